This design comes from an exercise in tuning for small area and few clock cycles per item on the open sky130 flow, not from production work. At most, simulation tests tie the RTL to the original design; equivalence was not proved. Runs are listed by start time; runs that overlapped did not see each other's results, and the first one shown may already differ from the original design. The series may have gaps, and a smaller design here may also do less where the tests do not look. For runs 2 to 5, 7 to 10 and 12, only the layout was checked, not whether the RTL still works. Power and IR drop assume default switching activity.

==> flow/design.v <==
package yuv2rgb_pkg;
    localparam int K_PIXELS   = 2;
    localparam int K_CHANNELS = 3 * K_PIXELS;
    localparam int K_SUM_W    = 21;
    localparam int K_PROD_W   = 31;
    localparam logic signed [8:0] K_LUMA_OFS   = 9'sd16;
    localparam logic signed [8:0] K_CHROMA_OFS = 9'sd128;
    localparam logic signed [K_SUM_W-1:0] K_COEF_Y  = 21'sd1164;
    localparam logic signed [K_SUM_W-1:0] K_COEF_RV = 21'sd1596;
    localparam logic signed [K_SUM_W-1:0] K_COEF_GU = 21'sd391;
    localparam logic signed [K_SUM_W-1:0] K_COEF_GV = 21'sd813;
    localparam logic signed [K_SUM_W-1:0] K_COEF_BU = 21'sd2018;
    localparam int K_SCALE    = 1000;
    localparam int K_CHAN_MAX = 255;
    localparam logic signed [K_SUM_W-1:0] K_SAT_LIMIT = K_SUM_W'((K_CHAN_MAX + 1) * K_SCALE);
    localparam int K_RECIP_SHIFT = 22;
    localparam logic [15:0] K_RECIP = 16'((2 ** K_RECIP_SHIFT + 124) / 125);
    localparam int K_CH_R = 0;
    localparam int K_CH_G = 1;
    localparam int K_CH_B = 2;
    typedef struct packed {
        logic [7:0] luma_first;
        logic [7:0] chroma_blue;
        logic [7:0] luma_second;
        logic [7:0] chroma_red;
        logic       frame_end;
    } t_yuyv_group;
    typedef struct packed {
        logic [7:0] red_first;
        logic [7:0] green_first;
        logic [7:0] blue_first;
        logic [7:0] red_second;
        logic [7:0] green_second;
        logic [7:0] blue_second;
        logic       frame_end_out;
    } t_rgb_pair;
endpackage
import yuv2rgb_pkg::*;
module yuyv_to_rgb_converter_unit (
    input  logic           i_clk,
    input  logic           i_rst_n,
    input  logic           i_yuyv_valid,
    output logic           o_yuyv_ready,
    input  logic [32:0]    i_yuyv_data,
    output logic           o_rgb_valid,
    input  logic           i_rgb_ready,
    output logic [48:0]    o_rgb_data
);
    yuv2rgb_pkg::t_yuyv_group w_in;
    logic w_adv;
    logic                      r1_v, r2_v, r3_v, r4_v;
    logic                      r1_fe, r2_fe, r3_fe;
    logic signed [K_SUM_W-1:0] r1_yt [K_PIXELS];
    logic signed [K_SUM_W-1:0] r1_rv, r1_gu, r1_gv, r1_bu;
    logic signed [K_SUM_W-1:0] r2_sum [K_CHANNELS];
    logic [K_PROD_W-1:0]       r3_prod [K_CHANNELS];
    logic                      r3_low [K_CHANNELS];
    logic                      r3_high [K_CHANNELS];
    yuv2rgb_pkg::t_rgb_pair    r4_data;
    logic signed [8:0]         n1_yoff [K_PIXELS];
    logic signed [8:0]         n1_uoff, n1_voff;
    logic signed [K_SUM_W-1:0] n1_yt [K_PIXELS];
    logic signed [K_SUM_W-1:0] n2_sum [K_CHANNELS];
    logic [K_PROD_W-1:0]       n3_prod [K_CHANNELS];
    logic                      n3_low [K_CHANNELS];
    logic                      n3_high [K_CHANNELS];
    logic [7:0]                n4_chan [K_CHANNELS];
    assign w_in         = yuv2rgb_pkg::t_yuyv_group'(i_yuyv_data);
    assign w_adv        = !r4_v || i_rgb_ready;
    assign o_yuyv_ready = w_adv;
    assign o_rgb_valid  = r4_v;
    assign o_rgb_data   = r4_data;
    always_comb begin
        n1_yoff[0] = $signed({1'b0, w_in.luma_first}) - K_LUMA_OFS;
        n1_yoff[1] = $signed({1'b0, w_in.luma_second}) - K_LUMA_OFS;
        n1_uoff    = $signed({1'b0, w_in.chroma_blue}) - K_CHROMA_OFS;
        n1_voff    = $signed({1'b0, w_in.chroma_red}) - K_CHROMA_OFS;
        for (int p = 0; p < K_PIXELS; p++) begin
            n1_yt[p] = K_SUM_W'(n1_yoff[p]) * K_COEF_Y;
        end
    end
    always_comb begin
        for (int p = 0; p < K_PIXELS; p++) begin
            n2_sum[3 * p + K_CH_R] = r1_yt[p] + r1_rv;
            n2_sum[3 * p + K_CH_G] = r1_yt[p] - r1_gu - r1_gv;
            n2_sum[3 * p + K_CH_B] = r1_yt[p] + r1_bu;
        end
    end
    always_comb begin
        for (int c = 0; c < K_CHANNELS; c++) begin
            n3_low[c]  = r2_sum[c][K_SUM_W-1];
            n3_high[c] = !r2_sum[c][K_SUM_W-1] && (r2_sum[c] >= K_SAT_LIMIT);
            n3_prod[c] = K_PROD_W'(r2_sum[c][17:3]) * K_PROD_W'(K_RECIP);
        end
    end
    always_comb begin
        for (int c = 0; c < K_CHANNELS; c++) begin
            if (r3_low[c]) begin
                n4_chan[c] = 8'd0;
            end else if (r3_high[c]) begin
                n4_chan[c] = 8'(K_CHAN_MAX);
            end else begin
                n4_chan[c] = r3_prod[c][K_RECIP_SHIFT +: 8];
            end
        end
    end
    always_ff @(posedge i_clk) begin
        if (!i_rst_n) begin
            r1_v <= 1'b0;
            r2_v <= 1'b0;
            r3_v <= 1'b0;
            r4_v <= 1'b0;
        end else if (w_adv) begin
            r1_v <= i_yuyv_valid;
            r2_v <= r1_v;
            r3_v <= r2_v;
            r4_v <= r3_v;
        end
    end
    always_ff @(posedge i_clk) begin
        if (w_adv) begin
            for (int p = 0; p < K_PIXELS; p++) begin
                r1_yt[p] <= n1_yt[p];
            end
            r1_rv  <= K_SUM_W'(n1_voff) * K_COEF_RV;
            r1_gu  <= K_SUM_W'(n1_uoff) * K_COEF_GU;
            r1_gv  <= K_SUM_W'(n1_voff) * K_COEF_GV;
            r1_bu  <= K_SUM_W'(n1_uoff) * K_COEF_BU;
            r1_fe  <= w_in.frame_end;
            for (int c = 0; c < K_CHANNELS; c++) begin
                r2_sum[c]  <= n2_sum[c];
                r3_prod[c] <= n3_prod[c];
                r3_low[c]  <= n3_low[c];
                r3_high[c] <= n3_high[c];
            end
            r2_fe  <= r1_fe;
            r3_fe   <= r2_fe;
            r4_data.red_first     <= n4_chan[K_CH_R];
            r4_data.green_first   <= n4_chan[K_CH_G];
            r4_data.blue_first    <= n4_chan[K_CH_B];
            r4_data.red_second    <= n4_chan[3 + K_CH_R];
            r4_data.green_second  <= n4_chan[3 + K_CH_G];
            r4_data.blue_second   <= n4_chan[3 + K_CH_B];
            r4_data.frame_end_out <= r3_fe;
        end
    end
endmodule
==> flow/run.sh <==
#!/bin/bash
# synth_recipe.tcl (not shown) runs the flow's synth.tcl, then flattens the netlist and writes it again
# the make line also repeats each setting of config.mk as NAME=value (left out here)
make -C /OpenROAD-flow-scripts/flow DESIGN_CONFIG=/design/flow/config.mk WORK_HOME=/design/flow/orfs CLKGATE_MAP_FILE= SYNTH_SCRIPT=/design/flow/synth_recipe.tcl finish
==> flow/config.mk <==
export PLATFORM = sky130hd
export DESIGN_NAME = yuyv_to_rgb_converter_unit
export DESIGN_NICKNAME = yuyv_to_rgb_converter_unit
export VERILOG_FILES = /design/flow/design.v
export SDC_FILE = /design/flow/constraint.sdc
export NUM_CORES = 4
export LEC_CHECK = 0
export CAP_MARGIN = 20
export CORE_MARGIN = 2
export CORE_UTILIZATION = 40
export SLEW_MARGIN = 20
==> flow/constraint.sdc <==
create_clock -name core_clock -period 6.5 [get_ports {i_clk}]
set_input_delay 1.3000 -clock core_clock [delete_from_list [all_inputs] [get_ports {i_clk}]]
set_output_delay 1.3000 -clock core_clock [all_outputs]
set_load 0.01 [all_outputs]
==> notes.md, run 1 <==
Finish-stage setup viols 0; post-synth cell types 77; Fin Clk Skew 0.02428 ns; share of layout cells above drive strength 1 0.03172; ys flop type edfxtp_1; first-pass GRT wire length 150800 µm; slowest CP cell edfxtp_1; Final period util 0.8981; Routed WL 93840 µm; Ys Warns 13; number of synthesized flops with an enable pin 340; Clk Latency, worst-skew pair 0.60 ns; status finished clean; drt drc 0; DRT Pass-1 Iters 5; total die area 107900 µm²; gp weighted congestion 0.9002; Tmin final 5.838 ns; Hold-fix buffers, CTS 0; H-tree depth 2; Antenna Cells 0; FP Rows 119; sequential share of the synthesized area 0.2443; Root Buffer Master clkbuf_16; Max Cap Viol 0; Ports 88; gr ovfl total 0; Slew HR 0.4220; Initial DRC Count 1272; Crit path required time 6.84 ns; mapped cell area 42130 µm²; Max Clk Rate 171.3 MHz; crit path buf inv count 4; CTS-repair resized insts 0; Core Area 104800 µm²; number of synthesized register bits 344; Detail Placement HPWL 78970 µm; nets 5519; clock slew at reported path FFs 0.05 ns; Avg Vias per Cell 5.065; vias in the first global route 28.16k; Bufs on Longest Clock Path 3; initial antenna violation count 0; RSZ-0062 raised after global routing no; Mapped Cells 3903; Die X-Extent 328.5 µm; Max FO, Critical Path 6; WL/cell 17.19 µm; Final ANT Viol Nets 0; CTS Sinks 344; chip height 328.5 µm; WHS 0.4204 ns; CP Data Arrival Time 6.18 ns; share of flip-flops with an asynchronous set or reset 0; cts bufs inserted 44; Mapped Nets 5386; class of the worst hold path flop to flop; largest net degree at the start of global routing 134; final hold vios 0; worst-path cell chain inv_1 > ha_1 > inv_1 > fa_1 > inv_1 > fa_1 > inv_1 > fa_1 > fa_1 > ha_1 > ha_1 > nand4_1 > nor4_1 > o211ai_1 > nand3_1 > a211oi_1 > o31ai_1 > a21oi_1 > xnor2_1; CTS tree done; Layout area overhead 9.840%; Filler Cell Count 9970; Vias 27.65k; post-CTS setup buffers 0; Worst setup EP type flop; Slew Limit Fails 0; Starting Density 0.4019; most frequent cells in the layout ha_1, inv_1, edfxtp_1, fa_1, nor2_1; Post-Route Setup TNS 0 ns; max incr delay on CP 0.53 ns; crit start category flop; Syn Area/Cell 10.79 µm²; CP top delay family adder cells; most common cell after layout, fill and taps aside ha_1; Total GRT Usage 0.1776; r2r startpoint r2_sum[4][16]; crit path from r2_sum[4][16]; IO Port Bufs 87; worst hold start r3_fe; worst slew pin tran 0.8669 ns; Crit Path Class flop to flop
per-layer routing:
metal	up-vias	track usage	routed length [µm]
li1	13790	-	-
met1	13340	0.2530	45530
met2	420	0.2856	42060
met3	104	0.02153	3890
met4	0	0.04556	2351
met5	-	0	0
worst reg2reg max path: stages (launching register included):
cell      delay (ns)
edfxtp_1        0.53
inv_1           0.09
ha_1            0.28
inv_1           0.06
fa_1            0.52
inv_1           0.06
fa_1            0.50
inv_1           0.06
fa_1            0.53
fa_1            0.52
ha_1            0.32
ha_1            0.28
nand4_1         0.13
nor4_1          0.42
o211ai_1        0.22
nand3_1         0.26
a211oi_1        0.15
o31ai_1         0.37
a21oi_1         0.14
xnor2_1         0.13
stage by stage:
stage / instances / area, µm² / utilization / setup WS [ns]
after floorplan: 3903 / 42130 / - / -0.5928
after global placement: 5381 / 44830 / 0.4277 / 0.1647
after detailed placement: 5381 / 44830 / 0.4277 / 0.1148
after CTS: 5458 / 46270 / 0.4414 / 0.5967
after global routing: 5458 / 46270 / 0.4414 / 0.4049
final: 5458 / 46270 / 0.4414 / 0.6624
state kept, by name, indices dropped and copies added (netlist names), 6 cells and up:
signal   cells
r1_bu       19
r1_gu       19
r1_gv       20
r1_rv       18
r1_yt       38
r2_sum     114
r3_high      6
r3_low       6
r3_prod     48
r4_data     49
synthesized netlist by cell type (all sizes together) (9+ instances only):
cell     number  area (µm²)
edfxtp      340       10210
a211oi       26       210.2
or3          18       112.6
nand2        92       345.3
o21bai       12       90.09
inv         738        2770
nor3         66       330.3
and3         26       162.7
clkbuf       20       75.07
xnor2       129        1130
a2111oi      11       152.6
ha         1113       13930
a21o         60       450.4
o21a         43       322.8
a21oi       135       690.7
xor2         60       525.5
a31oi        21       131.4
nor4         14       93.84
nor2b        36       225.2
nand2b       11       68.82
or2          17       106.4
o211ai       21       162.6
o31ai        12       90.09
nand4        22       143.9
mux2i        10       100.1
fa          333        6666
nor2        248       930.9
o21ai        88       444.2
a21boi       10       75.07
and2          9       56.30
nand3        46       230.2
cells by family (layout without fill, tap and decap cells):
kind of cell,count (synthesis),count (layout),synth area share
flops,344,344,0.2443
xor+xnor,189,189,0.03929
compound gates,527,527,0.08643
mux,10,10,0.002376
simple gates,629,629,0.07128
buf+inv,758,922,0.06754
fa+ha+maj,1446,1446,0.4888
worst paths after layout:
check / end / cells after the start / slack, ns
setup / recovery: r3_prod[4][29] / 19 / 0.66
hold / removal: r4_data[0] / 0 / 0.42
setup reg to reg: r3_prod[4][29] / 19 / 0.66
hold reg to reg: r4_data[0] / 0 / 0.42
layout make-up:
| type | instances | area, µm² | area share |
|---|---|---|---|
| multi-input combinational | 2801 | 28990 | 0.6265 |
| sequential | 344 | 10290 | 0.2224 |
| timing repair buffer | 107 | 1033 | 0.02234 |
| tap | 1391 | 1740 | 0.03761 |
| clock buffer | 52 | 1174 | 0.02536 |
| inverter | 738 | 2774 | 0.05995 |
| clock inverter | 25 | 269.0 | 0.005814 |
Testbench counts, summed over its fixed seeds: cycles 12,032, items 12,000.
Power of run 1 is not shown: default switching activity piles up to over one toggle a cycle in this logic, so the estimate is an artifact.
==> inputs of run 2 (changes only) <==
==> flow/design.v (replaced) <==
package yuv2rgb_pkg;
    localparam int K_PIXELS   = 2;
    localparam int K_CHANNELS = 3 * K_PIXELS;
    localparam int K_SUM_W    = 21;
    localparam int K_PROD_W   = 31;
    localparam logic signed [8:0] K_LUMA_OFS   = 9'sd16;
    localparam logic signed [8:0] K_CHROMA_OFS = 9'sd128;
    localparam logic signed [K_SUM_W-1:0] K_COEF_Y  = 21'sd1164;
    localparam logic signed [K_SUM_W-1:0] K_COEF_RV = 21'sd1596;
    localparam logic signed [K_SUM_W-1:0] K_COEF_GU = 21'sd391;
    localparam logic signed [K_SUM_W-1:0] K_COEF_GV = 21'sd813;
    localparam logic signed [K_SUM_W-1:0] K_COEF_BU = 21'sd2018;
    localparam int K_SCALE    = 1000;
    localparam int K_CHAN_MAX = 255;
    localparam logic signed [K_SUM_W-1:0] K_SAT_LIMIT = K_SUM_W'((K_CHAN_MAX + 1) * K_SCALE);
    localparam int K_RECIP_SHIFT = 22;
    localparam logic [15:0] K_RECIP = 16'((2 ** K_RECIP_SHIFT + 124) / 125);
    localparam int K_CH_R = 0;
    localparam int K_CH_G = 1;
    localparam int K_CH_B = 2;
    typedef struct packed {
        logic [7:0] luma_first;
        logic [7:0] chroma_blue;
        logic [7:0] luma_second;
        logic [7:0] chroma_red;
        logic       frame_end;
    } t_yuyv_group;
    typedef struct packed {
        logic [7:0] red_first;
        logic [7:0] green_first;
        logic [7:0] blue_first;
        logic [7:0] red_second;
        logic [7:0] green_second;
        logic [7:0] blue_second;
        logic       frame_end_out;
    } t_rgb_pair;
endpackage
import yuv2rgb_pkg::*;
module yuyv_to_rgb_converter_unit (
    input  logic           i_clk,
    input  logic           i_rst_n,
    input  logic           i_yuyv_valid,
    output logic           o_yuyv_ready,
    input  logic [32:0]    i_yuyv_data,
    output logic           o_rgb_valid,
    input  logic           i_rgb_ready,
    output logic [48:0]    o_rgb_data
);
    yuv2rgb_pkg::t_yuyv_group r_in;
    yuv2rgb_pkg::t_rgb_pair   w_out;
    logic                     r_v;
    logic                     w_adv;
    assign w_adv        = !r_v || i_rgb_ready;
    assign o_yuyv_ready = w_adv;
    assign o_rgb_valid  = r_v;
    assign o_rgb_data   = w_out;
    always_ff @(posedge i_clk) begin
        if (!i_rst_n) begin
            r_v <= 1'b0;
        end else if (w_adv) begin
            r_v <= i_yuyv_valid;
        end
    end
    always_ff @(posedge i_clk) begin
        if (w_adv) begin
            r_in <= yuv2rgb_pkg::t_yuyv_group'(i_yuyv_data);
        end
    end
    logic [22:0] w_p0, w_p1;
    assign w_p0 = 23'(r_in.luma_first)  * 23'd19071;
    assign w_p1 = 23'(r_in.luma_second) * 23'd19071;
    logic signed [24:0] w_cr, w_cb;    
    logic signed [28:0] w_cg;          
    assign w_cr = $signed(25'(r_in.chroma_red))  * 25'sd26149 - 25'sd3652170;
    assign w_cb = $signed(25'(r_in.chroma_blue)) * 25'sd33063 - 25'sd4537180;
    assign w_cg = 29'sd35517400 - $signed(29'(r_in.chroma_blue)) * 29'sd102498
                                - $signed(29'(r_in.chroma_red))  * 29'sd213123;
    function automatic logic [7:0] clamp14(input logic signed [24:0] t);
        if (t[24])            clamp14 = 8'd0;
        else if (|t[23:22])   clamp14 = 8'd255;
        else                  clamp14 = t[21:14];
    endfunction
    function automatic logic [7:0] clamp18(input logic signed [28:0] t);
        if (t[28])            clamp18 = 8'd0;
        else if (|t[27:26])   clamp18 = 8'd255;
        else                  clamp18 = t[25:18];
    endfunction
    assign w_out.red_first     = clamp14($signed({2'b0, w_p0}) + w_cr);
    assign w_out.green_first   = clamp18($signed({2'b0, w_p0, 4'b0}) + w_cg);
    assign w_out.blue_first    = clamp14($signed({2'b0, w_p0}) + w_cb);
    assign w_out.red_second    = clamp14($signed({2'b0, w_p1}) + w_cr);
    assign w_out.green_second  = clamp18($signed({2'b0, w_p1, 4'b0}) + w_cg);
    assign w_out.blue_second   = clamp14($signed({2'b0, w_p1}) + w_cb);
    assign w_out.frame_end_out = r_in.frame_end;
endmodule
==> run 2 against run 1 <==
  * Global-route usage increased by 8.2 points
  * Critical path type is now flop to output pin
  * Clock skew decreased by 0.0087 ns
  * Final area decreased by 42%
  * Synthesized area decreased by 59%
  * Now fails the layout checks on negative setup slack
  * Setup slack got worse by 2.9 ns
  * Worst hold slack improved by 0.52 ns
  * Critical path depth increased by 17
  * Critical endpoint is now o_rgb_data[34]
  * Non-clock buffer count increased by 758
  * Largest cell class unchanged
==> notes.md, run 2 <==
gp weighted congestion 0.8930 (-0.80%); Bufs on Longest Clock Path 2 (-1); worst r2r dst r_in[5]; final hold vios 0 (unchanged); most frequent cells in the layout buf_4, ha_1, inv_1, nor2_1, fa_1; gr ovfl total 0 (unchanged); Syn Area/Cell 8.746 µm² (-19%); post-synth cell types 67 (-13%); crit start category flop; Detail Placement HPWL 48420 µm (-39%); grt met3 use 0.02596 (+0.004432); Layout area overhead 56.62%; Vias 17.70k (-36%); Final ANT Viol Nets 0 (unchanged); Max Cap Viol 0 (unchanged); Tmin final 8.725 ns (+2.887 ns); met2 usage 0.4784 (+0.1929); Crit Path Class flop to output pin; top flop regs r_in: 33 flops, r_v: 1 flops; worst setup margin -2.225 ns (-2.887 ns); Worst setup EP type output pin; FP Rows 76 (-36%); H-tree depth 2 (unchanged); Initial DRC Count 703 (-45%); Clk Latency, worst-skew pair 0.34 ns (-0.26 ns); Ports 88 (unchanged); first-pass GRT wire length 91820 µm (-39%); final std cells w/o fill 3386 (-38%); most common cell after layout, fill and taps aside buf_4; CP top delay family compound AO/OA/AOI/OAI gates; Avg Vias per Cell 5.228 (+3.2%); cts bufs inserted 5 (-89%); share of layout cells above drive strength 1 0.4075 (+0.3758); ys flop type edfxtp_1; clock slew at reported path FFs 0.09 ns (+0.04 ns); Filler Cell Count 3477 (-65%); Area contributors post-synth ha_1, fa_1, xnor2_1; total die area 44810 µm² (-58%); max incr delay on CP 0.51 ns (-0.02 ns); share of the synthesized area in the top cell type 0.3604 (+0.02981); CTS tree done; grt peak-use layer met2; initial antenna violation count 1 (+1); most frequent CP cell buf_4; met1 Usage GRT 0.3162 (+0.06316); RSZ-0062 raised after global routing yes; count leader, synth ha_1; largest reg by FF count r_in; WL/cell 17.33 µm (+0.81%); class of the worst hold path flop to flop; Fin Clk Skew 0.01553 ns (-0.008749 ns); Max FO, Critical Path 6 (unchanged); Layout Check Fails negative setup slack; mapped cell area 17260 µm² (-59%); Mapped Cells 1973 (-49%); Final period util 1.342 (+0.4442); number of synthesized register bits 34 (-90%); post-place setup slack -2.304 ns (-2.418 ns); Slew Limit Fails 0 (unchanged); share of flip-flops with an asynchronous set or reset 0 (unchanged); Starting Density 0.4032 (+0.001352); Finish-stage setup viols 48 (+48); area leader, netlist ha_1; nets 3481 (-37%); placed cell count 3253 (-40%); sequential share of the synthesized area 0.05859 (-0.1857); number of synthesized flops with an enable pin 33 (-90%); CTS Sinks 34 (-90%); drt drc 0 (unchanged); R2R Setup Slk 5.24 ns (+4.58 ns); Die X-Extent 211.7 µm (-36%); Slew HR 0.5598 (+0.1377); Synth top cells by count ha_1, inv_1, a21oi_1; crit path buf inv count 9 (+5); Mapped Nets 2616 (-51%); Routed WL 58690 µm (-37%); r2r startpoint r_v; DRT Pass-1 Iters 5 (unchanged); Root Buffer Master clkbuf_16; WHS 0.9429 ns (+0.5226 ns); CP Depth 36 (+17); largest net degree at the start of global routing 35 (-74%); worst slew pin tran 0.6557 ns (-0.2113 ns); crit path from r_in[23]; worst-case reg-to-reg path depth 2 (-17); Total GRT Usage 0.2592 (+0.08153); chip height 211.7 µm (-36%); IO Port Bufs 87 (unchanged); CP Data Arrival Time 7.42 ns (+1.24 ns); Crit path required time 5.20 ns (-1.64 ns); vias in the first global route 18.70k (-34%); Core Area 42790 µm² (-59%); status failed layout checks; max reg flops 33 (-71%); slowest CP cell fa_1; Ys Warns 1 (-12); Max Clk Rate 114.6 MHz (-33%); CP Capture Point o_rgb_data[34]
[run 2: cell count changes after synthesis, moves of 15 or more]
| cell | change |
|---|---|
| fa_1 | -224 |
| nor2_1 | -112 |
| clkbuf_1 | -15 |
| nor3_1 | -24 |
| nor2b_1 | -21 |
| ha_1 | -616 |
| nand2_1 | -21 |
| a21o_1 | +21 |
| edfxtp_1 | -307 |
| inv_1 | -506 |
[run 2: worst min path at each step]
stage / from / endpoint / slack, ns / cells past startpoint
global placement: r_v / r_in[0] / 0.95 / 2
finish: r_v / r_in[9] / 0.94 / 2
CTS: r_v / r_in[9] / 0.98 / 2
global route: r_v / r_in[9] / 1.01 / 2
floorplan: r_v / r_in[0] / 1.40 / 1
detailed placement: r_v / r_in[0] / 0.96 / 2
[run 2: what timing repair did]
action                                 CTS  global route
setup endpoints to repair               48            48
hold buffers                             0             0
pin swaps                              144           146
endpoints found under the hold margin    0             0
gates resized for setup                371           104
setup buffers                           95            50
[run 2: cells by family (layout without fill, tap and decap cells)]
family | count (synthesis) | count (layout) | synth area share
mux | 1 | 1 | 0.0005801
compound gates | 490 | 490 | 0.1878
fa+ha+maj | 606 | 606 | 0.4868
other cells | 0 | 1 | 0
buf+inv | 239 | 1105 | 0.05228
flops | 34 | 34 | 0.05859
simple gates | 417 | 417 | 0.1179
xor+xnor | 186 | 186 | 0.09600
[run 2: worst register-to-register path, stage by stage (launching register included)]
cell and delay (ns):
dfxtp_1 0.32, nand2b_2 0.08, buf_4 0.46
[run 2: cell type report]
class	instances	area, µm²	share of cell area
timing repair buffer	865	6797	0.2515
antenna	1	2.502	0.00009260
inverter	232	875.8	0.03241
sequential	34	1011	0.03741
tap	546	683.2	0.02528
multi-input combinational	1700	17500	0.6477
clock inverter	2	12.51	0.0004630
clock buffer	6	138.9	0.005139
[run 2: stage by stage]
step | TNS (ns) | area, µm² | util
finish | -84.19 | 27020 | 0.6316
global route | -98.04 | 27020 | 0.6315
CTS | -81.02 | 26200 | 0.6124
floorplan | -38.95 | 18070 | -
detailed placement | -89.82 | 24530 | 0.5732
global placement | -85.73 | 24530 | 0.5732
[run 2: layer usage]
metal / wire, µm / share of wire
met1: 25460 / 0.43
met2: 29450 / 0.50
met3: 1996 / 0.034
met4: 1783 / 0.030
met5: 0 / 0
Power of run 2 is left out for the same reason.
==> run 3: too many edits to list; what changed since run 2 <==
flow/design.v: 95 -> 3003 lines; modules unchanged: 0
  yuyv_to_rgb_converter_unit: edited, 57 -> 2965 lines, shown in part
==> module yuyv_to_rgb_converter_unit, changes in run 3, first 35 of 2963 lines <==
@@ -29,29 +29,2937 @@
         end
     end
-    logic [22:0] w_p0, w_p1;
-    assign w_p0 = 23'(r_in.luma_first)  * 23'd19071;
-    assign w_p1 = 23'(r_in.luma_second) * 23'd19071;
-    logic signed [24:0] w_cr, w_cb;    
-    logic signed [28:0] w_cg;          
-    assign w_cr = $signed(25'(r_in.chroma_red))  * 25'sd26149 - 25'sd3652170;
-    assign w_cb = $signed(25'(r_in.chroma_blue)) * 25'sd33063 - 25'sd4537180;
-    assign w_cg = 29'sd35517400 - $signed(29'(r_in.chroma_blue)) * 29'sd102498
-                                - $signed(29'(r_in.chroma_red))  * 29'sd213123;
-    function automatic logic [7:0] clamp14(input logic signed [24:0] t);
-        if (t[24])            clamp14 = 8'd0;
-        else if (|t[23:22])   clamp14 = 8'd255;
-        else                  clamp14 = t[21:14];
-    endfunction
-    function automatic logic [7:0] clamp18(input logic signed [28:0] t);
-        if (t[28])            clamp18 = 8'd0;
-        else if (|t[27:26])   clamp18 = 8'd255;
-        else                  clamp18 = t[25:18];
-    endfunction
-    assign w_out.red_first     = clamp14($signed({2'b0, w_p0}) + w_cr);
-    assign w_out.green_first   = clamp18($signed({2'b0, w_p0, 4'b0}) + w_cg);
-    assign w_out.blue_first    = clamp14($signed({2'b0, w_p0}) + w_cb);
-    assign w_out.red_second    = clamp14($signed({2'b0, w_p1}) + w_cr);
-    assign w_out.green_second  = clamp18($signed({2'b0, w_p1, 4'b0}) + w_cg);
-    assign w_out.blue_second   = clamp14($signed({2'b0, w_p1}) + w_cb);
     assign w_out.frame_end_out = r_in.frame_end;
+    wire n1 = ~r_in.luma_first[0];
+    wire n2 = ~r_in.luma_first[1];
+    wire n3 = ~r_in.luma_first[2];
+    wire n4 = ~r_in.luma_first[3];
+    wire n5 = ~r_in.luma_first[4];
+    wire n6 = ~r_in.luma_first[5];
==> run 3 against run 2 <==
  * Sequential share of layout area grew 1.9 points
  * Critical path depth is 7 lower
  * Fmax is 17% higher
  * The layout still fails its checks (negative setup slack)
  * Critical path type unchanged
  * Final area shrank 34%
  * Worst hold slack gained 0.058 ns
  * Synthesized area down 26%
  * Setup slack better by 1.3 ns
  * Clock skew decreased by 0.0077 ns
  * Non-clock buffer count down 343
  * Wire length decreased by 35%
  * Clock-buffer cell count fell by 1
  * Flip-flop and latch count unchanged
==> notes.md, run 3 <==
Final ANT Viol Nets 0 (unchanged); vias in the first global route 11.78k (-37%); max reg flops 33 (unchanged); Crit path required time 5.20 ns (about the same); Fin Clk Skew 0.007794 ns (-0.007738 ns); CTS Sinks 34 (unchanged); Synth top cells by count ha_1, inv_1, fa_1; gp weighted congestion 0.9396 (+5.2%); Filler Cell Count 2815 (-19%); CP top delay family adder cells; WL/cell 16.32 µm (-5.8%); top flop regs r_in: 33 flops, r_v: 1 flops; sequential share of the synthesized area 0.07932 (+0.02074); FF/Latch Area 1011 µm² (unchanged); worst setup margin -0.9611 ns (+1.264 ns); clock slew at reported path FFs 0.06 ns (-0.03 ns); most common cell after layout, fill and taps aside buf_4; CTS tree done; RSZ-0062 raised after global routing yes; ys flop type edfxtp_1; post-synth cell types 81 (+21%); Antenna Cells 0 (-1); largest reg by FF count r_in; nets 2364 (-32%); R2R Setup Slk 5.22 ns (-0.02 ns); status failed layout checks; Routed WL 37900 µm (-35%); share of layout cells above drive strength 1 0.3370 (-0.07056); Layout Check Fails negative setup slack; Max FO, Critical Path 4 (-2); Detail Placement HPWL 33130 µm (-32%); class of the worst hold path flop to flop; Vias 11.50k (-35%); Avg Vias per Cell 4.951 (-5.3%); post-place setup slack -1.146 ns (+1.158 ns); Root Buffer Master clkbuf_16; Crit Path Class flop to output pin; H-tree depth 2 (unchanged); total die area 33310 µm² (-26%); multi-input logic area 11170 µm² (-36%); largest net degree at the start of global routing 35 (unchanged); first-pass GRT wire length 59370 µm (-35%); Syn Area/Cell 8.838 µm² (+1.1%); Worst setup EP type output pin; Bufs on Longest Clock Path 2 (unchanged); crit path buf inv count 8 (-1); Area contributors post-synth ha_1, fa_1, edfxtp_1; Finish-stage setup viols 48 (unchanged); Mapped Nets 1887 (-28%); number of synthesized flops with an enable pin 33 (unchanged); cts bufs inserted 5 (unchanged); IO Port Bufs 87 (unchanged); Core Area 31470 µm² (-26%); Mapped Cells 1442 (-27%); crit start category flop; Initial DRC Count 520 (-26%); Tmin final 7.461 ns (-1.264 ns); worst hold start r_v; most frequent CP cell buf_4; share of flip-flops with an asynchronous set or reset 0 (unchanged); number of synthesized register bits 34 (unchanged); FP Rows 65 (-14%); CP Data Arrival Time 6.16 ns (-1.26 ns); mapped cell area 12740 µm² (-26%); max incr delay on CP 0.53 ns (+0.02 ns); Total GRT Usage 0.2290 (-0.03017); WHS 1.001 ns (+0.05787 ns); share of the synthesized area in the top cell type 0.3122 (-0.04819); final hold vios 0 (unchanged); DRT Pass-1 Iters 5 (unchanged); worst slew pin tran 0.7620 ns (+0.1064 ns); Starting Density 0.4049 (+0.001684); Hold-fix buffers, CTS 0 (unchanged); Die X-Extent 182.5 µm (-14%); Slew Limit Fails 0 (unchanged); area leader, netlist ha_1; count leader, synth ha_1; worst r2r dst r_in[30]; worst-case reg-to-reg path depth 2 (unchanged); Max Cap Viol 0 (unchanged); initial antenna violation count 0 (-1); Post-Route Setup TNS -31.26 ns (+52.92 ns); Cells on Worst Hold Path 2 (unchanged); Clk Latency, worst-skew pair 0.30 ns (-0.04 ns); Ys Warns 1 (unchanged); drt drc 0 (unchanged); most frequent cells in the layout buf_4, ha_1, inv_1, nor2_1, fa_1; Worst Hold Path EP r_in[20]; r2r startpoint r_v; Ports 88 (unchanged); Layout area overhead 39.72%; slowest CP cell fa_2; gr ovfl total 0 (unchanged); Final period util 1.148 (-0.1944); Max Clk Rate 134.0 MHz (+17%); Slew HR 0.4883 (-0.07144); chip height 182.5 µm (-14%)
## run 3: cells by family (layout without fill, tap and decap cells)
logic type,count (synthesis),after routing,share of synthesized area
adder cells (fa/ha/maj),409,409,0.4544
AO/OA/AOI/OAI,319,319,0.1802
buffers and inverters,311,789,0.1067
AND/OR/NAND/NOR,253,253,0.09729
XOR/XNOR,116,116,0.08207
flip-flops,34,34,0.07932
## run 3: cell type report
type	count	share of cell area
clock buffer	5	0.007026
clock inverter	3	0.002248
inverter	259	0.05516
multi-input combinational	1097	0.6272
sequential	34	0.05677
tap	402	0.02825
timing repair buffer	522	0.2234
## run 3: repair_timing
action,4_1_cts,5_1_grt
resized for setup,250,59
setup buffers,54,10
pin swaps,92,63
cloned,0,0
setup endpoints to repair,48,48
## run 3: worst register-to-register path, cell delays in order (launching register included)
cell	delay [ns]
dfxtp_1	0.32
nand2b_2	0.14
buf_4	0.44
## run 3: per-stage QoR
| step | instance area, µm² | instances | utilization |
|---|---|---|---|
| detailed placement | 16810 | 2266 | 0.5340 |
| CTS | 17690 | 2319 | 0.5620 |
| floorplan | 12910 | 1442 | - |
| finish | 17810 | 2322 | 0.5658 |
| global placement | 16810 | 2266 | 0.5340 |
| global route | 17810 | 2322 | 0.5658 |
## run 3: routing by layer
layer,up-vias,track usage,wire [µm],part of all wire
met4,0,0.08806,1333,0.035
met3,52,0.01477,1009,0.027
met1,5408,0.2860,17010,0.45
met5,-,0,0,0
met2,189,0.4125,18540,0.49
li1,5847,-,-,-
## run 3: worst max-delay path by stage
stage                     startpoint        endpoint  slack (ns)  depth (start not counted)
final                       r_in[23]  o_rgb_data[14]       -0.96                         29
after global routing        r_in[23]  o_rgb_data[36]       -1.23                         26
after CTS                   r_in[23]  o_rgb_data[34]       -1.01                         24
after detailed placement    r_in[19]  o_rgb_data[15]       -1.15                         24
after global placement      r_in[19]  o_rgb_data[16]       -0.97                         24
after floorplan             r_in[23]  o_rgb_data[34]       -0.46                         25
Power of run 3 is left out for the same reason.
==> inputs of run 4 (changes only) <==
==> flow/design.v (replaced) <==
package yuv2rgb_pkg;
    localparam int K_PIXELS   = 2;
    localparam int K_CHANNELS = 3 * K_PIXELS;
    localparam int K_SUM_W    = 21;
    localparam int K_PROD_W   = 31;
    localparam logic signed [8:0] K_LUMA_OFS   = 9'sd16;
    localparam logic signed [8:0] K_CHROMA_OFS = 9'sd128;
    localparam logic signed [K_SUM_W-1:0] K_COEF_Y  = 21'sd1164;
    localparam logic signed [K_SUM_W-1:0] K_COEF_RV = 21'sd1596;
    localparam logic signed [K_SUM_W-1:0] K_COEF_GU = 21'sd391;
    localparam logic signed [K_SUM_W-1:0] K_COEF_GV = 21'sd813;
    localparam logic signed [K_SUM_W-1:0] K_COEF_BU = 21'sd2018;
    localparam int K_SCALE    = 1000;
    localparam int K_CHAN_MAX = 255;
    localparam logic signed [K_SUM_W-1:0] K_SAT_LIMIT = K_SUM_W'((K_CHAN_MAX + 1) * K_SCALE);
    localparam int K_RECIP_SHIFT = 22;
    localparam logic [15:0] K_RECIP = 16'((2 ** K_RECIP_SHIFT + 124) / 125);
    localparam int K_CH_R = 0;
    localparam int K_CH_G = 1;
    localparam int K_CH_B = 2;
    typedef struct packed {
        logic [7:0] luma_first;
        logic [7:0] chroma_blue;
        logic [7:0] luma_second;
        logic [7:0] chroma_red;
        logic       frame_end;
    } t_yuyv_group;
    typedef struct packed {
        logic [7:0] red_first;
        logic [7:0] green_first;
        logic [7:0] blue_first;
        logic [7:0] red_second;
        logic [7:0] green_second;
        logic [7:0] blue_second;
        logic       frame_end_out;
    } t_rgb_pair;
endpackage
import yuv2rgb_pkg::*;
module yuyv_to_rgb_converter_unit (
    input  logic           i_clk,
    input  logic           i_rst_n,
    input  logic           i_yuyv_valid,
    output logic           o_yuyv_ready,
    input  logic [32:0]    i_yuyv_data,
    output logic           o_rgb_valid,
    input  logic           i_rgb_ready,
    output logic [48:0]    o_rgb_data
);
    yuv2rgb_pkg::t_yuyv_group r_in;
    yuv2rgb_pkg::t_rgb_pair   w_out;
    logic                     r_v;
    logic                     w_adv;
    assign w_adv        = !r_v || i_rgb_ready;
    assign o_yuyv_ready = w_adv;
    assign o_rgb_valid  = r_v;
    assign o_rgb_data   = w_out;
    always_ff @(posedge i_clk) begin
        if (!i_rst_n) begin
            r_v <= 1'b0;
        end else if (w_adv) begin
            r_v <= i_yuyv_valid;
        end
    end
    always_ff @(posedge i_clk) begin
        if (w_adv) begin
            r_in <= yuv2rgb_pkg::t_yuyv_group'(i_yuyv_data);
        end
    end
    assign w_out.frame_end_out = r_in.frame_end;
    wire n1 = ~r_in.luma_first[0];
    wire n2 = ~r_in.luma_first[1];
    wire n3 = ~r_in.luma_first[2];
    wire n4 = ~r_in.luma_first[3];
    wire n5 = ~r_in.luma_first[4];
    wire n6 = ~r_in.luma_first[5];
    wire n7 = ~r_in.luma_first[6];
    wire n8 = ~r_in.luma_first[7];
    wire s9 = r_in.luma_first[7] ^ r_in.luma_first[5];
    wire c10 = r_in.luma_first[7] & r_in.luma_first[5];
    wire s11 = r_in.luma_first[6] ^ r_in.luma_first[4];
    wire c12 = r_in.luma_first[6] & r_in.luma_first[4];
    wire s13 = r_in.luma_first[7] ^ r_in.luma_first[5];
    wire c14 = r_in.luma_first[7] & r_in.luma_first[5];
    wire s15 = r_in.luma_first[4] ^ r_in.luma_first[2];
    wire c16 = r_in.luma_first[4] & r_in.luma_first[2];
    wire s17 = r_in.luma_first[5] ^ r_in.luma_first[3] ^ r_in.luma_first[1];
    wire c18 = (r_in.luma_first[5] & r_in.luma_first[3]) | (r_in.luma_first[5] & r_in.luma_first[1]) | (r_in.luma_first[3] & r_in.luma_first[1]);
    wire s19 = r_in.luma_first[6] ^ r_in.luma_first[4] ^ r_in.luma_first[2];
    wire c20 = (r_in.luma_first[6] & r_in.luma_first[4]) | (r_in.luma_first[6] & r_in.luma_first[2]) | (r_in.luma_first[4] & r_in.luma_first[2]);
    wire s21 = s9 ^ r_in.luma_first[3] ^ r_in.luma_first[0];
    wire c22 = (s9 & r_in.luma_first[3]) | (s9 & r_in.luma_first[0]) | (r_in.luma_first[3] & r_in.luma_first[0]);
    wire s23 = c10 ^ s11 ^ r_in.luma_first[1];
    wire c24 = (c10 & s11) | (c10 & r_in.luma_first[1]) | (s11 & r_in.luma_first[1]);
    wire s25 = c12 ^ s13 ^ r_in.luma_first[2];
    wire c26 = (c12 & s13) | (c12 & r_in.luma_first[2]) | (s13 & r_in.luma_first[2]);
    wire s27 = c14 ^ r_in.luma_first[6] ^ r_in.luma_first[3];
    wire c28 = (c14 & r_in.luma_first[6]) | (c14 & r_in.luma_first[3]) | (r_in.luma_first[6] & r_in.luma_first[3]);
    wire s29 = r_in.luma_first[7] ^ r_in.luma_first[4];
    wire c30 = r_in.luma_first[7] & r_in.luma_first[4];
    wire s31 = r_in.luma_first[2] ^ r_in.luma_first[0];
    wire c32 = r_in.luma_first[2] & r_in.luma_first[0];
    wire s33 = ~(r_in.luma_first[3] ^ r_in.luma_first[1]);
    wire c34 = r_in.luma_first[3] | r_in.luma_first[1];
    wire s35 = ~(s15 ^ r_in.luma_first[0]);
    wire c36 = s15 | r_in.luma_first[0];
    wire s37 = ~(c16 ^ s17);
    wire c38 = c16 | s17;
    wire s39 = ~(c18 ^ s19);
    wire c40 = c18 | s19;
    wire s41 = ~(c20 ^ s21);
    wire c42 = c20 | s21;
    wire s43 = ~(c22 ^ s23);
    wire c44 = c22 | s23;
    wire s45 = ~(c24 ^ s25);
    wire c46 = c24 | s25;
    wire s47 = ~(c26 ^ s27);
    wire c48 = c26 | s27;
    wire s49 = ~(c28 ^ s29);
    wire c50 = c28 | s29;
    wire s51 = ~(c30 ^ r_in.luma_first[5]);
    wire c52 = c30 | r_in.luma_first[5];
    wire n53 = ~r_in.luma_first[6];
    wire n54 = ~r_in.luma_first[7];
    wire n55 = ~n1;
    wire s56 = n2 ^ n1;
    wire c57 = n2 & n1;
    wire s58 = n3 ^ c57;
    wire c59 = n3 & c57;
    wire s60 = n4 ^ c59;
    wire c61 = n4 & c59;
    wire s62 = n5 ^ c61;
    wire c63 = n5 & c61;
    wire s64 = n6 ^ c63;
    wire c65 = n6 & c63;
    wire s66 = n7 ^ c65;
    wire c67 = n7 & c65;
    wire s68 = n8 ^ r_in.luma_first[0] ^ c67;
    wire c69 = (n8 & r_in.luma_first[0]) | (n8 & c67) | (r_in.luma_first[0] & c67);
    wire s70 = ~(r_in.luma_first[1] ^ c69);
    wire c71 = r_in.luma_first[1] | c69;
    wire s72 = ~(s31 ^ c71);
    wire c73 = s31 | c71;
    wire s74 = c32 ^ s33 ^ c73;
    wire c75 = (c32 & s33) | (c32 & c73) | (s33 & c73);
    wire s76 = c34 ^ s35 ^ c75;
    wire c77 = (c34 & s35) | (c34 & c75) | (s35 & c75);
    wire s78 = c36 ^ s37 ^ c77;
    wire c79 = (c36 & s37) | (c36 & c77) | (s37 & c77);
    wire s80 = c38 ^ s39 ^ c79;
    wire c81 = (c38 & s39) | (c38 & c79) | (s39 & c79);
    wire s82 = c40 ^ s41 ^ c81;
    wire c83 = (c40 & s41) | (c40 & c81) | (s41 & c81);
    wire s84 = c42 ^ s43 ^ c83;
    wire c85 = (c42 & s43) | (c42 & c83) | (s43 & c83);
    wire s86 = c44 ^ s45 ^ c85;
    wire c87 = (c44 & s45) | (c44 & c85) | (s45 & c85);
    wire s88 = c46 ^ s47 ^ c87;
    wire c89 = (c46 & s47) | (c46 & c87) | (s47 & c87);
    wire s90 = c48 ^ s49 ^ c89;
    wire c91 = (c48 & s49) | (c48 & c89) | (s49 & c89);
    wire s92 = c50 ^ s51 ^ c91;
    wire c93 = (c50 & s51) | (c50 & c91) | (s51 & c91);
    wire s94 = c52 ^ n53 ^ c93;
    wire c95 = (c52 & n53) | (c52 & c93) | (n53 & c93);
    wire s96 = r_in.luma_first[6] ^ n54 ^ c95;
    wire c97 = (r_in.luma_first[6] & n54) | (r_in.luma_first[6] & c95) | (n54 & c95);
    wire s98 = ~(r_in.luma_first[7] ^ c97);
    wire c99 = r_in.luma_first[7] | c97;
    wire n100 = ~r_in.luma_second[0];
    wire n101 = ~r_in.luma_second[1];
    wire n102 = ~r_in.luma_second[2];
    wire n103 = ~r_in.luma_second[3];
    wire n104 = ~r_in.luma_second[4];
    wire n105 = ~r_in.luma_second[5];
    wire n106 = ~r_in.luma_second[6];
    wire n107 = ~r_in.luma_second[7];
    wire s108 = r_in.luma_second[7] ^ r_in.luma_second[5];
    wire c109 = r_in.luma_second[7] & r_in.luma_second[5];
    wire s110 = r_in.luma_second[6] ^ r_in.luma_second[4];
    wire c111 = r_in.luma_second[6] & r_in.luma_second[4];
    wire s112 = r_in.luma_second[7] ^ r_in.luma_second[5];
    wire c113 = r_in.luma_second[7] & r_in.luma_second[5];
    wire s114 = r_in.luma_second[4] ^ r_in.luma_second[2];
    wire c115 = r_in.luma_second[4] & r_in.luma_second[2];
    wire s116 = r_in.luma_second[5] ^ r_in.luma_second[3] ^ r_in.luma_second[1];
    wire c117 = (r_in.luma_second[5] & r_in.luma_second[3]) | (r_in.luma_second[5] & r_in.luma_second[1]) | (r_in.luma_second[3] & r_in.luma_second[1]);
    wire s118 = r_in.luma_second[6] ^ r_in.luma_second[4] ^ r_in.luma_second[2];
    wire c119 = (r_in.luma_second[6] & r_in.luma_second[4]) | (r_in.luma_second[6] & r_in.luma_second[2]) | (r_in.luma_second[4] & r_in.luma_second[2]);
    wire s120 = s108 ^ r_in.luma_second[3] ^ r_in.luma_second[0];
    wire c121 = (s108 & r_in.luma_second[3]) | (s108 & r_in.luma_second[0]) | (r_in.luma_second[3] & r_in.luma_second[0]);
    wire s122 = c109 ^ s110 ^ r_in.luma_second[1];
    wire c123 = (c109 & s110) | (c109 & r_in.luma_second[1]) | (s110 & r_in.luma_second[1]);
    wire s124 = c111 ^ s112 ^ r_in.luma_second[2];
    wire c125 = (c111 & s112) | (c111 & r_in.luma_second[2]) | (s112 & r_in.luma_second[2]);
    wire s126 = c113 ^ r_in.luma_second[6] ^ r_in.luma_second[3];
    wire c127 = (c113 & r_in.luma_second[6]) | (c113 & r_in.luma_second[3]) | (r_in.luma_second[6] & r_in.luma_second[3]);
    wire s128 = r_in.luma_second[7] ^ r_in.luma_second[4];
    wire c129 = r_in.luma_second[7] & r_in.luma_second[4];
    wire s130 = r_in.luma_second[2] ^ r_in.luma_second[0];
    wire c131 = r_in.luma_second[2] & r_in.luma_second[0];
    wire s132 = ~(r_in.luma_second[3] ^ r_in.luma_second[1]);
    wire c133 = r_in.luma_second[3] | r_in.luma_second[1];
    wire s134 = ~(s114 ^ r_in.luma_second[0]);
    wire c135 = s114 | r_in.luma_second[0];
    wire s136 = ~(c115 ^ s116);
    wire c137 = c115 | s116;
    wire s138 = ~(c117 ^ s118);
    wire c139 = c117 | s118;
    wire s140 = ~(c119 ^ s120);
    wire c141 = c119 | s120;
    wire s142 = ~(c121 ^ s122);
    wire c143 = c121 | s122;
    wire s144 = ~(c123 ^ s124);
    wire c145 = c123 | s124;
    wire s146 = ~(c125 ^ s126);
    wire c147 = c125 | s126;
    wire s148 = ~(c127 ^ s128);
    wire c149 = c127 | s128;
    wire s150 = ~(c129 ^ r_in.luma_second[5]);
    wire c151 = c129 | r_in.luma_second[5];
    wire n152 = ~r_in.luma_second[6];
    wire n153 = ~r_in.luma_second[7];
    wire n154 = ~n100;
    wire s155 = n101 ^ n100;
    wire c156 = n101 & n100;
    wire s157 = n102 ^ c156;
    wire c158 = n102 & c156;
    wire s159 = n103 ^ c158;
    wire c160 = n103 & c158;
    wire s161 = n104 ^ c160;
    wire c162 = n104 & c160;
    wire s163 = n105 ^ c162;
    wire c164 = n105 & c162;
    wire s165 = n106 ^ c164;
    wire c166 = n106 & c164;
    wire s167 = n107 ^ r_in.luma_second[0] ^ c166;
    wire c168 = (n107 & r_in.luma_second[0]) | (n107 & c166) | (r_in.luma_second[0] & c166);
    wire s169 = ~(r_in.luma_second[1] ^ c168);
    wire c170 = r_in.luma_second[1] | c168;
    wire s171 = ~(s130 ^ c170);
    wire c172 = s130 | c170;
    wire s173 = c131 ^ s132 ^ c172;
    wire c174 = (c131 & s132) | (c131 & c172) | (s132 & c172);
    wire s175 = c133 ^ s134 ^ c174;
    wire c176 = (c133 & s134) | (c133 & c174) | (s134 & c174);
    wire s177 = c135 ^ s136 ^ c176;
    wire c178 = (c135 & s136) | (c135 & c176) | (s136 & c176);
    wire s179 = c137 ^ s138 ^ c178;
    wire c180 = (c137 & s138) | (c137 & c178) | (s138 & c178);
    wire s181 = c139 ^ s140 ^ c180;
    wire c182 = (c139 & s140) | (c139 & c180) | (s140 & c180);
    wire s183 = c141 ^ s142 ^ c182;
    wire c184 = (c141 & s142) | (c141 & c182) | (s142 & c182);
    wire s185 = c143 ^ s144 ^ c184;
    wire c186 = (c143 & s144) | (c143 & c184) | (s144 & c184);
    wire s187 = c145 ^ s146 ^ c186;
    wire c188 = (c145 & s146) | (c145 & c186) | (s146 & c186);
    wire s189 = c147 ^ s148 ^ c188;
    wire c190 = (c147 & s148) | (c147 & c188) | (s148 & c188);
    wire s191 = c149 ^ s150 ^ c190;
    wire c192 = (c149 & s150) | (c149 & c190) | (s150 & c190);
    wire s193 = c151 ^ n152 ^ c192;
    wire c194 = (c151 & n152) | (c151 & c192) | (n152 & c192);
    wire s195 = r_in.luma_second[6] ^ n153 ^ c194;
    wire c196 = (r_in.luma_second[6] & n153) | (r_in.luma_second[6] & c194) | (n153 & c194);
    wire s197 = ~(r_in.luma_second[7] ^ c196);
    wire c198 = r_in.luma_second[7] | c196;
    wire n199 = ~r_in.chroma_red[0];
    wire n200 = ~r_in.chroma_red[1];
    wire n201 = ~r_in.chroma_red[2];
    wire n202 = ~r_in.chroma_red[3];
    wire n203 = ~r_in.chroma_red[4];
    wire n204 = ~r_in.chroma_red[5];
    wire n205 = ~r_in.chroma_red[6];
    wire n206 = ~r_in.chroma_red[7];
    wire n207 = ~r_in.chroma_red[0];
    wire n208 = ~r_in.chroma_red[1];
    wire n209 = ~r_in.chroma_red[2];
    wire n210 = ~r_in.chroma_red[3];
    wire n211 = ~r_in.chroma_red[4];
    wire n212 = ~r_in.chroma_red[5];
    wire n213 = ~r_in.chroma_red[6];
    wire n214 = ~r_in.chroma_red[7];
    wire s215 = r_in.chroma_red[5] ^ r_in.chroma_red[3];
    wire c216 = r_in.chroma_red[5] & r_in.chroma_red[3];
    wire s217 = r_in.chroma_red[6] ^ r_in.chroma_red[4];
    wire c218 = r_in.chroma_red[6] & r_in.chroma_red[4];
    wire s219 = r_in.chroma_red[7] ^ r_in.chroma_red[5] ^ r_in.chroma_red[2];
    wire c220 = (r_in.chroma_red[7] & r_in.chroma_red[5]) | (r_in.chroma_red[7] & r_in.chroma_red[2]) | (r_in.chroma_red[5] & r_in.chroma_red[2]);
    wire s221 = r_in.chroma_red[6] ^ r_in.chroma_red[3];
    wire c222 = r_in.chroma_red[6] & r_in.chroma_red[3];
    wire s223 = r_in.chroma_red[7] ^ r_in.chroma_red[4] ^ n199;
    wire c224 = (r_in.chroma_red[7] & r_in.chroma_red[4]) | (r_in.chroma_red[7] & n199) | (r_in.chroma_red[4] & n199);
    wire s225 = r_in.chroma_red[5] ^ n200;
    wire c226 = r_in.chroma_red[5] & n200;
    wire s227 = r_in.chroma_red[6] ^ n201;
    wire c228 = r_in.chroma_red[6] & n201;
    wire s229 = r_in.chroma_red[7] ^ n202;
    wire c230 = r_in.chroma_red[7] & n202;
    wire s231 = n203 ^ r_in.chroma_red[2] ^ n207;
    wire c232 = (n203 & r_in.chroma_red[2]) | (n203 & n207) | (r_in.chroma_red[2] & n207);
    wire s233 = n204 ^ r_in.chroma_red[3] ^ n208;
    wire c234 = (n204 & r_in.chroma_red[3]) | (n204 & n208) | (r_in.chroma_red[3] & n208);
    wire s235 = n205 ^ r_in.chroma_red[4] ^ n209;
    wire c236 = (n205 & r_in.chroma_red[4]) | (n205 & n209) | (r_in.chroma_red[4] & n209);
    wire s237 = n206 ^ r_in.chroma_red[5] ^ n210;
    wire c238 = (n206 & r_in.chroma_red[5]) | (n206 & n210) | (r_in.chroma_red[5] & n210);
    wire s239 = r_in.chroma_red[6] ^ n211 ^ r_in.chroma_red[2];
    wire c240 = (r_in.chroma_red[6] & n211) | (r_in.chroma_red[6] & r_in.chroma_red[2]) | (n211 & r_in.chroma_red[2]);
    wire s241 = r_in.chroma_red[7] ^ n212 ^ r_in.chroma_red[3];
    wire c242 = (r_in.chroma_red[7] & n212) | (r_in.chroma_red[7] & r_in.chroma_red[3]) | (n212 & r_in.chroma_red[3]);
    wire s243 = r_in.chroma_red[2] ^ r_in.chroma_red[0];
    wire c244 = r_in.chroma_red[2] & r_in.chroma_red[0];
    wire s245 = r_in.chroma_red[3] ^ r_in.chroma_red[1];
    wire c246 = r_in.chroma_red[3] & r_in.chroma_red[1];
    wire s247 = ~(r_in.chroma_red[4] ^ r_in.chroma_red[2]);
    wire c248 = r_in.chroma_red[4] | r_in.chroma_red[2];
    wire s249 = ~(s215 ^ r_in.chroma_red[0]);
    wire c250 = s215 | r_in.chroma_red[0];
    wire s251 = c216 ^ s217 ^ r_in.chroma_red[1];
    wire c252 = (c216 & s217) | (c216 & r_in.chroma_red[1]) | (s217 & r_in.chroma_red[1]);
    wire s253 = ~(c218 ^ s219);
    wire c254 = c218 | s219;
    wire s255 = ~(c220 ^ s221);
    wire c256 = c220 | s221;
    wire s257 = ~(c222 ^ s223);
    wire c258 = c222 | s223;
    wire s259 = ~(c224 ^ s225);
    wire c260 = c224 | s225;
    wire s261 = c226 ^ s227 ^ r_in.chroma_red[0];
    wire c262 = (c226 & s227) | (c226 & r_in.chroma_red[0]) | (s227 & r_in.chroma_red[0]);
    wire s263 = c228 ^ s229 ^ r_in.chroma_red[1];
    wire c264 = (c228 & s229) | (c228 & r_in.chroma_red[1]) | (s229 & r_in.chroma_red[1]);
    wire s265 = ~(c230 ^ s231);
    wire c266 = c230 | s231;
    wire s267 = ~(c232 ^ s233);
    wire c268 = c232 | s233;
    wire s269 = c234 ^ s235 ^ r_in.chroma_red[0];
    wire c270 = (c234 & s235) | (c234 & r_in.chroma_red[0]) | (s235 & r_in.chroma_red[0]);
    wire s271 = c236 ^ s237 ^ r_in.chroma_red[1];
    wire c272 = (c236 & s237) | (c236 & r_in.chroma_red[1]) | (s237 & r_in.chroma_red[1]);
    wire s273 = ~(c238 ^ s239);
    wire c274 = c238 | s239;
    wire s275 = ~(c240 ^ s241);
    wire c276 = c240 | s241;
    wire s277 = c242 ^ n213 ^ r_in.chroma_red[4];
    wire c278 = (c242 & n213) | (c242 & r_in.chroma_red[4]) | (n213 & r_in.chroma_red[4]);
    wire s279 = n214 ^ r_in.chroma_red[5];
    wire c280 = n214 & r_in.chroma_red[5];
    wire n281 = ~r_in.chroma_red[6];
    wire n282 = ~r_in.chroma_red[1];
    wire s283 = ~(s243 ^ r_in.chroma_red[1]);
    wire c284 = s243 | r_in.chroma_red[1];
    wire s285 = c244 ^ s245 ^ c284;
    wire c286 = (c244 & s245) | (c244 & c284) | (s245 & c284);
    wire s287 = c246 ^ s247 ^ c286;
    wire c288 = (c246 & s247) | (c246 & c286) | (s247 & c286);
    wire s289 = c248 ^ s249 ^ c288;
    wire c290 = (c248 & s249) | (c248 & c288) | (s249 & c288);
    wire s291 = c250 ^ s251 ^ c290;
    wire c292 = (c250 & s251) | (c250 & c290) | (s251 & c290);
    wire s293 = c252 ^ s253 ^ c292;
    wire c294 = (c252 & s253) | (c252 & c292) | (s253 & c292);
    wire s295 = c254 ^ s255 ^ c294;
    wire c296 = (c254 & s255) | (c254 & c294) | (s255 & c294);
    wire s297 = c256 ^ s257 ^ c296;
    wire c298 = (c256 & s257) | (c256 & c296) | (s257 & c296);
    wire s299 = c258 ^ s259 ^ c298;
    wire c300 = (c258 & s259) | (c258 & c298) | (s259 & c298);
    wire s301 = c260 ^ s261 ^ c300;
    wire c302 = (c260 & s261) | (c260 & c300) | (s261 & c300);
    wire s303 = c262 ^ s263 ^ c302;
    wire c304 = (c262 & s263) | (c262 & c302) | (s263 & c302);
    wire s305 = c264 ^ s265 ^ c304;
    wire c306 = (c264 & s265) | (c264 & c304) | (s265 & c304);
    wire s307 = c266 ^ s267 ^ c306;
    wire c308 = (c266 & s267) | (c266 & c306) | (s267 & c306);
    wire s309 = c268 ^ s269 ^ c308;
    wire c310 = (c268 & s269) | (c268 & c308) | (s269 & c308);
    wire s311 = c270 ^ s271 ^ c310;
    wire c312 = (c270 & s271) | (c270 & c310) | (s271 & c310);
    wire s313 = c272 ^ s273 ^ c312;
    wire c314 = (c272 & s273) | (c272 & c312) | (s273 & c312);
    wire s315 = c274 ^ s275 ^ c314;
    wire c316 = (c274 & s275) | (c274 & c314) | (s275 & c314);
    wire s317 = c276 ^ s277 ^ c316;
    wire c318 = (c276 & s277) | (c276 & c316) | (s277 & c316);
    wire s319 = c278 ^ s279 ^ c318;
    wire c320 = (c278 & s279) | (c278 & c318) | (s279 & c318);
    wire s321 = c280 ^ n281 ^ c320;
    wire c322 = (c280 & n281) | (c280 & c320) | (n281 & c320);
    wire s323 = r_in.chroma_red[6] ^ r_in.chroma_red[7] ^ c322;
    wire c324 = (r_in.chroma_red[6] & r_in.chroma_red[7]) | (r_in.chroma_red[6] & c322) | (r_in.chroma_red[7] & c322);
    wire n325 = ~c324;
    wire n326 = ~r_in.chroma_blue[0];
    wire n327 = ~r_in.chroma_blue[1];
    wire n328 = ~r_in.chroma_blue[2];
    wire n329 = ~r_in.chroma_blue[3];
    wire n330 = ~r_in.chroma_blue[4];
    wire n331 = ~r_in.chroma_blue[5];
    wire n332 = ~r_in.chroma_blue[6];
    wire n333 = ~r_in.chroma_blue[7];
    wire n334 = ~r_in.chroma_blue[0];
    wire n335 = ~r_in.chroma_blue[1];
    wire n336 = ~r_in.chroma_blue[2];
    wire n337 = ~r_in.chroma_blue[3];
    wire n338 = ~r_in.chroma_blue[4];
    wire n339 = ~r_in.chroma_blue[5];
    wire n340 = ~r_in.chroma_blue[6];
    wire n341 = ~r_in.chroma_blue[7];
    wire n342 = ~r_in.chroma_blue[0];
    wire n343 = ~r_in.chroma_blue[1];
    wire n344 = ~r_in.chroma_blue[2];
    wire n345 = ~r_in.chroma_blue[3];
    wire n346 = ~r_in.chroma_blue[4];
    wire n347 = ~r_in.chroma_blue[5];
    wire n348 = ~r_in.chroma_blue[6];
    wire n349 = ~r_in.chroma_blue[7];
    wire n350 = ~r_in.chroma_blue[0];
    wire n351 = ~r_in.chroma_blue[1];
    wire n352 = ~r_in.chroma_blue[2];
    wire n353 = ~r_in.chroma_blue[3];
    wire n354 = ~r_in.chroma_blue[4];
    wire n355 = ~r_in.chroma_blue[5];
    wire n356 = ~r_in.chroma_blue[6];
    wire n357 = ~r_in.chroma_blue[7];
    wire n358 = ~r_in.chroma_red[0];
    wire n359 = ~r_in.chroma_red[1];
    wire n360 = ~r_in.chroma_red[2];
    wire n361 = ~r_in.chroma_red[3];
    wire n362 = ~r_in.chroma_red[4];
    wire n363 = ~r_in.chroma_red[5];
    wire n364 = ~r_in.chroma_red[6];
    wire n365 = ~r_in.chroma_red[7];
    wire n366 = ~r_in.chroma_red[0];
    wire n367 = ~r_in.chroma_red[1];
    wire n368 = ~r_in.chroma_red[2];
    wire n369 = ~r_in.chroma_red[3];
    wire n370 = ~r_in.chroma_red[4];
    wire n371 = ~r_in.chroma_red[5];
    wire n372 = ~r_in.chroma_red[6];
    wire n373 = ~r_in.chroma_red[7];
    wire n374 = ~r_in.chroma_red[0];
    wire n375 = ~r_in.chroma_red[1];
    wire n376 = ~r_in.chroma_red[2];
    wire n377 = ~r_in.chroma_red[3];
    wire n378 = ~r_in.chroma_red[4];
    wire n379 = ~r_in.chroma_red[5];
    wire n380 = ~r_in.chroma_red[6];
    wire n381 = ~r_in.chroma_red[7];
    wire n382 = ~r_in.chroma_red[0];
    wire n383 = ~r_in.chroma_red[1];
    wire n384 = ~r_in.chroma_red[2];
    wire n385 = ~r_in.chroma_red[3];
    wire n386 = ~r_in.chroma_red[4];
    wire n387 = ~r_in.chroma_red[5];
    wire n388 = ~r_in.chroma_red[6];
    wire n389 = ~r_in.chroma_red[7];
    wire s390 = n332 ^ r_in.chroma_blue[2];
    wire c391 = n332 & r_in.chroma_blue[2];
    wire s392 = n331 ^ r_in.chroma_blue[1];
    wire c393 = n331 & r_in.chroma_blue[1];
    wire s394 = s390 ^ n334 ^ r_in.chroma_red[7];
    wire c395 = (s390 & n334) | (s390 & r_in.chroma_red[7]) | (n334 & r_in.chroma_red[7]);
    wire s396 = n363 ^ n366;
    wire c397 = n363 & n366;
    wire s398 = c391 ^ n333 ^ r_in.chroma_blue[3];
    wire c399 = (c391 & n333) | (c391 & r_in.chroma_blue[3]) | (n333 & r_in.chroma_blue[3]);
    wire s400 = n335 ^ n364 ^ n367;
    wire c401 = (n335 & n364) | (n335 & n367) | (n364 & n367);
    wire s402 = r_in.chroma_blue[4] ^ n336 ^ n365;
    wire c403 = (r_in.chroma_blue[4] & n336) | (r_in.chroma_blue[4] & n365) | (n336 & n365);
    wire n404 = ~n368;
    wire s405 = r_in.chroma_blue[5] ^ n337 ^ n369;
    wire c406 = (r_in.chroma_blue[5] & n337) | (r_in.chroma_blue[5] & n369) | (n337 & n369);
    wire s407 = r_in.chroma_blue[6] ^ n338;
    wire c408 = r_in.chroma_blue[6] & n338;
    wire s409 = r_in.chroma_blue[7] ^ n339 ^ n342;
    wire c410 = (r_in.chroma_blue[7] & n339) | (r_in.chroma_blue[7] & n342) | (n339 & n342);
    wire s411 = n340 ^ n343;
    wire c412 = n340 & n343;
    wire s413 = n341 ^ n344;
    wire c414 = n341 & n344;
    wire s415 = n346 ^ r_in.chroma_blue[1];
    wire c416 = n346 & r_in.chroma_blue[1];
    wire s417 = n347 ^ r_in.chroma_blue[2] ^ n350;
    wire c418 = (n347 & r_in.chroma_blue[2]) | (n347 & n350) | (r_in.chroma_blue[2] & n350);
    wire s419 = n377 ^ r_in.chroma_red[1];
    wire c420 = n377 & r_in.chroma_red[1];
    wire s421 = n348 ^ r_in.chroma_blue[3] ^ n351;
    wire c422 = (n348 & r_in.chroma_blue[3]) | (n348 & n351) | (r_in.chroma_blue[3] & n351);
    wire s423 = n378 ^ r_in.chroma_red[2] ^ n382;
    wire c424 = (n378 & r_in.chroma_red[2]) | (n378 & n382) | (r_in.chroma_red[2] & n382);
    wire s425 = n349 ^ r_in.chroma_blue[4] ^ n352;
    wire c426 = (n349 & r_in.chroma_blue[4]) | (n349 & n352) | (r_in.chroma_blue[4] & n352);
    wire s427 = n379 ^ r_in.chroma_red[3] ^ n383;
    wire c428 = (n379 & r_in.chroma_red[3]) | (n379 & n383) | (r_in.chroma_red[3] & n383);
    wire s429 = r_in.chroma_blue[5] ^ n353 ^ n380;
    wire c430 = (r_in.chroma_blue[5] & n353) | (r_in.chroma_blue[5] & n380) | (n353 & n380);
    wire s431 = ~(r_in.chroma_red[4] ^ n384);
    wire c432 = r_in.chroma_red[4] | n384;
    wire s433 = r_in.chroma_blue[6] ^ n354 ^ n381;
    wire c434 = (r_in.chroma_blue[6] & n354) | (r_in.chroma_blue[6] & n381) | (n354 & n381);
    wire s435 = r_in.chroma_red[5] ^ n385;
    wire c436 = r_in.chroma_red[5] & n385;
    wire s437 = r_in.chroma_blue[7] ^ n355 ^ r_in.chroma_red[6];
    wire c438 = (r_in.chroma_blue[7] & n355) | (r_in.chroma_blue[7] & r_in.chroma_red[6]) | (n355 & r_in.chroma_red[6]);
    wire n439 = ~n386;
    wire s440 = n356 ^ r_in.chroma_red[7] ^ n387;
    wire c441 = (n356 & r_in.chroma_red[7]) | (n356 & n387) | (r_in.chroma_red[7] & n387);
    wire s442 = n327 ^ r_in.chroma_red[2];
    wire c443 = n327 & r_in.chroma_red[2];
    wire s444 = n328 ^ r_in.chroma_red[3] ^ n359;
    wire c445 = (n328 & r_in.chroma_red[3]) | (n328 & n359) | (r_in.chroma_red[3] & n359);
    wire s446 = n329 ^ r_in.chroma_red[4] ^ n360;
    wire c447 = (n329 & r_in.chroma_red[4]) | (n329 & n360) | (r_in.chroma_red[4] & n360);
    wire s448 = n330 ^ r_in.chroma_blue[0] ^ r_in.chroma_red[5];
    wire c449 = (n330 & r_in.chroma_blue[0]) | (n330 & r_in.chroma_red[5]) | (r_in.chroma_blue[0] & r_in.chroma_red[5]);
    wire s450 = s392 ^ r_in.chroma_red[6] ^ n362;
    wire c451 = (s392 & r_in.chroma_red[6]) | (s392 & n362) | (r_in.chroma_red[6] & n362);
    wire s452 = c393 ^ s394 ^ s396;
    wire c453 = (c393 & s394) | (c393 & s396) | (s394 & s396);
    wire s454 = c395 ^ c397 ^ s398;
    wire c455 = (c395 & c397) | (c395 & s398) | (c397 & s398);
    wire s456 = c399 ^ c401 ^ s402;
    wire c457 = (c399 & c401) | (c399 & s402) | (c401 & s402);
    wire s458 = c403 ^ n368 ^ s405;
    wire c459 = (c403 & n368) | (c403 & s405) | (n368 & s405);
    wire s460 = c406 ^ s407 ^ n370;
    wire c461 = (c406 & s407) | (c406 & n370) | (s407 & n370);
    wire s462 = c408 ^ s409 ^ n371;
    wire c463 = (c408 & s409) | (c408 & n371) | (s409 & n371);
    wire s464 = c410 ^ s411 ^ n372;
    wire c465 = (c410 & s411) | (c410 & n372) | (s411 & n372);
    wire s466 = c412 ^ s413 ^ n373;
    wire c467 = (c412 & s413) | (c412 & n373) | (s413 & n373);
    wire s468 = c414 ^ n345 ^ r_in.chroma_blue[0];
    wire c469 = (c414 & n345) | (c414 & r_in.chroma_blue[0]) | (n345 & r_in.chroma_blue[0]);
    wire s470 = s415 ^ n376 ^ r_in.chroma_red[0];
    wire c471 = (s415 & n376) | (s415 & r_in.chroma_red[0]) | (n376 & r_in.chroma_red[0]);
    wire s472 = c416 ^ s417 ^ s419;
    wire c473 = (c416 & s417) | (c416 & s419) | (s417 & s419);
    wire s474 = c418 ^ c420 ^ s421;
    wire c475 = (c418 & c420) | (c418 & s421) | (c420 & s421);
    wire s476 = c422 ^ c424 ^ s425;
    wire c477 = (c422 & c424) | (c422 & s425) | (c424 & s425);
    wire s478 = c426 ^ c428 ^ s429;
    wire c479 = (c426 & c428) | (c426 & s429) | (c428 & s429);
    wire s480 = c430 ^ c432 ^ s433;
    wire c481 = (c430 & c432) | (c430 & s433) | (c432 & s433);
    wire s482 = c434 ^ c436 ^ s437;
    wire c483 = (c434 & c436) | (c434 & s437) | (c436 & s437);
    wire s484 = c438 ^ n386 ^ s440;
    wire c485 = (c438 & n386) | (c438 & s440) | (n386 & s440);
    wire s486 = c441 ^ n357 ^ n388;
    wire c487 = (c441 & n357) | (c441 & n388) | (n357 & n388);
    wire s488 = n326 ^ r_in.chroma_red[1];
    wire c489 = n326 & r_in.chroma_red[1];
    wire s490 = ~(s442 ^ n358);
    wire c491 = s442 | n358;
    wire s492 = ~(c443 ^ s444);
    wire c493 = c443 | s444;
    wire s494 = ~(c445 ^ s446);
    wire c495 = c445 | s446;
    wire s496 = c447 ^ s448 ^ n361;
    wire c497 = (c447 & s448) | (c447 & n361) | (s448 & n361);
    wire s498 = ~(c449 ^ s450);
    wire c499 = c449 | s450;
    wire s500 = ~(c451 ^ s452);
    wire c501 = c451 | s452;
    wire s502 = c453 ^ s454 ^ s400;
    wire c503 = (c453 & s454) | (c453 & s400) | (s454 & s400);
    wire s504 = c455 ^ s456 ^ n404;
    wire c505 = (c455 & s456) | (c455 & n404) | (s456 & n404);
    wire s506 = ~(c457 ^ s458);
    wire c507 = c457 | s458;
    wire s508 = ~(c459 ^ s460);
    wire c509 = c459 | s460;
    wire s510 = ~(c461 ^ s462);
    wire c511 = c461 | s462;
    wire s512 = ~(c463 ^ s464);
    wire c513 = c463 | s464;
    wire s514 = c465 ^ s466 ^ n374;
    wire c515 = (c465 & s466) | (c465 & n374) | (s466 & n374);
    wire s516 = c467 ^ s468 ^ n375;
    wire c517 = (c467 & s468) | (c467 & n375) | (s468 & n375);
    wire s518 = ~(c469 ^ s470);
    wire c519 = c469 | s470;
    wire s520 = ~(c471 ^ s472);
    wire c521 = c471 | s472;
    wire s522 = c473 ^ s474 ^ s423;
    wire c523 = (c473 & s474) | (c473 & s423) | (s474 & s423);
    wire s524 = c475 ^ s476 ^ s427;
    wire c525 = (c475 & s476) | (c475 & s427) | (s476 & s427);
    wire s526 = c477 ^ s478 ^ s431;
    wire c527 = (c477 & s478) | (c477 & s431) | (s478 & s431);
    wire s528 = c479 ^ s480 ^ s435;
    wire c529 = (c479 & s480) | (c479 & s435) | (s480 & s435);
    wire s530 = c481 ^ s482 ^ n439;
    wire c531 = (c481 & s482) | (c481 & n439) | (s482 & n439);
    wire s532 = ~(c483 ^ s484);
    wire c533 = c483 | s484;
    wire s534 = ~(c485 ^ s486);
    wire c535 = c485 | s486;
    wire s536 = ~(c487 ^ n389);
    wire c537 = c487 | n389;
    wire n538 = ~s488;
    wire s539 = c489 ^ s490 ^ s488;
    wire c540 = (c489 & s490) | (c489 & s488) | (s490 & s488);
    wire s541 = c491 ^ s492 ^ c540;
    wire c542 = (c491 & s492) | (c491 & c540) | (s492 & c540);
    wire s543 = c493 ^ s494 ^ c542;
    wire c544 = (c493 & s494) | (c493 & c542) | (s494 & c542);
    wire s545 = c495 ^ s496 ^ c544;
    wire c546 = (c495 & s496) | (c495 & c544) | (s496 & c544);
    wire s547 = c497 ^ s498 ^ c546;
    wire c548 = (c497 & s498) | (c497 & c546) | (s498 & c546);
    wire s549 = c499 ^ s500 ^ c548;
    wire c550 = (c499 & s500) | (c499 & c548) | (s500 & c548);
    wire s551 = c501 ^ s502 ^ c550;
    wire c552 = (c501 & s502) | (c501 & c550) | (s502 & c550);
    wire s553 = c503 ^ s504 ^ c552;
    wire c554 = (c503 & s504) | (c503 & c552) | (s504 & c552);
    wire s555 = c505 ^ s506 ^ c554;
    wire c556 = (c505 & s506) | (c505 & c554) | (s506 & c554);
    wire s557 = c507 ^ s508 ^ c556;
    wire c558 = (c507 & s508) | (c507 & c556) | (s508 & c556);
    wire s559 = c509 ^ s510 ^ c558;
    wire c560 = (c509 & s510) | (c509 & c558) | (s510 & c558);
    wire s561 = c511 ^ s512 ^ c560;
    wire c562 = (c511 & s512) | (c511 & c560) | (s512 & c560);
    wire s563 = c513 ^ s514 ^ c562;
    wire c564 = (c513 & s514) | (c513 & c562) | (s514 & c562);
    wire s565 = c515 ^ s516 ^ c564;
    wire c566 = (c515 & s516) | (c515 & c564) | (s516 & c564);
    wire s567 = c517 ^ s518 ^ c566;
    wire c568 = (c517 & s518) | (c517 & c566) | (s518 & c566);
    wire s569 = c519 ^ s520 ^ c568;
    wire c570 = (c519 & s520) | (c519 & c568) | (s520 & c568);
    wire s571 = c521 ^ s522 ^ c570;
    wire c572 = (c521 & s522) | (c521 & c570) | (s522 & c570);
    wire s573 = c523 ^ s524 ^ c572;
    wire c574 = (c523 & s524) | (c523 & c572) | (s524 & c572);
    wire s575 = c525 ^ s526 ^ c574;
    wire c576 = (c525 & s526) | (c525 & c574) | (s526 & c574);
    wire s577 = c527 ^ s528 ^ c576;
    wire c578 = (c527 & s528) | (c527 & c576) | (s528 & c576);
    wire s579 = c529 ^ s530 ^ c578;
    wire c580 = (c529 & s530) | (c529 & c578) | (s530 & c578);
    wire s581 = c531 ^ s532 ^ c580;
    wire c582 = (c531 & s532) | (c531 & c580) | (s532 & c580);
    wire s583 = c533 ^ s534 ^ c582;
    wire c584 = (c533 & s534) | (c533 & c582) | (s534 & c582);
    wire s585 = c535 ^ s536 ^ c584;
    wire c586 = (c535 & s536) | (c535 & c584) | (s536 & c584);
    wire s587 = c537 ^ c586;
    wire c588 = c537 & c586;
    wire n589 = ~c588;
    wire n590 = ~r_in.chroma_blue[0];
    wire n591 = ~r_in.chroma_blue[1];
    wire n592 = ~r_in.chroma_blue[2];
    wire n593 = ~r_in.chroma_blue[3];
    wire n594 = ~r_in.chroma_blue[4];
    wire n595 = ~r_in.chroma_blue[5];
    wire n596 = ~r_in.chroma_blue[6];
    wire n597 = ~r_in.chroma_blue[7];
    wire s598 = n595 ^ r_in.chroma_blue[2];
    wire c599 = n595 & r_in.chroma_blue[2];
    wire s600 = n596 ^ r_in.chroma_blue[3];
    wire c601 = n596 & r_in.chroma_blue[3];
    wire s602 = n597 ^ r_in.chroma_blue[4] ^ r_in.chroma_blue[2];
    wire c603 = (n597 & r_in.chroma_blue[4]) | (n597 & r_in.chroma_blue[2]) | (r_in.chroma_blue[4] & r_in.chroma_blue[2]);
    wire s604 = r_in.chroma_blue[5] ^ r_in.chroma_blue[3] ^ r_in.chroma_blue[0];
    wire c605 = (r_in.chroma_blue[5] & r_in.chroma_blue[3]) | (r_in.chroma_blue[5] & r_in.chroma_blue[0]) | (r_in.chroma_blue[3] & r_in.chroma_blue[0]);
    wire s606 = r_in.chroma_blue[6] ^ r_in.chroma_blue[4] ^ r_in.chroma_blue[1];
    wire c607 = (r_in.chroma_blue[6] & r_in.chroma_blue[4]) | (r_in.chroma_blue[6] & r_in.chroma_blue[1]) | (r_in.chroma_blue[4] & r_in.chroma_blue[1]);
    wire s608 = r_in.chroma_blue[7] ^ r_in.chroma_blue[5];
    wire c609 = r_in.chroma_blue[7] & r_in.chroma_blue[5];
    wire s610 = s598 ^ r_in.chroma_blue[0];
    wire c611 = s598 & r_in.chroma_blue[0];
    wire s612 = c599 ^ s600 ^ r_in.chroma_blue[1];
    wire c613 = (c599 & s600) | (c599 & r_in.chroma_blue[1]) | (s600 & r_in.chroma_blue[1]);
    wire s614 = ~(c601 ^ s602);
    wire c615 = c601 | s602;
    wire s616 = ~(c603 ^ s604);
    wire c617 = c603 | s604;
    wire s618 = ~(c605 ^ s606);
    wire c619 = c605 | s606;
    wire s620 = c607 ^ s608 ^ r_in.chroma_blue[2];
    wire c621 = (c607 & s608) | (c607 & r_in.chroma_blue[2]) | (s608 & r_in.chroma_blue[2]);
    wire s622 = c609 ^ r_in.chroma_blue[6] ^ r_in.chroma_blue[3];
    wire c623 = (c609 & r_in.chroma_blue[6]) | (c609 & r_in.chroma_blue[3]) | (r_in.chroma_blue[6] & r_in.chroma_blue[3]);
    wire s624 = r_in.chroma_blue[7] ^ r_in.chroma_blue[4];
    wire c625 = r_in.chroma_blue[7] & r_in.chroma_blue[4];
    wire s626 = r_in.chroma_blue[7] ^ r_in.chroma_blue[0];
    wire c627 = r_in.chroma_blue[7] & r_in.chroma_blue[0];
    wire n628 = ~n590;
    wire s629 = n591 ^ n590;
    wire c630 = n591 & n590;
    wire s631 = ~(n592 ^ c630);
    wire c632 = n592 | c630;
    wire s633 = n593 ^ r_in.chroma_blue[0] ^ c632;
    wire c634 = (n593 & r_in.chroma_blue[0]) | (n593 & c632) | (r_in.chroma_blue[0] & c632);
    wire s635 = n594 ^ r_in.chroma_blue[1] ^ c634;
    wire c636 = (n594 & r_in.chroma_blue[1]) | (n594 & c634) | (r_in.chroma_blue[1] & c634);
    wire s637 = ~(s610 ^ c636);
    wire c638 = s610 | c636;
    wire s639 = c611 ^ s612 ^ c638;
    wire c640 = (c611 & s612) | (c611 & c638) | (s612 & c638);
    wire s641 = c613 ^ s614 ^ c640;
    wire c642 = (c613 & s614) | (c613 & c640) | (s614 & c640);
    wire s643 = c615 ^ s616 ^ c642;
    wire c644 = (c615 & s616) | (c615 & c642) | (s616 & c642);
    wire s645 = c617 ^ s618 ^ c644;
    wire c646 = (c617 & s618) | (c617 & c644) | (s618 & c644);
    wire s647 = c619 ^ s620 ^ c646;
    wire c648 = (c619 & s620) | (c619 & c646) | (s620 & c646);
    wire s649 = c621 ^ s622 ^ c648;
    wire c650 = (c621 & s622) | (c621 & c648) | (s622 & c648);
    wire s651 = c623 ^ s624 ^ c650;
    wire c652 = (c623 & s624) | (c623 & c650) | (s624 & c650);
    wire s653 = c625 ^ r_in.chroma_blue[5] ^ c652;
    wire c654 = (c625 & r_in.chroma_blue[5]) | (c625 & c652) | (r_in.chroma_blue[5] & c652);
    wire s655 = ~(r_in.chroma_blue[6] ^ c654);
    wire c656 = r_in.chroma_blue[6] | c654;
    wire s657 = ~(s626 ^ c656);
    wire c658 = s626 | c656;
    wire s659 = c627 ^ r_in.chroma_blue[1] ^ c658;
    wire c660 = (c627 & r_in.chroma_blue[1]) | (c627 & c658) | (r_in.chroma_blue[1] & c658);
    wire s661 = ~(r_in.chroma_blue[2] ^ c660);
    wire c662 = r_in.chroma_blue[2] | c660;
    wire s663 = r_in.chroma_blue[3] ^ c662;
    wire c664 = r_in.chroma_blue[3] & c662;
    wire s665 = ~(r_in.chroma_blue[4] ^ c664);
    wire c666 = r_in.chroma_blue[4] | c664;
    wire s667 = ~(r_in.chroma_blue[5] ^ c666);
    wire c668 = r_in.chroma_blue[5] | c666;
    wire s669 = ~(r_in.chroma_blue[6] ^ c668);
    wire c670 = r_in.chroma_blue[6] | c668;
    wire s671 = r_in.chroma_blue[7] ^ c670;
    wire c672 = r_in.chroma_blue[7] & c670;
    wire n673 = ~c672;
    wire n674 = ~c672;
    wire s675 = n55 ^ r_in.chroma_red[0];
    wire c676 = n55 & r_in.chroma_red[0];
    wire s677 = s56 ^ n282 ^ c676;
    wire c678 = (s56 & n282) | (s56 & c676) | (n282 & c676);
    wire s679 = s58 ^ s283 ^ c678;
    wire c680 = (s58 & s283) | (s58 & c678) | (s283 & c678);
    wire s681 = s60 ^ s285 ^ c680;
    wire c682 = (s60 & s285) | (s60 & c680) | (s285 & c680);
    wire s683 = s62 ^ s287 ^ c682;
    wire c684 = (s62 & s287) | (s62 & c682) | (s287 & c682);
    wire s685 = s64 ^ s289 ^ c684;
    wire c686 = (s64 & s289) | (s64 & c684) | (s289 & c684);
    wire s687 = s66 ^ s291 ^ c686;
    wire c688 = (s66 & s291) | (s66 & c686) | (s291 & c686);
    wire s689 = s68 ^ s293 ^ c688;
    wire c690 = (s68 & s293) | (s68 & c688) | (s293 & c688);
    wire s691 = s70 ^ s295 ^ c690;
    wire c692 = (s70 & s295) | (s70 & c690) | (s295 & c690);
    wire s693 = s72 ^ s297 ^ c692;
    wire c694 = (s72 & s297) | (s72 & c692) | (s297 & c692);
    wire s695 = s74 ^ s299 ^ c694;
    wire c696 = (s74 & s299) | (s74 & c694) | (s299 & c694);
    wire s697 = s76 ^ s301 ^ c696;
    wire c698 = (s76 & s301) | (s76 & c696) | (s301 & c696);
    wire s699 = s78 ^ s303 ^ c698;
    wire c700 = (s78 & s303) | (s78 & c698) | (s303 & c698);
    wire s701 = s80 ^ s305 ^ c700;
    wire c702 = (s80 & s305) | (s80 & c700) | (s305 & c700);
    wire s703 = s82 ^ s307 ^ c702;
    wire c704 = (s82 & s307) | (s82 & c702) | (s307 & c702);
    wire s705 = s84 ^ s309 ^ c704;
    wire c706 = (s84 & s309) | (s84 & c704) | (s309 & c704);
    wire s707 = s86 ^ s311 ^ c706;
    wire c708 = (s86 & s311) | (s86 & c706) | (s311 & c706);
    wire s709 = s88 ^ s313 ^ c708;
    wire c710 = (s88 & s313) | (s88 & c708) | (s313 & c708);
    wire s711 = s90 ^ s315 ^ c710;
    wire c712 = (s90 & s315) | (s90 & c710) | (s315 & c710);
    wire s713 = s92 ^ s317 ^ c712;
    wire c714 = (s92 & s317) | (s92 & c712) | (s317 & c712);
    wire s715 = s94 ^ s319 ^ c714;
    wire c716 = (s94 & s319) | (s94 & c714) | (s319 & c714);
    wire s717 = s96 ^ s321 ^ c716;
    wire c718 = (s96 & s321) | (s96 & c716) | (s321 & c716);
    wire s719 = s98 ^ s323 ^ c718;
    wire c720 = (s98 & s323) | (s98 & c718) | (s323 & c718);
    wire s721 = n325 ^ c720;
    wire c722 = n325 & c720;
    wire n723 = ~s721 & (s719 | s703);
    wire n724 = ~s721 & (s719 | s705);
    wire n725 = ~s721 & (s719 | s707);
    wire n726 = ~s721 & (s719 | s709);
    wire n727 = ~s721 & (s719 | s711);
    wire n728 = ~s721 & (s719 | s713);
    wire n729 = ~s721 & (s719 | s715);
    wire n730 = ~s721 & (s719 | s717);
    assign w_out.red_first = {n730, n729, n728, n727, n726, n725, n724, n723};
    wire s731 = n55 ^ s543;
    wire c732 = n55 & s543;
    wire s733 = s56 ^ s545 ^ c732;
    wire c734 = (s56 & s545) | (s56 & c732) | (s545 & c732);
    wire s735 = s58 ^ s547 ^ c734;
    wire c736 = (s58 & s547) | (s58 & c734) | (s547 & c734);
    wire s737 = s60 ^ s549 ^ c736;
    wire c738 = (s60 & s549) | (s60 & c736) | (s549 & c736);
    wire s739 = s62 ^ s551 ^ c738;
    wire c740 = (s62 & s551) | (s62 & c738) | (s551 & c738);
    wire s741 = s64 ^ s553 ^ c740;
    wire c742 = (s64 & s553) | (s64 & c740) | (s553 & c740);
    wire s743 = s66 ^ s555 ^ c742;
    wire c744 = (s66 & s555) | (s66 & c742) | (s555 & c742);
    wire s745 = s68 ^ s557 ^ c744;
    wire c746 = (s68 & s557) | (s68 & c744) | (s557 & c744);
    wire s747 = s70 ^ s559 ^ c746;
    wire c748 = (s70 & s559) | (s70 & c746) | (s559 & c746);
    wire s749 = s72 ^ s561 ^ c748;
    wire c750 = (s72 & s561) | (s72 & c748) | (s561 & c748);
    wire s751 = s74 ^ s563 ^ c750;
    wire c752 = (s74 & s563) | (s74 & c750) | (s563 & c750);
    wire s753 = s76 ^ s565 ^ c752;
    wire c754 = (s76 & s565) | (s76 & c752) | (s565 & c752);
    wire s755 = s78 ^ s567 ^ c754;
    wire c756 = (s78 & s567) | (s78 & c754) | (s567 & c754);
    wire s757 = s80 ^ s569 ^ c756;
    wire c758 = (s80 & s569) | (s80 & c756) | (s569 & c756);
    wire s759 = s82 ^ s571 ^ c758;
    wire c760 = (s82 & s571) | (s82 & c758) | (s571 & c758);
    wire s761 = s84 ^ s573 ^ c760;
    wire c762 = (s84 & s573) | (s84 & c760) | (s573 & c760);
    wire s763 = s86 ^ s575 ^ c762;
    wire c764 = (s86 & s575) | (s86 & c762) | (s575 & c762);
    wire s765 = s88 ^ s577 ^ c764;
    wire c766 = (s88 & s577) | (s88 & c764) | (s577 & c764);
    wire s767 = s90 ^ s579 ^ c766;
    wire c768 = (s90 & s579) | (s90 & c766) | (s579 & c766);
    wire s769 = s92 ^ s581 ^ c768;
    wire c770 = (s92 & s581) | (s92 & c768) | (s581 & c768);
    wire s771 = s94 ^ s583 ^ c770;
    wire c772 = (s94 & s583) | (s94 & c770) | (s583 & c770);
    wire s773 = s96 ^ s585 ^ c772;
    wire c774 = (s96 & s585) | (s96 & c772) | (s585 & c772);
    wire s775 = s98 ^ s587 ^ c774;
    wire c776 = (s98 & s587) | (s98 & c774) | (s587 & c774);
    wire s777 = n589 ^ c776;
    wire c778 = n589 & c776;
    wire n779 = ~s777 & (s775 | s759);
    wire n780 = ~s777 & (s775 | s761);
    wire n781 = ~s777 & (s775 | s763);
    wire n782 = ~s777 & (s775 | s765);
    wire n783 = ~s777 & (s775 | s767);
    wire n784 = ~s777 & (s775 | s769);
    wire n785 = ~s777 & (s775 | s771);
    wire n786 = ~s777 & (s775 | s773);
    assign w_out.green_first = {n786, n785, n784, n783, n782, n781, n780, n779};
    wire s787 = n55 ^ n628;
    wire c788 = n55 & n628;
    wire s789 = s56 ^ s629 ^ c788;
    wire c790 = (s56 & s629) | (s56 & c788) | (s629 & c788);
    wire s791 = s58 ^ s631 ^ c790;
    wire c792 = (s58 & s631) | (s58 & c790) | (s631 & c790);
    wire s793 = s60 ^ s633 ^ c792;
    wire c794 = (s60 & s633) | (s60 & c792) | (s633 & c792);
    wire s795 = s62 ^ s635 ^ c794;
    wire c796 = (s62 & s635) | (s62 & c794) | (s635 & c794);
    wire s797 = s64 ^ s637 ^ c796;
    wire c798 = (s64 & s637) | (s64 & c796) | (s637 & c796);
    wire s799 = s66 ^ s639 ^ c798;
    wire c800 = (s66 & s639) | (s66 & c798) | (s639 & c798);
    wire s801 = s68 ^ s641 ^ c800;
    wire c802 = (s68 & s641) | (s68 & c800) | (s641 & c800);
    wire s803 = s70 ^ s643 ^ c802;
    wire c804 = (s70 & s643) | (s70 & c802) | (s643 & c802);
    wire s805 = s72 ^ s645 ^ c804;
    wire c806 = (s72 & s645) | (s72 & c804) | (s645 & c804);
    wire s807 = s74 ^ s647 ^ c806;
    wire c808 = (s74 & s647) | (s74 & c806) | (s647 & c806);
    wire s809 = s76 ^ s649 ^ c808;
    wire c810 = (s76 & s649) | (s76 & c808) | (s649 & c808);
    wire s811 = s78 ^ s651 ^ c810;
    wire c812 = (s78 & s651) | (s78 & c810) | (s651 & c810);
    wire s813 = s80 ^ s653 ^ c812;
    wire c814 = (s80 & s653) | (s80 & c812) | (s653 & c812);
    wire s815 = s82 ^ s655 ^ c814;
    wire c816 = (s82 & s655) | (s82 & c814) | (s655 & c814);
    wire s817 = s84 ^ s657 ^ c816;
    wire c818 = (s84 & s657) | (s84 & c816) | (s657 & c816);
    wire s819 = s86 ^ s659 ^ c818;
    wire c820 = (s86 & s659) | (s86 & c818) | (s659 & c818);
    wire s821 = s88 ^ s661 ^ c820;
    wire c822 = (s88 & s661) | (s88 & c820) | (s661 & c820);
    wire s823 = s90 ^ s663 ^ c822;
    wire c824 = (s90 & s663) | (s90 & c822) | (s663 & c822);
    wire s825 = s92 ^ s665 ^ c824;
    wire c826 = (s92 & s665) | (s92 & c824) | (s665 & c824);
    wire s827 = s94 ^ s667 ^ c826;
    wire c828 = (s94 & s667) | (s94 & c826) | (s667 & c826);
    wire s829 = s96 ^ s669 ^ c828;
    wire c830 = (s96 & s669) | (s96 & c828) | (s669 & c828);
    wire s831 = s98 ^ s671 ^ c830;
    wire c832 = (s98 & s671) | (s98 & c830) | (s671 & c830);
    wire s833 = n673 ^ c832;
    wire c834 = n673 & c832;
    wire s835 = n674 ^ c834;
    wire c836 = n674 & c834;
    wire n837 = s831 | s833;
    wire n838 = ~s835 & (n837 | s815);
    wire n839 = ~s835 & (n837 | s817);
    wire n840 = ~s835 & (n837 | s819);
    wire n841 = ~s835 & (n837 | s821);
    wire n842 = ~s835 & (n837 | s823);
    wire n843 = ~s835 & (n837 | s825);
    wire n844 = ~s835 & (n837 | s827);
    wire n845 = ~s835 & (n837 | s829);
    assign w_out.blue_first = {n845, n844, n843, n842, n841, n840, n839, n838};
    wire s846 = n154 ^ r_in.chroma_red[0];
    wire c847 = n154 & r_in.chroma_red[0];
    wire s848 = s155 ^ n282 ^ c847;
    wire c849 = (s155 & n282) | (s155 & c847) | (n282 & c847);
    wire s850 = s157 ^ s283 ^ c849;
    wire c851 = (s157 & s283) | (s157 & c849) | (s283 & c849);
    wire s852 = s159 ^ s285 ^ c851;
    wire c853 = (s159 & s285) | (s159 & c851) | (s285 & c851);
    wire s854 = s161 ^ s287 ^ c853;
    wire c855 = (s161 & s287) | (s161 & c853) | (s287 & c853);
    wire s856 = s163 ^ s289 ^ c855;
    wire c857 = (s163 & s289) | (s163 & c855) | (s289 & c855);
    wire s858 = s165 ^ s291 ^ c857;
    wire c859 = (s165 & s291) | (s165 & c857) | (s291 & c857);
    wire s860 = s167 ^ s293 ^ c859;
    wire c861 = (s167 & s293) | (s167 & c859) | (s293 & c859);
    wire s862 = s169 ^ s295 ^ c861;
    wire c863 = (s169 & s295) | (s169 & c861) | (s295 & c861);
    wire s864 = s171 ^ s297 ^ c863;
    wire c865 = (s171 & s297) | (s171 & c863) | (s297 & c863);
    wire s866 = s173 ^ s299 ^ c865;
    wire c867 = (s173 & s299) | (s173 & c865) | (s299 & c865);
    wire s868 = s175 ^ s301 ^ c867;
    wire c869 = (s175 & s301) | (s175 & c867) | (s301 & c867);
    wire s870 = s177 ^ s303 ^ c869;
    wire c871 = (s177 & s303) | (s177 & c869) | (s303 & c869);
    wire s872 = s179 ^ s305 ^ c871;
    wire c873 = (s179 & s305) | (s179 & c871) | (s305 & c871);
    wire s874 = s181 ^ s307 ^ c873;
    wire c875 = (s181 & s307) | (s181 & c873) | (s307 & c873);
    wire s876 = s183 ^ s309 ^ c875;
    wire c877 = (s183 & s309) | (s183 & c875) | (s309 & c875);
    wire s878 = s185 ^ s311 ^ c877;
    wire c879 = (s185 & s311) | (s185 & c877) | (s311 & c877);
    wire s880 = s187 ^ s313 ^ c879;
    wire c881 = (s187 & s313) | (s187 & c879) | (s313 & c879);
    wire s882 = s189 ^ s315 ^ c881;
    wire c883 = (s189 & s315) | (s189 & c881) | (s315 & c881);
    wire s884 = s191 ^ s317 ^ c883;
    wire c885 = (s191 & s317) | (s191 & c883) | (s317 & c883);
    wire s886 = s193 ^ s319 ^ c885;
    wire c887 = (s193 & s319) | (s193 & c885) | (s319 & c885);
    wire s888 = s195 ^ s321 ^ c887;
    wire c889 = (s195 & s321) | (s195 & c887) | (s321 & c887);
    wire s890 = s197 ^ s323 ^ c889;
    wire c891 = (s197 & s323) | (s197 & c889) | (s323 & c889);
    wire s892 = n325 ^ c891;
    wire c893 = n325 & c891;
    wire n894 = ~s892 & (s890 | s874);
    wire n895 = ~s892 & (s890 | s876);
    wire n896 = ~s892 & (s890 | s878);
    wire n897 = ~s892 & (s890 | s880);
    wire n898 = ~s892 & (s890 | s882);
    wire n899 = ~s892 & (s890 | s884);
    wire n900 = ~s892 & (s890 | s886);
    wire n901 = ~s892 & (s890 | s888);
    assign w_out.red_second = {n901, n900, n899, n898, n897, n896, n895, n894};
    wire s902 = n154 ^ s543;
    wire c903 = n154 & s543;
    wire s904 = s155 ^ s545 ^ c903;
    wire c905 = (s155 & s545) | (s155 & c903) | (s545 & c903);
    wire s906 = s157 ^ s547 ^ c905;
    wire c907 = (s157 & s547) | (s157 & c905) | (s547 & c905);
    wire s908 = s159 ^ s549 ^ c907;
    wire c909 = (s159 & s549) | (s159 & c907) | (s549 & c907);
    wire s910 = s161 ^ s551 ^ c909;
    wire c911 = (s161 & s551) | (s161 & c909) | (s551 & c909);
    wire s912 = s163 ^ s553 ^ c911;
    wire c913 = (s163 & s553) | (s163 & c911) | (s553 & c911);
    wire s914 = s165 ^ s555 ^ c913;
    wire c915 = (s165 & s555) | (s165 & c913) | (s555 & c913);
    wire s916 = s167 ^ s557 ^ c915;
    wire c917 = (s167 & s557) | (s167 & c915) | (s557 & c915);
    wire s918 = s169 ^ s559 ^ c917;
    wire c919 = (s169 & s559) | (s169 & c917) | (s559 & c917);
    wire s920 = s171 ^ s561 ^ c919;
    wire c921 = (s171 & s561) | (s171 & c919) | (s561 & c919);
    wire s922 = s173 ^ s563 ^ c921;
    wire c923 = (s173 & s563) | (s173 & c921) | (s563 & c921);
    wire s924 = s175 ^ s565 ^ c923;
    wire c925 = (s175 & s565) | (s175 & c923) | (s565 & c923);
    wire s926 = s177 ^ s567 ^ c925;
    wire c927 = (s177 & s567) | (s177 & c925) | (s567 & c925);
    wire s928 = s179 ^ s569 ^ c927;
    wire c929 = (s179 & s569) | (s179 & c927) | (s569 & c927);
    wire s930 = s181 ^ s571 ^ c929;
    wire c931 = (s181 & s571) | (s181 & c929) | (s571 & c929);
    wire s932 = s183 ^ s573 ^ c931;
    wire c933 = (s183 & s573) | (s183 & c931) | (s573 & c931);
    wire s934 = s185 ^ s575 ^ c933;
    wire c935 = (s185 & s575) | (s185 & c933) | (s575 & c933);
    wire s936 = s187 ^ s577 ^ c935;
    wire c937 = (s187 & s577) | (s187 & c935) | (s577 & c935);
    wire s938 = s189 ^ s579 ^ c937;
    wire c939 = (s189 & s579) | (s189 & c937) | (s579 & c937);
    wire s940 = s191 ^ s581 ^ c939;
    wire c941 = (s191 & s581) | (s191 & c939) | (s581 & c939);
    wire s942 = s193 ^ s583 ^ c941;
    wire c943 = (s193 & s583) | (s193 & c941) | (s583 & c941);
    wire s944 = s195 ^ s585 ^ c943;
    wire c945 = (s195 & s585) | (s195 & c943) | (s585 & c943);
    wire s946 = s197 ^ s587 ^ c945;
    wire c947 = (s197 & s587) | (s197 & c945) | (s587 & c945);
    wire s948 = n589 ^ c947;
    wire c949 = n589 & c947;
    wire n950 = ~s948 & (s946 | s930);
    wire n951 = ~s948 & (s946 | s932);
    wire n952 = ~s948 & (s946 | s934);
    wire n953 = ~s948 & (s946 | s936);
    wire n954 = ~s948 & (s946 | s938);
    wire n955 = ~s948 & (s946 | s940);
    wire n956 = ~s948 & (s946 | s942);
    wire n957 = ~s948 & (s946 | s944);
    assign w_out.green_second = {n957, n956, n955, n954, n953, n952, n951, n950};
    wire s958 = n154 ^ n628;
    wire c959 = n154 & n628;
    wire s960 = s155 ^ s629 ^ c959;
    wire c961 = (s155 & s629) | (s155 & c959) | (s629 & c959);
    wire s962 = s157 ^ s631 ^ c961;
    wire c963 = (s157 & s631) | (s157 & c961) | (s631 & c961);
    wire s964 = s159 ^ s633 ^ c963;
    wire c965 = (s159 & s633) | (s159 & c963) | (s633 & c963);
    wire s966 = s161 ^ s635 ^ c965;
    wire c967 = (s161 & s635) | (s161 & c965) | (s635 & c965);
    wire s968 = s163 ^ s637 ^ c967;
    wire c969 = (s163 & s637) | (s163 & c967) | (s637 & c967);
    wire s970 = s165 ^ s639 ^ c969;
    wire c971 = (s165 & s639) | (s165 & c969) | (s639 & c969);
    wire s972 = s167 ^ s641 ^ c971;
    wire c973 = (s167 & s641) | (s167 & c971) | (s641 & c971);
    wire s974 = s169 ^ s643 ^ c973;
    wire c975 = (s169 & s643) | (s169 & c973) | (s643 & c973);
    wire s976 = s171 ^ s645 ^ c975;
    wire c977 = (s171 & s645) | (s171 & c975) | (s645 & c975);
    wire s978 = s173 ^ s647 ^ c977;
    wire c979 = (s173 & s647) | (s173 & c977) | (s647 & c977);
    wire s980 = s175 ^ s649 ^ c979;
    wire c981 = (s175 & s649) | (s175 & c979) | (s649 & c979);
    wire s982 = s177 ^ s651 ^ c981;
    wire c983 = (s177 & s651) | (s177 & c981) | (s651 & c981);
    wire s984 = s179 ^ s653 ^ c983;
    wire c985 = (s179 & s653) | (s179 & c983) | (s653 & c983);
    wire s986 = s181 ^ s655 ^ c985;
    wire c987 = (s181 & s655) | (s181 & c985) | (s655 & c985);
    wire s988 = s183 ^ s657 ^ c987;
    wire c989 = (s183 & s657) | (s183 & c987) | (s657 & c987);
    wire s990 = s185 ^ s659 ^ c989;
    wire c991 = (s185 & s659) | (s185 & c989) | (s659 & c989);
    wire s992 = s187 ^ s661 ^ c991;
    wire c993 = (s187 & s661) | (s187 & c991) | (s661 & c991);
    wire s994 = s189 ^ s663 ^ c993;
    wire c995 = (s189 & s663) | (s189 & c993) | (s663 & c993);
    wire s996 = s191 ^ s665 ^ c995;
    wire c997 = (s191 & s665) | (s191 & c995) | (s665 & c995);
    wire s998 = s193 ^ s667 ^ c997;
    wire c999 = (s193 & s667) | (s193 & c997) | (s667 & c997);
    wire s1000 = s195 ^ s669 ^ c999;
    wire c1001 = (s195 & s669) | (s195 & c999) | (s669 & c999);
    wire s1002 = s197 ^ s671 ^ c1001;
    wire c1003 = (s197 & s671) | (s197 & c1001) | (s671 & c1001);
    wire s1004 = n673 ^ c1003;
    wire c1005 = n673 & c1003;
    wire s1006 = n674 ^ c1005;
    wire c1007 = n674 & c1005;
    wire n1008 = s1002 | s1004;
    wire n1009 = ~s1006 & (n1008 | s986);
    wire n1010 = ~s1006 & (n1008 | s988);
    wire n1011 = ~s1006 & (n1008 | s990);
    wire n1012 = ~s1006 & (n1008 | s992);
    wire n1013 = ~s1006 & (n1008 | s994);
    wire n1014 = ~s1006 & (n1008 | s996);
    wire n1015 = ~s1006 & (n1008 | s998);
    wire n1016 = ~s1006 & (n1008 | s1000);
    assign w_out.blue_second = {n1016, n1015, n1014, n1013, n1012, n1011, n1010, n1009};
endmodule
==> run 4 against run 3 <==
  * Still fails the layout checks on negative setup slack
  * Utilization is 0.19 points lower
  * Sequential share of layout area is 1.4 points higher
  * Critical path depth is 12 higher
  * Clock-buffer cell count is 1 higher
  * First-iteration DRC count is 6.9% lower
  * Worst hold slack better by 0.21 ns
  * Flip-flop and latch count stayed put
  * Synthesized area is 19% lower
  * Fmax is 39% lower
  * Non-clock buffer count is 157 lower
  * Cell count is 25% lower
  * Clock skew is 0.0027 ns lower
  * Critical path type unchanged
  * Largest cell class unchanged
==> notes.md, run 4 <==
most common cell after layout, fill and taps aside inv_1; Max Clk Rate 81.97 MHz (-39%); Avg Vias per Cell 4.801 (-3.0%); post-synth cell types 59 (-27%); Tmin final 12.20 ns (+4.739 ns); Area contributors post-synth fa_1, ha_1, inv_1; Final ANT Viol Nets 0 (unchanged); mapped cell area 10300 µm² (-19%); Vias 8329 (-28%); Ports 88 (unchanged); worst hold start r_v; ys flop type edfxtp_1; r2r startpoint r_v; Total GRT Usage 0.2328 (+0.003858); share of layout cells above drive strength 1 0.3943 (+0.05733); CTS tree done; most frequent cells in the layout inv_1, buf_4, ha_1, fa_1, fa_2; nets 1765 (-25%); Slew Limit Fails 0 (unchanged); H-tree depth 2 (unchanged); class of the worst hold path flop to flop; CTS Sinks 34 (unchanged); first-pass GRT wire length 47470 µm (-20%); Max Cap Viol 0 (unchanged); max reg flops 33 (unchanged); initial antenna violation count 0 (unchanged); Root Buffer Master clkbuf_16; crit start category flop; count leader, synth inv_1; number of synthesized register bits 34 (unchanged); share of the synthesized area in the top cell type 0.3673 (+0.05515); share of flip-flops with an asynchronous set or reset 0 (unchanged); worst slew pin tran 0.9428 ns (+0.1808 ns); WL/cell 17.35 µm (+6.3%); Layout Check Fails negative setup slack; Core Area 25250 µm² (-20%); Slew HR 0.3715 (-0.1169); FP Rows 58 (-11%); Crit Path Class flop to output pin; sequential share of the synthesized area 0.09815 (+0.01883); final hold vios 0 (unchanged); total die area 27050 µm² (-19%); slowest CP cell fa_2; Fin Clk Skew 0.005061 ns (-0.002733 ns); Crit path required time 5.20 ns (about the same); Starting Density 0.4078 (+0.002918); drt drc 0 (unchanged); Mapped Cells 1089 (-24%); Clk Latency, worst-skew pair 0.30 ns (about the same); status failed layout checks; Mapped Nets 1450 (-23%); cts bufs inserted 5 (unchanged); Synth top cells by count inv_1, fa_1, ha_1; max incr delay on CP 0.58 ns (+0.05 ns); Detail Placement HPWL 25300 µm (-24%); Worst setup EP type output pin; Routed WL 30100 µm (-21%); gr ovfl total 0 (unchanged); clock slew at reported path FFs 0.05 ns (about the same); Ys Warns 1 (unchanged); largest net degree at the start of global routing 36 (+2.9%); largest reg by FF count r_in; RSZ-0062 raised after global routing yes; worst r2r dst r_in[15]; Antenna Cells 0 (unchanged); R2R Setup Slk 5.13 ns (-0.09 ns); Finish-stage setup viols 48 (unchanged); Die X-Extent 164.5 µm (-9.9%); Hold-fix buffers, CTS 0 (unchanged); area leader, netlist fa_1; CP Data Arrival Time 10.90 ns (+4.74 ns); FF/Latch Area 1011 µm² (unchanged); number of synthesized flops with an enable pin 33 (unchanged); gp weighted congestion 0.8932 (-4.9%); Initial DRC Count 484 (-6.9%); Filler Cell Count 2216 (-21%); worst setup margin -5.700 ns (-4.739 ns); fin util 0.5639 (-0.001860); chip height 164.5 µm (-9.9%); Worst Hold Path EP r_in[0]; Cells on Worst Hold Path 1 (-1); DRT Pass-1 Iters 6 (+1); Final period util 1.877 (+0.7291); Bufs on Longest Clock Path 2 (unchanged); worst-case reg-to-reg path depth 1 (-1); most frequent CP cell fa_2; Max FO, Critical Path 4 (unchanged); Layout area overhead 38.27%; multi-input logic area 8459 µm² (-24%); Syn Area/Cell 9.458 µm² (+7.0%); IO Port Bufs 87 (unchanged); top flop regs r_in: 33 flops, r_v: 1 flops; vias in the first global route 8943 (-24%)
[run 4: metal layers]
metal | GRT usage | wire length, µm | vias to the layer above
met5 | 0 | 0 | -
met4 | 0.04664 | 495 | 0
met3 | 0.02436 | 1206 | 33
met2 | 0.4072 | 14990 | 194
met1 | 0.3144 | 13410 | 4147
li1 | - | - | 3955
[run 4: critical path, delay by kind of cell, from the launching register on]
family / cells / cell delay (ns)
xor gates and xnor gates: 1 / 0.16
and+or+nand+nor: 2 / 0.11
AOI/OAI and AO/OA: 4 / 0.42
adders and majority gates: 25 / 8.69
buffers and inverters: 9 / 0.79
DFF: 1 / 0.39
[run 4: cell type report]
type,count,share of cell area
Sequential cell,34,0.07099
Tap cell,330,0.02899
Clock inverter,2,0.0007029
Timing Repair Buffer,365,0.2083
Multi-Input combinational cell,668,0.5940
Clock buffer,6,0.009049
Inverter,330,0.08795
[run 4: cell families after synthesis]
family | count (synthesis) | share of synthesized area
adder cells (fa/ha/maj) | 353 | 0.5610
XOR/XNOR | 27 | 0.02369
AND/OR/NAND/NOR | 142 | 0.06074
AO/OA/AOI/OAI | 146 | 0.09755
buffers and inverters | 387 | 0.1589
flip-flops | 34 | 0.09815
[run 4: what timing repair did]
item,in CTS,in global routing
pin swaps,57,50
cloned,0,0
gates resized for setup,345,71
setup buffers,43,22
setup endpoints to repair,48,48
[run 4: how the worst max path moves through the flow]
stage / startpoint / end / slack [ns]
finish: r_in[19] / o_rgb_data[15] / -5.70
global route: r_in[19] / o_rgb_data[14] / -6.00
CTS: r_in[19] / o_rgb_data[15] / -5.66
detailed placement: r_in[19] / o_rgb_data[16] / -5.69
global placement: r_in[19] / o_rgb_data[16] / -5.58
floorplan: r_in[19] / o_rgb_data[10] / -5.12
[run 4: through the flow]
stage / instance area [µm²] / std cells / TNS [ns] / hold WS [ns] / setup WS (ns)
2_1_floorplan: 10570 / 1089 / -195.94 / 1.395 / -5.121
3_3_place_gp: 13090 / 1669 / -230.75 / 1.216 / -5.583
3_5_place_dp: 13090 / 1669 / -235.67 / 1.236 / -5.686
4_1_cts: 13860 / 1720 / -223.72 / 1.249 / -5.656
5_1_grt: 14240 / 1735 / -236.19 / 1.311 / -5.996
6_report: 14240 / 1735 / -221.01 / 1.209 / -5.700
Power of run 4 is left out for the same reason.
## Run 5: large edit since run 4, in outline
flow/design.v: 1092 -> 2395 lines; modules unchanged: 0
  yuyv_to_rgb_converter_unit: edited, 1054 -> 2357 lines, shown in part
==> module yuyv_to_rgb_converter_unit, changes in run 5, first 43 of 3349 lines <==
@@ -9,5 +9,5 @@
     output logic [48:0]    o_rgb_data
 );
-    yuv2rgb_pkg::t_yuyv_group r_in;
+    yuv2rgb_pkg::t_yuyv_group w_in;
     yuv2rgb_pkg::t_rgb_pair   w_out;
     logic                     r_v;
@@ -16,5 +16,4 @@
     assign o_yuyv_ready = w_adv;
     assign o_rgb_valid  = r_v;
-    assign o_rgb_data   = w_out;
     always_ff @(posedge i_clk) begin
         if (!i_rst_n) begin
@@ -24,46 +23,49 @@
         end
     end
+    assign w_in = yuv2rgb_pkg::t_yuyv_group'(i_yuyv_data);
+    yuv2rgb_pkg::t_rgb_pair r_out;
     always_ff @(posedge i_clk) begin
         if (w_adv) begin
-            r_in <= yuv2rgb_pkg::t_yuyv_group'(i_yuyv_data);
+            r_out <= w_out;
         end
     end
-    assign w_out.frame_end_out = r_in.frame_end;
-    wire n1 = ~r_in.luma_first[0];
-    wire n2 = ~r_in.luma_first[1];
-    wire n3 = ~r_in.luma_first[2];
-    wire n4 = ~r_in.luma_first[3];
-    wire n5 = ~r_in.luma_first[4];
-    wire n6 = ~r_in.luma_first[5];
-    wire n7 = ~r_in.luma_first[6];
-    wire n8 = ~r_in.luma_first[7];
-    wire s9 = r_in.luma_first[7] ^ r_in.luma_first[5];
-    wire c10 = r_in.luma_first[7] & r_in.luma_first[5];
-    wire s11 = r_in.luma_first[6] ^ r_in.luma_first[4];
-    wire c12 = r_in.luma_first[6] & r_in.luma_first[4];
-    wire s13 = r_in.luma_first[7] ^ r_in.luma_first[5];
-    wire c14 = r_in.luma_first[7] & r_in.luma_first[5];
-    wire s15 = r_in.luma_first[4] ^ r_in.luma_first[2];
-    wire c16 = r_in.luma_first[4] & r_in.luma_first[2];
-    wire s17 = r_in.luma_first[5] ^ r_in.luma_first[3] ^ r_in.luma_first[1];
-    wire c18 = (r_in.luma_first[5] & r_in.luma_first[3]) | (r_in.luma_first[5] & r_in.luma_first[1]) | (r_in.luma_first[3] & r_in.luma_first[1]);
==> run 5 against run 4 <==
  * Now clean on timing, DRC and antenna
  * First-iteration DRC count shrank 9.7%
  * Via count increased by 29%
  * Worst hold slack got worse by 0.25 ns
  * Sequential share of layout area up 1.4 points
  * Setup slack better by 5.9 ns
  * Critical path type is now primary input to flop
  * Critical endpoint is now r_out[47]
  * Largest cell class unchanged
  * Highest routed layer is now met5
==> notes.md, run 5 <==
initial antenna violation count 1 (+1); nets 2247 (+27%); Syn Area/Cell 9.593 µm² (+1.4%); Die X-Extent 184.7 µm (+12%); H-tree depth 2 (unchanged); Bufs on Longest Clock Path 2 (unchanged); Tmin final 6.327 ns (-5.874 ns); post-synth cell types 68 (+15%); Starting Density 0.4036 (-0.004245); Final period util 0.9733 (-0.9036); status finished clean; Final ANT Viol Nets 0 (unchanged); number of synthesized register bits 50 (+47%); Worst setup EP type flop; Hold-fix buffers, CTS 0 (unchanged); Slew HR 0.5535 (+0.1821); share of flip-flops with an asynchronous set or reset 0 (unchanged); clock slew at reported path FFs 0.06 ns (about the same); largest reg by FF count r_out; largest net degree at the start of global routing 52 (+44%); Layout area overhead 33.89%; Mapped Cells 1362 (+25%); drt drc 0 (unchanged); Core Area 32370 µm² (+28%); post-synthesis xor/xnor area fraction 0.05823 (+0.03454); Finish-stage setup viols 0 (-100%); Crit path required time 6.56 ns (+1.36 ns); Routed WL 37800 µm (+26%); chip height 184.7 µm (+12%); first-pass GRT wire length 59950 µm (+26%); total die area 34120 µm² (+26%); Filler Cell Count 2948 (+33%); max reg flops 49 (+48%); Vias 10.73k (+29%); WL/cell 17.09 µm (-1.5%); FP Rows 66 (+14%); Fin Clk Skew 0.006326 ns (+0.001266 ns); Initial DRC Count 437 (-9.7%); CTS Sinks 50 (+47%); Ys Warns 1 (unchanged); simple-gate share of the synthesized area 0.07068 (+0.009938); multi-input logic area 10720 µm² (+27%); Clk Latency, worst-skew pair 0.31 ns (about the same); mapped cell area 13070 µm² (+27%); gp weighted congestion 0.9640 (+7.9%); mux contribution to synthesized area 0.002394 (+0.002394); sequential share of the synthesized area 0.1142 (+0.01600); share of the synthesized area in the top cell type 0.2712 (-0.09613); worst slew pin tran 0.6649 ns (-0.2779 ns); vias in the first global route 11.47k (+28%); gr ovfl total 0 (unchanged); largest family of logic cells by synthesized area adder cells; Total GRT Usage 0.2310 (-0.001834); Avg Vias per Cell 4.853 (+1.1%); Max Clk Rate 158.1 MHz (+93%); share of layout cells above drive strength 1 0.2391 (-0.1552); number of synthesized flops with an enable pin 49 (+48%); ys flop type edfxtp_1; FF/Latch Area 1491 µm² (+48%); IO Port Bufs 87 (unchanged); count leader, synth inv_1; Area contributors post-synth fa_1, ha_1, edfxtp_1; top flop regs r_out: 49 flops, r_v: 1 flops; CTS tree done; Antenna Cells 0 (unchanged); Mapped Nets 1841 (+27%); Crit Path Class primary input to flop; Max FO, Critical Path 4 (unchanged); Slew Limit Fails 0 (unchanged); final hold vios 0 (unchanged); Root Buffer Master clkbuf_16; cts bufs inserted 5 (unchanged); class of the worst hold path flop to flop; Detail Placement HPWL 33070 µm (+31%); most frequent cells in the layout inv_1, buf_4, ha_1, fa_1, a21oi_1; Synth top cells by count inv_1, ha_1, fa_1; Compound-Gate Fraction of Synth Area 0.1243 (+0.02676); Ports 88 (unchanged); DRT Pass-1 Iters 4 (-2); CP Data Arrival Time 6.38 ns (-4.52 ns); most common cell after layout, fill and taps aside inv_1; Post-Route Setup TNS 0 ns (+221.01 ns); area leader, netlist fa_1; crit start category primary input; Max Cap Viol 0 (unchanged); fraction of the mapped netlist area in adder cells 0.5288 (-0.03216)
## run 5: cell types whose count changed after synthesis, sizes merged, moves of 25 or more
cell and delta:
ha +130, nor2 -26, xnor2 +35, a21o +25, a21oi +50, buf -50
## run 5: critical path: stages
cell and delay (ns):
dlygate4sd2_1 0.26, ha_1 0.28, inv_1 0.04, ha_1 0.27, inv_1 0.05, ha_1 0.28, and4bb_2 0.26, a21oi_2 0.16
a41oi_2 0.14, o21a_1 0.22, nor2_2 0.10, o21bai_1 0.09, fa_2 0.72, fa_1 0.50, ha_4 0.30, and3_4 0.18
nand4_1 0.09, or3_4 0.34, and2_4 0.16, fa_1 0.37, xor2_1 0.17, a21oi_1 0.08
## run 5: layout make-up
class / instances / area share
Clock buffer: 8 / 0.007796
Inverter: 349 / 0.07489
Multi-Input combinational cell: 959 / 0.6127
Sequential cell: 50 / 0.08526
Tap cell: 442 / 0.03161
Timing Repair Buffer: 403 / 0.1878
## run 5: kinds of logic after synthesis
family / count (synthesis)
buffers and inverters: 353
AOI/OAI and AO/OA: 247
DFF: 50
and+or+nand+nor: 176
xor gates and xnor gates: 86
muxes: 3
adders and majority gates: 447
## run 5: through the flow
step	area [µm²]	setup WS (ns)	hold slack, ns	utilization	std cells
after global routing	17490	-0.04085	1.033	0.5404	2211
after floorplan	13070	0.02895	1.399	-	1362
after global placement	16780	-0.6050	0.9541	0.5184	2189
after detailed placement	16780	-0.7348	0.9676	0.5184	2189
after CTS	17160	0.005535	0.9856	0.5301	2207
final	17490	0.1733	0.9613	0.5404	2211
## run 5: what timing repair did
| item | CTS | global route |
|---|---|---|
| endpoints found under the setup margin | 47 | 48 |
| pin swaps | 21 | 37 |
| gates resized for setup | 40 | 78 |
| setup buffers | 10 | 5 |
| cloned | 0 | 0 |
## run 5: worst paths after layout
kind | start | end | slack (ns) | cells past startpoint
max | i_yuyv_data[29] | r_out[47] | 0.17 | 22
min | r_v | r_out[0] | 0.96 | 2
max reg2reg | r_v | r_out[34] | 5.21 | 2
min reg2reg | r_v | r_out[0] | 0.96 | 2
## run 5: metal layers
layer  global-route usage  wire length (µm)
met4              0.08540              1569
met5                    0                 9
met1               0.2915             16470
met2               0.3962             17990
met3              0.03991              1760
Power of run 5 is not shown: the default activity estimate is doubtful for this run.
==> inputs of run 6 (changes only) <==
--- a/flow/design.v
+++ b/flow/design.v
@@ -54,12 +54,21 @@
     assign o_yuyv_ready = w_adv;
     assign o_rgb_valid  = r_v;
+    logic r_v_in;
     always_ff @(posedge i_clk) begin
         if (!i_rst_n) begin
-            r_v <= 1'b0;
+            r_v_in <= 1'b0;
+            r_v    <= 1'b0;
         end else if (w_adv) begin
-            r_v <= i_yuyv_valid;
+            r_v_in <= i_yuyv_valid;
+            r_v    <= r_v_in;
         end
     end
-    assign w_in = yuv2rgb_pkg::t_yuyv_group'(i_yuyv_data);
+    yuv2rgb_pkg::t_yuyv_group r_in;
+    always_ff @(posedge i_clk) begin
+        if (w_adv) begin
+            r_in <= yuv2rgb_pkg::t_yuyv_group'(i_yuyv_data);
+        end
+    end
+    assign w_in = r_in;
     yuv2rgb_pkg::t_rgb_pair r_out;
     always_ff @(posedge i_clk) begin
==> run 6 against run 5 <==
  * Still clean
  * Fmax increased by 5.2%
  * Wire length decreased by 2.0%
  * Clock skew increased by 0.0096 ns
==> notes.md, run 6 <==
Mapped Nets 1883 (+2.3%); Ports 88 (unchanged); crit start category flop; Avg Vias per Cell 5.090 (+4.9%); RSZ-0062 raised after global routing no; final instance area 16100 µm² (-8.0%); Placed Area 15760 µm² (-6.1%); Slew Limit Fails 0 (unchanged); Slew HR 0.4663 (-0.08727); FF/Latch Area 2502 µm² (+68%); IO Port Bufs 87 (unchanged); CP Data Arrival Time 6.13 ns (-0.25 ns); Layout area overhead 14.38%; share of layout cells above drive strength 1 0.04746 (-0.1917); Area contributors post-synth fa_1, ha_1, edfxtp_1; Max Clk Rate 166.2 MHz (+5.2%); Worst Hold Path EP r_out[0]; vias in the first global route 10.54k (-8.1%); most frequent CP cell ha_1; R2R Setup Slk 0.48 ns (-4.73 ns); mapped cell area 14070 µm² (+7.7%); number of synthesized register bits 84 (+68%); final hold vios 0 (unchanged); Final ANT Viol Nets 0 (unchanged); CTS tree done; Ys Warns 1 (unchanged); DRT Pass-1 Iters 5 (+1); WL/cell 18.59 µm (+8.7%); area leader, netlist fa_1; cts bufs inserted 9 (+4); r2r startpoint r_in[14]; ys flop type edfxtp_1; Crit path required time 6.62 ns (+0.06 ns); most frequent cells in the layout inv_1, ha_1, fa_1, clkdlybuf4s50_1, a21oi_1; FP Rows 68 (+3.0%); worst hold start r_in[0]; slowest CP cell fa_1; largest reg by FF count r_out; Synth top cells by count inv_1, ha_1, fa_1; status finished clean; drt drc 0 (unchanged); Detail Placement HPWL 32110 µm (-2.9%); count leader, synth inv_1; Max FO, Critical Path 8 (+4); worst r2r dst r_out[20]; class of the worst hold path flop to flop; nets 2012 (-10%); Hold-fix buffers, CTS 0 (unchanged); Post-Route Setup TNS 0 ns (unchanged); total die area 36700 µm² (+7.5%); Mapped Cells 1404 (+3.1%); sequential share of the synthesized area 0.1778 (+0.06367); Starting Density 0.4064 (+0.002779); initial antenna violation count 0 (-1); worst slew pin tran 0.7997 ns (+0.1348 ns); share of flip-flops with an asynchronous set or reset 0 (unchanged); max incr delay on CP 0.53 ns (-0.19 ns); clock slew at reported path FFs 0.07 ns (about the same); Crit Path Class flop to flop; most common cell after layout, fill and taps aside inv_1; max reg flops 49 (unchanged); gp weighted congestion 0.9563 (-0.80%); Cells on Worst Hold Path 0 (-2); Worst setup EP type flop; Syn Area/Cell 10.02 µm² (+4.5%); CTS Sinks 84 (+68%); multi-input logic area 10310 µm² (-3.8%); Total GRT Usage 0.2156 (-0.01544); Bufs on Longest Clock Path 2 (unchanged); Core Area 34630 µm² (+7.0%); Max Cap Viol 0 (unchanged); Tmin final 6.016 ns (-0.3112 ns); post-synth cell types 64 (-5.9%); number of synthesized flops with an enable pin 82 (+67%); gr ovfl total 0 (unchanged); top flop regs r_out: 49 flops, r_in: 33 flops; worst-path cell chain ha_1 > fa_1 > inv_1 > ha_1 > inv_1 > ha_1 > nand3_1 > or3_1 > nand3_1 > o21ai_0 > nand2b_1 > fa_1 > fa_1 > ha_1 > a21o_1 > a21oi_1 > and3_1 > a21oi_1 > a2111oi_1 > nor3_2 > o31a_1; Filler Cell Count 3318 (+13%); Antenna Cells 0 (unchanged); H-tree depth 3 (+1); Root Buffer Master clkbuf_16; Initial DRC Count 564 (+29%); first-pass GRT wire length 58460 µm (-2.5%); largest net degree at the start of global routing 47 (-9.6%); chip height 191.6 µm (+3.7%); Routed WL 37040 µm (-2.0%); Fin Clk Skew 0.01597 ns (+0.009639 ns); Clk Latency, worst-skew pair 0.37 ns (+0.06 ns); worst-case reg-to-reg path depth 21 (+19); Final period util 0.9255 (-0.04788); Vias 10.14k (-5.5%); share of the synthesized area in the top cell type 0.2518 (-0.01941); Finish-stage setup viols 0 (unchanged); Die X-Extent 191.6 µm (+3.7%)
run 6: cell count changes after synthesis, sizes merged, moves of 7 or more:
cell	change
a21oi	-8
edfxtp	+33
nor3	-10
nand3	+15
inv	-7
nor2	+13
a21o	-8
nor2b	+7
run 6: critical path: cells and delay by family, from the launching register on:
family,cells,cell delay [ns]
compound gates,6,1.42
fa+ha+maj,7,2.82
buf+inv,2,0.08
flops,1,0.45
simple gates,6,1.01
run 6: how the worst max path moves through the flow:
stage | start | end | slack, ns | cells past startpoint
floorplan | r_in[14] | r_out[20] | 0.93 | 21
global placement | r_in[14] | r_out[20] | 0.58 | 22
detailed placement | r_in[14] | r_out[20] | 0.42 | 22
CTS | r_in[14] | r_out[20] | 0.38 | 22
global route | r_in[30] | r_out[40] | 0.06 | 20
finish | r_in[14] | r_out[20] | 0.48 | 21
run 6: layer usage:
metal	routed length (µm)	vias up	GRT usage
met5	0	-	0
met3	2181	34	0.04131
met2	17070	248	0.3517
met1	17100	4955	0.2964
li1	-	4907	-
met4	699	0	0.04822
run 6: metrics by stage:
stage	setup WS [ns]	cells	utilization	hold slack (ns)
2_1_floorplan	0.9303	1404	-	0.4003
3_3_place_gp	0.5815	1977	0.4551	0.4018
3_5_place_dp	0.4242	1977	0.4551	0.4127
4_1_cts	0.3848	1993	0.4641	0.4288
5_1_grt	0.05692	1993	0.4648	0.4370
6_report	0.4845	1993	0.4648	0.4259
run 6: repair_timing:
action                                  4_1_cts  5_1_grt
setup buffers                                 0        0
endpoints found under the setup margin        0       11
gates resized for setup                       0        5
run 6: cell type report:
cell class	instances	share of cell area
clock buffers	10	0.01485
clock inverters	6	0.004431
inverters	342	0.07976
multi-input cells	976	0.6406
flip-flops and latches	84	0.1555
well taps	455	0.03537
repair buffers	120	0.06950
run 6: cell families after synthesis:
family,Yosys count,share of synthesized area
adders and majority gates,447,0.4911
and+or+nand+nor,200,0.07193
buffers and inverters,344,0.09176
DFF,84,0.1778
muxes,3,0.002223
xor gates and xnor gates,89,0.05593
AOI/OAI and AO/OA,237,0.1093
Testbench counts for the RTL of run 6, summed over its fixed seeds: cycles 12,016, items 12,000.
Power of run 6 is left out: the tool's default activity adds up to more than one toggle a clock period on the data nets, which glitch-free logic cannot reach.
==> run 7: too many edits to list; what changed since run 6 <==
flow/design.v: 2404 -> 2564 lines; modules unchanged: 0
  yuyv_to_rgb_converter_unit: edited, 2366 -> 2507 lines, shown in part
  yr_fa: new, 10 lines
  yr_ha: new, 9 lines
==> module yuyv_to_rgb_converter_unit as of run 7, first 55 of 2507 lines <==
module yuyv_to_rgb_converter_unit (
    input  logic           i_clk,
    input  logic           i_rst_n,
    input  logic           i_yuyv_valid,
    output logic           o_yuyv_ready,
    input  logic [32:0]    i_yuyv_data,
    output logic           o_rgb_valid,
    input  logic           i_rgb_ready,
    output logic [48:0]    o_rgb_data
);
    yuv2rgb_pkg::t_yuyv_group w_in;
    yuv2rgb_pkg::t_rgb_pair   w_out;
    logic                     r_v;
    logic                     w_adv;
    assign w_adv        = !r_v || i_rgb_ready;
    assign o_yuyv_ready = w_adv;
    assign o_rgb_valid  = r_v;
    logic r_v_in;
    always_ff @(posedge i_clk) begin
        if (!i_rst_n) begin
            r_v_in <= 1'b0;
            r_v    <= 1'b0;
        end else if (w_adv) begin
            r_v_in <= i_yuyv_valid;
            r_v    <= r_v_in;
        end
    end
    yuv2rgb_pkg::t_yuyv_group r_in;
    always_ff @(posedge i_clk) begin
        if (w_adv) begin
            r_in <= yuv2rgb_pkg::t_yuyv_group'(i_yuyv_data);
        end
    end
    assign w_in = r_in;
    yuv2rgb_pkg::t_rgb_pair r_out;
    always_ff @(posedge i_clk) begin
        if (w_adv) begin
            r_out <= w_out;
        end
    end
    assign o_rgb_data = r_out;
    assign w_out.frame_end_out = w_in.frame_end;
    wire n1 = ~w_in.luma_first[0];
    wire n2 = ~w_in.luma_first[1];
    wire n3 = ~w_in.luma_first[2];
    wire n4 = ~w_in.luma_first[3];
    wire n5 = ~w_in.luma_first[4];
    wire n6 = ~w_in.luma_first[5];
    wire n7 = ~w_in.luma_first[6];
    wire n8 = ~w_in.luma_first[7];
    wire s9, c9;
    yr_ha u9 (.a(w_in.luma_first[7]), .b(w_in.luma_first[5]), .s(s9), .co(c9));
    wire s10, c10;
    yr_ha u10 (.a(w_in.luma_first[6]), .b(w_in.luma_first[4]), .s(s10), .co(c10));
    wire s11, c11;
==> module yr_fa as of run 7 <==
module yr_fa (
    input  logic a,
    input  logic b,
    input  logic c,
    output logic s,
    output logic co
);
    assign s  = a ^ b ^ c;
    assign co = (a & b) | (a & c) | (b & c);
endmodule
==> module yr_ha as of run 7 <==
module yr_ha (
    input  logic a,
    input  logic b,
    output logic s,
    output logic co
);
    assign s  = a ^ b;
    assign co = a & b;
endmodule
--- a/flow/config.mk
+++ b/flow/config.mk
@@ -10,2 +10,3 @@
 export CORE_UTILIZATION = 40
 export SLEW_MARGIN = 20
+export SYNTH_HIERARCHICAL = 1
==> run 7 against run 6 <==
  * Critical endpoint is now r_out[38]
  * Clock-buffer cell count stayed put
  * Global-route usage is 0.44 points lower
  * Largest cell class unchanged
  * Sequential share of layout area is 1.3 points higher
  * Critical path type unchanged
  * Non-clock buffer count is 26 higher
  * Via count is 1.9% lower
  * Worst hold slack worse by 0.0042 ns
  * Setup slack worse by 0.34 ns
  * Critical path depth is 3 higher
==> notes.md, run 7 <==
clock slew at reported path FFs 0.06 ns (about the same); simple-gate share of the synthesized area 0.1141 (+0.04216); final hold vios 0 (unchanged); chip height 181.9 µm (-5.1%); most frequent cells in the layout ha_1, inv_1, clkdlybuf4s50_1, edfxtp_1, a21oi_1; Final ANT Viol Nets 0 (unchanged); Worst Hold Path EP r_out[0]; vias in the first global route 9526 (-9.6%); worst-case reg-to-reg path depth 24 (+14%); status finished clean; RSZ-0062 raised after global routing yes; Core Area 31390 µm² (-9.3%); slowest CP cell fa_1; Layout area overhead 17.69%; Slew HR 0.4239 (-0.04238); mapped cell area 12660 µm² (-10%); Mapped Cells 1287 (-8.3%); Synth top cells by count ha_1, inv_1, edfxtp_1; drt drc 0 (unchanged); post-place setup slack -0.02328 ns (-0.4475 ns); CTS Sinks 84 (unchanged); Initial DRC Count 546 (-3.2%); share of flip-flops with an asynchronous set or reset 0 (unchanged); CP Data Arrival Time 6.59 ns (+0.46 ns); crit start category flop; Finish-stage setup viols 0 (unchanged); Clk Latency, worst-skew pair 0.37 ns (about the same); Ys Warns 7 (+6); share of layout cells above drive strength 1 0.08838 (+0.04091); Starting Density 0.4031 (-0.003232); H-tree depth 3 (unchanged); top flop regs r_out: 49 flops, r_in: 33 flops; Ports 88 (unchanged); area leader, netlist ha_1; Compound-Gate Fraction of Synth Area 0.1744 (+0.06512); Fin Clk Skew 0.008071 ns (-0.007895 ns); mux contribution to synthesized area 0.0007909 (-0.001432); worst-path cell chain fa_1 > fa_1 > fa_1 > ha_4 > a21o_1 > a221o_1 > o21ai_2 > a21oi_2 > o21a_1 > o21a_1 > o21ai_1 > nand2_1 > ha_2 > nor2_4 > xnor2_4 > ha_4 > a21o_1 > a21o_1 > nor3_2 > a31oi_4 > nor4_4 > o21bai_2 > xor2_2 > o21a_1; WL/cell 18.40 µm (-0.98%); crit path buf inv count 0 (-2); gr ovfl total 0 (unchanged); WHS 0.4217 ns (-0.004186 ns); Cells on Worst Hold Path 0 (unchanged); R2R Setup Slk 0.15 ns (-0.34 ns); Vias 9953 (-1.9%); first-pass GRT wire length 53140 µm (-9.1%); Syn Area/Cell 9.834 µm² (-1.9%); Root Buffer Master clkbuf_16; max reg flops 49 (unchanged); cts bufs inserted 9 (unchanged); Antenna Cells 0 (unchanged); Slew Limit Fails 0 (unchanged); ys flop type edfxtp_1; total die area 33080 µm² (-9.9%); IO Port Bufs 87 (unchanged); worst r2r dst r_out[38]; Max Cap Viol 0 (unchanged); number of synthesized flops with an enable pin 82 (unchanged); Hold-fix buffers, CTS 0 (unchanged); Max FO, Critical Path 8 (unchanged); number of synthesized register bits 84 (unchanged); CTS tree done; Detail Placement HPWL 28740 µm (-11%); post-synthesis xor/xnor area fraction 0.06416 (+0.008236); post-synth cell types 68 (+6.3%); Crit Path Class flop to flop; Worst setup EP type flop; FP Rows 65 (-4.4%); count leader, synth ha_1; worst slew pin tran 0.8580 ns (+0.05829 ns); Tmin final 6.352 ns (+0.3364 ns); Post-Route Setup TNS 0 ns (unchanged); Crit path required time 6.74 ns (+0.12 ns); Routed WL 33850 µm (-8.6%); sequential share of the synthesized area 0.1977 (+0.01990); share of the synthesized area in the top cell type 0.2847 (+0.03293); Bufs on Longest Clock Path 2 (unchanged); Die X-Extent 181.9 µm (-5.1%); class of the worst hold path flop to flop; most common cell after layout, fill and taps aside ha_1; Area contributors post-synth ha_1, edfxtp_1, fa_1; r2r startpoint r_in[21]; Max Clk Rate 157.4 MHz (-5.3%); DRT Pass-1 Iters 5 (unchanged); Total GRT Usage 0.2111 (-0.004445); nets 1832 (-8.9%); worst setup margin 0.1481 ns (-0.3364 ns); largest family of logic cells by synthesized area adder cells; fraction of the mapped netlist area in adder cells 0.4034 (-0.08770); largest reg by FF count r_out; initial antenna violation count 0 (unchanged); Final period util 0.9772 (+0.05175); fin util 0.4745 (+0.009645); CP top delay family adder cells; Avg Vias per Cell 5.412 (+6.3%); largest net degree at the start of global routing 55 (+17%); Mapped Nets 1687 (-10%); max incr delay on CP 0.61 ns (+0.08 ns); worst hold start r_in[0]; gp weighted congestion 0.9069 (-5.2%)
-- run 7: cell types whose count changed after synthesis, sizes merged, moves of 21 or more --
cell | before | now
nor2 | 51 | 73
a211oi | 10 | 34
fa | 177 | 75
inv | 342 | 140
ha | 265 | 288
nand2 | 39 | 60
a21o | 19 | 41
-- run 7: cells by family after synthesis --
| kind of cell | after synthesis |
|---|---|
| fa+ha+maj | 363 |
| compound gates | 324 |
| simple gates | 272 |
| buf+inv | 152 |
| xor+xnor | 91 |
| flops | 84 |
| mux | 1 |
-- run 7: worst max-delay path by stage --
stage          cells past startpoint         to  slack, ns     start
2_1_floorplan                     25  r_out[10]       0.27   r_in[8]
3_3_place_gp                      25  r_out[15]       0.13  r_in[19]
3_5_place_dp                      25   r_out[9]      -0.02  r_in[19]
4_1_cts                           26  r_out[16]       0.03  r_in[19]
5_1_grt                           24  r_out[33]      -0.19  r_in[21]
6_report                          24  r_out[38]       0.15  r_in[21]
-- run 7: cell type report --
| cell class | instances | area, µm² |
|---|---|---|
| Fill cell | 2992 | 16500 |
| Multi-Input combinational cell | 1051 | 9749 |
| Sequential cell | 84 | 2502 |
| Timing Repair Buffer | 146 | 1314 |
| Inverter | 140 | 525.5 |
| Tap cell | 402 | 503.0 |
| Clock buffer | 10 | 229.0 |
| Clock inverter | 6 | 71.32 |
-- run 7: per-module statistics from Yosys, one instance, submodules excluded --
| module | flops+latches | cells |
|---|---|---|
| yuyv_to_rgb_converter_unit | 84 | 973 |
| yr_fa | 0 | 1 |
| yr_ha | 0 | 1 |
-- run 7: what timing repair did --
| item | CTS | global route |
|---|---|---|
| setup endpoints to repair | 11 | 16 |
| pin swaps | 1 | 24 |
| resized for setup | 2 | 29 |
| setup buffers | 2 | 10 |
-- run 7: per-stage QoR --
stage,instance area [µm²],instances
global placement,14340,1811
detailed placement,14340,1811
CTS,14670,1829
global route,14890,1839
finish,14890,1839
floorplan,12660,1287
-- run 7: per-layer routing --
metal  global-route usage  vias to the layer above  share of wire
li1                     -                     5000              -
met1               0.2843                     4719           0.47
met2               0.3510                      201           0.46
met3              0.03249                       33          0.038
met4              0.06258                        0          0.024
met5                    0                        -              0
Power of run 7 is not shown: the default activity estimate is doubtful for this run.
--- run 8: outline of the changes from run 7 ---
flow/design.v: 2564 -> 2545 lines; modules unchanged: 0
  yuyv_to_rgb_converter_unit: edited, 2507 -> 2507 lines, shown in part
  removed: yr_fa, yr_ha
==> module yuyv_to_rgb_converter_unit as of run 8, first 54 of 2507 lines <==
module yuyv_to_rgb_converter_unit (
    input  logic           i_clk,
    input  logic           i_rst_n,
    input  logic           i_yuyv_valid,
    output logic           o_yuyv_ready,
    input  logic [32:0]    i_yuyv_data,
    output logic           o_rgb_valid,
    input  logic           i_rgb_ready,
    output logic [48:0]    o_rgb_data
);
    yuv2rgb_pkg::t_yuyv_group w_in;
    yuv2rgb_pkg::t_rgb_pair   w_out;
    logic                     r_v;
    logic                     w_adv;
    assign w_adv        = !r_v || i_rgb_ready;
    assign o_yuyv_ready = w_adv;
    assign o_rgb_valid  = r_v;
    logic r_v_in;
    always_ff @(posedge i_clk) begin
        if (!i_rst_n) begin
            r_v_in <= 1'b0;
            r_v    <= 1'b0;
        end else if (w_adv) begin
            r_v_in <= i_yuyv_valid;
            r_v    <= r_v_in;
        end
    end
    yuv2rgb_pkg::t_yuyv_group r_in;
    always_ff @(posedge i_clk) begin
        if (w_adv) begin
            r_in <= yuv2rgb_pkg::t_yuyv_group'(i_yuyv_data);
        end
    end
    assign w_in = r_in;
    yuv2rgb_pkg::t_rgb_pair r_out;
    always_ff @(posedge i_clk) begin
        if (w_adv) begin
            r_out <= w_out;
        end
    end
    assign o_rgb_data = r_out;
    assign w_out.frame_end_out = w_in.frame_end;
    wire n1 = ~w_in.luma_first[0];
    wire n2 = ~w_in.luma_first[1];
    wire n3 = ~w_in.luma_first[2];
    wire n4 = ~w_in.luma_first[3];
    wire n5 = ~w_in.luma_first[4];
    wire n6 = ~w_in.luma_first[5];
    wire n7 = ~w_in.luma_first[6];
    wire n8 = ~w_in.luma_first[7];
    wire s9 = w_in.luma_first[7] ^ w_in.luma_first[5];
    wire c10 = w_in.luma_first[7] & w_in.luma_first[5];
    wire s11 = w_in.luma_first[6] ^ w_in.luma_first[4];
    wire c12 = w_in.luma_first[6] & w_in.luma_first[4];
--- a/flow/config.mk
+++ b/flow/config.mk
@@ -10,3 +10,2 @@
 export CORE_UTILIZATION = 40
 export SLEW_MARGIN = 20
-export SYNTH_HIERARCHICAL = 1
==> run 8 against run 7 <==
  * Still clean
  * Critical path depth down 3
  * Cell count down 4.5%
  * First-iteration DRC count up 14%
  * Critical path type unchanged
  * Critical endpoint unchanged
  * Largest cell class unchanged
  * Highest routed layer unchanged
==> notes.md, run 8 <==
Fin Clk Skew 0.008232 ns (+0.0001613 ns); final hold vios 0 (unchanged); IO Port Bufs 87 (unchanged); worst hold start r_in[0]; most common cell after layout, fill and taps aside ha_1; Slew HR 0.4388 (+0.01486); Core Area 30510 µm² (-2.8%); area leader, netlist ha_1; class of the worst hold path flop to flop; R2R Setup Slk 0.30 ns (+0.15 ns); uppermost layer routed met4; Clk Latency, worst-skew pair 0.38 ns (about the same); RSZ-0062 raised after global routing no; slowest CP cell fa_1; Starting Density 0.4047 (+0.001584); nets 1750 (-4.5%); r2r startpoint r_in[17]; Antenna Cells 0 (unchanged); WL/cell 18.61 µm (+1.1%); Ports 88 (unchanged); Synth top cells by count ha_1, inv_1, fa_1; WHS 0.4214 ns (-0.0003240 ns); status finished clean; gr ovfl total 0 (unchanged); vias in the first global route 9382 (-1.5%); Ys Warns 1 (-6); largest net degree at the start of global routing 60 (+9.1%); clock slew at reported path FFs 0.07 ns (about the same); number of synthesized register bits 84 (unchanged); Tmin final 6.200 ns (-0.1521 ns); DR WL met2 15220 µm (-3.1%); Die X-Extent 179.7 µm (-1.2%); gp weighted congestion 0.9241 (+1.9%); FP Rows 64 (-1.5%); Vias 9259 (-7.0%); number of synthesized flops with an enable pin 82 (unchanged); share of flip-flops with an asynchronous set or reset 0 (unchanged); drt drc 0 (unchanged); Layout area overhead 15.48%; Crit path required time 6.63 ns (-0.11 ns); chip height 179.7 µm (-1.2%); count leader, synth ha_1; Initial DRC Count 622 (+14%); Mapped Nets 1624 (-3.7%); Mapped Cells 1230 (-4.4%); cts bufs inserted 9 (unchanged); Total GRT Usage 0.2093 (-0.001799); worst r2r dst r_out[38]; CTS tree done; top flop regs r_out: 49 flops, r_in: 33 flops; Syn Area/Cell 10.04 µm² (+2.1%); post-synth cell types 77 (+13%); post-CTS setup buffers 0 (-2); Hold-fix buffers, CTS 0 (unchanged); CP top delay family adder cells; CTS-repair resized insts 0 (-2); Max FO, Critical Path 8 (unchanged); crit start category flop; post-place setup slack 0.2748 ns (+0.2980 ns); crit path buf inv count 1 (+1); CP Data Arrival Time 6.33 ns (-0.26 ns); worst-case reg-to-reg path depth 21 (-13%); largest reg by FF count r_out; Cells on Worst Hold Path 0 (unchanged); worst setup margin 0.3002 ns (+0.1521 ns); most frequent cells in the layout ha_1, inv_1, fa_1, a21oi_1, clkdlybuf4s50_1; DRT Pass-1 Iters 5 (unchanged); initial antenna violation count 0 (unchanged); met3 wire length 1682 µm (+30%); Routed WL 32700 µm (-3.4%); Final ANT Viol Nets 0 (unchanged); ys flop type edfxtp_1; H-tree depth 3 (unchanged); Post-Route M1 WL 14920 µm (-6.8%); mapped cell area 12350 µm² (-2.4%); worst slew pin tran 0.8354 ns (-0.02255 ns); Finish-stage setup viols 0 (unchanged); CTS Sinks 84 (unchanged); Detail Placement HPWL 27980 µm (-2.6%); crit path from r_in[17]; Slew Limit Fails 0 (unchanged); Max Clk Rate 161.3 MHz (+2.5%); Bufs on Longest Clock Path 2 (unchanged); Post-Route Setup TNS 0 ns (unchanged); Final period util 0.9538 (-0.02340); Root Buffer Master clkbuf_16; Avg Vias per Cell 5.270 (-2.6%); max incr delay on CP 0.56 ns (-0.05 ns); Crit Path Class flop to flop; Filler Cell Count 2893 (-3.3%); worst-path cell chain fa_1 > inv_1 > fa_1 > fa_1 > ha_1 > o21a_1 > o31a_2 > nor2_2 > o41ai_4 > a31oi_4 > fa_1 > xnor2_2 > ha_1 > a21o_1 > a21o_1 > a21o_1 > a21o_1 > o21bai_1 > a211oi_1 > a21oi_2 > o21a_1; Max Cap Viol 0 (unchanged); Worst setup EP type flop; sequential share of the synthesized area 0.2027 (+0.004929); Worst Hold Path EP r_out[0]; share of layout cells above drive strength 1 0.06319 (-0.02519); max reg flops 49 (unchanged); Area contributors post-synth ha_1, edfxtp_1, fa_1; first-pass GRT wire length 52030 µm (-2.1%); share of the synthesized area in the top cell type 0.2645 (-0.02026); total die area 32290 µm² (-2.4%)
-- run 8: changes by cell type in the layout (fill, tap and decap cells not counted), moves of 9 or more --
cell | before | now
or3_1 | 11 | 1
xnor2_1 | 63 | 53
a21oi_1 | 79 | 91
ha_1 | 282 | 261
nor2_1 | 71 | 50
nand4b_1 | 10 | 1
xor2_1 | 25 | 44
buf_4 | 59 | 29
fa_1 | 73 | 96
nand2_1 | 59 | 43
inv_1 | 136 | 209
a211oi_1 | 33 | 13
-- run 8: through the flow --
step	util	instance area, µm²	std cells
floorplan	-	12350	1230
global placement	0.4567	13930	1741
detailed placement	0.4567	13930	1741
CTS	0.4663	14230	1757
global route	0.4674	14260	1757
finish	0.4674	14260	1757
-- run 8: cells by family (layout without fill, tap and decap cells) --
family	after synthesis	after routing	synth area share
AND/OR/NAND/NOR	196	196	0.08177
flip-flops	84	84	0.2027
AO/OA/AOI/OAI	279	279	0.1549
multiplexers	1	1	0.0008107
XOR/XNOR	103	103	0.07579
adder cells (fa/ha/maj)	357	357	0.4201
buffers and inverters	210	341	0.06394
-- run 8: metal layers --
metal,vias to the layer above,track usage
li1,4538,-
met1,4444,0.2815
met2,239,0.3473
met3,38,0.02634
met4,0,0.07415
met5,-,0
-- run 8: how the worst max path moves through the flow --
stage / end / slack [ns] / cells after the start
6_report: r_out[38] / 0.30 / 21
4_1_cts: r_out[38] / 0.24 / 23
3_3_place_gp: r_out[33] / 0.39 / 23
5_1_grt: r_out[12] / 0.005 / 23
2_1_floorplan: r_out[12] / 0.45 / 23
3_5_place_dp: r_out[38] / 0.27 / 21
-- run 8: layout make-up --
type	count	area [µm²]	share of cell area
inverters	209	784.5	0.05501
flip-flops and latches	84	2502	0.1755
clock buffers	10	239.0	0.01676
clock inverters	6	53.80	0.003773
multi-input cells	936	9096	0.6379
repair buffers	116	1089	0.07634
well taps	396	495.5	0.03475
Power of run 8 is not shown: the default activity estimate is doubtful for this run.
==> run 9: too many edits to list; what changed since run 8 <==
flow/design.v: 2545 -> 2221 lines; modules unchanged: 0
  yuyv_to_rgb_converter_unit: edited, 2507 -> 2183 lines, shown in part
==> module yuyv_to_rgb_converter_unit as of run 9, first 49 of 2183 lines <==
module yuyv_to_rgb_converter_unit (
    input  logic           i_clk,
    input  logic           i_rst_n,
    input  logic           i_yuyv_valid,
    output logic           o_yuyv_ready,
    input  logic [32:0]    i_yuyv_data,
    output logic           o_rgb_valid,
    input  logic           i_rgb_ready,
    output logic [48:0]    o_rgb_data
);
    yuv2rgb_pkg::t_yuyv_group w_in;
    yuv2rgb_pkg::t_rgb_pair   w_out;
    logic                     r_v;
    logic                     w_adv;
    assign w_adv        = !r_v || i_rgb_ready;
    assign o_yuyv_ready = w_adv;
    assign o_rgb_valid  = r_v;
    always_ff @(posedge i_clk) begin
        if (!i_rst_n) begin
            r_v <= 1'b0;
        end else if (w_adv) begin
            r_v <= i_yuyv_valid;
        end
    end
    assign w_in = yuv2rgb_pkg::t_yuyv_group'(i_yuyv_data);
    yuv2rgb_pkg::t_rgb_pair r_out;
    always_ff @(posedge i_clk) begin
        if (w_adv) begin
            r_out <= w_out;
        end
    end
    assign o_rgb_data = r_out;
    assign w_out.frame_end_out = w_in.frame_end;
    wire n1 = ~w_in.luma_first[0];
    wire n2 = ~w_in.luma_first[1];
    wire n3 = ~w_in.luma_first[2];
    wire n4 = ~w_in.luma_first[3];
    wire n5 = ~w_in.luma_first[4];
    wire n6 = ~w_in.luma_first[5];
    wire n7 = ~w_in.luma_first[6];
    wire n8 = ~w_in.luma_first[7];
    wire s9 = w_in.luma_first[7] ^ w_in.luma_first[5];
    wire c10 = w_in.luma_first[7] & w_in.luma_first[5];
    wire s11 = w_in.luma_first[6] ^ w_in.luma_first[4];
    wire c12 = w_in.luma_first[6] & w_in.luma_first[4];
    wire s13 = w_in.luma_first[7] ^ w_in.luma_first[5];
    wire c14 = w_in.luma_first[7] & w_in.luma_first[5];
    wire s15 = w_in.luma_first[4] ^ w_in.luma_first[2];
    wire c16 = w_in.luma_first[4] & w_in.luma_first[2];
==> run 9 against run 8 <==
  * Register-to-register slack better by 4.8 ns
  * Sequential share of layout area down 7.6 points
  * Critical endpoint is now r_out[35]
  * Worst hold slack better by 0.66 ns
  * Critical path depth down 4
  * Final area up 5.7%
==> notes.md, run 9 <==
Fin Clk Skew 0.006494 ns (-0.001738 ns); largest net degree at the start of global routing 51 (-15%); Mapped Nets 1689 (+4.0%); uppermost layer routed met4; WHS 1.084 ns (+0.6627 ns); share of flip-flops with an asynchronous set or reset 0 (unchanged); DRT Pass-1 Iters 4 (-1); Starting Density 0.4044 (about the same); Final ANT Viol Nets 0 (unchanged); Max Clk Rate 156.9 MHz (-2.7%); number of synthesized flops with an enable pin 49 (-40%); most frequent cells in the layout inv_1, ha_1, fa_1, buf_4, clkdlybuf4s50_1; most common cell after layout, fill and taps aside inv_1; first-pass GRT wire length 54210 µm (+4.2%); Bufs on Longest Clock Path 2 (unchanged); cell area power density 491.9 nW/µm²; Vias 9510 (+2.7%); Area contributors post-synth fa_1, ha_1, edfxtp_1; chip height 179.6 µm (about the same); Worst setup EP type flop; Detail Placement HPWL 30760 µm (+9.9%); final hold vios 0 (unchanged); ys flop type edfxtp_1; crit start category primary input; placed cell count 1878 (+7.9%); vias in the first global route 9958 (+6.1%); CTS tree done; gr ovfl total 0 (unchanged); Final period util 0.9803 (+0.02647); share of layout cells above drive strength 1 0.1268 (+0.06366); Max VDD drop 0.3104 mV; fin util 0.4938 (+0.02645); max reg flops 49 (unchanged); Max FO, Critical Path 7 (-1); number of synthesized register bits 50 (-40%); class of the worst hold path flop to flop; cts bufs inserted 5 (-4); Ports 88 (unchanged); WL/cell 17.96 µm (-3.5%); H-tree depth 2 (-1); top flop regs r_out: 49 flops, r_v: 1 flops; FP Rows 64 (unchanged); Initial DRC Count 456 (-27%); Hold-fix buffers, CTS 0 (unchanged); Slew HR 0.5788 (+0.1400); met3 wire length 1465 µm (-13%); worst slew pin tran 0.6318 ns (-0.2036 ns); Syn Area/Cell 9.942 µm² (-0.97%); DR WL met2 16040 µm (+5.4%); gp weighted congestion 0.9206 (-0.38%); post-synth cell types 65 (-16%); final std cells w/o fill 1886 (+7.3%); Crit Path Class primary input to flop; RSZ-0062 raised after global routing no; most frequent CP cell fa_1; Max Cap Viol 0 (unchanged); share of the synthesized area in the top cell type 0.2904 (+0.02597); Routed WL 33880 µm (+3.6%); Core Area 30510 µm² (unchanged); area leader, netlist fa_1; Mapped Cells 1241 (+0.89%); Layout area overhead 22.12%; Tmin final 6.372 ns (+0.1720 ns); initial antenna violation count 0 (unchanged); status finished clean; Avg Vias per Cell 5.042 (-4.3%); max incr delay on CP 0.56 ns (about the same); IO Port Bufs 87 (unchanged); Static Leak 7.604 nW; largest reg by FF count r_out; CTS Sinks 50 (-40%); Post-Route M1 WL 15600 µm (+4.6%); clock slew at reported path FFs 0.07 ns (about the same); sequential share of the synthesized area 0.1209 (-0.08177); Ys Warns 1 (unchanged); nets 1937 (+11%); total die area 32270 µm² (about the same); count leader, synth inv_1; Finish-stage setup viols 0 (unchanged); Total GRT Usage 0.2167 (+0.007362); Filler Cell Count 2878 (-0.52%); worst-path cell chain clkdlybuf4s50_1 > inv_1 > fa_1 > fa_1 > fa_1 > buf_4 > fa_1 > ha_1 > nand2_1 > a2111oi_1 > o21ai_1 > a2111o_1 > a31oi_2 > a211oi_2 > buf_4 > xnor2_4 > o21a_1; Die X-Extent 179.6 µm (about the same); CP Data Arrival Time 6.43 ns (+0.10 ns); Synth top cells by count inv_1, ha_1, fa_1; drt drc 0 (unchanged); Clk Latency, worst-skew pair 0.30 ns (-0.08 ns); Slew Limit Fails 0 (unchanged); Root Buffer Master clkbuf_16; slowest CP cell fa_1; Crit path required time 6.56 ns (-0.07 ns); mapped cell area 12340 µm² (about the same); Antenna Cells 0 (unchanged)
==> run 9: cell count changes in the layout (fill, tap and decap cells not counted), sizes merged, moves of 17 or more <==
cell	previous run	this run
inv	212	307
edfxtp	82	49
xor2	45	28
buf	29	155
fa	96	179
o21ai	37	18
a21oi	93	59
ha	261	232
==> run 9: logic make-up (layout without fill, tap and decap cells) <==
group                    Yosys count  after routing  synth area share
adder cells (fa/ha/maj)          417            417            0.5306
AO/OA/AOI/OAI                    218            218            0.1225
AND/OR/NAND/NOR                  163            163           0.06764
buffers and inverters            308            557           0.09370
flip-flops                        50             50            0.1209
multiplexers                       4              4          0.003549
XOR/XNOR                          81             81           0.06115
==> run 9: power by group <==
part	internal, mW	switching (mW)
Combinational	3.07	3.36
Clock	0.182	0.123
Sequential	0.638	0.0398
Total	3.89	3.52
==> run 9: worst max-delay path: cells and delay by family <==
family,cells,cell delay [ns]
adder cells (fa/ha/maj),5,2.32
AND/OR/NAND/NOR,1,0.06
AO/OA/AOI/OAI,6,1.60
XOR/XNOR,1,0.14
buffers and inverters,4,1.01
==> run 9: area by class of cell <==
| cell class | instances | area (µm²) | share of cell area |
|---|---|---|---|
| clock buffers | 6 | 128.9 | 0.008553 |
| clock inverters | 2 | 37.54 | 0.002491 |
| inverters | 307 | 1152 | 0.07648 |
| multi-input cells | 883 | 9724 | 0.6454 |
| flip-flops and latches | 50 | 1491 | 0.09899 |
| well taps | 396 | 495.5 | 0.03288 |
| repair buffers | 242 | 2037 | 0.1352 |
==> run 9: stage by stage <==
step / TNS, ns / power [mW] / worst slack, ns / cell area [µm²]
6_report: 0 / 7.411 / 0.1282 / 15070
3_3_place_gp: -1.277 / 7.012 / -0.1399 / 14870
4_1_cts: 0 / 7.442 / 0.1292 / 15030
2_1_floorplan: 0 / 4.767 / 0.6143 / 12340
3_5_place_dp: -1.657 / 7.076 / -0.1543 / 14870
5_1_grt: 0 / 8.210 / 0.02844 / 15070
==> run 9: final timing paths <==
kind         slack (ns)           start   endpoint  cells past startpoint
min reg2reg        1.08             r_v   r_out[8]                      2
max                0.13  i_yuyv_data[8]  r_out[35]                     17
max reg2reg        5.08             r_v  r_out[17]                      2
min                1.08             r_v   r_out[8]                      2
==> run 9: per-layer routing <==
| layer | vias up | track usage |
|---|---|---|
| met5 | - | 0 |
| met4 | 0 | 0.04260 |
| met3 | 33 | 0.02249 |
| met2 | 189 | 0.3686 |
| met1 | 4680 | 0.3009 |
| li1 | 4608 | - |
==> run 9: repair_timing <==
item,in CTS,in global routing
gates resized for setup,0,6
setup buffers,0,0
endpoints found under the setup margin,0,14
==> inputs of run 10 (changes only) <==
==> flow/design.v (replaced) <==
package yuv2rgb_pkg;
    localparam int K_PIXELS   = 2;
    localparam int K_CHANNELS = 3 * K_PIXELS;
    localparam int K_SUM_W    = 21;
    localparam int K_PROD_W   = 31;
    localparam logic signed [8:0] K_LUMA_OFS   = 9'sd16;
    localparam logic signed [8:0] K_CHROMA_OFS = 9'sd128;
    localparam logic signed [K_SUM_W-1:0] K_COEF_Y  = 21'sd1164;
    localparam logic signed [K_SUM_W-1:0] K_COEF_RV = 21'sd1596;
    localparam logic signed [K_SUM_W-1:0] K_COEF_GU = 21'sd391;
    localparam logic signed [K_SUM_W-1:0] K_COEF_GV = 21'sd813;
    localparam logic signed [K_SUM_W-1:0] K_COEF_BU = 21'sd2018;
    localparam int K_SCALE    = 1000;
    localparam int K_CHAN_MAX = 255;
    localparam logic signed [K_SUM_W-1:0] K_SAT_LIMIT = K_SUM_W'((K_CHAN_MAX + 1) * K_SCALE);
    localparam int K_RECIP_SHIFT = 22;
    localparam logic [15:0] K_RECIP = 16'((2 ** K_RECIP_SHIFT + 124) / 125);
    localparam int K_CH_R = 0;
    localparam int K_CH_G = 1;
    localparam int K_CH_B = 2;
    typedef struct packed {
        logic [7:0] luma_first;
        logic [7:0] chroma_blue;
        logic [7:0] luma_second;
        logic [7:0] chroma_red;
        logic       frame_end;
    } t_yuyv_group;
    typedef struct packed {
        logic [7:0] red_first;
        logic [7:0] green_first;
        logic [7:0] blue_first;
        logic [7:0] red_second;
        logic [7:0] green_second;
        logic [7:0] blue_second;
        logic       frame_end_out;
    } t_rgb_pair;
endpackage
import yuv2rgb_pkg::*;
module yuyv_to_rgb_converter_unit (
    input  logic           i_clk,
    input  logic           i_rst_n,
    input  logic           i_yuyv_valid,
    output logic           o_yuyv_ready,
    input  logic [32:0]    i_yuyv_data,
    output logic           o_rgb_valid,
    input  logic           i_rgb_ready,
    output logic [48:0]    o_rgb_data
);
    yuv2rgb_pkg::t_yuyv_group w_in;
    yuv2rgb_pkg::t_rgb_pair   w_out;
    logic                     r_v;
    logic                     w_adv;
    assign w_adv        = !r_v || i_rgb_ready;
    assign o_yuyv_ready = w_adv;
    assign o_rgb_valid  = r_v;
    always_ff @(posedge i_clk) begin
        if (!i_rst_n) begin
            r_v <= 1'b0;
        end else if (w_adv) begin
            r_v <= i_yuyv_valid;
        end
    end
    assign w_in = yuv2rgb_pkg::t_yuyv_group'(i_yuyv_data);
    yuv2rgb_pkg::t_rgb_pair r_out;
    always_ff @(posedge i_clk) begin
        if (w_adv) begin
            r_out <= w_out;
        end
    end
    assign o_rgb_data = r_out;
    assign w_out.frame_end_out = w_in.frame_end;
    wire n1 = ~w_in.luma_first[0];
    wire n2 = ~w_in.luma_first[1];
    wire n3 = ~w_in.luma_first[2];
    wire n4 = ~w_in.luma_first[3];
    wire n5 = ~w_in.luma_first[4];
    wire n6 = ~w_in.luma_first[5];
    wire n7 = ~w_in.luma_first[6];
    wire n8 = ~w_in.luma_first[7];
    wire s9 = w_in.luma_first[7] ^ w_in.luma_first[5];
    wire c10 = w_in.luma_first[7] & w_in.luma_first[5];
    wire s11 = w_in.luma_first[6] ^ w_in.luma_first[4];
    wire c12 = w_in.luma_first[6] & w_in.luma_first[4];
    wire s13 = w_in.luma_first[7] ^ w_in.luma_first[5];
    wire c14 = w_in.luma_first[7] & w_in.luma_first[5];
    wire s15 = w_in.luma_first[4] ^ w_in.luma_first[2];
    wire c16 = w_in.luma_first[4] & w_in.luma_first[2];
    wire s17 = w_in.luma_first[5] ^ w_in.luma_first[3] ^ w_in.luma_first[1];
    wire c18 = (w_in.luma_first[5] & w_in.luma_first[3]) | (w_in.luma_first[5] & w_in.luma_first[1]) | (w_in.luma_first[3] & w_in.luma_first[1]);
    wire s19 = w_in.luma_first[6] ^ w_in.luma_first[4] ^ w_in.luma_first[2];
    wire c20 = (w_in.luma_first[6] & w_in.luma_first[4]) | (w_in.luma_first[6] & w_in.luma_first[2]) | (w_in.luma_first[4] & w_in.luma_first[2]);
    wire s21 = s9 ^ w_in.luma_first[3] ^ w_in.luma_first[0];
    wire c22 = (s9 & w_in.luma_first[3]) | (s9 & w_in.luma_first[0]) | (w_in.luma_first[3] & w_in.luma_first[0]);
    wire s23 = c10 ^ s11 ^ w_in.luma_first[1];
    wire c24 = (c10 & s11) | (c10 & w_in.luma_first[1]) | (s11 & w_in.luma_first[1]);
    wire s25 = c12 ^ s13 ^ w_in.luma_first[2];
    wire c26 = (c12 & s13) | (c12 & w_in.luma_first[2]) | (s13 & w_in.luma_first[2]);
    wire s27 = c14 ^ w_in.luma_first[6] ^ w_in.luma_first[3];
    wire c28 = (c14 & w_in.luma_first[6]) | (c14 & w_in.luma_first[3]) | (w_in.luma_first[6] & w_in.luma_first[3]);
    wire s29 = w_in.luma_first[7] ^ w_in.luma_first[4];
    wire c30 = w_in.luma_first[7] & w_in.luma_first[4];
    wire s31 = n8 ^ w_in.luma_first[0];
    wire c32 = n8 & w_in.luma_first[0];
    wire s33 = w_in.luma_first[2] ^ w_in.luma_first[0];
    wire c34 = w_in.luma_first[2] & w_in.luma_first[0];
    wire s35 = w_in.luma_first[3] ^ w_in.luma_first[1];
    wire c36 = w_in.luma_first[3] & w_in.luma_first[1];
    wire s37 = s15 ^ w_in.luma_first[0];
    wire c38 = s15 & w_in.luma_first[0];
    wire s39 = c16 ^ s17;
    wire c40 = c16 & s17;
    wire s41 = c18 ^ s19;
    wire c42 = c18 & s19;
    wire s43 = c20 ^ s21;
    wire c44 = c20 & s21;
    wire s45 = c22 ^ s23;
    wire c46 = c22 & s23;
    wire s47 = c24 ^ s25;
    wire c48 = c24 & s25;
    wire s49 = c26 ^ s27;
    wire c50 = c26 & s27;
    wire s51 = c28 ^ s29;
    wire c52 = c28 & s29;
    wire s53 = c30 ^ w_in.luma_first[5];
    wire c54 = c30 & w_in.luma_first[5];
    wire n55 = w_in.luma_first[1] & c32;
    wire n56 = w_in.luma_first[1] & s31;
    wire n57 = s35 & c34;
    wire n58 = c36 | n57;
    wire n59 = s35 & s33;
    wire n60 = s39 & c38;
    wire n61 = c40 | n60;
    wire n62 = s39 & s37;
    wire n63 = s43 & c42;
    wire n64 = c44 | n63;
    wire n65 = s43 & s41;
    wire n66 = s47 & c46;
    wire n67 = c48 | n66;
    wire n68 = s47 & s45;
    wire n69 = s51 & c50;
    wire n70 = c52 | n69;
    wire n71 = s51 & s49;
    wire n72 = w_in.luma_first[6] & c54;
    wire n73 = w_in.luma_first[6] & s53;
    wire n74 = s33 & n55;
    wire n75 = c34 | n74;
    wire n76 = s33 & n56;
    wire n77 = n59 & n55;
    wire n78 = n58 | n77;
    wire n79 = n59 & n56;
    wire n80 = s41 & n61;
    wire n81 = c42 | n80;
    wire n82 = s41 & n62;
    wire n83 = n65 & n61;
    wire n84 = n64 | n83;
    wire n85 = n65 & n62;
    wire n86 = s49 & n67;
    wire n87 = c50 | n86;
    wire n88 = s49 & n68;
    wire n89 = n71 & n67;
    wire n90 = n70 | n89;
    wire n91 = n71 & n68;
    wire n92 = w_in.luma_first[7] & n72;
    wire n93 = w_in.luma_first[7] & n73;
    wire n94 = s37 & n78;
    wire n95 = c38 | n94;
    wire n96 = s37 & n79;
    wire n97 = n62 & n78;
    wire n98 = n61 | n97;
    wire n99 = n62 & n79;
    wire n100 = n82 & n78;
    wire n101 = n81 | n100;
    wire n102 = n82 & n79;
    wire n103 = n85 & n78;
    wire n104 = n84 | n103;
    wire n105 = n85 & n79;
    wire n106 = s53 & n90;
    wire n107 = c54 | n106;
    wire n108 = s53 & n91;
    wire n109 = n73 & n90;
    wire n110 = n72 | n109;
    wire n111 = n73 & n91;
    wire n112 = n93 & n90;
    wire n113 = n92 | n112;
    wire n114 = n93 & n91;
    wire n115 = s45 & n104;
    wire n116 = c46 | n115;
    wire n117 = s45 & n105;
    wire n118 = n68 & n104;
    wire n119 = n67 | n118;
    wire n120 = n68 & n105;
    wire n121 = n88 & n104;
    wire n122 = n87 | n121;
    wire n123 = n88 & n105;
    wire n124 = n91 & n104;
    wire n125 = n90 | n124;
    wire n126 = n91 & n105;
    wire n127 = n108 & n104;
    wire n128 = n107 | n127;
    wire n129 = n108 & n105;
    wire n130 = n111 & n104;
    wire n131 = n110 | n130;
    wire n132 = n111 & n105;
    wire n133 = n114 & n104;
    wire n134 = n113 | n133;
    wire n135 = n114 & n105;
    wire n136 = w_in.luma_first[1] ^ c32;
    wire n137 = s33 ^ n55;
    wire n138 = s35 ^ n75;
    wire n139 = s37 ^ n78;
    wire n140 = s39 ^ n95;
    wire n141 = s41 ^ n98;
    wire n142 = s43 ^ n101;
    wire n143 = s45 ^ n104;
    wire n144 = s47 ^ n116;
    wire n145 = s49 ^ n119;
    wire n146 = s51 ^ n122;
    wire n147 = s53 ^ n125;
    wire n148 = w_in.luma_first[6] ^ n128;
    wire n149 = w_in.luma_first[7] ^ n131;
    wire n150 = ~w_in.luma_second[0];
    wire n151 = ~w_in.luma_second[1];
    wire n152 = ~w_in.luma_second[2];
    wire n153 = ~w_in.luma_second[3];
    wire n154 = ~w_in.luma_second[4];
    wire n155 = ~w_in.luma_second[5];
    wire n156 = ~w_in.luma_second[6];
    wire n157 = ~w_in.luma_second[7];
    wire s158 = w_in.luma_second[7] ^ w_in.luma_second[5];
    wire c159 = w_in.luma_second[7] & w_in.luma_second[5];
    wire s160 = w_in.luma_second[6] ^ w_in.luma_second[4];
    wire c161 = w_in.luma_second[6] & w_in.luma_second[4];
    wire s162 = w_in.luma_second[7] ^ w_in.luma_second[5];
    wire c163 = w_in.luma_second[7] & w_in.luma_second[5];
    wire s164 = w_in.luma_second[4] ^ w_in.luma_second[2];
    wire c165 = w_in.luma_second[4] & w_in.luma_second[2];
    wire s166 = w_in.luma_second[5] ^ w_in.luma_second[3] ^ w_in.luma_second[1];
    wire c167 = (w_in.luma_second[5] & w_in.luma_second[3]) | (w_in.luma_second[5] & w_in.luma_second[1]) | (w_in.luma_second[3] & w_in.luma_second[1]);
    wire s168 = w_in.luma_second[6] ^ w_in.luma_second[4] ^ w_in.luma_second[2];
    wire c169 = (w_in.luma_second[6] & w_in.luma_second[4]) | (w_in.luma_second[6] & w_in.luma_second[2]) | (w_in.luma_second[4] & w_in.luma_second[2]);
    wire s170 = s158 ^ w_in.luma_second[3] ^ w_in.luma_second[0];
    wire c171 = (s158 & w_in.luma_second[3]) | (s158 & w_in.luma_second[0]) | (w_in.luma_second[3] & w_in.luma_second[0]);
    wire s172 = c159 ^ s160 ^ w_in.luma_second[1];
    wire c173 = (c159 & s160) | (c159 & w_in.luma_second[1]) | (s160 & w_in.luma_second[1]);
    wire s174 = c161 ^ s162 ^ w_in.luma_second[2];
    wire c175 = (c161 & s162) | (c161 & w_in.luma_second[2]) | (s162 & w_in.luma_second[2]);
    wire s176 = c163 ^ w_in.luma_second[6] ^ w_in.luma_second[3];
    wire c177 = (c163 & w_in.luma_second[6]) | (c163 & w_in.luma_second[3]) | (w_in.luma_second[6] & w_in.luma_second[3]);
    wire s178 = w_in.luma_second[7] ^ w_in.luma_second[4];
    wire c179 = w_in.luma_second[7] & w_in.luma_second[4];
    wire s180 = n157 ^ w_in.luma_second[0];
    wire c181 = n157 & w_in.luma_second[0];
    wire s182 = w_in.luma_second[2] ^ w_in.luma_second[0];
    wire c183 = w_in.luma_second[2] & w_in.luma_second[0];
    wire s184 = w_in.luma_second[3] ^ w_in.luma_second[1];
    wire c185 = w_in.luma_second[3] & w_in.luma_second[1];
    wire s186 = s164 ^ w_in.luma_second[0];
    wire c187 = s164 & w_in.luma_second[0];
    wire s188 = c165 ^ s166;
    wire c189 = c165 & s166;
    wire s190 = c167 ^ s168;
    wire c191 = c167 & s168;
    wire s192 = c169 ^ s170;
    wire c193 = c169 & s170;
    wire s194 = c171 ^ s172;
    wire c195 = c171 & s172;
    wire s196 = c173 ^ s174;
    wire c197 = c173 & s174;
    wire s198 = c175 ^ s176;
    wire c199 = c175 & s176;
    wire s200 = c177 ^ s178;
    wire c201 = c177 & s178;
    wire s202 = c179 ^ w_in.luma_second[5];
    wire c203 = c179 & w_in.luma_second[5];
    wire n204 = w_in.luma_second[1] & c181;
    wire n205 = w_in.luma_second[1] & s180;
    wire n206 = s184 & c183;
    wire n207 = c185 | n206;
    wire n208 = s184 & s182;
    wire n209 = s188 & c187;
    wire n210 = c189 | n209;
    wire n211 = s188 & s186;
    wire n212 = s192 & c191;
    wire n213 = c193 | n212;
    wire n214 = s192 & s190;
    wire n215 = s196 & c195;
    wire n216 = c197 | n215;
    wire n217 = s196 & s194;
    wire n218 = s200 & c199;
    wire n219 = c201 | n218;
    wire n220 = s200 & s198;
    wire n221 = w_in.luma_second[6] & c203;
    wire n222 = w_in.luma_second[6] & s202;
    wire n223 = s182 & n204;
    wire n224 = c183 | n223;
    wire n225 = s182 & n205;
    wire n226 = n208 & n204;
    wire n227 = n207 | n226;
    wire n228 = n208 & n205;
    wire n229 = s190 & n210;
    wire n230 = c191 | n229;
    wire n231 = s190 & n211;
    wire n232 = n214 & n210;
    wire n233 = n213 | n232;
    wire n234 = n214 & n211;
    wire n235 = s198 & n216;
    wire n236 = c199 | n235;
    wire n237 = s198 & n217;
    wire n238 = n220 & n216;
    wire n239 = n219 | n238;
    wire n240 = n220 & n217;
    wire n241 = w_in.luma_second[7] & n221;
    wire n242 = w_in.luma_second[7] & n222;
    wire n243 = s186 & n227;
    wire n244 = c187 | n243;
    wire n245 = s186 & n228;
    wire n246 = n211 & n227;
    wire n247 = n210 | n246;
    wire n248 = n211 & n228;
    wire n249 = n231 & n227;
    wire n250 = n230 | n249;
    wire n251 = n231 & n228;
    wire n252 = n234 & n227;
    wire n253 = n233 | n252;
    wire n254 = n234 & n228;
    wire n255 = s202 & n239;
    wire n256 = c203 | n255;
    wire n257 = s202 & n240;
    wire n258 = n222 & n239;
    wire n259 = n221 | n258;
    wire n260 = n222 & n240;
    wire n261 = n242 & n239;
    wire n262 = n241 | n261;
    wire n263 = n242 & n240;
    wire n264 = s194 & n253;
    wire n265 = c195 | n264;
    wire n266 = s194 & n254;
    wire n267 = n217 & n253;
    wire n268 = n216 | n267;
    wire n269 = n217 & n254;
    wire n270 = n237 & n253;
    wire n271 = n236 | n270;
    wire n272 = n237 & n254;
    wire n273 = n240 & n253;
    wire n274 = n239 | n273;
    wire n275 = n240 & n254;
    wire n276 = n257 & n253;
    wire n277 = n256 | n276;
    wire n278 = n257 & n254;
    wire n279 = n260 & n253;
    wire n280 = n259 | n279;
    wire n281 = n260 & n254;
    wire n282 = n263 & n253;
    wire n283 = n262 | n282;
    wire n284 = n263 & n254;
    wire n285 = w_in.luma_second[1] ^ c181;
    wire n286 = s182 ^ n204;
    wire n287 = s184 ^ n224;
    wire n288 = s186 ^ n227;
    wire n289 = s188 ^ n244;
    wire n290 = s190 ^ n247;
    wire n291 = s192 ^ n250;
    wire n292 = s194 ^ n253;
    wire n293 = s196 ^ n265;
    wire n294 = s198 ^ n268;
    wire n295 = s200 ^ n271;
    wire n296 = s202 ^ n274;
    wire n297 = w_in.luma_second[6] ^ n277;
    wire n298 = w_in.luma_second[7] ^ n280;
    wire n299 = ~w_in.chroma_red[0];
    wire n300 = ~w_in.chroma_red[1];
    wire n301 = ~w_in.chroma_red[2];
    wire n302 = ~w_in.chroma_red[3];
    wire n303 = ~w_in.chroma_red[4];
    wire n304 = ~w_in.chroma_red[5];
    wire n305 = ~w_in.chroma_red[6];
    wire n306 = ~w_in.chroma_red[7];
    wire n307 = ~w_in.chroma_red[0];
    wire n308 = ~w_in.chroma_red[1];
    wire n309 = ~w_in.chroma_red[2];
    wire n310 = ~w_in.chroma_red[3];
    wire n311 = ~w_in.chroma_red[4];
    wire n312 = ~w_in.chroma_red[5];
    wire n313 = ~w_in.chroma_red[6];
    wire n314 = ~w_in.chroma_red[7];
    wire s315 = w_in.chroma_red[6] ^ w_in.chroma_red[4];
    wire c316 = w_in.chroma_red[6] & w_in.chroma_red[4];
    wire s317 = w_in.chroma_red[7] ^ w_in.chroma_red[5] ^ w_in.chroma_red[2];
    wire c318 = (w_in.chroma_red[7] & w_in.chroma_red[5]) | (w_in.chroma_red[7] & w_in.chroma_red[2]) | (w_in.chroma_red[5] & w_in.chroma_red[2]);
    wire s319 = w_in.chroma_red[7] ^ w_in.chroma_red[4];
    wire c320 = w_in.chroma_red[7] & w_in.chroma_red[4];
    wire s321 = w_in.chroma_red[5] ^ n300;
    wire c322 = w_in.chroma_red[5] & n300;
    wire s323 = w_in.chroma_red[6] ^ n301;
    wire c324 = w_in.chroma_red[6] & n301;
    wire s325 = w_in.chroma_red[7] ^ n302;
    wire c326 = w_in.chroma_red[7] & n302;
    wire s327 = n303 ^ w_in.chroma_red[2] ^ n307;
    wire c328 = (n303 & w_in.chroma_red[2]) | (n303 & n307) | (w_in.chroma_red[2] & n307);
    wire s329 = n304 ^ w_in.chroma_red[3] ^ n308;
    wire c330 = (n304 & w_in.chroma_red[3]) | (n304 & n308) | (w_in.chroma_red[3] & n308);
    wire s331 = n305 ^ w_in.chroma_red[4] ^ n309;
    wire c332 = (n305 & w_in.chroma_red[4]) | (n305 & n309) | (w_in.chroma_red[4] & n309);
    wire s333 = n306 ^ w_in.chroma_red[5] ^ n310;
    wire c334 = (n306 & w_in.chroma_red[5]) | (n306 & n310) | (w_in.chroma_red[5] & n310);
    wire s335 = w_in.chroma_red[6] ^ n311 ^ w_in.chroma_red[2];
    wire c336 = (w_in.chroma_red[6] & n311) | (w_in.chroma_red[6] & w_in.chroma_red[2]) | (n311 & w_in.chroma_red[2]);
    wire s337 = w_in.chroma_red[7] ^ n312 ^ w_in.chroma_red[3];
    wire c338 = (w_in.chroma_red[7] & n312) | (w_in.chroma_red[7] & w_in.chroma_red[3]) | (n312 & w_in.chroma_red[3]);
    wire s339 = w_in.chroma_red[5] ^ w_in.chroma_red[3];
    wire c340 = w_in.chroma_red[5] & w_in.chroma_red[3];
    wire s341 = ~(s315 ^ w_in.chroma_red[1]);
    wire c342 = s315 | w_in.chroma_red[1];
    wire s343 = ~(c316 ^ s317);
    wire c344 = c316 | s317;
    wire s345 = c318 ^ w_in.chroma_red[6] ^ w_in.chroma_red[3];
    wire c346 = (c318 & w_in.chroma_red[6]) | (c318 & w_in.chroma_red[3]) | (w_in.chroma_red[6] & w_in.chroma_red[3]);
    wire s347 = ~(s319 ^ n299);
    wire c348 = s319 | n299;
    wire s349 = ~(c320 ^ s321);
    wire c350 = c320 | s321;
    wire s351 = c322 ^ s323 ^ w_in.chroma_red[0];
    wire c352 = (c322 & s323) | (c322 & w_in.chroma_red[0]) | (s323 & w_in.chroma_red[0]);
    wire s353 = c324 ^ s325 ^ w_in.chroma_red[1];
    wire c354 = (c324 & s325) | (c324 & w_in.chroma_red[1]) | (s325 & w_in.chroma_red[1]);
    wire s355 = ~(c326 ^ s327);
    wire c356 = c326 | s327;
    wire s357 = ~(c328 ^ s329);
    wire c358 = c328 | s329;
    wire s359 = c330 ^ s331 ^ w_in.chroma_red[0];
    wire c360 = (c330 & s331) | (c330 & w_in.chroma_red[0]) | (s331 & w_in.chroma_red[0]);
    wire s361 = c332 ^ s333 ^ w_in.chroma_red[1];
    wire c362 = (c332 & s333) | (c332 & w_in.chroma_red[1]) | (s333 & w_in.chroma_red[1]);
    wire s363 = ~(c334 ^ s335);
    wire c364 = c334 | s335;
    wire s365 = ~(c336 ^ s337);
    wire c366 = c336 | s337;
    wire s367 = c338 ^ n313 ^ w_in.chroma_red[4];
    wire c368 = (c338 & n313) | (c338 & w_in.chroma_red[4]) | (n313 & w_in.chroma_red[4]);
    wire s369 = n314 ^ w_in.chroma_red[5];
    wire c370 = n314 & w_in.chroma_red[5];
    wire n371 = ~w_in.chroma_red[6];
    wire n372 = ~w_in.chroma_blue[0];
    wire n373 = ~w_in.chroma_blue[1];
    wire n374 = ~w_in.chroma_blue[2];
    wire n375 = ~w_in.chroma_blue[3];
    wire n376 = ~w_in.chroma_blue[4];
    wire n377 = ~w_in.chroma_blue[5];
    wire n378 = ~w_in.chroma_blue[6];
    wire n379 = ~w_in.chroma_blue[7];
    wire n380 = ~w_in.chroma_blue[0];
    wire n381 = ~w_in.chroma_blue[1];
    wire n382 = ~w_in.chroma_blue[2];
    wire n383 = ~w_in.chroma_blue[3];
    wire n384 = ~w_in.chroma_blue[4];
    wire n385 = ~w_in.chroma_blue[5];
    wire n386 = ~w_in.chroma_blue[6];
    wire n387 = ~w_in.chroma_blue[7];
    wire n388 = ~w_in.chroma_blue[0];
    wire n389 = ~w_in.chroma_blue[1];
    wire n390 = ~w_in.chroma_blue[2];
    wire n391 = ~w_in.chroma_blue[3];
    wire n392 = ~w_in.chroma_blue[4];
    wire n393 = ~w_in.chroma_blue[5];
    wire n394 = ~w_in.chroma_blue[6];
    wire n395 = ~w_in.chroma_blue[7];
    wire n396 = ~w_in.chroma_blue[0];
    wire n397 = ~w_in.chroma_blue[1];
    wire n398 = ~w_in.chroma_blue[2];
    wire n399 = ~w_in.chroma_blue[3];
    wire n400 = ~w_in.chroma_blue[4];
    wire n401 = ~w_in.chroma_blue[5];
    wire n402 = ~w_in.chroma_blue[6];
    wire n403 = ~w_in.chroma_blue[7];
    wire n404 = ~w_in.chroma_red[0];
    wire n405 = ~w_in.chroma_red[1];
    wire n406 = ~w_in.chroma_red[2];
    wire n407 = ~w_in.chroma_red[3];
    wire n408 = ~w_in.chroma_red[4];
    wire n409 = ~w_in.chroma_red[5];
    wire n410 = ~w_in.chroma_red[6];
    wire n411 = ~w_in.chroma_red[7];
    wire n412 = ~w_in.chroma_red[0];
    wire n413 = ~w_in.chroma_red[1];
    wire n414 = ~w_in.chroma_red[2];
    wire n415 = ~w_in.chroma_red[3];
    wire n416 = ~w_in.chroma_red[4];
    wire n417 = ~w_in.chroma_red[5];
    wire n418 = ~w_in.chroma_red[6];
    wire n419 = ~w_in.chroma_red[7];
    wire n420 = ~w_in.chroma_red[0];
    wire n421 = ~w_in.chroma_red[1];
    wire n422 = ~w_in.chroma_red[2];
    wire n423 = ~w_in.chroma_red[3];
    wire n424 = ~w_in.chroma_red[4];
    wire n425 = ~w_in.chroma_red[5];
    wire n426 = ~w_in.chroma_red[6];
    wire n427 = ~w_in.chroma_red[7];
    wire n428 = ~w_in.chroma_red[0];
    wire n429 = ~w_in.chroma_red[1];
    wire n430 = ~w_in.chroma_red[2];
    wire n431 = ~w_in.chroma_red[3];
    wire n432 = ~w_in.chroma_red[4];
    wire n433 = ~w_in.chroma_red[5];
    wire n434 = ~w_in.chroma_red[6];
    wire n435 = ~w_in.chroma_red[7];
    wire s436 = n376 ^ w_in.chroma_blue[0];
    wire c437 = n376 & w_in.chroma_blue[0];
    wire s438 = n377 ^ w_in.chroma_blue[1];
    wire c439 = n377 & w_in.chroma_blue[1];
    wire s440 = n378 ^ w_in.chroma_blue[2] ^ n380;
    wire c441 = (n378 & w_in.chroma_blue[2]) | (n378 & n380) | (w_in.chroma_blue[2] & n380);
    wire s442 = w_in.chroma_red[7] ^ n409;
    wire c443 = w_in.chroma_red[7] & n409;
    wire s444 = n379 ^ w_in.chroma_blue[3] ^ n381;
    wire c445 = (n379 & w_in.chroma_blue[3]) | (n379 & n381) | (w_in.chroma_blue[3] & n381);
    wire s446 = ~(n410 ^ n413);
    wire c447 = n410 | n413;
    wire s448 = w_in.chroma_blue[4] ^ n382 ^ n411;
    wire c449 = (w_in.chroma_blue[4] & n382) | (w_in.chroma_blue[4] & n411) | (n382 & n411);
    wire n450 = ~n414;
    wire s451 = w_in.chroma_blue[5] ^ n383 ^ n415;
    wire c452 = (w_in.chroma_blue[5] & n383) | (w_in.chroma_blue[5] & n415) | (n383 & n415);
    wire s453 = w_in.chroma_blue[6] ^ n384;
    wire c454 = w_in.chroma_blue[6] & n384;
    wire s455 = w_in.chroma_blue[7] ^ n385;
    wire c456 = w_in.chroma_blue[7] & n385;
    wire s457 = n386 ^ n389;
    wire c458 = n386 & n389;
    wire s459 = n387 ^ n390;
    wire c460 = n387 & n390;
    wire s461 = n392 ^ w_in.chroma_blue[1];
    wire c462 = n392 & w_in.chroma_blue[1];
    wire s463 = n393 ^ w_in.chroma_blue[2] ^ n396;
    wire c464 = (n393 & w_in.chroma_blue[2]) | (n393 & n396) | (w_in.chroma_blue[2] & n396);
    wire s465 = n423 ^ w_in.chroma_red[1];
    wire c466 = n423 & w_in.chroma_red[1];
    wire s467 = n394 ^ w_in.chroma_blue[3] ^ n397;
    wire c468 = (n394 & w_in.chroma_blue[3]) | (n394 & n397) | (w_in.chroma_blue[3] & n397);
    wire s469 = n424 ^ w_in.chroma_red[2] ^ n428;
    wire c470 = (n424 & w_in.chroma_red[2]) | (n424 & n428) | (w_in.chroma_red[2] & n428);
    wire s471 = n395 ^ w_in.chroma_blue[4] ^ n398;
    wire c472 = (n395 & w_in.chroma_blue[4]) | (n395 & n398) | (w_in.chroma_blue[4] & n398);
    wire s473 = n425 ^ w_in.chroma_red[3] ^ n429;
    wire c474 = (n425 & w_in.chroma_red[3]) | (n425 & n429) | (w_in.chroma_red[3] & n429);
    wire s475 = w_in.chroma_blue[5] ^ n399 ^ n426;
    wire c476 = (w_in.chroma_blue[5] & n399) | (w_in.chroma_blue[5] & n426) | (n399 & n426);
    wire s477 = ~(w_in.chroma_red[4] ^ n430);
    wire c478 = w_in.chroma_red[4] | n430;
    wire s479 = w_in.chroma_blue[6] ^ n400 ^ n427;
    wire c480 = (w_in.chroma_blue[6] & n400) | (w_in.chroma_blue[6] & n427) | (n400 & n427);
    wire s481 = w_in.chroma_red[5] ^ n431;
    wire c482 = w_in.chroma_red[5] & n431;
    wire s483 = w_in.chroma_blue[7] ^ n401 ^ w_in.chroma_red[6];
    wire c484 = (w_in.chroma_blue[7] & n401) | (w_in.chroma_blue[7] & w_in.chroma_red[6]) | (n401 & w_in.chroma_red[6]);
    wire n485 = ~n432;
    wire s486 = n402 ^ w_in.chroma_red[7] ^ n433;
    wire c487 = (n402 & w_in.chroma_red[7]) | (n402 & n433) | (w_in.chroma_red[7] & n433);
    wire s488 = s436 ^ w_in.chroma_red[5];
    wire c489 = s436 & w_in.chroma_red[5];
    wire s490 = c437 ^ s438 ^ w_in.chroma_red[6];
    wire c491 = (c437 & s438) | (c437 & w_in.chroma_red[6]) | (s438 & w_in.chroma_red[6]);
    wire s492 = c439 ^ s440 ^ s442;
    wire c493 = (c439 & s440) | (c439 & s442) | (s440 & s442);
    wire s494 = c441 ^ c443 ^ s444;
    wire c495 = (c441 & c443) | (c441 & s444) | (c443 & s444);
    wire s496 = c445 ^ c447 ^ s448;
    wire c497 = (c445 & c447) | (c445 & s448) | (c447 & s448);
    wire s498 = c449 ^ n414 ^ s451;
    wire c499 = (c449 & n414) | (c449 & s451) | (n414 & s451);
    wire s500 = c452 ^ s453 ^ n416;
    wire c501 = (c452 & s453) | (c452 & n416) | (s453 & n416);
    wire s502 = c454 ^ s455 ^ n388;
    wire c503 = (c454 & s455) | (c454 & n388) | (s455 & n388);
    wire s504 = c456 ^ s457 ^ n418;
    wire c505 = (c456 & s457) | (c456 & n418) | (s457 & n418);
    wire s506 = c458 ^ s459 ^ n419;
    wire c507 = (c458 & s459) | (c458 & n419) | (s459 & n419);
    wire s508 = c460 ^ n391 ^ w_in.chroma_blue[0];
    wire c509 = (c460 & n391) | (c460 & w_in.chroma_blue[0]) | (n391 & w_in.chroma_blue[0]);
    wire s510 = s461 ^ n422 ^ w_in.chroma_red[0];
    wire c511 = (s461 & n422) | (s461 & w_in.chroma_red[0]) | (n422 & w_in.chroma_red[0]);
    wire s512 = c462 ^ s463 ^ s465;
    wire c513 = (c462 & s463) | (c462 & s465) | (s463 & s465);
    wire s514 = c464 ^ c466 ^ s467;
    wire c515 = (c464 & c466) | (c464 & s467) | (c466 & s467);
    wire s516 = c468 ^ c470 ^ s471;
    wire c517 = (c468 & c470) | (c468 & s471) | (c470 & s471);
    wire s518 = c472 ^ c474 ^ s475;
    wire c519 = (c472 & c474) | (c472 & s475) | (c474 & s475);
    wire s520 = c476 ^ c478 ^ s479;
    wire c521 = (c476 & c478) | (c476 & s479) | (c478 & s479);
    wire s522 = c480 ^ c482 ^ s483;
    wire c523 = (c480 & c482) | (c480 & s483) | (c482 & s483);
    wire s524 = c484 ^ n432 ^ s486;
    wire c525 = (c484 & n432) | (c484 & s486) | (n432 & s486);
    wire s526 = c487 ^ n403 ^ n434;
    wire c527 = (c487 & n403) | (c487 & n434) | (n403 & n434);
    wire s528 = s488 ^ n407;
    wire c529 = s488 & n407;
    wire s530 = c489 ^ s490 ^ n408;
    wire c531 = (c489 & s490) | (c489 & n408) | (s490 & n408);
    wire s532 = c491 ^ s492 ^ n412;
    wire c533 = (c491 & s492) | (c491 & n412) | (s492 & n412);
    wire s534 = c493 ^ s494 ^ s446;
    wire c535 = (c493 & s494) | (c493 & s446) | (s494 & s446);
    wire s536 = c495 ^ s496 ^ n450;
    wire c537 = (c495 & s496) | (c495 & n450) | (s496 & n450);
    wire s538 = ~(c497 ^ s498);
    wire c539 = c497 | s498;
    wire s540 = ~(c499 ^ s500);
    wire c541 = c499 | s500;
    wire s542 = c501 ^ s502 ^ n417;
    wire c543 = (c501 & s502) | (c501 & n417) | (s502 & n417);
    wire s544 = ~(c503 ^ s504);
    wire c545 = c503 | s504;
    wire s546 = c505 ^ s506 ^ n420;
    wire c547 = (c505 & s506) | (c505 & n420) | (s506 & n420);
    wire s548 = c507 ^ s508 ^ n421;
    wire c549 = (c507 & s508) | (c507 & n421) | (s508 & n421);
    wire s550 = ~(c509 ^ s510);
    wire c551 = c509 | s510;
    wire s552 = ~(c511 ^ s512);
    wire c553 = c511 | s512;
    wire s554 = c513 ^ s514 ^ s469;
    wire c555 = (c513 & s514) | (c513 & s469) | (s514 & s469);
    wire s556 = c515 ^ s516 ^ s473;
    wire c557 = (c515 & s516) | (c515 & s473) | (s516 & s473);
    wire s558 = c517 ^ s518 ^ s477;
    wire c559 = (c517 & s518) | (c517 & s477) | (s518 & s477);
    wire s560 = c519 ^ s520 ^ s481;
    wire c561 = (c519 & s520) | (c519 & s481) | (s520 & s481);
    wire s562 = c521 ^ s522 ^ n485;
    wire c563 = (c521 & s522) | (c521 & n485) | (s522 & n485);
    wire s564 = ~(c523 ^ s524);
    wire c565 = c523 | s524;
    wire s566 = ~(c525 ^ s526);
    wire c567 = c525 | s526;
    wire s568 = ~(c527 ^ n435);
    wire c569 = c527 | n435;
    wire n570 = ~w_in.chroma_blue[0];
    wire n571 = ~w_in.chroma_blue[1];
    wire n572 = ~w_in.chroma_blue[2];
    wire n573 = ~w_in.chroma_blue[3];
    wire n574 = ~w_in.chroma_blue[4];
    wire n575 = ~w_in.chroma_blue[5];
    wire n576 = ~w_in.chroma_blue[6];
    wire n577 = ~w_in.chroma_blue[7];
    wire s578 = n575 ^ w_in.chroma_blue[2];
    wire c579 = n575 & w_in.chroma_blue[2];
    wire s580 = n576 ^ w_in.chroma_blue[3];
    wire c581 = n576 & w_in.chroma_blue[3];
    wire s582 = n577 ^ w_in.chroma_blue[4] ^ w_in.chroma_blue[2];
    wire c583 = (n577 & w_in.chroma_blue[4]) | (n577 & w_in.chroma_blue[2]) | (w_in.chroma_blue[4] & w_in.chroma_blue[2]);
    wire s584 = w_in.chroma_blue[5] ^ w_in.chroma_blue[3];
    wire c585 = w_in.chroma_blue[5] & w_in.chroma_blue[3];
    wire s586 = w_in.chroma_blue[6] ^ w_in.chroma_blue[4] ^ w_in.chroma_blue[1];
    wire c587 = (w_in.chroma_blue[6] & w_in.chroma_blue[4]) | (w_in.chroma_blue[6] & w_in.chroma_blue[1]) | (w_in.chroma_blue[4] & w_in.chroma_blue[1]);
    wire s588 = w_in.chroma_blue[7] ^ w_in.chroma_blue[5];
    wire c589 = w_in.chroma_blue[7] & w_in.chroma_blue[5];
    wire s590 = n574 ^ w_in.chroma_blue[1];
    wire c591 = n574 & w_in.chroma_blue[1];
    wire s592 = ~(s578 ^ w_in.chroma_blue[0]);
    wire c593 = s578 | w_in.chroma_blue[0];
    wire s594 = c579 ^ s580 ^ w_in.chroma_blue[1];
    wire c595 = (c579 & s580) | (c579 & w_in.chroma_blue[1]) | (s580 & w_in.chroma_blue[1]);
    wire s596 = ~(c581 ^ s582);
    wire c597 = c581 | s582;
    wire s598 = c583 ^ s584 ^ w_in.chroma_blue[0];
    wire c599 = (c583 & s584) | (c583 & w_in.chroma_blue[0]) | (s584 & w_in.chroma_blue[0]);
    wire s600 = ~(c585 ^ s586);
    wire c601 = c585 | s586;
    wire s602 = c587 ^ s588 ^ w_in.chroma_blue[2];
    wire c603 = (c587 & s588) | (c587 & w_in.chroma_blue[2]) | (s588 & w_in.chroma_blue[2]);
    wire s604 = c589 ^ w_in.chroma_blue[6] ^ w_in.chroma_blue[3];
    wire c605 = (c589 & w_in.chroma_blue[6]) | (c589 & w_in.chroma_blue[3]) | (w_in.chroma_blue[6] & w_in.chroma_blue[3]);
    wire s606 = w_in.chroma_blue[7] ^ w_in.chroma_blue[4];
    wire c607 = w_in.chroma_blue[7] & w_in.chroma_blue[4];
    wire s608 = w_in.chroma_blue[7] ^ w_in.chroma_blue[0];
    wire c609 = w_in.chroma_blue[7] & w_in.chroma_blue[0];
    wire s610 = n5 ^ w_in.chroma_red[4];
    wire c611 = n5 & w_in.chroma_red[4];
    wire s612 = n6 ^ s339 ^ w_in.chroma_red[0];
    wire c613 = (n6 & s339) | (n6 & w_in.chroma_red[0]) | (s339 & w_in.chroma_red[0]);
    wire s614 = n7 ^ c340 ^ s341;
    wire c615 = (n7 & c340) | (n7 & s341) | (c340 & s341);
    wire s616 = s31 ^ c342 ^ s343;
    wire c617 = (s31 & c342) | (s31 & s343) | (c342 & s343);
    wire s618 = n136 ^ c344 ^ s345;
    wire c619 = (n136 & c344) | (n136 & s345) | (c344 & s345);
    wire s620 = n137 ^ c346 ^ s347;
    wire c621 = (n137 & c346) | (n137 & s347) | (c346 & s347);
    wire s622 = n138 ^ c348 ^ s349;
    wire c623 = (n138 & c348) | (n138 & s349) | (c348 & s349);
    wire s624 = n139 ^ c350 ^ s351;
    wire c625 = (n139 & c350) | (n139 & s351) | (c350 & s351);
    wire s626 = n140 ^ c352 ^ s353;
    wire c627 = (n140 & c352) | (n140 & s353) | (c352 & s353);
    wire s628 = n141 ^ c354 ^ s355;
    wire c629 = (n141 & c354) | (n141 & s355) | (c354 & s355);
    wire s630 = n142 ^ c356 ^ s357;
    wire c631 = (n142 & c356) | (n142 & s357) | (c356 & s357);
    wire s632 = n143 ^ c358 ^ s359;
    wire c633 = (n143 & c358) | (n143 & s359) | (c358 & s359);
    wire s634 = n144 ^ c360 ^ s361;
    wire c635 = (n144 & c360) | (n144 & s361) | (c360 & s361);
    wire s636 = n145 ^ c362 ^ s363;
    wire c637 = (n145 & c362) | (n145 & s363) | (c362 & s363);
    wire s638 = n146 ^ c364 ^ s365;
    wire c639 = (n146 & c364) | (n146 & s365) | (c364 & s365);
    wire s640 = n147 ^ c366 ^ s367;
    wire c641 = (n147 & c366) | (n147 & s367) | (c366 & s367);
    wire s642 = n148 ^ c368 ^ s369;
    wire c643 = (n148 & c368) | (n148 & s369) | (c368 & s369);
    wire s644 = n149 ^ c370 ^ n371;
    wire c645 = (n149 & c370) | (n149 & n371) | (c370 & n371);
    wire s646 = n134 ^ w_in.chroma_red[6] ^ w_in.chroma_red[7];
    wire c647 = (n134 & w_in.chroma_red[6]) | (n134 & w_in.chroma_red[7]) | (w_in.chroma_red[6] & w_in.chroma_red[7]);
    wire s648 = s610 ^ w_in.chroma_red[2];
    wire c649 = s610 & w_in.chroma_red[2];
    wire s650 = c611 ^ s612;
    wire c651 = c611 & s612;
    wire s652 = c613 ^ s614;
    wire c653 = c613 & s614;
    wire s654 = c615 ^ s616;
    wire c655 = c615 & s616;
    wire s656 = c617 ^ s618;
    wire c657 = c617 & s618;
    wire s658 = c619 ^ s620;
    wire c659 = c619 & s620;
    wire s660 = c621 ^ s622;
    wire c661 = c621 & s622;
    wire s662 = c623 ^ s624;
    wire c663 = c623 & s624;
    wire s664 = c625 ^ s626;
    wire c665 = c625 & s626;
    wire s666 = c627 ^ s628;
    wire c667 = c627 & s628;
    wire s668 = c629 ^ s630;
    wire c669 = c629 & s630;
    wire s670 = c631 ^ s632;
    wire c671 = c631 & s632;
    wire s672 = c633 ^ s634;
    wire c673 = c633 & s634;
    wire s674 = c635 ^ s636;
    wire c675 = c635 & s636;
    wire s676 = c637 ^ s638;
    wire c677 = c637 & s638;
    wire s678 = c639 ^ s640;
    wire c679 = c639 & s640;
    wire s680 = c641 ^ s642;
    wire c681 = c641 & s642;
    wire s682 = c643 ^ s644;
    wire c683 = c643 & s644;
    wire s684 = c645 ^ s646;
    wire c685 = c645 & s646;
    wire n686 = ~c647;
    wire n687 = s650 & c649;
    wire n688 = c651 | n687;
    wire n689 = s650 & s648;
    wire n690 = s654 & c653;
    wire n691 = c655 | n690;
    wire n692 = s654 & s652;
    wire n693 = s658 & c657;
    wire n694 = c659 | n693;
    wire n695 = s658 & s656;
    wire n696 = s662 & c661;
    wire n697 = c663 | n696;
    wire n698 = s662 & s660;
    wire n699 = s666 & c665;
    wire n700 = c667 | n699;
    wire n701 = s666 & s664;
    wire n702 = s670 & c669;
    wire n703 = c671 | n702;
    wire n704 = s670 & s668;
    wire n705 = s674 & c673;
    wire n706 = c675 | n705;
    wire n707 = s674 & s672;
    wire n708 = s678 & c677;
    wire n709 = c679 | n708;
    wire n710 = s678 & s676;
    wire n711 = s682 & c681;
    wire n712 = c683 | n711;
    wire n713 = s682 & s680;
    wire n714 = n686 & c685;
    wire n715 = c647 | n714;
    wire n716 = n686 & s684;
    wire n717 = s652 & n688;
    wire n718 = c653 | n717;
    wire n719 = s652 & n689;
    wire n720 = n692 & n688;
    wire n721 = n691 | n720;
    wire n722 = n692 & n689;
    wire n723 = s660 & n694;
    wire n724 = c661 | n723;
    wire n725 = s660 & n695;
    wire n726 = n698 & n694;
    wire n727 = n697 | n726;
    wire n728 = n698 & n695;
    wire n729 = s668 & n700;
    wire n730 = c669 | n729;
    wire n731 = s668 & n701;
    wire n732 = n704 & n700;
    wire n733 = n703 | n732;
    wire n734 = n704 & n701;
    wire n735 = s676 & n706;
    wire n736 = c677 | n735;
    wire n737 = s676 & n707;
    wire n738 = n710 & n706;
    wire n739 = n709 | n738;
    wire n740 = n710 & n707;
    wire n741 = s684 & n712;
    wire n742 = c685 | n741;
    wire n743 = s684 & n713;
    wire n744 = n716 & n712;
    wire n745 = n715 | n744;
    wire n746 = n716 & n713;
    wire n747 = s656 & n721;
    wire n748 = c657 | n747;
    wire n749 = s656 & n722;
    wire n750 = n695 & n721;
    wire n751 = n694 | n750;
    wire n752 = n695 & n722;
    wire n753 = n725 & n721;
    wire n754 = n724 | n753;
    wire n755 = n725 & n722;
    wire n756 = n728 & n721;
    wire n757 = n727 | n756;
    wire n758 = n728 & n722;
    wire n759 = s672 & n733;
    wire n760 = c673 | n759;
    wire n761 = s672 & n734;
    wire n762 = n707 & n733;
    wire n763 = n706 | n762;
    wire n764 = n707 & n734;
    wire n765 = n737 & n733;
    wire n766 = n736 | n765;
    wire n767 = n737 & n734;
    wire n768 = n740 & n733;
    wire n769 = n739 | n768;
    wire n770 = n740 & n734;
    wire n771 = s664 & n757;
    wire n772 = c665 | n771;
    wire n773 = s664 & n758;
    wire n774 = n701 & n757;
    wire n775 = n700 | n774;
    wire n776 = n701 & n758;
    wire n777 = n731 & n757;
    wire n778 = n730 | n777;
    wire n779 = n731 & n758;
    wire n780 = n734 & n757;
    wire n781 = n733 | n780;
    wire n782 = n734 & n758;
    wire n783 = n761 & n757;
    wire n784 = n760 | n783;
    wire n785 = n761 & n758;
    wire n786 = n764 & n757;
    wire n787 = n763 | n786;
    wire n788 = n764 & n758;
    wire n789 = n767 & n757;
    wire n790 = n766 | n789;
    wire n791 = n767 & n758;
    wire n792 = n770 & n757;
    wire n793 = n769 | n792;
    wire n794 = n770 & n758;
    wire n795 = s680 & n793;
    wire n796 = c681 | n795;
    wire n797 = s680 & n794;
    wire n798 = n713 & n793;
    wire n799 = n712 | n798;
    wire n800 = n713 & n794;
    wire n801 = n743 & n793;
    wire n802 = n742 | n801;
    wire n803 = n743 & n794;
    wire n804 = n746 & n793;
    wire n805 = n745 | n804;
    wire n806 = n746 & n794;
    wire n807 = s650 ^ c649;
    wire n808 = s652 ^ n688;
    wire n809 = s654 ^ n718;
    wire n810 = s656 ^ n721;
    wire n811 = s658 ^ n748;
    wire n812 = s660 ^ n751;
    wire n813 = s662 ^ n754;
    wire n814 = s664 ^ n757;
    wire n815 = s666 ^ n772;
    wire n816 = s668 ^ n775;
    wire n817 = s670 ^ n778;
    wire n818 = s672 ^ n781;
    wire n819 = s674 ^ n784;
    wire n820 = s676 ^ n787;
    wire n821 = s678 ^ n790;
    wire n822 = s680 ^ n793;
    wire n823 = s682 ^ n796;
    wire n824 = s684 ^ n799;
    wire n825 = n686 ^ n802;
    wire n826 = ~n825 & (n824 | n816);
    wire n827 = ~n825 & (n824 | n817);
    wire n828 = ~n825 & (n824 | n818);
    wire n829 = ~n825 & (n824 | n819);
    wire n830 = ~n825 & (n824 | n820);
    wire n831 = ~n825 & (n824 | n821);
    wire n832 = ~n825 & (n824 | n822);
    wire n833 = ~n825 & (n824 | n823);
    assign w_out.red_first = {n833, n832, n831, n830, n829, n828, n827, n826};
    wire s834 = n2 ^ s528;
    wire c835 = n2 & s528;
    wire s836 = n3 ^ c529 ^ s530;
    wire c837 = (n3 & c529) | (n3 & s530) | (c529 & s530);
    wire s838 = n4 ^ c531 ^ s532;
    wire c839 = (n4 & c531) | (n4 & s532) | (c531 & s532);
    wire s840 = n5 ^ c533 ^ s534;
    wire c841 = (n5 & c533) | (n5 & s534) | (c533 & s534);
    wire s842 = n6 ^ c535 ^ s536;
    wire c843 = (n6 & c535) | (n6 & s536) | (c535 & s536);
    wire s844 = n7 ^ c537 ^ s538;
    wire c845 = (n7 & c537) | (n7 & s538) | (c537 & s538);
    wire s846 = s31 ^ c539 ^ s540;
    wire c847 = (s31 & c539) | (s31 & s540) | (c539 & s540);
    wire s848 = n136 ^ c541 ^ s542;
    wire c849 = (n136 & c541) | (n136 & s542) | (c541 & s542);
    wire s850 = n137 ^ c543 ^ s544;
    wire c851 = (n137 & c543) | (n137 & s544) | (c543 & s544);
    wire s852 = n138 ^ c545 ^ s546;
    wire c853 = (n138 & c545) | (n138 & s546) | (c545 & s546);
    wire s854 = n139 ^ c547 ^ s548;
    wire c855 = (n139 & c547) | (n139 & s548) | (c547 & s548);
    wire s856 = n140 ^ c549 ^ s550;
    wire c857 = (n140 & c549) | (n140 & s550) | (c549 & s550);
    wire s858 = n141 ^ c551 ^ s552;
    wire c859 = (n141 & c551) | (n141 & s552) | (c551 & s552);
    wire s860 = n142 ^ c553 ^ s554;
    wire c861 = (n142 & c553) | (n142 & s554) | (c553 & s554);
    wire s862 = n143 ^ c555 ^ s556;
    wire c863 = (n143 & c555) | (n143 & s556) | (c555 & s556);
    wire s864 = n144 ^ c557 ^ s558;
    wire c865 = (n144 & c557) | (n144 & s558) | (c557 & s558);
    wire s866 = n145 ^ c559 ^ s560;
    wire c867 = (n145 & c559) | (n145 & s560) | (c559 & s560);
    wire s868 = n146 ^ c561 ^ s562;
    wire c869 = (n146 & c561) | (n146 & s562) | (c561 & s562);
    wire s870 = n147 ^ c563 ^ s564;
    wire c871 = (n147 & c563) | (n147 & s564) | (c563 & s564);
    wire s872 = n148 ^ c565 ^ s566;
    wire c873 = (n148 & c565) | (n148 & s566) | (c565 & s566);
    wire s874 = n149 ^ c567 ^ s568;
    wire c875 = (n149 & c567) | (n149 & s568) | (c567 & s568);
    wire s876 = n134 ^ c569;
    wire c877 = n134 & c569;
    wire n878 = ~s834;
    wire s879 = c835 ^ s836;
    wire c880 = c835 & s836;
    wire s881 = c837 ^ s838;
    wire c882 = c837 & s838;
    wire s883 = c839 ^ s840;
    wire c884 = c839 & s840;
    wire s885 = c841 ^ s842;
    wire c886 = c841 & s842;
    wire s887 = c843 ^ s844;
    wire c888 = c843 & s844;
    wire s889 = c845 ^ s846;
    wire c890 = c845 & s846;
    wire s891 = c847 ^ s848;
    wire c892 = c847 & s848;
    wire s893 = c849 ^ s850;
    wire c894 = c849 & s850;
    wire s895 = c851 ^ s852;
    wire c896 = c851 & s852;
    wire s897 = c853 ^ s854;
    wire c898 = c853 & s854;
    wire s899 = c855 ^ s856;
    wire c900 = c855 & s856;
    wire s901 = c857 ^ s858;
    wire c902 = c857 & s858;
    wire s903 = c859 ^ s860;
    wire c904 = c859 & s860;
    wire s905 = c861 ^ s862;
    wire c906 = c861 & s862;
    wire s907 = c863 ^ s864;
    wire c908 = c863 & s864;
    wire s909 = c865 ^ s866;
    wire c910 = c865 & s866;
    wire s911 = c867 ^ s868;
    wire c912 = c867 & s868;
    wire s913 = c869 ^ s870;
    wire c914 = c869 & s870;
    wire s915 = c871 ^ s872;
    wire c916 = c871 & s872;
    wire s917 = c873 ^ s874;
    wire c918 = c873 & s874;
    wire s919 = c875 ^ s876;
    wire c920 = c875 & s876;
    wire n921 = ~c877;
    wire n922 = s879 & s834;
    wire n923 = c880 | n922;
    wire n924 = s879 & n878;
    wire n925 = s883 & c882;
    wire n926 = c884 | n925;
    wire n927 = s883 & s881;
    wire n928 = s887 & c886;
    wire n929 = c888 | n928;
    wire n930 = s887 & s885;
    wire n931 = s891 & c890;
    wire n932 = c892 | n931;
    wire n933 = s891 & s889;
    wire n934 = s895 & c894;
    wire n935 = c896 | n934;
    wire n936 = s895 & s893;
    wire n937 = s899 & c898;
    wire n938 = c900 | n937;
    wire n939 = s899 & s897;
    wire n940 = s903 & c902;
    wire n941 = c904 | n940;
    wire n942 = s903 & s901;
    wire n943 = s907 & c906;
    wire n944 = c908 | n943;
    wire n945 = s907 & s905;
    wire n946 = s911 & c910;
    wire n947 = c912 | n946;
    wire n948 = s911 & s909;
    wire n949 = s915 & c914;
    wire n950 = c916 | n949;
    wire n951 = s915 & s913;
    wire n952 = s919 & c918;
    wire n953 = c920 | n952;
    wire n954 = s919 & s917;
    wire n955 = s881 & n923;
    wire n956 = c882 | n955;
    wire n957 = s881 & n924;
    wire n958 = n927 & n923;
    wire n959 = n926 | n958;
    wire n960 = n927 & n924;
    wire n961 = s889 & n929;
    wire n962 = c890 | n961;
    wire n963 = s889 & n930;
    wire n964 = n933 & n929;
    wire n965 = n932 | n964;
    wire n966 = n933 & n930;
    wire n967 = s897 & n935;
    wire n968 = c898 | n967;
    wire n969 = s897 & n936;
    wire n970 = n939 & n935;
    wire n971 = n938 | n970;
    wire n972 = n939 & n936;
    wire n973 = s905 & n941;
    wire n974 = c906 | n973;
    wire n975 = s905 & n942;
    wire n976 = n945 & n941;
    wire n977 = n944 | n976;
    wire n978 = n945 & n942;
    wire n979 = s913 & n947;
    wire n980 = c914 | n979;
    wire n981 = s913 & n948;
    wire n982 = n951 & n947;
    wire n983 = n950 | n982;
    wire n984 = n951 & n948;
    wire n985 = n921 & n953;
    wire n986 = c877 | n985;
    wire n987 = n921 & n954;
    wire n988 = s885 & n959;
    wire n989 = c886 | n988;
    wire n990 = s885 & n960;
    wire n991 = n930 & n959;
    wire n992 = n929 | n991;
    wire n993 = n930 & n960;
    wire n994 = n963 & n959;
    wire n995 = n962 | n994;
    wire n996 = n963 & n960;
    wire n997 = n966 & n959;
    wire n998 = n965 | n997;
    wire n999 = n966 & n960;
    wire n1000 = s901 & n971;
    wire n1001 = c902 | n1000;
    wire n1002 = s901 & n972;
    wire n1003 = n942 & n971;
    wire n1004 = n941 | n1003;
    wire n1005 = n942 & n972;
    wire n1006 = n975 & n971;
    wire n1007 = n974 | n1006;
    wire n1008 = n975 & n972;
    wire n1009 = n978 & n971;
    wire n1010 = n977 | n1009;
    wire n1011 = n978 & n972;
    wire n1012 = s917 & n983;
    wire n1013 = c918 | n1012;
    wire n1014 = s917 & n984;
    wire n1015 = n954 & n983;
    wire n1016 = n953 | n1015;
    wire n1017 = n954 & n984;
    wire n1018 = n987 & n983;
    wire n1019 = n986 | n1018;
    wire n1020 = n987 & n984;
    wire n1021 = s893 & n998;
    wire n1022 = c894 | n1021;
    wire n1023 = s893 & n999;
    wire n1024 = n936 & n998;
    wire n1025 = n935 | n1024;
    wire n1026 = n936 & n999;
    wire n1027 = n969 & n998;
    wire n1028 = n968 | n1027;
    wire n1029 = n969 & n999;
    wire n1030 = n972 & n998;
    wire n1031 = n971 | n1030;
    wire n1032 = n972 & n999;
    wire n1033 = n1002 & n998;
    wire n1034 = n1001 | n1033;
    wire n1035 = n1002 & n999;
    wire n1036 = n1005 & n998;
    wire n1037 = n1004 | n1036;
    wire n1038 = n1005 & n999;
    wire n1039 = n1008 & n998;
    wire n1040 = n1007 | n1039;
    wire n1041 = n1008 & n999;
    wire n1042 = n1011 & n998;
    wire n1043 = n1010 | n1042;
    wire n1044 = n1011 & n999;
    wire n1045 = s909 & n1043;
    wire n1046 = c910 | n1045;
    wire n1047 = s909 & n1044;
    wire n1048 = n948 & n1043;
    wire n1049 = n947 | n1048;
    wire n1050 = n948 & n1044;
    wire n1051 = n981 & n1043;
    wire n1052 = n980 | n1051;
    wire n1053 = n981 & n1044;
    wire n1054 = n984 & n1043;
    wire n1055 = n983 | n1054;
    wire n1056 = n984 & n1044;
    wire n1057 = n1014 & n1043;
    wire n1058 = n1013 | n1057;
    wire n1059 = n1014 & n1044;
    wire n1060 = n1017 & n1043;
    wire n1061 = n1016 | n1060;
    wire n1062 = n1017 & n1044;
    wire n1063 = n1020 & n1043;
    wire n1064 = n1019 | n1063;
    wire n1065 = n1020 & n1044;
    wire n1066 = s879 ^ s834;
    wire n1067 = s881 ^ n923;
    wire n1068 = s883 ^ n956;
    wire n1069 = s885 ^ n959;
    wire n1070 = s887 ^ n989;
    wire n1071 = s889 ^ n992;
    wire n1072 = s891 ^ n995;
    wire n1073 = s893 ^ n998;
    wire n1074 = s895 ^ n1022;
    wire n1075 = s897 ^ n1025;
    wire n1076 = s899 ^ n1028;
    wire n1077 = s901 ^ n1031;
    wire n1078 = s903 ^ n1034;
    wire n1079 = s905 ^ n1037;
    wire n1080 = s907 ^ n1040;
    wire n1081 = s909 ^ n1043;
    wire n1082 = s911 ^ n1046;
    wire n1083 = s913 ^ n1049;
    wire n1084 = s915 ^ n1052;
    wire n1085 = s917 ^ n1055;
    wire n1086 = s919 ^ n1058;
    wire n1087 = n921 ^ n1061;
    wire n1088 = ~n1087 & (n1086 | n1078);
    wire n1089 = ~n1087 & (n1086 | n1079);
    wire n1090 = ~n1087 & (n1086 | n1080);
    wire n1091 = ~n1087 & (n1086 | n1081);
    wire n1092 = ~n1087 & (n1086 | n1082);
    wire n1093 = ~n1087 & (n1086 | n1083);
    wire n1094 = ~n1087 & (n1086 | n1084);
    wire n1095 = ~n1087 & (n1086 | n1085);
    assign w_out.green_first = {n1095, n1094, n1093, n1092, n1091, n1090, n1089, n1088};
    wire s1096 = n5 ^ s590;
    wire c1097 = n5 & s590;
    wire s1098 = n6 ^ c591 ^ s592;
    wire c1099 = (n6 & c591) | (n6 & s592) | (c591 & s592);
    wire s1100 = n7 ^ c593 ^ s594;
    wire c1101 = (n7 & c593) | (n7 & s594) | (c593 & s594);
    wire s1102 = s31 ^ c595 ^ s596;
    wire c1103 = (s31 & c595) | (s31 & s596) | (c595 & s596);
    wire s1104 = n136 ^ c597 ^ s598;
    wire c1105 = (n136 & c597) | (n136 & s598) | (c597 & s598);
    wire s1106 = n137 ^ c599 ^ s600;
    wire c1107 = (n137 & c599) | (n137 & s600) | (c599 & s600);
    wire s1108 = n138 ^ c601 ^ s602;
    wire c1109 = (n138 & c601) | (n138 & s602) | (c601 & s602);
    wire s1110 = n139 ^ c603 ^ s604;
    wire c1111 = (n139 & c603) | (n139 & s604) | (c603 & s604);
    wire s1112 = n140 ^ c605 ^ s606;
    wire c1113 = (n140 & c605) | (n140 & s606) | (c605 & s606);
    wire s1114 = n141 ^ c607 ^ w_in.chroma_blue[5];
    wire c1115 = (n141 & c607) | (n141 & w_in.chroma_blue[5]) | (c607 & w_in.chroma_blue[5]);
    wire s1116 = ~(n142 ^ w_in.chroma_blue[6]);
    wire c1117 = n142 | w_in.chroma_blue[6];
    wire s1118 = ~(n143 ^ s608);
    wire c1119 = n143 | s608;
    wire s1120 = n144 ^ c609 ^ w_in.chroma_blue[1];
    wire c1121 = (n144 & c609) | (n144 & w_in.chroma_blue[1]) | (c609 & w_in.chroma_blue[1]);
    wire s1122 = ~(n145 ^ w_in.chroma_blue[2]);
    wire c1123 = n145 | w_in.chroma_blue[2];
    wire s1124 = n146 ^ w_in.chroma_blue[3];
    wire c1125 = n146 & w_in.chroma_blue[3];
    wire s1126 = ~(n147 ^ w_in.chroma_blue[4]);
    wire c1127 = n147 | w_in.chroma_blue[4];
    wire s1128 = ~(n148 ^ w_in.chroma_blue[5]);
    wire c1129 = n148 | w_in.chroma_blue[5];
    wire s1130 = ~(n149 ^ w_in.chroma_blue[6]);
    wire c1131 = n149 | w_in.chroma_blue[6];
    wire s1132 = n134 ^ w_in.chroma_blue[7];
    wire c1133 = n134 & w_in.chroma_blue[7];
    wire n1134 = ~s1096;
    wire s1135 = c1097 ^ s1098;
    wire c1136 = c1097 & s1098;
    wire s1137 = c1099 ^ s1100;
    wire c1138 = c1099 & s1100;
    wire s1139 = c1101 ^ s1102;
    wire c1140 = c1101 & s1102;
    wire s1141 = c1103 ^ s1104;
    wire c1142 = c1103 & s1104;
    wire s1143 = c1105 ^ s1106;
    wire c1144 = c1105 & s1106;
    wire s1145 = c1107 ^ s1108;
    wire c1146 = c1107 & s1108;
    wire s1147 = c1109 ^ s1110;
    wire c1148 = c1109 & s1110;
    wire s1149 = c1111 ^ s1112;
    wire c1150 = c1111 & s1112;
    wire s1151 = c1113 ^ s1114;
    wire c1152 = c1113 & s1114;
    wire s1153 = c1115 ^ s1116;
    wire c1154 = c1115 & s1116;
    wire s1155 = c1117 ^ s1118;
    wire c1156 = c1117 & s1118;
    wire s1157 = c1119 ^ s1120;
    wire c1158 = c1119 & s1120;
    wire s1159 = c1121 ^ s1122;
    wire c1160 = c1121 & s1122;
    wire s1161 = c1123 ^ s1124;
    wire c1162 = c1123 & s1124;
    wire s1163 = c1125 ^ s1126;
    wire c1164 = c1125 & s1126;
    wire s1165 = c1127 ^ s1128;
    wire c1166 = c1127 & s1128;
    wire s1167 = c1129 ^ s1130;
    wire c1168 = c1129 & s1130;
    wire s1169 = c1131 ^ s1132;
    wire c1170 = c1131 & s1132;
    wire n1171 = ~c1133;
    wire n1172 = s1135 & s1096;
    wire n1173 = c1136 | n1172;
    wire n1174 = s1135 & n1134;
    wire n1175 = s1139 & c1138;
    wire n1176 = c1140 | n1175;
    wire n1177 = s1139 & s1137;
    wire n1178 = s1143 & c1142;
    wire n1179 = c1144 | n1178;
    wire n1180 = s1143 & s1141;
    wire n1181 = s1147 & c1146;
    wire n1182 = c1148 | n1181;
    wire n1183 = s1147 & s1145;
    wire n1184 = s1151 & c1150;
    wire n1185 = c1152 | n1184;
    wire n1186 = s1151 & s1149;
    wire n1187 = s1155 & c1154;
    wire n1188 = c1156 | n1187;
    wire n1189 = s1155 & s1153;
    wire n1190 = s1159 & c1158;
    wire n1191 = c1160 | n1190;
    wire n1192 = s1159 & s1157;
    wire n1193 = s1163 & c1162;
    wire n1194 = c1164 | n1193;
    wire n1195 = s1163 & s1161;
    wire n1196 = s1167 & c1166;
    wire n1197 = c1168 | n1196;
    wire n1198 = s1167 & s1165;
    wire n1199 = n1171 & c1170;
    wire n1200 = c1133 | n1199;
    wire n1201 = n1171 & s1169;
    wire n1202 = s1137 & n1173;
    wire n1203 = c1138 | n1202;
    wire n1204 = s1137 & n1174;
    wire n1205 = n1177 & n1173;
    wire n1206 = n1176 | n1205;
    wire n1207 = n1177 & n1174;
    wire n1208 = s1145 & n1179;
    wire n1209 = c1146 | n1208;
    wire n1210 = s1145 & n1180;
    wire n1211 = n1183 & n1179;
    wire n1212 = n1182 | n1211;
    wire n1213 = n1183 & n1180;
    wire n1214 = s1153 & n1185;
    wire n1215 = c1154 | n1214;
    wire n1216 = s1153 & n1186;
    wire n1217 = n1189 & n1185;
    wire n1218 = n1188 | n1217;
    wire n1219 = n1189 & n1186;
    wire n1220 = s1161 & n1191;
    wire n1221 = c1162 | n1220;
    wire n1222 = s1161 & n1192;
    wire n1223 = n1195 & n1191;
    wire n1224 = n1194 | n1223;
    wire n1225 = n1195 & n1192;
    wire n1226 = s1169 & n1197;
    wire n1227 = c1170 | n1226;
    wire n1228 = s1169 & n1198;
    wire n1229 = n1201 & n1197;
    wire n1230 = n1200 | n1229;
    wire n1231 = n1201 & n1198;
    wire n1232 = s1141 & n1206;
    wire n1233 = c1142 | n1232;
    wire n1234 = s1141 & n1207;
    wire n1235 = n1180 & n1206;
    wire n1236 = n1179 | n1235;
    wire n1237 = n1180 & n1207;
    wire n1238 = n1210 & n1206;
    wire n1239 = n1209 | n1238;
    wire n1240 = n1210 & n1207;
    wire n1241 = n1213 & n1206;
    wire n1242 = n1212 | n1241;
    wire n1243 = n1213 & n1207;
    wire n1244 = s1157 & n1218;
    wire n1245 = c1158 | n1244;
    wire n1246 = s1157 & n1219;
    wire n1247 = n1192 & n1218;
    wire n1248 = n1191 | n1247;
    wire n1249 = n1192 & n1219;
    wire n1250 = n1222 & n1218;
    wire n1251 = n1221 | n1250;
    wire n1252 = n1222 & n1219;
    wire n1253 = n1225 & n1218;
    wire n1254 = n1224 | n1253;
    wire n1255 = n1225 & n1219;
    wire n1256 = s1149 & n1242;
    wire n1257 = c1150 | n1256;
    wire n1258 = s1149 & n1243;
    wire n1259 = n1186 & n1242;
    wire n1260 = n1185 | n1259;
    wire n1261 = n1186 & n1243;
    wire n1262 = n1216 & n1242;
    wire n1263 = n1215 | n1262;
    wire n1264 = n1216 & n1243;
    wire n1265 = n1219 & n1242;
    wire n1266 = n1218 | n1265;
    wire n1267 = n1219 & n1243;
    wire n1268 = n1246 & n1242;
    wire n1269 = n1245 | n1268;
    wire n1270 = n1246 & n1243;
    wire n1271 = n1249 & n1242;
    wire n1272 = n1248 | n1271;
    wire n1273 = n1249 & n1243;
    wire n1274 = n1252 & n1242;
    wire n1275 = n1251 | n1274;
    wire n1276 = n1252 & n1243;
    wire n1277 = n1255 & n1242;
    wire n1278 = n1254 | n1277;
    wire n1279 = n1255 & n1243;
    wire n1280 = s1165 & n1278;
    wire n1281 = c1166 | n1280;
    wire n1282 = s1165 & n1279;
    wire n1283 = n1198 & n1278;
    wire n1284 = n1197 | n1283;
    wire n1285 = n1198 & n1279;
    wire n1286 = n1228 & n1278;
    wire n1287 = n1227 | n1286;
    wire n1288 = n1228 & n1279;
    wire n1289 = n1231 & n1278;
    wire n1290 = n1230 | n1289;
    wire n1291 = n1231 & n1279;
    wire n1292 = n1231 & n1278;
    wire n1293 = n1230 | n1292;
    wire n1294 = n1231 & n1279;
    wire n1295 = s1135 ^ s1096;
    wire n1296 = s1137 ^ n1173;
    wire n1297 = s1139 ^ n1203;
    wire n1298 = s1141 ^ n1206;
    wire n1299 = s1143 ^ n1233;
    wire n1300 = s1145 ^ n1236;
    wire n1301 = s1147 ^ n1239;
    wire n1302 = s1149 ^ n1242;
    wire n1303 = s1151 ^ n1257;
    wire n1304 = s1153 ^ n1260;
    wire n1305 = s1155 ^ n1263;
    wire n1306 = s1157 ^ n1266;
    wire n1307 = s1159 ^ n1269;
    wire n1308 = s1161 ^ n1272;
    wire n1309 = s1163 ^ n1275;
    wire n1310 = s1165 ^ n1278;
    wire n1311 = s1167 ^ n1281;
    wire n1312 = s1169 ^ n1284;
    wire n1313 = n1171 ^ n1287;
    wire n1314 = ~n1290;
    wire n1315 = n1312 | n1313;
    wire n1316 = ~n1314 & (n1315 | n1304);
    wire n1317 = ~n1314 & (n1315 | n1305);
    wire n1318 = ~n1314 & (n1315 | n1306);
    wire n1319 = ~n1314 & (n1315 | n1307);
    wire n1320 = ~n1314 & (n1315 | n1308);
    wire n1321 = ~n1314 & (n1315 | n1309);
    wire n1322 = ~n1314 & (n1315 | n1310);
    wire n1323 = ~n1314 & (n1315 | n1311);
    assign w_out.blue_first = {n1323, n1322, n1321, n1320, n1319, n1318, n1317, n1316};
    wire s1324 = n154 ^ w_in.chroma_red[4];
    wire c1325 = n154 & w_in.chroma_red[4];
    wire s1326 = n155 ^ s339 ^ w_in.chroma_red[0];
    wire c1327 = (n155 & s339) | (n155 & w_in.chroma_red[0]) | (s339 & w_in.chroma_red[0]);
    wire s1328 = n156 ^ c340 ^ s341;
    wire c1329 = (n156 & c340) | (n156 & s341) | (c340 & s341);
    wire s1330 = s180 ^ c342 ^ s343;
    wire c1331 = (s180 & c342) | (s180 & s343) | (c342 & s343);
    wire s1332 = n285 ^ c344 ^ s345;
    wire c1333 = (n285 & c344) | (n285 & s345) | (c344 & s345);
    wire s1334 = n286 ^ c346 ^ s347;
    wire c1335 = (n286 & c346) | (n286 & s347) | (c346 & s347);
    wire s1336 = n287 ^ c348 ^ s349;
    wire c1337 = (n287 & c348) | (n287 & s349) | (c348 & s349);
    wire s1338 = n288 ^ c350 ^ s351;
    wire c1339 = (n288 & c350) | (n288 & s351) | (c350 & s351);
    wire s1340 = n289 ^ c352 ^ s353;
    wire c1341 = (n289 & c352) | (n289 & s353) | (c352 & s353);
    wire s1342 = n290 ^ c354 ^ s355;
    wire c1343 = (n290 & c354) | (n290 & s355) | (c354 & s355);
    wire s1344 = n291 ^ c356 ^ s357;
    wire c1345 = (n291 & c356) | (n291 & s357) | (c356 & s357);
    wire s1346 = n292 ^ c358 ^ s359;
    wire c1347 = (n292 & c358) | (n292 & s359) | (c358 & s359);
    wire s1348 = n293 ^ c360 ^ s361;
    wire c1349 = (n293 & c360) | (n293 & s361) | (c360 & s361);
    wire s1350 = n294 ^ c362 ^ s363;
    wire c1351 = (n294 & c362) | (n294 & s363) | (c362 & s363);
    wire s1352 = n295 ^ c364 ^ s365;
    wire c1353 = (n295 & c364) | (n295 & s365) | (c364 & s365);
    wire s1354 = n296 ^ c366 ^ s367;
    wire c1355 = (n296 & c366) | (n296 & s367) | (c366 & s367);
    wire s1356 = n297 ^ c368 ^ s369;
    wire c1357 = (n297 & c368) | (n297 & s369) | (c368 & s369);
    wire s1358 = n298 ^ c370 ^ n371;
    wire c1359 = (n298 & c370) | (n298 & n371) | (c370 & n371);
    wire s1360 = n283 ^ w_in.chroma_red[6] ^ w_in.chroma_red[7];
    wire c1361 = (n283 & w_in.chroma_red[6]) | (n283 & w_in.chroma_red[7]) | (w_in.chroma_red[6] & w_in.chroma_red[7]);
    wire s1362 = s1324 ^ w_in.chroma_red[2];
    wire c1363 = s1324 & w_in.chroma_red[2];
    wire s1364 = c1325 ^ s1326;
    wire c1365 = c1325 & s1326;
    wire s1366 = c1327 ^ s1328;
    wire c1367 = c1327 & s1328;
    wire s1368 = c1329 ^ s1330;
    wire c1369 = c1329 & s1330;
    wire s1370 = c1331 ^ s1332;
    wire c1371 = c1331 & s1332;
    wire s1372 = c1333 ^ s1334;
    wire c1373 = c1333 & s1334;
    wire s1374 = c1335 ^ s1336;
    wire c1375 = c1335 & s1336;
    wire s1376 = c1337 ^ s1338;
    wire c1377 = c1337 & s1338;
    wire s1378 = c1339 ^ s1340;
    wire c1379 = c1339 & s1340;
    wire s1380 = c1341 ^ s1342;
    wire c1381 = c1341 & s1342;
    wire s1382 = c1343 ^ s1344;
    wire c1383 = c1343 & s1344;
    wire s1384 = c1345 ^ s1346;
    wire c1385 = c1345 & s1346;
    wire s1386 = c1347 ^ s1348;
    wire c1387 = c1347 & s1348;
    wire s1388 = c1349 ^ s1350;
    wire c1389 = c1349 & s1350;
    wire s1390 = c1351 ^ s1352;
    wire c1391 = c1351 & s1352;
    wire s1392 = c1353 ^ s1354;
    wire c1393 = c1353 & s1354;
    wire s1394 = c1355 ^ s1356;
    wire c1395 = c1355 & s1356;
    wire s1396 = c1357 ^ s1358;
    wire c1397 = c1357 & s1358;
    wire s1398 = c1359 ^ s1360;
    wire c1399 = c1359 & s1360;
    wire n1400 = ~c1361;
    wire n1401 = s1364 & c1363;
    wire n1402 = c1365 | n1401;
    wire n1403 = s1364 & s1362;
    wire n1404 = s1368 & c1367;
    wire n1405 = c1369 | n1404;
    wire n1406 = s1368 & s1366;
    wire n1407 = s1372 & c1371;
    wire n1408 = c1373 | n1407;
    wire n1409 = s1372 & s1370;
    wire n1410 = s1376 & c1375;
    wire n1411 = c1377 | n1410;
    wire n1412 = s1376 & s1374;
    wire n1413 = s1380 & c1379;
    wire n1414 = c1381 | n1413;
    wire n1415 = s1380 & s1378;
    wire n1416 = s1384 & c1383;
    wire n1417 = c1385 | n1416;
    wire n1418 = s1384 & s1382;
    wire n1419 = s1388 & c1387;
    wire n1420 = c1389 | n1419;
    wire n1421 = s1388 & s1386;
    wire n1422 = s1392 & c1391;
    wire n1423 = c1393 | n1422;
    wire n1424 = s1392 & s1390;
    wire n1425 = s1396 & c1395;
    wire n1426 = c1397 | n1425;
    wire n1427 = s1396 & s1394;
    wire n1428 = n1400 & c1399;
    wire n1429 = c1361 | n1428;
    wire n1430 = n1400 & s1398;
    wire n1431 = s1366 & n1402;
    wire n1432 = c1367 | n1431;
    wire n1433 = s1366 & n1403;
    wire n1434 = n1406 & n1402;
    wire n1435 = n1405 | n1434;
    wire n1436 = n1406 & n1403;
    wire n1437 = s1374 & n1408;
    wire n1438 = c1375 | n1437;
    wire n1439 = s1374 & n1409;
    wire n1440 = n1412 & n1408;
    wire n1441 = n1411 | n1440;
    wire n1442 = n1412 & n1409;
    wire n1443 = s1382 & n1414;
    wire n1444 = c1383 | n1443;
    wire n1445 = s1382 & n1415;
    wire n1446 = n1418 & n1414;
    wire n1447 = n1417 | n1446;
    wire n1448 = n1418 & n1415;
    wire n1449 = s1390 & n1420;
    wire n1450 = c1391 | n1449;
    wire n1451 = s1390 & n1421;
    wire n1452 = n1424 & n1420;
    wire n1453 = n1423 | n1452;
    wire n1454 = n1424 & n1421;
    wire n1455 = s1398 & n1426;
    wire n1456 = c1399 | n1455;
    wire n1457 = s1398 & n1427;
    wire n1458 = n1430 & n1426;
    wire n1459 = n1429 | n1458;
    wire n1460 = n1430 & n1427;
    wire n1461 = s1370 & n1435;
    wire n1462 = c1371 | n1461;
    wire n1463 = s1370 & n1436;
    wire n1464 = n1409 & n1435;
    wire n1465 = n1408 | n1464;
    wire n1466 = n1409 & n1436;
    wire n1467 = n1439 & n1435;
    wire n1468 = n1438 | n1467;
    wire n1469 = n1439 & n1436;
    wire n1470 = n1442 & n1435;
    wire n1471 = n1441 | n1470;
    wire n1472 = n1442 & n1436;
    wire n1473 = s1386 & n1447;
    wire n1474 = c1387 | n1473;
    wire n1475 = s1386 & n1448;
    wire n1476 = n1421 & n1447;
    wire n1477 = n1420 | n1476;
    wire n1478 = n1421 & n1448;
    wire n1479 = n1451 & n1447;
    wire n1480 = n1450 | n1479;
    wire n1481 = n1451 & n1448;
    wire n1482 = n1454 & n1447;
    wire n1483 = n1453 | n1482;
    wire n1484 = n1454 & n1448;
    wire n1485 = s1378 & n1471;
    wire n1486 = c1379 | n1485;
    wire n1487 = s1378 & n1472;
    wire n1488 = n1415 & n1471;
    wire n1489 = n1414 | n1488;
    wire n1490 = n1415 & n1472;
    wire n1491 = n1445 & n1471;
    wire n1492 = n1444 | n1491;
    wire n1493 = n1445 & n1472;
    wire n1494 = n1448 & n1471;
    wire n1495 = n1447 | n1494;
    wire n1496 = n1448 & n1472;
    wire n1497 = n1475 & n1471;
    wire n1498 = n1474 | n1497;
    wire n1499 = n1475 & n1472;
    wire n1500 = n1478 & n1471;
    wire n1501 = n1477 | n1500;
    wire n1502 = n1478 & n1472;
    wire n1503 = n1481 & n1471;
    wire n1504 = n1480 | n1503;
    wire n1505 = n1481 & n1472;
    wire n1506 = n1484 & n1471;
    wire n1507 = n1483 | n1506;
    wire n1508 = n1484 & n1472;
    wire n1509 = s1394 & n1507;
    wire n1510 = c1395 | n1509;
    wire n1511 = s1394 & n1508;
    wire n1512 = n1427 & n1507;
    wire n1513 = n1426 | n1512;
    wire n1514 = n1427 & n1508;
    wire n1515 = n1457 & n1507;
    wire n1516 = n1456 | n1515;
    wire n1517 = n1457 & n1508;
    wire n1518 = n1460 & n1507;
    wire n1519 = n1459 | n1518;
    wire n1520 = n1460 & n1508;
    wire n1521 = s1364 ^ c1363;
    wire n1522 = s1366 ^ n1402;
    wire n1523 = s1368 ^ n1432;
    wire n1524 = s1370 ^ n1435;
    wire n1525 = s1372 ^ n1462;
    wire n1526 = s1374 ^ n1465;
    wire n1527 = s1376 ^ n1468;
    wire n1528 = s1378 ^ n1471;
    wire n1529 = s1380 ^ n1486;
    wire n1530 = s1382 ^ n1489;
    wire n1531 = s1384 ^ n1492;
    wire n1532 = s1386 ^ n1495;
    wire n1533 = s1388 ^ n1498;
    wire n1534 = s1390 ^ n1501;
    wire n1535 = s1392 ^ n1504;
    wire n1536 = s1394 ^ n1507;
    wire n1537 = s1396 ^ n1510;
    wire n1538 = s1398 ^ n1513;
    wire n1539 = n1400 ^ n1516;
    wire n1540 = ~n1539 & (n1538 | n1530);
    wire n1541 = ~n1539 & (n1538 | n1531);
    wire n1542 = ~n1539 & (n1538 | n1532);
    wire n1543 = ~n1539 & (n1538 | n1533);
    wire n1544 = ~n1539 & (n1538 | n1534);
    wire n1545 = ~n1539 & (n1538 | n1535);
    wire n1546 = ~n1539 & (n1538 | n1536);
    wire n1547 = ~n1539 & (n1538 | n1537);
    assign w_out.red_second = {n1547, n1546, n1545, n1544, n1543, n1542, n1541, n1540};
    wire s1548 = n151 ^ s528;
    wire c1549 = n151 & s528;
    wire s1550 = n152 ^ c529 ^ s530;
    wire c1551 = (n152 & c529) | (n152 & s530) | (c529 & s530);
    wire s1552 = n153 ^ c531 ^ s532;
    wire c1553 = (n153 & c531) | (n153 & s532) | (c531 & s532);
    wire s1554 = n154 ^ c533 ^ s534;
    wire c1555 = (n154 & c533) | (n154 & s534) | (c533 & s534);
    wire s1556 = n155 ^ c535 ^ s536;
    wire c1557 = (n155 & c535) | (n155 & s536) | (c535 & s536);
    wire s1558 = n156 ^ c537 ^ s538;
    wire c1559 = (n156 & c537) | (n156 & s538) | (c537 & s538);
    wire s1560 = s180 ^ c539 ^ s540;
    wire c1561 = (s180 & c539) | (s180 & s540) | (c539 & s540);
    wire s1562 = n285 ^ c541 ^ s542;
    wire c1563 = (n285 & c541) | (n285 & s542) | (c541 & s542);
    wire s1564 = n286 ^ c543 ^ s544;
    wire c1565 = (n286 & c543) | (n286 & s544) | (c543 & s544);
    wire s1566 = n287 ^ c545 ^ s546;
    wire c1567 = (n287 & c545) | (n287 & s546) | (c545 & s546);
    wire s1568 = n288 ^ c547 ^ s548;
    wire c1569 = (n288 & c547) | (n288 & s548) | (c547 & s548);
    wire s1570 = n289 ^ c549 ^ s550;
    wire c1571 = (n289 & c549) | (n289 & s550) | (c549 & s550);
    wire s1572 = n290 ^ c551 ^ s552;
    wire c1573 = (n290 & c551) | (n290 & s552) | (c551 & s552);
    wire s1574 = n291 ^ c553 ^ s554;
    wire c1575 = (n291 & c553) | (n291 & s554) | (c553 & s554);
    wire s1576 = n292 ^ c555 ^ s556;
    wire c1577 = (n292 & c555) | (n292 & s556) | (c555 & s556);
    wire s1578 = n293 ^ c557 ^ s558;
    wire c1579 = (n293 & c557) | (n293 & s558) | (c557 & s558);
    wire s1580 = n294 ^ c559 ^ s560;
    wire c1581 = (n294 & c559) | (n294 & s560) | (c559 & s560);
    wire s1582 = n295 ^ c561 ^ s562;
    wire c1583 = (n295 & c561) | (n295 & s562) | (c561 & s562);
    wire s1584 = n296 ^ c563 ^ s564;
    wire c1585 = (n296 & c563) | (n296 & s564) | (c563 & s564);
    wire s1586 = n297 ^ c565 ^ s566;
    wire c1587 = (n297 & c565) | (n297 & s566) | (c565 & s566);
    wire s1588 = n298 ^ c567 ^ s568;
    wire c1589 = (n298 & c567) | (n298 & s568) | (c567 & s568);
    wire s1590 = n283 ^ c569;
    wire c1591 = n283 & c569;
    wire n1592 = ~s1548;
    wire s1593 = c1549 ^ s1550;
    wire c1594 = c1549 & s1550;
    wire s1595 = c1551 ^ s1552;
    wire c1596 = c1551 & s1552;
    wire s1597 = c1553 ^ s1554;
    wire c1598 = c1553 & s1554;
    wire s1599 = c1555 ^ s1556;
    wire c1600 = c1555 & s1556;
    wire s1601 = c1557 ^ s1558;
    wire c1602 = c1557 & s1558;
    wire s1603 = c1559 ^ s1560;
    wire c1604 = c1559 & s1560;
    wire s1605 = c1561 ^ s1562;
    wire c1606 = c1561 & s1562;
    wire s1607 = c1563 ^ s1564;
    wire c1608 = c1563 & s1564;
    wire s1609 = c1565 ^ s1566;
    wire c1610 = c1565 & s1566;
    wire s1611 = c1567 ^ s1568;
    wire c1612 = c1567 & s1568;
    wire s1613 = c1569 ^ s1570;
    wire c1614 = c1569 & s1570;
    wire s1615 = c1571 ^ s1572;
    wire c1616 = c1571 & s1572;
    wire s1617 = c1573 ^ s1574;
    wire c1618 = c1573 & s1574;
    wire s1619 = c1575 ^ s1576;
    wire c1620 = c1575 & s1576;
    wire s1621 = c1577 ^ s1578;
    wire c1622 = c1577 & s1578;
    wire s1623 = c1579 ^ s1580;
    wire c1624 = c1579 & s1580;
    wire s1625 = c1581 ^ s1582;
    wire c1626 = c1581 & s1582;
    wire s1627 = c1583 ^ s1584;
    wire c1628 = c1583 & s1584;
    wire s1629 = c1585 ^ s1586;
    wire c1630 = c1585 & s1586;
    wire s1631 = c1587 ^ s1588;
    wire c1632 = c1587 & s1588;
    wire s1633 = c1589 ^ s1590;
    wire c1634 = c1589 & s1590;
    wire n1635 = ~c1591;
    wire n1636 = s1593 & s1548;
    wire n1637 = c1594 | n1636;
    wire n1638 = s1593 & n1592;
    wire n1639 = s1597 & c1596;
    wire n1640 = c1598 | n1639;
    wire n1641 = s1597 & s1595;
    wire n1642 = s1601 & c1600;
    wire n1643 = c1602 | n1642;
    wire n1644 = s1601 & s1599;
    wire n1645 = s1605 & c1604;
    wire n1646 = c1606 | n1645;
    wire n1647 = s1605 & s1603;
    wire n1648 = s1609 & c1608;
    wire n1649 = c1610 | n1648;
    wire n1650 = s1609 & s1607;
    wire n1651 = s1613 & c1612;
    wire n1652 = c1614 | n1651;
    wire n1653 = s1613 & s1611;
    wire n1654 = s1617 & c1616;
    wire n1655 = c1618 | n1654;
    wire n1656 = s1617 & s1615;
    wire n1657 = s1621 & c1620;
    wire n1658 = c1622 | n1657;
    wire n1659 = s1621 & s1619;
    wire n1660 = s1625 & c1624;
    wire n1661 = c1626 | n1660;
    wire n1662 = s1625 & s1623;
    wire n1663 = s1629 & c1628;
    wire n1664 = c1630 | n1663;
    wire n1665 = s1629 & s1627;
    wire n1666 = s1633 & c1632;
    wire n1667 = c1634 | n1666;
    wire n1668 = s1633 & s1631;
    wire n1669 = s1595 & n1637;
    wire n1670 = c1596 | n1669;
    wire n1671 = s1595 & n1638;
    wire n1672 = n1641 & n1637;
    wire n1673 = n1640 | n1672;
    wire n1674 = n1641 & n1638;
    wire n1675 = s1603 & n1643;
    wire n1676 = c1604 | n1675;
    wire n1677 = s1603 & n1644;
    wire n1678 = n1647 & n1643;
    wire n1679 = n1646 | n1678;
    wire n1680 = n1647 & n1644;
    wire n1681 = s1611 & n1649;
    wire n1682 = c1612 | n1681;
    wire n1683 = s1611 & n1650;
    wire n1684 = n1653 & n1649;
    wire n1685 = n1652 | n1684;
    wire n1686 = n1653 & n1650;
    wire n1687 = s1619 & n1655;
    wire n1688 = c1620 | n1687;
    wire n1689 = s1619 & n1656;
    wire n1690 = n1659 & n1655;
    wire n1691 = n1658 | n1690;
    wire n1692 = n1659 & n1656;
    wire n1693 = s1627 & n1661;
    wire n1694 = c1628 | n1693;
    wire n1695 = s1627 & n1662;
    wire n1696 = n1665 & n1661;
    wire n1697 = n1664 | n1696;
    wire n1698 = n1665 & n1662;
    wire n1699 = n1635 & n1667;
    wire n1700 = c1591 | n1699;
    wire n1701 = n1635 & n1668;
    wire n1702 = s1599 & n1673;
    wire n1703 = c1600 | n1702;
    wire n1704 = s1599 & n1674;
    wire n1705 = n1644 & n1673;
    wire n1706 = n1643 | n1705;
    wire n1707 = n1644 & n1674;
    wire n1708 = n1677 & n1673;
    wire n1709 = n1676 | n1708;
    wire n1710 = n1677 & n1674;
    wire n1711 = n1680 & n1673;
    wire n1712 = n1679 | n1711;
    wire n1713 = n1680 & n1674;
    wire n1714 = s1615 & n1685;
    wire n1715 = c1616 | n1714;
    wire n1716 = s1615 & n1686;
    wire n1717 = n1656 & n1685;
    wire n1718 = n1655 | n1717;
    wire n1719 = n1656 & n1686;
    wire n1720 = n1689 & n1685;
    wire n1721 = n1688 | n1720;
    wire n1722 = n1689 & n1686;
    wire n1723 = n1692 & n1685;
    wire n1724 = n1691 | n1723;
    wire n1725 = n1692 & n1686;
    wire n1726 = s1631 & n1697;
    wire n1727 = c1632 | n1726;
    wire n1728 = s1631 & n1698;
    wire n1729 = n1668 & n1697;
    wire n1730 = n1667 | n1729;
    wire n1731 = n1668 & n1698;
    wire n1732 = n1701 & n1697;
    wire n1733 = n1700 | n1732;
    wire n1734 = n1701 & n1698;
    wire n1735 = s1607 & n1712;
    wire n1736 = c1608 | n1735;
    wire n1737 = s1607 & n1713;
    wire n1738 = n1650 & n1712;
    wire n1739 = n1649 | n1738;
    wire n1740 = n1650 & n1713;
    wire n1741 = n1683 & n1712;
    wire n1742 = n1682 | n1741;
    wire n1743 = n1683 & n1713;
    wire n1744 = n1686 & n1712;
    wire n1745 = n1685 | n1744;
    wire n1746 = n1686 & n1713;
    wire n1747 = n1716 & n1712;
    wire n1748 = n1715 | n1747;
    wire n1749 = n1716 & n1713;
    wire n1750 = n1719 & n1712;
    wire n1751 = n1718 | n1750;
    wire n1752 = n1719 & n1713;
    wire n1753 = n1722 & n1712;
    wire n1754 = n1721 | n1753;
    wire n1755 = n1722 & n1713;
    wire n1756 = n1725 & n1712;
    wire n1757 = n1724 | n1756;
    wire n1758 = n1725 & n1713;
    wire n1759 = s1623 & n1757;
    wire n1760 = c1624 | n1759;
    wire n1761 = s1623 & n1758;
    wire n1762 = n1662 & n1757;
    wire n1763 = n1661 | n1762;
    wire n1764 = n1662 & n1758;
    wire n1765 = n1695 & n1757;
    wire n1766 = n1694 | n1765;
    wire n1767 = n1695 & n1758;
    wire n1768 = n1698 & n1757;
    wire n1769 = n1697 | n1768;
    wire n1770 = n1698 & n1758;
    wire n1771 = n1728 & n1757;
    wire n1772 = n1727 | n1771;
    wire n1773 = n1728 & n1758;
    wire n1774 = n1731 & n1757;
    wire n1775 = n1730 | n1774;
    wire n1776 = n1731 & n1758;
    wire n1777 = n1734 & n1757;
    wire n1778 = n1733 | n1777;
    wire n1779 = n1734 & n1758;
    wire n1780 = s1593 ^ s1548;
    wire n1781 = s1595 ^ n1637;
    wire n1782 = s1597 ^ n1670;
    wire n1783 = s1599 ^ n1673;
    wire n1784 = s1601 ^ n1703;
    wire n1785 = s1603 ^ n1706;
    wire n1786 = s1605 ^ n1709;
    wire n1787 = s1607 ^ n1712;
    wire n1788 = s1609 ^ n1736;
    wire n1789 = s1611 ^ n1739;
    wire n1790 = s1613 ^ n1742;
    wire n1791 = s1615 ^ n1745;
    wire n1792 = s1617 ^ n1748;
    wire n1793 = s1619 ^ n1751;
    wire n1794 = s1621 ^ n1754;
    wire n1795 = s1623 ^ n1757;
    wire n1796 = s1625 ^ n1760;
    wire n1797 = s1627 ^ n1763;
    wire n1798 = s1629 ^ n1766;
    wire n1799 = s1631 ^ n1769;
    wire n1800 = s1633 ^ n1772;
    wire n1801 = n1635 ^ n1775;
    wire n1802 = ~n1801 & (n1800 | n1792);
    wire n1803 = ~n1801 & (n1800 | n1793);
    wire n1804 = ~n1801 & (n1800 | n1794);
    wire n1805 = ~n1801 & (n1800 | n1795);
    wire n1806 = ~n1801 & (n1800 | n1796);
    wire n1807 = ~n1801 & (n1800 | n1797);
    wire n1808 = ~n1801 & (n1800 | n1798);
    wire n1809 = ~n1801 & (n1800 | n1799);
    assign w_out.green_second = {n1809, n1808, n1807, n1806, n1805, n1804, n1803, n1802};
    wire s1810 = n154 ^ s590;
    wire c1811 = n154 & s590;
    wire s1812 = n155 ^ c591 ^ s592;
    wire c1813 = (n155 & c591) | (n155 & s592) | (c591 & s592);
    wire s1814 = n156 ^ c593 ^ s594;
    wire c1815 = (n156 & c593) | (n156 & s594) | (c593 & s594);
    wire s1816 = s180 ^ c595 ^ s596;
    wire c1817 = (s180 & c595) | (s180 & s596) | (c595 & s596);
    wire s1818 = n285 ^ c597 ^ s598;
    wire c1819 = (n285 & c597) | (n285 & s598) | (c597 & s598);
    wire s1820 = n286 ^ c599 ^ s600;
    wire c1821 = (n286 & c599) | (n286 & s600) | (c599 & s600);
    wire s1822 = n287 ^ c601 ^ s602;
    wire c1823 = (n287 & c601) | (n287 & s602) | (c601 & s602);
    wire s1824 = n288 ^ c603 ^ s604;
    wire c1825 = (n288 & c603) | (n288 & s604) | (c603 & s604);
    wire s1826 = n289 ^ c605 ^ s606;
    wire c1827 = (n289 & c605) | (n289 & s606) | (c605 & s606);
    wire s1828 = n290 ^ c607 ^ w_in.chroma_blue[5];
    wire c1829 = (n290 & c607) | (n290 & w_in.chroma_blue[5]) | (c607 & w_in.chroma_blue[5]);
    wire s1830 = ~(n291 ^ w_in.chroma_blue[6]);
    wire c1831 = n291 | w_in.chroma_blue[6];
    wire s1832 = ~(n292 ^ s608);
    wire c1833 = n292 | s608;
    wire s1834 = n293 ^ c609 ^ w_in.chroma_blue[1];
    wire c1835 = (n293 & c609) | (n293 & w_in.chroma_blue[1]) | (c609 & w_in.chroma_blue[1]);
    wire s1836 = ~(n294 ^ w_in.chroma_blue[2]);
    wire c1837 = n294 | w_in.chroma_blue[2];
    wire s1838 = n295 ^ w_in.chroma_blue[3];
    wire c1839 = n295 & w_in.chroma_blue[3];
    wire s1840 = ~(n296 ^ w_in.chroma_blue[4]);
    wire c1841 = n296 | w_in.chroma_blue[4];
    wire s1842 = ~(n297 ^ w_in.chroma_blue[5]);
    wire c1843 = n297 | w_in.chroma_blue[5];
    wire s1844 = ~(n298 ^ w_in.chroma_blue[6]);
    wire c1845 = n298 | w_in.chroma_blue[6];
    wire s1846 = n283 ^ w_in.chroma_blue[7];
    wire c1847 = n283 & w_in.chroma_blue[7];
    wire n1848 = ~s1810;
    wire s1849 = c1811 ^ s1812;
    wire c1850 = c1811 & s1812;
    wire s1851 = c1813 ^ s1814;
    wire c1852 = c1813 & s1814;
    wire s1853 = c1815 ^ s1816;
    wire c1854 = c1815 & s1816;
    wire s1855 = c1817 ^ s1818;
    wire c1856 = c1817 & s1818;
    wire s1857 = c1819 ^ s1820;
    wire c1858 = c1819 & s1820;
    wire s1859 = c1821 ^ s1822;
    wire c1860 = c1821 & s1822;
    wire s1861 = c1823 ^ s1824;
    wire c1862 = c1823 & s1824;
    wire s1863 = c1825 ^ s1826;
    wire c1864 = c1825 & s1826;
    wire s1865 = c1827 ^ s1828;
    wire c1866 = c1827 & s1828;
    wire s1867 = c1829 ^ s1830;
    wire c1868 = c1829 & s1830;
    wire s1869 = c1831 ^ s1832;
    wire c1870 = c1831 & s1832;
    wire s1871 = c1833 ^ s1834;
    wire c1872 = c1833 & s1834;
    wire s1873 = c1835 ^ s1836;
    wire c1874 = c1835 & s1836;
    wire s1875 = c1837 ^ s1838;
    wire c1876 = c1837 & s1838;
    wire s1877 = c1839 ^ s1840;
    wire c1878 = c1839 & s1840;
    wire s1879 = c1841 ^ s1842;
    wire c1880 = c1841 & s1842;
    wire s1881 = c1843 ^ s1844;
    wire c1882 = c1843 & s1844;
    wire s1883 = c1845 ^ s1846;
    wire c1884 = c1845 & s1846;
    wire n1885 = ~c1847;
    wire n1886 = s1849 & s1810;
    wire n1887 = c1850 | n1886;
    wire n1888 = s1849 & n1848;
    wire n1889 = s1853 & c1852;
    wire n1890 = c1854 | n1889;
    wire n1891 = s1853 & s1851;
    wire n1892 = s1857 & c1856;
    wire n1893 = c1858 | n1892;
    wire n1894 = s1857 & s1855;
    wire n1895 = s1861 & c1860;
    wire n1896 = c1862 | n1895;
    wire n1897 = s1861 & s1859;
    wire n1898 = s1865 & c1864;
    wire n1899 = c1866 | n1898;
    wire n1900 = s1865 & s1863;
    wire n1901 = s1869 & c1868;
    wire n1902 = c1870 | n1901;
    wire n1903 = s1869 & s1867;
    wire n1904 = s1873 & c1872;
    wire n1905 = c1874 | n1904;
    wire n1906 = s1873 & s1871;
    wire n1907 = s1877 & c1876;
    wire n1908 = c1878 | n1907;
    wire n1909 = s1877 & s1875;
    wire n1910 = s1881 & c1880;
    wire n1911 = c1882 | n1910;
    wire n1912 = s1881 & s1879;
    wire n1913 = n1885 & c1884;
    wire n1914 = c1847 | n1913;
    wire n1915 = n1885 & s1883;
    wire n1916 = s1851 & n1887;
    wire n1917 = c1852 | n1916;
    wire n1918 = s1851 & n1888;
    wire n1919 = n1891 & n1887;
    wire n1920 = n1890 | n1919;
    wire n1921 = n1891 & n1888;
    wire n1922 = s1859 & n1893;
    wire n1923 = c1860 | n1922;
    wire n1924 = s1859 & n1894;
    wire n1925 = n1897 & n1893;
    wire n1926 = n1896 | n1925;
    wire n1927 = n1897 & n1894;
    wire n1928 = s1867 & n1899;
    wire n1929 = c1868 | n1928;
    wire n1930 = s1867 & n1900;
    wire n1931 = n1903 & n1899;
    wire n1932 = n1902 | n1931;
    wire n1933 = n1903 & n1900;
    wire n1934 = s1875 & n1905;
    wire n1935 = c1876 | n1934;
    wire n1936 = s1875 & n1906;
    wire n1937 = n1909 & n1905;
    wire n1938 = n1908 | n1937;
    wire n1939 = n1909 & n1906;
    wire n1940 = s1883 & n1911;
    wire n1941 = c1884 | n1940;
    wire n1942 = s1883 & n1912;
    wire n1943 = n1915 & n1911;
    wire n1944 = n1914 | n1943;
    wire n1945 = n1915 & n1912;
    wire n1946 = s1855 & n1920;
    wire n1947 = c1856 | n1946;
    wire n1948 = s1855 & n1921;
    wire n1949 = n1894 & n1920;
    wire n1950 = n1893 | n1949;
    wire n1951 = n1894 & n1921;
    wire n1952 = n1924 & n1920;
    wire n1953 = n1923 | n1952;
    wire n1954 = n1924 & n1921;
    wire n1955 = n1927 & n1920;
    wire n1956 = n1926 | n1955;
    wire n1957 = n1927 & n1921;
    wire n1958 = s1871 & n1932;
    wire n1959 = c1872 | n1958;
    wire n1960 = s1871 & n1933;
    wire n1961 = n1906 & n1932;
    wire n1962 = n1905 | n1961;
    wire n1963 = n1906 & n1933;
    wire n1964 = n1936 & n1932;
    wire n1965 = n1935 | n1964;
    wire n1966 = n1936 & n1933;
    wire n1967 = n1939 & n1932;
    wire n1968 = n1938 | n1967;
    wire n1969 = n1939 & n1933;
    wire n1970 = s1863 & n1956;
    wire n1971 = c1864 | n1970;
    wire n1972 = s1863 & n1957;
    wire n1973 = n1900 & n1956;
    wire n1974 = n1899 | n1973;
    wire n1975 = n1900 & n1957;
    wire n1976 = n1930 & n1956;
    wire n1977 = n1929 | n1976;
    wire n1978 = n1930 & n1957;
    wire n1979 = n1933 & n1956;
    wire n1980 = n1932 | n1979;
    wire n1981 = n1933 & n1957;
    wire n1982 = n1960 & n1956;
    wire n1983 = n1959 | n1982;
    wire n1984 = n1960 & n1957;
    wire n1985 = n1963 & n1956;
    wire n1986 = n1962 | n1985;
    wire n1987 = n1963 & n1957;
    wire n1988 = n1966 & n1956;
    wire n1989 = n1965 | n1988;
    wire n1990 = n1966 & n1957;
    wire n1991 = n1969 & n1956;
    wire n1992 = n1968 | n1991;
    wire n1993 = n1969 & n1957;
    wire n1994 = s1879 & n1992;
    wire n1995 = c1880 | n1994;
    wire n1996 = s1879 & n1993;
    wire n1997 = n1912 & n1992;
    wire n1998 = n1911 | n1997;
    wire n1999 = n1912 & n1993;
    wire n2000 = n1942 & n1992;
    wire n2001 = n1941 | n2000;
    wire n2002 = n1942 & n1993;
    wire n2003 = n1945 & n1992;
    wire n2004 = n1944 | n2003;
    wire n2005 = n1945 & n1993;
    wire n2006 = n1945 & n1992;
    wire n2007 = n1944 | n2006;
    wire n2008 = n1945 & n1993;
    wire n2009 = s1849 ^ s1810;
    wire n2010 = s1851 ^ n1887;
    wire n2011 = s1853 ^ n1917;
    wire n2012 = s1855 ^ n1920;
    wire n2013 = s1857 ^ n1947;
    wire n2014 = s1859 ^ n1950;
    wire n2015 = s1861 ^ n1953;
    wire n2016 = s1863 ^ n1956;
    wire n2017 = s1865 ^ n1971;
    wire n2018 = s1867 ^ n1974;
    wire n2019 = s1869 ^ n1977;
    wire n2020 = s1871 ^ n1980;
    wire n2021 = s1873 ^ n1983;
    wire n2022 = s1875 ^ n1986;
    wire n2023 = s1877 ^ n1989;
    wire n2024 = s1879 ^ n1992;
    wire n2025 = s1881 ^ n1995;
    wire n2026 = s1883 ^ n1998;
    wire n2027 = n1885 ^ n2001;
    wire n2028 = ~n2004;
    wire n2029 = n2026 | n2027;
    wire n2030 = ~n2028 & (n2029 | n2018);
    wire n2031 = ~n2028 & (n2029 | n2019);
    wire n2032 = ~n2028 & (n2029 | n2020);
    wire n2033 = ~n2028 & (n2029 | n2021);
    wire n2034 = ~n2028 & (n2029 | n2022);
    wire n2035 = ~n2028 & (n2029 | n2023);
    wire n2036 = ~n2028 & (n2029 | n2024);
    wire n2037 = ~n2028 & (n2029 | n2025);
    assign w_out.blue_second = {n2037, n2036, n2035, n2034, n2033, n2032, n2031, n2030};
endmodule
==> run 10 against run 9 <==
  * Critical path type unchanged
  * Critical endpoint is now r_out[40]
  * Non-clock buffer count is 49 higher
  * Die area decreased by 3.2%
  * First-iteration DRC count down 7.5%
  * Combinational power increased by 3%
  * Largest power group unchanged
==> notes.md, run 10 <==
largest reg by FF count r_out; Max FO, Critical Path 4 (-3); Starting Density 0.4050 (+0.0006121); slowest CP cell clkdlybuf4s50_1; FP Rows 63 (-1.6%); area leader, netlist fa_1; FF/Latch Area 1491 µm² (unchanged); sequential share of the synthesized area 0.1249 (+0.004028); clock slew at reported path FFs 0.06 ns (about the same); count leader, synth inv_1; max incr delay on CP 0.63 ns (+0.07 ns); Antenna Cells 0 (unchanged); CP Data Arrival Time 6.36 ns (-0.07 ns); Mapped Cells 1209 (-2.6%); Bufs on Longest Clock Path 2 (unchanged); crit start category primary input; worst-case reg-to-reg path depth 2 (unchanged); most frequent cells in the layout inv_1, ha_1, buf_4, fa_1, a21oi_1; share of layout cells above drive strength 1 0.1632 (+0.03639); DRT Pass-1 Iters 5 (+1); Slew Limit Fails 0 (unchanged); chip height 176.8 µm (-1.6%); class of the worst hold path flop to flop; Mapped Nets 1650 (-2.3%); Final ANT Viol Nets 0 (unchanged); CTS tree done; status finished clean; Root Buffer Master clkbuf_16; Filler Cell Count 2777 (-3.5%); drt drc 0 (unchanged); first-pass GRT wire length 53270 µm (-1.7%); Layout area overhead 27.31%; WHS 1.080 ns (-0.004590 ns); largest net degree at the start of global routing 51 (unchanged); placed cell count 1886 (+0.43%); Detail Placement HPWL 30330 µm (-1.4%); Final period util 0.9611 (-0.01921); Initial DRC Count 422 (-7.5%); IO Port Bufs 87 (unchanged); met3 wire length 1695 µm (+16%); r2r startpoint r_v; Avg Vias per Cell 4.898 (-2.9%); Static Leak 7.863 nW (+3.4%); gr ovfl total 0 (unchanged); final instance area 15200 µm² (+0.89%); Max VDD drop 0.2932 mV (-5.5%); vias in the first global route 9893 (-0.65%); Ys Warns 1 (unchanged); post-synth cell types 60 (-7.7%); Vias 9292 (-2.3%); Die X-Extent 176.8 µm (-1.6%); share of flip-flops with an asynchronous set or reset 0 (unchanged); crit path from i_yuyv_data[28]; CTS Sinks 50 (unchanged); fin util 0.5156 (+0.02177); multi-input logic area 9478 µm² (-2.5%); Crit Path Class primary input to flop; Max Clk Rate 160.1 MHz (+2.0%); Clk Latency, worst-skew pair 0.30 ns (about the same); Crit path required time 6.61 ns (+0.05 ns); worst slew pin tran 0.7690 ns (+0.1372 ns); gp weighted congestion 0.9682 (+5.2%); H-tree depth 2 (unchanged); Placed Area 14810 µm² (-0.40%); number of synthesized flops with an enable pin 49 (unchanged); mapped cell area 11940 µm² (-3.2%); CP Capture Point r_out[40]; Worst setup EP type flop; total die area 31250 µm² (-3.2%); worst r2r dst r_out[18]; worst-path cell chain clkdlybuf4s50_1 > fa_1 > ha_1 > o21a_1 > nor2_1 > nor2_1 > a21o_1 > fa_1 > inv_1 > fa_1 > inv_1 > ha_1 > nand3_1 > a21oi_1 > a21boi_1 > or2_1 > a41o_1 > mux2_2 > a211oi_1; cell area power density 499.5 nW/µm² (+1.5%); share of the synthesized area in the top cell type 0.2984 (+0.008002); most common cell after layout, fill and taps aside inv_1; initial antenna violation count 0 (unchanged); ys flop type edfxtp_1; Synth top cells by count inv_1, ha_1, fa_1; DR WL met2 16370 µm (+2.0%); Total GRT Usage 0.2271 (+0.01040); Area contributors post-synth fa_1, ha_1, edfxtp_1; uppermost layer routed met4; Slew HR 0.4836 (-0.09514); max reg flops 49 (unchanged); RSZ-0062 raised after global routing no; number of synthesized register bits 50 (unchanged); most frequent CP cell fa_1; top flop regs r_out: 49 flops, r_v: 1 flops; Finish-stage setup viols 0 (unchanged); Core Area 29480 µm² (-3.4%); R2R Setup Slk 5.08 ns (about the same); WL/cell 17.80 µm (-0.89%); cts bufs inserted 5 (unchanged); nets 1947 (+0.52%); final hold vios 0 (unchanged); Routed WL 33780 µm (-0.31%); final std cells w/o fill 1897 (+0.58%); Fin Clk Skew 0.006641 ns (+0.0001468 ns); Tmin final 6.247 ns (-0.1249 ns); Syn Area/Cell 9.876 µm² (-0.66%); Post-Route M1 WL 15210 µm (-2.5%); Max Cap Viol 0 (unchanged); Ports 88 (unchanged)
==> run 10: cell count changes in the layout (fill, tap and decap cells not counted), sizes merged, moves of 10 or more <==
cell           change
buf               +49
clkdlybuf4s50     -11
xnor2             -11
a21oi             +21
o22ai             -10
dlymetal6s2s      +10
==> run 10: where the power goes <==
part | internal [mW] | switching [mW]
registers | 0.634 | 0.0445
logic | 3.24 | 3.37
clock network | 0.182 | 0.122
total | 4.06 | 3.54
==> run 10: worst min-delay path by stage <==
stage	from	to	slack, ns	depth (start not counted)
finish	r_v	r_out[4]	1.08	2
floorplan	i_yuyv_data[0]	r_out[0]	1.40	0
detailed placement	r_v	r_out[4]	1.10	2
global placement	r_v	r_out[4]	1.10	2
global route	r_v	r_out[4]	1.17	2
CTS	r_v	r_out[2]	1.11	2
==> run 10: stage by stage <==
| step | TNS [ns] | worst slack, ns | total power [mW] |
|---|---|---|---|
| 5_1_grt | 0 | 0.01194 | 8.412 |
| 6_report | 0 | 0.2530 | 7.593 |
| 2_1_floorplan | 0 | 0.4130 | 4.694 |
| 4_1_cts | 0 | 0.01036 | 7.556 |
| 3_3_place_gp | -17.54 | -0.6711 | 7.024 |
| 3_5_place_dp | -20.90 | -0.7512 | 7.143 |
==> run 10: cell type report <==
cell class | instances | area share
clock inverters | 2 | 0.002469
clock buffers | 6 | 0.008478
flip-flops and latches | 50 | 0.09812
multi-input cells | 852 | 0.6235
inverters | 306 | 0.07556
well taps | 390 | 0.03210
repair buffers | 291 | 0.1598
==> run 10: repair_timing <==
item	4_1_cts	5_1_grt
setup endpoints to repair	39	48
pin swaps	1	5
resized for setup	8	31
setup buffers	3	0
hold buffers	0	0
==> run 10: kinds of logic (layout without fill, tap and decap cells) <==
family | count (synthesis) | after routing | synth area share
buffers and inverters | 307 | 605 | 0.09651
AO/OA/AOI/OAI | 222 | 222 | 0.1234
multiplexers | 4 | 4 | 0.003458
AND/OR/NAND/NOR | 149 | 149 | 0.06266
flip-flops | 50 | 50 | 0.1249
adder cells (fa/ha/maj) | 406 | 406 | 0.5369
XOR/XNOR | 71 | 71 | 0.05208
==> run 10: worst max-delay path: cells and delay by family <==
family / cells / cell delay (ns)
adder cells (fa/ha/maj): 5 / 2.10
buffers and inverters: 3 / 0.80
multiplexers: 1 / 0.33
AO/OA/AOI/OAI: 6 / 1.32
AND/OR/NAND/NOR: 4 / 0.51
==> run 10: per-layer routing <==
layer,vias up,global-route usage
li1,4548,-
met1,4518,0.3050
met2,195,0.3924
met3,31,0.03544
met4,0,0.03753
met5,-,0
==> run 11: too many edits to list; what changed since run 10 <==
flow/design.v: 2115 -> 2419 lines; modules unchanged: 0
  yuyv_to_rgb_converter_unit: edited, 2077 -> 2381 lines, shown in part
==> module yuyv_to_rgb_converter_unit, changes in run 11, first 51 of 3657 lines <==
@@ -16,12 +16,21 @@
     assign o_yuyv_ready = w_adv;
     assign o_rgb_valid  = r_v;
+    logic r_v_in;
     always_ff @(posedge i_clk) begin
         if (!i_rst_n) begin
-            r_v <= 1'b0;
+            r_v_in <= 1'b0;
+            r_v    <= 1'b0;
         end else if (w_adv) begin
-            r_v <= i_yuyv_valid;
+            r_v_in <= i_yuyv_valid;
+            r_v    <= r_v_in;
         end
     end
-    assign w_in = yuv2rgb_pkg::t_yuyv_group'(i_yuyv_data);
+    yuv2rgb_pkg::t_yuyv_group r_in;
+    always_ff @(posedge i_clk) begin
+        if (w_adv) begin
+            r_in <= yuv2rgb_pkg::t_yuyv_group'(i_yuyv_data);
+        end
+    end
+    assign w_in = r_in;
     yuv2rgb_pkg::t_rgb_pair r_out;
     always_ff @(posedge i_clk) begin
@@ -403,202 +412,202 @@
     wire c370 = n314 & w_in.chroma_red[5];
     wire n371 = ~w_in.chroma_red[6];
-    wire n372 = ~w_in.chroma_blue[0];
-    wire n373 = ~w_in.chroma_blue[1];
-    wire n374 = ~w_in.chroma_blue[2];
-    wire n375 = ~w_in.chroma_blue[3];
-    wire n376 = ~w_in.chroma_blue[4];
-    wire n377 = ~w_in.chroma_blue[5];
-    wire n378 = ~w_in.chroma_blue[6];
-    wire n379 = ~w_in.chroma_blue[7];
-    wire n380 = ~w_in.chroma_blue[0];
-    wire n381 = ~w_in.chroma_blue[1];
-    wire n382 = ~w_in.chroma_blue[2];
-    wire n383 = ~w_in.chroma_blue[3];
-    wire n384 = ~w_in.chroma_blue[4];
-    wire n385 = ~w_in.chroma_blue[5];
-    wire n386 = ~w_in.chroma_blue[6];
-    wire n387 = ~w_in.chroma_blue[7];
-    wire n388 = ~w_in.chroma_blue[0];
-    wire n389 = ~w_in.chroma_blue[1];
-    wire n390 = ~w_in.chroma_blue[2];
-    wire n391 = ~w_in.chroma_blue[3];
-    wire n392 = ~w_in.chroma_blue[4];
-    wire n393 = ~w_in.chroma_blue[5];
-    wire n394 = ~w_in.chroma_blue[6];
==> run 11 against run 10 <==
  * Still clean
  * Sequential share of layout area up 7.9 points
  * Synthesized area down 0.20%
  * Flip-flop and latch count grew 34
  * Synthesized cell count down 1.5%
  * Final area decreased by 7.3%
  * Global-route usage is 1.4 points lower
  * Wire length shrank 5.8%
  * Setup slack got worse by 0.064 ns
  * First-iteration DRC count is 29% higher
  * Non-clock buffer count fell by 157
  * Critical path type is now flop to flop
==> notes.md, run 11 <==
most frequent CP cell fa_1; status finished clean; worst-case reg-to-reg path depth 22 (+20); share of layout cells above drive strength 1 0.07468 (-0.08856); Slew Limit Fails 0 (unchanged); first-pass GRT wire length 49650 µm (-6.8%); post-synth cell types 64 (+6.7%); Antenna Cells 0 (unchanged); slowest CP cell fa_1; fin util 0.4779 (-0.03769); Vias 8902 (-4.2%); top flop regs r_out: 49 flops, r_in: 33 flops; CTS tree done; Max FO, Critical Path 8 (+4); area leader, netlist ha_1; Die X-Extent 176.6 µm (about the same); Crit path required time 6.63 ns (+0.02 ns); Max Clk Rate 158.4 MHz (-1.0%); max reg flops 49 (unchanged); gp weighted congestion 0.8931 (-7.8%); Worst setup EP type flop; Detail Placement HPWL 27260 µm (-10%); Avg Vias per Cell 5.149 (+5.1%); crit start category flop; most common cell after layout, fill and taps aside ha_1; cts bufs inserted 9 (+4); share of the synthesized area in the top cell type 0.2614 (-0.03699); Ports 88 (unchanged); final hold vios 0 (unchanged); Layout area overhead 18.24%; sequential share of the synthesized area 0.2100 (+0.08509); Routed WL 31820 µm (-5.8%); CTS Sinks 84 (+68%); WL/cell 18.40 µm (+3.4%); Mapped Cells 1191 (-1.5%); Root Buffer Master clkbuf_16; Tmin final 6.311 ns (+0.06440 ns); max incr delay on CP 0.52 ns (-0.11 ns); Max Cap Viol 0 (unchanged); Ys Warns 1 (unchanged); Finish-stage setup viols 0 (unchanged); largest reg by FF count r_out; Slew HR 0.3788 (-0.1048); multi-input logic area 8776 µm² (-7.4%); Starting Density 0.4042 (-0.0008064); ys flop type edfxtp_1; vias in the first global route 8941 (-9.6%); Syn Area/Cell 10.01 µm² (+1.3%); gr ovfl total 0 (unchanged); chip height 176.6 µm (about the same); DRT Pass-1 Iters 7 (+2); count leader, synth ha_1; class of the worst hold path flop to flop; worst r2r dst r_out[33]; drt drc 0 (unchanged); number of synthesized flops with an enable pin 82 (+67%); total die area 31190 µm² (-0.19%); largest net degree at the start of global routing 59 (+16%); Filler Cell Count 2823 (+1.7%); Bufs on Longest Clock Path 2 (unchanged); Mapped Nets 1574 (-4.6%); Final ANT Viol Nets 0 (unchanged); R2R Setup Slk 0.19 ns (-4.89 ns); Worst Hold Path EP r_out[0]; Clk Latency, worst-skew pair 0.37 ns (+0.07 ns); share of flip-flops with an asynchronous set or reset 0 (unchanged); Fin Clk Skew 0.01289 ns (+0.006251 ns); FP Rows 63 (unchanged); CP Data Arrival Time 6.44 ns (+0.08 ns); worst hold start r_in[0]; initial antenna violation count 0 (unchanged); mapped cell area 11920 µm² (-0.20%); Initial DRC Count 544 (+29%); Cells on Worst Hold Path 0 (-2); Core Area 29480 µm² (unchanged); nets 1717 (-12%); Final period util 0.9710 (+0.009908); worst-path cell chain inv_1 > fa_1 > fa_1 > inv_1 > fa_1 > inv_1 > ha_1 > o21a_1 > o31ai_2 > a21oi_2 > nor2_1 > fa_1 > xnor2_2 > ha_1 > a2111oi_4 > o211ai_1 > a211o_1 > a221o_1 > a221o_1 > a21oi_4 > xnor2_4 > o21a_1; most frequent cells in the layout ha_1, inv_1, fa_1, clkdlybuf4s50_1, edfxtp_1; worst slew pin tran 0.9251 ns (+0.1561 ns); Crit Path Class flop to flop; Area contributors post-synth ha_1, edfxtp_1, fa_1; r2r startpoint r_in[19]; Total GRT Usage 0.2130 (-0.01414); H-tree depth 3 (+1); clock slew at reported path FFs 0.07 ns (about the same); number of synthesized register bits 84 (+68%); IO Port Bufs 87 (unchanged); Post-Route Setup TNS 0 ns (unchanged); RSZ-0062 raised after global routing yes; Synth top cells by count ha_1, inv_1, fa_1; FF/Latch Area 2502 µm² (+68%)
==> run 11: cell families (layout without fill, tap and decap cells) <==
family	Yosys count	after routing	share of synthesized area
fa+ha+maj	346	346	0.4244
compound gates	259	259	0.1451
buf+inv	209	357	0.06594
simple gates	196	196	0.08316
xor+xnor	96	96	0.07056
flops	84	84	0.2100
mux	1	1	0.0008400
==> run 11: timing repair <==
action                                  in CTS  in global routing
pin swaps                                    0                 11
endpoints found under the setup margin       1                 48
hold buffers                                 0                  0
setup buffers                                0                  4
resized for setup                            1                 26
==> run 11: final cells by class <==
type,instances,area share
flip-flops and latches,84,0.1776
clock buffers,9,0.01598
multi-input cells,898,0.6229
well taps,390,0.03463
repair buffers,134,0.08711
clock inverters,7,0.006660
inverters,207,0.05515
==> run 11: per-stage QoR <==
stage	cells	cell area, µm²	worst slack (ns)	hold slack [ns]
floorplan	1191	11920	0.2323	0.4003
global placement	1709	13600	0.1367	0.4050
detailed placement	1709	13600	0.002416	0.4097
CTS	1725	13920	0.02933	0.4276
global route	1729	14090	-0.04239	0.4305
finish	1729	14090	0.1886	0.4288
==> run 11: layer usage <==
metal	GRT usage	wire (µm)
met1	0.2842	14860
met2	0.3452	14500
met4	0.08196	1107
met3	0.03596	1350
met5	0	0
==> run 11: worst max path at each step <==
stage,slack (ns),endpoint,from,depth (start not counted)
6_report,0.19,r_out[33],r_in[19],22
5_1_grt,-0.04,r_out[35],r_in[17],25
4_1_cts,0.03,r_out[33],r_in[19],22
3_5_place_dp,0.002,r_out[33],r_in[17],25
3_3_place_gp,0.14,r_out[8],r_in[19],23
2_1_floorplan,0.23,r_out[33],r_in[23],25
==> run 11: worst max-delay path: cells and delay by family (launching register included) <==
kind,cells,cell delay [ns]
AND/OR/NAND/NOR,1,0.08
AO/OA/AOI/OAI,10,2.51
XOR/XNOR,2,0.30
flip-flops,1,0.43
adder cells (fa/ha/maj),6,2.48
buffers and inverters,3,0.24
Testbench counts for the RTL of run 11, summed over its fixed seeds: cycles 12,016, items 12,000.
Power of run 11 is not shown: the default activity estimate is doubtful for this run.
==> inputs of run 12 (changes only) <==
--- a/flow/design.v
+++ b/flow/design.v
@@ -54,21 +54,12 @@
     assign o_yuyv_ready = w_adv;
     assign o_rgb_valid  = r_v;
-    logic r_v_in;
     always_ff @(posedge i_clk) begin
         if (!i_rst_n) begin
-            r_v_in <= 1'b0;
-            r_v    <= 1'b0;
+            r_v <= 1'b0;
         end else if (w_adv) begin
-            r_v_in <= i_yuyv_valid;
-            r_v    <= r_v_in;
+            r_v <= i_yuyv_valid;
         end
     end
-    yuv2rgb_pkg::t_yuyv_group r_in;
-    always_ff @(posedge i_clk) begin
-        if (w_adv) begin
-            r_in <= yuv2rgb_pkg::t_yuyv_group'(i_yuyv_data);
-        end
-    end
-    assign w_in = r_in;
+    assign w_in = yuv2rgb_pkg::t_yuyv_group'(i_yuyv_data);
     yuv2rgb_pkg::t_rgb_pair r_out;
     always_ff @(posedge i_clk) begin
==> flow/flow/run.sh (new file) <==
#!/bin/bash
# Standard layout, with the port buffers made from plain buffers
# (sky130_fd_sc_hd__buf_1) instead of the default delay buffer cell.
set -e
export BUFFER_PORTS_ARGS="-buffer_cell sky130_fd_sc_hd__buf_1"
bash standard.sh > standard.log 2>&1
==> flow/standard.sh (new file) <==
#!/bin/bash
# synth_recipe.tcl (not shown) runs the flow's synth.tcl, then flattens the netlist and writes it again
# the make line also repeats each setting of config.mk as NAME=value (left out here)
make -C /OpenROAD-flow-scripts/flow DESIGN_CONFIG=/design/flow/config.mk WORK_HOME=/design/flow/orfs CLKGATE_MAP_FILE= SYNTH_SCRIPT=/design/flow/synth_recipe.tcl "${@:-finish}"
removed: flow/run.sh
==> run 12 against run 11 <==
  * Now fails the layout checks on negative setup slack
  * Critical path depth increased by 6
  * Cell count grew 6.8%
  * Critical endpoint unchanged
  * First-iteration DRC count is 27% lower
  * Synthesized cell count down 2.2%
  * Largest cell class unchanged
  * Synthesized area is 7.4% lower
  * Sequential share of layout area fell by 7.3 points
==> notes.md, run 12 <==
status failed layout checks; Layout Check Fails negative setup slack; first-pass GRT wire length 48780 µm (-1.8%); number of synthesized flops with an enable pin 49 (-40%); worst hold start r_v; post-place setup slack -0.6884 ns (-0.6908 ns); Area contributors post-synth ha_1, fa_1, edfxtp_1; chip height 170.1 µm (-3.7%); Max Clk Rate 153.2 MHz (-3.3%); Ports 88 (unchanged); Tmin final 6.527 ns (+0.2156 ns); CTS tree done; H-tree depth 2 (-1); clock slew at reported path FFs 0.07 ns (about the same); final instance area 14220 µm² (+0.95%); CTS Sinks 50 (-40%); worst-case reg-to-reg path depth 2 (-91%); max reg flops 49 (unchanged); share of the synthesized area in the top cell type 0.2824 (+0.02100); Layout area overhead 28.95%; Final period util 1.004 (+0.03317); nets 1887 (+9.9%); FP Rows 60 (-4.8%); Max FO, Critical Path 7 (-1); ys flop type edfxtp_1; most common cell after layout, fill and taps aside ha_1; Worst setup EP type flop; CP top delay family adder cells; crit path buf inv count 7 (+4); worst r2r dst r_out[27]; Hold-fix buffers, CTS 0 (unchanged); Root Buffer Master clkbuf_16; initial antenna violation count 0 (unchanged); Placed Area 13520 µm² (-0.60%); sequential share of the synthesized area 0.1352 (-0.07479); Crit path required time 6.53 ns (-0.10 ns); Cells on Worst Hold Path 2 (+2); placed cell count 1816 (+6.3%); Mapped Cells 1165 (-2.2%); crit start category primary input; worst slew pin tran 0.7148 ns (-0.2103 ns); Max Cap Viol 0 (unchanged); WL/cell 16.73 µm (-9.1%); max incr delay on CP 0.52 ns (about the same); Total GRT Usage 0.2165 (+0.003573); most frequent cells in the layout ha_1, buf_4, inv_1, fa_1, buf_1; share of flip-flops with an asynchronous set or reset 0 (unchanged); Worst Hold Path EP r_out[11]; Clk Latency, worst-skew pair 0.29 ns (-0.08 ns); Mapped Nets 1548 (-1.7%); CP Data Arrival Time 6.56 ns (+0.12 ns); Ys Warns 1 (unchanged); gr ovfl total 0 (unchanged); Crit Path Class primary input to flop; DRT Pass-1 Iters 5 (-2); largest net degree at the start of global routing 52 (-12%); drt drc 0 (unchanged); r2r startpoint r_v; largest reg by FF count r_out; class of the worst hold path flop to flop; Antenna Cells 0 (unchanged); Starting Density 0.4081 (+0.003938); mapped cell area 11030 µm² (-7.4%); share of layout cells above drive strength 1 0.2299 (+0.1552); IO Port Bufs 87 (unchanged); Final ANT Viol Nets 0 (unchanged); final std cells w/o fill 1846 (+6.8%); Initial DRC Count 396 (-27%); Bufs on Longest Clock Path 2 (unchanged); total die area 28920 µm² (-7.3%); Synth top cells by count ha_1, inv_1, fa_1; RSZ-0062 raised after global routing yes; Slew HR 0.5200 (+0.1412); WHS 0.9373 ns (+0.5085 ns); final hold vios 0 (unchanged); Die X-Extent 170.1 µm (-3.7%); Vias 9377 (+5.3%); Routed WL 30880 µm (-3.0%); number of synthesized register bits 50 (-40%); Core Area 27030 µm² (-8.3%); Finish-stage setup viols 8 (+8); Slew Limit Fails 0 (unchanged); worst setup margin -0.02698 ns (-0.2156 ns); Fin Clk Skew 0.004369 ns (-0.008523 ns); gp weighted congestion 0.9092 (+1.8%); area leader, netlist ha_1; count leader, synth ha_1; post-synth cell types 63 (-1.6%); R2R Setup Slk 5.25 ns (+5.06 ns); Detail Placement HPWL 27060 µm (-0.73%); cts bufs inserted 5 (-4); top flop regs r_out: 49 flops, r_v: 1 flops; vias in the first global route 9450 (+5.7%); Avg Vias per Cell 5.080 (-1.3%); slowest CP cell fa_1; Syn Area/Cell 9.468 µm² (-5.4%)
## run 12: worst max-delay path by stage
| stage | cells past startpoint | to | slack, ns | startpoint |
|---|---|---|---|---|
| after CTS | 28 | r_out[34] | -0.11 | i_yuyv_data[8] |
| after global placement | 24 | r_out[13] | -0.52 | i_yuyv_data[19] |
| after floorplan | 23 | r_out[13] | -0.02 | i_yuyv_data[19] |
| after global routing | 28 | r_out[37] | -0.26 | i_yuyv_data[8] |
| final | 28 | r_out[33] | -0.03 | i_yuyv_data[8] |
| after detailed placement | 23 | r_out[36] | -0.69 | i_yuyv_data[19] |
## run 12: per-stage QoR
step | utilization | setup TNS, ns
3_5_place_dp | 0.5001 | -13.52
3_3_place_gp | 0.5001 | -10.45
2_1_floorplan | - | -0.03549
4_1_cts | 0.5126 | -0.8632
5_1_grt | 0.5263 | -3.373
6_report | 0.5263 | -0.1745
## run 12: kinds of logic (layout without fill, tap and decap cells)
kind of cell,count (synthesis),after routing,synth area share
xor gates and xnor gates,87,87,0.07112
DFF,50,50,0.1352
buffers and inverters,202,542,0.06874
AOI/OAI and AO/OA,271,271,0.1701
and+or+nand+nor,207,207,0.09381
muxes,2,2,0.002496
adders and majority gates,346,346,0.4585
## run 12: worst min-delay path: stages (launching register included)
cell and delay [ns]:
dfxtp_1 0.34, nand2b_2 0.05, buf_4 0.30
## run 12: cell type report
cell class              count  area [µm²]
fillers                  2545       12800
multi-input cells         913        9189
repair buffers            332        2207
flip-flops and latches     50        1491
inverters                 202       765.7
well taps                 341       426.7
clock buffers               6       128.9
clock inverters             2       15.01
## run 12: repair_timing
item,CTS,global route
gates resized for setup,27,52
pin swaps,16,24
setup buffers,8,14
setup endpoints to repair,16,47
cloned,0,0
## run 12: metal layers
layer | part of all wire | global-route usage | vias to the layer above
met3 | 0.041 | 0.01721 | 42
met1 | 0.46 | 0.2884 | 4420
li1 | - | - | 4731
met2 | 0.47 | 0.3765 | 184
met4 | 0.028 | 0.06169 | 0
met5 | 0 | 0 | -
Power of run 12 is not shown: the default activity estimate is doubtful for this run.
==> inputs of run 13 (changes only) <==
--- a/flow/design.v
+++ b/flow/design.v
@@ -54,12 +54,21 @@
     assign o_yuyv_ready = w_adv;
     assign o_rgb_valid  = r_v;
+    logic r_v_in;
     always_ff @(posedge i_clk) begin
         if (!i_rst_n) begin
-            r_v <= 1'b0;
+            r_v_in <= 1'b0;
+            r_v    <= 1'b0;
         end else if (w_adv) begin
-            r_v <= i_yuyv_valid;
+            r_v_in <= i_yuyv_valid;
+            r_v    <= r_v_in;
         end
     end
-    assign w_in = yuv2rgb_pkg::t_yuyv_group'(i_yuyv_data);
+    yuv2rgb_pkg::t_yuyv_group r_in;
+    always_ff @(posedge i_clk) begin
+        if (w_adv) begin
+            r_in <= yuv2rgb_pkg::t_yuyv_group'(i_yuyv_data);
+        end
+    end
+    assign w_in = r_in;
     yuv2rgb_pkg::t_rgb_pair r_out;
     always_ff @(posedge i_clk) begin
==> run 13 against run 12 <==
  * The run now finishes clean
  * Critical path depth shrank 3
  * Global-route usage shrank 0.81 points
  * Non-clock buffer count shrank 189
  * Setup slack gained 0.28 ns
  * Cell count shrank 5.9%
  * Fmax grew 4.5%
  * Critical endpoint is now r_out[35]
  * Highest routed layer unchanged
==> notes.md, run 13 <==
largest reg by FF count r_out; Bufs on Longest Clock Path 2 (unchanged); Finish-stage setup viols 0 (-8); Starting Density 0.4042 (-0.003938); largest net degree at the start of global routing 63 (+21%); Avg Vias per Cell 5.169 (+1.8%); Mapped Cells 1191 (+2.2%); CTS Sinks 84 (+68%); Ys Warns 1 (unchanged); post-synth cell types 64 (+1.6%); gp weighted congestion 0.9230 (+1.5%); initial antenna violation count 0 (unchanged); share of the synthesized area in the top cell type 0.2614 (-0.02100); Slew Limit Fails 0 (unchanged); Max Cap Viol 0 (unchanged); crit start category flop; top flop regs r_out: 49 flops, r_in: 33 flops; Synth top cells by count ha_1, inv_1, fa_1; Core Area 29480 µm² (+9.1%); Vias 8984 (-4.2%); Area contributors post-synth ha_1, edfxtp_1, fa_1; Root Buffer Master clkbuf_16; most common cell after layout, fill and taps aside ha_1; area leader, netlist ha_1; Routed WL 31320 µm (+1.4%); fin util 0.4585 (-0.06776); Antenna Cells 0 (unchanged); CTS tree done; first-pass GRT wire length 49190 µm (+0.85%); most frequent cells in the layout ha_1, inv_1, fa_1, buf_1, edfxtp_1; worst slew pin tran 0.9274 ns (+0.2126 ns); FP Rows 63 (+5.0%); H-tree depth 3 (+1); Fin Clk Skew 0.01016 ns (+0.005791 ns); sequential share of the synthesized area 0.2100 (+0.07479); ys flop type edfxtp_1; Die X-Extent 176.6 µm (+3.8%); Final ANT Viol Nets 0 (unchanged); clock slew at reported path FFs 0.07 ns (about the same); Tmin final 6.244 ns (-0.2826 ns); share of flip-flops with an asynchronous set or reset 0 (unchanged); Total GRT Usage 0.2085 (-0.008052); DRT Pass-1 Iters 5 (unchanged); RSZ-0062 raised after global routing yes; chip height 176.6 µm (+3.8%); Slew HR 0.3770 (-0.1431); Hold-fix buffers, CTS 0 (unchanged); class of the worst hold path flop to flop; Ports 88 (unchanged); Max Clk Rate 160.1 MHz (+4.5%); final hold vios 0 (unchanged); nets 1726 (-8.5%); Clk Latency, worst-skew pair 0.37 ns (+0.08 ns); Crit Path Class flop to flop; Syn Area/Cell 10.01 µm² (+5.7%); count leader, synth ha_1; share of layout cells above drive strength 1 0.07344 (-0.1565); mapped cell area 11920 µm² (+8.0%); Detail Placement HPWL 27060 µm (about the same); Initial DRC Count 391 (-1.3%); Mapped Nets 1574 (+1.7%); max reg flops 49 (unchanged); Crit path required time 6.62 ns (+0.09 ns); vias in the first global route 9036 (-4.4%); status finished clean; IO Port Bufs 87 (unchanged); Layout area overhead 13.44%; drt drc 0 (unchanged); gr ovfl total 0 (unchanged); cts bufs inserted 9 (+4); Final period util 0.9607 (-0.04348); WL/cell 18.02 µm (+7.7%); CP Data Arrival Time 6.37 ns (-0.19 ns); number of synthesized register bits 84 (+68%); Worst setup EP type flop; number of synthesized flops with an enable pin 82 (+67%); Max FO, Critical Path 8 (+1); total die area 31190 µm² (+7.8%)
run 13: cell types whose count changed after synthesis, moves of 7 or more:
cell / before / now
o21a_1: 64 / 38
a21oi_1: 74 / 62
a2111oi_0: 0 / 7
edfxtp_1: 49 / 82
nand2_1: 31 / 24
o21ai_1: 9 / 24
xnor2_1: 54 / 64
run 13: area by class of cell:
type	count	area [µm²]
tap	390	488.0
clock buffer	10	239.0
inverter	207	777.0
clock inverter	6	47.55
sequential	84	2502
multi-input combinational	898	8717
fill	2879	15960
timing repair buffer	143	747.0
run 13: worst max-delay path, cell delays in order, from the launching register on:
cell	delay [ns]
edfxtp_1	0.34
inv_1	0.08
fa_1	0.55
inv_1	0.06
fa_1	0.47
inv_1	0.05
fa_1	0.45
ha_1	0.28
nor2b_1	0.15
o31ai_2	0.27
a21oi_2	0.12
o21ai_0	0.16
nand2b_1	0.09
a21oi_2	0.18
nor2b_1	0.06
nor2_1	0.12
xnor2_1	0.12
ha_1	0.24
a2111oi_4	0.36
o211ai_1	0.21
a211o_1	0.35
a221o_1	0.34
a221o_1	0.38
a21oi_2	0.20
xnor2_2	0.15
o21a_1	0.22
run 13: path summary, 6_finish.rpt:
| path | slack [ns] | endpoint | startpoint | depth (start not counted) |
|---|---|---|---|---|
| setup reg to reg | 0.26 | r_out[35] | r_in[17] | 25 |
| hold / removal | 0.42 | r_out[0] | r_in[0] | 0 |
| setup / recovery | 0.26 | r_out[35] | r_in[17] | 25 |
| hold reg to reg | 0.42 | r_out[0] | r_in[0] | 0 |
run 13: cells by family (layout without fill, tap and decap cells):
kind of cell / Yosys count / after routing / share of synthesized area
buffers and inverters: 209 / 366 / 0.06594
flip-flops: 84 / 84 / 0.2100
AND/OR/NAND/NOR: 196 / 196 / 0.08316
multiplexers: 1 / 1 / 0.0008400
XOR/XNOR: 96 / 96 / 0.07056
adder cells (fa/ha/maj): 346 / 346 / 0.4244
AO/OA/AOI/OAI: 259 / 259 / 0.1451
run 13: per-stage QoR:
step	std cells	hold WS [ns]	setup TNS, ns	worst slack (ns)	cell area [µm²]
CTS	1733	0.4253	0	0.01516	13400
global route	1738	0.4462	-0.03189	-0.01921	13520
floorplan	1191	0.4003	0	0.2323	11920
finish	1738	0.4223	0	0.2556	13520
global placement	1717	0.4045	0	0.1031	13110
detailed placement	1717	0.4088	0	0.03194	13110
run 13: what timing repair did:
action	CTS	global route
setup endpoints to repair	0	39
setup buffers	0	5
resized for setup	0	15
run 13: metal layers:
metal	vias up	share of wire	track usage
met3	40	0.043	0.03079
met2	190	0.47	0.3462
li1	4451	-	-
met4	0	0.025	0.06715
met5	-	0	0
met1	4303	0.47	0.2794
Testbench counts for the RTL of run 13, summed over its fixed seeds: cycles 12,016, items 12,000.
Power of run 13 is not shown: the default activity estimate is doubtful for this run.
==> inputs of run 14 (changes only) <==
--- a/flow/config.mk
+++ b/flow/config.mk
@@ -8,4 +8,4 @@
 export CAP_MARGIN = 20
 export CORE_MARGIN = 2
-export CORE_UTILIZATION = 40
+export CORE_UTILIZATION = 60
 export SLEW_MARGIN = 20
==> run 14 against run 13 <==
  * Global-route usage rose by 7.7 points
  * Clock skew up 0.00098 ns
  * Synthesized area did not move
  * Utilization increased by 22 points
  * Synthesized cell count did not move
  * Critical endpoint is now r_out[38]
  * Die area shrank 33%
==> notes.md, run 14 <==
first-pass GRT wire length 46240 µm (-6.0%); drt drc 0 (unchanged); gr ovfl total 0 (unchanged); largest net degree at the start of global routing 61 (-3.2%); Slew HR 0.3908 (+0.01389); Vias 8894 (-1.0%); DRT Pass-1 Iters 5 (unchanged); Synth top cells by count ha_1, inv_1, fa_1; vias in the first global route 8778 (-2.9%); area leader, netlist ha_1; largest reg by FF count r_out; Area contributors post-synth ha_1, edfxtp_1, fa_1; mapped cell area 11920 µm² (unchanged); top flop regs r_out: 49 flops, r_in: 33 flops; CTS tree done; share of layout cells above drive strength 1 0.06512 (-0.008322); Mapped Nets 1574 (unchanged); H-tree depth 3 (unchanged); Total GRT Usage 0.2853 (+0.07679); Worst setup EP type flop; Starting Density 0.6123 (+0.2081); most frequent cells in the layout ha_1, inv_1, fa_1, buf_1, edfxtp_1; Root Buffer Master clkbuf_16; number of synthesized register bits 84 (unchanged); CP Data Arrival Time 6.42 ns (+0.05 ns); class of the worst hold path flop to flop; sequential share of the synthesized area 0.2100 (unchanged); Finish-stage setup viols 0 (unchanged); Mapped Cells 1191 (unchanged); status finished clean; gp weighted congestion 0.9407 (+1.9%); final hold vios 0 (unchanged); total die area 21000 µm² (-33%); Max Cap Viol 0 (unchanged); Antenna Cells 0 (unchanged); count leader, synth ha_1; WL/cell 18.16 µm (+0.79%); Tmin final 6.300 ns (+0.05594 ns); Syn Area/Cell 10.01 µm² (unchanged); RSZ-0062 raised after global routing yes; Max FO, Critical Path 8 (unchanged); clock slew at reported path FFs 0.07 ns (about the same); IO Port Bufs 87 (unchanged); Layout area overhead 11.38%; Ports 88 (unchanged); Filler Cell Count 1612 (-44%); final instance area 13270 µm² (-1.8%); crit start category flop; Detail Placement HPWL 25090 µm (-7.3%); FP Rows 51 (-19%); Crit path required time 6.62 ns (about the same); Final period util 0.9693 (+0.008606); Ys Warns 1 (unchanged); Routed WL 29080 µm (-7.2%); Max Clk Rate 158.7 MHz (-0.89%); post-synth cell types 64 (unchanged); Final ANT Viol Nets 0 (unchanged); nets 1714 (-0.70%); cts bufs inserted 9 (unchanged); share of flip-flops with an asynchronous set or reset 0 (unchanged); Initial DRC Count 405 (+3.6%); most common cell after layout, fill and taps aside ha_1; max reg flops 49 (unchanged); Fin Clk Skew 0.01114 ns (+0.0009832 ns); Die X-Extent 144.9 µm (-18%); Bufs on Longest Clock Path 2 (unchanged); initial antenna violation count 0 (unchanged); Crit Path Class flop to flop; worst slew pin tran 0.9072 ns (-0.02022 ns); Core Area 19460 µm² (-34%); share of the synthesized area in the top cell type 0.2614 (unchanged); Clk Latency, worst-skew pair 0.36 ns (about the same); Slew Limit Fails 0 (unchanged); number of synthesized flops with an enable pin 82 (unchanged); CTS Sinks 84 (unchanged); ys flop type edfxtp_1; chip height 144.9 µm (-18%); Placed Area 12840 µm² (-2.1%); Avg Vias per Cell 5.555 (+7.5%)
-- run 14: cell counts after synthesis --
No cell type changed its count.
-- run 14: through the flow --
stage,instances,TNS (ns),worst slack [ns],hold slack (ns),util
after global routing,1601,-0.2714,-0.04380,0.4491,0.6820
after global placement,1577,0,0.1590,0.4050,0.6599
final,1601,0,0.1997,0.4315,0.6820
after floorplan,1191,0,0.2323,0.4003,-
after detailed placement,1577,0,0.07638,0.4178,0.6599
after CTS,1593,0,0.05519,0.4348,0.6744
-- run 14: timing repair --
action,in CTS,in global routing
gates resized for setup,0,16
setup buffers,0,8
setup endpoints to repair,0,40
hold buffers,0,0
-- run 14: area by class of cell --
| type | instances | area, µm² | area share |
|---|---|---|---|
| well taps | 265 | 331.6 | 0.02498 |
| repair buffers | 131 | 656.9 | 0.04949 |
| multi-input cells | 898 | 8720 | 0.6570 |
| flip-flops and latches | 84 | 2502 | 0.1885 |
| clock inverters | 7 | 56.30 | 0.004242 |
| clock buffers | 9 | 225.2 | 0.01697 |
| inverters | 207 | 780.7 | 0.05882 |
-- run 14: worst paths after layout --
path / to / slack (ns) / cells after the start / start
worst max-delay path: r_out[38] / 0.20 / 22 / r_in[19]
worst max register to register: r_out[38] / 0.20 / 22 / r_in[19]
worst min-delay path: r_out[0] / 0.43 / 0 / r_in[0]
worst min register to register: r_out[0] / 0.43 / 0 / r_in[0]
-- run 14: worst max-delay path, stage by stage (launching register included) --
cell and delay (ns):
edfxtp_1 0.47, inv_1 0.13, fa_1 0.44, fa_1 0.49, inv_1 0.05, fa_1 0.53
inv_1 0.06, ha_1 0.27, o21a_1 0.15, o31ai_2 0.09, a21oi_2 0.17, nor2_1 0.07
fa_1 0.40, xnor2_2 0.16, ha_1 0.33, a2111oi_4 0.34, o211ai_1 0.16, a211o_1 0.37
a221o_1 0.39, a221o_1 0.40, a21oi_4 0.22, xnor2_4 0.13, o21a_1 0.21
-- run 14: metal layers --
metal / up-vias / GRT usage / routed length (µm)
met5: - / 0 / 0
met4: 0 / 0.1025 / 992
met3: 54 / 0.04025 / 1435
met2: 242 / 0.4726 / 13270
met1: 4145 / 0.3836 / 13380
li1: 4453 / - / -
-- run 14: cell families (layout without fill, tap and decap cells) --
family | count (synthesis) | in the layout | synth area share
AND/OR/NAND/NOR | 196 | 196 | 0.08316
flip-flops | 84 | 84 | 0.2100
buffers and inverters | 209 | 354 | 0.06594
multiplexers | 1 | 1 | 0.0008400
adder cells (fa/ha/maj) | 346 | 346 | 0.4244
XOR/XNOR | 96 | 96 | 0.07056
AO/OA/AOI/OAI | 259 | 259 | 0.1451
Power of run 14 is not shown: the default activity estimate is doubtful for this run.
==> inputs of run 15 (changes only) <==
--- a/flow/config.mk
+++ b/flow/config.mk
@@ -9,3 +9,5 @@
 export CORE_MARGIN = 2
 export CORE_UTILIZATION = 60
+export CTS_BUF_LIST = sky130_fd_sc_hd__clkbuf_8
+export CTS_CLUSTER_SIZE = 30
 export SLEW_MARGIN = 20
==> run 15 against run 14 <==
  * Via count grew 0.29%
  * First-iteration DRC count grew 8.9%
  * Flip-flop and latch count is the same
  * Wire length grew 0.17%
  * Synthesized area is the same
  * Non-clock buffer count is the same
  * Critical path depth is the same
  * Clock skew grew 0.0071 ns
  * Largest cell class unchanged
  * Global-route usage shrank 0.073 points
  * Fmax grew 0.57%
  * Register-to-register slack gained 0.04 ns
  * Sequential share of layout area grew 0.095 points
==> notes.md, run 15 <==
simple-gate share of the synthesized area 0.08316 (unchanged); Ports 88 (unchanged); Slew Limit Fails 0 (unchanged); r2r startpoint r_in[19]; Layout area overhead 10.83%; Vias 8920 (+0.29%); largest reg by FF count r_out; sequential share of the synthesized area 0.2100 (unchanged); most frequent CP cell fa_1; mapped cell area 11920 µm² (unchanged); nets 1714 (unchanged); Core Area 19460 µm² (unchanged); Filler Cell Count 1607 (-0.31%); Mapped Cells 1191 (unchanged); max incr delay on CP 0.52 ns (about the same); final hold vios 0 (unchanged); Initial DRC Count 441 (+8.9%); Finish-stage setup viols 0 (unchanged); chip height 144.9 µm (unchanged); Max Cap Viol 0 (unchanged); Area contributors post-synth ha_1, edfxtp_1, fa_1; Total GRT Usage 0.2845 (-0.0007282); mux contribution to synthesized area 0.0008400 (unchanged); Final ANT Viol Nets 0 (unchanged); largest family of logic cells by synthesized area adder cells; worst slew pin tran 0.9372 ns (+0.03000 ns); Max FO, Critical Path 8 (unchanged); worst-path cell chain inv_2 > fa_1 > fa_1 > inv_1 > fa_1 > inv_1 > ha_1 > o21a_1 > o31ai_4 > a21oi_2 > nor2_1 > fa_1 > xnor2_2 > ha_4 > a2111oi_4 > o211ai_1 > a211o_1 > a221o_1 > a221o_1 > a21oi_4 > xnor2_4 > o21a_1; Die X-Extent 144.9 µm (unchanged); share of layout cells above drive strength 1 0.06662 (+0.001497); initial antenna violation count 0 (unchanged); fin util 0.6786 (-0.003407); slowest CP cell fa_1; CP Data Arrival Time 6.41 ns (about the same); vias in the first global route 8770 (-0.091%); share of flip-flops with an asynchronous set or reset 0 (unchanged); max reg flops 49 (unchanged); Final period util 0.9638 (-0.005496); crit path from r_in[19]; area leader, netlist ha_1; crit start category flop; WHS 0.4381 ns (+0.006597 ns); total die area 21000 µm² (unchanged); cts bufs inserted 9 (unchanged); Bufs on Longest Clock Path 2 (unchanged); largest net degree at the start of global routing 61 (unchanged); Crit path required time 6.64 ns (+0.02 ns); post-synth cell types 64 (unchanged); count leader, synth ha_1; CP top delay family compound AO/OA/AOI/OAI gates; most frequent cells in the layout ha_1, inv_1, fa_1, buf_1, edfxtp_1; first-pass GRT wire length 46420 µm (+0.39%); status finished clean; gr ovfl total 0 (unchanged); FP Rows 51 (unchanged); Max Clk Rate 159.6 MHz (+0.57%); drt drc 0 (unchanged); class of the worst hold path flop to flop; ys flop type edfxtp_1; WL/cell 18.19 µm (+0.17%); Routed WL 29130 µm (+0.17%); Worst setup EP type flop; worst hold start r_in[0]; clock slew at reported path FFs 0.10 ns (+0.03 ns); Clk Latency, worst-skew pair 0.39 ns (+0.03 ns); top flop regs r_out: 49 flops, r_in: 33 flops; Detail Placement HPWL 25090 µm (unchanged); IO Port Bufs 87 (unchanged); Fin Clk Skew 0.01824 ns (+0.007098 ns); Synth top cells by count ha_1, inv_1, fa_1; fraction of the mapped netlist area in adder cells 0.4244 (unchanged); Mapped Nets 1574 (unchanged); number of synthesized flops with an enable pin 82 (unchanged); Starting Density 0.6123 (unchanged); Compound-Gate Fraction of Synth Area 0.1451 (unchanged); H-tree depth 3 (unchanged); CTS tree done; Slew HR 0.3707 (-0.02014); Post-Route Setup TNS 0 ns (unchanged); Avg Vias per Cell 5.572 (+0.29%); Crit Path Class flop to flop; post-synthesis xor/xnor area fraction 0.07056 (unchanged); most common cell after layout, fill and taps aside ha_1; crit path buf inv count 3 (unchanged); Ys Warns 1 (unchanged); share of the synthesized area in the top cell type 0.2614 (unchanged); Root Buffer Master clkbuf_8; DRT Pass-1 Iters 7 (+2); Antenna Cells 0 (unchanged); Tmin final 6.265 ns (-0.03573 ns); number of synthesized register bits 84 (unchanged); CTS Sinks 84 (unchanged); gp weighted congestion 0.9407 (unchanged); Syn Area/Cell 10.01 µm² (unchanged)
==> run 15: changes by cell type in the layout (fill, tap and decap cells not counted), sizes merged <==
| cell | change |
|---|---|
| clkinvlp | -1 |
| inv | +1 |
==> run 15: routing by layer <==
layer,vias up,share of wire,track usage
li1,4456,-,-
met1,4168,0.46,0.3924
met2,255,0.46,0.4760
met3,41,0.046,0.03270
met4,0,0.027,0.08069
met5,-,0,0
==> run 15: timing repair <==
item                       4_1_cts  5_1_grt
setup endpoints to repair        0       40
resized for setup                0       21
hold buffers                     0        0
setup buffers                    0        8
==> run 15: final cells by class <==
class                   instances  area [µm²]  share of cell area
repair buffers                131       656.9             0.04974
inverters                     207       777.0             0.05883
multi-input cells             898        8758              0.6632
well taps                     265       331.6             0.02511
clock buffers                   9       123.9            0.009379
clock inverters                 7       56.30            0.004263
flip-flops and latches         84        2502              0.1895
==> run 15: worst paths after layout <==
check | endpoint | slack, ns | cells after the start
hold reg to reg | r_out[0] | 0.44 | 0
hold / removal | r_out[0] | 0.44 | 0
setup reg to reg | r_out[38] | 0.24 | 22
setup / recovery | r_out[38] | 0.24 | 22
==> run 15: cells by family (layout without fill, tap and decap cells) <==
family                     Yosys count  in the layout
DFF                                 84             84
and+or+nand+nor                    196            196
AOI/OAI and AO/OA                  259            259
buffers and inverters              209            354
xor gates and xnor gates            96             96
adders and majority gates          346            346
muxes                                1              1
==> run 15: stage by stage <==
| stage | setup WS (ns) | std cells | instance area (µm²) |
|---|---|---|---|
| global placement | 0.1590 | 1577 | 12840 |
| floorplan | 0.2323 | 1191 | 11920 |
| CTS | 0.05677 | 1593 | 13020 |
| detailed placement | 0.07638 | 1577 | 12840 |
| finish | 0.2354 | 1601 | 13210 |
| global route | -0.05634 | 1601 | 13210 |
Power of run 15 is not shown: the default activity estimate is doubtful for this run.
==> inputs of run 16 (changes only) <==
--- a/flow/config.mk
+++ b/flow/config.mk
@@ -8,5 +8,5 @@
 export CAP_MARGIN = 20
 export CORE_MARGIN = 2
-export CORE_UTILIZATION = 60
+export CORE_UTILIZATION = 70
 export CTS_BUF_LIST = sky130_fd_sc_hd__clkbuf_8
 export CTS_CLUSTER_SIZE = 30
==> run 16 against run 15 <==
  * Flip-flop and latch count unchanged
  * Critical path type unchanged
  * Cell count shrank 3.2%
  * Largest cell class unchanged
  * Still clean on timing, DRC and antenna
  * Fmax grew 0.14%
  * Critical endpoint is now r_out[40]
  * Global-route usage is 5.4 points higher
  * Sequential share of layout area increased by 0.14 points
==> notes.md, run 16 <==
status finished clean; post-synth cell types 64 (unchanged); Compound-Gate Fraction of Synth Area 0.1451 (unchanged); Worst setup EP type flop; gp weighted congestion 1.001 (+6.4%); chip height 134.5 µm (-7.2%); fraction of the mapped netlist area in adder cells 0.4244 (unchanged); Mapped Cells 1191 (unchanged); Antenna Cells 0 (unchanged); Total GRT Usage 0.3387 (+0.05413); cts bufs inserted 9 (unchanged); drt drc 0 (unchanged); sequential share of the synthesized area 0.2100 (unchanged); number of synthesized register bits 84 (unchanged); first-pass GRT wire length 46520 µm (+0.21%); share of layout cells above drive strength 1 0.06692 (+0.0003005); Synth top cells by count ha_1, inv_1, fa_1; Tmin final 6.256 ns (-0.008702 ns); Hold-fix buffers, CTS 0 (unchanged); slowest CP cell fa_1; Slew Limit Fails 0 (unchanged); Finish-stage setup viols 0 (unchanged); Core Area 16580 µm² (-15%); Clk Latency, worst-skew pair 0.39 ns (about the same); Vias 9249 (+3.7%); FP Rows 47 (-7.8%); crit path buf inv count 4 (+1); Die X-Extent 134.5 µm (-7.2%); max incr delay on CP 0.53 ns (about the same); DRT Pass-1 Iters 6 (-1); largest net degree at the start of global routing 53 (-13%); area leader, netlist ha_1; ys flop type edfxtp_1; Max Clk Rate 159.9 MHz (+0.14%); Layout area overhead 10.04%; final hold vios 0 (unchanged); worst-path cell chain inv_2 > fa_1 > fa_1 > inv_1 > fa_1 > inv_1 > ha_1 > o21a_1 > o31ai_4 > a21oi_2 > nor2_2 > fa_2 > inv_1 > ha_2 > a2111oi_4 > o211ai_1 > a211o_1 > a221o_1 > a221o_1 > a21oi_4 > xnor2_4 > o21a_1; Crit Path Class flop to flop; gr ovfl total 0 (unchanged); class of the worst hold path flop to flop; WL/cell 19.07 µm (+4.8%); CP top delay family compound AO/OA/AOI/OAI gates; Fin Clk Skew 0.02171 ns (+0.003468 ns); max reg flops 49 (unchanged); simple-gate share of the synthesized area 0.08316 (unchanged); largest reg by FF count r_out; Ports 88 (unchanged); count leader, synth ha_1; most common cell after layout, fill and taps aside ha_1; share of flip-flops with an asynchronous set or reset 0 (unchanged); mux contribution to synthesized area 0.0008400 (unchanged); Root Buffer Master clkbuf_8; CTS Sinks 84 (unchanged); top flop regs r_out: 49 flops, r_in: 33 flops; largest family of logic cells by synthesized area adder cells; IO Port Bufs 87 (unchanged); Crit path required time 6.65 ns (about the same); Bufs on Longest Clock Path 2 (unchanged); Final ANT Viol Nets 0 (unchanged); CP Data Arrival Time 6.41 ns (about the same); Mapped Nets 1574 (unchanged); initial antenna violation count 0 (unchanged); share of the synthesized area in the top cell type 0.2614 (unchanged); worst slew pin tran 0.9811 ns (+0.04392 ns); clock slew at reported path FFs 0.10 ns (about the same); Final period util 0.9624 (-0.001339); vias in the first global route 9203 (+4.9%); Ys Warns 1 (unchanged); Avg Vias per Cell 5.967 (+7.1%); total die area 18080 µm² (-14%); nets 1708 (-0.35%); crit start category flop; CTS tree done; most frequent cells in the layout ha_1, inv_1, fa_1, buf_1, edfxtp_1; Max Cap Viol 0 (unchanged); post-synthesis xor/xnor area fraction 0.07056 (unchanged); mapped cell area 11920 µm² (unchanged); Starting Density 0.7186 (+0.1063); Max FO, Critical Path 8 (unchanged); Syn Area/Cell 10.01 µm² (unchanged); number of synthesized flops with an enable pin 82 (unchanged); Area contributors post-synth ha_1, edfxtp_1, fa_1; H-tree depth 3 (unchanged); Post-Route Setup TNS 0 ns (unchanged); Routed WL 29550 µm (+1.5%); Slew HR 0.3415 (-0.02923); Initial DRC Count 674 (+53%); Detail Placement HPWL 24950 µm (-0.56%)
==> run 16: cell counts after synthesis <==
Identical to the previous run, type by type.
==> run 16: path summary, 6_finish.rpt <==
kind | start | to | slack, ns | depth (start not counted)
setup / recovery | r_in[19] | r_out[40] | 0.24 | 22
hold / removal | r_in[0] | r_out[0] | 0.43 | 0
setup reg to reg | r_in[19] | r_out[40] | 0.24 | 22
hold reg to reg | r_in[0] | r_out[0] | 0.43 | 0
==> run 16: layout make-up <==
class | instances | area [µm²]
timing repair buffer | 125 | 611.8
multi-input combinational | 898 | 8771
fill | 1157 | 3471
clock inverter | 7 | 51.30
clock buffer | 9 | 123.9
tap | 220 | 275.3
inverter | 207 | 777.0
sequential | 84 | 2502
==> run 16: worst reg2reg max path, delay by kind of cell, from the launching register on <==
kind,cells,cell delay (ns)
XOR/XNOR,1,0.12
adder cells (fa/ha/maj),6,2.46
AND/OR/NAND/NOR,1,0.06
AO/OA/AOI/OAI,10,2.59
flip-flops,1,0.48
buffers and inverters,4,0.30
==> run 16: timing repair <==
| action | in CTS | in global routing |
|---|---|---|
| setup buffers | 0 | 6 |
| pin swaps | 0 | 10 |
| resized for setup | 1 | 25 |
| setup endpoints to repair | 8 | 34 |
==> run 16: cells by family after synthesis <==
family | after synthesis
DFF | 84
muxes | 1
buffers and inverters | 209
adders and majority gates | 346
xor gates and xnor gates | 96
and+or+nand+nor | 196
AOI/OAI and AO/OA | 259
==> run 16: through the flow <==
stage	hold WS (ns)	worst slack [ns]	util	cell area, µm²	instances
floorplan	0.4003	0.2323	-	11920	1191
global placement	0.4063	0.1374	0.7693	12760	1528
detailed placement	0.4115	-0.02163	0.7693	12760	1528
CTS	0.4344	0.05493	0.7801	12940	1544
global route	0.4487	-0.03177	0.7907	13110	1550
finish	0.4327	0.2441	0.7907	13110	1550
==> run 16: routing by layer <==
layer,vias up,GRT usage,part of all wire
met1,4357,0.4410,0.42
met4,0,0.1626,0.048
met2,372,0.5584,0.47
met5,-,0,0
met3,88,0.05143,0.068
li1,4432,-,-
Power of run 16 is not shown: the default activity estimate is doubtful for this run.
==> inputs of run 17 (changes only) <==
--- a/flow/config.mk
+++ b/flow/config.mk
@@ -11,3 +11,5 @@
 export CTS_BUF_LIST = sky130_fd_sc_hd__clkbuf_8
 export CTS_CLUSTER_SIZE = 30
+export GPL_ROUTABILITY_DRIVEN = 0
+export GPL_TIMING_DRIVEN = 0
 export SLEW_MARGIN = 20
==> run 17 against run 16 <==
  * Wire length decreased by 1.1%
  * Clock skew increased by 0.0013 ns
  * First-iteration DRC count decreased by 7.1%
  * Utilization increased by 0.88 points
  * Cell count increased by 0.13%
  * Setup slack got worse by 0.15 ns
  * Fmax decreased by 2.3%
  * Clock-buffer cell count unchanged
  * Synthesized cell count unchanged
  * Still clean
  * Critical path depth increased by 1
  * Worst hold slack got worse by 0.0017 ns
==> notes.md, run 17 <==
vias in the first global route 8958 (-2.7%); mapped cell area 11920 µm² (unchanged); CTS Sinks 84 (unchanged); H-tree depth 3 (unchanged); first-pass GRT wire length 45450 µm (-2.3%); sequential share of the synthesized area 0.2100 (unchanged); cts bufs inserted 9 (unchanged); Core Area 16580 µm² (unchanged); Total GRT Usage 0.3301 (-0.008596); largest reg by FF count r_out; Ports 88 (unchanged); Detail Placement HPWL 23840 µm (-4.5%); chip height 134.5 µm (unchanged); share of flip-flops with an asynchronous set or reset 0 (unchanged); CP Data Arrival Time 6.55 ns (+0.14 ns); placed cell count 1499 (-1.9%); worst-path cell chain buf_4 > clkinvlp_4 > fa_1 > fa_1 > inv_1 > fa_1 > inv_1 > ha_1 > o21a_1 > o31ai_2 > a21oi_2 > nor2_1 > fa_2 > xnor2_2 > ha_4 > a2111oi_4 > o211ai_1 > a211o_1 > a221o_1 > a221o_1 > a21oi_4 > xnor2_4 > o21a_1; final hold vios 0 (unchanged); Fin Clk Skew 0.02299 ns (+0.001278 ns); share of layout cells above drive strength 1 0.07733 (+0.01041); worst-case reg-to-reg path depth 23 (+4.5%); number of synthesized flops with an enable pin 82 (unchanged); area leader, netlist ha_1; Final period util 0.9854 (+0.02297); total die area 18080 µm² (unchanged); Initial DRC Count 626 (-7.1%); ys flop type edfxtp_1; Layout area overhead 11.27%; fin util 0.7995 (+0.008827); most frequent cells in the layout ha_1, inv_1, fa_1, buf_1, edfxtp_1; worst slew pin tran 0.9951 ns (+0.01398 ns); Worst setup EP type flop; Avg Vias per Cell 5.939 (-0.47%); Routed WL 29240 µm (-1.1%); FF/Latch Area 2502 µm² (unchanged); CP Capture Point r_out[33]; slowest CP cell fa_1; Slew HR 0.3321 (-0.009385); WL/cell 18.84 µm (-1.2%); crit path from r_in[8]; Finish-stage setup viols 0 (unchanged); Max Cap Viol 0 (unchanged); share of the synthesized area in the top cell type 0.2614 (unchanged); clock slew at reported path FFs 0.11 ns (about the same); max incr delay on CP 0.54 ns (about the same); Syn Area/Cell 10.01 µm² (unchanged); multi-input logic area 8817 µm² (+0.53%); top flop regs r_out: 49 flops, r_in: 33 flops; Area contributors post-synth ha_1, edfxtp_1, fa_1; r2r startpoint r_in[8]; RSZ-0062 raised after global routing yes; Vias 9217 (-0.35%); Synth top cells by count ha_1, inv_1, fa_1; Crit path required time 6.64 ns (about the same); most frequent CP cell fa_1; worst r2r dst r_out[33]; Max Clk Rate 156.1 MHz (-2.3%); number of synthesized register bits 84 (unchanged); Final ANT Viol Nets 0 (unchanged); Mapped Cells 1191 (unchanged); gr ovfl total 0 (unchanged); max reg flops 49 (unchanged); met3 wire length 1581 µm (-22%); CTS tree done; uppermost layer routed met4; Hold-fix buffers, CTS 0 (unchanged); WHS 0.4310 ns (-0.001679 ns); Die X-Extent 134.5 µm (unchanged); final std cells w/o fill 1552 (+0.13%); most common cell after layout, fill and taps aside ha_1; post-synth cell types 64 (unchanged); crit start category flop; status finished clean; DR WL met2 14010 µm (+1.5%); Root Buffer Master clkbuf_8; IO Port Bufs 87 (unchanged); Max FO, Critical Path 8 (unchanged); largest net degree at the start of global routing 62 (+17%); drt drc 0 (unchanged); Antenna Cells 0 (unchanged); Filler Cell Count 1117 (-3.5%); nets 1710 (+0.12%); Tmin final 6.405 ns (+0.1493 ns); class of the worst hold path flop to flop; Clk Latency, worst-skew pair 0.39 ns (about the same); Slew Limit Fails 0 (unchanged); Ys Warns 1 (unchanged); FP Rows 47 (unchanged); DRT Pass-1 Iters 5 (-1); Bufs on Longest Clock Path 2 (unchanged); count leader, synth ha_1; Crit Path Class flop to flop; Post-Route M1 WL 12620 µm (+2.5%); R2R Setup Slk 0.09 ns (-0.15 ns); Starting Density 0.7186 (unchanged); Mapped Nets 1574 (unchanged); initial antenna violation count 0 (unchanged)
==> run 17: changes by cell type in the layout (fill, tap and decap cells not counted), sizes merged <==
cell and change:
buf +1, bufinv +2, clkbuf +1, clkinv -3
clkinvlp +3, inv -2
==> run 17: cells by family (layout without fill, tap and decap cells) <==
kind of cell    after synthesis  count (layout)  share of synthesized area
xor+xnor                     96              96                    0.07056
flops                        84              84                     0.2100
fa+ha+maj                   346             346                     0.4244
mux                           1               1                  0.0008400
simple gates                196             196                    0.08316
compound gates              259             259                     0.1451
buf+inv                     209             350                    0.06594
==> run 17: worst min-delay path by stage <==
stage	endpoint	depth (start not counted)	slack, ns	startpoint
6_report	r_out[0]	0	0.43	r_in[0]
5_1_grt	r_out[0]	0	0.45	r_in[0]
4_1_cts	r_out[0]	0	0.43	r_in[0]
3_5_place_dp	r_out[0]	0	0.41	r_in[0]
3_3_place_gp	r_out[0]	0	0.40	r_in[0]
2_1_floorplan	r_out[0]	0	0.40	r_in[0]
==> run 17: per-stage QoR <==
step | area [µm²] | TNS [ns] | worst slack (ns)
floorplan | 11920 | 0 | 0.2323
CTS | 12970 | 0 | 0.001844
global placement | 12520 | -9.433 | -0.6140
finish | 13260 | 0 | 0.09484
detailed placement | 12550 | -12.03 | -0.7182
global route | 13260 | -0.8968 | -0.1180
==> run 17: layout make-up <==
class	instances	area share
Clock buffer	9	0.009342
Buffer	2	0.0006606
Clock inverter	7	0.007927
Timing Repair Buffer	125	0.04765
Multi-Input combinational cell	898	0.6650
Inverter	207	0.05992
Sequential cell	84	0.1887
Tap cell	220	0.02076
==> run 17: layer usage <==
metal | GRT usage | vias up
li1 | - | 4435
met1 | 0.4381 | 4406
met2 | 0.5533 | 311
met3 | 0.04505 | 65
met4 | 0.1292 | 0
met5 | 0 | -
==> run 17: what timing repair did <==
| item | 4_1_cts | 5_1_grt |
|---|---|---|
| setup endpoints to repair | 34 | 48 |
| resized for setup | 14 | 26 |
| setup buffers | 15 | 22 |
| pin swaps | 2 | 18 |
==> run 17: worst max-delay path: cells and delay by family (launching register included) <==
family	cells	cell delay, ns
XOR/XNOR	2	0.35
AND/OR/NAND/NOR	1	0.08
adder cells (fa/ha/maj)	6	2.41
flip-flops	1	0.37
buffers and inverters	4	0.38
AO/OA/AOI/OAI	10	2.57
Power of run 17 is not shown: the default activity estimate is doubtful for this run.

re-timing with driven ports:
Ports are ideal in the flow. The routed layouts listed here were re-timed in OpenROAD.
Step 1 (the two cells are an assumption about what drives the block):
set clk [get_ports {i_clk}]
set_driving_cell -lib_cell sky130_fd_sc_hd__clkbuf_16 $clk
set_driving_cell -lib_cell sky130_fd_sc_hd__buf_2 [delete_from_list [all_inputs] $clk]
Step 2 moves the port delays by t, midway between the first and last clock arrival at a register: inputs arrive t later, outputs are due t later. That takes back most of the time a late clock gives input paths.
a / b / c = ideal / step 1 / step 2; a / b = the first two.
run | t, ns | setup WS [ns] | worst hold slack (ns) | clock arrival spread, ns
run 1 | 0.655 | 0.662 / 0.662 / 0.062 | 0.420 / 0.420 / 0.420 | 0.025 / 0.024
run 2 | 0.386 | -2.225 / -2.282 / -1.896 | 0.943 / 0.943 / 0.943 | 0.023 / 0.023
run 3 | 0.341 | -0.961 / -1.006 / -0.665 | 1.001 / 1.001 / 1.001 | 0.008 / 0.008
run 4 | 0.337 | -5.700 / -5.742 / -5.406 | 1.209 / 1.209 / 1.209 | 0.009 / 0.009
run 5 | 0.348 | 0.173 / 0.200 / -0.148 | 0.961 / 0.961 / 0.961 | 0.012 / 0.012
run 6 | 0.411 | 0.484 / 0.484 / 0.484 | 0.426 / 0.426 / 0.426 | 0.016 / 0.016
run 7 | 0.419 | 0.148 / 0.148 / 0.148 | 0.422 / 0.422 / 0.422 | 0.008 / 0.008
run 8 | 0.423 | 0.300 / 0.300 / 0.300 | 0.421 / 0.421 / 0.421 | 0.008 / 0.008
run 9 | 0.336 | 0.128 / 0.148 / -0.187 | 1.084 / 1.084 / 1.084 | 0.008 / 0.009
run 10 | 0.337 | 0.253 / 0.270 / -0.067 | 1.080 / 1.080 / 1.080 | 0.008 / 0.008
run 11 | 0.417 | 0.189 / 0.189 / 0.189 | 0.429 / 0.429 / 0.429 | 0.013 / 0.013
run 12 | 0.326 | -0.027 / -0.045 / -0.371 | 0.937 / 0.937 / 0.937 | 0.007 / 0.007
run 13 | 0.415 | 0.256 / 0.256 / 0.256 | 0.422 / 0.422 / 0.422 | 0.011 / 0.010
run 14 | 0.400 | 0.200 / 0.200 / 0.200 | 0.432 / 0.432 / 0.432 | 0.012 / 0.011
run 15 | 0.421 | 0.235 / 0.235 / 0.235 | 0.438 / 0.438 / 0.438 | 0.018 / 0.018
run 16 | 0.424 | 0.244 / 0.244 / 0.244 | 0.433 / 0.433 / 0.433 | 0.022 / 0.023
run 17 | 0.422 | 0.095 / 0.095 / 0.095 | 0.431 / 0.431 / 0.431 | 0.025 / 0.024
With both steps, setup timing fails in run 5, run 9 and run 10, where it was met with ideal ports. The setup slack of run 1, which loses most, moves by 0.000 ns with the drivers and by -0.600 ns with both steps.
